This design comes from an exercise in tuning for small area on the open sky130 flow, not from production work. Where RTL was checked, it was by simulation tests only, not by an equivalence proof against the original. The runs stand in the order in which they began. Some may have run side by side, so a run need not build on the results above it, and the first need not be the original design. The series may have gaps, and a smaller design here may also do less where the tests do not look. For runs 12, 13, 15 to 17, 29, 30 and 34, only the layout was checked, not whether the RTL still works.

[flow/design.v]
`timescale 1ns/1ps
`default_nettype none
package cpu_pkg;
    localparam logic [3:0] OP_ADD  = 4'h0;
    localparam logic [3:0] OP_SUB  = 4'h1;
    localparam logic [3:0] OP_AND  = 4'h2;
    localparam logic [3:0] OP_OR   = 4'h3;
    localparam logic [3:0] OP_XOR  = 4'h4;
    localparam logic [3:0] OP_NOT  = 4'h5;
    localparam logic [3:0] OP_SLA  = 4'h6;
    localparam logic [3:0] OP_SRA  = 4'h7;
    localparam logic [3:0] OP_LI   = 4'h8;
    localparam logic [3:0] OP_LW   = 4'h9;
    localparam logic [3:0] OP_SW   = 4'hA;
    localparam logic [3:0] OP_BIZ  = 4'hB;
    localparam logic [3:0] OP_BNZ  = 4'hC;
    localparam logic [3:0] OP_HALT = 4'hD;
    localparam logic [3:0] OP_JMP  = 4'hE;
endpackage
`default_nettype wire
`timescale 1ns/1ps
`default_nettype none
module cpu_regfile (
    input  logic        clk,
    input  logic [15:0] we,       
    input  logic        wbit,     
    input  logic [3:0]  ra,       
    input  logic [3:0]  rb,       
    output logic        a,        
    output logic        b         
);
    logic [15:0] regs [16];
    logic [15:0] cur;
    always_ff @(posedge clk) begin
        for (int i = 0; i < 16; i++) begin
            regs[i] <= {we[i] ? wbit : regs[i][0], regs[i][15:1]};
        end
    end
    always_comb begin
        for (int i = 0; i < 16; i++) cur[i] = regs[i][0];
    end
    assign a = cur[ra];
    assign b = cur[rb];
endmodule
`default_nettype wire
`timescale 1ns/1ps
`default_nettype none
module cpu_top (
    input  logic                   clk,
    input  logic                   rst,
    output logic [8-1:0] mem_addr,
    output logic [16-1:0] mem_wdata,
    output logic                   mem_we,
    output logic                   mem_req_valid,
    input  logic                   mem_req_ready,
    input  logic [16-1:0] mem_rdata,
    output logic                   halted
);
    localparam logic [2:0] S_INIT  = 3'd0;   
    localparam logic [2:0] S_FETCH = 3'd1;
    localparam logic [2:0] S_DEC   = 3'd2;   
    localparam logic [2:0] S_ROT   = 3'd3;   
    localparam logic [2:0] S_ROT2  = 3'd4;   
    localparam logic [2:0] S_MEM   = 3'd5;   
    localparam logic [2:0] S_PC    = 3'd6;   
    localparam logic [2:0] S_HALT  = 3'd7;
    logic [2:0]  st;
    logic [3:0]  ph;
    logic [15:0] ir;
    logic [7:0]  pc;
    logic [15:0] w;
    logic        c;
    logic        z;
    logic [3:0]  op;
    logic        ph0, ph15;
    assign op   = ir[15:12];
    assign ph0  = (ph == 4'd0);
    assign ph15 = (ph == 4'd15);
    logic [15:0] rf_we;
    logic        wbit;
    logic        wr;
    logic [3:0]  ra;
    logic        a, b;
    assign ra = (op == cpu_pkg::OP_SW || op == cpu_pkg::OP_BIZ || op == cpu_pkg::OP_BNZ)
                ? ir[11:8] : ir[7:4];
    cpu_regfile regfile_inst (
        .clk  (clk),
        .we   (rf_we),
        .wbit (wbit),
        .ra   (ra),
        .rb   (ir[3:0]),
        .a    (a),
        .b    (b)
    );
    logic immbit;
    assign immbit = ph[3] ? ir[7] : ir[ph[2:0]];
    logic is_sub, in_pc, taken;
    logic xa, xb, cin, sum, cout;
    assign is_sub = (op == cpu_pkg::OP_SUB);
    assign in_pc  = (st == S_PC);
    assign taken  = (op == cpu_pkg::OP_JMP) | ((op == cpu_pkg::OP_BIZ) & ~z)
                  | ((op == cpu_pkg::OP_BNZ) & z);
    assign xa   = in_pc ? pc[0] : a;
    assign xb   = in_pc ? (taken & immbit) : (b ^ is_sub);
    assign cin  = ph0 ? (is_sub | in_pc) : c;
    assign sum  = xa ^ xb ^ cin;
    assign cout = (xa & xb) | (xa & cin) | (xb & cin);
    always_comb begin
        case (op)
            cpu_pkg::OP_ADD, cpu_pkg::OP_SUB: wbit = sum;
            cpu_pkg::OP_AND: wbit = a & b;
            cpu_pkg::OP_OR:  wbit = a | b;
            cpu_pkg::OP_XOR: wbit = a ^ b;
            cpu_pkg::OP_NOT: wbit = ~a;
            cpu_pkg::OP_SLA: wbit = cin;
            cpu_pkg::OP_SRA: wbit = ph15 ? w[0] : w[1];
            cpu_pkg::OP_LI:  wbit = immbit;
            default:         wbit = w[0];        
        endcase
        if (st == S_INIT) wbit = 1'b0;
    end
    always_comb begin
        wr = 1'b0;
        if (st == S_ROT)  wr = (op <= cpu_pkg::OP_LW) && (op != cpu_pkg::OP_SRA);
        if (st == S_ROT2) wr = (op == cpu_pkg::OP_SRA);
        for (int i = 0; i < 16; i++)
            rf_we[i] = (st == S_INIT) | (wr & (ir[11:8] == 4'(i)));
    end
    assign mem_req_valid = (st == S_FETCH) | (st == S_MEM);
    assign mem_addr      = (st == S_MEM) ? ir[7:0] : pc;
    assign mem_we        = (st == S_MEM) & (op == cpu_pkg::OP_SW);
    assign mem_wdata     = w;
    assign halted        = (st == S_HALT);
    always_ff @(posedge clk or negedge rst) begin
        if (!rst) begin
            st <= S_INIT;
            ph <= 4'd0;
        end else begin
            ph <= ph + 4'd1;
            case (st)
                S_INIT:  if (ph15) st <= S_FETCH;
                S_FETCH: if (mem_req_ready) begin
                    if (mem_rdata[15:12] == cpu_pkg::OP_LW)        st <= S_MEM;
                    else if (mem_rdata[15:12] == cpu_pkg::OP_HALT) st <= S_HALT;
                    else                                           st <= S_DEC;
                end
                S_DEC:   if (ph15) st <= S_ROT;
                S_ROT:   if (ph15) begin
                    if (op == cpu_pkg::OP_SRA)     st <= S_ROT2;
                    else if (op == cpu_pkg::OP_SW) st <= S_MEM;
                    else                           st <= S_PC;
                end
                S_ROT2:  if (ph15) st <= S_PC;
                S_MEM:   if (mem_req_ready) st <= (op == cpu_pkg::OP_SW) ? S_ROT2 : S_DEC;
                S_PC:    if (ph == 4'd7) st <= S_FETCH;
                default: st <= S_HALT;
            endcase
        end
    end
    always_ff @(posedge clk) begin
        if (st == S_FETCH && mem_req_ready) ir <= mem_rdata;
        if (st == S_INIT || (in_pc && !ph[3])) pc <= {sum & in_pc, pc[7:1]};
        if (st == S_MEM && op != cpu_pkg::OP_SW) w <= mem_rdata;
        else if (st == S_ROT || st == S_ROT2)    w <= {a, w[15:1]};
        c <= (op == cpu_pkg::OP_SLA && !in_pc) ? a : cout;
        if (st == S_ROT) z <= (z & ~ph0) | a;
    end
endmodule
`default_nettype wire
[flow/run.sh]
#!/bin/bash
# synth_recipe.tcl (not shown) runs the flow's synth.tcl, then flattens the netlist and writes it again
# the make line also repeats each setting of config.mk as NAME=value (left out here)
make -C /OpenROAD-flow-scripts/flow DESIGN_CONFIG=/design/flow/config.mk WORK_HOME=/design/flow/orfs CLKGATE_MAP_FILE= SYNTH_SCRIPT=/design/flow/synth_recipe.tcl finish
[flow/config.mk]
export PLATFORM = sky130hd
export DESIGN_NAME = cpu_top
export DESIGN_NICKNAME = cpu_top
export VERILOG_FILES = /design/flow/design.v
export SDC_FILE = /design/flow/constraint.sdc
export NUM_CORES = 4
export LEC_CHECK = 0
export CAP_MARGIN = 20
export CORE_MARGIN = 2
export CORE_UTILIZATION = 40
export SLEW_MARGIN = 20
[flow/constraint.sdc]
create_clock -name core_clock -period 10.0 [get_ports {clk}]
set_input_delay 2.0000 -clock core_clock [delete_from_list [all_inputs] [get_ports {clk}]]
set_output_delay 2.0000 -clock core_clock [all_outputs]
set_load 0.01 [all_outputs]
==> results.py, run 1 <==
metrics = {
    "status": {
        "outcome": "timing/DRC/antenna clean",
    },
    "clock_tree": {
        "post-cts-setup-buffer-count": 0,
        "root_buffer": "clkbuf_16",
        "insertion_delay_ps": 540,
        "cts_made_buffers": 27,
        "cts_resized": 0,
        "htreeDepth": 1,
        "cts_sinks": 305,
        "cts_tree": "built",
        "clkTransAtPathRegs_ps": 70,
        "clockBufferDepth": 3,
        "cts_hold_buf": 0,
    },
    "global_routing": {
        "grt_pass1_wl_mm": 23.1,
        "antenna_found_initial": 0,
        "grt_pass1_vias": 4190,
        "grt_use_total_pct": 13.5,
        "grt_max_degree": 18,
        "overflow": 0,
    },
    "floorplan": {
        "fp.dieW_um": 149,
        "die_area_mm2": 0.0222,
        "initial_core_util_pct": 40.4,
        "die_h_um": 149,
        "pin_count": 46,
        "core_mm2": 0.0208,
        "rows": 53,
    },
    "synthesis": {
        "synthSimpleGateAreaFrac_pct": 5.83,
        "synth.most_common_cell": "dfxtp_1",
        "ys_ff_latch": 305,
        "synthAdderAreaFrac_pct": 0.833,
        "synth_comb_area_leader": "compound AO/OA/AOI/OAI gates",
        "synth_top_area_cell": "dfxtp_1",
        "synthXorXnorAreaFrac_pct": 0.312,
        "synthDominantCellAreaShare_pct": 61.2,
        "synth-edff-count": 41,
        "netlist_area_mm2": 0.00841,
        "synth_cells": 548,
        "synthesis.nets": 572,
        "yosysWarnings": 3,
        "syn_avg_cell_area_um2": 15.4,
        "synth_common_cells": "dfxtp_1 (257), edfxtp_1 (41), mux2_2 (28)",
        "synth_ff_type": "dfxtp_1",
        "synth.area.mux_share_pct": 6.62,
        "synth_compound_gate_area_share_pct": 7.12,
        "yosysSeqAreaShare_pct": 77.9,
        "synthArstFlopShare_pct": 2.30,
        "synth.distinct_cells": 59,
        "synthTopCellsByArea": "dfxtp_1 (61%), edfxtp_1 (15%), mux2_2 (3.7%)",
    },
    "sta": {
        "fin_ws_ps": 4650,
        "slew_headroom_pct": 31.1,
        "finalCriticalPeriod_ps": 5350,
        "tns_ps": 0,
        "fin_skew_ps": 11.5,
        "max_freq_mhz": 187,
        "hold_viol": 0,
        "final_max_slew_viol_count": 0,
        "setup_viol": 0,
        "tightest_slew_ps": 1020,
        "post-route-period-util_pct": 53.5,
        "rsz0062_at_grt": "no",
    },
    "setup_path": {
        "critPathKind": "flop to flop",
        "critPathLaunch": "ir[13]",
        "reg2reg_slack_ps": 4650,
        "worstPathRequired_ps": 10360,
        "end_kind": "flop",
        "crit_path_start_kind": "flop",
        "slowest_delay_ps": 770,
        "arrival_ps": 5710,
        "slowest_stage": "a221oi_1",
        "r2r_start": "ir[13]",
        "r2r-end": "regfile_inst.regs[8][15]",
        "cp_cell_sequence": "o21a_4 > or3b_1 > and3_1 > a2111oi_0 > or4_4 > mux2i_4 > mux2_2 > fa_1 > nor2b_1 > a31oi_1 > o22ai_1 > a221oi_1 > nor2_1 > a31oi_4 > a41oi_1",
        "worstPathMaxFanout": 17,
        "worstRegToRegCells": 15,
    },
    "route": {
        "first_iter_violations": 439,
        "first_pass_iters": 4,
        "routedWlPerCell_um": 16.4,
        "viasPerCell": 4.78,
        "ant_nets": 0,
        "vias": 4299,
        "drc": 0,
        "routed_wirelength_mm": 14.8,
    },
    "hold_path": {
        "whs_path_depth": 0,
        "hp-start": "regfile_inst.regs[13][5]",
        "hold_end": "regfile_inst.regs[13][4]",
        "min_path_type": "flop to flop",
    },
    "cells_and_area": {
        "layout-drive-gt1-share_pct": 15.4,
        "antenna_cells": 0,
        "syn2layout_area_growth_pct": 20.2,
        "fin_util_pct": 48.6,
        "nets": 628,
    },
    "placed_design": {
        "place.port_buffers": 45,
        "hpwl_mm": 9.91,
        "place_ws_ps": 4720,
        "gp_congestion": 0.855,
    },
    "run": {
        "cap_violations": 0,
    },
}
## per-layer routing
metal	share of wire, %	track usage, %	vias to the layer above
met5	0	0	-
met2	42	18.9	113
met4	2.6	4.48	0
met1	50	20.4	2093
met3	5.2	3.12	32
li1	-	-	2061
## critical path, delay by kind of cell, from the launching register on
family          cells  cell delay [ps]
compound gates      7             2260
simple gates        5             1420
flops               1              610
fa+ha+maj           1              490
mux                 2              400
## cells in the final DEF (no fill, tap or decap), types with 4 or more instances in the layout
master           count
mux2i_1              5
dfrtp_1              7
mux4_2               7
edfxtp_1            41
nor2b_1              5
clkbuf_16           32
nand3_1              7
clkbuf_8             6
inv_1                7
a2111oi_0            7
ha_1                 4
and3_1              11
nor3_1               4
a22oi_1              4
dfxtp_1            257
a41oi_1             10
nand2_1             13
and3b_1              5
o21ai_0              6
mux2_2              28
a21o_1               8
nor2_1              22
a21oi_1             14
clkdlybuf4s50_1     45
a31oi_1             14
## layout make-up
cell class,instances,area [um2]
Multi-Input combinational cell,216,1740
Fill cell,1796,10700
Inverter,8,30.0
Tap cell,275,344
Sequential cell,305,6550
Clock inverter,9,95.1
Timing Repair Buffer,46,458
Clock buffer,41,895
## worst max path at each step
stage	slack, ps	depth (start not counted)	end
CTS	4710	15	regfile_inst.regs[8][15]
floorplan	5610	17	regfile_inst.regs[4][15]
global placement	4840	15	regfile_inst.regs[8][15]
global route	4250	15	regfile_inst.regs[8][15]
detailed placement	4720	15	regfile_inst.regs[4][15]
finish	4650	15	regfile_inst.regs[8][15]
## per-stage QoR
step / instances / hold WS, ps / cell area [um2]
2_1_floorplan: 548 / 310 / 8410
4_1_cts: 900 / 324 / 10100
5_1_grt: 900 / 327 / 10100
6_report: 900 / 322 / 10100
3_5_place_dp: 850 / 312 / 9130
3_3_place_gp: 850 / 310 / 9130
## kinds of logic (layout without fill, tap and decap cells)
group	count (synthesis)	after routing
compound gates	80	80
mux	42	42
fa+ha+maj	5	5
simple gates	86	86
xor+xnor	3	3
flops	305	305
buf+inv	27	104
## sequential cells by signal (all words and copies together), names as in the netlist
register,count
z,1
ph,4
regfile_inst.regs,256
w,16
ir,16
pc,8
c,1
st,3
Power of run 1 is not shown: the default activity estimate is doubtful for this run.
==> inputs of run 2 (changes only) <==
--- a/flow/config.mk
+++ b/flow/config.mk
@@ -9,3 +9,6 @@
 export CORE_MARGIN = 2
 export CORE_UTILIZATION = 40
+export CTS_BUF_LIST = sky130_fd_sc_hd__clkbuf_4
+export CTS_CLUSTER_DIAMETER = 40
+export CTS_CLUSTER_SIZE = 12
 export SLEW_MARGIN = 20
==> results.py, run 2 <==
metrics = {
    "global_routing": {
        "overflow": 0,
        "grt_pass1_wl_mm": 23.2,
        "grt_pass1_vias": 4258,
        "grt_use_total_pct": 13.6,
        "grt_max_degree": 18,
        "antenna_found_initial": 0,
    },
    "route": {
        "viasPerCell": 4.77,
        "drc": 0,
        "first_iter_violations": 423,
        "routed_wirelength_mm": 14.7,
        "routedWlPerCell_um": 16.3,
        "ant_nets": 0,
        "vias": 4302,
        "first_pass_iters": 4,
    },
    "floorplan": {
        "initial_core_util_pct": 40.4,
        "fp.dieW_um": 149,
        "die_h_um": 149,
        "pin_count": 46,
        "core_mm2": 0.0208,
        "die_area_mm2": 0.0222,
        "rows": 53,
    },
    "clock_tree": {
        "cts_made_buffers": 35,
        "clkTransAtPathRegs_ps": 110,
        "cts_resized": 0,
        "cts_hold_buf": 0,
        "root_buffer": "clkbuf_4",
        "clockBufferDepth": 3,
        "htreeDepth": 2,
        "cts_sinks": 305,
        "insertion_delay_ps": 640,
        "post-cts-setup-buffer-count": 0,
        "cts_tree": "built",
    },
    "cells_and_area": {
        "mostFrequentLayoutCells": "dfxtp_1 (257), clkdlybuf4s50_1 (45), clkbuf_4 (41), edfxtp_1 (41), mux2_2 (28)",
        "antenna_cells": 0,
        "fill_cells": 1874,
        "layout-drive-gt1-share_pct": 15.5,
        "layout.area.seq_mm2": 0.00655,
        "largestRegisters": "regfile_inst.regs: 256 flops, ir: 16 flops, w: 16 flops",
        "syn2layout_area_growth_pct": 13.2,
        "fin_area_mm2": 0.00952,
        "top_register": "regfile_inst.regs",
        "multi_input_area_mm2": 0.00174,
        "largest_reg_flops": 256,
        "final_common_cell": "dfxtp_1",
        "final-instance-count-excl-fill": 901,
        "nets": 636,
    },
    "sta": {
        "finalCriticalPeriod_ps": 5360,
        "post-route-period-util_pct": 53.6,
        "tightest_slew_ps": 1020,
        "hold_viol": 0,
        "final_max_slew_viol_count": 0,
        "slew_headroom_pct": 30.8,
        "max_freq_mhz": 187,
        "fin_skew_ps": 43.8,
        "fin_ws_ps": 4640,
        "tns_ps": 0,
        "rsz0062_at_grt": "no",
        "setup_viol": 0,
    },
    "placed_design": {
        "place_ws_ps": 4720,
        "gp_congestion": 0.855,
        "place_area_mm2": 0.00913,
        "place.port_buffers": 45,
        "placedCellCount": 850,
        "hpwl_mm": 9.91,
    },
    "status": {
        "outcome": "timing/DRC/antenna clean",
    },
    "synthesis": {
        "synth-edff-count": 41,
        "ys_ff_latch": 305,
        "synthTopCellsByArea": "dfxtp_1 (61%), edfxtp_1 (15%), mux2_2 (3.7%)",
        "synth_common_cells": "dfxtp_1 (257), edfxtp_1 (41), mux2_2 (28)",
        "synth.most_common_cell": "dfxtp_1",
        "syn_avg_cell_area_um2": 15.4,
        "synth_cells": 548,
        "synthArstFlopShare_pct": 2.30,
        "synth.distinct_cells": 59,
        "synthDominantCellAreaShare_pct": 61.2,
        "synth_ff_type": "dfxtp_1",
        "synth_top_area_cell": "dfxtp_1",
        "yosysSeqAreaShare_pct": 77.9,
        "synthesis.nets": 572,
        "yosysWarnings": 3,
        "netlist_area_mm2": 0.00841,
    },
    "setup_path": {
        "critPathTopFamily": "compound AO/OA/AOI/OAI gates",
        "worstPathMaxFanout": 17,
        "crit_path_start_kind": "flop",
        "end_kind": "flop",
        "cp_cell_sequence": "o21a_4 > or3b_1 > and3_1 > a2111oi_0 > or4_4 > mux2i_4 > mux2_2 > fa_1 > nor2b_1 > a31oi_1 > o22ai_1 > a221oi_1 > nor2_1 > a31oi_4 > a41oi_1",
        "arrival_ps": 5830,
        "critPathKind": "flop to flop",
        "worstPathRequired_ps": 10470,
        "critPathBufInv": 0,
        "slowest_stage": "a221oi_1",
        "slowest_delay_ps": 810,
    },
    "hold_path": {
        "min_path_type": "flop to flop",
    },
    "run": {
        "cap_violations": 0,
    },
}
run 2: final cells by class:
class                           instances  area share, %
Sequential cell                       305           68.8
Clock inverter                         10          0.907
Clock buffer                           41           3.23
Inverter                                8          0.315
Multi-Input combinational cell        216           18.3
Timing Repair Buffer                   46           4.81
Tap cell                              275           3.61
run 2: final timing paths:
path | startpoint | slack (ps) | cells after the start | end
min | regfile_inst.regs[1][9] | 310 | 0 | regfile_inst.regs[1][8]
min reg2reg | regfile_inst.regs[1][9] | 310 | 0 | regfile_inst.regs[1][8]
max | ir[13] | 4640 | 15 | regfile_inst.regs[8][15]
min in group asynchronous | rst | 1640 | 1 | ph[0]
max reg2reg | ir[13] | 4640 | 15 | regfile_inst.regs[8][15]
max in group asynchronous | rst | 8070 | 1 | st[2]
run 2: logic make-up after synthesis:
kind of cell             Yosys count  synth area share (%)
flip-flops                       305                  77.9
buffers and inverters             27                  1.41
XOR/XNOR                           3                 0.312
multiplexers                      42                  6.62
AND/OR/NAND/NOR                   86                  5.83
adder cells (fa/ha/maj)            5                 0.833
AO/OA/AOI/OAI                     80                  7.12
run 2: layer usage:
layer	vias up	part of all wire, %	track usage [%]	routed length [um]
met3	30	6.1	3.64	893
li1	2085	-	-	-
met2	118	42	18.9	6200
met5	-	0	0	0
met4	0	2.3	5.19	342
met1	2069	49	20.3	7270
run 2: through the flow:
step           hold WS [ps]  utilization, %
6_report                309            45.7
5_1_grt                 302            45.7
4_1_cts                 310            45.7
3_5_place_dp            312            43.8
3_3_place_gp            310            43.8
2_1_floorplan           310               -
Power of run 2 is not shown: the default activity estimate is doubtful for this run.
==> inputs of run 3 (changes only) <==
--- a/flow/config.mk
+++ b/flow/config.mk
@@ -9,6 +9,6 @@
 export CORE_MARGIN = 2
 export CORE_UTILIZATION = 40
-export CTS_BUF_LIST = sky130_fd_sc_hd__clkbuf_4
-export CTS_CLUSTER_DIAMETER = 40
-export CTS_CLUSTER_SIZE = 12
+export CTS_BUF_LIST = sky130_fd_sc_hd__clkbuf_8
+export CTS_CLUSTER_DIAMETER = 60
+export CTS_CLUSTER_SIZE = 20
 export SLEW_MARGIN = 20
==> results.py, run 3 <==
metrics = {
    "status": {
        "outcome": "timing/DRC/antenna clean",
    },
    "setup_path": {
        "arrival_ps": 5760,
        "critPathLaunch": "ir[13]",
        "worstPathMaxFanout": 17,
        "r2r_start": "ir[13]",
        "worstRegToRegCells": 15,
        "crit_path_start_kind": "flop",
        "r2r-end": "regfile_inst.regs[14][15]",
        "reg2reg_slack_ps": 4620,
        "worstPathRequired_ps": 10380,
        "end_kind": "flop",
        "critPathKind": "flop to flop",
    },
    "synthesis": {
        "synth_comb_area_leader": "compound AO/OA/AOI/OAI gates",
        "ys_ff_latch": 305,
        "synth-edff-count": 41,
        "syn_avg_cell_area_um2": 15.4,
        "synthXorXnorAreaFrac_pct": 0.312,
        "synth_compound_gate_area_share_pct": 7.12,
        "synthTopCellsByArea": "dfxtp_1 (61%), edfxtp_1 (15%), mux2_2 (3.7%)",
        "synthDominantCellAreaShare_pct": 61.2,
        "synth_common_cells": "dfxtp_1 (257), edfxtp_1 (41), mux2_2 (28)",
        "synthArstFlopShare_pct": 2.30,
        "netlist_area_mm2": 0.00841,
        "synth.most_common_cell": "dfxtp_1",
        "synthesis.nets": 572,
        "synth_top_area_cell": "dfxtp_1",
        "synthSimpleGateAreaFrac_pct": 5.83,
        "yosysSeqAreaShare_pct": 77.9,
        "synth_cells": 548,
        "synth.distinct_cells": 59,
        "synth.area.mux_share_pct": 6.62,
        "yosysWarnings": 3,
        "synthAdderAreaFrac_pct": 0.833,
        "synth_ff_type": "dfxtp_1",
    },
    "cells_and_area": {
        "layout-drive-gt1-share_pct": 12.5,
        "largestRegisters": "regfile_inst.regs: 256 flops, ir: 16 flops, w: 16 flops",
        "nets": 621,
        "fill_cells": 1866,
        "final_common_cell": "dfxtp_1",
        "top_register": "regfile_inst.regs",
        "largest_reg_flops": 256,
        "mostFrequentLayoutCells": "dfxtp_1 (257), clkdlybuf4s50_1 (45), edfxtp_1 (41)",
        "syn2layout_area_growth_pct": 12.8,
        "antenna_cells": 0,
    },
    "sta": {
        "setup_viol": 0,
        "tightest_slew_ps": 1020,
        "finalCriticalPeriod_ps": 5380,
        "fin_ws_ps": 4620,
        "rsz0062_at_grt": "no",
        "fin_skew_ps": 45.0,
        "final_max_slew_viol_count": 0,
        "slew_headroom_pct": 30.7,
        "hold_viol": 0,
        "max_freq_mhz": 186,
        "post-route-period-util_pct": 53.8,
        "tns_ps": 0,
    },
    "global_routing": {
        "antenna_found_initial": 0,
        "grt_max_degree": 22,
        "grt_pass1_vias": 4028,
        "grt_use_total_pct": 13.3,
        "grt_pass1_wl_mm": 22.8,
        "overflow": 0,
    },
    "hold_path": {
        "min_path_type": "flop to flop",
        "whs_path_depth": 0,
        "hold_end": "regfile_inst.regs[15][0]",
        "hp-start": "regfile_inst.regs[15][1]",
    },
    "route": {
        "viasPerCell": 4.86,
        "ant_nets": 0,
        "drc": 0,
        "first_iter_violations": 423,
        "routedWlPerCell_um": 16.6,
        "routed_wirelength_mm": 14.6,
        "first_pass_iters": 5,
        "vias": 4263,
    },
    "clock_tree": {
        "cts_resized": 0,
        "post-cts-setup-buffer-count": 0,
        "htreeDepth": 1,
        "cts_tree": "built",
        "clkTransAtPathRegs_ps": 110,
        "clockBufferDepth": 3,
        "cts_sinks": 305,
        "cts_made_buffers": 20,
        "cts_hold_buf": 0,
        "insertion_delay_ps": 560,
        "root_buffer": "clkbuf_8",
    },
    "placed_design": {
        "hpwl_mm": 9.91,
        "place.port_buffers": 45,
        "place_ws_ps": 4720,
        "gp_congestion": 0.855,
    },
    "floorplan": {
        "die_h_um": 149,
        "pin_count": 46,
        "die_area_mm2": 0.0222,
        "initial_core_util_pct": 40.4,
        "fp.dieW_um": 149,
        "core_mm2": 0.0208,
        "rows": 53,
    },
    "run": {
        "cap_violations": 0,
    },
}
-- run 3: cell count changes in the layout (fill, tap and decap cells not counted), sizes merged --
cell,delta
clkbuf,-20
inv,+1
clkinvlp,+1
clkinv,-6
-- run 3: area by class of cell --
cell class / count / area (um2) / share of cell area, %
clock inverters: 6 / 78.8 / 0.830
multi-input cells: 216 / 1740 / 18.4
repair buffers: 46 / 458 / 4.82
inverters: 8 / 30.0 / 0.316
clock buffers: 21 / 289 / 3.04
well taps: 275 / 344 / 3.62
flip-flops and latches: 305 / 6550 / 69.0
-- run 3: logic make-up (layout without fill, tap and decap cells) --
logic type      count (synthesis)  count (layout)
compound gates                 80              80
mux                            42              42
buf+inv                        27              81
fa+ha+maj                       5               5
simple gates                   86              86
flops                         305             305
xor+xnor                        3               3
-- run 3: worst max path at each step --
stage / endpoint / slack [ps] / cells past startpoint
floorplan: regfile_inst.regs[4][15] / 5610 / 17
global placement: regfile_inst.regs[8][15] / 4840 / 15
detailed placement: regfile_inst.regs[4][15] / 4720 / 15
CTS: regfile_inst.regs[14][15] / 4700 / 15
global route: regfile_inst.regs[14][15] / 4260 / 15
finish: regfile_inst.regs[14][15] / 4620 / 15
-- run 3: through the flow --
stage	cell area [um2]	cells	hold slack, ps	util [%]
finish	9490	877	298	45.6
global route	9490	877	309	45.6
CTS	9490	877	296	45.6
detailed placement	9130	850	312	43.8
global placement	9130	850	310	43.8
floorplan	8410	548	310	-
-- run 3: worst max-delay path: stages, from the launching register on --
cell and delay, ps:
edfxtp_1 630, o21a_4 310, or3b_1 570, and3_1 270, a2111oi_0 380, or4_4 270
mux2i_4 100, mux2_2 300, fa_1 490, nor2b_1 140, a31oi_1 190, o22ai_1 100
a221oi_1 790, nor2_1 160, a31oi_4 360, a41oi_1 180
-- run 3: layer usage --
metal / up-vias / global-route usage (%) / share of wire [%]
li1: 2024 / - / -
met5: - / 0 / 0
met4: 0 / 3.86 / 2.5
met2: 115 / 18.6 / 42
met3: 25 / 2.84 / 4.9
met1: 2099 / 20.6 / 51
Power of run 3 is not shown: the default activity estimate is doubtful for this run.
==> inputs of run 4 (changes only) <==
==> flow/design.v (replaced) <==
`timescale 1ns/1ps
`default_nettype none
package cpu_pkg;
    localparam logic [3:0] OP_ADD  = 4'h0;
    localparam logic [3:0] OP_SUB  = 4'h1;
    localparam logic [3:0] OP_AND  = 4'h2;
    localparam logic [3:0] OP_OR   = 4'h3;
    localparam logic [3:0] OP_XOR  = 4'h4;
    localparam logic [3:0] OP_NOT  = 4'h5;
    localparam logic [3:0] OP_SLA  = 4'h6;
    localparam logic [3:0] OP_SRA  = 4'h7;
    localparam logic [3:0] OP_LI   = 4'h8;
    localparam logic [3:0] OP_LW   = 4'h9;
    localparam logic [3:0] OP_SW   = 4'hA;
    localparam logic [3:0] OP_BIZ  = 4'hB;
    localparam logic [3:0] OP_BNZ  = 4'hC;
    localparam logic [3:0] OP_HALT = 4'hD;
    localparam logic [3:0] OP_JMP  = 4'hE;
endpackage
`default_nettype wire
`timescale 1ns/1ps
`default_nettype none
module cpu_regfile (
    input  logic        clk,
    input  logic [3:0]  we_lo,    
    input  logic [3:0]  we_hi,    
    input  logic        wbit,     
    input  logic [3:0]  ra,       
    output logic        a         
);
    logic [15:0] regs [16];
    logic [15:0] cur;
    always_ff @(posedge clk) begin
        for (int i = 0; i < 16; i++) begin
            regs[i] <= {(we_lo[i % 4] & we_hi[i / 4]) ? wbit : regs[i][0], regs[i][15:1]};
        end
    end
    always_comb begin
        for (int i = 0; i < 16; i++) cur[i] = regs[i][0];
    end
    assign a = cur[ra];
endmodule
`default_nettype wire
`timescale 1ns/1ps
`default_nettype none
module cpu_top (
    input  logic                   clk,
    input  logic                   rst,
    output logic [8-1:0] mem_addr,
    output logic [16-1:0] mem_wdata,
    output logic                   mem_we,
    output logic                   mem_req_valid,
    input  logic                   mem_req_ready,
    input  logic [16-1:0] mem_rdata,
    output logic                   halted
);
    localparam logic [2:0] S_INIT  = 3'd0;   
    localparam logic [2:0] S_FETCH = 3'd1;
    localparam logic [2:0] S_WAIT  = 3'd2;   
    localparam logic [2:0] S_ROT1  = 3'd3;   
    localparam logic [2:0] S_ROT2  = 3'd4;   
    localparam logic [2:0] S_MEM   = 3'd5;   
    localparam logic [2:0] S_PC    = 3'd6;   
    localparam logic [2:0] S_HALT  = 3'd7;
    logic [2:0]  st;
    logic [3:0]  ph;
    logic [7:0]  pc;
    logic [7:0]  imm;        
    logic [15:0] w;
    logic        c;
    logic        t;          
    logic [15:0] ir;         
    logic [3:0]  op;
    logic        ph0, ph15;
    logic        rot1, rot2, in_pc, init, mem;
    assign ir    = mem_rdata;
    assign op    = ir[15:12];
    assign ph0   = (ph == 4'd0);
    assign ph15  = (ph == 4'd15);
    assign rot1  = (st == S_ROT1);
    assign rot2  = (st == S_ROT2);
    assign in_pc = (st == S_PC);
    assign init  = (st == S_INIT);
    assign mem   = (st == S_MEM);
    logic is_alu2, is_sub, is_br, use_d, is_lw, is_sw;
    assign is_alu2 = (op <= cpu_pkg::OP_XOR);
    assign is_sub  = (op == cpu_pkg::OP_SUB);
    assign is_br   = (op == cpu_pkg::OP_BIZ) | (op == cpu_pkg::OP_BNZ);
    assign is_lw   = (op == cpu_pkg::OP_LW);
    assign is_sw   = (op == cpu_pkg::OP_SW);
    assign use_d   = is_br | is_sw;
    logic [3:0]  we_lo, we_hi;
    logic        wbit;
    logic        wr;
    logic [3:0]  ra;
    logic        a;
    assign ra = (rot1 & is_alu2) ? ir[3:0] : use_d ? ir[11:8] : ir[7:4];
    cpu_regfile regfile_inst (
        .clk   (clk),
        .we_lo (we_lo),
        .we_hi (we_hi),
        .wbit  (wbit),
        .ra    (ra),
        .a     (a)
    );
    logic immbit;
    assign immbit = ph[3] ? imm[7] : imm[ph[2:0]];
    logic xa, xb, cin, sum, cout;
    assign xa = in_pc ? pc[0] : a;
    always_comb begin
        if (in_pc)                       xb = t & immbit;
        else if (is_br)                  xb = 1'b1;      
        else if (op == cpu_pkg::OP_SLA)  xb = a;         
        else                             xb = w[0] ^ is_sub;
    end
    assign cin  = ph0 ? (in_pc | is_sub) : c;
    assign sum  = xa ^ xb ^ cin;
    assign cout = (xa & xb) | (xa & cin) | (xb & cin);
    always_comb begin
        case (op)
            cpu_pkg::OP_ADD, cpu_pkg::OP_SUB: wbit = sum;
            cpu_pkg::OP_AND: wbit = a & w[0];
            cpu_pkg::OP_OR:  wbit = a | w[0];
            cpu_pkg::OP_XOR: wbit = a ^ w[0];
            cpu_pkg::OP_NOT: wbit = ~a;
            cpu_pkg::OP_SLA: wbit = cin;
            cpu_pkg::OP_SRA: wbit = ph15 ? w[0] : w[1];
            cpu_pkg::OP_LI:  wbit = immbit;
            default:         wbit = w[0];        
        endcase
        if (init) wbit = 1'b0;
    end
    assign wr = rot2 & (op <= cpu_pkg::OP_LW);
    always_comb begin
        for (int i = 0; i < 4; i++) begin
            we_lo[i] = init | (wr & (ir[9:8] == 2'(i)));
            we_hi[i] = init | (ir[11:10] == 2'(i));
        end
    end
    assign mem_req_valid = (st == S_FETCH) | mem;
    assign mem_addr      = mem ? imm : pc;
    assign mem_we        = mem & is_sw_q;
    assign mem_wdata     = w;
    assign halted        = (st == S_HALT);
    logic is_sw_q;
    assign is_sw_q = t;
    logic taken;
    assign taken = (op == cpu_pkg::OP_JMP) | ((op == cpu_pkg::OP_BIZ) & ~cout)
                 | ((op == cpu_pkg::OP_BNZ) & cout);
    always_ff @(posedge clk or negedge rst) begin
        if (!rst) begin
            st <= S_INIT;
            ph <= 4'd0;
        end else begin
            ph <= ph + 4'd1;
            case (st)
                S_INIT:  if (ph15) st <= S_FETCH;
                S_FETCH: if (mem_req_ready) begin
                    if (is_lw)                            st <= S_MEM;
                    else if (op == cpu_pkg::OP_HALT)      st <= S_HALT;
                    else                                  st <= S_WAIT;
                end
                S_WAIT:  if (ph15) st <= S_ROT1;
                S_ROT1:  if (ph15) st <= is_sw ? S_MEM : S_ROT2;
                S_ROT2:  if (ph15) st <= S_PC;
                S_MEM:   if (mem_req_ready) st <= is_sw_q ? S_ROT2 : S_WAIT;
                S_PC:    if (ph == 4'd7) st <= S_FETCH;
                default: st <= S_HALT;
            endcase
        end
    end
    always_ff @(posedge clk) begin
        if (st == S_FETCH) imm <= ir[7:0];
        if (init || in_pc) pc <= {sum & ~init, pc[7:1]};
        if (mem && !is_sw_q)                  w <= mem_rdata;
        else if ((rot1 && !is_lw) || rot2)    w <= {a, w[15:1]};
        c <= cout;
        if (rot2)      t <= taken;
        else if (rot1) t <= is_sw;
        else if (st == S_FETCH) t <= 1'b0;
    end
endmodule
`default_nettype wire
--- a/flow/config.mk
+++ b/flow/config.mk
@@ -6,4 +6,5 @@
 export NUM_CORES = 4
 export LEC_CHECK = 0
+export ABC_AREA = 1
 export CAP_MARGIN = 20
 export CORE_MARGIN = 2
@@ -13,2 +14,3 @@
 export CTS_CLUSTER_SIZE = 20
 export SLEW_MARGIN = 20
+export SYNTH_HIERARCHICAL = 1
==> results.py, run 4 <==
metrics = {
    "status": {
        "outcome": "timing/DRC/antenna clean",
    },
    "floorplan": {
        "die_h_um": 145,
        "initial_core_util_pct": 41.0,
        "rows": 51,
        "core_mm2": 0.0195,
        "die_area_mm2": 0.0211,
        "pin_count": 46,
        "fp.dieW_um": 145,
    },
    "cells_and_area": {
        "layout.area.seq_mm2": 0.00631,
        "fin_area_mm2": 0.00904,
        "largest_reg_flops": 256,
        "nets": 716,
        "mostFrequentLayoutCells": "dfxtp_1 (257), nand2_1 (109), inv_1 (54)",
        "antenna_cells": 0,
        "fill_cells": 1814,
        "fin_util_pct": 46.3,
        "multi_input_area_mm2": 0.00137,
        "top_register": "regfile_inst.regs",
        "syn2layout_area_growth_pct": 13.1,
        "final_common_cell": "dfxtp_1",
        "largestRegisters": "regfile_inst.regs: 256 flops, w: 16 flops",
        "layout-drive-gt1-share_pct": 7.76,
    },
    "clock_tree": {
        "cts_resized": 0,
        "cts_sinks": 297,
        "htreeDepth": 1,
        "post-cts-setup-buffer-count": 0,
        "cts_hold_buf": 0,
        "cts_made_buffers": 19,
        "root_buffer": "clkbuf_8",
        "clockBufferDepth": 3,
        "cts_tree": "built",
        "clkTransAtPathRegs_ps": 110,
        "insertion_delay_ps": 530,
    },
    "sta": {
        "final_max_slew_viol_count": 0,
        "fin_skew_ps": 18.3,
        "finalCriticalPeriod_ps": 5640,
        "max_freq_mhz": 177,
        "hold_viol": 0,
        "rsz0062_at_grt": "no",
        "tightest_slew_ps": 1100,
        "slew_headroom_pct": 26.3,
        "tns_ps": 0,
        "post-route-period-util_pct": 56.4,
        "setup_viol": 0,
    },
    "placed_design": {
        "hpwl_mm": 9.73,
        "gp_congestion": 0.895,
        "place_area_mm2": 0.00869,
        "place.port_buffers": 45,
    },
    "synthesis": {
        "synth_ff_type": "dfxtp_1",
        "synth_cells": 639,
        "yosysWarnings": 9,
        "yosysSeqAreaShare_pct": 78.9,
        "synth_common_cells": "dfxtp_1 (257), nand2_1 (109), inv_1 (53)",
        "synth_top_area_cell": "dfxtp_1",
        "synth.most_common_cell": "dfxtp_1",
        "ys_ff_latch": 297,
        "syn_avg_cell_area_um2": 12.5,
        "synthDominantCellAreaShare_pct": 64.3,
        "synthArstFlopShare_pct": 2.36,
        "synth-edff-count": 33,
        "synthTopCellsByArea": "dfxtp_1 (64%), edfxtp_1 (12%), nand2_1 (5.1%)",
        "synth.distinct_cells": 35,
        "netlist_area_mm2": 0.00800,
        "synthesis.nets": 663,
    },
    "route": {
        "routed_wirelength_mm": 13.6,
        "first_pass_iters": 4,
        "dr_wl_met3_um": 678,
        "routedWlPerCell_um": 14.2,
        "first_iter_violations": 231,
        "vias": 4270,
        "drc": 0,
        "route.met2.wl_mm": 5.92,
        "ant_nets": 0,
        "wl_met1_mm": 6.61,
        "top_layer": "met4",
        "viasPerCell": 4.44,
    },
    "global_routing": {
        "overflow": 0,
        "grt_pass1_wl_mm": 22.1,
        "antenna_found_initial": 0,
        "grt_use_total_pct": 12.9,
        "grt_max_degree": 25,
        "grt_pass1_vias": 4268,
    },
    "setup_path": {
        "r2r_start": "st[2]",
        "arrival_ps": 5980,
        "crit_path_start_kind": "input port",
        "reg2reg_slack_ps": 5940,
        "r2r-end": "regfile_inst.regs[7][15]",
        "critPathKind": "input port to flop",
        "worstRegToRegCells": 25,
        "worstPathMaxFanout": 16,
        "end_kind": "flop",
        "worstPathRequired_ps": 10340,
    },
    "hold_path": {
        "min_path_type": "flop to flop",
        "hp-start": "regfile_inst.regs[3][7]",
        "hold_end": "regfile_inst.regs[3][6]",
        "whs_path_depth": 0,
    },
    "run": {
        "cap_violations": 0,
    },
}
-- run 4: cell types whose count changed after synthesis, sizes merged, moves of 7 or more --
cell / previous run / this run
clkbuf: 11 / 1
o21ai: 10 / 36
nand2: 14 / 115
a21o: 8 / 0
mux4: 7 / 0
inv: 7 / 60
edfxtp: 41 / 33
a2111oi: 8 / 0
nand3: 8 / 36
and3: 11 / 0
a41oi: 10 / 0
mux2: 29 / 0
-- run 4: per-stage QoR --
step | setup slack, ps | cells | hold slack (ps)
after global placement | 3590 | 935 | 310
after global routing | 3880 | 961 | 328
final | 4360 | 961 | 320
after CTS | 4060 | 960 | 321
after floorplan | 5080 | 639 | 310
after detailed placement | 3490 | 935 | 312
-- run 4: how the worst max path moves through the flow --
stage / slack (ps) / from / cells past startpoint / end
floorplan: 5080 / mem_rdata[14] / 31 / regfile_inst.regs[1][15]
global placement: 3590 / mem_rdata[13] / 28 / regfile_inst.regs[4][15]
detailed placement: 3490 / mem_rdata[13] / 28 / regfile_inst.regs[7][15]
CTS: 4060 / mem_rdata[13] / 28 / regfile_inst.regs[7][15]
global route: 3880 / mem_rdata[13] / 29 / regfile_inst.regs[7][15]
finish: 4360 / mem_rdata[13] / 28 / regfile_inst.regs[7][15]
-- run 4: logic make-up after synthesis --
family	count (synthesis)	share of synthesized area [%]
fa+ha+maj	5	0.876
flops	297	78.9
compound gates	81	6.08
xor+xnor	2	0.219
buf+inv	75	4.05
simple gates	179	9.88
-- run 4: layout make-up --
cell class / instances / share of cell area, %
Clock buffer: 20 / 3.04
Clock inverter: 5 / 0.705
Inverter: 61 / 2.61
Multi-Input combinational cell: 267 / 15.2
Sequential cell: 297 / 69.8
Tap cell: 265 / 3.67
Timing Repair Buffer: 46 / 5.04
-- run 4: critical path, cell delays in order --
cell	delay (ps)
clkdlybuf4s50_1	570
nor2_2	290
inv_1	80
nor2_1	180
nor2_4	70
nand2_4	90
nand2_1	70
a31oi_2	490
nand2_1	120
nand3_1	100
nand3_1	70
nand3_1	90
nand2_1	110
nand2_1	80
o211ai_1	70
nand2_1	60
nand2_1	70
fa_1	470
nand2_1	80
nand3_1	70
nand2_1	60
nand2_1	50
inv_1	50
nand3_1	50
nor2_1	100
nor2_1	60
inv_2	200
a31oi_1	150
-- run 4: per-module statistics from Yosys, one instance, submodules excluded --
module | cells inside | area, um2 | times used
cpu_regfile | 348 | 5580 | 1
cpu_top | 291 | 2420 | 1
-- run 4: per-layer routing --
metal / global-route usage [%] / up-vias
li1: - / 2146
met1: 18.0 / 2009
met2: 19.9 / 89
met3: 2.95 / 26
met4: 4.46 / 0
met5: 0 / -
Power of run 4 is not shown: the default activity estimate is doubtful for this run.
==> inputs of run 5 (changes only) <==
--- a/flow/config.mk
+++ b/flow/config.mk
@@ -6,5 +6,4 @@
 export NUM_CORES = 4
 export LEC_CHECK = 0
-export ABC_AREA = 1
 export CAP_MARGIN = 20
 export CORE_MARGIN = 2
==> results.py, run 5 <==
metrics = {
    "status": {
        "outcome": "timing/DRC/antenna clean",
    },
    "sta": {
        "fin_skew_ps": 26.1,
        "tightest_slew_ps": 714,
        "hold_viol": 0,
        "setup_viol": 0,
        "rsz0062_at_grt": "no",
        "finalCriticalPeriod_ps": 6800,
        "slew_headroom_pct": 52.3,
        "max_freq_mhz": 147,
        "post-route-period-util_pct": 68.0,
        "tns_ps": 0,
        "final_max_slew_viol_count": 0,
    },
    "synthesis": {
        "synth-edff-count": 33,
        "netlist_area_mm2": 0.00797,
        "syn_avg_cell_area_um2": 15.5,
        "ys_ff_latch": 297,
        "synth.most_common_cell": "dfxtp_1",
        "synth_top_area_cell": "dfxtp_1",
        "synth_cells": 515,
        "synthDominantCellAreaShare_pct": 64.6,
        "yosysSeqAreaShare_pct": 79.2,
        "synthArstFlopShare_pct": 2.36,
        "synth_common_cells": "dfxtp_1 (257), edfxtp_1 (33), nand2_1 (29)",
        "synthesis.nets": 539,
        "yosysWarnings": 9,
        "synthTopCellsByArea": "dfxtp_1 (65%), edfxtp_1 (12%), mux2_2 (4.0%)",
        "synth.distinct_cells": 58,
        "synth_ff_type": "dfxtp_1",
    },
    "setup_path": {
        "r2r_start": "st[0]",
        "worstPathMaxFanout": 16,
        "r2r-end": "regfile_inst.regs[7][15]",
        "reg2reg_slack_ps": 4830,
        "cp_cell_sequence": "clkdlybuf4s50_1 > and2b_1 > nor2b_1 > o21ai_2 > mux2i_1 > a21oi_1 > mux4_1 > mux2i_1 > mux2i_1 > nor3_1 > o21ai_0 > nand3_1 > o31ai_2 > fa_1 > a22oi_1 > o32ai_1 > a211oi_1 > a31oi_2 > mux2_2",
        "critPathLaunch": "mem_rdata[12]",
        "critPathKind": "input port to flop",
        "arrival_ps": 7240,
        "slowest_delay_ps": 770,
        "worstPathRequired_ps": 10440,
        "slowest_stage": "clkdlybuf4s50_1",
        "crit_path_start_kind": "input port",
        "end_kind": "flop",
        "critical_path.endpoint": "regfile_inst.regs[7][15]",
        "crit_cells": 19,
        "critPathBufInv": 1,
        "worstRegToRegCells": 16,
        "cp_common_cell": "mux2i_1",
        "critPathTopFamily": "compound AO/OA/AOI/OAI gates",
    },
    "global_routing": {
        "grt_use_total_pct": 12.5,
        "grt_pass1_vias": 3751,
        "overflow": 0,
        "grt_pass1_wl_mm": 20.9,
        "grt_max_degree": 22,
        "antenna_found_initial": 0,
    },
    "cells_and_area": {
        "largestRegisters": "regfile_inst.regs: 256 flops, w: 16 flops",
        "final_common_cell": "dfxtp_1",
        "multi_input_area_mm2": 0.00155,
        "layout-drive-gt1-share_pct": 11.3,
        "nets": 593,
        "layout.area.seq_mm2": 0.00631,
        "syn2layout_area_growth_pct": 13.5,
        "mostFrequentLayoutCells": "dfxtp_1 (257), clkdlybuf4s50_1 (45), edfxtp_1 (33)",
        "top_register": "regfile_inst.regs",
        "fin_util_pct": 46.3,
        "fill_cells": 1725,
        "largest_reg_flops": 256,
        "antenna_cells": 0,
    },
    "placed_design": {
        "hpwl_mm": 8.85,
        "place.port_buffers": 45,
        "gp_congestion": 0.793,
    },
    "floorplan": {
        "die_area_mm2": 0.0211,
        "fp.dieW_um": 145,
        "core_mm2": 0.0195,
        "initial_core_util_pct": 40.8,
        "pin_count": 46,
        "die_h_um": 145,
        "rows": 51,
    },
    "route": {
        "first_iter_violations": 177,
        "first_pass_iters": 4,
        "routedWlPerCell_um": 15.6,
        "routed_wirelength_mm": 13.1,
        "ant_nets": 0,
        "vias": 3767,
        "drc": 0,
        "viasPerCell": 4.48,
    },
    "hold_path": {
        "min_path_type": "flop to flop",
        "whs_path_depth": 0,
    },
    "clock_tree": {
        "clkTransAtPathRegs_ps": 120,
        "cts_sinks": 297,
        "root_buffer": "clkbuf_8",
        "insertion_delay_ps": 550,
        "htreeDepth": 1,
        "cts_tree": "built",
        "post-cts-setup-buffer-count": 0,
        "cts_resized": 0,
        "cts_made_buffers": 20,
        "cts_hold_buf": 0,
        "clockBufferDepth": 3,
    },
    "run": {
        "cap_violations": 0,
    },
}
-- run 5: cell types whose count changed after synthesis, moves of 6 or more --
cell      before  now
mux2i_1        0    9
inv_1         53    9
nand2b_1       0    6
mux2_1         0   14
clkbuf_1       1    8
nand3_1       36    3
o21ai_1       12    1
a31oi_1       17    2
buf_2         10    3
nand2_1      109   29
mux2_2         0   28
-- run 5: how the worst min path moves through the flow --
stage,start,endpoint,slack (ps)
2_1_floorplan,regfile_inst.regs[0][1],regfile_inst.regs[0][0],310
3_3_place_gp,regfile_inst.regs[0][7],regfile_inst.regs[0][6],310
3_5_place_dp,regfile_inst.regs[10][5],regfile_inst.regs[10][4],310
4_1_cts,regfile_inst.regs[8][12],regfile_inst.regs[8][11],330
5_1_grt,regfile_inst.regs[8][12],regfile_inst.regs[8][11],330
6_report,regfile_inst.regs[8][2],regfile_inst.regs[8][1],320
-- run 5: kinds of logic after synthesis --
group                      Yosys count  synth area share, %
buffers and inverters               24                 1.41
DFF                                297                 79.2
muxes                               56                 8.67
xor gates and xnor gates             4                0.440
and+or+nand+nor                     80                 5.10
AOI/OAI and AO/OA                   49                 4.27
adders and majority gates            5                0.880
-- run 5: metal layers --
metal	global-route usage, %	routed length [um]	up-vias
met3	2.77	603	23
met1	17.2	6390	1805
li1	-	-	1853
met2	19.4	5730	86
met5	0	0	-
met4	4.61	360	0
-- run 5: final cells by class --
cell class	instances	share of cell area, %
Clock buffer	20	3.04
Clock inverter	8	0.899
Inverter	10	0.415
Multi-Input combinational cell	194	17.1
Sequential cell	297	69.8
Tap cell	265	3.67
Timing Repair Buffer	46	5.06
-- run 5: metrics by stage --
stage / cell area (um2) / instances / setup slack (ps) / hold WS, ps
after floorplan: 7970 / 515 / 4010 / 310
after global placement: 8680 / 812 / 2620 / 310
after detailed placement: 8680 / 812 / 2400 / 312
after CTS: 9040 / 840 / 2980 / 332
after global routing: 9040 / 840 / 2820 / 335
final: 9040 / 840 / 3200 / 316
-- run 5: Yosys stat by module, one instance, submodules excluded --
module / flops+latches / times used / area [um2] / cells
cpu_regfile: 256 / 1 / 5500 / 296
cpu_top: 41 / 1 / 2460 / 219
Power of run 5 is not shown: the default activity estimate is doubtful for this run.
==> inputs of run 6 (changes only) <==
==> flow/flow/run.sh (new file) <==
#!/bin/bash
set -euo pipefail
export BUFFER_PORTS_ARGS="-buffer_cell sky130_fd_sc_hd__buf_1"
bash standard.sh > standard.log 2>&1
==> flow/standard.sh (new file) <==
#!/bin/bash
# synth_recipe.tcl (not shown) runs the flow's synth.tcl, then flattens the netlist and writes it again
# the make line also repeats each setting of config.mk as NAME=value (left out here)
make -C /OpenROAD-flow-scripts/flow DESIGN_CONFIG=/design/flow/config.mk WORK_HOME=/design/flow/orfs CLKGATE_MAP_FILE= SYNTH_SCRIPT=/design/flow/synth_recipe.tcl "${@:-finish}"
removed: flow/run.sh
==> results.py, run 6 <==
metrics = {
    "floorplan": {
        "die_area_mm2": 0.0211,
        "fp.dieW_um": 145,
        "initial_core_util_pct": 40.8,
        "pin_count": 46,
        "core_mm2": 0.0195,
        "rows": 51,
        "die_h_um": 145,
    },
    "sta": {
        "final_max_slew_viol_count": 0,
        "tightest_slew_ps": 794,
        "rsz0062_at_grt": "no",
        "post-route-period-util_pct": 64.9,
        "max_freq_mhz": 154,
        "hold_viol": 0,
        "finalCriticalPeriod_ps": 6490,
        "slew_headroom_pct": 47.1,
        "tns_ps": 0,
        "fin_skew_ps": 34.9,
        "setup_viol": 0,
    },
    "route": {
        "routedWlPerCell_um": 15.7,
        "vias": 3843,
        "routed_wirelength_mm": 13.2,
        "first_pass_iters": 4,
        "drc": 0,
        "ant_nets": 0,
        "first_iter_violations": 221,
        "viasPerCell": 4.56,
    },
    "synthesis": {
        "synth_cells": 515,
        "synth.distinct_cells": 58,
        "synth_common_cells": "dfxtp_1 (257), edfxtp_1 (33), nand2_1 (29)",
        "synthSimpleGateAreaFrac_pct": 5.10,
        "synth-edff-count": 33,
        "synth_comb_area_leader": "multiplexers",
        "synth_compound_gate_area_share_pct": 4.27,
        "yosysSeqAreaShare_pct": 79.2,
        "synthAdderAreaFrac_pct": 0.880,
        "yosysWarnings": 9,
        "synth_ff_type": "dfxtp_1",
        "ys_ff_latch": 297,
        "synthTopCellsByArea": "dfxtp_1 (65%), edfxtp_1 (12%), mux2_2 (4.0%)",
        "synth_top_area_cell": "dfxtp_1",
        "synthesis.nets": 539,
        "synth.most_common_cell": "dfxtp_1",
        "synthDominantCellAreaShare_pct": 64.6,
        "synthArstFlopShare_pct": 2.36,
        "syn_avg_cell_area_um2": 15.5,
        "synth.area.mux_share_pct": 8.67,
        "synthXorXnorAreaFrac_pct": 0.440,
        "netlist_area_mm2": 0.00797,
    },
    "cells_and_area": {
        "nets": 593,
        "mostFrequentLayoutCells": "dfxtp_1 (257), buf_1 (45), edfxtp_1 (33)",
        "layout-drive-gt1-share_pct": 11.6,
        "final_common_cell": "dfxtp_1",
        "syn2layout_area_growth_pct": 10.3,
        "top_register": "regfile_inst.regs",
        "final-instance-count-excl-fill": 843,
        "fill_cells": 1781,
        "largest_reg_flops": 256,
        "antenna_cells": 0,
        "largestRegisters": "regfile_inst.regs: 256 flops, w: 16 flops",
    },
    "run": {
        "cap_violations": 0,
    },
    "setup_path": {
        "arrival_ps": 6910,
        "cp_cell_sequence": "buf_1 > and2b_1 > nor2b_1 > o21ai_2 > mux2i_1 > a21oi_1 > mux4_1 > mux2i_1 > mux2i_1 > nor3_1 > o21ai_0 > nand3_1 > o31ai_2 > fa_1 > a22oi_1 > o32ai_1 > a211oi_1 > a31oi_2 > mux2_2",
        "critPathTopFamily": "compound AO/OA/AOI/OAI gates",
        "slowest_delay_ps": 620,
        "cp_common_cell": "mux2i_1",
        "worstPathMaxFanout": 16,
        "crit_path_start_kind": "input port",
        "end_kind": "flop",
        "critPathBufInv": 1,
        "critPathKind": "input port to flop",
        "worstPathRequired_ps": 10430,
        "slowest_stage": "mux4_1",
    },
    "hold_path": {
        "min_path_type": "flop to flop",
    },
    "global_routing": {
        "use_met2_pct": 20.4,
        "overflow": 0,
        "met3_usage_pct": 2.74,
        "grtUsageMet1_pct": 17.4,
        "grt_pass1_wl_mm": 21.2,
        "grt_pass1_vias": 3873,
        "busiest_layer": "met2",
        "grt_use_total_pct": 12.7,
        "grt_max_degree": 22,
        "antenna_found_initial": 0,
    },
    "clock_tree": {
        "root_buffer": "clkbuf_8",
        "cts_resized": 0,
        "post-cts-setup-buffer-count": 0,
        "clockBufferDepth": 3,
        "cts_hold_buf": 0,
        "cts_made_buffers": 20,
        "cts_sinks": 297,
        "insertion_delay_ps": 550,
        "clkTransAtPathRegs_ps": 120,
        "htreeDepth": 1,
        "cts_tree": "built",
    },
    "placed_design": {
        "hpwl_mm": 9.04,
        "placedCellCount": 812,
        "place.port_buffers": 45,
        "gp_congestion": 0.853,
    },
    "status": {
        "outcome": "timing/DRC/antenna clean",
    },
}
==> run 6: stage by stage <==
| step | util, % | cell area, um2 | worst slack (ps) | hold slack (ps) |
|---|---|---|---|---|
| 2_1_floorplan | - | 7970 | 4010 | 310 |
| 3_3_place_gp | 43.0 | 8400 | 2960 | 310 |
| 3_5_place_dp | 43.0 | 8400 | 2740 | 312 |
| 4_1_cts | 45.0 | 8780 | 3300 | 306 |
| 5_1_grt | 45.0 | 8780 | 3120 | 316 |
| 6_report | 45.0 | 8780 | 3510 | 306 |
==> run 6: worst paths after layout <==
| kind | startpoint | to | slack [ps] | depth (start not counted) |
|---|---|---|---|---|
| min reg2reg | regfile_inst.regs[5][1] | regfile_inst.regs[5][0] | 310 | 0 |
| max | mem_rdata[12] | regfile_inst.regs[4][15] | 3510 | 19 |
| min in group asynchronous | rst | ph[3] | 1340 | 1 |
| max in group asynchronous | rst | st[2] | 8390 | 1 |
| max reg2reg | st[0] | regfile_inst.regs[4][15] | 4820 | 16 |
| min | regfile_inst.regs[5][1] | regfile_inst.regs[5][0] | 310 | 0 |
==> run 6: cell families after synthesis <==
kind of cell,Yosys count
AO/OA/AOI/OAI,49
flip-flops,297
AND/OR/NAND/NOR,80
buffers and inverters,24
adder cells (fa/ha/maj),5
XOR/XNOR,4
multiplexers,56
==> run 6: worst reg2reg max path, delay by kind of cell, from the launching register on <==
family	cells	cell delay (ps)
AO/OA/AOI/OAI	7	1600
adder cells (fa/ha/maj)	1	490
flip-flops	1	680
multiplexers	4	1300
AND/OR/NAND/NOR	4	1000
==> run 6: per-layer routing <==
metal | up-vias | wire length, um
met5 | - | 0
met4 | 0 | 301
met3 | 21 | 645
met2 | 101 | 6050
met1 | 1871 | 6240
li1 | 1850 | -
==> run 6: area by class of cell <==
type / instances / area [um2] / area share (%)
Clock buffer: 22 / 303 / 3.45
Clock inverter: 9 / 75.1 / 0.855
Inverter: 10 / 37.5 / 0.427
Multi-Input combinational cell: 194 / 1550 / 17.6
Sequential cell: 297 / 6310 / 71.9
Tap cell: 265 / 332 / 3.77
Timing Repair Buffer: 46 / 176 / 2.01
==> run 6: per-module statistics from Yosys (local to each module, per instance) <==
| module | flops+latches | cells | cell area (um2) | copies in the design |
|---|---|---|---|---|
| cpu_regfile | 256 | 296 | 5500 | 1 |
| cpu_top | 41 | 219 | 2460 | 1 |
Power of run 6 is not shown: the default activity estimate is doubtful for this run.
==> inputs of run 7 (changes only) <==
--- a/flow/config.mk
+++ b/flow/config.mk
@@ -9,7 +9,7 @@
 export CORE_MARGIN = 2
 export CORE_UTILIZATION = 40
-export CTS_BUF_LIST = sky130_fd_sc_hd__clkbuf_8
-export CTS_CLUSTER_DIAMETER = 60
-export CTS_CLUSTER_SIZE = 20
+export CTS_BUF_LIST = sky130_fd_sc_hd__clkbuf_16
+export CTS_CLUSTER_DIAMETER = 80
+export CTS_CLUSTER_SIZE = 30
 export SLEW_MARGIN = 20
 export SYNTH_HIERARCHICAL = 1
==> results.py, run 7 <==
metrics = {
    "synthesis": {
        "yosysWarnings": 9,
        "synthArstFlopShare_pct": 2.36,
        "netlist_area_mm2": 0.00797,
        "synth_ff_type": "dfxtp_1",
        "synthesis.nets": 539,
        "synth-edff-count": 33,
        "synthTopCellsByArea": "dfxtp_1 (65%), edfxtp_1 (12%), mux2_2 (4.0%)",
        "synth_cells": 515,
        "synth.most_common_cell": "dfxtp_1",
        "syn_avg_cell_area_um2": 15.5,
        "synthDominantCellAreaShare_pct": 64.6,
        "synth.distinct_cells": 58,
        "yosysSeqAreaShare_pct": 79.2,
        "ys_ff_latch": 297,
        "synth_top_area_cell": "dfxtp_1",
        "synth_common_cells": "dfxtp_1 (257), edfxtp_1 (33), nand2_1 (29)",
    },
    "clock_tree": {
        "insertion_delay_ps": 490,
        "cts_sinks": 297,
        "post-cts-setup-buffer-count": 0,
        "clockBufferDepth": 3,
        "cts_tree": "built",
        "clkTransAtPathRegs_ps": 110,
        "cts_hold_buf": 0,
        "root_buffer": "clkbuf_16",
        "htreeDepth": 1,
        "cts_resized": 0,
        "cts_made_buffers": 14,
    },
    "cells_and_area": {
        "layout-drive-gt1-share_pct": 10.1,
        "fin_util_pct": 45.1,
        "final_common_cell": "dfxtp_1",
        "largest_reg_flops": 256,
        "largestRegisters": "regfile_inst.regs: 256 flops, w: 16 flops",
        "nets": 587,
        "syn2layout_area_growth_pct": 10.6,
        "top_register": "regfile_inst.regs",
        "mostFrequentLayoutCells": "dfxtp_1 (257), buf_1 (45), edfxtp_1 (33)",
        "antenna_cells": 0,
    },
    "hold_path": {
        "whs_path_depth": 0,
        "min_path_type": "flop to flop",
    },
    "route": {
        "routed_wirelength_mm": 13.0,
        "routedWlPerCell_um": 15.6,
        "vias": 3750,
        "wl_met1_mm": 6.21,
        "top_layer": "met4",
        "drc": 0,
        "dr_wl_met3_um": 598,
        "route.met2.wl_mm": 5.97,
        "first_iter_violations": 258,
        "ant_nets": 0,
        "first_pass_iters": 5,
        "viasPerCell": 4.51,
    },
    "floorplan": {
        "rows": 51,
        "die_h_um": 145,
        "core_mm2": 0.0195,
        "initial_core_util_pct": 40.8,
        "fp.dieW_um": 145,
        "die_area_mm2": 0.0211,
        "pin_count": 46,
    },
    "placed_design": {
        "gp_congestion": 0.853,
        "place.port_buffers": 45,
        "hpwl_mm": 9.04,
    },
    "setup_path": {
        "worstPathMaxFanout": 16,
        "worstPathRequired_ps": 10380,
        "end_kind": "flop",
        "crit_path_start_kind": "input port",
        "critPathKind": "input port to flop",
        "slowest_delay_ps": 620,
        "cp_cell_sequence": "buf_1 > and2b_1 > nor2b_1 > o21ai_2 > mux2i_1 > a21oi_1 > mux4_1 > mux2i_1 > mux2i_1 > nor3_1 > o21ai_0 > nand3_1 > o31ai_2 > fa_1 > a22oi_1 > o32ai_1 > a211oi_1 > a31oi_2 > mux2_2",
        "worstRegToRegCells": 16,
        "cp_common_cell": "mux2i_1",
        "slowest_stage": "mux4_1",
        "arrival_ps": 6870,
    },
    "sta": {
        "post-route-period-util_pct": 64.8,
        "tightest_slew_ps": 773,
        "final_max_slew_viol_count": 0,
        "hold_viol": 0,
        "slew_headroom_pct": 48.5,
        "tns_ps": 0,
        "fin_skew_ps": 25.4,
        "rsz0062_at_grt": "no",
        "max_freq_mhz": 154,
        "finalCriticalPeriod_ps": 6480,
        "setup_viol": 0,
    },
    "global_routing": {
        "grt_pass1_vias": 3810,
        "grt_use_total_pct": 12.5,
        "grt_pass1_wl_mm": 21.0,
        "overflow": 0,
        "grt_max_degree": 32,
        "antenna_found_initial": 0,
    },
    "status": {
        "outcome": "timing/DRC/antenna clean",
    },
    "run": {
        "cap_violations": 0,
    },
}
==> run 7: layer usage <==
layer | track usage, % | up-vias
met3 | 2.77 | 14
met5 | 0 | -
met1 | 17.5 | 1817
met2 | 20.1 | 79
li1 | - | 1840
met4 | 2.50 | 0
==> run 7: path summary, 6_finish.rpt <==
check / from / endpoint / slack, ps
worst max-delay path: mem_rdata[12] / regfile_inst.regs[4][15] / 3520
worst min register to register: regfile_inst.regs[14][5] / regfile_inst.regs[14][4] / 320
min in group asynchronous: rst / ph[3] / 1390
max in group asynchronous: rst / st[1] / 8330
worst min-delay path: regfile_inst.regs[14][5] / regfile_inst.regs[14][4] / 320
worst max register to register: st[0] / regfile_inst.regs[4][15] / 4880
==> run 7: layout make-up <==
type	instances	area, um2
fill	1774	10700
sequential	297	6310
multi-input combinational	194	1550
clock buffer	14	350
tap	265	332
timing repair buffer	46	176
clock inverter	6	58.8
inverter	10	37.5
==> run 7: modules after synthesis, one instance, submodules excluded <==
module       cells  flip-flops and latches
cpu_regfile    296                     256
cpu_top        219                      41
==> run 7: cells by family (layout without fill, tap and decap cells) <==
logic type | count (synthesis) | in the layout | synth area share (%)
AOI/OAI and AO/OA | 49 | 49 | 4.27
xor gates and xnor gates | 4 | 4 | 0.440
adders and majority gates | 5 | 5 | 0.880
buffers and inverters | 24 | 76 | 1.41
DFF | 297 | 297 | 79.2
muxes | 56 | 56 | 8.67
and+or+nand+nor | 80 | 80 | 5.10
==> run 7: worst max-delay path: cells and delay by family <==
| kind | cells | cell delay [ps] |
|---|---|---|
| compound gates | 8 | 1770 |
| mux | 5 | 1410 |
| simple gates | 4 | 800 |
| fa+ha+maj | 1 | 490 |
| buf+inv | 1 | 400 |
==> run 7: stage by stage <==
step / cell area, um2 / setup WS [ps] / cells / hold slack [ps]
after global routing: 8810 / 3070 / 832 / 321
after detailed placement: 8400 / 2740 / 812 / 312
after CTS: 8810 / 3250 / 832 / 315
final: 8810 / 3520 / 832 / 320
after floorplan: 7970 / 4010 / 515 / 310
after global placement: 8400 / 2960 / 812 / 310
Power of run 7 is not shown: the default activity estimate is doubtful for this run.
==> inputs of run 8 (changes only) <==
--- a/flow/config.mk
+++ b/flow/config.mk
@@ -9,7 +9,7 @@
 export CORE_MARGIN = 2
 export CORE_UTILIZATION = 40
-export CTS_BUF_LIST = sky130_fd_sc_hd__clkbuf_16
-export CTS_CLUSTER_DIAMETER = 80
-export CTS_CLUSTER_SIZE = 30
+export CTS_BUF_LIST = sky130_fd_sc_hd__clkbuf_8
+export CTS_CLUSTER_DIAMETER = 50
+export CTS_CLUSTER_SIZE = 24
 export SLEW_MARGIN = 20
 export SYNTH_HIERARCHICAL = 1
==> results.py, run 8 <==
metrics = {
    "status": {
        "outcome": "timing/DRC/antenna clean",
    },
    "cells_and_area": {
        "multi_input_area_mm2": 0.00155,
        "fill_cells": 1763,
        "antenna_cells": 0,
        "largestRegisters": "regfile_inst.regs: 256 flops, w: 16 flops",
        "mostFrequentLayoutCells": "dfxtp_1 (257), buf_1 (45), edfxtp_1 (33)",
        "layout.area.seq_mm2": 0.00631,
        "final_common_cell": "dfxtp_1",
        "top_register": "regfile_inst.regs",
        "syn2layout_area_growth_pct": 13.2,
        "largest_reg_flops": 256,
        "nets": 597,
        "layout-drive-gt1-share_pct": 13.9,
    },
    "clock_tree": {
        "htreeDepth": 1,
        "cts_tree": "built",
        "cts_resized": 0,
        "clockBufferDepth": 3,
        "cts_sinks": 297,
        "clkTransAtPathRegs_ps": 120,
        "cts_hold_buf": 0,
        "cts_made_buffers": 24,
        "post-cts-setup-buffer-count": 0,
        "root_buffer": "clkbuf_8",
        "insertion_delay_ps": 580,
    },
    "synthesis": {
        "synth_common_cells": "dfxtp_1 (257), edfxtp_1 (33), nand2_1 (29)",
        "synthTopCellsByArea": "dfxtp_1 (65%), edfxtp_1 (12%), mux2_2 (4.0%)",
        "yosysSeqAreaShare_pct": 79.2,
        "ys_ff_latch": 297,
        "synthesis.nets": 539,
        "synth-edff-count": 33,
        "synthDominantCellAreaShare_pct": 64.6,
        "synth_cells": 515,
        "synth.most_common_cell": "dfxtp_1",
        "synth_ff_type": "dfxtp_1",
        "synth.distinct_cells": 58,
        "synthArstFlopShare_pct": 2.36,
        "synth_top_area_cell": "dfxtp_1",
        "syn_avg_cell_area_um2": 15.5,
        "netlist_area_mm2": 0.00797,
        "yosysWarnings": 9,
    },
    "hold_path": {
        "min_path_type": "flop to flop",
    },
    "sta": {
        "final_max_slew_viol_count": 0,
        "max_freq_mhz": 155,
        "setup_viol": 0,
        "tns_ps": 0,
        "rsz0062_at_grt": "no",
        "fin_skew_ps": 29.3,
        "slew_headroom_pct": 47.9,
        "tightest_slew_ps": 782,
        "hold_viol": 0,
        "post-route-period-util_pct": 64.5,
        "finalCriticalPeriod_ps": 6450,
    },
    "route": {
        "drc": 0,
        "routed_wirelength_mm": 13.3,
        "vias": 3868,
        "first_iter_violations": 217,
        "viasPerCell": 4.52,
        "ant_nets": 0,
        "first_pass_iters": 4,
        "routedWlPerCell_um": 15.6,
    },
    "floorplan": {
        "pin_count": 46,
        "initial_core_util_pct": 40.8,
        "fp.dieW_um": 145,
        "die_h_um": 145,
        "rows": 51,
        "core_mm2": 0.0195,
        "die_area_mm2": 0.0211,
    },
    "placed_design": {
        "gp_congestion": 0.853,
        "place.port_buffers": 45,
        "hpwl_mm": 9.04,
    },
    "global_routing": {
        "grt_max_degree": 25,
        "antenna_found_initial": 0,
        "grt_pass1_wl_mm": 21.5,
        "overflow": 0,
        "grt_pass1_vias": 3923,
        "grt_use_total_pct": 12.8,
    },
    "setup_path": {
        "worstPathRequired_ps": 10450,
        "critPathBufInv": 1,
        "cp_cell_sequence": "buf_1 > and2b_1 > nor2b_1 > o21ai_2 > mux2i_1 > a21oi_1 > mux4_1 > mux2i_1 > mux2i_1 > nor3_1 > o21ai_0 > nand3_1 > o31ai_2 > fa_1 > a22oi_1 > o32ai_1 > a211oi_1 > a31oi_2 > mux2_2",
        "critPathTopFamily": "compound AO/OA/AOI/OAI gates",
        "arrival_ps": 6900,
        "cp_common_cell": "mux2i_1",
        "slowest_stage": "mux4_1",
        "critPathKind": "input port to flop",
        "crit_path_start_kind": "input port",
        "reg2reg_slack_ps": 4760,
        "worstPathMaxFanout": 16,
        "end_kind": "flop",
        "slowest_delay_ps": 620,
    },
    "run": {
        "cap_violations": 0,
    },
}
==> run 8: changes by cell type in the layout (fill, tap and decap cells not counted), sizes merged <==
cell | before | now
bufinv | 0 | 1
clkbuf | 14 | 25
clkinv | 1 | 5
inv | 15 | 22
==> run 8: Yosys stat by module (local to each module, per instance) <==
module       copies in the design  area (um2)  flops+latches  cells
cpu_regfile                     1        5500            256    296
cpu_top                         1        2460             41    219
==> run 8: worst paths after layout <==
path / to / cells after the start / start
max in group asynchronous: st[2] / 1 / rst
worst max register to register: regfile_inst.regs[9][15] / 16 / st[0]
min in group asynchronous: ph[3] / 1 / rst
worst min register to register: regfile_inst.regs[1][2] / 0 / regfile_inst.regs[1][3]
worst max-delay path: regfile_inst.regs[9][15] / 19 / mem_rdata[14]
worst min-delay path: regfile_inst.regs[1][2] / 0 / regfile_inst.regs[1][3]
==> run 8: area by class of cell <==
| cell class | count | area share (%) |
|---|---|---|
| repair buffers | 46 | 1.96 |
| clock inverters | 18 | 2.94 |
| clock buffers | 25 | 3.82 |
| well taps | 265 | 3.68 |
| inverters | 10 | 0.416 |
| multi-input cells | 194 | 17.2 |
| flip-flops and latches | 297 | 70.0 |
==> run 8: kinds of logic after synthesis <==
logic type	Yosys count	share of synthesized area, %
DFF	297	79.2
muxes	56	8.67
buffers and inverters	24	1.41
xor gates and xnor gates	4	0.440
and+or+nand+nor	80	5.10
adders and majority gates	5	0.880
AOI/OAI and AO/OA	49	4.27
==> run 8: per-layer routing <==
metal,track usage [%],vias up,routed length (um)
li1,-,1869,-
met1,17.5,1868,6230
met2,20.6,101,6120
met3,2.77,30,643
met4,4.07,0,354
met5,0,-,0
==> run 8: stage by stage <==
stage                     cell area (um2)  setup WS, ps  utilization [%]  std cells  hold slack [ps]
after CTS                            9010          3330             46.1        855              317
final                                9010          3550             46.2        855              313
after global routing                 9010          3140             46.2        855              308
after global placement               8400          2960             43.0        812              310
after detailed placement             8400          2740             43.0        812              312
after floorplan                      7970          4010                -        515              310
Power of run 8 is not shown: the default activity estimate is doubtful for this run.
==> inputs of run 9 (changes only) <==
==> flow/design.v (replaced) <==
`timescale 1ns/1ps
`default_nettype none
package cpu_pkg;
    localparam logic [3:0] OP_ADD  = 4'h0;
    localparam logic [3:0] OP_SUB  = 4'h1;
    localparam logic [3:0] OP_AND  = 4'h2;
    localparam logic [3:0] OP_OR   = 4'h3;
    localparam logic [3:0] OP_XOR  = 4'h4;
    localparam logic [3:0] OP_NOT  = 4'h5;
    localparam logic [3:0] OP_SLA  = 4'h6;
    localparam logic [3:0] OP_SRA  = 4'h7;
    localparam logic [3:0] OP_LI   = 4'h8;
    localparam logic [3:0] OP_LW   = 4'h9;
    localparam logic [3:0] OP_SW   = 4'hA;
    localparam logic [3:0] OP_BIZ  = 4'hB;
    localparam logic [3:0] OP_BNZ  = 4'hC;
    localparam logic [3:0] OP_HALT = 4'hD;
    localparam logic [3:0] OP_JMP  = 4'hE;
endpackage
`default_nettype wire
`timescale 1ns/1ps
`default_nettype none
module cpu_control (
    input  logic       clk,
    input  logic       rst,
    input  logic [3:0] op,           
    input  logic       ready,
    input  logic       t,            
    output logic [3:0] ph,
    output logic       init,
    output logic       fetch,
    output logic       rot1,
    output logic       rot2,
    output logic       mem,
    output logic       in_pc,
    output logic       halted
);
    localparam logic [2:0] S_INIT  = 3'd0;   
    localparam logic [2:0] S_FETCH = 3'd1;
    localparam logic [2:0] S_WAIT  = 3'd2;   
    localparam logic [2:0] S_ROT1  = 3'd3;   
    localparam logic [2:0] S_ROT2  = 3'd4;   
    localparam logic [2:0] S_MEM   = 3'd5;   
    localparam logic [2:0] S_PC    = 3'd6;   
    localparam logic [2:0] S_HALT  = 3'd7;
    logic [2:0] st;
    logic       ph15;
    assign ph15   = (ph == 4'd15);
    assign init   = (st == S_INIT);
    assign fetch  = (st == S_FETCH);
    assign rot1   = (st == S_ROT1);
    assign rot2   = (st == S_ROT2);
    assign mem    = (st == S_MEM);
    assign in_pc  = (st == S_PC);
    assign halted = (st == S_HALT);
    always_ff @(posedge clk or negedge rst) begin
        if (!rst) begin
            st <= S_INIT;
            ph <= 4'd0;
        end else begin
            ph <= ph + 4'd1;
            case (st)
                S_INIT:  if (ph15) st <= S_FETCH;
                S_FETCH: if (ready) begin
                    if (op == cpu_pkg::OP_LW)        st <= S_MEM;
                    else if (op == cpu_pkg::OP_HALT) st <= S_HALT;
                    else                             st <= S_WAIT;
                end
                S_WAIT:  if (ph15) st <= S_ROT1;
                S_ROT1:  if (ph15) st <= (op == cpu_pkg::OP_SW && !t) ? S_MEM : S_ROT2;
                S_ROT2:  if (ph15) st <= S_PC;
                S_MEM:   if (ready) st <= t ? S_WAIT : S_ROT2;
                S_PC:    if (ph == 4'd7) st <= S_FETCH;
                default: st <= S_HALT;
            endcase
        end
    end
endmodule
`default_nettype wire
`timescale 1ns/1ps
`default_nettype none
module cpu_fetch_unit (
    input  logic        clk,
    input  logic        init,
    input  logic        fetch,
    input  logic        rot1,
    input  logic        rot2,
    input  logic        mem,
    input  logic        in_pc,
    input  logic [3:0]  ph,
    input  logic [15:0] mem_rdata,
    input  logic        a,           
    input  logic        sum,         
    input  logic        cout,
    input  logic        taken,
    output logic        t,
    output logic        c,
    output logic        immbit,
    output logic        w0,
    output logic        w1,
    output logic        pc0,
    output logic [7:0]  mem_addr,
    output logic [15:0] mem_wdata,
    output logic        mem_we
);
    logic [7:0]  pc;
    logic [7:0]  imm;
    logic [15:0] w;
    logic        ldsel;      
    assign ldsel  = mem | (rot1 & t);
    assign immbit = ph[3] ? imm[7] : imm[ph[2:0]];
    assign w0     = w[0];
    assign w1     = w[1];
    assign pc0    = pc[0];
    assign mem_addr  = ldsel ? imm : pc;
    assign mem_wdata = w;
    assign mem_we    = mem & ~t;
    always_ff @(posedge clk) begin
        if (fetch) imm <= mem_rdata[7:0];
        if (init || in_pc) pc <= {sum & ~init, pc[7:1]};
        if (rot1 || rot2) w <= {(rot1 & t) ? mem_rdata[ph] : a, w[15:1]};
        c <= cout;
        if (fetch)     t <= (mem_rdata[15:12] == cpu_pkg::OP_LW);
        else if (rot2) t <= taken;
    end
endmodule
`default_nettype wire
`timescale 1ns/1ps
`default_nettype none
module cpu_regfile (
    input  logic        clk,
    input  logic [3:0]  we_lo,    
    input  logic [3:0]  we_hi,    
    input  logic        wbit,     
    input  logic [3:0]  ra,       
    output logic        a         
);
    logic [15:0] regs [16];
    logic [15:0] cur;
    always_ff @(posedge clk) begin
        for (int i = 0; i < 16; i++) begin
            regs[i] <= {(we_lo[i % 4] & we_hi[i / 4]) ? wbit : regs[i][0], regs[i][15:1]};
        end
    end
    always_comb begin
        for (int i = 0; i < 16; i++) cur[i] = regs[i][0];
    end
    assign a = cur[ra];
endmodule
`default_nettype wire
`timescale 1ns/1ps
`default_nettype none
module cpu_execute (
    input  logic [3:0] op,
    input  logic       init,
    input  logic       in_pc,
    input  logic       ph0,
    input  logic       ph15,
    input  logic       a,        
    input  logic       w0,       
    input  logic       w1,       
    input  logic       immbit,   
    input  logic       pc0,      
    input  logic       t,        
    input  logic       c,        
    output logic       sum,
    output logic       cout,
    output logic       wbit,     
    output logic       taken     
);
    logic is_sub, is_br, xa, xb, cin;
    assign is_sub = (op == cpu_pkg::OP_SUB);
    assign is_br  = (op == cpu_pkg::OP_BIZ) | (op == cpu_pkg::OP_BNZ);
    assign xa = in_pc ? pc0 : a;
    always_comb begin
        if (in_pc)                       xb = t & immbit;
        else if (is_br)                  xb = 1'b1;      
        else if (op == cpu_pkg::OP_SLA)  xb = a;         
        else                             xb = w0 ^ is_sub;
    end
    assign cin  = ph0 ? (in_pc | is_sub) : c;
    assign sum  = xa ^ xb ^ cin;
    assign cout = (xa & xb) | (xa & cin) | (xb & cin);
    always_comb begin
        case (op)
            cpu_pkg::OP_ADD, cpu_pkg::OP_SUB: wbit = sum;
            cpu_pkg::OP_AND: wbit = a & w0;
            cpu_pkg::OP_OR:  wbit = a | w0;
            cpu_pkg::OP_XOR: wbit = a ^ w0;
            cpu_pkg::OP_NOT: wbit = ~a;
            cpu_pkg::OP_SLA: wbit = cin;
            cpu_pkg::OP_SRA: wbit = ph15 ? w0 : w1;
            cpu_pkg::OP_LI:  wbit = immbit;
            default:         wbit = w0;          
        endcase
        if (init) wbit = 1'b0;
    end
    assign taken = (op == cpu_pkg::OP_JMP) | ((op == cpu_pkg::OP_BIZ) & ~cout)
                 | ((op == cpu_pkg::OP_BNZ) & cout);
endmodule
`default_nettype wire
`timescale 1ns/1ps
`default_nettype none
module cpu_top (
    input  logic                   clk,
    input  logic                   rst,
    output logic [8-1:0] mem_addr,
    output logic [16-1:0] mem_wdata,
    output logic                   mem_we,
    output logic                   mem_req_valid,
    input  logic                   mem_req_ready,
    input  logic [16-1:0] mem_rdata,
    output logic                   halted
);
    logic [3:0] ph;
    logic       init, fetch, rot1, rot2, mem, in_pc;
    logic       t, c, immbit, w0, w1, pc0, sum, cout, wbit, taken, a;
    logic [3:0] op;
    logic [3:0] ra;
    logic [3:0] we_lo, we_hi;
    logic       wr;
    assign op = mem_rdata[15:12];
    assign mem_req_valid = fetch | mem;
    cpu_control control_inst (
        .clk    (clk),
        .rst    (rst),
        .op     (op),
        .ready  (mem_req_ready),
        .t      (t),
        .ph     (ph),
        .init   (init),
        .fetch  (fetch),
        .rot1   (rot1),
        .rot2   (rot2),
        .mem    (mem),
        .in_pc  (in_pc),
        .halted (halted)
    );
    cpu_fetch_unit fetch_inst (
        .clk       (clk),
        .init      (init),
        .fetch     (fetch),
        .rot1      (rot1),
        .rot2      (rot2),
        .mem       (mem),
        .in_pc     (in_pc),
        .ph        (ph),
        .mem_rdata (mem_rdata),
        .a         (a),
        .sum       (sum),
        .cout      (cout),
        .taken     (taken),
        .t         (t),
        .c         (c),
        .immbit    (immbit),
        .w0        (w0),
        .w1        (w1),
        .pc0       (pc0),
        .mem_addr  (mem_addr),
        .mem_wdata (mem_wdata),
        .mem_we    (mem_we)
    );
    cpu_execute execute_inst (
        .op     (op),
        .init   (init),
        .in_pc  (in_pc),
        .ph0    (ph == 4'd0),
        .ph15   (ph == 4'd15),
        .a      (a),
        .w0     (w0),
        .w1     (w1),
        .immbit (immbit),
        .pc0    (pc0),
        .t      (t),
        .c      (c),
        .sum    (sum),
        .cout   (cout),
        .wbit   (wbit),
        .taken  (taken)
    );
    always_comb begin
        if (rot1 && op <= cpu_pkg::OP_XOR)
            ra = mem_rdata[3:0];
        else if (op == cpu_pkg::OP_SW || op == cpu_pkg::OP_BIZ || op == cpu_pkg::OP_BNZ)
            ra = mem_rdata[11:8];
        else
            ra = mem_rdata[7:4];
    end
    assign wr = rot2 & (op <= cpu_pkg::OP_LW);
    always_comb begin
        for (int i = 0; i < 4; i++) begin
            we_lo[i] = init | (wr & (mem_rdata[9:8] == 2'(i)));
            we_hi[i] = init | (mem_rdata[11:10] == 2'(i));
        end
    end
    cpu_regfile regfile_inst (
        .clk   (clk),
        .we_lo (we_lo),
        .we_hi (we_hi),
        .wbit  (wbit),
        .ra    (ra),
        .a     (a)
    );
endmodule
`default_nettype wire
==> flow/flow/run.sh (replaced) <==
#!/bin/bash
set -euo pipefail
export BUFFER_PORTS_ARGS="-buffer_cell sky130_fd_sc_hd__buf_1"
export CTS_ARGS="-sink_clustering_enable -repair_clock_nets -dont_use_dummy_load -buf_list sky130_fd_sc_hd__clkbuf_8 -sink_clustering_size 20 -sink_clustering_max_diameter 60"
bash standard.sh > standard.log 2>&1
--- a/flow/config.mk
+++ b/flow/config.mk
@@ -9,7 +9,4 @@
 export CORE_MARGIN = 2
 export CORE_UTILIZATION = 40
-export CTS_BUF_LIST = sky130_fd_sc_hd__clkbuf_8
-export CTS_CLUSTER_DIAMETER = 50
-export CTS_CLUSTER_SIZE = 24
 export SLEW_MARGIN = 20
 export SYNTH_HIERARCHICAL = 1
==> results.py, run 9 <==
metrics = {
    "cells_and_area": {
        "top_register": "regfile_inst.regs",
        "final_common_cell": "dfxtp_1",
        "fin_area_mm2": 0.00865,
        "layout.area.seq_mm2": 0.00631,
        "mostFrequentLayoutCells": "dfxtp_1 (257), buf_1 (45), edfxtp_1 (33)",
        "layout-drive-gt1-share_pct": 10.6,
        "antenna_cells": 0,
        "nets": 582,
        "largest_reg_flops": 256,
        "fill_cells": 1772,
        "multi_input_area_mm2": 0.00154,
        "syn2layout_area_growth_pct": 8.79,
        "largestRegisters": "regfile_inst.regs: 256 flops, fetch_inst.w: 16 flops",
    },
    "setup_path": {
        "arrival_ps": 7110,
        "end_kind": "flop",
        "crit_path_start_kind": "input port",
        "worstPathRequired_ps": 10460,
        "critPathKind": "input port to flop",
        "worstPathMaxFanout": 20,
    },
    "route": {
        "first_iter_violations": 232,
        "vias": 3774,
        "drc": 0,
        "viasPerCell": 4.59,
        "routed_wirelength_mm": 12.4,
        "first_pass_iters": 4,
        "routedWlPerCell_um": 15.1,
        "ant_nets": 0,
    },
    "synthesis": {
        "synthTopCellsByArea": "dfxtp_1 (65%), edfxtp_1 (12%), mux2_2 (3.5%)",
        "synthDominantCellAreaShare_pct": 64.7,
        "synth_cells": 502,
        "yosysWarnings": 12,
        "synth_ff_type": "dfxtp_1",
        "yosysSeqAreaShare_pct": 79.3,
        "netlist_area_mm2": 0.00796,
        "synth.distinct_cells": 60,
        "synthArstFlopShare_pct": 2.36,
        "synthesis.nets": 525,
        "synth_common_cells": "dfxtp_1 (257), edfxtp_1 (33), mux2_2 (25), nand2_1 (25), nor2_1 (12)",
        "ys_ff_latch": 297,
        "synth.most_common_cell": "dfxtp_1",
        "synth_top_area_cell": "dfxtp_1",
        "syn_avg_cell_area_um2": 15.8,
        "synth-edff-count": 33,
    },
    "placed_design": {
        "place_area_mm2": 0.00839,
        "place.port_buffers": 45,
        "hpwl_mm": 8.35,
        "gp_congestion": 0.868,
    },
    "sta": {
        "rsz0062_at_grt": "no",
        "setup_viol": 0,
        "hold_viol": 0,
        "finalCriticalPeriod_ps": 6650,
        "fin_skew_ps": 36.1,
        "tns_ps": 0,
        "final_max_slew_viol_count": 0,
        "max_freq_mhz": 150,
        "tightest_slew_ps": 996,
        "slew_headroom_pct": 33.6,
        "post-route-period-util_pct": 66.5,
        "whs_ps": 305,
    },
    "clock_tree": {
        "insertion_delay_ps": 520,
        "post-cts-setup-buffer-count": 0,
        "clockBufferDepth": 3,
        "cts_made_buffers": 19,
        "cts_tree": "built",
        "cts_hold_buf": 0,
        "clkTransAtPathRegs_ps": 110,
        "cts_resized": 0,
        "htreeDepth": 1,
        "cts_sinks": 297,
        "root_buffer": "clkbuf_8",
    },
    "floorplan": {
        "initial_core_util_pct": 40.9,
        "rows": 51,
        "fp.dieW_um": 145,
        "pin_count": 46,
        "die_area_mm2": 0.0210,
        "die_h_um": 145,
        "core_mm2": 0.0195,
    },
    "global_routing": {
        "overflow": 0,
        "antenna_found_initial": 0,
        "grt_use_total_pct": 11.8,
        "grt_max_degree": 21,
        "grt_pass1_wl_mm": 20.0,
        "grt_pass1_vias": 3772,
    },
    "status": {
        "outcome": "timing/DRC/antenna clean",
    },
    "hold_path": {
        "min_path_type": "flop to flop",
    },
    "run": {
        "cap_violations": 0,
    },
}
## run 9: critical path, cell delays in order
cell       delay (ps)
buf_1             580
nand4bb_1         290
nand3_1           120
a31oi_1           480
mux4_1            620
mux2i_1           150
mux2i_1           170
nor4bb_1          290
a31oi_1            70
o31ai_1           220
nor2_1             80
fa_1              530
nor2_1             40
nor3_1            230
a211oi_2          110
a21oi_1           810
mux2_2            310
## run 9: metal layers
metal | wire [um] | track usage [%] | share of wire, %
met1 | 5980 | 16.3 | 48
met2 | 5390 | 18.5 | 43
met3 | 678 | 2.83 | 5.5
met4 | 369 | 3.91 | 3.0
met5 | 0 | 0 | 0
## run 9: layout make-up
cell class | instances | share of cell area [%]
flip-flops and latches | 297 | 72.9
multi-input cells | 186 | 17.8
well taps | 265 | 3.83
repair buffers | 46 | 2.04
clock buffers | 19 | 3.02
inverters | 9 | 0.390
## run 9: metrics by stage
stage / std cells / utilization [%] / setup slack [ps]
2_1_floorplan: 502 / - / 4190
3_3_place_gp: 803 / 43.1 / 2980
3_5_place_dp: 803 / 43.1 / 2850
4_1_cts: 822 / 44.5 / 3380
5_1_grt: 822 / 44.5 / 2790
6_report: 822 / 44.5 / 3350
## run 9: Yosys stat by module (local to each module, per instance)
module / flip-flops and latches / times used / cell area (um2) / cells inside
cpu_fetch_unit: 34 / 1 / 1400 / 67
cpu_execute: 0 / 1 / 317 / 48
cpu_regfile: 256 / 1 / 5500 / 296
cpu_control: 7 / 1 / 475 / 52
cpu_top: 0 / 1 / 263 / 39
## run 9: kinds of logic after synthesis
kind of cell,synth area share (%)
DFF,79.3
and+or+nand+nor,6.15
AOI/OAI and AO/OA,4.03
muxes,8.13
buffers and inverters,1.31
adders and majority gates,0.724
xor gates and xnor gates,0.330
## run 9: final timing paths
kind / slack [ps] / end / cells after the start / startpoint
min: 310 / regfile_inst.regs[2][4] / 0 / regfile_inst.regs[2][5]
max: 3350 / regfile_inst.regs[13][15] / 17 / mem_rdata[13]
max reg2reg: 4590 / regfile_inst.regs[13][15] / 18 / control_inst.st[1]
min reg2reg: 310 / regfile_inst.regs[2][4] / 0 / regfile_inst.regs[2][5]
min in group asynchronous: 1380 / control_inst.st[0] / 1 / rst
max in group asynchronous: 8360 / control_inst.ph[3] / 1 / rst
Power of run 9 is not shown: the default activity estimate is doubtful for this run.
==> inputs of run 10 (changes only) <==
==> flow/flow/run.sh (replaced) <==
#!/bin/bash
set -euo pipefail
export BUFFER_PORTS_ARGS="-buffer_cell sky130_fd_sc_hd__buf_1"
export CTS_ARGS="-sink_clustering_enable -repair_clock_nets -dont_use_dummy_load -buf_list sky130_fd_sc_hd__clkbuf_16 -sink_clustering_size 30 -sink_clustering_max_diameter 80"
bash standard.sh > standard.log 2>&1
==> results.py, run 10 <==
metrics = {
    "placed_design": {
        "place.port_buffers": 45,
        "gp_congestion": 0.868,
        "hpwl_mm": 8.35,
        "place_ws_ps": 2850,
    },
    "cells_and_area": {
        "layout-drive-gt1-share_pct": 9.78,
        "mostFrequentLayoutCells": "dfxtp_1 (257), buf_1 (45), edfxtp_1 (33)",
        "largest_reg_flops": 256,
        "largestRegisters": "regfile_inst.regs: 256 flops, fetch_inst.w: 16 flops",
        "syn2layout_area_growth_pct": 9.91,
        "fin_util_pct": 44.9,
        "fill_cells": 1756,
        "nets": 577,
        "top_register": "regfile_inst.regs",
        "antenna_cells": 0,
        "final_common_cell": "dfxtp_1",
    },
    "sta": {
        "setup_viol": 0,
        "slew_headroom_pct": 33.3,
        "post-route-period-util_pct": 67.1,
        "fin_skew_ps": 50.7,
        "fin_ws_ps": 3290,
        "final_max_slew_viol_count": 0,
        "finalCriticalPeriod_ps": 6710,
        "tightest_slew_ps": 1000,
        "rsz0062_at_grt": "no",
        "max_freq_mhz": 149,
        "hold_viol": 0,
        "tns_ps": 0,
    },
    "floorplan": {
        "fp.dieW_um": 145,
        "die_area_mm2": 0.0210,
        "core_mm2": 0.0195,
        "die_h_um": 145,
        "rows": 51,
        "initial_core_util_pct": 40.9,
        "pin_count": 46,
    },
    "clock_tree": {
        "cts_resized": 0,
        "cts_tree": "built",
        "cts_made_buffers": 14,
        "root_buffer": "clkbuf_16",
        "insertion_delay_ps": 480,
        "clkTransAtPathRegs_ps": 100,
        "clockBufferDepth": 3,
        "cts_sinks": 297,
        "cts_hold_buf": 0,
        "htreeDepth": 1,
        "post-cts-setup-buffer-count": 0,
    },
    "status": {
        "outcome": "timing/DRC/antenna clean",
    },
    "synthesis": {
        "synthArstFlopShare_pct": 2.36,
        "yosysSeqAreaShare_pct": 79.3,
        "synth.most_common_cell": "dfxtp_1",
        "synthDominantCellAreaShare_pct": 64.7,
        "synth_common_cells": "dfxtp_1 (257), edfxtp_1 (33), mux2_2 (25), nand2_1 (25), nor2_1 (12)",
        "synthesis.nets": 525,
        "syn_avg_cell_area_um2": 15.8,
        "synth_cells": 502,
        "synth_top_area_cell": "dfxtp_1",
        "synthTopCellsByArea": "dfxtp_1 (65%), edfxtp_1 (12%), mux2_2 (3.5%)",
        "ys_ff_latch": 297,
        "yosysWarnings": 12,
        "synth.distinct_cells": 60,
        "netlist_area_mm2": 0.00796,
        "synth-edff-count": 33,
        "synth_ff_type": "dfxtp_1",
    },
    "global_routing": {
        "grt_pass1_vias": 3744,
        "overflow": 0,
        "antenna_found_initial": 0,
        "grt_use_total_pct": 11.8,
        "grt_max_degree": 31,
        "grt_pass1_wl_mm": 19.9,
    },
    "setup_path": {
        "reg2reg_slack_ps": 4560,
        "arrival_ps": 7130,
        "worstPathMaxFanout": 20,
        "cp_cell_sequence": "buf_1 > and3b_2 > o21ai_0 > a31oi_1 > mux4_1 > mux2i_1 > mux2i_1 > nor4bb_1 > a31oi_1 > o31ai_1 > nor2_1 > fa_1 > nor2_1 > nor3_1 > a211oi_2 > a21oi_1 > mux2_2",
        "crit_path_start_kind": "input port",
        "worstPathRequired_ps": 10420,
        "slowest_delay_ps": 810,
        "critPathTopFamily": "compound AO/OA/AOI/OAI gates",
        "critPathBufInv": 1,
        "end_kind": "flop",
        "slowest_stage": "a21oi_1",
        "critPathKind": "input port to flop",
    },
    "route": {
        "first_iter_violations": 201,
        "vias": 3741,
        "routed_wirelength_mm": 12.3,
        "drc": 0,
        "routedWlPerCell_um": 15.0,
        "viasPerCell": 4.58,
        "ant_nets": 0,
        "first_pass_iters": 4,
    },
    "run": {
        "cap_violations": 0,
    },
    "hold_path": {
        "min_path_type": "flop to flop",
    },
}
## run 10: kinds of logic after synthesis
kind of cell               count (synthesis)  synth area share, %
AOI/OAI and AO/OA                         48                 4.03
xor gates and xnor gates                   3                0.330
adders and majority gates                  4                0.724
buffers and inverters                     19                 1.31
DFF                                      297                 79.3
muxes                                     44                 8.13
and+or+nand+nor                           87                 6.15
## run 10: routing by layer
metal  global-route usage, %  part of all wire (%)  vias to the layer above
met4                    4.01                   2.9                        0
met3                    2.64                   5.1                       25
met2                    18.6                    43                      104
met5                       0                     0                        -
met1                    16.2                    49                     1789
li1                        -                     -                     1823
## run 10: Yosys stat by module, one instance, submodules excluded
module	times used	cells inside	cell area, um2
cpu_control	1	52	475
cpu_fetch_unit	1	67	1400
cpu_regfile	1	296	5500
cpu_top	1	39	263
cpu_execute	1	48	317
## run 10: layout make-up
type / count / area, um2 / area share, %
well taps: 265 / 332 / 3.79
inverters: 9 / 33.8 / 0.386
clock buffers: 14 / 350 / 4.01
flip-flops and latches: 297 / 6310 / 72.2
multi-input cells: 186 / 1540 / 17.6
repair buffers: 46 / 176 / 2.02
## run 10: worst paths after layout
| check | start | endpoint | cells after the start |
|---|---|---|---|
| hold / removal | regfile_inst.regs[13][6] | regfile_inst.regs[13][5] | 0 |
| min in group asynchronous | rst | control_inst.st[0] | 1 |
| hold reg to reg | regfile_inst.regs[13][6] | regfile_inst.regs[13][5] | 0 |
| setup reg to reg | control_inst.st[1] | regfile_inst.regs[13][15] | 18 |
| max in group asynchronous | rst | control_inst.ph[2] | 1 |
| setup / recovery | mem_rdata[13] | regfile_inst.regs[13][15] | 17 |
## run 10: worst reg2reg max path, delay by kind of cell, from the launching register on
| kind | cells | cell delay (ps) |
|---|---|---|
| compound gates | 5 | 1630 |
| simple gates | 8 | 1420 |
| mux | 4 | 1270 |
| flops | 1 | 540 |
| fa+ha+maj | 1 | 530 |
## run 10: metrics by stage
step	cell area [um2]	instances	hold slack [ps]
detailed placement	8390	803	312
CTS	8740	817	328
global placement	8390	803	311
finish	8740	817	326
floorplan	7960	502	310
global route	8740	817	334
Power of run 10 is not shown: the default activity estimate is doubtful for this run.
==> inputs of run 11 (changes only) <==
==> flow/flow/run.sh (replaced) <==
#!/bin/bash
set -euo pipefail
export BUFFER_PORTS_ARGS="-buffer_cell sky130_fd_sc_hd__buf_1"
export CTS_ARGS="-sink_clustering_enable -repair_clock_nets -dont_use_dummy_load -buf_list sky130_fd_sc_hd__clkbuf_4 -sink_clustering_size 12 -sink_clustering_max_diameter 40"
bash standard.sh > standard.log 2>&1
==> results.py, run 11 <==
metrics = {
    "cells_and_area": {
        "fin_area_mm2": 0.00865,
        "syn2layout_area_growth_pct": 8.71,
        "largest_reg_flops": 256,
        "final_common_cell": "dfxtp_1",
        "nets": 597,
        "antenna_cells": 0,
        "largestRegisters": "regfile_inst.regs: 256 flops, fetch_inst.w: 16 flops",
        "layout-drive-gt1-share_pct": 12.9,
        "top_register": "regfile_inst.regs",
        "mostFrequentLayoutCells": "dfxtp_1 (257), buf_1 (45), clkbuf_4 (34)",
    },
    "sta": {
        "rsz0062_at_grt": "no",
        "final_max_slew_viol_count": 0,
        "tightest_slew_ps": 1000,
        "fin_skew_ps": 104,
        "slew_headroom_pct": 33.1,
        "max_freq_mhz": 151,
        "post-route-period-util_pct": 66.3,
        "tns_ps": 0,
        "fin_ws_ps": 3370,
        "setup_viol": 0,
        "finalCriticalPeriod_ps": 6630,
        "hold_viol": 0,
        "whs_ps": 286,
    },
    "clock_tree": {
        "root_buffer": "clkbuf_4",
        "cts_tree": "built",
        "post-cts-setup-buffer-count": 0,
        "cts_resized": 0,
        "cts_sinks": 297,
        "cts_hold_buf": 0,
        "clockBufferDepth": 3,
        "cts_made_buffers": 34,
        "htreeDepth": 2,
        "clkTransAtPathRegs_ps": 110,
        "insertion_delay_ps": 620,
    },
    "setup_path": {
        "critPathTopFamily": "compound AO/OA/AOI/OAI gates",
        "arrival_ps": 7140,
        "worstPathMaxFanout": 20,
        "critPathKind": "input port to flop",
        "reg2reg_slack_ps": 4550,
        "slowest_stage": "a21oi_1",
        "slowest_delay_ps": 810,
        "worstRegToRegCells": 18,
        "worstPathRequired_ps": 10510,
        "end_kind": "flop",
        "crit_path_start_kind": "input port",
        "cp_cell_sequence": "buf_1 > nand4bb_1 > nand3_1 > a31oi_1 > mux4_1 > mux2i_1 > mux2i_1 > nor4bb_1 > a31oi_1 > o31ai_1 > nor2_1 > fa_1 > nor2_1 > nor3_1 > a211oi_2 > a21oi_1 > mux2_2",
        "critPathBufInv": 1,
        "r2r-end": "regfile_inst.regs[3][15]",
        "r2r_start": "control_inst.st[1]",
    },
    "status": {
        "outcome": "timing/DRC/antenna clean",
    },
    "floorplan": {
        "rows": 51,
        "fp.dieW_um": 145,
        "core_mm2": 0.0195,
        "die_area_mm2": 0.0210,
        "pin_count": 46,
        "die_h_um": 145,
        "initial_core_util_pct": 40.9,
    },
    "synthesis": {
        "synth_cells": 502,
        "synthArstFlopShare_pct": 2.36,
        "synth.distinct_cells": 60,
        "yosysSeqAreaShare_pct": 79.3,
        "synth_common_cells": "dfxtp_1 (257), edfxtp_1 (33), mux2_2 (25), nand2_1 (25), nor2_1 (12)",
        "synth_ff_type": "dfxtp_1",
        "synthTopCellsByArea": "dfxtp_1 (65%), edfxtp_1 (12%), mux2_2 (3.5%)",
        "netlist_area_mm2": 0.00796,
        "syn_avg_cell_area_um2": 15.8,
        "synth-edff-count": 33,
        "synth.most_common_cell": "dfxtp_1",
        "synthesis.nets": 525,
        "synth_top_area_cell": "dfxtp_1",
        "yosysWarnings": 12,
        "ys_ff_latch": 297,
        "synthDominantCellAreaShare_pct": 64.7,
    },
    "global_routing": {
        "overflow": 0,
        "antenna_found_initial": 0,
        "grt_pass1_vias": 3950,
        "grt_max_degree": 21,
        "grt_use_total_pct": 12.4,
        "grt_pass1_wl_mm": 20.7,
    },
    "hold_path": {
        "min_path_type": "flop to flop",
        "hold_end": "regfile_inst.regs[3][14]",
        "hp-start": "regfile_inst.regs[3][15]",
        "whs_path_depth": 0,
    },
    "placed_design": {
        "place_area_mm2": 0.00839,
        "place.port_buffers": 45,
        "place_ws_ps": 2850,
        "hpwl_mm": 8.35,
        "gp_congestion": 0.868,
    },
    "route": {
        "viasPerCell": 4.67,
        "vias": 3909,
        "first_iter_violations": 188,
        "first_pass_iters": 5,
        "ant_nets": 0,
        "routedWlPerCell_um": 15.1,
        "routed_wirelength_mm": 12.6,
        "drc": 0,
    },
    "run": {
        "cap_violations": 0,
    },
}
==> run 11: cell counts after synthesis <==
No cell type changed its count.
==> run 11: layout make-up <==
class | instances | area, um2
fillers | 1786 | 10800
flip-flops and latches | 297 | 6310
well taps | 265 | 332
inverters | 9 | 33.8
repair buffers | 46 | 176
clock buffers | 34 | 255
multi-input cells | 186 | 1540
==> run 11: worst max path at each step <==
stage                   from                  endpoint  depth (start not counted)
4_1_cts        mem_rdata[13]  regfile_inst.regs[3][15]                         17
3_3_place_gp   mem_rdata[13]  regfile_inst.regs[6][15]                         17
2_1_floorplan  mem_rdata[13]  regfile_inst.regs[0][15]                         17
6_report       mem_rdata[13]  regfile_inst.regs[3][15]                         17
5_1_grt        mem_rdata[13]  regfile_inst.regs[3][15]                         17
3_5_place_dp   mem_rdata[13]  regfile_inst.regs[3][15]                         17
==> run 11: per-module statistics from Yosys (local to each module, per instance) <==
module          flip-flops and latches  times used  cell area (um2)  cells
cpu_control                          7           1              475     52
cpu_execute                          0           1              317     48
cpu_fetch_unit                      34           1             1400     67
cpu_regfile                        256           1             5500    296
cpu_top                              0           1              263     39
==> run 11: routing by layer <==
metal  wire length, um  up-vias  track usage, %
met5                 0        -               0
met1              6020     1879            16.5
met3               785       32            3.52
li1                  -     1862               -
met2              5520      136            18.8
met4               321        0            5.64
==> run 11: cell families (layout without fill, tap and decap cells) <==
group           count (synthesis)  after routing  share of synthesized area, %
fa+ha+maj                       4              4                         0.724
flops                         297            297                          79.3
mux                            44             44                          8.13
xor+xnor                        3              3                         0.330
compound gates                 48             48                          4.03
simple gates                   87             87                          6.15
buf+inv                        19             89                          1.31
==> run 11: metrics by stage <==
step | util, % | instances
6_report | 44.4 | 837
5_1_grt | 44.4 | 837
4_1_cts | 44.4 | 837
3_5_place_dp | 43.1 | 803
3_3_place_gp | 43.1 | 803
2_1_floorplan | - | 502
Power of run 11 is not shown: the default activity estimate is doubtful for this run.
==> inputs of run 12 (changes only) <==
--- a/flow/design.v
+++ b/flow/design.v
@@ -62,11 +62,8 @@
             case (st)
                 S_INIT:  if (ph15) st <= S_FETCH;
-                S_FETCH: if (ready) begin
-                    if (op == cpu_pkg::OP_LW)        st <= S_MEM;
-                    else if (op == cpu_pkg::OP_HALT) st <= S_HALT;
-                    else                             st <= S_WAIT;
-                end
+                S_FETCH: if (ready) st <= (op == cpu_pkg::OP_HALT) ? S_HALT : S_WAIT;
                 S_WAIT:  if (ph15) st <= S_ROT1;
-                S_ROT1:  if (ph15) st <= (op == cpu_pkg::OP_SW && !t) ? S_MEM : S_ROT2;
+                S_ROT1:  if (ph15) st <= ((op == cpu_pkg::OP_SW || op == cpu_pkg::OP_LW) && !t)
+                                         ? S_MEM : S_ROT2;
                 S_ROT2:  if (ph15) st <= S_PC;
                 S_MEM:   if (ready) st <= t ? S_WAIT : S_ROT2;
@@ -89,4 +86,5 @@
     input  logic        in_pc,
     input  logic [3:0]  ph,
+    input  logic [3:0]  op,
     input  logic [15:0] mem_rdata,
     input  logic        a,           
@@ -97,4 +95,5 @@
     output logic        c,
     output logic        immbit,
+    output logic        offbit,
     output logic        w0,
     output logic        w1,
@@ -108,6 +107,13 @@
     logic [15:0] w;
     logic        ldsel;      
+    logic        sext;       
+    logic [3:0]  bsel;
+    logic        mbit;
     assign ldsel  = mem | (rot1 & t);
-    assign immbit = ph[3] ? imm[7] : imm[ph[2:0]];
+    assign sext   = ph[3] & ~t & (op == cpu_pkg::OP_LI);
+    assign bsel   = {ph[3] & ~sext, ph[2:0] | {3{sext}}};
+    assign mbit   = mem_rdata[bsel];
+    assign immbit = mbit;
+    assign offbit = imm[0];
     assign w0     = w[0];
     assign w1     = w[1];
@@ -117,9 +123,10 @@
     assign mem_we    = mem & ~t;
     always_ff @(posedge clk) begin
-        if (fetch) imm <= mem_rdata[7:0];
+        if ((rot1 && !t && !ph[3]) || in_pc) imm <= {mbit, imm[7:1]};
         if (init || in_pc) pc <= {sum & ~init, pc[7:1]};
-        if (rot1 || rot2) w <= {(rot1 & t) ? mem_rdata[ph] : a, w[15:1]};
+        if (rot1 || rot2) w <= {(rot1 & t) ? mbit : a, w[15:1]};
         c <= cout;
-        if (fetch)     t <= (mem_rdata[15:12] == cpu_pkg::OP_LW);
+        if (fetch)     t <= 1'b0;
+        else if (rot1 && ph == 4'd15) t <= t | (op == cpu_pkg::OP_LW);
         else if (rot2) t <= taken;
     end
@@ -151,4 +158,29 @@
 `timescale 1ns/1ps
 `default_nettype none
+module cpu_mux2 (
+    input  logic a0,
+    input  logic a1,
+    input  logic s,
+    output logic y
+);
+    assign y = s ? a1 : a0;
+endmodule
+module cpu_mux4 (
+    input  logic [3:0] d,
+    input  logic [1:0] s,
+    output logic       y
+);
+    assign y = d[s];
+endmodule
+module cpu_fadd (
+    input  logic a,
+    input  logic b,
+    input  logic ci,
+    output logic s,
+    output logic co
+);
+    assign s  = a ^ b ^ ci;
+    assign co = (a & b) | (a & ci) | (b & ci);
+endmodule
 module cpu_execute (
     input  logic [3:0] op,
@@ -161,4 +193,5 @@
     input  logic       w1,       
     input  logic       immbit,   
+    input  logic       offbit,   
     input  logic       pc0,      
     input  logic       t,        
@@ -169,31 +202,22 @@
     output logic       taken     
 );
-    logic is_sub, is_br, xa, xb, cin;
+    logic is_sub, is_br, is_sla, xa, xb, xb_alu, cin, cinit;
     assign is_sub = (op == cpu_pkg::OP_SUB);
     assign is_br  = (op == cpu_pkg::OP_BIZ) | (op == cpu_pkg::OP_BNZ);
-    assign xa = in_pc ? pc0 : a;
-    always_comb begin
-        if (in_pc)                       xb = t & immbit;
-        else if (is_br)                  xb = 1'b1;      
-        else if (op == cpu_pkg::OP_SLA)  xb = a;         
-        else                             xb = w0 ^ is_sub;
-    end
-    assign cin  = ph0 ? (in_pc | is_sub) : c;
-    assign sum  = xa ^ xb ^ cin;
-    assign cout = (xa & xb) | (xa & cin) | (xb & cin);
-    always_comb begin
-        case (op)
-            cpu_pkg::OP_ADD, cpu_pkg::OP_SUB: wbit = sum;
-            cpu_pkg::OP_AND: wbit = a & w0;
-            cpu_pkg::OP_OR:  wbit = a | w0;
-            cpu_pkg::OP_XOR: wbit = a ^ w0;
-            cpu_pkg::OP_NOT: wbit = ~a;
-            cpu_pkg::OP_SLA: wbit = cin;
-            cpu_pkg::OP_SRA: wbit = ph15 ? w0 : w1;
-            cpu_pkg::OP_LI:  wbit = immbit;
-            default:         wbit = w0;          
-        endcase
-        if (init) wbit = 1'b0;
-    end
+    assign is_sla = (op == cpu_pkg::OP_SLA);
+    cpu_mux2 u_xa (.a0(a), .a1(pc0), .s(in_pc), .y(xa));
+    assign xb_alu = is_br | (is_sla ? a : (w0 ^ is_sub));
+    cpu_mux2 u_xb (.a0(xb_alu), .a1(t & offbit), .s(in_pc), .y(xb));
+    assign cinit = in_pc | is_sub;
+    cpu_mux2 u_ci (.a0(c), .a1(cinit), .s(ph0), .y(cin));
+    cpu_fadd u_fa (.a(xa), .b(xb), .ci(cin), .s(sum), .co(cout));
+    logic sra, wl0, wl1, wlo, whi, wsel;
+    cpu_mux2 u_sra (.a0(w1), .a1(w0), .s(ph15), .y(sra));
+    cpu_mux4 u_wl0 (.d({a | w0, a & w0, sum, sum}), .s(op[1:0]), .y(wl0));
+    cpu_mux4 u_wl1 (.d({sra, cin, ~a, a ^ w0}), .s(op[1:0]), .y(wl1));
+    cpu_mux2 u_wlo (.a0(wl0), .a1(wl1), .s(op[2]), .y(wlo));
+    cpu_mux2 u_whi (.a0(immbit), .a1(w0), .s(op[0]), .y(whi));
+    cpu_mux2 u_w   (.a0(wlo), .a1(whi), .s(op[3]), .y(wsel));
+    assign wbit = wsel & ~init;
     assign taken = (op == cpu_pkg::OP_JMP) | ((op == cpu_pkg::OP_BIZ) & ~cout)
                  | ((op == cpu_pkg::OP_BNZ) & cout);
@@ -215,5 +239,5 @@
     logic [3:0] ph;
     logic       init, fetch, rot1, rot2, mem, in_pc;
-    logic       t, c, immbit, w0, w1, pc0, sum, cout, wbit, taken, a;
+    logic       t, c, immbit, offbit, w0, w1, pc0, sum, cout, wbit, taken, a;
     logic [3:0] op;
     logic [3:0] ra;
@@ -246,4 +270,5 @@
         .in_pc     (in_pc),
         .ph        (ph),
+        .op        (op),
         .mem_rdata (mem_rdata),
         .a         (a),
@@ -254,4 +279,5 @@
         .c         (c),
         .immbit    (immbit),
+        .offbit    (offbit),
         .w0        (w0),
         .w1        (w1),
@@ -271,4 +297,5 @@
         .w1     (w1),
         .immbit (immbit),
+        .offbit (offbit),
         .pc0    (pc0),
         .t      (t),
==> results.py, run 12 <==
metrics = {
    "synthesis": {
        "synthArstFlopShare_pct": 2.36,
        "yosysSeqAreaShare_pct": 78.9,
        "netlist_area_mm2": 0.00799,
        "synth.most_common_cell": "dfxtp_1",
        "synth_ff_type": "dfxtp_1",
        "synthesis.nets": 526,
        "synth-edff-count": 32,
        "ys_ff_latch": 297,
        "synth.distinct_cells": 61,
        "yosysWarnings": 11,
        "synth_cells": 503,
        "syn_avg_cell_area_um2": 15.9,
        "synthTopCellsByArea": "dfxtp_1 (65%), edfxtp_1 (12%), mux2_2 (3.7%)",
        "synth_top_area_cell": "dfxtp_1",
        "synth_common_cells": "dfxtp_1 (258), edfxtp_1 (32), mux2_2 (26)",
        "synthDominantCellAreaShare_pct": 64.7,
    },
    "hold_path": {
        "min_path_type": "flop to flop",
    },
    "cells_and_area": {
        "syn2layout_area_growth_pct": 8.45,
        "nets": 597,
        "largest_reg_flops": 256,
        "layout.area.seq_mm2": 0.00630,
        "final_common_cell": "dfxtp_1",
        "top_register": "regfile_inst.regs",
        "antenna_cells": 0,
        "multi_input_area_mm2": 0.00159,
        "fin_area_mm2": 0.00866,
        "layout-drive-gt1-share_pct": 14.9,
        "largestRegisters": "regfile_inst.regs: 256 flops, fetch_inst.w: 16 flops",
        "mostFrequentLayoutCells": "dfxtp_1 (258), buf_1 (45), edfxtp_1 (32)",
        "fill_cells": 1813,
    },
    "clock_tree": {
        "htreeDepth": 1,
        "root_buffer": "clkbuf_4",
        "cts_hold_buf": 0,
        "cts_tree": "built",
        "clkTransAtPathRegs_ps": 100,
        "cts_sinks": 297,
        "post-cts-setup-buffer-count": 0,
        "clockBufferDepth": 3,
        "insertion_delay_ps": 650,
        "cts_resized": 0,
        "cts_made_buffers": 30,
    },
    "setup_path": {
        "arrival_ps": 7500,
        "worstRegToRegCells": 18,
        "critical_path.endpoint": "regfile_inst.regs[7][15]",
        "worstPathMaxFanout": 17,
        "critPathKind": "input port to flop",
        "end_kind": "flop",
        "critPathLaunch": "mem_rdata[12]",
        "worstPathRequired_ps": 10490,
        "r2r-end": "regfile_inst.regs[7][15]",
        "crit_path_start_kind": "input port",
        "reg2reg_slack_ps": 3840,
        "r2r_start": "control_inst.st[0]",
    },
    "placed_design": {
        "place.port_buffers": 45,
        "gp_congestion": 0.819,
        "place_area_mm2": 0.00843,
        "hpwl_mm": 8.16,
        "place_ws_ps": 2390,
    },
    "floorplan": {
        "rows": 51,
        "pin_count": 46,
        "die_h_um": 145,
        "die_area_mm2": 0.0211,
        "initial_core_util_pct": 40.9,
        "fp.dieW_um": 145,
        "core_mm2": 0.0195,
    },
    "sta": {
        "post-route-period-util_pct": 70.1,
        "final_max_slew_viol_count": 0,
        "fin_skew_ps": 66.3,
        "tns_ps": 0,
        "setup_viol": 0,
        "rsz0062_at_grt": "no",
        "slew_headroom_pct": 40.9,
        "fin_ws_ps": 2990,
        "finalCriticalPeriod_ps": 7010,
        "whs_ps": 302,
        "max_freq_mhz": 143,
        "tightest_slew_ps": 885,
        "hold_viol": 0,
    },
    "global_routing": {
        "grt_use_total_pct": 11.8,
        "antenna_found_initial": 0,
        "grt_max_degree": 18,
        "grt_pass1_wl_mm": 20.3,
        "grt_pass1_vias": 3882,
        "overflow": 0,
    },
    "status": {
        "outcome": "timing/DRC/antenna clean",
    },
    "route": {
        "first_iter_violations": 214,
        "ant_nets": 0,
        "vias": 3786,
        "drc": 0,
        "routedWlPerCell_um": 14.8,
        "routed_wirelength_mm": 12.4,
        "viasPerCell": 4.52,
        "first_pass_iters": 4,
    },
    "run": {
        "cap_violations": 0,
    },
}
[run 12: cell types whose count changed after synthesis, moves of 3 or more]
cell,previous run,this run
mux2_4,0,7
a21oi_1,6,3
mux4_2,1,4
mux4_1,10,4
nor2b_1,2,6
nand2b_1,5,2
[run 12: worst min path at each step]
stage | slack, ps | end | cells past startpoint | startpoint
floorplan | 310 | regfile_inst.regs[0][0] | 0 | regfile_inst.regs[0][1]
global placement | 310 | regfile_inst.regs[9][1] | 0 | regfile_inst.regs[9][2]
detailed placement | 310 | regfile_inst.regs[4][10] | 0 | regfile_inst.regs[4][11]
CTS | 290 | regfile_inst.regs[7][14] | 0 | regfile_inst.regs[7][15]
global route | 280 | regfile_inst.regs[7][14] | 0 | regfile_inst.regs[7][15]
finish | 300 | regfile_inst.regs[7][14] | 0 | regfile_inst.regs[7][15]
[run 12: worst max-delay path, cell delays in order]
cell	delay, ps
buf_1	630
nand4bb_1	300
nand3_1	100
a31oi_1	460
mux4_1	620
mux2i_1	150
mux2i_1	180
nor4b_1	280
a21oi_1	80
o221a_1	290
mux2_4	280
fa_1	510
mux4_2	470
mux2_4	270
mux2_4	270
nor2b_1	280
mux2_2	330
[run 12: area by class of cell]
cell class                 instances  share of cell area (%)
timing repair buffer              46                    2.04
inverter                           9                   0.390
tap                              265                    3.83
clock buffer                      30                    2.60
multi-input combinational        190                    18.4
sequential                       297                    72.8
[run 12: kinds of logic (layout without fill, tap and decap cells)]
group	after synthesis	after routing	synth area share, %
flip-flops	297	297	78.9
AND/OR/NAND/NOR	87	87	6.27
multiplexers	48	48	8.32
AO/OA/AOI/OAI	46	46	4.07
buffers and inverters	16	85	1.16
XOR/XNOR	5	5	0.549
adder cells (fa/ha/maj)	4	4	0.721
[run 12: through the flow]
step / util (%) / instances
finish: 44.3 / 837
global route: 44.3 / 837
CTS: 44.3 / 837
detailed placement: 43.2 / 807
global placement: 43.2 / 807
floorplan: - / 503
[run 12: modules after synthesis (local to each module, per instance)]
module / flops+latches / cells inside / cell area, um2 / copies in the design
cpu_regfile: 256 / 296 / 5500 / 1
cpu_fetch_unit: 34 / 85 / 1410 / 1
cpu_control: 7 / 53 / 488 / 1
cpu_top: 0 / 39 / 263 / 1
cpu_execute: 0 / 20 / 146 / 1
cpu_mux4: 0 / 1 / 22.5 / 2
cpu_fadd: 0 / 1 / 20.0 / 1
cpu_mux2: 0 / 1 / 15.0 / 7
[run 12: per-layer routing]
layer  global-route usage, %  part of all wire, %
met1                    16.1                   49
met2                    18.9                   45
met3                    3.11                  4.4
met4                    2.99                  1.9
met5                       0                    0
Power of run 12 is not shown: the default activity estimate is doubtful for this run.
==> inputs of run 13 (changes only) <==
--- a/flow/design.v
+++ b/flow/design.v
@@ -158,29 +158,4 @@
 `timescale 1ns/1ps
 `default_nettype none
-module cpu_mux2 (
-    input  logic a0,
-    input  logic a1,
-    input  logic s,
-    output logic y
-);
-    assign y = s ? a1 : a0;
-endmodule
-module cpu_mux4 (
-    input  logic [3:0] d,
-    input  logic [1:0] s,
-    output logic       y
-);
-    assign y = d[s];
-endmodule
-module cpu_fadd (
-    input  logic a,
-    input  logic b,
-    input  logic ci,
-    output logic s,
-    output logic co
-);
-    assign s  = a ^ b ^ ci;
-    assign co = (a & b) | (a & ci) | (b & ci);
-endmodule
 module cpu_execute (
     input  logic [3:0] op,
@@ -202,22 +177,31 @@
     output logic       taken     
 );
-    logic is_sub, is_br, is_sla, xa, xb, xb_alu, cin, cinit;
+    logic is_sub, is_br, xa, xb, cin;
     assign is_sub = (op == cpu_pkg::OP_SUB);
     assign is_br  = (op == cpu_pkg::OP_BIZ) | (op == cpu_pkg::OP_BNZ);
-    assign is_sla = (op == cpu_pkg::OP_SLA);
-    cpu_mux2 u_xa (.a0(a), .a1(pc0), .s(in_pc), .y(xa));
-    assign xb_alu = is_br | (is_sla ? a : (w0 ^ is_sub));
-    cpu_mux2 u_xb (.a0(xb_alu), .a1(t & offbit), .s(in_pc), .y(xb));
-    assign cinit = in_pc | is_sub;
-    cpu_mux2 u_ci (.a0(c), .a1(cinit), .s(ph0), .y(cin));
-    cpu_fadd u_fa (.a(xa), .b(xb), .ci(cin), .s(sum), .co(cout));
-    logic sra, wl0, wl1, wlo, whi, wsel;
-    cpu_mux2 u_sra (.a0(w1), .a1(w0), .s(ph15), .y(sra));
-    cpu_mux4 u_wl0 (.d({a | w0, a & w0, sum, sum}), .s(op[1:0]), .y(wl0));
-    cpu_mux4 u_wl1 (.d({sra, cin, ~a, a ^ w0}), .s(op[1:0]), .y(wl1));
-    cpu_mux2 u_wlo (.a0(wl0), .a1(wl1), .s(op[2]), .y(wlo));
-    cpu_mux2 u_whi (.a0(immbit), .a1(w0), .s(op[0]), .y(whi));
-    cpu_mux2 u_w   (.a0(wlo), .a1(whi), .s(op[3]), .y(wsel));
-    assign wbit = wsel & ~init;
+    assign xa = in_pc ? pc0 : a;
+    always_comb begin
+        if (in_pc)                       xb = t & offbit;
+        else if (is_br)                  xb = 1'b1;      
+        else if (op == cpu_pkg::OP_SLA)  xb = a;         
+        else                             xb = w0 ^ is_sub;
+    end
+    assign cin  = ph0 ? (in_pc | is_sub) : c;
+    assign sum  = xa ^ xb ^ cin;
+    assign cout = (xa & xb) | (xa & cin) | (xb & cin);
+    always_comb begin
+        case (op)
+            cpu_pkg::OP_ADD, cpu_pkg::OP_SUB: wbit = sum;
+            cpu_pkg::OP_AND: wbit = a & w0;
+            cpu_pkg::OP_OR:  wbit = a | w0;
+            cpu_pkg::OP_XOR: wbit = a ^ w0;
+            cpu_pkg::OP_NOT: wbit = ~a;
+            cpu_pkg::OP_SLA: wbit = cin;
+            cpu_pkg::OP_SRA: wbit = ph15 ? w0 : w1;
+            cpu_pkg::OP_LI:  wbit = immbit;
+            default:         wbit = w0;          
+        endcase
+        if (init) wbit = 1'b0;
+    end
     assign taken = (op == cpu_pkg::OP_JMP) | ((op == cpu_pkg::OP_BIZ) & ~cout)
                  | ((op == cpu_pkg::OP_BNZ) & cout);
==> results.py, run 13 <==
metrics = {
    "status": {
        "outcome": "timing/DRC/antenna clean",
    },
    "setup_path": {
        "end_kind": "flop",
        "cp_cell_sequence": "buf_1 > and3b_2 > o21ai_0 > a31oi_1 > mux4_1 > mux2i_1 > mux2i_1 > nor4bb_1 > a31oi_1 > o31ai_1 > nor2_1 > fa_1 > nor2_1 > nor3_1 > a211oi_2 > a21oi_2 > mux2_2",
        "worstPathMaxFanout": 20,
        "slowest_delay_ps": 630,
        "arrival_ps": 6820,
        "critPathKind": "input port to flop",
        "critPathTopFamily": "compound AO/OA/AOI/OAI gates",
        "slowest_stage": "mux4_1",
        "crit_path_start_kind": "input port",
        "critPathBufInv": 1,
        "worstPathRequired_ps": 10530,
        "reg2reg_slack_ps": 4630,
    },
    "clock_tree": {
        "htreeDepth": 2,
        "cts_hold_buf": 0,
        "cts_tree": "built",
        "insertion_delay_ps": 620,
        "cts_resized": 0,
        "root_buffer": "clkbuf_4",
        "clockBufferDepth": 3,
        "clkTransAtPathRegs_ps": 110,
        "cts_made_buffers": 35,
        "cts_sinks": 297,
        "post-cts-setup-buffer-count": 0,
    },
    "cells_and_area": {
        "largest_reg_flops": 256,
        "final_common_cell": "dfxtp_1",
        "top_register": "regfile_inst.regs",
        "nets": 616,
        "largestRegisters": "regfile_inst.regs: 256 flops, fetch_inst.w: 16 flops",
        "antenna_cells": 0,
        "syn2layout_area_growth_pct": 8.68,
        "mostFrequentLayoutCells": "dfxtp_1 (258), buf_1 (45), clkbuf_4 (35)",
        "layout-drive-gt1-share_pct": 14.2,
    },
    "floorplan": {
        "pin_count": 46,
        "die_h_um": 145,
        "core_mm2": 0.0195,
        "rows": 51,
        "initial_core_util_pct": 40.9,
        "fp.dieW_um": 145,
        "die_area_mm2": 0.0211,
    },
    "placed_design": {
        "hpwl_mm": 8.10,
        "place.port_buffers": 45,
        "gp_congestion": 0.850,
    },
    "sta": {
        "post-route-period-util_pct": 62.9,
        "fin_skew_ps": 97.7,
        "max_freq_mhz": 159,
        "tightest_slew_ps": 820,
        "setup_viol": 0,
        "hold_viol": 0,
        "final_max_slew_viol_count": 0,
        "finalCriticalPeriod_ps": 6290,
        "slew_headroom_pct": 45.3,
        "tns_ps": 0,
        "rsz0062_at_grt": "no",
    },
    "global_routing": {
        "grt_use_total_pct": 11.8,
        "grt_pass1_wl_mm": 20.0,
        "antenna_found_initial": 0,
        "grt_pass1_vias": 3982,
        "overflow": 0,
        "grt_max_degree": 21,
    },
    "synthesis": {
        "synth_top_area_cell": "dfxtp_1",
        "synth-edff-count": 32,
        "synthArstFlopShare_pct": 2.36,
        "synthTopCellsByArea": "dfxtp_1 (65%), edfxtp_1 (12%), mux2_2 (3.7%)",
        "yosysSeqAreaShare_pct": 78.9,
        "synth.distinct_cells": 62,
        "synth_cells": 521,
        "synthDominantCellAreaShare_pct": 64.7,
        "yosysWarnings": 12,
        "synth_ff_type": "dfxtp_1",
        "synth.most_common_cell": "dfxtp_1",
        "synth_common_cells": "dfxtp_1 (258), edfxtp_1 (32), mux2_2 (26), nand2_1 (26), nor2_1 (21)",
        "syn_avg_cell_area_um2": 15.3,
        "ys_ff_latch": 297,
        "netlist_area_mm2": 0.00799,
        "synthesis.nets": 544,
    },
    "run": {
        "cap_violations": 0,
    },
    "route": {
        "drc": 0,
        "vias": 3945,
        "first_pass_iters": 5,
        "ant_nets": 0,
        "routedWlPerCell_um": 14.4,
        "routed_wirelength_mm": 12.3,
        "first_iter_violations": 193,
        "viasPerCell": 4.61,
    },
    "hold_path": {
        "min_path_type": "flop to flop",
    },
}
[run 13: cell types whose count changed after synthesis, sizes merged, moves of 3 or more]
cell / previous run / this run
nand2: 23 / 26
nand2b: 3 / 7
o21ai: 15 / 19
mux2: 34 / 26
mux2i: 6 / 9
nor2: 15 / 22
[run 13: modules after synthesis, one instance, submodules excluded]
module	copies in the design	flip-flops and latches	cell area, um2	cells
cpu_execute	1	0	317	48
cpu_regfile	1	256	5500	296
cpu_control	1	7	488	53
cpu_top	1	0	263	39
cpu_fetch_unit	1	34	1410	85
[run 13: logic make-up (layout without fill, tap and decap cells)]
group / count (synthesis) / after routing / share of synthesized area [%]
xor gates and xnor gates: 5 / 5 / 0.549
AOI/OAI and AO/OA: 56 / 56 / 4.83
and+or+nand+nor: 100 / 100 / 6.96
buffers and inverters: 18 / 88 / 1.36
muxes: 41 / 41 / 6.68
DFF: 297 / 297 / 78.9
adders and majority gates: 4 / 4 / 0.721
[run 13: worst paths after layout]
kind                                               from  cells after the start                   endpoint
max in group asynchronous                           rst                      1         control_inst.ph[1]
min in group asynchronous                           rst                      1         control_inst.ph[0]
worst max register to register       control_inst.st[1]                     18  regfile_inst.regs[14][15]
worst min-delay path            regfile_inst.regs[7][7]                      0    regfile_inst.regs[7][6]
worst min register to register  regfile_inst.regs[7][7]                      0    regfile_inst.regs[7][6]
worst max-delay path                      mem_rdata[13]                     17  regfile_inst.regs[14][15]
[run 13: final cells by class]
type	instances	area, um2
fillers	1803	10800
multi-input cells	206	1580
inverters	8	30.0
well taps	265	332
clock buffers	35	263
repair buffers	45	169
flip-flops and latches	297	6300
[run 13: routing by layer]
layer / GRT usage, % / part of all wire, % / up-vias
met2: 18.6 / 45 / 116
li1: - / - / 1926
met3: 3.90 / 6.1 / 30
met1: 15.0 / 46 / 1873
met4: 4.56 / 2.5 / 0
met5: 0 / 0 / -
[run 13: worst reg2reg max path: stages, from the launching register on]
cell and delay (ps):
dfrtp_1 600, nand2_1 120, nor2_1 470, nand2b_4 120, or2_4 290, a31oi_1 410
mux4_1 630, mux2i_1 140, mux2i_1 190, nor4bb_1 320, a31oi_1 70, o31ai_1 230
nor2_1 90, fa_1 540, nor2_1 50, nor3_1 200, a211oi_2 120, a21oi_2 480
mux2_2 260
[run 13: through the flow]
| step | setup WS, ps | instances | hold WS, ps | utilization [%] | cell area [um2] |
|---|---|---|---|---|---|
| 2_1_floorplan | 4190 | 521 | 310 | - | 7990 |
| 3_3_place_gp | 3050 | 821 | 310 | 43.1 | 8410 |
| 3_5_place_dp | 2820 | 821 | 312 | 43.1 | 8410 |
| 4_1_cts | 3450 | 856 | 269 | 44.4 | 8670 |
| 5_1_grt | 3310 | 856 | 279 | 44.4 | 8680 |
| 6_report | 3710 | 856 | 271 | 44.4 | 8680 |
Power of run 13 is not shown: the default activity estimate is doubtful for this run.
==> inputs of run 14 (changes only) <==
==> flow/design.v: back to that of run 9 <==
==> flow/flow/run.sh (replaced) <==
#!/bin/bash
set -euo pipefail
export BUFFER_PORTS_ARGS="-buffer_cell sky130_fd_sc_hd__buf_1"
export CTS_ARGS="-sink_clustering_enable -repair_clock_nets -dont_use_dummy_load -buf_list sky130_fd_sc_hd__clkbuf_4 -sink_clustering_size 12 -sink_clustering_max_diameter 40"
bash standard.sh synth > synth.log 2>&1
bash standard.sh floorplan > floorplan.log 2>&1
RES=orfs/results/$FLOW_PLATFORM/cpu_top/base
LIB_FILE=$FLOW_HOME/platforms/$FLOW_PLATFORM/lib/sky130_fd_sc_hd__tt_025C_1v80.lib \
ODB_IN=$RES/2_floorplan.odb ODB_OUT=$RES/2_floorplan.odb \
  openroad -no_init -exit flow/downsize.tcl > downsize.log 2>&1
bash standard.sh finish > finish.log 2>&1
==> flow/flow/downsize.tcl (new file) <==
# Swap every combinational standard cell for the smallest-area cell of the same
# function (same base name, other drive strength); flip-flops are left alone.
# Later repair steps upsize again wherever slew, capacitance or timing need it.
read_db $::env(ODB_IN)
read_liberty $::env(LIB_FILE)
set db [ord::get_db]
set best [dict create]
foreach lib [$db getLibs] {
  foreach m [$lib getMasters] {
    set n [$m getName]
    if {![regexp {^(sky130_fd_sc_hd__[a-z0-9]+)_([0-9]+)$} $n -> base drive]} { continue }
    set area [expr {[$m getWidth] * [$m getHeight]}]
    if {![dict exists $best $base] || $area < [lindex [dict get $best $base] 1]} {
      dict set best $base [list $n $area]
    }
  }
}
set swapped 0
foreach inst [[ord::get_db_block] getInsts] {
  set m [$inst getMaster]
  set n [$m getName]
  if {![regexp {^(sky130_fd_sc_hd__[a-z0-9]+)_([0-9]+)$} $n -> base drive]} { continue }
  if {[regexp {^sky130_fd_sc_hd__(df|edf|sdf|dl|sdl|tap|fill|decap|conb|diode|clk)} $n]} { continue }
  if {![dict exists $best $base]} { continue }
  set b [lindex [dict get $best $base] 0]
  set area [expr {[$m getWidth] * [$m getHeight]}]
  if {$b ne $n && [lindex [dict get $best $base] 1] < $area} {
    replace_cell [$inst getName] $b
    incr swapped
  }
}
puts "downsize: swapped $swapped cells"
write_db $::env(ODB_OUT)
==> results.py, run 14 <==
metrics = {
    "status": {
        "outcome": "timing/DRC/antenna clean",
    },
    "synthesis": {
        "synth.distinct_cells": 60,
        "synthTopCellsByArea": "dfxtp_1 (65%), edfxtp_1 (12%), mux2_2 (3.5%)",
        "synthArstFlopShare_pct": 2.36,
        "synth_cells": 502,
        "synth_ff_type": "dfxtp_1",
        "ys_ff_latch": 297,
        "synth_top_area_cell": "dfxtp_1",
        "synthDominantCellAreaShare_pct": 64.7,
        "synth-edff-count": 33,
        "synth.most_common_cell": "dfxtp_1",
        "yosysWarnings": 12,
        "syn_avg_cell_area_um2": 15.8,
        "netlist_area_mm2": 0.00796,
        "synthesis.nets": 525,
        "yosysSeqAreaShare_pct": 79.3,
        "synth_common_cells": "dfxtp_1 (257), edfxtp_1 (33), mux2_2 (25), nand2_1 (25), nor2_1 (12)",
    },
    "setup_path": {
        "arrival_ps": 6780,
        "end_kind": "flop",
        "worstPathMaxFanout": 20,
        "crit_path_start_kind": "input port",
        "critPathKind": "input port to flop",
        "reg2reg_slack_ps": 4580,
        "worstPathRequired_ps": 10460,
        "slowest_delay_ps": 590,
        "slowest_stage": "mux4_2",
        "cp_cell_sequence": "buf_1 > and3b_1 > o21ai_0 > a31oi_1 > mux4_2 > mux2i_1 > mux2i_1 > nor4bb_1 > a31oi_1 > o31ai_1 > nor2_1 > fa_1 > nor2_1 > nor3_1 > a211oi_1 > a21oi_1 > clkbuf_4 > mux2_2",
    },
    "clock_tree": {
        "htreeDepth": 2,
        "cts_made_buffers": 34,
        "clkTransAtPathRegs_ps": 110,
        "cts_tree": "built",
        "post-cts-setup-buffer-count": 0,
        "cts_resized": 0,
        "insertion_delay_ps": 610,
        "clockBufferDepth": 3,
        "root_buffer": "clkbuf_4",
        "cts_sinks": 297,
        "cts_hold_buf": 0,
    },
    "route": {
        "first_pass_iters": 6,
        "viasPerCell": 4.55,
        "routed_wirelength_mm": 12.2,
        "drc": 0,
        "routedWlPerCell_um": 14.5,
        "ant_nets": 0,
        "first_iter_violations": 223,
        "vias": 3809,
    },
    "hold_path": {
        "min_path_type": "flop to flop",
    },
    "global_routing": {
        "grt_use_total_pct": 11.8,
        "antenna_found_initial": 0,
        "grt_max_degree": 21,
        "overflow": 0,
        "grt_pass1_wl_mm": 19.8,
        "grt_pass1_vias": 3732,
    },
    "placed_design": {
        "gp_congestion": 0.835,
        "place.port_buffers": 45,
        "hpwl_mm": 7.98,
    },
    "floorplan": {
        "fp.dieW_um": 145,
        "pin_count": 46,
        "initial_core_util_pct": 40.9,
        "die_h_um": 145,
        "rows": 51,
        "die_area_mm2": 0.0210,
        "core_mm2": 0.0195,
    },
    "sta": {
        "post-route-period-util_pct": 63.2,
        "finalCriticalPeriod_ps": 6320,
        "rsz0062_at_grt": "no",
        "hold_viol": 0,
        "max_freq_mhz": 158,
        "fin_skew_ps": 91.5,
        "slew_headroom_pct": 39.6,
        "setup_viol": 0,
        "tns_ps": 0,
        "tightest_slew_ps": 903,
        "final_max_slew_viol_count": 0,
    },
    "cells_and_area": {
        "largestRegisters": "regfile_inst.regs: 256 flops, fetch_inst.w: 16 flops",
        "syn2layout_area_growth_pct": 7.86,
        "antenna_cells": 0,
        "final_common_cell": "dfxtp_1",
        "layout-drive-gt1-share_pct": 13.5,
        "mostFrequentLayoutCells": "dfxtp_1 (257), buf_1 (45), clkbuf_4 (35)",
        "top_register": "regfile_inst.regs",
        "largest_reg_flops": 256,
        "nets": 597,
    },
    "run": {
        "cap_violations": 0,
    },
}
## run 14: logic make-up (layout without fill, tap and decap cells)
group,count (synthesis),count (layout),synth area share (%)
and+or+nand+nor,87,87,6.15
buffers and inverters,19,89,1.31
AOI/OAI and AO/OA,48,48,4.03
adders and majority gates,4,4,0.724
xor gates and xnor gates,3,3,0.330
muxes,44,44,8.13
DFF,297,297,79.3
## run 14: final cells by class
type	instances	area (um2)
Tap cell	265	332
Sequential cell	297	6310
Fill cell	1759	10900
Multi-Input combinational cell	186	1470
Timing Repair Buffer	46	176
Inverter	9	33.8
Clock buffer	34	255
## run 14: worst paths after layout
| check | startpoint | to | cells after the start |
|---|---|---|---|
| setup / recovery | mem_rdata[13] | regfile_inst.regs[6][15] | 18 |
| hold / removal | regfile_inst.regs[2][14] | regfile_inst.regs[2][13] | 0 |
| setup reg to reg | control_inst.st[2] | regfile_inst.regs[6][15] | 19 |
| hold reg to reg | regfile_inst.regs[2][14] | regfile_inst.regs[2][13] | 0 |
| max in group asynchronous | rst | control_inst.st[2] | 1 |
| min in group asynchronous | rst | control_inst.ph[1] | 1 |
## run 14: per-layer routing
metal	track usage (%)	vias up	wire length (um)
met5	0	-	0
met1	16.6	1808	5970
li1	-	1861	-
met2	16.8	110	5130
met3	3.52	30	766
met4	5.20	0	281
## run 14: per-stage QoR
stage	worst slack (ps)	hold WS (ps)	std cells	cell area [um2]	util (%)
after detailed placement	2760	312	802	8310	42.7
after global routing	3280	275	837	8580	44.1
after floorplan	4190	310	502	7960	-
after CTS	3370	288	836	8570	44.0
after global placement	2920	311	802	8310	42.7
final	3680	289	837	8580	44.1
## run 14: Yosys stat by module (local to each module, per instance)
module / flip-flops and latches / cells inside / times used
cpu_control: 7 / 52 / 1
cpu_execute: 0 / 48 / 1
cpu_fetch_unit: 34 / 67 / 1
cpu_regfile: 256 / 296 / 1
cpu_top: 0 / 39 / 1
## run 14: worst max-delay path, delay by kind of cell
kind | cells | cell delay [ps]
AO/OA/AOI/OAI | 6 | 1390
buffers and inverters | 2 | 790
AND/OR/NAND/NOR | 5 | 880
adder cells (fa/ha/maj) | 1 | 490
multiplexers | 4 | 1200
Power of run 14 is not shown: the default activity estimate is doubtful for this run.
==> inputs of run 15 (changes only) <==
==> flow/design.v: back to that of run 12 <==
==> results.py, run 15 <==
metrics = {
    "status": {
        "outcome": "timing/DRC/antenna clean",
    },
    "global_routing": {
        "grt_use_total_pct": 11.8,
        "overflow": 0,
        "grt_max_degree": 18,
        "antenna_found_initial": 0,
        "grt_pass1_wl_mm": 20.2,
        "grt_pass1_vias": 3991,
    },
    "synthesis": {
        "synthArstFlopShare_pct": 2.36,
        "synth_top_area_cell": "dfxtp_1",
        "synth-edff-count": 32,
        "ys_ff_latch": 297,
        "syn_avg_cell_area_um2": 15.9,
        "yosysSeqAreaShare_pct": 78.9,
        "synthesis.nets": 526,
        "synthTopCellsByArea": "dfxtp_1 (65%), edfxtp_1 (12%), mux2_2 (3.7%)",
        "synth.most_common_cell": "dfxtp_1",
        "yosysWarnings": 11,
        "synth_common_cells": "dfxtp_1 (258), edfxtp_1 (32), mux2_2 (26)",
        "netlist_area_mm2": 0.00799,
        "synth.distinct_cells": 61,
        "synth_cells": 503,
        "synth_ff_type": "dfxtp_1",
        "synthDominantCellAreaShare_pct": 64.7,
    },
    "route": {
        "first_pass_iters": 5,
        "routedWlPerCell_um": 14.6,
        "drc": 0,
        "routed_wirelength_mm": 12.2,
        "ant_nets": 0,
        "first_iter_violations": 217,
        "vias": 3805,
        "viasPerCell": 4.54,
    },
    "setup_path": {
        "end_kind": "flop",
        "slowest_stage": "buf_1",
        "critPathKind": "input port to flop",
        "slowest_delay_ps": 590,
        "crit_path_start_kind": "input port",
        "arrival_ps": 7590,
        "worstPathMaxFanout": 17,
        "cp_cell_sequence": "buf_1 > nand4bb_1 > nand3_1 > a31oi_1 > mux4_2 > mux2i_1 > mux2i_1 > nor4b_1 > a21oi_1 > o221a_1 > mux2_1 > fa_1 > mux4_2 > mux2_1 > mux2_1 > nor2b_1 > mux2_2",
        "worstPathRequired_ps": 10530,
        "cp_common_cell": "mux2_1",
    },
    "cells_and_area": {
        "multi_input_area_mm2": 0.00150,
        "layout-drive-gt1-share_pct": 12.6,
        "final_common_cell": "dfxtp_1",
        "layout.area.seq_mm2": 0.00630,
        "nets": 598,
        "fill_cells": 1812,
        "antenna_cells": 0,
        "fin_area_mm2": 0.00858,
        "syn2layout_area_growth_pct": 7.43,
        "largestRegisters": "regfile_inst.regs: 256 flops, fetch_inst.w: 16 flops",
        "top_register": "regfile_inst.regs",
        "mostFrequentLayoutCells": "dfxtp_1 (258), buf_1 (45), edfxtp_1 (32)",
        "largest_reg_flops": 256,
    },
    "hold_path": {
        "min_path_type": "flop to flop",
    },
    "placed_design": {
        "gp_congestion": 0.828,
        "place_area_mm2": 0.00835,
        "place.port_buffers": 45,
        "hpwl_mm": 8.23,
        "place_ws_ps": 2280,
    },
    "clock_tree": {
        "post-cts-setup-buffer-count": 0,
        "cts_hold_buf": 0,
        "insertion_delay_ps": 650,
        "cts_made_buffers": 31,
        "clockBufferDepth": 3,
        "cts_sinks": 297,
        "htreeDepth": 1,
        "cts_resized": 0,
        "cts_tree": "built",
        "clkTransAtPathRegs_ps": 110,
        "root_buffer": "clkbuf_4",
    },
    "sta": {
        "setup_viol": 0,
        "fin_skew_ps": 55.4,
        "fin_ws_ps": 2940,
        "slew_headroom_pct": 43.2,
        "final_max_slew_viol_count": 0,
        "max_freq_mhz": 142,
        "hold_viol": 0,
        "whs_ps": 301,
        "rsz0062_at_grt": "no",
        "tns_ps": 0,
        "post-route-period-util_pct": 70.6,
        "finalCriticalPeriod_ps": 7060,
        "tightest_slew_ps": 850,
    },
    "floorplan": {
        "core_mm2": 0.0195,
        "initial_core_util_pct": 40.9,
        "fp.dieW_um": 145,
        "die_h_um": 145,
        "pin_count": 46,
        "rows": 51,
        "die_area_mm2": 0.0211,
    },
    "run": {
        "cap_violations": 0,
    },
}
## run 15: cell count changes in the layout (fill, tap and decap cells not counted), moves of 3 or more
cell and delta:
clkbuf_4 -4, nor2_1 +3, nand2b_1 -3, a21oi_1 -4
mux2_1 +8, nor2b_1 +3, mux4_2 -3
## run 15: worst paths after layout
kind / slack, ps / to / cells after the start / start
max in group asynchronous: 8460 / control_inst.ph[0] / 1 / rst
setup reg to reg: 3670 / regfile_inst.regs[7][15] / 18 / control_inst.st[0]
min in group asynchronous: 1230 / control_inst.ph[2] / 1 / rst
hold reg to reg: 300 / regfile_inst.regs[7][11] / 0 / regfile_inst.regs[7][12]
hold / removal: 300 / regfile_inst.regs[7][11] / 0 / regfile_inst.regs[7][12]
setup / recovery: 2940 / regfile_inst.regs[7][15] / 17 / mem_rdata[12]
## run 15: cells by family (layout without fill, tap and decap cells)
group	after synthesis	in the layout	share of synthesized area (%)
flip-flops	297	297	78.9
AND/OR/NAND/NOR	87	87	6.27
multiplexers	48	48	8.32
AO/OA/AOI/OAI	46	46	4.07
buffers and inverters	16	86	1.16
XOR/XNOR	5	5	0.549
adder cells (fa/ha/maj)	4	4	0.721
## run 15: worst max-delay path, delay by kind of cell
kind | cells | cell delay, ps
mux | 8 | 2570
simple gates | 4 | 960
compound gates | 3 | 930
buf+inv | 1 | 590
fa+ha+maj | 1 | 490
## run 15: modules after synthesis, one instance, submodules excluded
| module | area [um2] | flops+latches | cells inside |
|---|---|---|---|
| cpu_control | 488 | 7 | 53 |
| cpu_top | 263 | 0 | 39 |
| cpu_fetch_unit | 1410 | 34 | 85 |
| cpu_mux2 | 15.0 | 0 | 1 |
| cpu_regfile | 5500 | 256 | 296 |
| cpu_execute | 146 | 0 | 20 |
| cpu_mux4 | 22.5 | 0 | 1 |
| cpu_fadd | 20.0 | 0 | 1 |
## run 15: final cells by class
| class | instances | share of cell area, % |
|---|---|---|
| clock buffers | 31 | 2.71 |
| inverters | 9 | 0.394 |
| multi-input cells | 190 | 17.5 |
| flip-flops and latches | 297 | 73.5 |
| well taps | 265 | 3.87 |
| repair buffers | 46 | 2.06 |
## run 15: per-stage QoR
stage               cells  util (%)
global placement      807      42.7
CTS                   838      43.9
floorplan             503         -
detailed placement    807      42.7
global route          838      43.9
finish                838      43.9
## run 15: per-layer routing
metal / routed length (um) / GRT usage (%) / vias to the layer above
met1: 5730 / 15.9 / 1791
li1: - / - / 1864
met4: 322 / 3.58 / 0
met5: 0 / 0 / -
met3: 750 / 3.21 / 37
met2: 5420 / 18.7 / 113
Power of run 15 is not shown: the default activity estimate is doubtful for this run.
==> inputs of run 16 (changes only) <==
--- a/flow/design.v
+++ b/flow/design.v
@@ -62,8 +62,11 @@
             case (st)
                 S_INIT:  if (ph15) st <= S_FETCH;
-                S_FETCH: if (ready) st <= (op == cpu_pkg::OP_HALT) ? S_HALT : S_WAIT;
+                S_FETCH: if (ready) begin
+                    if (op == cpu_pkg::OP_LW)        st <= S_MEM;
+                    else if (op == cpu_pkg::OP_HALT) st <= S_HALT;
+                    else                             st <= S_WAIT;
+                end
                 S_WAIT:  if (ph15) st <= S_ROT1;
-                S_ROT1:  if (ph15) st <= ((op == cpu_pkg::OP_SW || op == cpu_pkg::OP_LW) && !t)
-                                         ? S_MEM : S_ROT2;
+                S_ROT1:  if (ph15) st <= (op == cpu_pkg::OP_SW && !t) ? S_MEM : S_ROT2;
                 S_ROT2:  if (ph15) st <= S_PC;
                 S_MEM:   if (ready) st <= t ? S_WAIT : S_ROT2;
@@ -86,5 +89,4 @@
     input  logic        in_pc,
     input  logic [3:0]  ph,
-    input  logic [3:0]  op,
     input  logic [15:0] mem_rdata,
     input  logic        a,           
@@ -95,5 +97,4 @@
     output logic        c,
     output logic        immbit,
-    output logic        offbit,
     output logic        w0,
     output logic        w1,
@@ -107,13 +108,6 @@
     logic [15:0] w;
     logic        ldsel;      
-    logic        sext;       
-    logic [3:0]  bsel;
-    logic        mbit;
     assign ldsel  = mem | (rot1 & t);
-    assign sext   = ph[3] & ~t & (op == cpu_pkg::OP_LI);
-    assign bsel   = {ph[3] & ~sext, ph[2:0] | {3{sext}}};
-    assign mbit   = mem_rdata[bsel];
-    assign immbit = mbit;
-    assign offbit = imm[0];
+    assign immbit = ph[3] ? imm[7] : imm[ph[2:0]];
     assign w0     = w[0];
     assign w1     = w[1];
@@ -123,10 +117,9 @@
     assign mem_we    = mem & ~t;
     always_ff @(posedge clk) begin
-        if ((rot1 && !t && !ph[3]) || in_pc) imm <= {mbit, imm[7:1]};
+        if (fetch) imm <= mem_rdata[7:0];
         if (init || in_pc) pc <= {sum & ~init, pc[7:1]};
-        if (rot1 || rot2) w <= {(rot1 & t) ? mbit : a, w[15:1]};
+        if (rot1 || rot2) w <= {(rot1 & t) ? mem_rdata[ph] : a, w[15:1]};
         c <= cout;
-        if (fetch)     t <= 1'b0;
-        else if (rot1 && ph == 4'd15) t <= t | (op == cpu_pkg::OP_LW);
+        if (fetch)     t <= (mem_rdata[15:12] == cpu_pkg::OP_LW);
         else if (rot2) t <= taken;
     end
@@ -158,29 +151,4 @@
 `timescale 1ns/1ps
 `default_nettype none
-module cpu_mux2 (
-    input  logic a0,
-    input  logic a1,
-    input  logic s,
-    output logic y
-);
-    assign y = s ? a1 : a0;
-endmodule
-module cpu_mux4 (
-    input  logic [3:0] d,
-    input  logic [1:0] s,
-    output logic       y
-);
-    assign y = d[s];
-endmodule
-module cpu_fadd (
-    input  logic a,
-    input  logic b,
-    input  logic ci,
-    output logic s,
-    output logic co
-);
-    assign s  = a ^ b ^ ci;
-    assign co = (a & b) | (a & ci) | (b & ci);
-endmodule
 module cpu_execute (
     input  logic [3:0] op,
@@ -193,5 +161,4 @@
     input  logic       w1,       
     input  logic       immbit,   
-    input  logic       offbit,   
     input  logic       pc0,      
     input  logic       t,        
@@ -202,22 +169,28 @@
     output logic       taken     
 );
-    logic is_sub, is_br, is_sla, xa, xb, xb_alu, cin, cinit;
-    assign is_sub = (op == cpu_pkg::OP_SUB);
-    assign is_br  = (op == cpu_pkg::OP_BIZ) | (op == cpu_pkg::OP_BNZ);
-    assign is_sla = (op == cpu_pkg::OP_SLA);
-    cpu_mux2 u_xa (.a0(a), .a1(pc0), .s(in_pc), .y(xa));
-    assign xb_alu = is_br | (is_sla ? a : (w0 ^ is_sub));
-    cpu_mux2 u_xb (.a0(xb_alu), .a1(t & offbit), .s(in_pc), .y(xb));
-    assign cinit = in_pc | is_sub;
-    cpu_mux2 u_ci (.a0(c), .a1(cinit), .s(ph0), .y(cin));
-    cpu_fadd u_fa (.a(xa), .b(xb), .ci(cin), .s(sum), .co(cout));
-    logic sra, wl0, wl1, wlo, whi, wsel;
-    cpu_mux2 u_sra (.a0(w1), .a1(w0), .s(ph15), .y(sra));
-    cpu_mux4 u_wl0 (.d({a | w0, a & w0, sum, sum}), .s(op[1:0]), .y(wl0));
-    cpu_mux4 u_wl1 (.d({sra, cin, ~a, a ^ w0}), .s(op[1:0]), .y(wl1));
-    cpu_mux2 u_wlo (.a0(wl0), .a1(wl1), .s(op[2]), .y(wlo));
-    cpu_mux2 u_whi (.a0(immbit), .a1(w0), .s(op[0]), .y(whi));
-    cpu_mux2 u_w   (.a0(wlo), .a1(whi), .s(op[3]), .y(wsel));
-    assign wbit = wsel & ~init;
+    logic is_sub, is_br, is_logic, is_or, xa, xb, cin, cinit;
+    assign is_sub   = (op == cpu_pkg::OP_SUB);
+    assign is_br    = (op == cpu_pkg::OP_BIZ) | (op == cpu_pkg::OP_BNZ);
+    assign is_logic = ~in_pc & (op >= cpu_pkg::OP_AND) & (op <= cpu_pkg::OP_NOT);
+    assign is_or    = (op == cpu_pkg::OP_OR);
+    assign xa = in_pc ? pc0 : a;
+    always_comb begin
+        if (in_pc)                                            xb = t & immbit;
+        else if (is_br || op == cpu_pkg::OP_NOT)              xb = 1'b1;
+        else if (op == cpu_pkg::OP_SLA)                       xb = a;
+        else                                                  xb = w0 ^ is_sub;
+    end
+    assign cinit = in_pc | is_sub | is_or;
+    assign cin   = (ph0 | is_logic) ? cinit : c;
+    assign sum   = xa ^ xb ^ cin;
+    assign cout  = (xa & xb) | (xa & cin) | (xb & cin);
+    logic whi, wlo;
+    assign whi = op[0] ? w0 : immbit;                                    
+    always_comb begin
+        if (op[2:0] == 3'd7)       wlo = ph15 ? w0 : w1;                 
+        else if (op[2:1] == 2'b01) wlo = cout;                           
+        else                       wlo = sum;
+    end
+    assign wbit = ~init & (op[3] ? whi : wlo);
     assign taken = (op == cpu_pkg::OP_JMP) | ((op == cpu_pkg::OP_BIZ) & ~cout)
                  | ((op == cpu_pkg::OP_BNZ) & cout);
@@ -239,5 +212,5 @@
     logic [3:0] ph;
     logic       init, fetch, rot1, rot2, mem, in_pc;
-    logic       t, c, immbit, offbit, w0, w1, pc0, sum, cout, wbit, taken, a;
+    logic       t, c, immbit, w0, w1, pc0, sum, cout, wbit, taken, a;
     logic [3:0] op;
     logic [3:0] ra;
@@ -270,5 +243,4 @@
         .in_pc     (in_pc),
         .ph        (ph),
-        .op        (op),
         .mem_rdata (mem_rdata),
         .a         (a),
@@ -279,5 +251,4 @@
         .c         (c),
         .immbit    (immbit),
-        .offbit    (offbit),
         .w0        (w0),
         .w1        (w1),
@@ -297,5 +268,4 @@
         .w1     (w1),
         .immbit (immbit),
-        .offbit (offbit),
         .pc0    (pc0),
         .t      (t),
==> results.py, run 16 <==
metrics = {
    "hold_path": {
        "hp-start": "regfile_inst.regs[9][12]",
        "hold_end": "regfile_inst.regs[9][11]",
        "whs_path_depth": 0,
        "min_path_type": "flop to flop",
    },
    "synthesis": {
        "synthesis.nets": 514,
        "synthDominantCellAreaShare_pct": 64.9,
        "synth_cells": 493,
        "yosysSeqAreaShare_pct": 79.6,
        "synthTopCellsByArea": "dfxtp_1 (65%), edfxtp_1 (12%), mux2_2 (3.7%)",
        "synthArstFlopShare_pct": 2.36,
        "synth.distinct_cells": 57,
        "synth_ff_type": "dfxtp_1",
        "synth.most_common_cell": "dfxtp_1",
        "synth-edff-count": 33,
        "syn_avg_cell_area_um2": 16.1,
        "yosysWarnings": 12,
        "synth_common_cells": "dfxtp_1 (257), edfxtp_1 (33), mux2_2 (26)",
        "netlist_area_mm2": 0.00793,
        "synth_top_area_cell": "dfxtp_1",
        "ys_ff_latch": 297,
    },
    "route": {
        "ant_nets": 0,
        "vias": 3786,
        "drc": 0,
        "routedWlPerCell_um": 14.2,
        "wl_met1_mm": 5.60,
        "first_pass_iters": 4,
        "dr_wl_met3_um": 801,
        "routed_wirelength_mm": 11.8,
        "top_layer": "met4",
        "first_iter_violations": 190,
        "viasPerCell": 4.58,
        "route.met2.wl_mm": 5.09,
    },
    "floorplan": {
        "pin_count": 46,
        "die_area_mm2": 0.0210,
        "core_mm2": 0.0195,
        "initial_core_util_pct": 40.8,
        "rows": 51,
        "fp.dieW_um": 145,
        "die_h_um": 145,
    },
    "clock_tree": {
        "cts_tree": "built",
        "clockBufferDepth": 3,
        "cts_resized": 0,
        "insertion_delay_ps": 600,
        "cts_made_buffers": 35,
        "cts_sinks": 297,
        "post-cts-setup-buffer-count": 0,
        "clkTransAtPathRegs_ps": 100,
        "htreeDepth": 2,
        "root_buffer": "clkbuf_4",
        "cts_hold_buf": 0,
    },
    "sta": {
        "fin_ws_ps": 4070,
        "final_max_slew_viol_count": 0,
        "hold_viol": 0,
        "fin_skew_ps": 61.4,
        "max_freq_mhz": 169,
        "tns_ps": 0,
        "setup_viol": 0,
        "whs_ps": 265,
        "finalCriticalPeriod_ps": 5930,
        "rsz0062_at_grt": "no",
        "slew_headroom_pct": 33.9,
        "post-route-period-util_pct": 59.3,
        "tightest_slew_ps": 988,
    },
    "setup_path": {
        "end_kind": "flop",
        "worstPathRequired_ps": 10520,
        "crit_path_start_kind": "input port",
        "r2r-end": "regfile_inst.regs[7][15]",
        "worstPathMaxFanout": 21,
        "r2r_start": "control_inst.st[2]",
        "critPathKind": "input port to flop",
        "arrival_ps": 6460,
        "reg2reg_slack_ps": 4960,
        "worstRegToRegCells": 15,
    },
    "placed_design": {
        "place.port_buffers": 45,
        "place_area_mm2": 0.00828,
        "gp_congestion": 0.846,
        "place_ws_ps": 3130,
        "hpwl_mm": 7.79,
    },
    "cells_and_area": {
        "top_register": "regfile_inst.regs",
        "nets": 585,
        "mostFrequentLayoutCells": "dfxtp_1 (257), buf_1 (45), clkbuf_4 (35)",
        "antenna_cells": 0,
        "final_common_cell": "dfxtp_1",
        "layout-drive-gt1-share_pct": 13.9,
        "layout.area.seq_mm2": 0.00631,
        "multi_input_area_mm2": 0.00145,
        "fill_cells": 1727,
        "syn2layout_area_growth_pct": 7.85,
        "largestRegisters": "regfile_inst.regs: 256 flops, fetch_inst.w: 16 flops",
        "fin_area_mm2": 0.00856,
        "largest_reg_flops": 256,
    },
    "global_routing": {
        "grt_pass1_vias": 3710,
        "grt_max_degree": 22,
        "antenna_found_initial": 0,
        "grt_pass1_wl_mm": 18.6,
        "grt_use_total_pct": 11.5,
        "overflow": 0,
    },
    "status": {
        "outcome": "timing/DRC/antenna clean",
    },
    "run": {
        "cap_violations": 0,
    },
}
[run 16: cell count changes in the layout (fill, tap and decap cells not counted), sizes merged, moves of 3 or more]
cell    previous run  this run
nor2              15         7
mux4               8        11
o21ai             15         8
mux2              34        26
nand4              0         3
a21oi              3         7
clkbuf            31        35
[run 16: cells by family after synthesis]
group / share of synthesized area (%)
xor+xnor: 0.331
flops: 79.6
compound gates: 3.97
simple gates: 5.96
buf+inv: 1.47
fa+ha+maj: 0.410
mux: 8.30
[run 16: cell type report]
cell class,count,share of cell area [%]
Clock buffer,35,3.07
Inverter,9,0.395
Multi-Input combinational cell,176,16.9
Sequential cell,297,73.8
Tap cell,265,3.88
Timing Repair Buffer,45,1.97
[run 16: Yosys stat by module, one instance, submodules excluded]
module,copies in the design,cells inside,flip-flops and latches,cell area (um2)
cpu_fetch_unit,1,67,34,1400
cpu_control,1,52,7,475
cpu_top,1,39,0,263
cpu_regfile,1,296,256,5500
cpu_execute,1,39,0,294
[run 16: worst max-delay path, stage by stage]
cell       delay, ps
buf_1            600
and4bb_1         360
o21ai_0           90
a31oi_1          530
mux4_2           580
mux2i_1          130
mux2i_1          120
nand4bb_1        120
a21oi_1           90
a211oi_1         340
fa_1             500
a21o_1           180
a31oi_2          510
mux2_2           280
[run 16: worst max path at each step]
stage	cells past startpoint	end	slack, ps	start
after floorplan	14	regfile_inst.regs[0][15]	4540	mem_rdata[13]
after global placement	14	regfile_inst.regs[2][15]	3390	mem_rdata[15]
after detailed placement	14	regfile_inst.regs[11][15]	3130	mem_rdata[15]
after CTS	14	regfile_inst.regs[7][15]	3770	mem_rdata[15]
after global routing	14	regfile_inst.regs[4][15]	3740	mem_rdata[15]
final	14	regfile_inst.regs[7][15]	4070	mem_rdata[15]
[run 16: metal layers]
metal,up-vias,track usage [%]
met2,122,17.1
met1,1806,15.4
met4,0,5.62
li1,1832,-
met5,-,0
met3,26,3.59
[run 16: stage by stage]
step	instances	utilization (%)
after floorplan	493	-
after global placement	792	42.6
after detailed placement	792	42.6
after CTS	827	43.9
after global routing	827	44.0
final	827	44.0
Power of run 16 is not shown: the default activity estimate is doubtful for this run.
==> inputs of run 17 (changes only) <==
--- a/flow/design.v
+++ b/flow/design.v
@@ -38,10 +38,10 @@
     localparam logic [2:0] S_INIT  = 3'd0;   
     localparam logic [2:0] S_FETCH = 3'd1;
-    localparam logic [2:0] S_WAIT  = 3'd2;   
-    localparam logic [2:0] S_ROT1  = 3'd3;   
-    localparam logic [2:0] S_ROT2  = 3'd4;   
-    localparam logic [2:0] S_MEM   = 3'd5;   
-    localparam logic [2:0] S_PC    = 3'd6;   
-    localparam logic [2:0] S_HALT  = 3'd7;
+    localparam logic [2:0] S_WAIT  = 3'd4;   
+    localparam logic [2:0] S_ROT1  = 3'd5;   
+    localparam logic [2:0] S_ROT2  = 3'd6;   
+    localparam logic [2:0] S_MEM   = 3'd2;   
+    localparam logic [2:0] S_PC    = 3'd7;   
+    localparam logic [2:0] S_HALT  = 3'd3;
     logic [2:0] st;
     logic       ph15;
@@ -71,5 +71,5 @@
                 S_ROT2:  if (ph15) st <= S_PC;
                 S_MEM:   if (ready) st <= t ? S_WAIT : S_ROT2;
-                S_PC:    if (ph == 4'd7) st <= S_FETCH;
+                S_PC:    if (ph15) st <= S_FETCH;
                 default: st <= S_HALT;
             endcase
@@ -118,5 +118,5 @@
     always_ff @(posedge clk) begin
         if (fetch) imm <= mem_rdata[7:0];
-        if (init || in_pc) pc <= {sum & ~init, pc[7:1]};
+        if (init || (in_pc && !ph[3])) pc <= {sum & ~init, pc[7:1]};
         if (rot1 || rot2) w <= {(rot1 & t) ? mem_rdata[ph] : a, w[15:1]};
         c <= cout;
==> results.py, run 17 <==
metrics = {
    "route": {
        "ant_nets": 0,
        "vias": 3766,
        "first_iter_violations": 270,
        "drc": 0,
        "first_pass_iters": 4,
        "routed_wirelength_mm": 12.3,
        "viasPerCell": 4.54,
        "routedWlPerCell_um": 14.8,
    },
    "clock_tree": {
        "cts_made_buffers": 35,
        "cts_resized": 0,
        "clockBufferDepth": 3,
        "root_buffer": "clkbuf_4",
        "cts_hold_buf": 0,
        "clkTransAtPathRegs_ps": 110,
        "cts_sinks": 297,
        "cts_tree": "built",
        "post-cts-setup-buffer-count": 0,
        "insertion_delay_ps": 600,
        "htreeDepth": 2,
    },
    "setup_path": {
        "worstPathMaxFanout": 21,
        "crit_path_start_kind": "input port",
        "cp_cell_sequence": "buf_1 > and4bb_1 > o21ai_0 > a31oi_1 > mux4_2 > mux2i_1 > mux2i_1 > nand4bb_1 > a21oi_1 > a211oi_1 > fa_1 > a21o_1 > a31oi_2 > mux2_2",
        "slowest_delay_ps": 650,
        "arrival_ps": 6570,
        "end_kind": "flop",
        "worstPathRequired_ps": 10540,
        "slowest_stage": "buf_1",
        "cp_common_cell": "mux2i_1",
        "worstRegToRegCells": 15,
        "critPathKind": "input port to flop",
    },
    "placed_design": {
        "place_area_mm2": 0.00829,
        "hpwl_mm": 8.15,
        "gp_congestion": 0.803,
        "place.port_buffers": 45,
        "place_ws_ps": 3030,
    },
    "sta": {
        "max_freq_mhz": 166,
        "fin_skew_ps": 57.7,
        "post-route-period-util_pct": 60.4,
        "fin_ws_ps": 3960,
        "rsz0062_at_grt": "no",
        "setup_viol": 0,
        "hold_viol": 0,
        "finalCriticalPeriod_ps": 6040,
        "slew_headroom_pct": 40.3,
        "tns_ps": 0,
        "tightest_slew_ps": 895,
        "final_max_slew_viol_count": 0,
    },
    "synthesis": {
        "netlist_area_mm2": 0.00795,
        "syn_avg_cell_area_um2": 16.1,
        "synth_top_area_cell": "dfxtp_1",
        "yosysSeqAreaShare_pct": 79.4,
        "synthArstFlopShare_pct": 2.36,
        "synth_common_cells": "dfxtp_1 (257), edfxtp_1 (33), mux2_2 (26)",
        "synth-edff-count": 33,
        "synthTopCellsByArea": "dfxtp_1 (65%), edfxtp_1 (12%), mux2_2 (3.7%)",
        "synth.most_common_cell": "dfxtp_1",
        "yosysWarnings": 12,
        "synthDominantCellAreaShare_pct": 64.8,
        "synth_ff_type": "dfxtp_1",
        "synthesis.nets": 516,
        "synth_cells": 495,
        "ys_ff_latch": 297,
        "synth.distinct_cells": 54,
    },
    "cells_and_area": {
        "fin_util_pct": 44.0,
        "fin_area_mm2": 0.00856,
        "final_common_cell": "dfxtp_1",
        "largestRegisters": "regfile_inst.regs: 256 flops, fetch_inst.w: 16 flops",
        "top_register": "regfile_inst.regs",
        "mostFrequentLayoutCells": "dfxtp_1 (257), buf_1 (45), clkbuf_4 (35)",
        "layout-drive-gt1-share_pct": 13.8,
        "antenna_cells": 0,
        "fill_cells": 1739,
        "syn2layout_area_growth_pct": 7.69,
        "nets": 588,
        "largest_reg_flops": 256,
    },
    "global_routing": {
        "grt_max_degree": 22,
        "grt_use_total_pct": 12.0,
        "grt_pass1_vias": 3828,
        "grt_pass1_wl_mm": 20.0,
        "overflow": 0,
        "antenna_found_initial": 0,
    },
    "floorplan": {
        "die_h_um": 145,
        "initial_core_util_pct": 40.8,
        "core_mm2": 0.0195,
        "fp.dieW_um": 145,
        "rows": 51,
        "die_area_mm2": 0.0210,
        "pin_count": 46,
    },
    "status": {
        "outcome": "timing/DRC/antenna clean",
    },
    "hold_path": {
        "whs_path_depth": 0,
        "min_path_type": "flop to flop",
    },
    "run": {
        "cap_violations": 0,
    },
}
run 17: through the flow:
stage                     instances  hold WS [ps]
after floorplan                 495           310
after global placement          795           310
after detailed placement        795           312
after CTS                       830           274
after global routing            830           271
final                           830           269
run 17: layout make-up:
cell class,count,area [um2],area share [%]
sequential,297,6310,73.8
multi-input combinational,177,1440,16.8
timing repair buffer,46,176,2.06
inverter,10,37.5,0.439
clock buffer,35,263,3.07
tap,265,332,3.88
run 17: routing by layer:
metal	global-route usage [%]	share of wire, %	vias to the layer above
met5	0	0	-
met4	5.35	2.5	0
met3	3.93	6.9	25
met2	18.2	44	116
met1	15.6	47	1784
li1	-	-	1841
run 17: kinds of logic (layout without fill, tap and decap cells):
group                      count (synthesis)  in the layout  synth area share (%)
muxes                                     45             45                  8.28
DFF                                      297            297                  79.4
adders and majority gates                  2              2                 0.409
buffers and inverters                     21             91                  1.68
AOI/OAI and AO/OA                         45             45                  3.84
and+or+nand+nor                           81             81                  5.91
xor gates and xnor gates                   4              4                 0.441
run 17: worst paths after layout:
path	startpoint	end	slack, ps
max	mem_rdata[15]	regfile_inst.regs[15][15]	3960
min	regfile_inst.regs[1][12]	regfile_inst.regs[1][11]	270
max reg2reg	control_inst.st[0]	regfile_inst.regs[15][15]	4930
min reg2reg	regfile_inst.regs[1][12]	regfile_inst.regs[1][11]	270
max in group asynchronous	rst	control_inst.st[2]	8360
min in group asynchronous	rst	control_inst.ph[0]	1290
run 17: per-module statistics from Yosys (local to each module, per instance):
module          area [um2]  copies in the design  cells  flip-flops and latches
cpu_control            483                     1     53                       7
cpu_execute            294                     1     39                       0
cpu_fetch_unit        1400                     1     68                      34
cpu_regfile           5500                     1    296                     256
cpu_top                263                     1     39                       0
run 17: worst max-delay path: cells and delay by family:
kind	cells	cell delay, ps
buffers and inverters	1	650
and+or+nand+nor	2	500
muxes	4	1150
adders and majority gates	1	500
AOI/OAI and AO/OA	6	1760
Power of run 17 is not shown: the default activity estimate is doubtful for this run.
==> inputs of run 18 (changes only) <==
--- a/flow/design.v
+++ b/flow/design.v
@@ -38,10 +38,10 @@
     localparam logic [2:0] S_INIT  = 3'd0;   
     localparam logic [2:0] S_FETCH = 3'd1;
-    localparam logic [2:0] S_WAIT  = 3'd4;   
-    localparam logic [2:0] S_ROT1  = 3'd5;   
-    localparam logic [2:0] S_ROT2  = 3'd6;   
-    localparam logic [2:0] S_MEM   = 3'd2;   
-    localparam logic [2:0] S_PC    = 3'd7;   
-    localparam logic [2:0] S_HALT  = 3'd3;
+    localparam logic [2:0] S_WAIT  = 3'd2;   
+    localparam logic [2:0] S_ROT1  = 3'd3;   
+    localparam logic [2:0] S_ROT2  = 3'd4;   
+    localparam logic [2:0] S_MEM   = 3'd5;   
+    localparam logic [2:0] S_PC    = 3'd6;   
+    localparam logic [2:0] S_HALT  = 3'd7;
     logic [2:0] st;
     logic       ph15;
==> results.py, run 18 <==
metrics = {
    "status": {
        "outcome": "timing/DRC/antenna clean",
    },
    "setup_path": {
        "crit_path_start_kind": "input port",
        "worstPathMaxFanout": 20,
        "arrival_ps": 6600,
        "worstRegToRegCells": 15,
        "end_kind": "flop",
        "critPathKind": "input port to flop",
        "slowest_stage": "buf_1",
        "worstPathRequired_ps": 10530,
        "slowest_delay_ps": 660,
        "cp_cell_sequence": "buf_1 > and4bb_1 > o21ai_0 > a31oi_1 > mux4_2 > mux2i_1 > mux2i_1 > nand4bb_1 > a21oi_1 > a211oi_1 > fa_1 > a21o_1 > a31oi_2 > mux2_2",
        "cp_common_cell": "mux2i_1",
    },
    "sta": {
        "max_freq_mhz": 165,
        "tightest_slew_ps": 909,
        "post-route-period-util_pct": 60.8,
        "hold_viol": 0,
        "fin_skew_ps": 87.7,
        "final_max_slew_viol_count": 0,
        "setup_viol": 0,
        "tns_ps": 0,
        "slew_headroom_pct": 39.4,
        "rsz0062_at_grt": "no",
        "finalCriticalPeriod_ps": 6080,
    },
    "floorplan": {
        "die_area_mm2": 0.0209,
        "rows": 51,
        "pin_count": 46,
        "fp.dieW_um": 145,
        "initial_core_util_pct": 40.7,
        "core_mm2": 0.0195,
        "die_h_um": 145,
    },
    "cells_and_area": {
        "layout-drive-gt1-share_pct": 13.7,
        "layout.area.seq_mm2": 0.00631,
        "multi_input_area_mm2": 0.00141,
        "antenna_cells": 0,
        "largestRegisters": "regfile_inst.regs: 256 flops, fetch_inst.w: 16 flops",
        "top_register": "regfile_inst.regs",
        "nets": 586,
        "largest_reg_flops": 256,
        "fin_util_pct": 43.9,
        "final_common_cell": "dfxtp_1",
        "fill_cells": 1764,
        "syn2layout_area_growth_pct": 7.86,
        "mostFrequentLayoutCells": "dfxtp_1 (257), buf_1 (45), clkbuf_4 (35)",
    },
    "clock_tree": {
        "root_buffer": "clkbuf_4",
        "cts_made_buffers": 35,
        "cts_resized": 0,
        "insertion_delay_ps": 610,
        "post-cts-setup-buffer-count": 0,
        "cts_sinks": 297,
        "clkTransAtPathRegs_ps": 110,
        "htreeDepth": 2,
        "cts_tree": "built",
        "clockBufferDepth": 3,
        "cts_hold_buf": 0,
    },
    "synthesis": {
        "synth_common_cells": "dfxtp_1 (257), edfxtp_1 (33), mux2_2 (26)",
        "ys_ff_latch": 297,
        "yosysSeqAreaShare_pct": 79.8,
        "netlist_area_mm2": 0.00791,
        "synthArstFlopShare_pct": 2.36,
        "syn_avg_cell_area_um2": 16.0,
        "synth.most_common_cell": "dfxtp_1",
        "synth-edff-count": 33,
        "synthDominantCellAreaShare_pct": 65.0,
        "synthTopCellsByArea": "dfxtp_1 (65%), edfxtp_1 (13%), mux2_2 (3.7%)",
        "yosysWarnings": 12,
        "synth.distinct_cells": 53,
        "synthesis.nets": 514,
        "synth_cells": 493,
        "synth_ff_type": "dfxtp_1",
        "synth_top_area_cell": "dfxtp_1",
    },
    "run": {
        "cap_violations": 0,
    },
    "route": {
        "viasPerCell": 4.61,
        "first_iter_violations": 247,
        "routed_wirelength_mm": 12.2,
        "drc": 0,
        "ant_nets": 0,
        "routedWlPerCell_um": 14.8,
        "first_pass_iters": 4,
        "vias": 3814,
    },
    "global_routing": {
        "antenna_found_initial": 0,
        "grt_pass1_vias": 3829,
        "grt_use_total_pct": 12.1,
        "grt_max_degree": 21,
        "grt_pass1_wl_mm": 19.2,
        "overflow": 0,
    },
    "hold_path": {
        "whs_path_depth": 0,
        "min_path_type": "flop to flop",
    },
    "placed_design": {
        "place.port_buffers": 45,
        "gp_congestion": 0.768,
        "hpwl_mm": 8.09,
    },
}
[run 18: changes by cell type after synthesis, sizes merged, moves of 2 or more]
cell and change:
and2 -2, and3 -2, inv +2, nand2b +2, o22ai +2
[run 18: layer usage]
metal / wire length [um] / up-vias / share of wire [%] / GRT usage, %
met5: 0 / - / 0 / 0
met4: 337 / 0 / 2.8 / 5.67
met3: 865 / 31 / 7.1 / 3.91
met2: 5290 / 123 / 43 / 18.3
met1: 5730 / 1831 / 47 / 15.7
li1: - / 1829 / - / -
[run 18: critical path, delay by kind of cell]
family	cells	cell delay, ps
fa+ha+maj	1	500
simple gates	2	480
mux	4	1140
compound gates	6	1810
buf+inv	1	660
[run 18: path summary, 6_finish.rpt]
check                                        start                        to  slack [ps]
max reg2reg                     control_inst.st[1]  regfile_inst.regs[6][15]        4960
max in group asynchronous                      rst        control_inst.st[0]        8380
min reg2reg                regfile_inst.regs[1][6]   regfile_inst.regs[1][5]         280
min                        regfile_inst.regs[1][6]   regfile_inst.regs[1][5]         280
max                                  mem_rdata[14]  regfile_inst.regs[6][15]        3920
min in group asynchronous                      rst        control_inst.st[2]        1320
[run 18: final cells by class]
| type | instances | area share (%) |
|---|---|---|
| clock buffers | 35 | 3.08 |
| repair buffers | 46 | 2.04 |
| inverters | 12 | 0.528 |
| flip-flops and latches | 297 | 73.9 |
| multi-input cells | 173 | 16.5 |
| well taps | 265 | 3.89 |
[run 18: cells by family after synthesis]
family	after synthesis	share of synthesized area [%]
adders and majority gates	2	0.411
buffers and inverters	23	1.61
xor gates and xnor gates	4	0.443
DFF	297	79.8
muxes	44	8.19
AOI/OAI and AO/OA	47	3.95
and+or+nand+nor	76	5.63
[run 18: modules after synthesis (local to each module, per instance)]
module / cell area, um2 / flip-flops and latches / cells / copies in the design
cpu_regfile: 5500 / 256 / 296 / 1
cpu_fetch_unit: 1400 / 34 / 68 / 1
cpu_control: 450 / 7 / 51 / 1
cpu_execute: 294 / 0 / 39 / 1
cpu_top: 263 / 0 / 39 / 1
[run 18: through the flow]
step	hold WS, ps	area, um2	instances	setup WS [ps]
5_1_grt	292	8530	828	3570
4_1_cts	284	8530	828	3610
3_3_place_gp	310	8260	792	3250
2_1_floorplan	310	7910	493	4540
6_report	282	8530	828	3920
3_5_place_dp	312	8270	793	3000
Power of run 18 is not shown: the default activity estimate is doubtful for this run.
==> inputs of run 19 (changes only) <==
==> flow/flow/run.sh (replaced) <==
#!/bin/bash
# The standard flow's layout with four changes:
#  - synthesis is the standard synthesis script, except that ABC maps the
#    logic with an area-oriented script (flow/abc_area.script); registers,
#    their names and cells are as in the standard synthesis;
#  - the smallest buffer on every input and output port;
#  - a clock tree without dummy loads;
#  - after floorplanning, every combinational cell swapped to the smallest
#    cell of its function (the later repair steps upsize where needed).
# Each step logs to its own file in this folder.
set -euo pipefail
export BUFFER_PORTS_ARGS="-buffer_cell sky130_fd_sc_hd__buf_1"
export CTS_ARGS="-sink_clustering_enable -repair_clock_nets -dont_use_dummy_load -buf_list sky130_fd_sc_hd__clkbuf_4 -sink_clustering_size 12 -sink_clustering_max_diameter 40"
HERE=$PWD
{
  echo "proc abc {args} { set i [lsearch \$args -script]; if {\$i >= 0} { lset args [expr {\$i + 1}] $HERE/flow/abc_area.script }; yosys abc {*}\$args }"
  cat synth_recipe.tcl
} > own_synth.tcl
sed "s|SYNTH_SCRIPT=[^ ]*|SYNTH_SCRIPT=$HERE/own_synth.tcl|" standard.sh > own_standard.sh
bash own_standard.sh synth > synth.log 2>&1
bash own_standard.sh floorplan > floorplan.log 2>&1
RES=orfs/results/$FLOW_PLATFORM/cpu_top/base
LIB_FILE=$FLOW_HOME/platforms/$FLOW_PLATFORM/lib/sky130_fd_sc_hd__tt_025C_1v80.lib \
ODB_IN=$RES/2_floorplan.odb ODB_OUT=$RES/2_floorplan.odb \
  openroad -no_init -exit flow/downsize.tcl > downsize.log 2>&1
bash own_standard.sh finish > finish.log 2>&1
==> flow/flow/abc_area.script (new file) <==
strash
dch
amap
topo
stime -c
dnsize -c
==> results.py, run 19 <==
metrics = {
    "status": {
        "outcome": "timing/DRC/antenna clean",
    },
    "global_routing": {
        "grt_pass1_vias": 3968,
        "antenna_found_initial": 2,
        "grtUsageMet1_pct": 17.8,
        "met3_usage_pct": 2.89,
        "busiest_layer": "met2",
        "grt_max_degree": 19,
        "grt_use_total_pct": 12.4,
        "use_met2_pct": 18.1,
        "grt_pass1_wl_mm": 20.0,
        "overflow": 0,
    },
    "setup_path": {
        "cp_common_cell": "o21ai_0",
        "slowest_delay_ps": 910,
        "end_kind": "flop",
        "slowest_stage": "a211oi_2",
        "arrival_ps": 7440,
        "worstPathMaxFanout": 16,
        "critPathKind": "input port to flop",
        "worstRegToRegCells": 19,
        "cp_cell_sequence": "buf_1 > clkinv_1 > and3_1 > a21oi_1 > o22ai_1 > o21ai_0 > clkinv_1 > a22oi_1 > o22ai_1 > a22oi_1 > o21ai_0 > a21oi_1 > o311ai_0 > o21ai_0 > fa_1 > nand2_1 > a31oi_1 > a211oi_2 > o32a_1",
        "crit_path_start_kind": "input port",
        "worstPathRequired_ps": 10550,
    },
    "floorplan": {
        "die_area_mm2": 0.0203,
        "initial_core_util_pct": 40.8,
        "pin_count": 46,
        "core_mm2": 0.0188,
        "fp.dieW_um": 142,
        "die_h_um": 142,
        "rows": 50,
    },
    "clock_tree": {
        "cts_made_buffers": 31,
        "htreeDepth": 1,
        "cts_resized": 0,
        "post-cts-setup-buffer-count": 0,
        "clockBufferDepth": 3,
        "cts_hold_buf": 0,
        "cts_tree": "built",
        "clkTransAtPathRegs_ps": 110,
        "root_buffer": "clkbuf_4",
        "cts_sinks": 297,
        "insertion_delay_ps": 640,
    },
    "hold_path": {
        "whs_path_depth": 0,
        "min_path_type": "flop to flop",
    },
    "sta": {
        "slew_headroom_pct": 26.6,
        "post-route-period-util_pct": 68.9,
        "finalCriticalPeriod_ps": 6890,
        "setup_viol": 0,
        "final_max_slew_viol_count": 0,
        "tightest_slew_ps": 1100,
        "fin_skew_ps": 36.8,
        "max_freq_mhz": 145,
        "tns_ps": 0,
        "hold_viol": 0,
        "rsz0062_at_grt": "no",
    },
    "route": {
        "ant_nets": 0,
        "routed_wirelength_mm": 12.5,
        "viasPerCell": 4.82,
        "first_pass_iters": 4,
        "routedWlPerCell_um": 14.8,
        "drc": 0,
        "vias": 4066,
        "first_iter_violations": 220,
    },
    "cells_and_area": {
        "mostFrequentLayoutCells": "dfxtp_1 (257), clkinv_1 (45), buf_1 (45)",
        "layout-drive-gt1-share_pct": 5.44,
        "fill_cells": 1731,
        "syn2layout_area_growth_pct": 9.10,
        "fin_area_mm2": 0.00836,
        "largestRegisters": "regfile_inst.regs: 256 flops, fetch_inst.w: 16 flops",
        "nets": 630,
        "final_common_cell": "dfxtp_1",
        "final-instance-count-excl-fill": 843,
        "top_register": "regfile_inst.regs",
        "largest_reg_flops": 256,
    },
    "synthesis": {
        "syn_avg_cell_area_um2": 14.4,
        "ys_ff_latch": 297,
        "synth_top_area_cell": "dfxtp_1",
        "synth-edff-count": 33,
        "synthArstFlopShare_pct": 2.36,
        "netlist_area_mm2": 0.00766,
        "synth_common_cells": "dfxtp_1 (257), clkinv_1 (45), edfxtp_1 (33)",
        "synth.most_common_cell": "dfxtp_1",
        "synthTopCellsByArea": "dfxtp_1 (67%), edfxtp_1 (13%), dfrtp_1 (2.3%)",
        "yosysWarnings": 12,
        "synthDominantCellAreaShare_pct": 67.2,
        "yosysSeqAreaShare_pct": 82.4,
        "synth_cells": 532,
        "synthesis.nets": 553,
        "synth.distinct_cells": 38,
        "synth_ff_type": "dfxtp_1",
    },
    "placed_design": {
        "place_area_mm2": 0.00811,
        "place.port_buffers": 45,
        "gp_congestion": 0.825,
        "placedCellCount": 809,
        "hpwl_mm": 8.25,
    },
    "run": {
        "cap_violations": 0,
    },
}
==> run 19: kinds of logic (layout without fill, tap and decap cells) <==
| kind of cell | after synthesis | in the layout | share of synthesized area [%] |
|---|---|---|---|
| AO/OA/AOI/OAI | 108 | 108 | 10.2 |
| adder cells (fa/ha/maj) | 2 | 2 | 0.425 |
| buffers and inverters | 47 | 122 | 2.40 |
| flip-flops | 297 | 297 | 82.4 |
| other | 0 | 2 | 0 |
| AND/OR/NAND/NOR | 78 | 78 | 4.61 |
==> run 19: modules after synthesis, one instance, submodules excluded <==
module,flops+latches,area (um2),times used
cpu_fetch_unit,34,1360,1
cpu_execute,0,214,1
cpu_regfile,256,5490,1
cpu_top,0,200,1
cpu_control,7,393,1
==> run 19: through the flow <==
stage | hold slack (ps) | worst slack (ps) | util, %
5_1_grt | 298 | 2600 | 44.5
6_report | 295 | 3110 | 44.5
4_1_cts | 299 | 3240 | 44.5
2_1_floorplan | 310 | 3550 | -
3_5_place_dp | 312 | 2550 | 43.2
3_3_place_gp | 310 | 2970 | 43.2
==> run 19: per-layer routing <==
layer  vias up  part of all wire (%)
met3        29                   5.4
met1      1905                    50
met4         0                   2.6
met2       120                    42
met5         -                     0
li1       2012                     -
==> run 19: final timing paths <==
kind	start	slack, ps	to
min	regfile_inst.regs[8][10]	290	regfile_inst.regs[8][9]
max	mem_rdata[14]	3110	regfile_inst.regs[9][15]
max in group asynchronous	rst	8450	control_inst.st[2]
max reg2reg	control_inst.st[0]	4540	regfile_inst.regs[9][15]
min in group asynchronous	rst	1270	control_inst.ph[3]
min reg2reg	regfile_inst.regs[8][10]	290	regfile_inst.regs[8][9]
==> run 19: area by class of cell <==
| type | instances | area, um2 | share of cell area (%) |
|---|---|---|---|
| Antenna cell | 2 | 5.00 | 0.0599 |
| Clock buffer | 31 | 233 | 2.78 |
| Inverter | 45 | 169 | 2.02 |
| Multi-Input combinational cell | 188 | 1170 | 14.0 |
| Sequential cell | 297 | 6310 | 75.5 |
| Tap cell | 234 | 293 | 3.50 |
| Timing Repair Buffer | 46 | 176 | 2.11 |
==> run 19: worst max-delay path: cells and delay by family <==
kind	cells	cell delay, ps
compound gates	13	3780
buf+inv	3	910
simple gates	2	290
fa+ha+maj	1	470
Power of run 19 is not shown: the default activity estimate is doubtful for this run.
==> inputs of run 20 (changes only) <==
==> flow/flow/abc_area.script (replaced) <==
&get -n
&st
&syn2
&dch
&nf -a
&st
&syn2
&dch
&nf -a
&put
topo
stime -c
dnsize -c
==> results.py, run 20 <==
metrics = {
    "cells_and_area": {
        "fill_cells": 1691,
        "final_common_cell": "dfxtp_1",
        "top_register": "regfile_inst.regs",
        "final-instance-count-excl-fill": 798,
        "largest_reg_flops": 256,
        "layout-drive-gt1-share_pct": 7.80,
        "largestRegisters": "regfile_inst.regs: 256 flops, fetch_inst.w: 16 flops",
        "multi_input_area_mm2": 0.00133,
        "antenna_cells": 0,
        "nets": 587,
        "fin_util_pct": 44.8,
        "layout.area.seq_mm2": 0.00631,
        "syn2layout_area_growth_pct": 9.29,
        "mostFrequentLayoutCells": "dfxtp_1 (257), buf_1 (45), clkbuf_4 (35)",
    },
    "placed_design": {
        "hpwl_mm": 7.71,
        "gp_congestion": 0.785,
        "place.port_buffers": 45,
        "placedCellCount": 763,
    },
    "sta": {
        "max_freq_mhz": 151,
        "rsz0062_at_grt": "no",
        "finalCriticalPeriod_ps": 6640,
        "setup_viol": 0,
        "tightest_slew_ps": 973,
        "whs_ps": 282,
        "fin_skew_ps": 89.5,
        "tns_ps": 0,
        "post-route-period-util_pct": 66.4,
        "final_max_slew_viol_count": 0,
        "slew_headroom_pct": 34.9,
        "hold_viol": 0,
    },
    "global_routing": {
        "grt_pass1_wl_mm": 19.0,
        "grt_max_degree": 17,
        "overflow": 0,
        "grt_use_total_pct": 12.1,
        "grt_pass1_vias": 3736,
        "antenna_found_initial": 0,
    },
    "clock_tree": {
        "insertion_delay_ps": 620,
        "clkTransAtPathRegs_ps": 110,
        "cts_tree": "built",
        "cts_hold_buf": 0,
        "htreeDepth": 2,
        "clockBufferDepth": 3,
        "post-cts-setup-buffer-count": 0,
        "cts_made_buffers": 35,
        "cts_sinks": 297,
        "root_buffer": "clkbuf_4",
        "cts_resized": 0,
    },
    "synthesis": {
        "synth.most_common_cell": "dfxtp_1",
        "ys_ff_latch": 297,
        "synthDominantCellAreaShare_pct": 66.9,
        "yosysSeqAreaShare_pct": 82.0,
        "yosysWarnings": 12,
        "synth_top_area_cell": "dfxtp_1",
        "synth-edff-count": 33,
        "synthArstFlopShare_pct": 2.36,
        "synth_cells": 486,
        "netlist_area_mm2": 0.00769,
        "synth_ff_type": "dfxtp_1",
        "synthesis.nets": 507,
        "syn_avg_cell_area_um2": 15.8,
        "synthTopCellsByArea": "dfxtp_1 (67%), edfxtp_1 (13%), mux2_1 (3.5%)",
        "synth_common_cells": "dfxtp_1 (257), edfxtp_1 (33), nand2_1 (25)",
        "synth.distinct_cells": 42,
    },
    "setup_path": {
        "worstPathRequired_ps": 10500,
        "crit_path_start_kind": "input port",
        "worstPathMaxFanout": 16,
        "r2r-end": "regfile_inst.regs[9][15]",
        "arrival_ps": 7140,
        "r2r_start": "control_inst.st[0]",
        "end_kind": "flop",
        "worstRegToRegCells": 15,
        "critPathKind": "input port to flop",
        "reg2reg_slack_ps": 4720,
    },
    "floorplan": {
        "core_mm2": 0.0188,
        "rows": 50,
        "die_h_um": 143,
        "initial_core_util_pct": 41.0,
        "pin_count": 46,
        "fp.dieW_um": 143,
        "die_area_mm2": 0.0204,
    },
    "hold_path": {
        "hp-start": "regfile_inst.regs[15][13]",
        "min_path_type": "flop to flop",
        "hold_end": "regfile_inst.regs[15][12]",
        "whs_path_depth": 0,
    },
    "route": {
        "vias": 3730,
        "routed_wirelength_mm": 11.8,
        "ant_nets": 0,
        "first_pass_iters": 4,
        "viasPerCell": 4.67,
        "drc": 0,
        "routedWlPerCell_um": 14.7,
        "first_iter_violations": 216,
    },
    "status": {
        "outcome": "timing/DRC/antenna clean",
    },
    "run": {
        "cap_violations": 0,
    },
}
-- run 20: metrics by stage --
step                      worst slack, ps  cell area, um2
after floorplan                      4060            7690
after global placement               3160            8140
after detailed placement             2850            8140
after CTS                            3480            8400
after global routing                 2820            8410
final                                3360            8410
-- run 20: cells by family (layout without fill, tap and decap cells) --
logic type | Yosys count | count (layout) | synth area share (%)
XOR/XNOR | 3 | 3 | 0.342
AND/OR/NAND/NOR | 70 | 70 | 4.47
flip-flops | 297 | 297 | 82.0
buffers and inverters | 14 | 92 | 0.781
multiplexers | 40 | 40 | 6.90
AO/OA/AOI/OAI | 60 | 60 | 5.04
adder cells (fa/ha/maj) | 2 | 2 | 0.423
-- run 20: area by class of cell --
| cell class | count | area share [%] |
|---|---|---|
| timing repair buffer | 45 | 2.01 |
| sequential | 297 | 75.1 |
| multi-input combinational | 175 | 15.8 |
| tap | 234 | 3.48 |
| clock buffer | 35 | 3.13 |
| inverter | 12 | 0.536 |
-- run 20: worst max path at each step --
| stage | startpoint | end | depth (start not counted) |
|---|---|---|---|
| 6_report | mem_rdata[14] | regfile_inst.regs[9][15] | 15 |
| 2_1_floorplan | mem_rdata[13] | regfile_inst.regs[0][15] | 15 |
| 5_1_grt | mem_rdata[13] | regfile_inst.regs[9][15] | 15 |
| 3_5_place_dp | mem_rdata[13] | regfile_inst.regs[6][15] | 15 |
| 4_1_cts | mem_rdata[13] | regfile_inst.regs[9][15] | 15 |
| 3_3_place_gp | mem_rdata[14] | regfile_inst.regs[0][15] | 15 |
-- run 20: routing by layer --
metal | global-route usage [%] | wire length [um]
met1 | 16.4 | 5890
met2 | 17.8 | 4800
met3 | 3.62 | 698
met4 | 5.47 | 362
met5 | 0 | 0
-- run 20: Yosys stat by module (local to each module, per instance) --
module,area (um2),cells inside,copies in the design,flops+latches
cpu_regfile,5480,296,1,256
cpu_control,388,44,1,7
cpu_execute,213,32,1,0
cpu_fetch_unit,1380,77,1,34
cpu_top,229,37,1,0
-- run 20: worst max-delay path: stages --
cell     delay (ps)
buf_1           390
o21ai_0         470
and2_0          330
o31ai_1         800
mux4_2          590
mux2i_1         150
a22oi_1         150
o32ai_1         300
a21oi_1         110
a32oi_1         270
fa_1            490
o21ai_0         100
a31oi_1         100
nor2_1          640
mux2_1          250
Power of run 20 is not shown: the default activity estimate is doubtful for this run.
==> inputs of run 21 (changes only) <==
==> flow/flow/abc_area.script (replaced) <==
strash
dch -f
amap
topo
stime -c
dnsize -c
==> results.py, run 21 <==
metrics = {
    "cells_and_area": {
        "top_register": "regfile_inst.regs",
        "layout-drive-gt1-share_pct": 5.10,
        "antenna_cells": 0,
        "largestRegisters": "regfile_inst.regs: 256 flops, fetch_inst.w: 16 flops",
        "mostFrequentLayoutCells": "dfxtp_1 (257), nor2_1 (55), clkinv_1 (50)",
        "final_common_cell": "dfxtp_1",
        "nets": 650,
        "largest_reg_flops": 256,
        "syn2layout_area_growth_pct": 8.96,
    },
    "clock_tree": {
        "cts_resized": 0,
        "insertion_delay_ps": 650,
        "cts_made_buffers": 31,
        "post-cts-setup-buffer-count": 0,
        "htreeDepth": 1,
        "clockBufferDepth": 3,
        "clkTransAtPathRegs_ps": 110,
        "root_buffer": "clkbuf_4",
        "cts_sinks": 297,
        "cts_tree": "built",
        "cts_hold_buf": 0,
    },
    "route": {
        "drc": 0,
        "ant_nets": 0,
        "routedWlPerCell_um": 14.5,
        "routed_wirelength_mm": 12.5,
        "viasPerCell": 4.70,
        "first_iter_violations": 221,
        "vias": 4045,
        "first_pass_iters": 5,
    },
    "setup_path": {
        "critPathKind": "input port to flop",
        "arrival_ps": 6500,
        "slowest_delay_ps": 470,
        "end_kind": "flop",
        "slowest_stage": "fa_1",
        "cp_cell_sequence": "buf_1 > clkinv_1 > and3_1 > a21o_1 > a21oi_1 > o22a_1 > clkinv_1 > a221oi_1 > o21ai_0 > a21oi_1 > a31oi_1 > a21oi_1 > o311ai_0 > o21ai_0 > fa_1 > clkinv_1 > o22ai_1 > a22oi_1 > nor2_1 > a211oi_1 > clkinv_1 > a21oi_1",
        "critPathTopFamily": "compound AO/OA/AOI/OAI gates",
        "critPathBufInv": 5,
        "worstPathRequired_ps": 10580,
        "worstPathMaxFanout": 16,
        "crit_path_start_kind": "input port",
    },
    "global_routing": {
        "antenna_found_initial": 0,
        "grt_pass1_wl_mm": 20.1,
        "grt_use_total_pct": 12.5,
        "grt_max_degree": 17,
        "overflow": 0,
        "grt_pass1_vias": 3945,
    },
    "sta": {
        "fin_skew_ps": 45.8,
        "tightest_slew_ps": 997,
        "post-route-period-util_pct": 59.2,
        "rsz0062_at_grt": "no",
        "max_freq_mhz": 169,
        "tns_ps": 0,
        "finalCriticalPeriod_ps": 5920,
        "slew_headroom_pct": 33.3,
        "setup_viol": 0,
        "final_max_slew_viol_count": 0,
        "hold_viol": 0,
    },
    "synthesis": {
        "synthAdderAreaFrac_pct": 0.424,
        "synthArstFlopShare_pct": 2.36,
        "synthXorXnorAreaFrac_pct": 0,
        "yosysSeqAreaShare_pct": 82.3,
        "synth_cells": 552,
        "synth_common_cells": "dfxtp_1 (257), nor2_1 (55), clkinv_1 (50)",
        "synth.most_common_cell": "dfxtp_1",
        "synth_comb_area_leader": "compound AO/OA/AOI/OAI gates",
        "netlist_area_mm2": 0.00766,
        "synth-edff-count": 33,
        "synthSimpleGateAreaFrac_pct": 5.94,
        "synth_ff_type": "dfxtp_1",
        "ys_ff_latch": 297,
        "synth.area.mux_share_pct": 0,
        "synth_compound_gate_area_share_pct": 8.65,
        "yosysWarnings": 12,
        "synth.distinct_cells": 38,
        "synth_top_area_cell": "dfxtp_1",
        "synthTopCellsByArea": "dfxtp_1 (67%), edfxtp_1 (13%), nor2_1 (2.7%)",
        "syn_avg_cell_area_um2": 13.9,
        "synthDominantCellAreaShare_pct": 67.1,
        "synthesis.nets": 573,
    },
    "floorplan": {
        "initial_core_util_pct": 40.8,
        "pin_count": 46,
        "die_h_um": 142,
        "die_area_mm2": 0.0203,
        "fp.dieW_um": 142,
        "core_mm2": 0.0188,
        "rows": 50,
    },
    "run": {
        "cap_violations": 0,
    },
    "status": {
        "outcome": "timing/DRC/antenna clean",
    },
    "hold_path": {
        "min_path_type": "flop to flop",
    },
    "placed_design": {
        "hpwl_mm": 8.45,
        "place.port_buffers": 45,
        "gp_congestion": 0.855,
    },
}
-- run 21: area by class of cell --
cell class                      count  area [um2]
Tap cell                          234         293
Clock buffer                       31         233
Sequential cell                   297        6310
Fill cell                        1705       10400
Inverter                           50         188
Multi-Input combinational cell    203        1150
Timing Repair Buffer               46         176
-- run 21: metrics by stage --
step                      cells  utilization [%]  hold WS [ps]  cell area, um2  setup WS (ps)
final                       861             44.5           290            8350           4080
after global routing        861             44.5           295            8350           3530
after CTS                   861             44.5           293            8350           4140
after detailed placement    830             43.3           312            8120           3430
after global placement      830             43.3           310            8120           3590
after floorplan             552                -           310            7660           4470
-- run 21: layer usage --
metal / vias to the layer above / global-route usage [%] / part of all wire, %
met4: 0 / 4.59 / 3.1
li1: 2021 / - / -
met1: 1852 / 17.3 / 48
met3: 37 / 3.40 / 7.4
met2: 135 / 18.9 / 41
met5: - / 0 / 0
-- run 21: worst reg2reg max path, stage by stage (launching register included) --
cell	delay [ps]
dfrtp_1	450
clkinv_1	170
nor3_1	600
o211ai_1	340
clkinv_1	160
o22a_1	260
clkinv_1	170
a221oi_1	260
o21ai_0	130
a21oi_1	150
a31oi_1	100
a21oi_1	160
o311ai_0	120
o21ai_0	270
fa_1	470
clkinv_1	70
o22ai_1	80
a22oi_1	190
nor2_1	60
a211oi_1	240
clkinv_1	410
a21oi_1	260
-- run 21: path summary, 6_finish.rpt --
| kind | from | end | slack, ps | depth (start not counted) |
|---|---|---|---|---|
| min in group asynchronous | rst | control_inst.ph[0] | 1260 | 1 |
| worst max register to register | control_inst.st[0] | regfile_inst.regs[2][15] | 4830 | 21 |
| worst min-delay path | regfile_inst.regs[15][11] | regfile_inst.regs[15][10] | 290 | 0 |
| max in group asynchronous | rst | control_inst.ph[3] | 8470 | 1 |
| worst min register to register | regfile_inst.regs[15][11] | regfile_inst.regs[15][10] | 290 | 0 |
| worst max-delay path | mem_rdata[14] | regfile_inst.regs[2][15] | 4080 | 22 |
-- run 21: modules after synthesis, one instance, submodules excluded --
module          flops+latches  cells
cpu_control                 7     51
cpu_execute                 0     43
cpu_fetch_unit             34     87
cpu_regfile               256    330
cpu_top                     0     41
-- run 21: kinds of logic after synthesis --
group	after synthesis
adders and majority gates	2
AOI/OAI and AO/OA	98
and+or+nand+nor	103
DFF	297
buffers and inverters	52
Power of run 21 is not shown: the default activity estimate is doubtful for this run.
==> inputs of run 22 (changes only) <==
==> flow/flow/abc_area.script (replaced) <==
strash
dch
map -a
topo
stime -c
dnsize -c
==> results.py, run 22 <==
metrics = {
    "synthesis": {
        "synth-edff-count": 33,
        "synthesis.nets": 566,
        "synthArstFlopShare_pct": 2.36,
        "syn_avg_cell_area_um2": 14.0,
        "synthTopCellsByArea": "dfxtp_1 (67%), edfxtp_1 (13%), dfrtp_1 (2.3%)",
        "ys_ff_latch": 297,
        "yosysWarnings": 12,
        "synthDominantCellAreaShare_pct": 67.3,
        "synth_ff_type": "dfxtp_1",
        "synth_common_cells": "dfxtp_1 (257), clkinv_1 (37), nor2_1 (37)",
        "yosysSeqAreaShare_pct": 82.6,
        "synth_top_area_cell": "dfxtp_1",
        "synth.most_common_cell": "dfxtp_1",
        "synth.distinct_cells": 35,
        "synth_cells": 545,
        "netlist_area_mm2": 0.00764,
    },
    "cells_and_area": {
        "mostFrequentLayoutCells": "dfxtp_1 (257), buf_1 (45), clkinv_1 (37)",
        "fill_cells": 1698,
        "layout-drive-gt1-share_pct": 8.15,
        "top_register": "regfile_inst.regs",
        "largest_reg_flops": 256,
        "final_common_cell": "dfxtp_1",
        "final-instance-count-excl-fill": 860,
        "largestRegisters": "regfile_inst.regs: 256 flops, fetch_inst.w: 16 flops",
        "antenna_cells": 0,
        "nets": 649,
        "fin_area_mm2": 0.00838,
        "syn2layout_area_growth_pct": 9.61,
    },
    "setup_path": {
        "crit_path_start_kind": "input port",
        "arrival_ps": 7080,
        "critPathBufInv": 4,
        "critPathKind": "input port to flop",
        "cp_cell_sequence": "buf_1 > clkinv_1 > o211ai_1 > nor2_1 > a31oi_1 > clkinv_1 > nor2_1 > o32ai_1 > o221ai_1 > o21ai_0 > nand2_1 > o2111ai_1 > o21ai_0 > fa_1 > a21oi_1 > a221oi_1 > nor4_1 > clkinv_1 > a31oi_1",
        "slowest_delay_ps": 550,
        "worstPathMaxFanout": 16,
        "critPathLaunch": "mem_rdata[14]",
        "reg2reg_slack_ps": 4710,
        "r2r_start": "control_inst.st[1]",
        "critPathTopFamily": "compound AO/OA/AOI/OAI gates",
        "slowest_stage": "o211ai_1",
        "r2r-end": "regfile_inst.regs[1][15]",
        "cp_common_cell": "clkinv_1",
        "worstRegToRegCells": 19,
        "worstPathRequired_ps": 10500,
        "end_kind": "flop",
    },
    "route": {
        "vias": 4137,
        "ant_nets": 0,
        "first_iter_violations": 286,
        "viasPerCell": 4.81,
        "first_pass_iters": 5,
        "routed_wirelength_mm": 12.5,
        "drc": 0,
        "routedWlPerCell_um": 14.5,
    },
    "floorplan": {
        "initial_core_util_pct": 40.9,
        "core_mm2": 0.0187,
        "pin_count": 46,
        "die_h_um": 142,
        "rows": 50,
        "fp.dieW_um": 142,
        "die_area_mm2": 0.0202,
    },
    "clock_tree": {
        "root_buffer": "clkbuf_4",
        "htreeDepth": 2,
        "clockBufferDepth": 3,
        "cts_made_buffers": 36,
        "clkTransAtPathRegs_ps": 110,
        "cts_tree": "built",
        "insertion_delay_ps": 630,
        "cts_resized": 0,
        "cts_sinks": 297,
        "post-cts-setup-buffer-count": 0,
        "cts_hold_buf": 0,
    },
    "sta": {
        "rsz0062_at_grt": "no",
        "tns_ps": 0,
        "fin_skew_ps": 103,
        "hold_viol": 0,
        "fin_ws_ps": 3420,
        "post-route-period-util_pct": 65.8,
        "final_max_slew_viol_count": 0,
        "tightest_slew_ps": 1020,
        "setup_viol": 0,
        "finalCriticalPeriod_ps": 6580,
        "max_freq_mhz": 152,
        "slew_headroom_pct": 31.6,
    },
    "hold_path": {
        "whs_path_depth": 0,
        "hold_end": "regfile_inst.regs[3][4]",
        "hp-start": "regfile_inst.regs[3][5]",
        "min_path_type": "flop to flop",
    },
    "placed_design": {
        "place_area_mm2": 0.00810,
        "gp_congestion": 0.908,
        "place_ws_ps": 2900,
        "placedCellCount": 824,
        "place.port_buffers": 45,
        "hpwl_mm": 8.37,
    },
    "global_routing": {
        "grt_pass1_vias": 3986,
        "grt_use_total_pct": 12.7,
        "grt_pass1_wl_mm": 19.9,
        "grt_max_degree": 20,
        "overflow": 0,
        "antenna_found_initial": 0,
    },
    "status": {
        "outcome": "timing/DRC/antenna clean",
    },
    "run": {
        "cap_violations": 0,
    },
}
[run 22: cell count changes after synthesis, sizes merged, moves of 7 or more]
cell and change:
o21ai +17, clkinv -13, o22a -12, nor2 -18, nand2 +13, a31oi +18
o22ai -9, mux2 +7
[run 22: logic make-up after synthesis]
group	count (synthesis)	synth area share (%)
flops	297	82.6
buf+inv	39	2.01
compound gates	103	8.27
simple gates	93	5.19
fa+ha+maj	2	0.426
xor+xnor	2	0.229
mux	9	1.29
[run 22: per-layer routing]
metal  global-route usage, %  part of all wire [%]
met3                    3.26                   6.3
met2                    18.6                    42
met5                       0                     0
met1                    17.2                    49
met4                    6.95                   2.8
[run 22: layout make-up]
cell class | instances | area, um2 | share of cell area (%)
inverters | 37 | 139 | 1.66
flip-flops and latches | 297 | 6310 | 75.3
repair buffers | 47 | 184 | 2.20
multi-input cells | 209 | 1180 | 14.1
clock buffers | 36 | 270 | 3.23
well taps | 234 | 293 | 3.50
[run 22: per-module statistics from Yosys, one instance, submodules excluded]
module          cells inside  times used
cpu_top                   43           1
cpu_regfile              315           1
cpu_execute               42           1
cpu_fetch_unit           100           1
cpu_control               45           1
[run 22: how the worst max path moves through the flow]
stage,endpoint,slack [ps],cells after the start
after floorplan,regfile_inst.regs[0][15],4370,18
after global placement,regfile_inst.regs[12][15],3370,19
after detailed placement,regfile_inst.regs[1][15],2900,19
after CTS,regfile_inst.regs[1][15],3520,19
after global routing,regfile_inst.regs[3][15],2910,19
final,regfile_inst.regs[1][15],3420,19
[run 22: through the flow]
step                hold WS (ps)  utilization [%]
floorplan                    310                -
global placement             310             43.3
detailed placement           312             43.3
CTS                          294             44.8
global route                 293             44.8
finish                       295             44.8
[run 22: worst reg2reg max path: stages, from the launching register on]
cell	delay, ps
dfrtp_1	440
clkinv_1	190
nor3_1	210
buf_4	180
o211ai_1	250
a31oi_1	650
clkinv_1	390
nor2_1	210
o32ai_1	110
o221ai_1	170
o21ai_0	230
nand2_1	120
o2111ai_1	90
o21ai_0	250
fa_1	480
a21oi_1	160
a221oi_1	90
nor4_1	220
clkinv_1	440
a31oi_1	350
Power of run 22 is not shown: the default activity estimate is doubtful for this run.
==> inputs of run 23 (changes only) <==
--- a/flow/flow/run.sh
+++ b/flow/flow/run.sh
@@ -1,7 +1,8 @@
 #!/bin/bash
 # The standard flow's layout with four changes:
-#  - synthesis is the standard synthesis script, except that ABC maps the
-#    logic with an area-oriented script (flow/abc_area.script); registers,
-#    their names and cells are as in the standard synthesis;
+#  - synthesis is the standard synthesis script, except that ABC maps each
+#    module's logic with an area-oriented script (flow/abc_*.script, chosen
+#    per module below); registers, their names and cells are as in the
+#    standard synthesis;
 #  - the smallest buffer on every input and output port;
 #  - a clock tree without dummy loads;
@@ -14,5 +15,14 @@
 HERE=$PWD
 {
-  echo "proc abc {args} { set i [lsearch \$args -script]; if {\$i >= 0} { lset args [expr {\$i + 1}] $HERE/flow/abc_area.script }; yosys abc {*}\$args }"
+  cat <<TCL
+proc abc {args} {
+  set i [lsearch \$args -script]
+  foreach {mod scr} {cpu_regfile a cpu_control a cpu_top a cpu_execute b cpu_fetch_unit c} {
+    set a \$args
+    lset a [expr {\$i + 1}] $HERE/flow/abc_\$scr.script
+    yosys abc {*}\$a \$mod
+  }
+}
+TCL
   cat synth_recipe.tcl
 } > own_synth.tcl
==> flow/flow/abc_a.script (new file) <==
strash
dc2
dch
map -a
topo
stime -c
dnsize -c
==> flow/flow/abc_b.script (new file) <==
&get -n
&st
&syn2
&dch
&nf -a
&st
&syn2
&dch
&nf -a
&put
topo
stime -c
dnsize -c
==> flow/flow/abc_c.script (new file) <==
strash
dch -f
amap
topo
stime -c
dnsize -c
removed: flow/flow/abc_area.script
==> results.py, run 23 <==
metrics = {
    "cells_and_area": {
        "nets": 625,
        "antenna_cells": 0,
        "largestRegisters": "regfile_inst.regs: 256 flops, fetch_inst.w: 16 flops",
        "fill_cells": 1740,
        "multi_input_area_mm2": 0.00114,
        "fin_area_mm2": 0.00830,
        "syn2layout_area_growth_pct": 9.56,
        "largest_reg_flops": 256,
        "layout.area.seq_mm2": 0.00631,
        "mostFrequentLayoutCells": "dfxtp_1 (257), buf_1 (45), clkbuf_4 (36)",
        "final-instance-count-excl-fill": 836,
        "top_register": "regfile_inst.regs",
        "layout-drive-gt1-share_pct": 6.31,
        "final_common_cell": "dfxtp_1",
    },
    "sta": {
        "tns_ps": 0,
        "fin_skew_ps": 88.1,
        "slew_headroom_pct": 30.3,
        "post-route-period-util_pct": 63.0,
        "whs_ps": 248,
        "max_freq_mhz": 159,
        "setup_viol": 0,
        "finalCriticalPeriod_ps": 6300,
        "tightest_slew_ps": 1040,
        "final_max_slew_viol_count": 0,
        "rsz0062_at_grt": "no",
        "hold_viol": 0,
    },
    "global_routing": {
        "grt_pass1_wl_mm": 19.8,
        "grt_pass1_vias": 4029,
        "overflow": 0,
        "antenna_found_initial": 0,
        "grt_max_degree": 17,
        "grt_use_total_pct": 12.6,
    },
    "setup_path": {
        "cp_common_cell": "o21ai_0",
        "end_kind": "flop",
        "critPathKind": "input port to flop",
        "crit_path_start_kind": "input port",
        "cp_cell_sequence": "buf_1 > o21ai_0 > nor2_1 > nand2_1 > a31oi_1 > clkinv_1 > o21ai_0 > o21ai_0 > o221ai_1 > o21ai_0 > o32ai_1 > a21oi_1 > a32oi_1 > fa_1 > o21ai_0 > a31oi_1 > nor2_1 > clkinv_1 > a31oi_1",
        "worstPathRequired_ps": 10490,
        "slowest_stage": "a31oi_1",
        "arrival_ps": 6790,
        "worstPathMaxFanout": 16,
        "slowest_delay_ps": 580,
    },
    "run": {
        "cap_violations": 0,
    },
    "floorplan": {
        "pin_count": 46,
        "die_area_mm2": 0.0201,
        "core_mm2": 0.0186,
        "initial_core_util_pct": 40.6,
        "die_h_um": 142,
        "fp.dieW_um": 142,
        "rows": 50,
    },
    "hold_path": {
        "min_path_type": "flop to flop",
    },
    "route": {
        "drc": 0,
        "routedWlPerCell_um": 14.7,
        "routed_wirelength_mm": 12.3,
        "first_iter_violations": 223,
        "vias": 4069,
        "viasPerCell": 4.87,
        "ant_nets": 0,
        "first_pass_iters": 4,
    },
    "synthesis": {
        "synthesis.nets": 543,
        "synth.most_common_cell": "dfxtp_1",
        "syn_avg_cell_area_um2": 14.5,
        "netlist_area_mm2": 0.00758,
        "yosysSeqAreaShare_pct": 83.3,
        "synthDominantCellAreaShare_pct": 67.9,
        "synthTopCellsByArea": "dfxtp_1 (68%), edfxtp_1 (13%), dfrtp_1 (2.3%)",
        "synth.distinct_cells": 39,
        "synth-edff-count": 33,
        "synthArstFlopShare_pct": 2.36,
        "synth_cells": 522,
        "yosysWarnings": 12,
        "synth_common_cells": "dfxtp_1 (257), edfxtp_1 (33), nor2_1 (32)",
        "synth_ff_type": "dfxtp_1",
        "synth_top_area_cell": "dfxtp_1",
        "ys_ff_latch": 297,
    },
    "placed_design": {
        "place.port_buffers": 45,
        "gp_congestion": 0.937,
        "place_area_mm2": 0.00803,
        "hpwl_mm": 8.23,
        "placedCellCount": 800,
    },
    "clock_tree": {
        "clkTransAtPathRegs_ps": 110,
        "cts_hold_buf": 0,
        "insertion_delay_ps": 610,
        "cts_resized": 0,
        "clockBufferDepth": 3,
        "cts_sinks": 297,
        "root_buffer": "clkbuf_4",
        "cts_tree": "built",
        "post-cts-setup-buffer-count": 0,
        "cts_made_buffers": 36,
        "htreeDepth": 2,
    },
    "status": {
        "outcome": "timing/DRC/antenna clean",
    },
}
run 23: cell count changes after synthesis, sizes merged, moves of 7 or more:
cell,change
clkinv,-9
o22a,+8
nand2,-9
nor3,-8
o21ai,-8
mux2,-7
run 23: routing by layer:
metal / GRT usage, % / wire length [um] / up-vias / part of all wire (%)
met1: 16.9 / 5880 / 1921 / 48
met5: 0 / 0 / - / 0
met4: 6.53 / 432 / 0 / 3.5
met3: 3.51 / 802 / 42 / 6.5
li1: - / - / 1970 / -
met2: 18.6 / 5140 / 136 / 42
run 23: final cells by class:
cell class / instances / share of cell area (%)
flip-flops and latches: 297 / 76.0
multi-input cells: 195 / 13.8
inverters: 28 / 1.27
repair buffers: 46 / 2.13
well taps: 234 / 3.53
clock buffers: 36 / 3.26
run 23: stage by stage:
step | utilization (%) | setup slack, ps
after floorplan | - | 4310
after global placement | 43.1 | 3530
after detailed placement | 43.1 | 3170
after CTS | 44.5 | 3800
after global routing | 44.5 | 3150
final | 44.5 | 3700
run 23: per-module statistics from Yosys (local to each module, per instance):
module,copies in the design,flops+latches,area (um2),cells inside
cpu_fetch_unit,1,34,1350,87
cpu_control,1,7,378,46
cpu_top,1,0,195,41
cpu_execute,1,0,213,32
cpu_regfile,1,256,5440,316
run 23: worst max-delay path: cells and delay by family:
family | cells | cell delay [ps]
AO/OA/AOI/OAI | 12 | 2680
adder cells (fa/ha/maj) | 1 | 480
buffers and inverters | 3 | 1110
AND/OR/NAND/NOR | 3 | 510
run 23: cell families (layout without fill, tap and decap cells):
family	after synthesis	count (layout)	share of synthesized area, %
fa+ha+maj	2	2	0.429
xor+xnor	3	3	0.347
buf+inv	30	110	1.59
simple gates	73	73	4.26
mux	3	3	0.396
flops	297	297	83.3
compound gates	114	114	9.68
run 23: final timing paths:
path | slack (ps) | to | cells past startpoint | from
max in group asynchronous | 8350 | control_inst.ph[3] | 1 | rst
min reg2reg | 250 | regfile_inst.regs[7][8] | 0 | regfile_inst.regs[7][9]
max | 3700 | regfile_inst.regs[12][15] | 19 | mem_rdata[15]
min in group asynchronous | 1290 | control_inst.st[1] | 1 | rst
max reg2reg | 4590 | regfile_inst.regs[12][15] | 18 | control_inst.st[1]
min | 250 | regfile_inst.regs[7][8] | 0 | regfile_inst.regs[7][9]
Power of run 23 is not shown: the default activity estimate is doubtful for this run.
==> inputs of run 24 (changes only) <==
--- a/flow/flow/run.sh
+++ b/flow/flow/run.sh
@@ -14,9 +14,11 @@
 export CTS_ARGS="-sink_clustering_enable -repair_clock_nets -dont_use_dummy_load -buf_list sky130_fd_sc_hd__clkbuf_4 -sink_clustering_size 12 -sink_clustering_max_diameter 40"
 HERE=$PWD
+# ABC script per module: flow/abc_<letter>.script
+PLAN="cpu_top c"
 {
   cat <<TCL
 proc abc {args} {
   set i [lsearch \$args -script]
-  foreach {mod scr} {cpu_regfile a cpu_control a cpu_top a cpu_execute b cpu_fetch_unit c} {
+  foreach {mod scr} {$PLAN} {
     set a \$args
     lset a [expr {\$i + 1}] $HERE/flow/abc_\$scr.script
--- a/flow/config.mk
+++ b/flow/config.mk
@@ -10,3 +10,3 @@
 export CORE_UTILIZATION = 40
 export SLEW_MARGIN = 20
-export SYNTH_HIERARCHICAL = 1
+export SYNTH_HIERARCHICAL = 0
==> results.py, run 24 <==
metrics = {
    "synthesis": {
        "netlist_area_mm2": 0.00754,
        "synthTopCellsByArea": "dfxtp_1 (68%), edfxtp_1 (13%), nor2_1 (2.8%)",
        "synthArstFlopShare_pct": 2.36,
        "synth.most_common_cell": "dfxtp_1",
        "syn_avg_cell_area_um2": 14.4,
        "synthesis.nets": 545,
        "synth_cells": 523,
        "yosysSeqAreaShare_pct": 83.7,
        "synth.distinct_cells": 30,
        "synth-edff-count": 33,
        "synth_ff_type": "dfxtp_1",
        "synth_top_area_cell": "dfxtp_1",
        "synth_common_cells": "dfxtp_1 (257), nor2_1 (56), clkinv_1 (33), edfxtp_1 (33), a21oi_1 (31)",
        "yosysWarnings": 6,
        "synthDominantCellAreaShare_pct": 68.2,
        "ys_ff_latch": 297,
    },
    "sta": {
        "max_freq_mhz": 150,
        "final_max_slew_viol_count": 0,
        "tns_ps": 0,
        "finalCriticalPeriod_ps": 6650,
        "hold_viol": 0,
        "fin_ws_ps": 3350,
        "fin_skew_ps": 99.8,
        "slew_headroom_pct": 40.3,
        "rsz0062_at_grt": "no",
        "post-route-period-util_pct": 66.5,
        "setup_viol": 0,
        "tightest_slew_ps": 892,
    },
    "clock_tree": {
        "clockBufferDepth": 3,
        "htreeDepth": 2,
        "post-cts-setup-buffer-count": 0,
        "cts_sinks": 297,
        "cts_resized": 0,
        "cts_made_buffers": 36,
        "root_buffer": "clkbuf_4",
        "cts_tree": "built",
        "cts_hold_buf": 0,
        "insertion_delay_ps": 610,
        "clkTransAtPathRegs_ps": 110,
    },
    "cells_and_area": {
        "layout-drive-gt1-share_pct": 6.29,
        "final_common_cell": "dfxtp_1",
        "mostFrequentLayoutCells": "dfxtp_1 (257), nor2_1 (56), buf_1 (45)",
        "layout.area.seq_mm2": 0.00631,
        "syn2layout_area_growth_pct": 9.71,
        "nets": 628,
        "top_register": "regfile_inst.regs",
        "fin_util_pct": 44.5,
        "multi_input_area_mm2": 0.00109,
        "antenna_cells": 0,
        "largestRegisters": "regfile_inst.regs: 256 flops, fetch_inst.w: 16 flops",
        "fill_cells": 1728,
        "largest_reg_flops": 256,
    },
    "global_routing": {
        "antenna_found_initial": 0,
        "grt_max_degree": 18,
        "overflow": 0,
        "grt_pass1_wl_mm": 20.1,
        "grt_use_total_pct": 12.8,
        "grt_pass1_vias": 3982,
    },
    "placed_design": {
        "hpwl_mm": 8.39,
        "place.port_buffers": 45,
        "gp_congestion": 0.873,
        "place_ws_ps": 2930,
    },
    "setup_path": {
        "worstPathRequired_ps": 10450,
        "crit_path_start_kind": "input port",
        "worstPathMaxFanout": 16,
        "r2r-end": "regfile_inst.regs[5][15]",
        "arrival_ps": 7090,
        "r2r_start": "control_inst.st[1]",
        "reg2reg_slack_ps": 5040,
        "end_kind": "flop",
        "worstRegToRegCells": 19,
        "critPathKind": "input port to flop",
    },
    "route": {
        "drc": 0,
        "vias": 3969,
        "routed_wirelength_mm": 12.5,
        "routedWlPerCell_um": 14.9,
        "first_pass_iters": 4,
        "ant_nets": 0,
        "first_iter_violations": 293,
        "viasPerCell": 4.74,
    },
    "hold_path": {
        "hp-start": "regfile_inst.regs[2][2]",
        "min_path_type": "flop to flop",
        "whs_path_depth": 0,
        "hold_end": "regfile_inst.regs[2][1]",
    },
    "floorplan": {
        "die_area_mm2": 0.0200,
        "die_h_um": 141,
        "rows": 50,
        "pin_count": 46,
        "core_mm2": 0.0186,
        "initial_core_util_pct": 40.6,
        "fp.dieW_um": 141,
    },
    "run": {
        "cap_violations": 0,
    },
    "status": {
        "outcome": "timing/DRC/antenna clean",
    },
}
-- run 24: logic make-up (layout without fill, tap and decap cells) --
family	after synthesis	count (layout)	share of synthesized area, %
DFF	297	297	83.7
buffers and inverters	35	116	1.84
adders and majority gates	3	3	0.597
AOI/OAI and AO/OA	101	101	9.16
and+or+nand+nor	87	87	4.70
-- run 24: worst max-delay path by stage --
stage,slack (ps),depth (start not counted),end,startpoint
detailed placement,2930,23,regfile_inst.regs[2][15],mem_rdata[14]
CTS,3480,23,regfile_inst.regs[5][15],mem_rdata[14]
floorplan,3660,21,regfile_inst.regs[0][15],mem_rdata[14]
global placement,3110,23,regfile_inst.regs[0][15],mem_rdata[14]
global route,2880,24,regfile_inst.regs[5][15],mem_rdata[14]
finish,3350,23,regfile_inst.regs[5][15],mem_rdata[14]
-- run 24: per-stage QoR --
| stage | hold slack [ps] | cells | area, um2 |
|---|---|---|---|
| detailed placement | 312 | 802 | 8000 |
| global placement | 310 | 802 | 8000 |
| global route | 279 | 838 | 8270 |
| CTS | 277 | 838 | 8270 |
| finish | 288 | 838 | 8270 |
| floorplan | 310 | 523 | 7540 |
-- run 24: layout make-up --
cell class / count / area share (%)
multi-input combinational: 191 / 13.2
clock buffer: 36 / 3.27
tap: 234 / 3.54
sequential: 297 / 76.3
inverter: 33 / 1.50
timing repair buffer: 47 / 2.22
-- run 24: metal layers --
layer  track usage (%)  wire, um  vias up
li1                  -         -     1962
met1              18.3      6200     1875
met2              18.7      5300      112
met3              3.54       725       20
met4              4.79       231        0
met5                 0         0        -
-- run 24: worst max-delay path, cell delays in order --
cell and delay, ps:
buf_1 300, clkinv_1 230, nand4_1 200, nand2_1 70, nor2_1 210, clkinv_1 210
nor2_1 130, a21oi_1 50, o22ai_1 550, clkinv_1 410, o22a_1 310, a221o_1 310
a22oi_1 280, nor2_1 70, a21oi_1 130, o2111ai_1 110, a32oi_1 240, fa_1 470
o221a_1 280, nor2_1 80, o21ai_0 80, buf_4 210, a21oi_1 150
Power of run 24 is not shown: the default activity estimate is doubtful for this run.
==> inputs of run 25 (changes only) <==
--- a/flow/config.mk
+++ b/flow/config.mk
@@ -8,5 +8,5 @@
 export CAP_MARGIN = 20
 export CORE_MARGIN = 2
-export CORE_UTILIZATION = 40
+export CORE_UTILIZATION = 60
 export SLEW_MARGIN = 20
 export SYNTH_HIERARCHICAL = 0
==> results.py, run 25 <==
metrics = {
    "status": {
        "outcome": "timing/DRC/antenna clean",
    },
    "clock_tree": {
        "cts_tree": "built",
        "cts_resized": 0,
        "htreeDepth": 1,
        "clkTransAtPathRegs_ps": 110,
        "root_buffer": "clkbuf_4",
        "post-cts-setup-buffer-count": 0,
        "cts_sinks": 297,
        "insertion_delay_ps": 640,
        "cts_hold_buf": 0,
        "clockBufferDepth": 3,
        "cts_made_buffers": 31,
    },
    "global_routing": {
        "overflow": 0,
        "grt_pass1_vias": 3948,
        "grt_pass1_wl_mm": 20.0,
        "antenna_found_initial": 0,
        "grt_max_degree": 18,
        "grt_use_total_pct": 19.4,
    },
    "route": {
        "routed_wirelength_mm": 12.4,
        "drc": 0,
        "vias": 3946,
        "first_pass_iters": 4,
        "first_iter_violations": 209,
        "ant_nets": 0,
        "viasPerCell": 5.15,
        "routedWlPerCell_um": 16.2,
    },
    "setup_path": {
        "r2r-end": "regfile_inst.regs[14][15]",
        "cp_cell_sequence": "buf_1 > clkinv_1 > nand4_1 > nand2_1 > nor2_1 > clkinv_1 > nor2_1 > a21oi_1 > o22ai_1 > clkinv_1 > o22a_1 > a221o_1 > a22oi_1 > nor2_1 > a21oi_1 > o2111ai_1 > a32oi_1 > fa_1 > o221a_1 > nor2_1 > o21ai_2 > a21oi_1",
        "cp_common_cell": "nor2_1",
        "r2r_start": "control_inst.st[1]",
        "slowest_stage": "o22ai_1",
        "critPathLaunch": "mem_rdata[14]",
        "critPathKind": "input port to flop",
        "slowest_delay_ps": 540,
        "worstPathRequired_ps": 10550,
        "critical_path.endpoint": "regfile_inst.regs[14][15]",
        "reg2reg_slack_ps": 5090,
        "crit_path_start_kind": "input port",
        "worstPathMaxFanout": 16,
        "end_kind": "flop",
        "worstRegToRegCells": 18,
        "arrival_ps": 7050,
    },
    "synthesis": {
        "synth_cells": 523,
        "synth_common_cells": "dfxtp_1 (257), nor2_1 (56), clkinv_1 (33), edfxtp_1 (33), a21oi_1 (31)",
        "netlist_area_mm2": 0.00754,
        "synthDominantCellAreaShare_pct": 68.2,
        "synth_ff_type": "dfxtp_1",
        "synth.distinct_cells": 30,
        "ys_ff_latch": 297,
        "yosysWarnings": 6,
        "synthTopCellsByArea": "dfxtp_1 (68%), edfxtp_1 (13%), nor2_1 (2.8%)",
        "syn_avg_cell_area_um2": 14.4,
        "yosysSeqAreaShare_pct": 83.7,
        "synth-edff-count": 33,
        "synthesis.nets": 545,
        "synth_top_area_cell": "dfxtp_1",
        "synthArstFlopShare_pct": 2.36,
        "synth.most_common_cell": "dfxtp_1",
    },
    "floorplan": {
        "die_area_mm2": 0.0135,
        "pin_count": 46,
        "rows": 40,
        "fp.dieW_um": 116,
        "core_mm2": 0.0122,
        "initial_core_util_pct": 62.0,
        "die_h_um": 116,
    },
    "run": {
        "cap_violations": 0,
    },
    "sta": {
        "rsz0062_at_grt": "no",
        "fin_skew_ps": 70.3,
        "setup_viol": 0,
        "tns_ps": 0,
        "hold_viol": 0,
        "finalCriticalPeriod_ps": 6500,
        "max_freq_mhz": 154,
        "post-route-period-util_pct": 65.0,
        "whs_ps": 283,
        "final_max_slew_viol_count": 0,
        "slew_headroom_pct": 37.3,
        "tightest_slew_ps": 937,
    },
    "cells_and_area": {
        "largestRegisters": "regfile_inst.regs: 256 flops, fetch_inst.w: 16 flops",
        "fill_cells": 889,
        "top_register": "regfile_inst.regs",
        "largest_reg_flops": 256,
        "layout.area.seq_mm2": 0.00631,
        "fin_util_pct": 67.0,
        "syn2layout_area_growth_pct": 8.06,
        "final_common_cell": "dfxtp_1",
        "layout-drive-gt1-share_pct": 5.52,
        "antenna_cells": 0,
        "nets": 622,
        "multi_input_area_mm2": 0.00109,
        "fin_area_mm2": 0.00815,
        "mostFrequentLayoutCells": "dfxtp_1 (257), nor2_1 (56), buf_1 (45)",
    },
    "placed_design": {
        "place_area_mm2": 0.00791,
        "gp_congestion": 0.912,
        "place.port_buffers": 45,
        "hpwl_mm": 8.36,
    },
    "hold_path": {
        "min_path_type": "flop to flop",
    },
}
## run 25: cell counts after synthesis
No cell type changed its count.
## run 25: layout make-up
class	count	area share [%]
tap	168	2.58
clock buffer	31	2.86
sequential	297	77.5
inverter	33	1.52
timing repair buffer	46	2.17
multi-input combinational	191	13.4
## run 25: cells by family (layout without fill, tap and decap cells)
group | after synthesis | count (layout) | synth area share, %
compound gates | 101 | 101 | 9.16
fa+ha+maj | 3 | 3 | 0.597
buf+inv | 35 | 110 | 1.84
flops | 297 | 297 | 83.7
simple gates | 87 | 87 | 4.70
## run 25: worst min path at each step
stage / startpoint / end / slack, ps / cells past startpoint
after floorplan: regfile_inst.regs[0][1] / regfile_inst.regs[0][0] / 310 / 0
after global placement: regfile_inst.regs[0][14] / regfile_inst.regs[0][13] / 310 / 0
after detailed placement: regfile_inst.regs[9][14] / regfile_inst.regs[9][13] / 310 / 0
after CTS: regfile_inst.regs[13][5] / regfile_inst.regs[13][4] / 290 / 0
after global routing: regfile_inst.regs[13][5] / regfile_inst.regs[13][4] / 300 / 0
final: regfile_inst.regs[13][5] / regfile_inst.regs[13][4] / 280 / 0
## run 25: worst max-delay path: cells and delay by family
kind / cells / cell delay [ps]
AO/OA/AOI/OAI: 11 / 2660
adder cells (fa/ha/maj): 1 / 480
buffers and inverters: 4 / 1100
AND/OR/NAND/NOR: 6 / 800
## run 25: layer usage
| layer | part of all wire (%) | vias to the layer above | global-route usage (%) |
|---|---|---|---|
| met5 | 0 | - | 0 |
| met4 | 2.0 | 0 | 6.75 |
| met3 | 5.1 | 25 | 4.46 |
| met2 | 44 | 115 | 30.2 |
| met1 | 48 | 1847 | 27.2 |
| li1 | - | 1959 | - |
## run 25: through the flow
stage,worst slack (ps),cells
2_1_floorplan,3660,523
3_3_place_gp,3000,735
3_5_place_dp,2640,735
4_1_cts,3320,766
5_1_grt,2980,766
6_report,3500,766
Power of run 25 is not shown: the default activity estimate is doubtful for this run.
==> inputs of run 26 (changes only) <==
--- a/flow/design.v
+++ b/flow/design.v
@@ -62,11 +62,8 @@
             case (st)
                 S_INIT:  if (ph15) st <= S_FETCH;
-                S_FETCH: if (ready) begin
-                    if (op == cpu_pkg::OP_LW)        st <= S_MEM;
-                    else if (op == cpu_pkg::OP_HALT) st <= S_HALT;
-                    else                             st <= S_WAIT;
-                end
+                S_FETCH: if (ready) st <= (op == cpu_pkg::OP_HALT) ? S_HALT : S_WAIT;
                 S_WAIT:  if (ph15) st <= S_ROT1;
-                S_ROT1:  if (ph15) st <= (op == cpu_pkg::OP_SW && !t) ? S_MEM : S_ROT2;
+                S_ROT1:  if (ph15) st <= ((op == cpu_pkg::OP_SW || op == cpu_pkg::OP_LW) && !t)
+                                         ? S_MEM : S_ROT2;
                 S_ROT2:  if (ph15) st <= S_PC;
                 S_MEM:   if (ready) st <= t ? S_WAIT : S_ROT2;
@@ -89,4 +86,5 @@
     input  logic        in_pc,
     input  logic [3:0]  ph,
+    input  logic [3:0]  op,
     input  logic [15:0] mem_rdata,
     input  logic        a,           
@@ -97,4 +95,5 @@
     output logic        c,
     output logic        immbit,
+    output logic        offbit,
     output logic        w0,
     output logic        w1,
@@ -108,6 +107,13 @@
     logic [15:0] w;
     logic        ldsel;      
+    logic        sext;       
+    logic [3:0]  bsel;
+    logic        mbit;
     assign ldsel  = mem | (rot1 & t);
-    assign immbit = ph[3] ? imm[7] : imm[ph[2:0]];
+    assign sext   = ph[3] & ~t & (op == cpu_pkg::OP_LI);
+    assign bsel   = {ph[3] & ~sext, ph[2:0] | {3{sext}}};
+    assign mbit   = mem_rdata[bsel];
+    assign immbit = mbit;
+    assign offbit = imm[0];
     assign w0     = w[0];
     assign w1     = w[1];
@@ -117,9 +123,10 @@
     assign mem_we    = mem & ~t;
     always_ff @(posedge clk) begin
-        if (fetch) imm <= mem_rdata[7:0];
+        if ((rot1 && !t || in_pc) && !ph[3]) imm <= {mbit, imm[7:1]};
         if (init || (in_pc && !ph[3])) pc <= {sum & ~init, pc[7:1]};
-        if (rot1 || rot2) w <= {(rot1 & t) ? mem_rdata[ph] : a, w[15:1]};
+        if (rot1 || rot2) w <= {(rot1 & t) ? mbit : a, w[15:1]};
         c <= cout;
-        if (fetch)     t <= (mem_rdata[15:12] == cpu_pkg::OP_LW);
+        if (fetch)     t <= 1'b0;
+        else if (rot1 && ph == 4'd15) t <= t | (op == cpu_pkg::OP_LW);
         else if (rot2) t <= taken;
     end
@@ -161,4 +168,5 @@
     input  logic       w1,       
     input  logic       immbit,   
+    input  logic       offbit,   
     input  logic       pc0,      
     input  logic       t,        
@@ -176,5 +184,5 @@
     assign xa = in_pc ? pc0 : a;
     always_comb begin
-        if (in_pc)                                            xb = t & immbit;
+        if (in_pc)                                            xb = t & offbit;
         else if (is_br || op == cpu_pkg::OP_NOT)              xb = 1'b1;
         else if (op == cpu_pkg::OP_SLA)                       xb = a;
@@ -212,5 +220,5 @@
     logic [3:0] ph;
     logic       init, fetch, rot1, rot2, mem, in_pc;
-    logic       t, c, immbit, w0, w1, pc0, sum, cout, wbit, taken, a;
+    logic       t, c, immbit, offbit, w0, w1, pc0, sum, cout, wbit, taken, a;
     logic [3:0] op;
     logic [3:0] ra;
@@ -243,4 +251,5 @@
         .in_pc     (in_pc),
         .ph        (ph),
+        .op        (op),
         .mem_rdata (mem_rdata),
         .a         (a),
@@ -251,4 +260,5 @@
         .c         (c),
         .immbit    (immbit),
+        .offbit    (offbit),
         .w0        (w0),
         .w1        (w1),
@@ -268,4 +278,5 @@
         .w1     (w1),
         .immbit (immbit),
+        .offbit (offbit),
         .pc0    (pc0),
         .t      (t),
--- a/flow/config.mk
+++ b/flow/config.mk
@@ -8,5 +8,5 @@
 export CAP_MARGIN = 20
 export CORE_MARGIN = 2
-export CORE_UTILIZATION = 60
+export CORE_UTILIZATION = 40
 export SLEW_MARGIN = 20
 export SYNTH_HIERARCHICAL = 0
==> results.py, run 26 <==
metrics = {
    "clock_tree": {
        "cts_tree": "built",
        "insertion_delay_ps": 700,
        "cts_hold_buf": 0,
        "cts_made_buffers": 31,
        "cts_sinks": 297,
        "cts_resized": 0,
        "htreeDepth": 1,
        "root_buffer": "clkbuf_4",
        "clockBufferDepth": 3,
        "clkTransAtPathRegs_ps": 110,
        "post-cts-setup-buffer-count": 0,
    },
    "sta": {
        "hold_viol": 0,
        "slew_headroom_pct": 28.2,
        "rsz0062_at_grt": "no",
        "tightest_slew_ps": 1070,
        "max_freq_mhz": 153,
        "setup_viol": 0,
        "post-route-period-util_pct": 65.2,
        "tns_ps": 0,
        "fin_skew_ps": 71.0,
        "finalCriticalPeriod_ps": 6520,
        "fin_ws_ps": 3480,
        "final_max_slew_viol_count": 0,
    },
    "setup_path": {
        "worstPathMaxFanout": 16,
        "arrival_ps": 7100,
        "slowest_stage": "o22ai_1",
        "slowest_delay_ps": 570,
        "worstRegToRegCells": 18,
        "end_kind": "flop",
        "cp_cell_sequence": "buf_1 > clkinv_1 > o211ai_1 > clkinv_1 > o22ai_1 > clkinv_1 > a221oi_1 > a31oi_1 > o22ai_1 > o22ai_1 > a2111oi_0 > o32a_1 > fa_1 > nor2b_1 > a222oi_1 > o21ai_2 > a21oi_1",
        "crit_path_start_kind": "input port",
        "worstPathRequired_ps": 10570,
        "critPathKind": "input port to flop",
    },
    "status": {
        "outcome": "timing/DRC/antenna clean",
    },
    "synthesis": {
        "netlist_area_mm2": 0.00754,
        "synth_top_area_cell": "dfxtp_1",
        "yosysWarnings": 6,
        "synth_common_cells": "dfxtp_1 (258), nor2_1 (68), clkinv_1 (39)",
        "synth_ff_type": "dfxtp_1",
        "yosysSeqAreaShare_pct": 83.6,
        "synth-edff-count": 32,
        "synthDominantCellAreaShare_pct": 68.5,
        "synthesis.nets": 563,
        "ys_ff_latch": 297,
        "synth.distinct_cells": 29,
        "synthArstFlopShare_pct": 2.36,
        "synthTopCellsByArea": "dfxtp_1 (69%), edfxtp_1 (13%), nor2_1 (3.4%)",
        "synth.most_common_cell": "dfxtp_1",
        "syn_avg_cell_area_um2": 13.9,
        "synth_cells": 541,
    },
    "global_routing": {
        "overflow": 0,
        "grt_use_total_pct": 14.0,
        "grt_max_degree": 17,
        "antenna_found_initial": 0,
        "grt_pass1_wl_mm": 21.6,
        "grt_pass1_vias": 4057,
    },
    "placed_design": {
        "gp_congestion": 0.863,
        "placedCellCount": 818,
        "hpwl_mm": 9.41,
        "place_ws_ps": 2780,
        "place.port_buffers": 45,
    },
    "cells_and_area": {
        "largestRegisters": "regfile_inst.regs: 256 flops, fetch_inst.w: 16 flops",
        "antenna_cells": 0,
        "fin_util_pct": 44.2,
        "fill_cells": 1742,
        "mostFrequentLayoutCells": "dfxtp_1 (258), nor2_1 (68), buf_1 (45)",
        "final-instance-count-excl-fill": 849,
        "nets": 639,
        "final_common_cell": "dfxtp_1",
        "layout-drive-gt1-share_pct": 5.20,
        "largest_reg_flops": 256,
        "top_register": "regfile_inst.regs",
        "syn2layout_area_growth_pct": 9.07,
    },
    "route": {
        "routed_wirelength_mm": 13.6,
        "viasPerCell": 4.73,
        "first_pass_iters": 4,
        "ant_nets": 0,
        "first_iter_violations": 247,
        "drc": 0,
        "routedWlPerCell_um": 16.0,
        "vias": 4016,
    },
    "floorplan": {
        "initial_core_util_pct": 40.6,
        "die_h_um": 141,
        "core_mm2": 0.0186,
        "fp.dieW_um": 141,
        "die_area_mm2": 0.0200,
        "pin_count": 46,
        "rows": 50,
    },
    "hold_path": {
        "whs_path_depth": 0,
        "min_path_type": "flop to flop",
    },
    "run": {
        "cap_violations": 0,
    },
}
[run 26: changes by cell type in the layout (fill, tap and decap cells not counted), sizes merged, moves of 5 or more]
cell / delta
o21ai: +5
nand2: +7
clkinv: +6
nor2: +12
o22ai: +7
o22a: -9
[run 26: cell families after synthesis]
group | count (synthesis) | share of synthesized area, %
compound gates | 97 | 8.19
fa+ha+maj | 3 | 0.598
buf+inv | 41 | 2.14
flops | 297 | 83.6
simple gates | 103 | 5.46
[run 26: layout make-up]
cell class                 count  area [um2]  share of cell area, %
tap                          234         293                   3.56
timing repair buffer          45         169                   2.06
sequential                   297        6300                   76.7
inverter                      39         146                   1.78
multi-input combinational    203        1080                   13.1
clock buffer                  31         233                   2.83
[run 26: critical path, delay by kind of cell]
kind | cells | cell delay [ps]
AO/OA/AOI/OAI | 11 | 3210
buffers and inverters | 4 | 1270
adder cells (fa/ha/maj) | 1 | 440
AND/OR/NAND/NOR | 1 | 150
[run 26: metrics by stage]
stage	cell area, um2	hold slack, ps
floorplan	7540	310
detailed placement	7990	312
global placement	7980	310
global route	8220	286
finish	8220	280
CTS	8220	281
[run 26: worst paths after layout]
check / startpoint / end / slack (ps)
min in group asynchronous: rst / control_inst.ph[0] / 1180
setup reg to reg: control_inst.st[0] / regfile_inst.regs[14][15] / 4650
setup / recovery: mem_rdata[15] / regfile_inst.regs[14][15] / 3480
hold reg to reg: regfile_inst.regs[5][15] / regfile_inst.regs[5][14] / 280
hold / removal: regfile_inst.regs[5][15] / regfile_inst.regs[5][14] / 280
max in group asynchronous: rst / control_inst.ph[2] / 8500
[run 26: per-layer routing]
metal	GRT usage, %	up-vias	part of all wire, %
met5	0	-	0
met4	5.95	0	4.2
met3	3.71	39	7.4
met2	21.1	139	41
met1	19.1	1866	47
li1	-	1972	-
Power of run 26 is not shown: the default activity estimate is doubtful for this run.
==> inputs of run 27 (changes only) <==
--- a/flow/flow/run.sh
+++ b/flow/flow/run.sh
@@ -12,5 +12,5 @@
 set -euo pipefail
 export BUFFER_PORTS_ARGS="-buffer_cell sky130_fd_sc_hd__buf_1"
-export CTS_ARGS="-sink_clustering_enable -repair_clock_nets -dont_use_dummy_load -buf_list sky130_fd_sc_hd__clkbuf_4 -sink_clustering_size 12 -sink_clustering_max_diameter 40"
+export CTS_ARGS="-sink_clustering_enable -repair_clock_nets -dont_use_dummy_load -buf_list sky130_fd_sc_hd__clkbuf_8 -sink_clustering_size 22 -sink_clustering_max_diameter 60"
 HERE=$PWD
 # ABC script per module: flow/abc_<letter>.script
==> results.py, run 27 <==
metrics = {
    "status": {
        "outcome": "timing/DRC/antenna clean",
    },
    "synthesis": {
        "synth_compound_gate_area_share_pct": 8.19,
        "synth_comb_area_leader": "compound AO/OA/AOI/OAI gates",
        "synth_top_area_cell": "dfxtp_1",
        "synthArstFlopShare_pct": 2.36,
        "synthesis.nets": 563,
        "synthSimpleGateAreaFrac_pct": 5.46,
        "synth.distinct_cells": 29,
        "synthTopCellsByArea": "dfxtp_1 (69%), edfxtp_1 (13%), nor2_1 (3.4%)",
        "netlist_area_mm2": 0.00754,
        "synth.most_common_cell": "dfxtp_1",
        "ys_ff_latch": 297,
        "synth_ff_type": "dfxtp_1",
        "synthAdderAreaFrac_pct": 0.598,
        "synthXorXnorAreaFrac_pct": 0,
        "synth-edff-count": 32,
        "synthDominantCellAreaShare_pct": 68.5,
        "yosysSeqAreaShare_pct": 83.6,
        "synth_cells": 541,
        "syn_avg_cell_area_um2": 13.9,
        "synth.area.mux_share_pct": 0,
        "yosysWarnings": 6,
        "synth_common_cells": "dfxtp_1 (258), nor2_1 (68), clkinv_1 (39)",
    },
    "clock_tree": {
        "insertion_delay_ps": 530,
        "post-cts-setup-buffer-count": 0,
        "clkTransAtPathRegs_ps": 110,
        "cts_tree": "built",
        "cts_hold_buf": 0,
        "clockBufferDepth": 3,
        "cts_resized": 0,
        "cts_sinks": 297,
        "cts_made_buffers": 19,
        "htreeDepth": 1,
        "root_buffer": "clkbuf_8",
    },
    "sta": {
        "fin_skew_ps": 49.6,
        "final_max_slew_viol_count": 0,
        "setup_viol": 0,
        "rsz0062_at_grt": "no",
        "tightest_slew_ps": 924,
        "finalCriticalPeriod_ps": 6680,
        "post-route-period-util_pct": 66.8,
        "tns_ps": 0,
        "slew_headroom_pct": 38.4,
        "max_freq_mhz": 150,
        "hold_viol": 0,
    },
    "setup_path": {
        "critPathKind": "input port to flop",
        "worstRegToRegCells": 18,
        "critPathLaunch": "mem_rdata[14]",
        "r2r_start": "control_inst.st[0]",
        "end_kind": "flop",
        "worstPathRequired_ps": 10420,
        "reg2reg_slack_ps": 4620,
        "crit_path_start_kind": "input port",
        "arrival_ps": 7100,
        "worstPathMaxFanout": 16,
        "critical_path.endpoint": "regfile_inst.regs[9][15]",
        "r2r-end": "regfile_inst.regs[9][15]",
    },
    "floorplan": {
        "die_h_um": 141,
        "pin_count": 46,
        "fp.dieW_um": 141,
        "rows": 50,
        "initial_core_util_pct": 40.6,
        "die_area_mm2": 0.0200,
        "core_mm2": 0.0186,
    },
    "route": {
        "viasPerCell": 4.68,
        "vias": 3913,
        "drc": 0,
        "ant_nets": 0,
        "routedWlPerCell_um": 16.0,
        "routed_wirelength_mm": 13.4,
        "first_pass_iters": 4,
        "first_iter_violations": 234,
    },
    "run": {
        "cap_violations": 0,
    },
    "global_routing": {
        "grt_pass1_vias": 3960,
        "grt_max_degree": 23,
        "antenna_found_initial": 0,
        "grt_pass1_wl_mm": 21.3,
        "overflow": 0,
        "grt_use_total_pct": 13.8,
    },
    "cells_and_area": {
        "syn2layout_area_growth_pct": 9.45,
        "antenna_cells": 0,
        "largestRegisters": "regfile_inst.regs: 256 flops, fetch_inst.w: 16 flops",
        "largest_reg_flops": 256,
        "mostFrequentLayoutCells": "dfxtp_1 (258), nor2_1 (68), buf_1 (45)",
        "final_common_cell": "dfxtp_1",
        "multi_input_area_mm2": 0.00108,
        "top_register": "regfile_inst.regs",
        "nets": 627,
        "layout.area.seq_mm2": 0.00630,
        "fill_cells": 1725,
        "final-instance-count-excl-fill": 837,
        "layout-drive-gt1-share_pct": 3.32,
    },
    "placed_design": {
        "placedCellCount": 818,
        "gp_congestion": 0.863,
        "place.port_buffers": 45,
        "hpwl_mm": 9.41,
    },
    "hold_path": {
        "min_path_type": "flop to flop",
    },
}
## run 27: cell counts after synthesis
Identical to the previous run, type by type.
## run 27: logic make-up (layout without fill, tap and decap cells)
logic type / after synthesis / after routing
fa+ha+maj: 3 / 3
compound gates: 97 / 97
simple gates: 103 / 103
flops: 297 / 297
buf+inv: 41 / 103
## run 27: worst min path at each step
stage | from | endpoint | cells after the start
floorplan | regfile_inst.regs[0][1] | regfile_inst.regs[0][0] | 0
global placement | regfile_inst.regs[3][9] | regfile_inst.regs[3][8] | 0
detailed placement | regfile_inst.regs[13][10] | regfile_inst.regs[13][9] | 0
CTS | regfile_inst.regs[13][6] | regfile_inst.regs[13][5] | 0
global route | regfile_inst.regs[13][6] | regfile_inst.regs[13][5] | 0
finish | regfile_inst.regs[13][6] | regfile_inst.regs[13][5] | 0
## run 27: layout make-up
class	count	share of cell area, %
multi-input combinational	203	13.1
sequential	297	76.4
timing repair buffer	45	2.05
tap	234	3.55
clock buffer	19	3.17
inverter	39	1.77
## run 27: metrics by stage
| step | util [%] | setup WS (ps) | cell area (um2) | hold WS, ps |
|---|---|---|---|---|
| finish | 44.4 | 3320 | 8250 | 292 |
| global route | 44.4 | 2750 | 8250 | 305 |
| CTS | 44.4 | 3290 | 8250 | 299 |
| detailed placement | 43.0 | 2780 | 7990 | 312 |
| global placement | 43.0 | 2880 | 7980 | 310 |
| floorplan | - | 3850 | 7540 | 310 |
## run 27: critical path, stage by stage
cell and delay [ps]:
buf_1 340, clkinv_1 250, nand2_1 160, nor2_1 90, nor2_1 270, o22ai_1 120
o22ai_1 520, clkinv_1 370, a221oi_1 380, a31oi_1 70, o22ai_1 160, o22ai_1 140
a2111oi_0 530, o32a_1 240, fa_1 440, nor2b_1 150, a222oi_1 350, o21ai_2 290
a21oi_1 210
## run 27: metal layers
metal	GRT usage (%)	vias to the layer above	wire, um
met5	0	-	0
met4	5.21	0	435
met3	3.44	28	839
met2	21.0	91	5670
met1	19.1	1855	6450
li1	-	1939	-
Power of run 27 is not shown: the default activity estimate is doubtful for this run.
==> inputs of run 28 (changes only) <==
--- a/flow/flow/run.sh
+++ b/flow/flow/run.sh
@@ -12,5 +12,5 @@
 set -euo pipefail
 export BUFFER_PORTS_ARGS="-buffer_cell sky130_fd_sc_hd__buf_1"
-export CTS_ARGS="-sink_clustering_enable -repair_clock_nets -dont_use_dummy_load -buf_list sky130_fd_sc_hd__clkbuf_8 -sink_clustering_size 22 -sink_clustering_max_diameter 60"
+export CTS_ARGS="-sink_clustering_enable -repair_clock_nets -dont_use_dummy_load -buf_list sky130_fd_sc_hd__clkbuf_4 -sink_clustering_size 12 -sink_clustering_max_diameter 40"
 HERE=$PWD
 # ABC script per module: flow/abc_<letter>.script
--- a/flow/config.mk
+++ b/flow/config.mk
@@ -8,5 +8,5 @@
 export CAP_MARGIN = 20
 export CORE_MARGIN = 2
-export CORE_UTILIZATION = 40
+export CORE_UTILIZATION = 60
 export SLEW_MARGIN = 20
 export SYNTH_HIERARCHICAL = 0
==> results.py, run 28 <==
metrics = {
    "synthesis": {
        "synth_common_cells": "dfxtp_1 (258), nor2_1 (68), clkinv_1 (39)",
        "synthesis.nets": 563,
        "ys_ff_latch": 297,
        "synthTopCellsByArea": "dfxtp_1 (69%), edfxtp_1 (13%), nor2_1 (3.4%)",
        "yosysWarnings": 6,
        "synth.most_common_cell": "dfxtp_1",
        "netlist_area_mm2": 0.00754,
        "yosysSeqAreaShare_pct": 83.6,
        "synth-edff-count": 32,
        "synth_top_area_cell": "dfxtp_1",
        "synthDominantCellAreaShare_pct": 68.5,
        "synth_ff_type": "dfxtp_1",
        "synth_cells": 541,
        "synth.distinct_cells": 29,
        "synthArstFlopShare_pct": 2.36,
        "syn_avg_cell_area_um2": 13.9,
    },
    "setup_path": {
        "critPathBufInv": 4,
        "r2r-end": "regfile_inst.regs[10][15]",
        "cp_cell_sequence": "buf_1 > nand2_1 > o211ai_1 > clkinv_1 > o22ai_1 > clkinv_1 > a221oi_1 > a31oi_1 > o22ai_1 > o22ai_1 > a2111oi_0 > o32a_1 > fa_1 > nor2b_1 > a222oi_1 > o21ai_0 > buf_4 > a21oi_1",
        "cp_common_cell": "o22ai_1",
        "reg2reg_slack_ps": 4580,
        "slowest_stage": "o22ai_1",
        "arrival_ps": 7030,
        "critPathTopFamily": "compound AO/OA/AOI/OAI gates",
        "end_kind": "flop",
        "r2r_start": "control_inst.st[0]",
        "critPathKind": "input port to flop",
        "slowest_delay_ps": 590,
        "worstRegToRegCells": 19,
        "worstPathRequired_ps": 10500,
        "crit_path_start_kind": "input port",
        "worstPathMaxFanout": 16,
    },
    "placed_design": {
        "gp_congestion": 0.893,
        "place.port_buffers": 45,
        "hpwl_mm": 8.88,
    },
    "run": {
        "cap_violations": 0,
    },
    "route": {
        "first_iter_violations": 325,
        "ant_nets": 0,
        "first_pass_iters": 5,
        "vias": 3956,
        "drc": 0,
        "routed_wirelength_mm": 12.7,
        "viasPerCell": 5.05,
        "routedWlPerCell_um": 16.2,
    },
    "hold_path": {
        "hp-start": "regfile_inst.regs[0][15]",
        "whs_path_depth": 0,
        "min_path_type": "flop to flop",
        "hold_end": "regfile_inst.regs[0][14]",
    },
    "sta": {
        "final_max_slew_viol_count": 0,
        "fin_skew_ps": 51.9,
        "tns_ps": 0,
        "tightest_slew_ps": 828,
        "setup_viol": 0,
        "max_freq_mhz": 153,
        "post-route-period-util_pct": 65.3,
        "finalCriticalPeriod_ps": 6530,
        "hold_viol": 0,
        "rsz0062_at_grt": "no",
        "slew_headroom_pct": 44.6,
    },
    "clock_tree": {
        "htreeDepth": 1,
        "cts_sinks": 297,
        "clkTransAtPathRegs_ps": 110,
        "clockBufferDepth": 3,
        "insertion_delay_ps": 620,
        "cts_tree": "built",
        "root_buffer": "clkbuf_4",
        "cts_hold_buf": 0,
        "cts_resized": 0,
        "post-cts-setup-buffer-count": 0,
        "cts_made_buffers": 30,
    },
    "floorplan": {
        "die_h_um": 116,
        "pin_count": 46,
        "rows": 40,
        "initial_core_util_pct": 62.2,
        "fp.dieW_um": 116,
        "die_area_mm2": 0.0135,
        "core_mm2": 0.0121,
    },
    "cells_and_area": {
        "largest_reg_flops": 256,
        "antenna_cells": 0,
        "final_common_cell": "dfxtp_1",
        "largestRegisters": "regfile_inst.regs: 256 flops, fetch_inst.w: 16 flops",
        "layout-drive-gt1-share_pct": 5.04,
        "syn2layout_area_growth_pct": 7.92,
        "top_register": "regfile_inst.regs",
        "nets": 639,
        "mostFrequentLayoutCells": "dfxtp_1 (258), nor2_1 (68), buf_1 (45)",
    },
    "global_routing": {
        "overflow": 0,
        "grt_pass1_vias": 3873,
        "grt_use_total_pct": 19.3,
        "antenna_found_initial": 1,
        "grt_max_degree": 17,
        "grt_pass1_wl_mm": 19.7,
    },
    "status": {
        "outcome": "timing/DRC/antenna clean",
    },
}
[run 28: cell families after synthesis]
group	count (synthesis)	share of synthesized area [%]
buffers and inverters	41	2.14
AND/OR/NAND/NOR	103	5.46
AO/OA/AOI/OAI	97	8.19
adder cells (fa/ha/maj)	3	0.598
flip-flops	297	83.6
[run 28: how the worst max path moves through the flow]
stage	startpoint	endpoint	slack, ps	cells past startpoint
finish	mem_rdata[14]	regfile_inst.regs[10][15]	3470	18
global route	mem_rdata[14]	regfile_inst.regs[10][15]	2980	20
CTS	mem_rdata[14]	regfile_inst.regs[10][15]	3610	20
detailed placement	mem_rdata[14]	regfile_inst.regs[3][15]	2980	20
global placement	mem_rdata[14]	regfile_inst.regs[1][15]	3350	20
floorplan	mem_rdata[15]	regfile_inst.regs[0][15]	3850	17
[run 28: metrics by stage]
stage	cells	util (%)	hold slack, ps	setup slack, ps	instance area (um2)
after floorplan	541	-	310	3850	7540
final	783	67.1	306	3470	8130
after global placement	753	65.3	310	3350	7910
after global routing	783	67.1	316	2980	8130
after CTS	783	67.1	305	3610	8130
after detailed placement	753	65.3	312	2980	7910
[run 28: area by class of cell]
cell class,count,area [um2]
well taps,168,210
repair buffers,46,176
inverters,39,146
clock buffers,30,225
multi-input cells,203,1070
flip-flops and latches,297,6300
fillers,878,3980
[run 28: layer usage]
layer	vias to the layer above	global-route usage [%]	wire (um)	share of wire (%)
met5	-	0	13	0.10
met1	1809	28.2	6160	48
met3	26	5.13	843	6.6
met4	2	6.75	289	2.3
li1	1980	-	-	-
met2	139	28.3	5410	43
Power of run 28 is not shown: the default activity estimate is doubtful for this run.
==> inputs of run 29 (changes only) <==
--- a/flow/design.v
+++ b/flow/design.v
@@ -38,10 +38,10 @@
     localparam logic [2:0] S_INIT  = 3'd0;   
     localparam logic [2:0] S_FETCH = 3'd1;
-    localparam logic [2:0] S_WAIT  = 3'd2;   
-    localparam logic [2:0] S_ROT1  = 3'd3;   
-    localparam logic [2:0] S_ROT2  = 3'd4;   
-    localparam logic [2:0] S_MEM   = 3'd5;   
-    localparam logic [2:0] S_PC    = 3'd6;   
-    localparam logic [2:0] S_HALT  = 3'd7;
+    localparam logic [2:0] S_WAIT  = 3'd4;   
+    localparam logic [2:0] S_ROT1  = 3'd5;   
+    localparam logic [2:0] S_ROT2  = 3'd6;   
+    localparam logic [2:0] S_MEM   = 3'd2;   
+    localparam logic [2:0] S_PC    = 3'd7;   
+    localparam logic [2:0] S_HALT  = 3'd3;
     logic [2:0] st;
     logic       ph15;
--- a/flow/config.mk
+++ b/flow/config.mk
@@ -8,5 +8,5 @@
 export CAP_MARGIN = 20
 export CORE_MARGIN = 2
-export CORE_UTILIZATION = 60
+export CORE_UTILIZATION = 40
 export SLEW_MARGIN = 20
 export SYNTH_HIERARCHICAL = 0
==> results.py, run 29 <==
metrics = {
    "route": {
        "first_iter_violations": 139,
        "routed_wirelength_mm": 12.6,
        "first_pass_iters": 5,
        "ant_nets": 0,
        "viasPerCell": 4.68,
        "drc": 0,
        "vias": 3942,
        "routedWlPerCell_um": 15.0,
    },
    "floorplan": {
        "die_area_mm2": 0.0199,
        "initial_core_util_pct": 40.5,
        "core_mm2": 0.0186,
        "rows": 50,
        "pin_count": 46,
        "fp.dieW_um": 141,
        "die_h_um": 141,
    },
    "synthesis": {
        "synthDominantCellAreaShare_pct": 68.7,
        "syn_avg_cell_area_um2": 14.2,
        "yosysSeqAreaShare_pct": 83.8,
        "synth_cells": 530,
        "synthTopCellsByArea": "dfxtp_1 (69%), edfxtp_1 (13%), nor2_1 (3.4%)",
        "synth.most_common_cell": "dfxtp_1",
        "synth_top_area_cell": "dfxtp_1",
        "synth.distinct_cells": 27,
        "netlist_area_mm2": 0.00752,
        "synth_ff_type": "dfxtp_1",
        "ys_ff_latch": 297,
        "yosysWarnings": 6,
        "synthArstFlopShare_pct": 2.36,
        "synth-edff-count": 32,
        "synthesis.nets": 552,
        "synth_common_cells": "dfxtp_1 (258), nor2_1 (68), a21oi_1 (35)",
    },
    "setup_path": {
        "worstPathMaxFanout": 16,
        "worstPathRequired_ps": 10510,
        "r2r-end": "regfile_inst.regs[8][15]",
        "end_kind": "flop",
        "crit_path_start_kind": "input port",
        "critPathLaunch": "mem_rdata[15]",
        "slowest_delay_ps": 600,
        "critical_path.endpoint": "regfile_inst.regs[8][15]",
        "crit_cells": 21,
        "reg2reg_slack_ps": 4340,
        "slowest_stage": "nor3_1",
        "r2r_start": "control_inst.st[0]",
        "critPathTopFamily": "compound AO/OA/AOI/OAI gates",
        "critPathBufInv": 4,
        "worstRegToRegCells": 22,
        "cp_common_cell": "a21oi_1",
        "arrival_ps": 7080,
        "critPathKind": "input port to flop",
        "cp_cell_sequence": "buf_1 > clkinv_1 > nand2_1 > nor2_1 > nor3_1 > nor2_1 > a21oi_1 > clkinv_1 > o22a_1 > o22ai_1 > o22ai_1 > a22o_1 > a21oi_1 > a21oi_1 > a31oi_1 > fa_1 > nor2b_1 > a222oi_1 > o21ai_0 > buf_4 > a21oi_1",
    },
    "sta": {
        "tightest_slew_ps": 754,
        "post-route-period-util_pct": 65.7,
        "final_max_slew_viol_count": 0,
        "rsz0062_at_grt": "no",
        "finalCriticalPeriod_ps": 6570,
        "hold_viol": 0,
        "max_freq_mhz": 152,
        "fin_skew_ps": 80.9,
        "slew_headroom_pct": 49.4,
        "setup_viol": 0,
        "tns_ps": 0,
    },
    "cells_and_area": {
        "fill_cells": 1655,
        "top_register": "regfile_inst.regs",
        "largestRegisters": "regfile_inst.regs: 256 flops, fetch_inst.w: 16 flops",
        "syn2layout_area_growth_pct": 9.53,
        "layout-drive-gt1-share_pct": 5.91,
        "nets": 633,
        "final_common_cell": "dfxtp_1",
        "mostFrequentLayoutCells": "dfxtp_1 (258), nor2_1 (68), buf_1 (45)",
        "antenna_cells": 0,
        "largest_reg_flops": 256,
    },
    "placed_design": {
        "hpwl_mm": 8.55,
        "place.port_buffers": 45,
        "gp_congestion": 0.908,
    },
    "clock_tree": {
        "cts_tree": "built",
        "cts_resized": 0,
        "clkTransAtPathRegs_ps": 110,
        "cts_sinks": 297,
        "clockBufferDepth": 3,
        "cts_hold_buf": 0,
        "post-cts-setup-buffer-count": 0,
        "root_buffer": "clkbuf_4",
        "cts_made_buffers": 34,
        "insertion_delay_ps": 630,
        "htreeDepth": 2,
    },
    "run": {
        "cap_violations": 0,
    },
    "hold_path": {
        "whs_path_depth": 0,
        "min_path_type": "flop to flop",
    },
    "global_routing": {
        "grt_pass1_vias": 3994,
        "grt_pass1_wl_mm": 20.4,
        "grt_max_degree": 18,
        "antenna_found_initial": 0,
        "overflow": 0,
        "grt_use_total_pct": 13.1,
    },
    "status": {
        "outcome": "timing/DRC/antenna clean",
    },
}
==> run 29: changes by cell type after synthesis, moves of 2 or more <==
cell      change
o21ai_0       -5
clkinv_1      -5
a221oi_1      +4
a21oi_1       +2
o221ai_1      -4
o22a_1        +6
nand2_1       -7
==> run 29: worst min path at each step <==
stage,start,endpoint,slack [ps]
3_3_place_gp,regfile_inst.regs[9][3],regfile_inst.regs[9][2],310
3_5_place_dp,regfile_inst.regs[11][14],regfile_inst.regs[11][13],310
2_1_floorplan,regfile_inst.regs[0][1],regfile_inst.regs[0][0],310
4_1_cts,regfile_inst.regs[14][9],regfile_inst.regs[14][8],290
5_1_grt,regfile_inst.regs[0][1],regfile_inst.regs[0][0],300
6_report,regfile_inst.regs[14][9],regfile_inst.regs[14][8],290
==> run 29: cell families (layout without fill, tap and decap cells) <==
kind of cell               after synthesis  in the layout  synth area share, %
DFF                                    297            297                 83.8
AOI/OAI and AO/OA                      101            101                 8.84
and+or+nand+nor                         93             93                 4.88
buffers and inverters                   36            115                 1.90
adders and majority gates                3              3                0.599
==> run 29: per-layer routing <==
layer	vias up	wire, um	track usage (%)
li1	1962	-	-
met1	1815	6070	17.2
met2	133	5420	20.2
met3	32	781	3.70
met4	0	359	6.05
met5	-	0	0
==> run 29: worst reg2reg max path, stage by stage, from the launching register on <==
cell and delay (ps):
dfrtp_1 400, clkinv_1 120, nor2_1 160, clkinv_1 130, nor2_1 160, clkinv_1 230
nor3_1 620, nor2_1 110, a21oi_1 570, clkinv_1 430, o22a_1 300, o22ai_1 160
o22ai_1 90, a22o_1 260, a21oi_1 160, a21oi_1 80, a31oi_1 210, fa_1 470
nor2b_1 150, a222oi_1 280, o21ai_0 120, buf_4 210, a21oi_1 160
==> run 29: area by class of cell <==
class	count	area, um2	area share, %
Tap cell	234	293	3.55
Inverter	34	128	1.55
Sequential cell	297	6300	76.5
Timing Repair Buffer	47	184	2.23
Multi-Input combinational cell	197	1080	13.1
Clock buffer	34	255	3.10
==> run 29: metrics by stage <==
step           area, um2  utilization [%]  hold WS [ps]  setup WS (ps)  instances
2_1_floorplan       7520                -           310           3800        530
3_3_place_gp        7980             43.0           310           3170        809
3_5_place_dp        7980             43.0           312           2890        809
4_1_cts             8240             44.3           286           3520        843
5_1_grt             8240             44.3           295           2930        843
6_report            8240             44.3           287           3430        843
Power of run 29 is not shown: the default activity estimate is doubtful for this run.
==> inputs of run 30 (changes only) <==
--- a/flow/design.v
+++ b/flow/design.v
@@ -38,10 +38,10 @@
     localparam logic [2:0] S_INIT  = 3'd0;   
     localparam logic [2:0] S_FETCH = 3'd1;
-    localparam logic [2:0] S_WAIT  = 3'd4;   
-    localparam logic [2:0] S_ROT1  = 3'd5;   
+    localparam logic [2:0] S_WAIT  = 3'd3;   
+    localparam logic [2:0] S_ROT1  = 3'd2;   
     localparam logic [2:0] S_ROT2  = 3'd6;   
-    localparam logic [2:0] S_MEM   = 3'd2;   
+    localparam logic [2:0] S_MEM   = 3'd5;   
     localparam logic [2:0] S_PC    = 3'd7;   
-    localparam logic [2:0] S_HALT  = 3'd3;
+    localparam logic [2:0] S_HALT  = 3'd4;
     logic [2:0] st;
     logic       ph15;
==> results.py, run 30 <==
metrics = {
    "status": {
        "outcome": "timing/DRC/antenna clean",
    },
    "synthesis": {
        "yosysWarnings": 6,
        "synthArstFlopShare_pct": 2.36,
        "yosysSeqAreaShare_pct": 83.8,
        "netlist_area_mm2": 0.00752,
        "synthTopCellsByArea": "dfxtp_1 (69%), edfxtp_1 (13%), nor2_1 (3.2%)",
        "synth-edff-count": 32,
        "synthesis.nets": 553,
        "synth_cells": 531,
        "synthDominantCellAreaShare_pct": 68.7,
        "synth.distinct_cells": 30,
        "synth_ff_type": "dfxtp_1",
        "synth_common_cells": "dfxtp_1 (258), nor2_1 (65), clkinv_1 (35)",
        "synth.most_common_cell": "dfxtp_1",
        "synth_top_area_cell": "dfxtp_1",
        "ys_ff_latch": 297,
        "syn_avg_cell_area_um2": 14.2,
    },
    "global_routing": {
        "grt_pass1_vias": 3950,
        "antenna_found_initial": 0,
        "use_met2_pct": 20.8,
        "grt_max_degree": 19,
        "overflow": 0,
        "busiest_layer": "met2",
        "grt_use_total_pct": 13.1,
        "met3_usage_pct": 3.77,
        "grtUsageMet1_pct": 17.0,
        "grt_pass1_wl_mm": 20.4,
    },
    "cells_and_area": {
        "layout-drive-gt1-share_pct": 5.59,
        "largestRegisters": "regfile_inst.regs: 256 flops, fetch_inst.w: 16 flops",
        "syn2layout_area_growth_pct": 9.33,
        "layout.area.seq_mm2": 0.00630,
        "fill_cells": 1668,
        "multi_input_area_mm2": 0.00107,
        "mostFrequentLayoutCells": "dfxtp_1 (258), nor2_1 (65), buf_1 (45)",
        "antenna_cells": 0,
        "top_register": "regfile_inst.regs",
        "final_common_cell": "dfxtp_1",
        "largest_reg_flops": 256,
        "nets": 632,
    },
    "placed_design": {
        "place.port_buffers": 45,
        "hpwl_mm": 8.84,
        "gp_congestion": 0.828,
    },
    "setup_path": {
        "critPathKind": "input port to flop",
        "r2r_start": "control_inst.st[1]",
        "worstRegToRegCells": 20,
        "crit_path_start_kind": "input port",
        "worstPathMaxFanout": 16,
        "arrival_ps": 7030,
        "r2r-end": "regfile_inst.regs[0][15]",
        "end_kind": "flop",
        "worstPathRequired_ps": 10560,
        "reg2reg_slack_ps": 4700,
    },
    "clock_tree": {
        "htreeDepth": 1,
        "cts_tree": "built",
        "clkTransAtPathRegs_ps": 100,
        "insertion_delay_ps": 670,
        "cts_resized": 0,
        "cts_hold_buf": 0,
        "post-cts-setup-buffer-count": 0,
        "root_buffer": "clkbuf_4",
        "cts_made_buffers": 31,
        "clockBufferDepth": 3,
        "cts_sinks": 297,
    },
    "sta": {
        "slew_headroom_pct": 45.6,
        "hold_viol": 0,
        "tns_ps": 0,
        "post-route-period-util_pct": 64.7,
        "finalCriticalPeriod_ps": 6470,
        "setup_viol": 0,
        "fin_skew_ps": 53.6,
        "rsz0062_at_grt": "no",
        "final_max_slew_viol_count": 0,
        "tightest_slew_ps": 810,
        "max_freq_mhz": 155,
    },
    "route": {
        "routedWlPerCell_um": 15.2,
        "first_iter_violations": 169,
        "first_pass_iters": 4,
        "viasPerCell": 4.72,
        "routed_wirelength_mm": 12.8,
        "drc": 0,
        "ant_nets": 0,
        "vias": 3976,
    },
    "run": {
        "cap_violations": 0,
    },
    "hold_path": {
        "min_path_type": "flop to flop",
        "hp-start": "regfile_inst.regs[10][12]",
        "hold_end": "regfile_inst.regs[10][11]",
        "whs_path_depth": 0,
    },
    "floorplan": {
        "die_area_mm2": 0.0199,
        "core_mm2": 0.0186,
        "initial_core_util_pct": 40.5,
        "pin_count": 46,
        "rows": 50,
        "die_h_um": 141,
        "fp.dieW_um": 141,
    },
}
[run 30: cell count changes after synthesis, sizes merged, moves of 2 or more]
cell	change
a221oi	-3
o221ai	+5
and3	+2
nor2	-3
a21oi	-5
nor3	+2
o21ai	+4
o22a	-5
[run 30: worst max-delay path by stage]
stage	start	to	slack [ps]
6_report	mem_rdata[13]	regfile_inst.regs[0][15]	3530
5_1_grt	mem_rdata[15]	regfile_inst.regs[0][15]	2920
4_1_cts	mem_rdata[15]	regfile_inst.regs[2][15]	3680
3_5_place_dp	mem_rdata[13]	regfile_inst.regs[5][15]	2960
3_3_place_gp	mem_rdata[15]	regfile_inst.regs[0][15]	3140
2_1_floorplan	mem_rdata[14]	regfile_inst.regs[0][15]	3800
[run 30: metal layers]
metal	wire length, um	vias to the layer above
met4	405	0
met3	895	31
li1	-	1964
met5	0	-
met2	5690	118
met1	5780	1863
[run 30: layout make-up]
class	instances	share of cell area [%]
multi-input cells	197	13.1
inverters	35	1.60
flip-flops and latches	297	76.6
clock buffers	31	2.83
repair buffers	48	2.33
well taps	234	3.56
[run 30: critical path: stages]
cell      delay, ps
buf_1           270
nor2_1          130
clkinv_1         80
nor2_1           90
a31oi_1         410
clkinv_1        240
o22ai_1         210
nor2_1           60
a21oi_1         500
clkinv_1        370
a221oi_1        370
a31oi_1          60
o21ai_0         170
o32ai_1         170
a21oi_1         180
a21oi_1          70
a31oi_1         220
fa_1            460
nor2b_1         150
a222oi_1        290
o21ai_0         150
buf_4           230
a21oi_1         140
[run 30: logic make-up after synthesis]
logic type / count (synthesis) / synth area share (%)
simple gates: 96 / 5.17
compound gates: 98 / 8.50
flops: 297 / 83.8
fa+ha+maj: 3 / 0.599
buf+inv: 37 / 1.95
[run 30: metrics by stage]
step / cell area [um2] / utilization [%] / instances / hold slack (ps) / setup slack [ps]
finish: 8220 / 44.3 / 842 / 276 / 3530
detailed placement: 7990 / 43.0 / 811 / 312 / 2960
floorplan: 7520 / - / 531 / 310 / 3800
global route: 8220 / 44.3 / 842 / 273 / 2920
global placement: 7990 / 43.0 / 811 / 310 / 3140
CTS: 8220 / 44.3 / 842 / 272 / 3680
Power of run 30 is not shown: the default activity estimate is doubtful for this run.
==> inputs of run 31 (changes only) <==
--- a/flow/design.v
+++ b/flow/design.v
@@ -38,10 +38,10 @@
     localparam logic [2:0] S_INIT  = 3'd0;   
     localparam logic [2:0] S_FETCH = 3'd1;
-    localparam logic [2:0] S_WAIT  = 3'd3;   
-    localparam logic [2:0] S_ROT1  = 3'd2;   
-    localparam logic [2:0] S_ROT2  = 3'd6;   
+    localparam logic [2:0] S_WAIT  = 3'd2;   
+    localparam logic [2:0] S_ROT1  = 3'd3;   
+    localparam logic [2:0] S_ROT2  = 3'd4;   
     localparam logic [2:0] S_MEM   = 3'd5;   
-    localparam logic [2:0] S_PC    = 3'd7;   
-    localparam logic [2:0] S_HALT  = 3'd4;
+    localparam logic [2:0] S_PC    = 3'd6;   
+    localparam logic [2:0] S_HALT  = 3'd7;
     logic [2:0] st;
     logic       ph15;
--- a/flow/flow/run.sh
+++ b/flow/flow/run.sh
@@ -12,5 +12,5 @@
 set -euo pipefail
 export BUFFER_PORTS_ARGS="-buffer_cell sky130_fd_sc_hd__buf_1"
-export CTS_ARGS="-sink_clustering_enable -repair_clock_nets -dont_use_dummy_load -buf_list sky130_fd_sc_hd__clkbuf_4 -sink_clustering_size 12 -sink_clustering_max_diameter 40"
+export CTS_ARGS="-sink_clustering_enable -repair_clock_nets -dont_use_dummy_load -buf_list sky130_fd_sc_hd__clkbuf_4 -sink_clustering_size 13 -sink_clustering_max_diameter 40"
 HERE=$PWD
 # ABC script per module: flow/abc_<letter>.script
==> results.py, run 31 <==
metrics = {
    "global_routing": {
        "overflow": 0,
        "grt_max_degree": 17,
        "grt_use_total_pct": 13.9,
        "antenna_found_initial": 0,
        "grt_pass1_wl_mm": 21.5,
        "grt_pass1_vias": 4020,
    },
    "setup_path": {
        "worstRegToRegCells": 18,
        "end_kind": "flop",
        "crit_path_start_kind": "input port",
        "crit_cells": 19,
        "slowest_delay_ps": 530,
        "critPathKind": "input port to flop",
        "worstPathRequired_ps": 10620,
        "cp_common_cell": "o22ai_1",
        "arrival_ps": 7100,
        "critPathTopFamily": "compound AO/OA/AOI/OAI gates",
        "cp_cell_sequence": "buf_1 > clkinv_1 > nand2_1 > nor2_1 > nor2_1 > o22ai_1 > o22ai_1 > clkinv_1 > a221oi_1 > a31oi_1 > o22ai_1 > o22ai_1 > a2111oi_0 > o32a_1 > fa_1 > nor2b_1 > a222oi_1 > o21ai_2 > a21oi_1",
        "slowest_stage": "a2111oi_0",
        "critPathBufInv": 3,
        "worstPathMaxFanout": 16,
    },
    "route": {
        "vias": 4010,
        "viasPerCell": 4.73,
        "routed_wirelength_mm": 13.5,
        "drc": 0,
        "first_iter_violations": 262,
        "routedWlPerCell_um": 15.9,
        "first_pass_iters": 4,
        "ant_nets": 0,
    },
    "clock_tree": {
        "clockBufferDepth": 3,
        "insertion_delay_ps": 710,
        "cts_resized": 0,
        "cts_sinks": 297,
        "clkTransAtPathRegs_ps": 120,
        "cts_hold_buf": 0,
        "root_buffer": "clkbuf_4",
        "htreeDepth": 1,
        "post-cts-setup-buffer-count": 0,
        "cts_tree": "built",
        "cts_made_buffers": 30,
    },
    "sta": {
        "slew_headroom_pct": 37.7,
        "whs_ps": 280,
        "tightest_slew_ps": 935,
        "tns_ps": 0,
        "setup_viol": 0,
        "final_max_slew_viol_count": 0,
        "fin_skew_ps": 143,
        "max_freq_mhz": 154,
        "post-route-period-util_pct": 64.8,
        "hold_viol": 0,
        "finalCriticalPeriod_ps": 6480,
        "rsz0062_at_grt": "no",
    },
    "synthesis": {
        "synth.area.mux_share_pct": 0,
        "synthAdderAreaFrac_pct": 0.598,
        "synth.distinct_cells": 29,
        "synth_compound_gate_area_share_pct": 8.19,
        "synth_ff_type": "dfxtp_1",
        "synth_common_cells": "dfxtp_1 (258), nor2_1 (68), clkinv_1 (39)",
        "synth_comb_area_leader": "compound AO/OA/AOI/OAI gates",
        "synthesis.nets": 563,
        "netlist_area_mm2": 0.00754,
        "synthXorXnorAreaFrac_pct": 0,
        "synth_cells": 541,
        "synth.most_common_cell": "dfxtp_1",
        "yosysWarnings": 6,
        "synth_top_area_cell": "dfxtp_1",
        "synth-edff-count": 32,
        "synthArstFlopShare_pct": 2.36,
        "syn_avg_cell_area_um2": 13.9,
        "synthSimpleGateAreaFrac_pct": 5.46,
        "ys_ff_latch": 297,
        "yosysSeqAreaShare_pct": 83.6,
        "synthDominantCellAreaShare_pct": 68.5,
        "synthTopCellsByArea": "dfxtp_1 (69%), edfxtp_1 (13%), nor2_1 (3.4%)",
    },
    "hold_path": {
        "min_path_type": "flop to flop",
        "whs_path_depth": 0,
    },
    "floorplan": {
        "pin_count": 46,
        "fp.dieW_um": 141,
        "rows": 50,
        "die_h_um": 141,
        "initial_core_util_pct": 40.6,
        "core_mm2": 0.0186,
        "die_area_mm2": 0.0200,
    },
    "cells_and_area": {
        "antenna_cells": 0,
        "largestRegisters": "regfile_inst.regs: 256 flops, fetch_inst.w: 16 flops",
        "layout-drive-gt1-share_pct": 5.05,
        "syn2layout_area_growth_pct": 8.97,
        "nets": 638,
        "mostFrequentLayoutCells": "dfxtp_1 (258), nor2_1 (68), buf_1 (45)",
        "largest_reg_flops": 256,
        "fill_cells": 1735,
        "final_common_cell": "dfxtp_1",
        "top_register": "regfile_inst.regs",
    },
    "placed_design": {
        "place.port_buffers": 45,
        "hpwl_mm": 9.41,
        "gp_congestion": 0.863,
    },
    "status": {
        "outcome": "timing/DRC/antenna clean",
    },
    "run": {
        "cap_violations": 0,
    },
}
[run 31: per-layer routing]
metal  GRT usage (%)  share of wire [%]  vias up
li1                -                  -     1971
met1            19.2                 48     1885
met2            20.9                 42      113
met3            3.64                6.4       41
met4            5.84                3.8        0
met5               0                  0        -
[run 31: final timing paths]
check / start / end / slack, ps
worst max-delay path: mem_rdata[14] / regfile_inst.regs[9][15] / 3520
worst min-delay path: regfile_inst.regs[11][11] / regfile_inst.regs[11][10] / 280
worst max register to register: control_inst.st[0] / regfile_inst.regs[9][15] / 4690
worst min register to register: regfile_inst.regs[11][11] / regfile_inst.regs[11][10] / 280
max in group asynchronous: rst / control_inst.ph[3] / 8440
min in group asynchronous: rst / control_inst.ph[0] / 1210
[run 31: area by class of cell]
class / instances / area [um2] / area share [%]
inverter: 39 / 146 / 1.78
clock buffer: 30 / 225 / 2.74
tap: 234 / 293 / 3.57
multi-input combinational: 203 / 1080 / 13.1
timing repair buffer: 45 / 169 / 2.06
sequential: 297 / 6300 / 76.7
[run 31: cell families after synthesis]
| logic type | count (synthesis) |
|---|---|
| AND/OR/NAND/NOR | 103 |
| flip-flops | 297 |
| buffers and inverters | 41 |
| AO/OA/AOI/OAI | 97 |
| adder cells (fa/ha/maj) | 3 |
[run 31: through the flow]
| step | setup slack [ps] | util [%] | area [um2] | std cells |
|---|---|---|---|---|
| 2_1_floorplan | 3850 | - | 7540 | 541 |
| 3_3_place_gp | 2880 | 43.0 | 7980 | 818 |
| 3_5_place_dp | 2780 | 43.0 | 7990 | 818 |
| 4_1_cts | 3540 | 44.2 | 8210 | 848 |
| 5_1_grt | 2960 | 44.2 | 8210 | 848 |
| 6_report | 3520 | 44.2 | 8210 | 848 |
[run 31: worst reg2reg max path, cell delays in order (launching register included)]
cell and delay, ps:
dfrtp_1 380, clkinv_1 140, nor2_1 170, clkinv_1 90, nor2_1 320, o211ai_1 300, o22ai_1 570, clkinv_1 370
a221oi_1 370, a31oi_1 70, o22ai_1 160, o22ai_1 140, a2111oi_0 540, o32a_1 240, fa_1 440, nor2b_1 150
a222oi_1 340, o21ai_2 280, a21oi_1 220
Power of run 31 is not shown: the default activity estimate is doubtful for this run.
==> inputs of run 32 (changes only) <==
--- a/flow/flow/run.sh
+++ b/flow/flow/run.sh
@@ -12,5 +12,5 @@
 set -euo pipefail
 export BUFFER_PORTS_ARGS="-buffer_cell sky130_fd_sc_hd__buf_1"
-export CTS_ARGS="-sink_clustering_enable -repair_clock_nets -dont_use_dummy_load -buf_list sky130_fd_sc_hd__clkbuf_4 -sink_clustering_size 13 -sink_clustering_max_diameter 40"
+export CTS_ARGS="-sink_clustering_enable -repair_clock_nets -dont_use_dummy_load -buf_list sky130_fd_sc_hd__clkbuf_4 -sink_clustering_size 12 -sink_clustering_max_diameter 30"
 HERE=$PWD
 # ABC script per module: flow/abc_<letter>.script
==> results.py, run 32 <==
metrics = {
    "setup_path": {
        "worstPathRequired_ps": 10510,
        "crit_path_start_kind": "input port",
        "r2r_start": "control_inst.st[0]",
        "critPathLaunch": "mem_rdata[14]",
        "worstPathMaxFanout": 16,
        "critPathKind": "input port to flop",
        "end_kind": "flop",
        "arrival_ps": 7140,
    },
    "cells_and_area": {
        "syn2layout_area_growth_pct": 10.2,
        "largest_reg_flops": 256,
        "fill_cells": 1730,
        "antenna_cells": 0,
        "layout-drive-gt1-share_pct": 6.87,
        "nets": 650,
        "fin_area_mm2": 0.00830,
        "mostFrequentLayoutCells": "dfxtp_1 (258), nor2_1 (68), buf_1 (45)",
        "final_common_cell": "dfxtp_1",
        "largestRegisters": "regfile_inst.regs: 256 flops, fetch_inst.w: 16 flops",
        "top_register": "regfile_inst.regs",
    },
    "status": {
        "outcome": "timing/DRC/antenna clean",
    },
    "route": {
        "vias": 4031,
        "first_pass_iters": 4,
        "ant_nets": 0,
        "drc": 0,
        "routedWlPerCell_um": 15.8,
        "first_iter_violations": 193,
        "viasPerCell": 4.69,
        "routed_wirelength_mm": 13.6,
    },
    "hold_path": {
        "min_path_type": "flop to flop",
        "hp-start": "regfile_inst.regs[3][14]",
    },
    "global_routing": {
        "grt_pass1_vias": 4168,
        "overflow": 0,
        "grt_pass1_wl_mm": 21.8,
        "grt_use_total_pct": 14.2,
        "antenna_found_initial": 0,
        "grt_max_degree": 17,
    },
    "clock_tree": {
        "cts_hold_buf": 0,
        "root_buffer": "clkbuf_4",
        "cts_made_buffers": 42,
        "insertion_delay_ps": 640,
        "clkTransAtPathRegs_ps": 110,
        "cts_resized": 0,
        "cts_tree": "built",
        "clockBufferDepth": 3,
        "cts_sinks": 297,
        "post-cts-setup-buffer-count": 0,
        "htreeDepth": 2,
    },
    "synthesis": {
        "synth-edff-count": 32,
        "synthArstFlopShare_pct": 2.36,
        "yosysSeqAreaShare_pct": 83.6,
        "netlist_area_mm2": 0.00754,
        "synth_comb_area_leader": "compound AO/OA/AOI/OAI gates",
        "synth_ff_type": "dfxtp_1",
        "synth_top_area_cell": "dfxtp_1",
        "synthAdderAreaFrac_pct": 0.598,
        "synth_compound_gate_area_share_pct": 8.19,
        "synth_cells": 541,
        "synthesis.nets": 563,
        "syn_avg_cell_area_um2": 13.9,
        "synth.most_common_cell": "dfxtp_1",
        "ys_ff_latch": 297,
        "synthDominantCellAreaShare_pct": 68.5,
        "synth.distinct_cells": 29,
        "synthSimpleGateAreaFrac_pct": 5.46,
        "synth.area.mux_share_pct": 0,
        "synth_common_cells": "dfxtp_1 (258), nor2_1 (68), clkinv_1 (39)",
        "synthTopCellsByArea": "dfxtp_1 (69%), edfxtp_1 (13%), nor2_1 (3.4%)",
        "yosysWarnings": 6,
        "synthXorXnorAreaFrac_pct": 0,
    },
    "floorplan": {
        "die_h_um": 141,
        "rows": 50,
        "die_area_mm2": 0.0200,
        "fp.dieW_um": 141,
        "pin_count": 46,
        "initial_core_util_pct": 40.6,
        "core_mm2": 0.0186,
    },
    "run": {
        "cap_violations": 0,
    },
    "sta": {
        "setup_viol": 0,
        "rsz0062_at_grt": "no",
        "whs_ps": 293,
        "final_max_slew_viol_count": 0,
        "tns_ps": 0,
        "tightest_slew_ps": 956,
        "post-route-period-util_pct": 66.3,
        "finalCriticalPeriod_ps": 6630,
        "max_freq_mhz": 151,
        "fin_skew_ps": 92.0,
        "hold_viol": 0,
        "fin_ws_ps": 3370,
        "slew_headroom_pct": 36.0,
    },
    "placed_design": {
        "place.port_buffers": 45,
        "hpwl_mm": 9.41,
        "place_ws_ps": 2780,
        "place_area_mm2": 0.00799,
        "gp_congestion": 0.863,
    },
}
==> run 32: logic make-up after synthesis <==
logic type               after synthesis
AND/OR/NAND/NOR                      103
AO/OA/AOI/OAI                         97
adder cells (fa/ha/maj)                3
buffers and inverters                 41
flip-flops                           297
==> run 32: final cells by class <==
type	instances	area (um2)	area share (%)
sequential	297	6300	75.9
inverter	39	146	1.76
tap	234	293	3.53
multi-input combinational	203	1080	13.0
timing repair buffer	45	169	2.03
clock buffer	42	315	3.80
==> run 32: path summary, 6_finish.rpt <==
kind	end	slack, ps	depth (start not counted)
worst min register to register	regfile_inst.regs[3][13]	290	0
max in group asynchronous	control_inst.ph[1]	8400	1
worst max-delay path	regfile_inst.regs[4][15]	3370	19
worst min-delay path	regfile_inst.regs[3][13]	290	0
worst max register to register	regfile_inst.regs[4][15]	4550	18
min in group asynchronous	control_inst.st[2]	1280	1
==> run 32: layer usage <==
metal / part of all wire, % / track usage [%]
met1: 48 / 19.1
met2: 42 / 20.8
met3: 6.9 / 4.18
met4: 2.8 / 7.21
met5: 0 / 0
==> run 32: critical path, cell delays in order <==
cell and delay, ps:
buf_1 330, clkinv_1 250, nand2_1 160, nor2_1 90, nor2_1 270, o22ai_1 120
o22ai_1 570, clkinv_1 390, a221oi_1 380, a31oi_1 70, o22ai_1 160, o22ai_1 140
a2111oi_0 530, o32a_1 240, fa_1 440, nor2b_1 150, a222oi_1 340, o21ai_2 280
a21oi_1 210
==> run 32: metrics by stage <==
step | util, % | instances
after floorplan | - | 541
after global placement | 43.0 | 818
after detailed placement | 43.0 | 818
after CTS | 44.7 | 860
after global routing | 44.7 | 860
final | 44.7 | 860
Power of run 32 is not shown: the default activity estimate is doubtful for this run.
==> inputs of run 33 (changes only) <==
==> flow/design.v (replaced) <==
`timescale 1ns/1ps
`default_nettype none
package cpu_pkg;
    localparam logic [3:0] OP_ADD  = 4'h0;
    localparam logic [3:0] OP_SUB  = 4'h1;
    localparam logic [3:0] OP_AND  = 4'h2;
    localparam logic [3:0] OP_OR   = 4'h3;
    localparam logic [3:0] OP_XOR  = 4'h4;
    localparam logic [3:0] OP_NOT  = 4'h5;
    localparam logic [3:0] OP_SLA  = 4'h6;
    localparam logic [3:0] OP_SRA  = 4'h7;
    localparam logic [3:0] OP_LI   = 4'h8;
    localparam logic [3:0] OP_LW   = 4'h9;
    localparam logic [3:0] OP_SW   = 4'hA;
    localparam logic [3:0] OP_BIZ  = 4'hB;
    localparam logic [3:0] OP_BNZ  = 4'hC;
    localparam logic [3:0] OP_HALT = 4'hD;
    localparam logic [3:0] OP_JMP  = 4'hE;
endpackage
`default_nettype wire
`timescale 1ns/1ps
`default_nettype none
module cpu_regfile (
    input  logic        clk,
    input  logic [3:0]  we_lo,    
    input  logic [3:0]  we_hi,    
    input  logic        wbit,     
    input  logic [3:0]  ra,       
    output logic        a         
);
    logic [15:0] regs [16];
    logic [15:0] cur;
    always_ff @(posedge clk) begin
        for (int i = 0; i < 16; i++) begin
            regs[i] <= {(we_lo[i % 4] & we_hi[i / 4]) ? wbit : regs[i][0], regs[i][15:1]};
        end
    end
    always_comb begin
        for (int i = 0; i < 16; i++) cur[i] = regs[i][0];
    end
    assign a = cur[ra];
endmodule
`default_nettype wire
`timescale 1ns/1ps
`default_nettype none
module cpu_top (
    input  logic                   clk,
    input  logic                   rst,
    output logic [8-1:0] mem_addr,
    output logic [16-1:0] mem_wdata,
    output logic                   mem_we,
    output logic                   mem_req_valid,
    input  logic                   mem_req_ready,
    input  logic [16-1:0] mem_rdata,
    output logic                   halted
);
    localparam logic [2:0] S_INIT  = 3'd0;   
    localparam logic [2:0] S_FETCH = 3'd1;
    localparam logic [2:0] S_WAIT  = 3'd2;   
    localparam logic [2:0] S_ROT1  = 3'd3;   
    localparam logic [2:0] S_ROT2  = 3'd4;   
    localparam logic [2:0] S_MEM   = 3'd5;   
    localparam logic [2:0] S_PCB   = 3'd6;   
    localparam logic [2:0] S_HALT  = 3'd7;
    logic [2:0]  st;
    logic [3:0]  ph;
    logic [15:0] ir;
    logic [7:0]  pc;
    logic [15:0] w;
    logic        c;
    logic [3:0]  op;
    logic        ph0, ph15;
    logic        rot1, rot2, pcb, init;
    assign op   = ir[15:12];
    assign ph0  = (ph == 4'd0);
    assign ph15 = (ph == 4'd15);
    assign rot1 = (st == S_ROT1);
    assign rot2 = (st == S_ROT2);
    assign pcb  = (st == S_PCB);
    assign init = (st == S_INIT);
    logic is_alu2, is_sub, is_br, use_d;
    assign is_alu2 = (op <= cpu_pkg::OP_XOR);
    assign is_sub  = (op == cpu_pkg::OP_SUB);
    assign is_br   = (op == cpu_pkg::OP_BIZ) | (op == cpu_pkg::OP_BNZ);
    assign use_d   = is_br | (op == cpu_pkg::OP_SW);
    logic [3:0]  we_lo, we_hi;
    logic        wbit;
    logic        wr;
    logic [3:0]  ra;
    logic        a;
    assign ra = (rot1 & is_alu2) ? ir[3:0] : use_d ? ir[11:8] : ir[7:4];
    cpu_regfile regfile_inst (
        .clk  (clk),
        .we_lo(we_lo),
        .we_hi(we_hi),
        .wbit (wbit),
        .ra   (ra),
        .a    (a)
    );
    logic immbit;
    assign immbit = ph[3] ? ir[7] : ir[ph[2:0]];
    logic in_pc, is_logic, is_or;
    logic xa, xb, cin, cinit, sum, cout;
    assign in_pc    = rot1 | pcb;
    assign is_logic = rot2 & (op >= cpu_pkg::OP_AND) & (op <= cpu_pkg::OP_NOT);
    assign is_or    = (op == cpu_pkg::OP_OR);
    assign xa       = in_pc ? pc[0] : a;
    always_comb begin
        if (rot1)                                          xb = 1'b0;
        else if (pcb)                                      xb = immbit;
        else if (is_br || op == cpu_pkg::OP_NOT)           xb = 1'b1;
        else if (op == cpu_pkg::OP_SLA)                    xb = a;
        else                                               xb = w[0] ^ is_sub;
    end
    assign cinit = rot1 | (rot2 & (is_sub | is_or));
    assign cin   = (ph0 | is_logic) ? cinit : c;
    assign sum   = xa ^ xb ^ cin;
    assign cout  = (xa & xb) | (xa & cin) | (xb & cin);
    logic whi, wlo;
    assign whi = op[0] ? w[0] : immbit;                                 
    always_comb begin
        if (op[2:0] == 3'd7)       wlo = ph15 ? w[0] : w[1];            
        else if (op[2:1] == 2'b01) wlo = cout;                          
        else                       wlo = sum;
    end
    assign wbit = ~init & (op[3] ? whi : wlo);
    assign wr = rot2 & (op <= cpu_pkg::OP_LW);
    always_comb begin
        for (int i = 0; i < 4; i++) begin
            we_lo[i] = init | (wr & (ir[9:8] == 2'(i)));
            we_hi[i] = init | (ir[11:10] == 2'(i));
        end
    end
    assign mem_req_valid = (st == S_FETCH) | (st == S_MEM);
    assign mem_addr      = (st == S_MEM) ? ir[7:0] : pc;
    assign mem_we        = (st == S_MEM) & (op == cpu_pkg::OP_SW);
    assign mem_wdata     = w;
    assign halted        = (st == S_HALT);
    logic taken;
    assign taken = (op == cpu_pkg::OP_JMP) | ((op == cpu_pkg::OP_BIZ) & ~c)
                 | ((op == cpu_pkg::OP_BNZ) & c);
    always_ff @(posedge clk or negedge rst) begin
        if (!rst) begin
            st <= S_INIT;
            ph <= 4'd0;
        end else begin
            ph <= ph + 4'd1;
            case (st)
                S_INIT:  if (ph15) st <= S_FETCH;
                S_FETCH: if (mem_req_ready) begin
                    if (mem_rdata[15:12] == cpu_pkg::OP_LW)        st <= S_MEM;
                    else if (mem_rdata[15:12] == cpu_pkg::OP_HALT) st <= S_HALT;
                    else                                           st <= S_WAIT;
                end
                S_WAIT:  if (ph15) st <= S_ROT1;
                S_ROT1:  if (ph15) st <= (op == cpu_pkg::OP_SW) ? S_MEM : S_ROT2;
                S_ROT2:  if (ph15) st <= taken ? S_PCB : S_FETCH;
                S_MEM:   if (mem_req_ready) st <= (op == cpu_pkg::OP_SW) ? S_FETCH : S_WAIT;
                S_PCB:   if (ph == 4'd7) st <= S_FETCH;
                default: st <= S_HALT;
            endcase
        end
    end
    always_ff @(posedge clk) begin
        if (st == S_FETCH && mem_req_ready) ir <= mem_rdata;
        if (init || ((rot1 || pcb) && !ph[3])) pc <= {sum & ~init, pc[7:1]};
        if (st == S_MEM && op != cpu_pkg::OP_SW)          w <= mem_rdata;
        else if ((rot1 && op != cpu_pkg::OP_LW) || rot2) w <= {a, w[15:1]};
        c <= cout;
    end
endmodule
`default_nettype wire
--- a/flow/flow/run.sh
+++ b/flow/flow/run.sh
@@ -12,5 +12,5 @@
 set -euo pipefail
 export BUFFER_PORTS_ARGS="-buffer_cell sky130_fd_sc_hd__buf_1"
-export CTS_ARGS="-sink_clustering_enable -repair_clock_nets -dont_use_dummy_load -buf_list sky130_fd_sc_hd__clkbuf_4 -sink_clustering_size 12 -sink_clustering_max_diameter 30"
+export CTS_ARGS="-sink_clustering_enable -repair_clock_nets -dont_use_dummy_load -buf_list sky130_fd_sc_hd__clkbuf_4 -sink_clustering_size 12 -sink_clustering_max_diameter 40"
 HERE=$PWD
 # ABC script per module: flow/abc_<letter>.script
removed: flow/flow/abc_a.script
removed: flow/flow/abc_b.script
==> results.py, run 33 <==
metrics = {
    "synthesis": {
        "synth_cells": 550,
        "synth-edff-count": 40,
        "yosysWarnings": 3,
        "yosysSeqAreaShare_pct": 83.6,
        "synthDominantCellAreaShare_pct": 65.9,
        "synthArstFlopShare_pct": 2.30,
        "syn_avg_cell_area_um2": 14.2,
        "synth.distinct_cells": 31,
        "synth_top_area_cell": "dfxtp_1",
        "synth_common_cells": "dfxtp_1 (257), nor2_1 (71), edfxtp_1 (40)",
        "ys_ff_latch": 304,
        "synthTopCellsByArea": "dfxtp_1 (66%), edfxtp_1 (15%), nor2_1 (3.4%)",
        "synth.most_common_cell": "dfxtp_1",
        "synthesis.nets": 572,
        "netlist_area_mm2": 0.00780,
        "synth_ff_type": "dfxtp_1",
    },
    "cells_and_area": {
        "mostFrequentLayoutCells": "dfxtp_1 (257), nor2_1 (71), buf_1 (45)",
        "nets": 657,
        "syn2layout_area_growth_pct": 10.2,
        "largest_reg_flops": 256,
        "final_common_cell": "dfxtp_1",
        "antenna_cells": 0,
        "fill_cells": 1820,
        "final-instance-count-excl-fill": 898,
        "top_register": "regfile_inst.regs",
        "largestRegisters": "regfile_inst.regs: 256 flops, ir: 16 flops, w: 16 flops",
        "layout-drive-gt1-share_pct": 6.16,
    },
    "route": {
        "routedWlPerCell_um": 15.6,
        "first_pass_iters": 6,
        "viasPerCell": 4.64,
        "first_iter_violations": 301,
        "drc": 0,
        "routed_wirelength_mm": 14.0,
        "ant_nets": 0,
        "vias": 4165,
    },
    "sta": {
        "finalCriticalPeriod_ps": 5500,
        "fin_skew_ps": 75.8,
        "rsz0062_at_grt": "no",
        "tns_ps": 0,
        "tightest_slew_ps": 842,
        "hold_viol": 0,
        "slew_headroom_pct": 43.9,
        "final_max_slew_viol_count": 0,
        "setup_viol": 0,
        "max_freq_mhz": 182,
        "post-route-period-util_pct": 55.0,
    },
    "global_routing": {
        "grt_pass1_vias": 4131,
        "grt_use_total_pct": 14.2,
        "antenna_found_initial": 0,
        "overflow": 0,
        "grt_pass1_wl_mm": 22.2,
        "grt_max_degree": 19,
    },
    "setup_path": {
        "r2r_start": "ir[15]",
        "critPathLaunch": "ir[15]",
        "critPathTopFamily": "compound AO/OA/AOI/OAI gates",
        "cp_cell_sequence": "clkinv_1 > nand2_1 > o211ai_1 > clkinv_1 > o22ai_1 > clkinv_1 > o22ai_1 > a221oi_1 > o32ai_1 > nor3_1 > o311ai_0 > fa_1 > a21oi_1 > a21oi_1 > a21oi_1 > o221ai_2 > a21oi_1",
        "worstRegToRegCells": 17,
        "arrival_ps": 5980,
        "end_kind": "flop",
        "worstPathMaxFanout": 16,
        "cp_common_cell": "a21oi_1",
        "critPathKind": "flop to flop",
        "critPathBufInv": 3,
        "crit_path_start_kind": "flop",
        "worstPathRequired_ps": 10480,
        "slowest_delay_ps": 600,
        "slowest_stage": "o22ai_1",
        "reg2reg_slack_ps": 4500,
        "crit_cells": 17,
    },
    "floorplan": {
        "die_area_mm2": 0.0206,
        "initial_core_util_pct": 40.5,
        "core_mm2": 0.0193,
        "die_h_um": 144,
        "fp.dieW_um": 144,
        "pin_count": 46,
        "rows": 51,
    },
    "clock_tree": {
        "cts_sinks": 304,
        "clkTransAtPathRegs_ps": 110,
        "post-cts-setup-buffer-count": 0,
        "insertion_delay_ps": 610,
        "cts_tree": "built",
        "cts_resized": 0,
        "cts_hold_buf": 0,
        "root_buffer": "clkbuf_4",
        "clockBufferDepth": 3,
        "htreeDepth": 2,
        "cts_made_buffers": 36,
    },
    "hold_path": {
        "whs_path_depth": 0,
        "hp-start": "regfile_inst.regs[13][15]",
        "min_path_type": "flop to flop",
    },
    "placed_design": {
        "gp_congestion": 0.863,
        "hpwl_mm": 9.48,
        "placedCellCount": 862,
        "place.port_buffers": 45,
    },
    "status": {
        "outcome": "timing/DRC/antenna clean",
    },
    "run": {
        "cap_violations": 0,
    },
}
-- run 33: changes by cell type in the layout (fill, tap and decap cells not counted), moves of 2 or more --
cell       delta
nor3_1        -4
nand2_1       -4
buf_4         +2
o22a_1       +13
o32a_1        -2
a21oi_1       +2
clkbuf_4      -6
o221ai_1      -4
nor2_1        +3
edfxtp_1      +8
a2111oi_0     -2
o32ai_1       -2
-- run 33: layout make-up --
class / instances / area, um2 / area share (%)
well taps: 265 / 332 / 3.86
multi-input cells: 208 / 1150 / 13.3
clock buffers: 36 / 270 / 3.14
repair buffers: 47 / 184 / 2.14
inverters: 38 / 143 / 1.66
flip-flops and latches: 304 / 6520 / 75.9
-- run 33: cell families (layout without fill, tap and decap cells) --
family	Yosys count	after routing	share of synthesized area, %
compound gates	108	108	9.11
buf+inv	38	121	1.83
flops	304	304	83.6
fa+ha+maj	3	3	0.577
simple gates	97	97	4.91
-- run 33: worst reg2reg max path: cells and delay by family (launching register included) --
kind	cells	cell delay, ps
fa+ha+maj	1	540
flops	1	520
simple gates	2	220
compound gates	11	3320
buf+inv	3	800
-- run 33: path summary, 6_finish.rpt --
| kind | endpoint |
|---|---|
| setup / recovery | regfile_inst.regs[8][15] |
| hold / removal | regfile_inst.regs[13][14] |
| setup reg to reg | regfile_inst.regs[8][15] |
| hold reg to reg | regfile_inst.regs[13][14] |
| max in group asynchronous | st[0] |
| min in group asynchronous | ph[3] |
-- run 33: stage by stage --
step	hold WS (ps)	utilization, %	setup slack (ps)	cell area (um2)
2_1_floorplan	310	-	5540	7800
3_3_place_gp	310	43.2	4570	8320
3_5_place_dp	312	43.2	4580	8320
4_1_cts	256	44.6	4520	8590
5_1_grt	246	44.6	4010	8600
6_report	256	44.6	4500	8600
-- run 33: per-layer routing --
layer  part of all wire, %  vias to the layer above  track usage, %
met2                    42                      106            19.8
met3                   5.1                       39            4.03
li1                      -                     2062               -
met4                   3.1                        0            6.97
met5                     0                        -               0
met1                    50                     1958            20.3
Power of run 33 is not shown: the default activity estimate is doubtful for this run.
==> inputs of run 34 (changes only) <==
==> flow/design.v (replaced) <==
`timescale 1ns/1ps
`default_nettype none
package cpu_pkg;
    localparam logic [3:0] OP_ADD  = 4'h0;
    localparam logic [3:0] OP_SUB  = 4'h1;
    localparam logic [3:0] OP_AND  = 4'h2;
    localparam logic [3:0] OP_OR   = 4'h3;
    localparam logic [3:0] OP_XOR  = 4'h4;
    localparam logic [3:0] OP_NOT  = 4'h5;
    localparam logic [3:0] OP_SLA  = 4'h6;
    localparam logic [3:0] OP_SRA  = 4'h7;
    localparam logic [3:0] OP_LI   = 4'h8;
    localparam logic [3:0] OP_LW   = 4'h9;
    localparam logic [3:0] OP_SW   = 4'hA;
    localparam logic [3:0] OP_BIZ  = 4'hB;
    localparam logic [3:0] OP_BNZ  = 4'hC;
    localparam logic [3:0] OP_HALT = 4'hD;
    localparam logic [3:0] OP_JMP  = 4'hE;
endpackage
`default_nettype wire
`timescale 1ns/1ps
`default_nettype none
module cpu_control (
    input  logic       clk,
    input  logic       rst,
    input  logic [3:0] op,           
    input  logic       ready,
    input  logic       t,            
    output logic [3:0] ph,
    output logic       init,
    output logic       fetch,
    output logic       rot1,
    output logic       rot2,
    output logic       mem,
    output logic       in_pc,
    output logic       halted
);
    localparam logic [2:0] S_INIT  = 3'd0;   
    localparam logic [2:0] S_FETCH = 3'd1;
    localparam logic [2:0] S_WAIT  = 3'd2;   
    localparam logic [2:0] S_ROT1  = 3'd3;   
    localparam logic [2:0] S_ROT2  = 3'd4;   
    localparam logic [2:0] S_MEM   = 3'd5;   
    localparam logic [2:0] S_PC    = 3'd6;   
    localparam logic [2:0] S_HALT  = 3'd7;
    logic [2:0] st;
    logic       ph15;
    assign ph15   = (ph == 4'd15);
    assign init   = (st == S_INIT);
    assign fetch  = (st == S_FETCH);
    assign rot1   = (st == S_ROT1);
    assign rot2   = (st == S_ROT2);
    assign mem    = (st == S_MEM);
    assign in_pc  = (st == S_PC);
    assign halted = (st == S_HALT);
    always_ff @(posedge clk or negedge rst) begin
        if (!rst) begin
            st <= S_INIT;
            ph <= 4'd0;
        end else begin
            ph <= ph + 4'd1;
            case (st)
                S_INIT:  if (ph15) st <= S_FETCH;
                S_FETCH: if (ready) st <= (op == cpu_pkg::OP_HALT) ? S_HALT : S_WAIT;
                S_WAIT:  if (ph15) st <= S_ROT1;
                S_ROT1:  if (ph15) st <= ((op == cpu_pkg::OP_SW || op == cpu_pkg::OP_LW) && !t)
                                         ? S_MEM : S_ROT2;
                S_ROT2:  if (ph15) st <= S_PC;
                S_MEM:   if (ready) st <= t ? S_WAIT : S_ROT2;
                S_PC:    if (ph15) st <= S_FETCH;
                default: st <= S_HALT;
            endcase
        end
    end
endmodule
`default_nettype wire
`timescale 1ns/1ps
`default_nettype none
module cpu_fetch_unit (
    input  logic        clk,
    input  logic        init,
    input  logic        fetch,
    input  logic        rot1,
    input  logic        rot2,
    input  logic        mem,
    input  logic        in_pc,
    input  logic [3:0]  ph,
    input  logic [3:0]  op,
    input  logic [15:0] mem_rdata,
    input  logic        a,           
    input  logic        sum,         
    input  logic        cout,
    input  logic        taken,
    output logic        t,
    output logic        c,
    output logic        immbit,
    output logic        offbit,
    output logic        w0,
    output logic        w1,
    output logic        pc0,
    output logic [7:0]  mem_addr,
    output logic [15:0] mem_wdata,
    output logic        mem_we
);
    logic [7:0]  pc;
    logic [7:0]  imm;
    logic [15:0] w;
    logic        ldsel;      
    logic        mbit;
    assign ldsel  = mem | (rot1 & t);
    assign mbit   = mem_rdata[ph];
    assign immbit = imm[0];
    assign offbit = imm[0];
    assign w0     = w[0];
    assign w1     = w[1];
    assign pc0    = pc[0];
    assign mem_addr  = ldsel ? imm : pc;
    assign mem_wdata = w;
    assign mem_we    = mem & ~t;
    always_ff @(posedge clk) begin
        if ((rot1 && !t || in_pc) && !ph[3] || rot2 && op == cpu_pkg::OP_LI) imm <= {rot1 ? mbit : imm[7], imm[7:1]};
        if (init || (in_pc && !ph[3])) pc <= {sum & ~init, pc[7:1]};
        if (!mem) w <= {(rot1 & t) ? mbit : a, w[15:1]};
        c <= cout;
        if (fetch)     t <= 1'b0;
        else if (rot1 && ph == 4'd15) t <= t | (op == cpu_pkg::OP_LW);
        else if (rot2) t <= taken;
    end
endmodule
`default_nettype wire
`timescale 1ns/1ps
`default_nettype none
module cpu_regfile (
    input  logic        clk,
    input  logic [3:0]  we_lo,    
    input  logic [3:0]  we_hi,    
    input  logic        wbit,     
    input  logic [3:0]  ra,       
    output logic        a         
);
    logic [15:0] regs [16];
    logic [15:0] cur;
    always_ff @(posedge clk) begin
        for (int i = 0; i < 16; i++) begin
            regs[i] <= {(we_lo[i % 4] & we_hi[i / 4]) ? wbit : regs[i][0], regs[i][15:1]};
        end
    end
    always_comb begin
        for (int i = 0; i < 16; i++) cur[i] = regs[i][0];
    end
    assign a = cur[ra];
endmodule
`default_nettype wire
`timescale 1ns/1ps
`default_nettype none
module cpu_execute (
    input  logic [3:0] op,
    input  logic       init,
    input  logic       in_pc,
    input  logic       ph0,
    input  logic       ph15,
    input  logic       a,        
    input  logic       w0,       
    input  logic       w1,       
    input  logic       immbit,   
    input  logic       offbit,   
    input  logic       pc0,      
    input  logic       t,        
    input  logic       c,        
    output logic       sum,
    output logic       cout,
    output logic       wbit,     
    output logic       taken     
);
    logic is_sub, is_br, is_logic, is_or, xa, xb, cin, cinit;
    assign is_sub   = (op == cpu_pkg::OP_SUB);
    assign is_br    = (op == cpu_pkg::OP_BIZ) | (op == cpu_pkg::OP_BNZ);
    assign is_logic = ~in_pc & (op >= cpu_pkg::OP_AND) & (op <= cpu_pkg::OP_NOT);
    assign is_or    = (op == cpu_pkg::OP_OR);
    assign xa = in_pc ? pc0 : a;
    always_comb begin
        if (in_pc)                                            xb = t & offbit;
        else if (is_br || op == cpu_pkg::OP_NOT)              xb = 1'b1;
        else if (op == cpu_pkg::OP_SLA)                       xb = a;
        else                                                  xb = w0 ^ is_sub;
    end
    assign cinit = in_pc | is_sub | is_or;
    assign cin   = (ph0 | is_logic) ? cinit : c;
    assign sum   = xa ^ xb ^ cin;
    assign cout  = (xa & xb) | (xa & cin) | (xb & cin);
    logic whi, wlo;
    assign whi = op[0] ? w0 : immbit;                                    
    always_comb begin
        if (op[2:0] == 3'd7)       wlo = ph15 ? w0 : w1;                 
        else if (op[2:1] == 2'b01) wlo = cout;                           
        else                       wlo = sum;
    end
    assign wbit = ~init & (op[3] ? whi : wlo);
    assign taken = (op == cpu_pkg::OP_JMP) | ((op == cpu_pkg::OP_BIZ) & ~cout)
                 | ((op == cpu_pkg::OP_BNZ) & cout);
endmodule
`default_nettype wire
`timescale 1ns/1ps
`default_nettype none
module cpu_top (
    input  logic                   clk,
    input  logic                   rst,
    output logic [8-1:0] mem_addr,
    output logic [16-1:0] mem_wdata,
    output logic                   mem_we,
    output logic                   mem_req_valid,
    input  logic                   mem_req_ready,
    input  logic [16-1:0] mem_rdata,
    output logic                   halted
);
    logic [3:0] ph;
    logic       init, fetch, rot1, rot2, mem, in_pc;
    logic       t, c, immbit, offbit, w0, w1, pc0, sum, cout, wbit, taken, a;
    logic [3:0] op;
    logic [3:0] ra;
    logic [3:0] we_lo, we_hi;
    logic       wr;
    assign op = mem_rdata[15:12];
    assign mem_req_valid = fetch | mem;
    cpu_control control_inst (
        .clk    (clk),
        .rst    (rst),
        .op     (op),
        .ready  (mem_req_ready),
        .t      (t),
        .ph     (ph),
        .init   (init),
        .fetch  (fetch),
        .rot1   (rot1),
        .rot2   (rot2),
        .mem    (mem),
        .in_pc  (in_pc),
        .halted (halted)
    );
    cpu_fetch_unit fetch_inst (
        .clk       (clk),
        .init      (init),
        .fetch     (fetch),
        .rot1      (rot1),
        .rot2      (rot2),
        .mem       (mem),
        .in_pc     (in_pc),
        .ph        (ph),
        .op        (op),
        .mem_rdata (mem_rdata),
        .a         (a),
        .sum       (sum),
        .cout      (cout),
        .taken     (taken),
        .t         (t),
        .c         (c),
        .immbit    (immbit),
        .offbit    (offbit),
        .w0        (w0),
        .w1        (w1),
        .pc0       (pc0),
        .mem_addr  (mem_addr),
        .mem_wdata (mem_wdata),
        .mem_we    (mem_we)
    );
    cpu_execute execute_inst (
        .op     (op),
        .init   (init),
        .in_pc  (in_pc),
        .ph0    (ph == 4'd0),
        .ph15   (ph == 4'd15),
        .a      (a),
        .w0     (w0),
        .w1     (w1),
        .immbit (immbit),
        .offbit (offbit),
        .pc0    (pc0),
        .t      (t),
        .c      (c),
        .sum    (sum),
        .cout   (cout),
        .wbit   (wbit),
        .taken  (taken)
    );
    always_comb begin
        if (rot1 && op <= cpu_pkg::OP_XOR)
            ra = mem_rdata[3:0];
        else if (op == cpu_pkg::OP_SW || op == cpu_pkg::OP_BIZ || op == cpu_pkg::OP_BNZ)
            ra = mem_rdata[11:8];
        else
            ra = mem_rdata[7:4];
    end
    assign wr = rot2 & (op <= cpu_pkg::OP_LW);
    always_comb begin
        for (int i = 0; i < 4; i++) begin
            we_lo[i] = init | (wr & (mem_rdata[9:8] == 2'(i)));
            we_hi[i] = init | (mem_rdata[11:10] == 2'(i));
        end
    end
    cpu_regfile regfile_inst (
        .clk   (clk),
        .we_lo (we_lo),
        .we_hi (we_hi),
        .wbit  (wbit),
        .ra    (ra),
        .a     (a)
    );
endmodule
`default_nettype wire
==> flow/flow/abc_a.script (new file) <==
strash
dc2
dch
map -a
topo
stime -c
dnsize -c
==> flow/flow/abc_b.script (new file) <==
&get -n
&st
&syn2
&dch
&nf -a
&st
&syn2
&dch
&nf -a
&put
topo
stime -c
dnsize -c
==> results.py, run 34 <==
metrics = {
    "setup_path": {
        "crit_cells": 23,
        "critPathKind": "input port to flop",
        "critPathBufInv": 5,
        "crit_path_start_kind": "input port",
        "end_kind": "flop",
        "slowest_stage": "a21oi_1",
        "arrival_ps": 7450,
        "critPathLaunch": "mem_rdata[14]",
        "cp_cell_sequence": "buf_1 > clkinv_1 > nand2_1 > o22ai_1 > nor2_1 > clkinv_1 > o22ai_1 > nor2_1 > a21oi_1 > clkinv_1 > a221oi_1 > a31oi_1 > o22ai_1 > o22ai_1 > clkinv_1 > nor2_1 > a2111oi_0 > o32a_1 > fa_1 > nor2b_1 > a222oi_1 > o221ai_2 > a21oi_1",
        "worstRegToRegCells": 19,
        "r2r_start": "control_inst.st[2]",
        "reg2reg_slack_ps": 4540,
        "slowest_delay_ps": 500,
        "worstPathRequired_ps": 10530,
        "r2r-end": "regfile_inst.regs[9][15]",
        "critPathTopFamily": "compound AO/OA/AOI/OAI gates",
        "worstPathMaxFanout": 16,
    },
    "cells_and_area": {
        "fill_cells": 1680,
        "top_register": "regfile_inst.regs",
        "largest_reg_flops": 256,
        "syn2layout_area_growth_pct": 9.57,
        "final_common_cell": "dfxtp_1",
        "largestRegisters": "regfile_inst.regs: 256 flops, fetch_inst.w: 16 flops",
        "final-instance-count-excl-fill": 847,
        "nets": 633,
        "fin_area_mm2": 0.00823,
        "layout-drive-gt1-share_pct": 5.75,
        "mostFrequentLayoutCells": "dfxtp_1 (258), nor2_1 (68), buf_1 (45)",
    },
    "floorplan": {
        "rows": 50,
        "core_mm2": 0.0186,
        "die_area_mm2": 0.0199,
        "pin_count": 46,
        "fp.dieW_um": 141,
        "initial_core_util_pct": 40.4,
        "die_h_um": 141,
    },
    "clock_tree": {
        "clockBufferDepth": 3,
        "root_buffer": "clkbuf_4",
        "insertion_delay_ps": 600,
        "cts_tree": "built",
        "post-cts-setup-buffer-count": 0,
        "cts_resized": 0,
        "htreeDepth": 2,
        "clkTransAtPathRegs_ps": 110,
        "cts_hold_buf": 0,
        "cts_sinks": 297,
        "cts_made_buffers": 34,
    },
    "sta": {
        "slew_headroom_pct": 34.1,
        "tns_ps": 0,
        "tightest_slew_ps": 979,
        "rsz0062_at_grt": "no",
        "fin_skew_ps": 84.3,
        "final_max_slew_viol_count": 0,
        "post-route-period-util_pct": 69.2,
        "setup_viol": 0,
        "finalCriticalPeriod_ps": 6920,
        "max_freq_mhz": 144,
        "hold_viol": 0,
        "whs_ps": 289,
    },
    "synthesis": {
        "synthTopCellsByArea": "dfxtp_1 (69%), edfxtp_1 (13%), nor2_1 (3.4%)",
        "synth-edff-count": 32,
        "synthDominantCellAreaShare_pct": 68.8,
        "netlist_area_mm2": 0.00751,
        "synth.most_common_cell": "dfxtp_1",
        "synth_ff_type": "dfxtp_1",
        "synth.distinct_cells": 27,
        "synthesis.nets": 554,
        "ys_ff_latch": 297,
        "syn_avg_cell_area_um2": 14.1,
        "synth_common_cells": "dfxtp_1 (258), nor2_1 (68), clkinv_1 (36)",
        "synth_cells": 532,
        "yosysWarnings": 6,
        "yosysSeqAreaShare_pct": 83.9,
        "synthArstFlopShare_pct": 2.36,
        "synth_top_area_cell": "dfxtp_1",
    },
    "placed_design": {
        "placedCellCount": 809,
        "place_area_mm2": 0.00796,
        "gp_congestion": 0.890,
        "place.port_buffers": 45,
        "hpwl_mm": 8.65,
    },
    "hold_path": {
        "hp-start": "regfile_inst.regs[5][11]",
        "hold_end": "regfile_inst.regs[5][10]",
        "min_path_type": "flop to flop",
        "whs_path_depth": 0,
    },
    "global_routing": {
        "grt_max_degree": 18,
        "grt_pass1_vias": 4006,
        "grt_use_total_pct": 13.0,
        "grt_pass1_wl_mm": 20.0,
        "antenna_found_initial": 3,
        "overflow": 0,
    },
    "status": {
        "outcome": "timing/DRC/antenna clean",
    },
    "route": {
        "drc": 0,
        "ant_nets": 0,
        "first_iter_violations": 210,
        "first_pass_iters": 5,
        "vias": 4020,
        "viasPerCell": 4.75,
        "routedWlPerCell_um": 14.7,
        "routed_wirelength_mm": 12.4,
    },
    "run": {
        "cap_violations": 0,
    },
}
## run 34: cell families (layout without fill, tap and decap cells)
family	count (synthesis)	count (layout)	synth area share (%)
other cells	0	4	0
compound gates	97	97	8.33
flops	297	297	83.9
fa+ha+maj	3	3	0.600
buf+inv	38	115	2.00
simple gates	97	97	5.15
## run 34: worst max path at each step
| stage | end | slack (ps) |
|---|---|---|
| 2_1_floorplan | regfile_inst.regs[0][15] | 3630 |
| 5_1_grt | regfile_inst.regs[14][15] | 2650 |
| 6_report | regfile_inst.regs[9][15] | 3080 |
| 3_5_place_dp | regfile_inst.regs[0][15] | 2620 |
| 3_3_place_gp | regfile_inst.regs[14][15] | 2540 |
| 4_1_cts | regfile_inst.regs[0][15] | 3250 |
## run 34: through the flow
step	setup slack, ps	utilization, %
floorplan	3630	-
global placement	2540	42.8
detailed placement	2620	42.8
CTS	3250	44.2
global route	2650	44.2
finish	3080	44.3
## run 34: layer usage
layer | part of all wire [%] | track usage, % | vias to the layer above
li1 | - | - | 1966
met3 | 9.1 | 4.72 | 41
met1 | 46 | 16.9 | 1869
met5 | 0 | 0 | -
met2 | 42 | 19.2 | 144
met4 | 2.9 | 6.21 | 0
## run 34: area by class of cell
cell class	count	area, um2	share of cell area [%]
Multi-Input combinational cell	197	1060	12.9
Tap cell	234	293	3.56
Timing Repair Buffer	45	169	2.05
Inverter	36	135	1.64
Antenna cell	4	10.0	0.122
Sequential cell	297	6300	76.6
Clock buffer	34	255	3.10
Power of run 34 is not shown: the default activity estimate is doubtful for this run.
==> inputs of run 35 (changes only) <==
--- a/flow/design.v
+++ b/flow/design.v
@@ -107,8 +107,12 @@
     logic [15:0] w;
     logic        ldsel;      
+    logic        sext;       
+    logic [3:0]  bsel;
     logic        mbit;
     assign ldsel  = mem | (rot1 & t);
-    assign mbit   = mem_rdata[ph];
-    assign immbit = imm[0];
+    assign sext   = ph[3] & ~t & (op == cpu_pkg::OP_LI);
+    assign bsel   = {ph[3] & ~sext, ph[2:0] | {3{sext}}};
+    assign mbit   = mem_rdata[bsel];
+    assign immbit = mbit;
     assign offbit = imm[0];
     assign w0     = w[0];
@@ -119,7 +123,7 @@
     assign mem_we    = mem & ~t;
     always_ff @(posedge clk) begin
-        if ((rot1 && !t || in_pc) && !ph[3] || rot2 && op == cpu_pkg::OP_LI) imm <= {rot1 ? mbit : imm[7], imm[7:1]};
+        if ((rot1 && !t || in_pc) && !ph[3]) imm <= {mbit, imm[7:1]};
         if (init || (in_pc && !ph[3])) pc <= {sum & ~init, pc[7:1]};
-        if (!mem) w <= {(rot1 & t) ? mbit : a, w[15:1]};
+        if (rot1 || rot2) w <= {(rot1 & t) ? mbit : a, w[15:1]};
         c <= cout;
         if (fetch)     t <= 1'b0;
==> flow/flow/abc_c.script (replaced) <==
strash
dc2
dc2
dch -f
amap
topo
stime -c
dnsize -c
==> results.py, run 35 <==
metrics = {
    "setup_path": {
        "r2r_start": "control_inst.st[0]",
        "cp_common_cell": "clkinv_1",
        "end_kind": "flop",
        "slowest_stage": "o32ai_1",
        "critPathKind": "input port to flop",
        "arrival_ps": 7480,
        "worstRegToRegCells": 22,
        "crit_path_start_kind": "input port",
        "slowest_delay_ps": 880,
        "worstPathRequired_ps": 10510,
        "r2r-end": "regfile_inst.regs[10][15]",
        "worstPathMaxFanout": 16,
        "reg2reg_slack_ps": 4450,
        "cp_cell_sequence": "buf_1 > clkinv_1 > nor2_1 > nand3_1 > o21ai_0 > nor2_1 > clkinv_1 > nor2b_1 > o32ai_1 > clkinv_1 > o221ai_1 > a21oi_1 > o21ai_0 > o21ai_0 > nand2_1 > a21oi_1 > a31oi_1 > fa_1 > clkinv_1 > o32ai_1 > a31oi_1 > nor2_1 > or3_1 > a21oi_1",
    },
    "route": {
        "routedWlPerCell_um": 14.8,
        "first_pass_iters": 4,
        "ant_nets": 0,
        "vias": 3992,
        "first_iter_violations": 275,
        "routed_wirelength_mm": 12.5,
        "viasPerCell": 4.71,
        "drc": 0,
    },
    "synthesis": {
        "synth.most_common_cell": "dfxtp_1",
        "synth_cells": 534,
        "synth_top_area_cell": "dfxtp_1",
        "yosysSeqAreaShare_pct": 83.7,
        "synth_common_cells": "dfxtp_1 (258), nor2_1 (69), a21oi_1 (38)",
        "yosysWarnings": 6,
        "syn_avg_cell_area_um2": 14.1,
        "synthDominantCellAreaShare_pct": 68.6,
        "synthTopCellsByArea": "dfxtp_1 (69%), edfxtp_1 (13%), nor2_1 (3.4%)",
        "synth.distinct_cells": 30,
        "netlist_area_mm2": 0.00753,
        "synthesis.nets": 556,
        "synthArstFlopShare_pct": 2.36,
        "ys_ff_latch": 297,
        "synth-edff-count": 32,
        "synth_ff_type": "dfxtp_1",
    },
    "floorplan": {
        "initial_core_util_pct": 40.5,
        "die_area_mm2": 0.0199,
        "rows": 50,
        "pin_count": 46,
        "fp.dieW_um": 141,
        "core_mm2": 0.0186,
        "die_h_um": 141,
    },
    "cells_and_area": {
        "largestRegisters": "regfile_inst.regs: 256 flops, fetch_inst.w: 16 flops",
        "antenna_cells": 0,
        "final_common_cell": "dfxtp_1",
        "layout-drive-gt1-share_pct": 5.87,
        "fill_cells": 1703,
        "syn2layout_area_growth_pct": 9.52,
        "largest_reg_flops": 256,
        "top_register": "regfile_inst.regs",
        "nets": 637,
        "fin_util_pct": 44.4,
        "mostFrequentLayoutCells": "dfxtp_1 (258), nor2_1 (69), buf_1 (45)",
    },
    "placed_design": {
        "gp_congestion": 0.876,
        "hpwl_mm": 8.47,
        "place.port_buffers": 45,
    },
    "sta": {
        "finalCriticalPeriod_ps": 6970,
        "post-route-period-util_pct": 69.7,
        "max_freq_mhz": 143,
        "setup_viol": 0,
        "fin_skew_ps": 67.2,
        "final_max_slew_viol_count": 0,
        "slew_headroom_pct": 30.0,
        "tns_ps": 0,
        "hold_viol": 0,
        "rsz0062_at_grt": "no",
        "tightest_slew_ps": 1050,
    },
    "hold_path": {
        "whs_path_depth": 0,
        "hp-start": "regfile_inst.regs[6][10]",
        "hold_end": "regfile_inst.regs[6][9]",
        "min_path_type": "flop to flop",
    },
    "clock_tree": {
        "insertion_delay_ps": 620,
        "cts_resized": 0,
        "cts_hold_buf": 0,
        "cts_tree": "built",
        "cts_sinks": 297,
        "clkTransAtPathRegs_ps": 110,
        "htreeDepth": 2,
        "root_buffer": "clkbuf_4",
        "post-cts-setup-buffer-count": 0,
        "clockBufferDepth": 3,
        "cts_made_buffers": 35,
    },
    "global_routing": {
        "grt_max_degree": 17,
        "overflow": 0,
        "grt_use_total_pct": 13.0,
        "grt_pass1_wl_mm": 20.1,
        "antenna_found_initial": 0,
        "grt_pass1_vias": 3901,
    },
    "run": {
        "cap_violations": 0,
    },
    "status": {
        "outcome": "timing/DRC/antenna clean",
    },
}
[run 35: layer usage]
metal  part of all wire [%]  global-route usage [%]
met1                     49                    18.0
met2                     42                    19.1
met3                    5.3                    3.46
met4                    2.8                    5.89
met5                      0                       0
[run 35: kinds of logic (layout without fill, tap and decap cells)]
group                      after synthesis  count (layout)  synth area share [%]
buffers and inverters                   39             118                  2.04
and+or+nand+nor                         99              99                  5.33
adders and majority gates                3               3                 0.598
DFF                                    297             297                  83.7
AOI/OAI and AO/OA                       96              96                  8.34
[run 35: worst max-delay path by stage]
stage	start	to	slack, ps	cells past startpoint
floorplan	mem_rdata[13]	regfile_inst.regs[0][15]	3770	23
global placement	mem_rdata[13]	regfile_inst.regs[0][15]	2890	24
detailed placement	mem_rdata[13]	regfile_inst.regs[0][15]	2590	24
CTS	mem_rdata[13]	regfile_inst.regs[10][15]	3240	24
global route	mem_rdata[13]	regfile_inst.regs[2][15]	2620	24
finish	mem_rdata[12]	regfile_inst.regs[10][15]	3030	24
[run 35: critical path: cells and delay by family]
kind | cells | cell delay [ps]
adders and majority gates | 1 | 470
buffers and inverters | 5 | 1110
AOI/OAI and AO/OA | 11 | 2550
and+or+nand+nor | 7 | 1310
[run 35: per-stage QoR]
| stage | std cells | worst slack, ps | hold slack (ps) | area [um2] |
|---|---|---|---|---|
| after floorplan | 534 | 3770 | 310 | 7530 |
| after global placement | 812 | 2890 | 310 | 7980 |
| after detailed placement | 812 | 2590 | 312 | 7980 |
| after CTS | 847 | 3240 | 249 | 8250 |
| after global routing | 847 | 2620 | 247 | 8250 |
| final | 847 | 3030 | 253 | 8250 |
[run 35: final cells by class]
class | instances | area [um2] | area share, %
well taps | 234 | 293 | 3.55
flip-flops and latches | 297 | 6300 | 76.4
repair buffers | 46 | 176 | 2.14
clock buffers | 35 | 263 | 3.19
multi-input cells | 198 | 1070 | 13.0
inverters | 37 | 139 | 1.68
Power of run 35 is not shown: the default activity estimate is doubtful for this run.

==> what the ideal ports hide <==
In the flow no input, the clock included, has a driving cell. The finished layouts below were timed again as built, in two steps.
Step 1 assumes that a clkbuf_16 drives the clock port and a buf_2 every other input.
Step 2 times the ports against the registers' clock, not the clock port: input delays grow and output delays shrink by t, the midpoint of the rising clock arrivals with the driver on.
Slacks: no drivers / after step 1 / after step 2; pairs: no drivers / after step 1.
| run | shift t [ns] | setup WS [ns] | worst setup path at the end | pins driven straight from the clock port |
|---|---|---|---|---|
| run 1 | 0.577 | 4.653 / 4.653 / 4.653 | register to register | 1 |
| run 2 | 0.653 | 4.641 / 4.641 / 4.641 | register to register | 1 |
| run 3 | 0.569 | 4.618 / 4.618 / 4.618 | register to register | 1 |
| run 4 | 0.550 | 4.363 / 4.370 / 3.820 | input to register | 1 |
| run 5 | 0.578 | 3.200 / 3.190 / 2.612 | input to register | 1 |
| run 6 | 0.572 | 3.515 / 3.502 / 2.931 | input to register | 1 |
| run 7 | 0.516 | 3.516 / 3.511 / 2.995 | input to register | 1 |
| run 8 | 0.598 | 3.546 / 3.538 / 2.940 | input to register | 1 |
| run 9 | 0.534 | 3.350 / 3.350 / 2.817 | input to register | 1 |
| run 10 | 0.488 | 3.290 / 3.291 / 2.803 | input to register | 1 |
| run 11 | 0.603 | 3.372 / 3.371 / 2.768 | input to register | 1 |
| run 12 | 0.653 | 2.986 / 2.985 / 2.332 | input to register | 1 |
| run 13 | 0.604 | 3.713 / 3.708 / 3.104 | input to register | 1 |
| run 14 | 0.599 | 3.683 / 3.691 / 3.092 | input to register | 1 |
| run 15 | 0.647 | 2.944 / 2.940 / 2.293 | input to register | 1 |
| run 16 | 0.603 | 4.067 / 4.068 / 3.465 | input to register | 1 |
| run 17 | 0.606 | 3.961 / 3.959 / 3.353 | input to register | 1 |
| run 18 | 0.601 | 3.922 / 3.929 / 3.329 | input to register | 1 |
| run 19 | 0.653 | 3.113 / 3.125 / 2.472 | input to register | 1 |
| run 20 | 0.604 | 3.364 / 3.366 / 2.762 | input to register | 1 |
| run 21 | 0.671 | 4.083 / 4.092 / 3.421 | input to register | 1 |
| run 22 | 0.611 | 3.417 / 3.425 / 2.815 | input to register | 1 |
| run 23 | 0.600 | 3.700 / 3.706 / 3.106 | input to register | 1 |
| run 24 | 0.598 | 3.354 / 3.363 / 2.765 | input to register | 1 |
| run 25 | 0.641 | 3.505 / 3.518 / 2.877 | input to register | 1 |
| run 26 | 0.696 | 3.476 / 3.474 / 2.778 | input to register | 1 |
| run 27 | 0.537 | 3.319 / 3.312 / 2.775 | input to register | 1 |
| run 28 | 0.631 | 3.473 / 3.482 / 2.851 | input to register | 1 |
| run 29 | 0.627 | 3.433 / 3.412 / 2.785 | input to register | 1 |
| run 30 | 0.675 | 3.531 / 3.533 / 2.858 | input to register | 1 |
| run 31 | 0.671 | 3.522 / 3.513 / 2.842 | input to register | 1 |
| run 32 | 0.628 | 3.370 / 3.364 / 2.736 | input to register | 1 |
| run 33 | 0.601 | 4.503 / 4.503 / 4.503 | register to register | 1 |
| run 34 | 0.596 | 3.078 / 3.065 / 2.469 | input to register | 1 |
| run 35 | 0.619 | 3.028 / 3.011 / 2.393 | input to register | 1 |
After both steps every run listed still meets setup and hold. The setup slack of run 26, which loses most, moves by -0.002 ns with the drivers and by -0.698 ns with both steps.
